Background: an optimization exercise with open tools, aiming at small area, a short achievable clock period and few clock cycles per item. Do not read the settings as production practice. RTL that was checked went through simulation tests only; none was proved equivalent to the original. Runs are listed by start time; runs that overlapped did not see each other's results, and the first one shown may already differ from the original design. Not every run is shown, and edits may drop behaviour that the tests do not exercise. For runs 2, 7 and 14, only the layout was checked, not whether the RTL still works. The flow treats the clock pin as an ideal source, which a real chip does not have.

## config.mk

```make
export PLATFORM = sky130hd
export DESIGN_NAME = timing_recovery_top
export DESIGN_NICKNAME = timing_recovery_top
export VERILOG_FILES = /design/flow/design.v
export SDC_FILE = /design/flow/constraint.sdc
export NUM_CORES = 4
export LEC_CHECK = 0
export CAP_MARGIN = 20
export CORE_MARGIN = 2
export CORE_UTILIZATION = 40
export SLEW_MARGIN = 20
```

## constraint.sdc

```tcl
create_clock -name core_clock -period 9.0 [get_ports {clk}]
set_input_delay 1.8000 -clock core_clock [delete_from_list [all_inputs] [get_ports {clk}]]
set_output_delay 1.8000 -clock core_clock [all_outputs]
set_load 0.01 [all_outputs]
```

## design.v

```verilog
`default_nettype none
package timing_pkg;
  localparam int SAMPLE_W  = 16;   
  localparam int SYM_W     = 18;   
  localparam int MU_W      = 8;    
  localparam int MU_GAIN_W = 12;   
  typedef logic signed [SAMPLE_W-1:0] sample_t;
  typedef logic signed [SYM_W-1:0] sym_t;
  typedef logic [MU_W-1:0] mu_t;
  typedef logic [MU_GAIN_W-1:0] mu_gain_t;
endpackage
`default_nettype wire
`timescale 1ns/1ps
`default_nettype none
module symbol_nco #(
  parameter int PHASE_W = 16   
) (
  input  wire                        clk,
  input  wire                        reset_i,
  input  wire                        raw_valid_i,
  input  wire                        raw_ready_i,   
  input  timing_pkg::sample_t        raw_i_i,
  input  timing_pkg::sample_t        raw_q_i,
  input  wire          [PHASE_W-1:0] step_i,        
  input  timing_pkg::mu_gain_t       mu_gain_i,
  output logic                       smp_valid_o,
  output timing_pkg::sample_t        smp_i_o,
  output timing_pkg::sample_t        smp_q_o,
  output logic                       sym_strobe_o,
  output timing_pkg::mu_t            mu_o
);
  localparam int MU_W   = timing_pkg::MU_W;
  localparam int PROD_W = timing_pkg::MU_W + timing_pkg::MU_GAIN_W;   
  logic               accept;
  logic [PHASE_W:0]   phase_sum;    
  logic               wrap;
  logic [MU_W-1:0]    resid_top;    
  logic [PROD_W-1:0]  mu_prod;      
  timing_pkg::mu_t    mu_sat;
  logic [PHASE_W-1:0] acc_q;
  assign accept = raw_valid_i & raw_ready_i;
  assign phase_sum = {1'b0, acc_q} + {1'b0, step_i};
  assign wrap      = phase_sum[PHASE_W];              
  assign resid_top = phase_sum[PHASE_W-1 -: MU_W];    
  assign mu_prod = resid_top * mu_gain_i;
  assign mu_sat  = (|mu_prod[PROD_W-1:2*MU_W]) ? '1    
                                               : mu_prod[2*MU_W-1:MU_W];
  always_ff @(posedge clk) begin
    if (reset_i) begin
      acc_q        <= '0;
      smp_valid_o  <= 1'b0;
      sym_strobe_o <= 1'b0;
    end else begin
      if (accept) begin
        acc_q <= phase_sum[PHASE_W-1:0];   
      end
      smp_valid_o  <= accept;
      sym_strobe_o <= accept & wrap;       
    end
  end
  always_ff @(posedge clk) begin
    if (accept) begin
      smp_i_o <= raw_i_i;
      smp_q_o <= raw_q_i;
      mu_o    <= mu_sat;    
    end
  end
endmodule
`default_nettype wire
`timescale 1ns/1ps
`default_nettype none
module rail_interp (
  input  wire                 clk,
  input  wire                 reset_i,
  input  wire                 smp_valid_i,    
  input  timing_pkg::sample_t smp_i,
  input  wire                 sym_strobe_i,   
  input  timing_pkg::mu_t     mu_i,
  output logic                rail_valid_o,
  output timing_pkg::sym_t    rail_o
);
  localparam int SAMPLE_W = timing_pkg::SAMPLE_W;
  localparam int MU_W     = timing_pkg::MU_W;
  localparam int SYM_W    = timing_pkg::SYM_W;
  localparam int WGT_W    = MU_W + 1;             
  localparam int PROD_W   = SAMPLE_W + MU_W + 2;  
  localparam int SHIFT    = MU_W - (SYM_W - SAMPLE_W);   
  timing_pkg::sample_t prev_q;
  always_ff @(posedge clk) begin
    if (reset_i) begin
      prev_q <= '0;             
    end else if (smp_valid_i) begin
      prev_q <= smp_i;
    end
  end
  logic        [WGT_W-1:0]  wgt_new;    
  logic signed [PROD_W-1:0] prod_new;
  logic signed [PROD_W-1:0] prod_prev;
  logic signed [PROD_W-1:0] p_new_q;
  logic signed [PROD_W-1:0] p_prev_q;
  logic                     s1_valid_q;
  assign wgt_new   = {1'b1, {MU_W{1'b0}}} - {1'b0, mu_i};
  assign prod_new  = smp_i  * $signed({1'b0, wgt_new});   
  assign prod_prev = prev_q * $signed({1'b0, mu_i});
  always_ff @(posedge clk) begin
    if (sym_strobe_i) begin
      p_new_q  <= prod_new;
      p_prev_q <= prod_prev;
    end
  end
  logic signed [PROD_W-1:0] wsum;
  logic signed [PROD_W-1:0] wsum_sh;
  assign wsum    = p_new_q + p_prev_q;   
  assign wsum_sh = wsum >>> SHIFT;       
  always_ff @(posedge clk) begin
    if (s1_valid_q) begin
      rail_o <= wsum_sh[SYM_W-1:0];      
    end
  end
  always_ff @(posedge clk) begin
    if (reset_i) begin
      s1_valid_q   <= 1'b0;
      rail_valid_o <= 1'b0;
    end else begin
      s1_valid_q   <= sym_strobe_i;
      rail_valid_o <= s1_valid_q;
    end
  end
endmodule
`default_nettype wire
`timescale 1ns/1ps
`default_nettype none
module symbol_joiner #(
  parameter int FIFO_DEPTH = 4   
) (
  input  wire              clk,
  input  wire              reset_i,
  input  wire              sym_strobe_i,   
  input  wire              i_valid_i,
  input  timing_pkg::sym_t i_sym_i,
  input  wire              q_valid_i,
  input  timing_pkg::sym_t q_sym_i,
  input  wire              sym_ready_i,
  output logic             raw_ready_o,
  output logic             sym_valid_o,
  output timing_pkg::sym_t sym_i_o,
  output timing_pkg::sym_t sym_q_o
);
  localparam int PTR_W = (FIFO_DEPTH > 1) ? $clog2(FIFO_DEPTH) : 1;
  localparam int CNT_W = $clog2(FIFO_DEPTH + 1);   
  localparam logic [CNT_W-1:0] CREDIT_MAX = CNT_W'(FIFO_DEPTH - 2);
  timing_pkg::sym_t  mem_i [FIFO_DEPTH];
  timing_pkg::sym_t  mem_q [FIFO_DEPTH];
  logic [PTR_W-1:0]  wr_ptr_q;
  logic [PTR_W-1:0]  rd_ptr_q;
  logic [CNT_W-1:0]  fill_q;      
  logic [CNT_W-1:0]  credit_q;    
  logic              wr_en;
  logic              rd_en;
  assign wr_en = i_valid_i & q_valid_i;    
  assign rd_en = sym_valid_o & sym_ready_i;
  always_ff @(posedge clk) begin
    if (wr_en) begin
      mem_i[wr_ptr_q] <= i_sym_i;
      mem_q[wr_ptr_q] <= q_sym_i;
    end
  end
  always_ff @(posedge clk) begin
    if (reset_i) begin
      wr_ptr_q <= '0;
      rd_ptr_q <= '0;
      fill_q   <= '0;
      credit_q <= '0;
    end else begin
      if (wr_en) begin
        wr_ptr_q <= (wr_ptr_q == PTR_W'(FIFO_DEPTH - 1)) ? '0 : wr_ptr_q + 1'b1;
      end
      if (rd_en) begin
        rd_ptr_q <= (rd_ptr_q == PTR_W'(FIFO_DEPTH - 1)) ? '0 : rd_ptr_q + 1'b1;
      end
      case ({wr_en, rd_en})
        2'b10:   fill_q <= fill_q + 1'b1;
        2'b01:   fill_q <= fill_q - 1'b1;
        default: fill_q <= fill_q;         
      endcase
      case ({sym_strobe_i, rd_en})
        2'b10:   credit_q <= credit_q + 1'b1;
        2'b01:   credit_q <= credit_q - 1'b1;
        default: credit_q <= credit_q;
      endcase
    end
  end
  assign raw_ready_o = (credit_q <= CREDIT_MAX);
  assign sym_valid_o = (fill_q != '0);
  assign sym_i_o     = mem_i[rd_ptr_q];    
  assign sym_q_o     = mem_q[rd_ptr_q];
endmodule
`default_nettype wire
`timescale 1ns/1ps
`default_nettype none
module timing_recovery_top #(
  parameter int PHASE_W    = 16,   
  parameter int FIFO_DEPTH = 4     
) (
  input  wire                        clk,
  input  wire                        reset_i,
  input  wire                        raw_valid_i,
  input  timing_pkg::sample_t        raw_i_i,
  input  timing_pkg::sample_t        raw_q_i,
  input  wire          [PHASE_W-1:0] step_i,      
  input  timing_pkg::mu_gain_t       mu_gain_i,   
  input  wire                        sym_ready_i,
  output logic                       raw_ready_o,
  output logic                       sym_valid_o,
  output timing_pkg::sym_t           sym_i_o,
  output timing_pkg::sym_t           sym_q_o
);
  logic                smp_valid;
  timing_pkg::sample_t smp_i;
  timing_pkg::sample_t smp_q;
  logic                sym_strobe;    
  timing_pkg::mu_t     mu;
  logic                rail_i_valid;
  timing_pkg::sym_t    rail_i;
  logic                rail_q_valid;
  timing_pkg::sym_t    rail_q;
  symbol_nco #(
    .PHASE_W (PHASE_W)
  ) i_symbol_nco (
    .clk          (clk),
    .reset_i      (reset_i),
    .raw_valid_i  (raw_valid_i),
    .raw_ready_i  (raw_ready_o),    
    .raw_i_i      (raw_i_i),
    .raw_q_i      (raw_q_i),
    .step_i       (step_i),
    .mu_gain_i    (mu_gain_i),
    .smp_valid_o  (smp_valid),
    .smp_i_o      (smp_i),
    .smp_q_o      (smp_q),
    .sym_strobe_o (sym_strobe),
    .mu_o         (mu)
  );
  rail_interp i_rail_i (
    .clk          (clk),
    .reset_i      (reset_i),
    .smp_valid_i  (smp_valid),
    .smp_i        (smp_i),
    .sym_strobe_i (sym_strobe),
    .mu_i         (mu),
    .rail_valid_o (rail_i_valid),
    .rail_o       (rail_i)
  );
  rail_interp i_rail_q (
    .clk          (clk),
    .reset_i      (reset_i),
    .smp_valid_i  (smp_valid),
    .smp_i        (smp_q),
    .sym_strobe_i (sym_strobe),
    .mu_i         (mu),
    .rail_valid_o (rail_q_valid),
    .rail_o       (rail_q)
  );
  symbol_joiner #(
    .FIFO_DEPTH (FIFO_DEPTH)
  ) i_symbol_joiner (
    .clk          (clk),
    .reset_i      (reset_i),
    .sym_strobe_i (sym_strobe),
    .i_valid_i    (rail_i_valid),
    .i_sym_i      (rail_i),
    .q_valid_i    (rail_q_valid),
    .q_sym_i      (rail_q),
    .sym_ready_i  (sym_ready_i),
    .raw_ready_o  (raw_ready_o),
    .sym_valid_o  (sym_valid_o),
    .sym_i_o      (sym_i_o),
    .sym_q_o      (sym_q_o)
  );
endmodule
`default_nettype wire
```

## run.sh

```bash
#!/bin/bash
# synth_recipe.tcl (not shown) runs the flow's synth.tcl, then flattens the netlist and writes it again
# the make line also repeats each setting of config.mk as NAME=value (left out here)
make -C /OpenROAD-flow-scripts/flow DESIGN_CONFIG=/design/flow/config.mk WORK_HOME=/design/flow/orfs CLKGATE_MAP_FILE= SYNTH_SCRIPT=/design/flow/synth_recipe.tcl finish
```

==> run summary, run 1 <==
The final period demand of the worst path is 8.474 ns. The number of buffers and inverters on the critical path is 4. The floorplan step defined a die boundary enclosing 94,120 sq um. Setup repair after global routing left no endpoint under its margin. By instance count, the cell type seen most on the critical path is sky130_fd_sc_hd__fa_1. The height of the die is 306.8 um, and the number of nets in the synthesized netlist is 4,264. The number of clock sinks was 380.

In the synthesized netlist, the cells that appear most often are 617 x sky130_fd_sc_hd__inv_1, 492 x sky130_fd_sc_hd__fa_1, 440 x sky130_fd_sc_hd__and2_1. Row count: 111. In this run the tightest slew margin relative to its limit is 28.15%. The number of antenna diodes in the final layout is 0. The biggest area contributor in the post-synthesis netlist is sky130_fd_sc_hd__fa_1.

The first TritonRoute pass finished after 5 iterations. The worst hold path class is register to register. The synthesized design contains 316 enable-type register cells. For the number of warnings printed during yosys synthesis, the log shows 3. The number of buffers between clock root and the deepest sink is 3. The average cell area after synthesis was 10.77 sq um; the TritonCTS buffer count was 46.

The congestion estimate from routability-driven global placement came to 0.8044. STA classifies the critical path startpoint as a primary input. Share of the clock period used by the worst path: 94.15%. After detailed routing, the number of vias per cell comes to 4.901. Measured along the x axis, the die boundary spans 306.8 um.

The count of buffers added on input and output ports is 101. Number of hold-slack violations in the final timing report: 0. The cell area that synthesis handed to floorplanning was 36,670 sq um. The total routing usage reported by global routing came out at 17.67%. STA classifies the critical path endpoint as a register.

The initial antenna violation count came out at 9. The smallest hold slack was 0.4578 ns; the post-detailed-route wirelength per cell was 16.85 um. Of the cells placed in the final design, the portion with a size suffix greater than 1 is 5.345%. The final count of negative-setup-slack endpoints came out at 0. Buffers inserted to repair hold after CTS numbered 0. The post-route clock skew is 0.03806 ns. The number of synthesized register bits is 380, and the initial core utilization is 40.19%. The number of primary I/O pins was 102. The critical path in this run is classified as primary input to register.

The fraction of registers with async set or reset after synthesis is 0%. In this design, the stage delay of the slowest critical-path cell is 0.53 ns. The maximum clock frequency is 0.1180 GHz, and the max-capacitance violation count is 0. Leading register cell type out of synthesis: sky130_fd_sc_hd__edfxtp_1. The count of nets left with antenna violations after detail routing was 0. The run gives 91,250 sq um as the placeable core region.

After synthesis, the largest area contributor takes up 26.86% of total cell area. The logs give 29.37% for the sequential fraction of the synthesis area and 3,405 for the instance count of the mapped netlist. At the worst endpoint, the arrival time is 8.79 ns. After synthesis, the netlist uses 72 different library cells. After synthesis, the cell types taking the most area are sky130_fd_sc_hd__fa_1 27%, sky130_fd_sc_hd__edfxtp_1 26%, sky130_fd_sc_hd__ha_1 10%, sky130_fd_sc_hd__and2_1 7.5%, sky130_fd_sc_hd__inv_1 6.3%. The H-tree level count is 2, and the count of vias placed by the detailed router is 23,048.

For this run, design rule violations remaining after detail routing come to 0. The flow ran to the end and the layout has no timing, DRC or antenna violations. The category of cells accounting for the largest share of critical-path delay was compound AO/OA/AOI/OAI gates. TritonCTS built the clock tree. Wires add up to 79,250 um.

After clock tree synthesis, the clock-pin slew on the worst setup and hold paths is 0.06 ns. The tools report the number of global-route vias before repair as 24,597. The largest individual stage delay along the critical path comes from the cell sky130_fd_sc_hd__fa_1.

The synthesis-to-finish area growth works out to 11.02%. Final number of max-transition violations: 0. The clock latency reported for the late side of the worst-skew pair was 0.60 ns. By instance count, the leading cell after synthesis is sky130_fd_sc_hd__inv_1. The logs give 80 for the maximum number of pins on one net before global-route repair and 1,248 for the detailed router's first-iteration violation count. The logs give 0 for the global route total overflow and 4,338 for the final net count. Of all nets on the critical path, the largest fanout is 8.

The first-pass GRT wire length came out at 131,900 um. Detailed-placement wirelength estimate: 60,040 um. The data required time at the worst endpoint came out at 9.32 ns.

The root buffer cell chosen for the clock tree is sky130_fd_sc_hd__clkbuf_16. Transition time at the pin with the least slew margin: 1.078 ns.
==> path summary, 6_finish.rpt <==
check                         startpoint                endpoint  slack (ns)  depth (start not counted)
setup reg to reg    i_symbol_nco.mu_o[0]    i_rail_i.p_new_q[23]        1.24                         24
hold / removal    i_symbol_nco.acc_q[14]  i_symbol_nco.acc_q[14]        0.46                          2
setup / recovery               step_i[0]    i_symbol_nco.mu_o[2]        0.53                         29
hold reg to reg   i_symbol_nco.acc_q[14]  i_symbol_nco.acc_q[14]        0.46                          2
==> area by class of cell <==
cell class	count	area, sq um
Tap cell	1186	1484
Multi-Input combinational cell	2292	23220
Inverter	617	2316
Clock inverter	37	435.4
Sequential cell	380	10780
Timing Repair Buffer	142	1314
Fill cell	8614	50530
Clock buffer	49	1162
==> per-layer routing <==
layer,global-route usage (%),wire (um),vias up
met5,0,0,-
met4,3.226,1126,0
met3,2.784,4230,67
met2,28.51,36170,388
met1,25.41,37730,11603
li1,-,-,10990
==> flip-flops by register name (all words and copies together) (netlist names), 18 cells and up, named ones only <==
signal                 cells
i_rail_q.p_prev_q         24
i_symbol_joiner.mem_q     72
i_rail_i.p_prev_q         24
i_rail_i.rail_o           18
i_rail_i.p_new_q          24
i_rail_q.p_new_q          24
i_rail_q.rail_o           18
i_symbol_joiner.mem_i     72
==> cells in the final DEF (no fill, tap or decap), types with 28 or more instances in the layout <==
cell type | netlist | final
sky130_fd_sc_hd__mux2i_1 | 34 | 34
sky130_fd_sc_hd__o21ai_0 | 42 | 41
sky130_fd_sc_hd__dfxtp_1 | 64 | 59
sky130_fd_sc_hd__a21o_1 | 28 | 28
sky130_fd_sc_hd__buf_4 | 0 | 41
sky130_fd_sc_hd__xnor2_1 | 119 | 116
sky130_fd_sc_hd__edfxtp_1 | 316 | 316
sky130_fd_sc_hd__nor3_1 | 36 | 35
sky130_fd_sc_hd__ha_1 | 303 | 303
sky130_fd_sc_hd__fa_1 | 492 | 492
sky130_fd_sc_hd__nand2_1 | 279 | 279
sky130_fd_sc_hd__nand3_1 | 31 | 31
sky130_fd_sc_hd__mux4_2 | 36 | 36
sky130_fd_sc_hd__xor2_1 | 36 | 33
sky130_fd_sc_hd__inv_1 | 617 | 616
sky130_fd_sc_hd__and2_1 | 440 | 436
sky130_fd_sc_hd__nor2_1 | 139 | 139
sky130_fd_sc_hd__clkdlybuf4s50_1 | 0 | 100
sky130_fd_sc_hd__a21oi_1 | 91 | 91
sky130_fd_sc_hd__clkbuf_16 | 0 | 46
==> timing repair <==
| item | in CTS | in global routing |
|---|---|---|
| setup endpoints to repair | 0 | 8 |
| resized for setup | 0 | 1 |
| setup buffers | 0 | 0 |
==> worst min-delay path: stages, from the launching register on <==
cell and delay (ns):
sky130_fd_sc_hd__dfxtp_1 0.31, sky130_fd_sc_hd__nand2_1 0.05, sky130_fd_sc_hd__a21oi_1 0.05
==> kinds of logic (layout without fill, tap and decap cells) <==
logic type / Yosys count / in the layout / synth area share (%)
AND/OR/NAND/NOR: 997 / 997 / 14.00
adder cells (fa/ha/maj): 795 / 795 / 37.20
buffers and inverters: 733 / 845 / 7.520
flip-flops: 380 / 380 / 29.37
AO/OA/AOI/OAI: 273 / 273 / 4.981
XOR/XNOR: 155 / 155 / 3.702
multiplexers: 72 / 72 / 3.231
==> per-stage QoR <==
step	instance area [sq um]	setup slack [ns]	std cells	utilization [%]	setup TNS [ns]
2_1_floorplan	36670	0.6218	3405	-	0
3_3_place_gp	39110	0.01024	4617	42.87	0
3_5_place_dp	39110	-0.1405	4617	42.87	-0.9724
4_1_cts	40710	0.4737	4703	44.62	0
5_1_grt	40710	0.006602	4703	44.62	0
6_report	40710	0.5262	4703	44.62	0
Testbench counts, summed over its fixed seeds: cycles 26,860, items 24,000.
Power of run 1 is not shown: the default activity estimate is doubtful for this run.
==> run 2: changes to the inputs <==
==> design.v (replaced) <==
`default_nettype none
package timing_pkg;
  localparam int SAMPLE_W  = 16;   
  localparam int SYM_W     = 18;   
  localparam int MU_W      = 8;    
  localparam int MU_GAIN_W = 12;   
  typedef logic signed [SAMPLE_W-1:0] sample_t;
  typedef logic signed [SYM_W-1:0] sym_t;
  typedef logic [MU_W-1:0] mu_t;
  typedef logic [MU_GAIN_W-1:0] mu_gain_t;
endpackage
`default_nettype wire
`timescale 1ns/1ps
`default_nettype none
module symbol_nco (
  input  wire                  clk,
  input  wire                  reset_i,
  input  wire                  accept_i,      
  input  wire           [15:0] step_i,
  input  timing_pkg::mu_gain_t mu_gain_i,
  input  wire                  adv_i,         
  output logic                 wrap_o,        
  output logic                 s1_valid_o,
  output timing_pkg::mu_t      mu_o           
);
  localparam int MU_W   = timing_pkg::MU_W;
  localparam int PROD_W = timing_pkg::MU_W + timing_pkg::MU_GAIN_W;   
  logic [15:0]          acc_q;
  logic [16:0]          phase_sum;
  logic [MU_W-1:0]      resid_q;
  timing_pkg::mu_gain_t gain_q;
  logic [PROD_W-1:0]    mu_prod;
  assign phase_sum = {1'b0, acc_q} + {1'b0, step_i};
  assign wrap_o    = phase_sum[16];
  always_ff @(posedge clk) begin
    if (reset_i) begin
      acc_q      <= '0;
      s1_valid_o <= 1'b0;
    end else if (accept_i) begin
      acc_q      <= phase_sum[15:0];
      s1_valid_o <= phase_sum[16];
    end else if (adv_i) begin
      s1_valid_o <= 1'b0;
    end
  end
  always_ff @(posedge clk) begin
    if (accept_i) begin
      resid_q <= phase_sum[15:8];
      gain_q  <= mu_gain_i;
    end
  end
  mu_mult i_mu_mult (
    .a_i (resid_q),
    .b_i (gain_q),
    .p_o (mu_prod)
  );
  always_ff @(posedge clk) begin
    if (adv_i) begin
      mu_o <= (|mu_prod[PROD_W-1:2*MU_W]) ? '1 : mu_prod[2*MU_W-1:MU_W];
    end
  end
endmodule
`default_nettype wire
`timescale 1ns/1ps
`default_nettype none
module mu_mult (
  input  wire [7:0]  a_i,
  input  wire [11:0] b_i,
  output wire [19:0] p_o
);
  wire [11:0] pp0 = b_i & {12{a_i[0]}};
  wire [11:0] pp1 = b_i & {12{a_i[1]}};
  wire [11:0] pp2 = b_i & {12{a_i[2]}};
  wire [11:0] pp3 = b_i & {12{a_i[3]}};
  wire [11:0] pp4 = b_i & {12{a_i[4]}};
  wire [11:0] pp5 = b_i & {12{a_i[5]}};
  wire [11:0] pp6 = b_i & {12{a_i[6]}};
  wire [11:0] pp7 = b_i & {12{a_i[7]}};
  wire m_s0 = pp0[6] ^ pp1[5];
  wire m_c0 = pp0[6] & pp1[5];
  wire m_s1 = pp0[7] ^ pp1[6] ^ pp2[5];
  wire m_c1 = (pp0[7] & pp1[6]) | (pp2[5] & (pp0[7] ^ pp1[6]));
  wire m_s2 = pp3[4] ^ pp4[3];
  wire m_c2 = pp3[4] & pp4[3];
  wire m_s3 = pp0[8] ^ pp1[7] ^ pp2[6];
  wire m_c3 = (pp0[8] & pp1[7]) | (pp2[6] & (pp0[8] ^ pp1[7]));
  wire m_s4 = pp3[5] ^ pp4[4] ^ pp5[3];
  wire m_c4 = (pp3[5] & pp4[4]) | (pp5[3] & (pp3[5] ^ pp4[4]));
  wire m_s5 = pp0[9] ^ pp1[8] ^ pp2[7];
  wire m_c5 = (pp0[9] & pp1[8]) | (pp2[7] & (pp0[9] ^ pp1[8]));
  wire m_s6 = pp3[6] ^ pp4[5] ^ pp5[4];
  wire m_c6 = (pp3[6] & pp4[5]) | (pp5[4] & (pp3[6] ^ pp4[5]));
  wire m_s7 = pp0[10] ^ pp1[9] ^ pp2[8];
  wire m_c7 = (pp0[10] & pp1[9]) | (pp2[8] & (pp0[10] ^ pp1[9]));
  wire m_s8 = pp3[7] ^ pp4[6] ^ pp5[5];
  wire m_c8 = (pp3[7] & pp4[6]) | (pp5[5] & (pp3[7] ^ pp4[6]));
  wire m_s9 = pp0[11] ^ pp1[10] ^ pp2[9];
  wire m_c9 = (pp0[11] & pp1[10]) | (pp2[9] & (pp0[11] ^ pp1[10]));
  wire m_s10 = pp3[8] ^ pp4[7] ^ pp5[6];
  wire m_c10 = (pp3[8] & pp4[7]) | (pp5[6] & (pp3[8] ^ pp4[7]));
  wire m_s11 = pp1[11] ^ pp2[10] ^ pp3[9];
  wire m_c11 = (pp1[11] & pp2[10]) | (pp3[9] & (pp1[11] ^ pp2[10]));
  wire m_s12 = pp4[8] ^ pp5[7];
  wire m_c12 = pp4[8] & pp5[7];
  wire m_s13 = pp2[11] ^ pp3[10] ^ pp4[9];
  wire m_c13 = (pp2[11] & pp3[10]) | (pp4[9] & (pp2[11] ^ pp3[10]));
  wire m_s14 = pp0[4] ^ pp1[3];
  wire m_c14 = pp0[4] & pp1[3];
  wire m_s15 = pp0[5] ^ pp1[4] ^ pp2[3];
  wire m_c15 = (pp0[5] & pp1[4]) | (pp2[3] & (pp0[5] ^ pp1[4]));
  wire m_s16 = pp3[2] ^ pp4[1];
  wire m_c16 = pp3[2] & pp4[1];
  wire m_s17 = pp2[4] ^ pp3[3] ^ pp4[2];
  wire m_c17 = (pp2[4] & pp3[3]) | (pp4[2] & (pp2[4] ^ pp3[3]));
  wire m_s18 = pp5[1] ^ pp6[0] ^ m_s0;
  wire m_c18 = (pp5[1] & pp6[0]) | (m_s0 & (pp5[1] ^ pp6[0]));
  wire m_s19 = pp5[2] ^ pp6[1] ^ pp7[0];
  wire m_c19 = (pp5[2] & pp6[1]) | (pp7[0] & (pp5[2] ^ pp6[1]));
  wire m_s20 = m_s1 ^ m_s2 ^ m_c0;
  wire m_c20 = (m_s1 & m_s2) | (m_c0 & (m_s1 ^ m_s2));
  wire m_s21 = pp6[2] ^ pp7[1] ^ m_s3;
  wire m_c21 = (pp6[2] & pp7[1]) | (m_s3 & (pp6[2] ^ pp7[1]));
  wire m_s22 = m_s4 ^ m_c1 ^ m_c2;
  wire m_c22 = (m_s4 & m_c1) | (m_c2 & (m_s4 ^ m_c1));
  wire m_s23 = pp6[3] ^ pp7[2] ^ m_s5;
  wire m_c23 = (pp6[3] & pp7[2]) | (m_s5 & (pp6[3] ^ pp7[2]));
  wire m_s24 = m_s6 ^ m_c3 ^ m_c4;
  wire m_c24 = (m_s6 & m_c3) | (m_c4 & (m_s6 ^ m_c3));
  wire m_s25 = pp6[4] ^ pp7[3] ^ m_s7;
  wire m_c25 = (pp6[4] & pp7[3]) | (m_s7 & (pp6[4] ^ pp7[3]));
  wire m_s26 = m_s8 ^ m_c5 ^ m_c6;
  wire m_c26 = (m_s8 & m_c5) | (m_c6 & (m_s8 ^ m_c5));
  wire m_s27 = pp6[5] ^ pp7[4] ^ m_s9;
  wire m_c27 = (pp6[5] & pp7[4]) | (m_s9 & (pp6[5] ^ pp7[4]));
  wire m_s28 = m_s10 ^ m_c7 ^ m_c8;
  wire m_c28 = (m_s10 & m_c7) | (m_c8 & (m_s10 ^ m_c7));
  wire m_s29 = pp6[6] ^ pp7[5] ^ m_s11;
  wire m_c29 = (pp6[6] & pp7[5]) | (m_s11 & (pp6[6] ^ pp7[5]));
  wire m_s30 = m_s12 ^ m_c9 ^ m_c10;
  wire m_c30 = (m_s12 & m_c9) | (m_c10 & (m_s12 ^ m_c9));
  wire m_s31 = pp5[8] ^ pp6[7] ^ pp7[6];
  wire m_c31 = (pp5[8] & pp6[7]) | (pp7[6] & (pp5[8] ^ pp6[7]));
  wire m_s32 = m_s13 ^ m_c11 ^ m_c12;
  wire m_c32 = (m_s13 & m_c11) | (m_c12 & (m_s13 ^ m_c11));
  wire m_s33 = pp3[11] ^ pp4[10] ^ pp5[9];
  wire m_c33 = (pp3[11] & pp4[10]) | (pp5[9] & (pp3[11] ^ pp4[10]));
  wire m_s34 = pp6[8] ^ pp7[7] ^ m_c13;
  wire m_c34 = (pp6[8] & pp7[7]) | (m_c13 & (pp6[8] ^ pp7[7]));
  wire m_s35 = pp4[11] ^ pp5[10] ^ pp6[9];
  wire m_c35 = (pp4[11] & pp5[10]) | (pp6[9] & (pp4[11] ^ pp5[10]));
  wire m_s36 = pp0[3] ^ pp1[2];
  wire m_c36 = pp0[3] & pp1[2];
  wire m_s37 = pp2[2] ^ pp3[1] ^ pp4[0];
  wire m_c37 = (pp2[2] & pp3[1]) | (pp4[0] & (pp2[2] ^ pp3[1]));
  wire m_s38 = pp5[0] ^ m_s15 ^ m_s16;
  wire m_c38 = (pp5[0] & m_s15) | (m_s16 & (pp5[0] ^ m_s15));
  wire m_s39 = m_s17 ^ m_s18 ^ m_c15;
  wire m_c39 = (m_s17 & m_s18) | (m_c15 & (m_s17 ^ m_s18));
  wire m_s40 = m_s19 ^ m_s20 ^ m_c17;
  wire m_c40 = (m_s19 & m_s20) | (m_c17 & (m_s19 ^ m_s20));
  wire m_s41 = m_s21 ^ m_s22 ^ m_c19;
  wire m_c41 = (m_s21 & m_s22) | (m_c19 & (m_s21 ^ m_s22));
  wire m_s42 = m_s23 ^ m_s24 ^ m_c21;
  wire m_c42 = (m_s23 & m_s24) | (m_c21 & (m_s23 ^ m_s24));
  wire m_s43 = m_s25 ^ m_s26 ^ m_c23;
  wire m_c43 = (m_s25 & m_s26) | (m_c23 & (m_s25 ^ m_s26));
  wire m_s44 = m_s27 ^ m_s28 ^ m_c25;
  wire m_c44 = (m_s27 & m_s28) | (m_c25 & (m_s27 ^ m_s28));
  wire m_s45 = m_s29 ^ m_s30 ^ m_c27;
  wire m_c45 = (m_s29 & m_s30) | (m_c27 & (m_s29 ^ m_s30));
  wire m_s46 = m_s31 ^ m_s32 ^ m_c29;
  wire m_c46 = (m_s31 & m_s32) | (m_c29 & (m_s31 ^ m_s32));
  wire m_s47 = m_s33 ^ m_s34 ^ m_c31;
  wire m_c47 = (m_s33 & m_s34) | (m_c31 & (m_s33 ^ m_s34));
  wire m_s48 = pp7[8] ^ m_s35 ^ m_c33;
  wire m_c48 = (pp7[8] & m_s35) | (m_c33 & (pp7[8] ^ m_s35));
  wire m_s49 = pp5[11] ^ pp6[10] ^ pp7[9];
  wire m_c49 = (pp5[11] & pp6[10]) | (pp7[9] & (pp5[11] ^ pp6[10]));
  wire m_s50 = pp0[2] ^ pp1[1];
  wire m_c50 = pp0[2] & pp1[1];
  wire m_s51 = pp2[1] ^ pp3[0] ^ m_s36;
  wire m_c51 = (pp2[1] & pp3[0]) | (m_s36 & (pp2[1] ^ pp3[0]));
  wire m_s52 = m_s14 ^ m_s37 ^ m_c36;
  wire m_c52 = (m_s14 & m_s37) | (m_c36 & (m_s14 ^ m_s37));
  wire m_s53 = m_c14 ^ m_s38 ^ m_c37;
  wire m_c53 = (m_c14 & m_s38) | (m_c37 & (m_c14 ^ m_s38));
  wire m_s54 = m_c16 ^ m_s39 ^ m_c38;
  wire m_c54 = (m_c16 & m_s39) | (m_c38 & (m_c16 ^ m_s39));
  wire m_s55 = m_c18 ^ m_s40 ^ m_c39;
  wire m_c55 = (m_c18 & m_s40) | (m_c39 & (m_c18 ^ m_s40));
  wire m_s56 = m_c20 ^ m_s41 ^ m_c40;
  wire m_c56 = (m_c20 & m_s41) | (m_c40 & (m_c20 ^ m_s41));
  wire m_s57 = m_c22 ^ m_s42 ^ m_c41;
  wire m_c57 = (m_c22 & m_s42) | (m_c41 & (m_c22 ^ m_s42));
  wire m_s58 = m_c24 ^ m_s43 ^ m_c42;
  wire m_c58 = (m_c24 & m_s43) | (m_c42 & (m_c24 ^ m_s43));
  wire m_s59 = m_c26 ^ m_s44 ^ m_c43;
  wire m_c59 = (m_c26 & m_s44) | (m_c43 & (m_c26 ^ m_s44));
  wire m_s60 = m_c28 ^ m_s45 ^ m_c44;
  wire m_c60 = (m_c28 & m_s45) | (m_c44 & (m_c28 ^ m_s45));
  wire m_s61 = m_c30 ^ m_s46 ^ m_c45;
  wire m_c61 = (m_c30 & m_s46) | (m_c45 & (m_c30 ^ m_s46));
  wire m_s62 = m_c32 ^ m_s47 ^ m_c46;
  wire m_c62 = (m_c32 & m_s47) | (m_c46 & (m_c32 ^ m_s47));
  wire m_s63 = m_c34 ^ m_s48 ^ m_c47;
  wire m_c63 = (m_c34 & m_s48) | (m_c47 & (m_c34 ^ m_s48));
  wire m_s64 = m_c35 ^ m_s49 ^ m_c48;
  wire m_c64 = (m_c35 & m_s49) | (m_c48 & (m_c35 ^ m_s49));
  wire m_s65 = pp6[11] ^ pp7[10] ^ m_c49;
  wire m_c65 = (pp6[11] & pp7[10]) | (m_c49 & (pp6[11] ^ pp7[10]));
  wire [19:0] row_a = {1'b0, pp7[11], m_s65, m_s64, m_s63, m_s62, m_s61, m_s60, m_s59, m_s58, m_s57, m_s56, m_s55, m_s54, m_s53, m_s52, m_s51, pp2[0], pp0[1], pp0[0]};
  wire [19:0] row_b = {1'b0, m_c65, m_c64, m_c63, m_c62, m_c61, m_c60, m_c59, m_c58, m_c57, m_c56, m_c55, m_c54, m_c53, m_c52, m_c51, m_c50, m_s50, pp1[0], 1'b0};
  assign p_o = row_a + row_b;
endmodule
`default_nettype wire
`timescale 1ns/1ps
`default_nettype none
module rail_interp (
  input  wire                 clk,
  input  wire                 reset_i,
  input  wire                 accept_i,   
  input  timing_pkg::sample_t smp_i,
  input  wire                 adv_i,      
  input  timing_pkg::mu_t     mu_i,       
  output timing_pkg::sym_t    rail_o      
);
  timing_pkg::sample_t cur_q;     
  timing_pkg::sample_t prev_q;    
  logic [15:0]         xc_q;      
  logic [16:0]         d_q;       
  logic [23:0]         y;
  always_ff @(posedge clk) begin
    if (reset_i) begin
      cur_q <= '0;
    end else if (accept_i) begin
      cur_q <= smp_i;
    end
  end
  always_ff @(posedge clk) begin
    if (accept_i) prev_q <= cur_q;
  end
  always_ff @(posedge clk) begin
    if (adv_i) begin
      xc_q <= cur_q + 16'd256;
      d_q  <= 17'(prev_q) - 17'(cur_q);
    end
  end
  interp_tree i_interp_tree (
    .d_i  (d_q),
    .mu_i (mu_i),
    .xc_i (xc_q),
    .y_o  (y)
  );
  assign rail_o = y[23:6];
endmodule
`default_nettype wire
`timescale 1ns/1ps
`default_nettype none
module interp_tree (
  input  wire [16:0] d_i,
  input  wire [7:0]  mu_i,
  input  wire [15:0] xc_i,
  output wire [23:0] y_o
);
  wire [16:0] pp0 = {~(d_i[16] & mu_i[0]), d_i[15:0] & {16{mu_i[0]}}};
  wire [16:0] pp1 = {~(d_i[16] & mu_i[1]), d_i[15:0] & {16{mu_i[1]}}};
  wire [16:0] pp2 = {~(d_i[16] & mu_i[2]), d_i[15:0] & {16{mu_i[2]}}};
  wire [16:0] pp3 = {~(d_i[16] & mu_i[3]), d_i[15:0] & {16{mu_i[3]}}};
  wire [16:0] pp4 = {~(d_i[16] & mu_i[4]), d_i[15:0] & {16{mu_i[4]}}};
  wire [16:0] pp5 = {~(d_i[16] & mu_i[5]), d_i[15:0] & {16{mu_i[5]}}};
  wire [16:0] pp6 = {~(d_i[16] & mu_i[6]), d_i[15:0] & {16{mu_i[6]}}};
  wire [16:0] pp7 = {~(d_i[16] & mu_i[7]), d_i[15:0] & {16{mu_i[7]}}};
  wire t_s0 = pp0[6] ^ pp1[5];
  wire t_c0 = pp0[6] & pp1[5];
  wire t_s1 = pp0[7] ^ pp1[6] ^ pp2[5];
  wire t_c1 = (pp0[7] & pp1[6]) | (pp2[5] & (pp0[7] ^ pp1[6]));
  wire t_s2 = pp3[4] ^ pp4[3];
  wire t_c2 = pp3[4] & pp4[3];
  wire t_s3 = pp0[8] ^ pp1[7] ^ pp2[6];
  wire t_c3 = (pp0[8] & pp1[7]) | (pp2[6] & (pp0[8] ^ pp1[7]));
  wire t_s4 = pp3[5] ^ pp4[4] ^ pp5[3];
  wire t_c4 = (pp3[5] & pp4[4]) | (pp5[3] & (pp3[5] ^ pp4[4]));
  wire t_s5 = pp6[2] ^ pp7[1];
  wire t_c5 = pp6[2] & pp7[1];
  wire t_s6 = pp0[9] ^ pp1[8] ^ pp2[7];
  wire t_c6 = (pp0[9] & pp1[8]) | (pp2[7] & (pp0[9] ^ pp1[8]));
  wire t_s7 = pp3[6] ^ pp4[5] ^ pp5[4];
  wire t_c7 = (pp3[6] & pp4[5]) | (pp5[4] & (pp3[6] ^ pp4[5]));
  wire t_s8 = pp6[3] ^ pp7[2] ^ xc_i[1];
  wire t_c8 = (pp6[3] & pp7[2]) | (xc_i[1] & (pp6[3] ^ pp7[2]));
  wire t_s9 = pp0[10] ^ pp1[9] ^ pp2[8];
  wire t_c9 = (pp0[10] & pp1[9]) | (pp2[8] & (pp0[10] ^ pp1[9]));
  wire t_s10 = pp3[7] ^ pp4[6] ^ pp5[5];
  wire t_c10 = (pp3[7] & pp4[6]) | (pp5[5] & (pp3[7] ^ pp4[6]));
  wire t_s11 = pp6[4] ^ pp7[3] ^ xc_i[2];
  wire t_c11 = (pp6[4] & pp7[3]) | (xc_i[2] & (pp6[4] ^ pp7[3]));
  wire t_s12 = pp0[11] ^ pp1[10] ^ pp2[9];
  wire t_c12 = (pp0[11] & pp1[10]) | (pp2[9] & (pp0[11] ^ pp1[10]));
  wire t_s13 = pp3[8] ^ pp4[7] ^ pp5[6];
  wire t_c13 = (pp3[8] & pp4[7]) | (pp5[6] & (pp3[8] ^ pp4[7]));
  wire t_s14 = pp6[5] ^ pp7[4] ^ xc_i[3];
  wire t_c14 = (pp6[5] & pp7[4]) | (xc_i[3] & (pp6[5] ^ pp7[4]));
  wire t_s15 = pp0[12] ^ pp1[11] ^ pp2[10];
  wire t_c15 = (pp0[12] & pp1[11]) | (pp2[10] & (pp0[12] ^ pp1[11]));
  wire t_s16 = pp3[9] ^ pp4[8] ^ pp5[7];
  wire t_c16 = (pp3[9] & pp4[8]) | (pp5[7] & (pp3[9] ^ pp4[8]));
  wire t_s17 = pp6[6] ^ pp7[5] ^ xc_i[4];
  wire t_c17 = (pp6[6] & pp7[5]) | (xc_i[4] & (pp6[6] ^ pp7[5]));
  wire t_s18 = pp0[13] ^ pp1[12] ^ pp2[11];
  wire t_c18 = (pp0[13] & pp1[12]) | (pp2[11] & (pp0[13] ^ pp1[12]));
  wire t_s19 = pp3[10] ^ pp4[9] ^ pp5[8];
  wire t_c19 = (pp3[10] & pp4[9]) | (pp5[8] & (pp3[10] ^ pp4[9]));
  wire t_s20 = pp6[7] ^ pp7[6] ^ xc_i[5];
  wire t_c20 = (pp6[7] & pp7[6]) | (xc_i[5] & (pp6[7] ^ pp7[6]));
  wire t_s21 = pp0[14] ^ pp1[13] ^ pp2[12];
  wire t_c21 = (pp0[14] & pp1[13]) | (pp2[12] & (pp0[14] ^ pp1[13]));
  wire t_s22 = pp3[11] ^ pp4[10] ^ pp5[9];
  wire t_c22 = (pp3[11] & pp4[10]) | (pp5[9] & (pp3[11] ^ pp4[10]));
  wire t_s23 = pp6[8] ^ pp7[7] ^ xc_i[6];
  wire t_c23 = (pp6[8] & pp7[7]) | (xc_i[6] & (pp6[8] ^ pp7[7]));
  wire t_s24 = pp0[15] ^ pp1[14] ^ pp2[13];
  wire t_c24 = (pp0[15] & pp1[14]) | (pp2[13] & (pp0[15] ^ pp1[14]));
  wire t_s25 = pp3[12] ^ pp4[11] ^ pp5[10];
  wire t_c25 = (pp3[12] & pp4[11]) | (pp5[10] & (pp3[12] ^ pp4[11]));
  wire t_s26 = pp6[9] ^ pp7[8] ^ xc_i[7];
  wire t_c26 = (pp6[9] & pp7[8]) | (xc_i[7] & (pp6[9] ^ pp7[8]));
  wire t_s27 = pp0[16] ^ pp1[15] ^ pp2[14];
  wire t_c27 = (pp0[16] & pp1[15]) | (pp2[14] & (pp0[16] ^ pp1[15]));
  wire t_s28 = pp3[13] ^ pp4[12] ^ pp5[11];
  wire t_c28 = (pp3[13] & pp4[12]) | (pp5[11] & (pp3[13] ^ pp4[12]));
  wire t_s29 = pp6[10] ^ pp7[9] ^ xc_i[8];
  wire t_c29 = (pp6[10] & pp7[9]) | (xc_i[8] & (pp6[10] ^ pp7[9]));
  wire t_s30 = pp1[16] ^ pp2[15] ^ pp3[14];
  wire t_c30 = (pp1[16] & pp2[15]) | (pp3[14] & (pp1[16] ^ pp2[15]));
  wire t_s31 = pp4[13] ^ pp5[12] ^ pp6[11];
  wire t_c31 = (pp4[13] & pp5[12]) | (pp6[11] & (pp4[13] ^ pp5[12]));
  wire t_s32 = pp7[10] ^ xc_i[9];
  wire t_c32 = pp7[10] & xc_i[9];
  wire t_s33 = pp2[16] ^ pp3[15] ^ pp4[14];
  wire t_c33 = (pp2[16] & pp3[15]) | (pp4[14] & (pp2[16] ^ pp3[15]));
  wire t_s34 = pp5[13] ^ pp6[12] ^ pp7[11];
  wire t_c34 = (pp5[13] & pp6[12]) | (pp7[11] & (pp5[13] ^ pp6[12]));
  wire t_s35 = pp3[16] ^ pp4[15] ^ pp5[14];
  wire t_c35 = (pp3[16] & pp4[15]) | (pp5[14] & (pp3[16] ^ pp4[15]));
  wire t_s36 = pp0[4] ^ pp1[3];
  wire t_c36 = pp0[4] & pp1[3];
  wire t_s37 = pp0[5] ^ pp1[4] ^ pp2[3];
  wire t_c37 = (pp0[5] & pp1[4]) | (pp2[3] & (pp0[5] ^ pp1[4]));
  wire t_s38 = pp3[2] ^ pp4[1];
  wire t_c38 = pp3[2] & pp4[1];
  wire t_s39 = pp2[4] ^ pp3[3] ^ pp4[2];
  wire t_c39 = (pp2[4] & pp3[3]) | (pp4[2] & (pp2[4] ^ pp3[3]));
  wire t_s40 = pp5[1] ^ pp6[0] ^ t_s0;
  wire t_c40 = (pp5[1] & pp6[0]) | (t_s0 & (pp5[1] ^ pp6[0]));
  wire t_s41 = pp5[2] ^ pp6[1] ^ pp7[0];
  wire t_c41 = (pp5[2] & pp6[1]) | (pp7[0] & (pp5[2] ^ pp6[1]));
  wire t_s42 = t_s1 ^ t_s2 ^ t_c0;
  wire t_c42 = (t_s1 & t_s2) | (t_c0 & (t_s1 ^ t_s2));
  wire t_s43 = xc_i[0] ^ t_s3 ^ t_s4;
  wire t_c43 = (xc_i[0] & t_s3) | (t_s4 & (xc_i[0] ^ t_s3));
  wire t_s44 = t_s5 ^ t_c1 ^ t_c2;
  wire t_c44 = (t_s5 & t_c1) | (t_c2 & (t_s5 ^ t_c1));
  wire t_s45 = t_s6 ^ t_s7 ^ t_s8;
  wire t_c45 = (t_s6 & t_s7) | (t_s8 & (t_s6 ^ t_s7));
  wire t_s46 = t_c3 ^ t_c4 ^ t_c5;
  wire t_c46 = (t_c3 & t_c4) | (t_c5 & (t_c3 ^ t_c4));
  wire t_s47 = t_s9 ^ t_s10 ^ t_s11;
  wire t_c47 = (t_s9 & t_s10) | (t_s11 & (t_s9 ^ t_s10));
  wire t_s48 = t_c6 ^ t_c7 ^ t_c8;
  wire t_c48 = (t_c6 & t_c7) | (t_c8 & (t_c6 ^ t_c7));
  wire t_s49 = t_s12 ^ t_s13 ^ t_s14;
  wire t_c49 = (t_s12 & t_s13) | (t_s14 & (t_s12 ^ t_s13));
  wire t_s50 = t_c9 ^ t_c10 ^ t_c11;
  wire t_c50 = (t_c9 & t_c10) | (t_c11 & (t_c9 ^ t_c10));
  wire t_s51 = t_s15 ^ t_s16 ^ t_s17;
  wire t_c51 = (t_s15 & t_s16) | (t_s17 & (t_s15 ^ t_s16));
  wire t_s52 = t_c12 ^ t_c13 ^ t_c14;
  wire t_c52 = (t_c12 & t_c13) | (t_c14 & (t_c12 ^ t_c13));
  wire t_s53 = t_s18 ^ t_s19 ^ t_s20;
  wire t_c53 = (t_s18 & t_s19) | (t_s20 & (t_s18 ^ t_s19));
  wire t_s54 = t_c15 ^ t_c16 ^ t_c17;
  wire t_c54 = (t_c15 & t_c16) | (t_c17 & (t_c15 ^ t_c16));
  wire t_s55 = t_s21 ^ t_s22 ^ t_s23;
  wire t_c55 = (t_s21 & t_s22) | (t_s23 & (t_s21 ^ t_s22));
  wire t_s56 = t_c18 ^ t_c19 ^ t_c20;
  wire t_c56 = (t_c18 & t_c19) | (t_c20 & (t_c18 ^ t_c19));
  wire t_s57 = t_s24 ^ t_s25 ^ t_s26;
  wire t_c57 = (t_s24 & t_s25) | (t_s26 & (t_s24 ^ t_s25));
  wire t_s58 = t_c21 ^ t_c22 ^ t_c23;
  wire t_c58 = (t_c21 & t_c22) | (t_c23 & (t_c21 ^ t_c22));
  wire t_s59 = t_s27 ^ t_s28 ^ t_s29;
  wire t_c59 = (t_s27 & t_s28) | (t_s29 & (t_s27 ^ t_s28));
  wire t_s60 = t_c24 ^ t_c25 ^ t_c26;
  wire t_c60 = (t_c24 & t_c25) | (t_c26 & (t_c24 ^ t_c25));
  wire t_s61 = t_s30 ^ t_s31 ^ t_s32;
  wire t_c61 = (t_s30 & t_s31) | (t_s32 & (t_s30 ^ t_s31));
  wire t_s62 = t_c27 ^ t_c28 ^ t_c29;
  wire t_c62 = (t_c27 & t_c28) | (t_c29 & (t_c27 ^ t_c28));
  wire t_s63 = xc_i[10] ^ t_s33 ^ t_s34;
  wire t_c63 = (xc_i[10] & t_s33) | (t_s34 & (xc_i[10] ^ t_s33));
  wire t_s64 = t_c30 ^ t_c31 ^ t_c32;
  wire t_c64 = (t_c30 & t_c31) | (t_c32 & (t_c30 ^ t_c31));
  wire t_s65 = pp6[13] ^ pp7[12] ^ xc_i[11];
  wire t_c65 = (pp6[13] & pp7[12]) | (xc_i[11] & (pp6[13] ^ pp7[12]));
  wire t_s66 = t_s35 ^ t_c33 ^ t_c34;
  wire t_c66 = (t_s35 & t_c33) | (t_c34 & (t_s35 ^ t_c33));
  wire t_s67 = pp4[16] ^ pp5[15] ^ pp6[14];
  wire t_c67 = (pp4[16] & pp5[15]) | (pp6[14] & (pp4[16] ^ pp5[15]));
  wire t_s68 = pp7[13] ^ xc_i[12] ^ t_c35;
  wire t_c68 = (pp7[13] & xc_i[12]) | (t_c35 & (pp7[13] ^ xc_i[12]));
  wire t_s69 = pp5[16] ^ pp6[15] ^ pp7[14];
  wire t_c69 = (pp5[16] & pp6[15]) | (pp7[14] & (pp5[16] ^ pp6[15]));
  wire t_s70 = pp0[3] ^ pp1[2];
  wire t_c70 = pp0[3] & pp1[2];
  wire t_s71 = pp2[2] ^ pp3[1] ^ pp4[0];
  wire t_c71 = (pp2[2] & pp3[1]) | (pp4[0] & (pp2[2] ^ pp3[1]));
  wire t_s72 = pp5[0] ^ t_s37 ^ t_s38;
  wire t_c72 = (pp5[0] & t_s37) | (t_s38 & (pp5[0] ^ t_s37));
  wire t_s73 = t_s39 ^ t_s40 ^ t_c37;
  wire t_c73 = (t_s39 & t_s40) | (t_c37 & (t_s39 ^ t_s40));
  wire t_s74 = t_s41 ^ t_s42 ^ t_c39;
  wire t_c74 = (t_s41 & t_s42) | (t_c39 & (t_s41 ^ t_s42));
  wire t_s75 = t_s43 ^ t_s44 ^ t_c41;
  wire t_c75 = (t_s43 & t_s44) | (t_c41 & (t_s43 ^ t_s44));
  wire t_s76 = t_s45 ^ t_s46 ^ t_c43;
  wire t_c76 = (t_s45 & t_s46) | (t_c43 & (t_s45 ^ t_s46));
  wire t_s77 = t_s47 ^ t_s48 ^ t_c45;
  wire t_c77 = (t_s47 & t_s48) | (t_c45 & (t_s47 ^ t_s48));
  wire t_s78 = t_s49 ^ t_s50 ^ t_c47;
  wire t_c78 = (t_s49 & t_s50) | (t_c47 & (t_s49 ^ t_s50));
  wire t_s79 = t_s51 ^ t_s52 ^ t_c49;
  wire t_c79 = (t_s51 & t_s52) | (t_c49 & (t_s51 ^ t_s52));
  wire t_s80 = t_s53 ^ t_s54 ^ t_c51;
  wire t_c80 = (t_s53 & t_s54) | (t_c51 & (t_s53 ^ t_s54));
  wire t_s81 = t_s55 ^ t_s56 ^ t_c53;
  wire t_c81 = (t_s55 & t_s56) | (t_c53 & (t_s55 ^ t_s56));
  wire t_s82 = t_s57 ^ t_s58 ^ t_c55;
  wire t_c82 = (t_s57 & t_s58) | (t_c55 & (t_s57 ^ t_s58));
  wire t_s83 = t_s59 ^ t_s60 ^ t_c57;
  wire t_c83 = (t_s59 & t_s60) | (t_c57 & (t_s59 ^ t_s60));
  wire t_s84 = t_s61 ^ t_s62 ^ t_c59;
  wire t_c84 = (t_s61 & t_s62) | (t_c59 & (t_s61 ^ t_s62));
  wire t_s85 = t_s63 ^ t_s64 ^ t_c61;
  wire t_c85 = (t_s63 & t_s64) | (t_c61 & (t_s63 ^ t_s64));
  wire t_s86 = t_s65 ^ t_s66 ^ t_c63;
  wire t_c86 = (t_s65 & t_s66) | (t_c63 & (t_s65 ^ t_s66));
  wire t_s87 = t_s67 ^ t_s68 ^ t_c65;
  wire t_c87 = (t_s67 & t_s68) | (t_c65 & (t_s67 ^ t_s68));
  wire t_s88 = xc_i[13] ^ t_s69 ^ t_c67;
  wire t_c88 = (xc_i[13] & t_s69) | (t_c67 & (xc_i[13] ^ t_s69));
  wire t_s89 = pp6[16] ^ pp7[15] ^ xc_i[14];
  wire t_c89 = (pp6[16] & pp7[15]) | (xc_i[14] & (pp6[16] ^ pp7[15]));
  wire t_s90 = pp0[2] ^ pp1[1];
  wire t_c90 = pp0[2] & pp1[1];
  wire t_s91 = pp2[1] ^ pp3[0] ^ t_s70;
  wire t_c91 = (pp2[1] & pp3[0]) | (t_s70 & (pp2[1] ^ pp3[0]));
  wire t_s92 = t_s36 ^ t_s71 ^ t_c70;
  wire t_c92 = (t_s36 & t_s71) | (t_c70 & (t_s36 ^ t_s71));
  wire t_s93 = t_c36 ^ t_s72 ^ t_c71;
  wire t_c93 = (t_c36 & t_s72) | (t_c71 & (t_c36 ^ t_s72));
  wire t_s94 = t_c38 ^ t_s73 ^ t_c72;
  wire t_c94 = (t_c38 & t_s73) | (t_c72 & (t_c38 ^ t_s73));
  wire t_s95 = t_c40 ^ t_s74 ^ t_c73;
  wire t_c95 = (t_c40 & t_s74) | (t_c73 & (t_c40 ^ t_s74));
  wire t_s96 = t_c42 ^ t_s75 ^ t_c74;
  wire t_c96 = (t_c42 & t_s75) | (t_c74 & (t_c42 ^ t_s75));
  wire t_s97 = t_c44 ^ t_s76 ^ t_c75;
  wire t_c97 = (t_c44 & t_s76) | (t_c75 & (t_c44 ^ t_s76));
  wire t_s98 = t_c46 ^ t_s77 ^ t_c76;
  wire t_c98 = (t_c46 & t_s77) | (t_c76 & (t_c46 ^ t_s77));
  wire t_s99 = t_c48 ^ t_s78 ^ t_c77;
  wire t_c99 = (t_c48 & t_s78) | (t_c77 & (t_c48 ^ t_s78));
  wire t_s100 = t_c50 ^ t_s79 ^ t_c78;
  wire t_c100 = (t_c50 & t_s79) | (t_c78 & (t_c50 ^ t_s79));
  wire t_s101 = t_c52 ^ t_s80 ^ t_c79;
  wire t_c101 = (t_c52 & t_s80) | (t_c79 & (t_c52 ^ t_s80));
  wire t_s102 = t_c54 ^ t_s81 ^ t_c80;
  wire t_c102 = (t_c54 & t_s81) | (t_c80 & (t_c54 ^ t_s81));
  wire t_s103 = t_c56 ^ t_s82 ^ t_c81;
  wire t_c103 = (t_c56 & t_s82) | (t_c81 & (t_c56 ^ t_s82));
  wire t_s104 = t_c58 ^ t_s83 ^ t_c82;
  wire t_c104 = (t_c58 & t_s83) | (t_c82 & (t_c58 ^ t_s83));
  wire t_s105 = t_c60 ^ t_s84 ^ t_c83;
  wire t_c105 = (t_c60 & t_s84) | (t_c83 & (t_c60 ^ t_s84));
  wire t_s106 = t_c62 ^ t_s85 ^ t_c84;
  wire t_c106 = (t_c62 & t_s85) | (t_c84 & (t_c62 ^ t_s85));
  wire t_s107 = t_c64 ^ t_s86 ^ t_c85;
  wire t_c107 = (t_c64 & t_s86) | (t_c85 & (t_c64 ^ t_s86));
  wire t_s108 = t_c66 ^ t_s87 ^ t_c86;
  wire t_c108 = (t_c66 & t_s87) | (t_c86 & (t_c66 ^ t_s87));
  wire t_s109 = t_c68 ^ t_s88 ^ t_c87;
  wire t_c109 = (t_c68 & t_s88) | (t_c87 & (t_c68 ^ t_s88));
  wire t_s110 = t_c69 ^ t_s89 ^ t_c88;
  wire t_c110 = (t_c69 & t_s89) | (t_c88 & (t_c69 ^ t_s89));
  wire t_s111 = pp7[16] ^ xc_i[15] ^ t_c89;
  wire t_c111 = (pp7[16] & xc_i[15]) | (t_c89 & (pp7[16] ^ xc_i[15]));
  wire [23:0] row_a = {t_s111, t_s110, t_s109, t_s108, t_s107, t_s106, t_s105, t_s104, t_s103, t_s102, t_s101, t_s100, t_s99, t_s98, t_s97, t_s96, t_s95, t_s94, t_s93, t_s92, t_s91, pp2[0], pp0[1], pp0[0]};
  wire [23:0] row_b = {t_c110, t_c109, t_c108, t_c107, t_c106, t_c105, t_c104, t_c103, t_c102, t_c101, t_c100, t_c99, t_c98, t_c97, t_c96, t_c95, t_c94, t_c93, t_c92, t_c91, t_c90, t_s90, pp1[0], 1'b0};
  assign y_o = row_a + row_b;
endmodule
`default_nettype wire
`timescale 1ns/1ps
`default_nettype none
module symbol_joiner (
  input  wire              clk,
  input  wire              reset_i,
  input  wire              push_i,
  input  timing_pkg::sym_t i_sym_i,
  input  timing_pkg::sym_t q_sym_i,
  input  wire              sym_ready_i,
  output logic             full_o,
  output logic             full_next_o,
  output logic             sym_valid_o,
  output timing_pkg::sym_t sym_i_o,
  output timing_pkg::sym_t sym_q_o
);
  timing_pkg::sym_t tail_i_q;
  timing_pkg::sym_t tail_q_q;
  logic             tail_v_q;
  logic             pop;
  logic             head_from_tail;
  logic             head_from_in;
  logic             tail_from_in;
  assign pop            = sym_valid_o & sym_ready_i;
  assign full_o         = tail_v_q;
  assign head_from_tail = tail_v_q & pop;
  assign head_from_in   = push_i & (!sym_valid_o | (pop & !tail_v_q));
  assign tail_from_in   = push_i & sym_valid_o & !pop & !tail_v_q;
  assign full_next_o    = (tail_v_q & !pop) | tail_from_in;
  always_ff @(posedge clk) begin
    if (reset_i) begin
      sym_valid_o <= 1'b0;
      tail_v_q    <= 1'b0;
    end else begin
      sym_valid_o <= tail_v_q | push_i | (sym_valid_o & !pop);
      tail_v_q    <= full_next_o;
    end
  end
  always_ff @(posedge clk) begin
    if (head_from_tail) begin
      sym_i_o <= tail_i_q;
      sym_q_o <= tail_q_q;
    end else if (head_from_in) begin
      sym_i_o <= i_sym_i;
      sym_q_o <= q_sym_i;
    end
    if (tail_from_in) begin
      tail_i_q <= i_sym_i;
      tail_q_q <= q_sym_i;
    end
  end
endmodule
`default_nettype wire
`timescale 1ns/1ps
`default_nettype none
module timing_recovery_top (
  input  wire                  clk,
  input  wire                  reset_i,
  input  wire                  raw_valid_i,
  input  timing_pkg::sample_t  raw_i_i,
  input  timing_pkg::sample_t  raw_q_i,
  input  wire           [15:0] step_i,
  input  timing_pkg::mu_gain_t mu_gain_i,
  input  wire                  sym_ready_i,
  output logic                 raw_ready_o,
  output logic                 sym_valid_o,
  output timing_pkg::sym_t     sym_i_o,
  output timing_pkg::sym_t     sym_q_o
);
  logic             accept;
  logic             wrap;
  logic             s1_valid;
  logic             s2_valid;
  logic             q_full;
  logic             q_full_next;
  logic             en2;        
  logic             adv;        
  logic             push;       
  logic             s1_valid_next;
  logic             s2_valid_next;
  timing_pkg::mu_t  mu;
  timing_pkg::sym_t rail_i;
  timing_pkg::sym_t rail_q;
  assign accept = raw_valid_i & raw_ready_o;
  assign push   = s2_valid & !q_full;
  assign en2    = !s2_valid | !q_full;
  assign adv    = s1_valid & en2;
  symbol_nco i_symbol_nco (
    .clk        (clk),
    .reset_i    (reset_i),
    .accept_i   (accept),
    .step_i     (step_i),
    .mu_gain_i  (mu_gain_i),
    .adv_i      (adv),
    .wrap_o     (wrap),
    .s1_valid_o (s1_valid),
    .mu_o       (mu)
  );
  rail_interp i_rail_i (
    .clk      (clk),
    .reset_i  (reset_i),
    .accept_i (accept),
    .smp_i    (raw_i_i),
    .adv_i    (adv),
    .mu_i     (mu),
    .rail_o   (rail_i)
  );
  rail_interp i_rail_q (
    .clk      (clk),
    .reset_i  (reset_i),
    .accept_i (accept),
    .smp_i    (raw_q_i),
    .adv_i    (adv),
    .mu_i     (mu),
    .rail_o   (rail_q)
  );
  symbol_joiner i_symbol_joiner (
    .clk         (clk),
    .reset_i     (reset_i),
    .push_i      (push),
    .i_sym_i     (rail_i),
    .q_sym_i     (rail_q),
    .sym_ready_i (sym_ready_i),
    .full_o      (q_full),
    .full_next_o (q_full_next),
    .sym_valid_o (sym_valid_o),
    .sym_i_o     (sym_i_o),
    .sym_q_o     (sym_q_o)
  );
  assign s1_valid_next = accept | (s1_valid & !en2);
  assign s2_valid_next = adv | (s2_valid & q_full);
  always_ff @(posedge clk) begin
    if (reset_i) begin
      s2_valid    <= 1'b0;
      raw_ready_o <= 1'b0;
    end else begin
      s2_valid    <= s2_valid_next;
      raw_ready_o <= !(s1_valid_next & s2_valid_next & q_full_next);
    end
  end
endmodule
`default_nettype wire
==> run 2 against run 1 <==
- setup slack better by 2.8 ns
- sequential share of layout area up 1.8 points
- core utilization rose by 1.2 points
- critical path type is now register to register
- largest cell class unchanged
- highest routed layer unchanged
==> run summary, run 2 <==
The critical path goes through nand2_1 > fa_1 > inv_1 > fa_1 > fa_1 > inv_1 > fa_1 > inv_1 > ha_1 > a21oi_1 > o21ai_0 > or4_1 > nor2_1 > o31a_1 > mux2i_1 > nand4_1 > or2_2. The run gives 31.99% (+2.6 points) as the sequential fraction of the synthesis area. The worst setup path is captured at a register. Delay contributed by the slowest stage of the critical path: 0.63 ns (+0.10 ns). The setup TNS after final layout is 0 ns (unchanged). The average cell area after synthesis works out to 10.05 sq um (-6.7%). The startpoint identified for the worst hold timing path is i_symbol_nco.acc_q[6]. The worst register-to-register path ends at i_symbol_nco.mu_o[4]. CTS placed an instance of sky130_fd_sc_hd__clkbuf_16 at the clock tree root. The logs give 4 (+1) for the number of warnings printed during yosys synthesis and 0 (unchanged) for the post-cts sizing count. The logs give 3.33 ns (+2.09 ns) for the setup slack on the worst flop-to-flop path and 0.59 ns (about the same) for the clock latency reported for the late side of the worst-skew pair.

Final number of max-transition violations: 0 (unchanged). The source of the worst register-to-register timing path was i_symbol_nco.resid_q[2]. The commonest cells after synthesis are 362 x sky130_fd_sc_hd__inv_1, 318 x sky130_fd_sc_hd__nand2_1, 268 x sky130_fd_sc_hd__fa_1. The post-detailed-route wirelength per cell came out at 15.74 um (-6.6%).

Following the worst setup path forward leads to its endpoint at i_symbol_nco.mu_o[4]. The data arrival time of the critical path is 5.98 ns (-2.81 ns). The initial core utilization is 40.54% (+0.35 points).

The DRC violations left is 0 (unchanged). In the synthesized netlist the dominant register cell turns out to be sky130_fd_sc_hd__edfxtp_1. For the area of the die, the log shows 56,650 sq um (-40%).

The pre-CTS worst setup slack is 3.118 ns (+3.259 ns). Among the stages of the critical path, the cell type that occurs most often is sky130_fd_sc_hd__fa_1. The length in cells of the worst reg-to-reg path came out at 17 (-29%).

For the maximum clock frequency, the log shows 0.1763 GHz (+49%). The run finished with no timing, DRC or antenna violations. The share of the clock period used by the worst path was 63.04% (-31 points); the area of the mapped netlist was 21,900 sq um (-40%).

The startpoint type of the worst setup path was a register. The number of buffers between clock root and the deepest sink was 3 (unchanged); the first-pass GRT wire length was 79,360 um (-40%). The run gives 5 (unchanged) as the length of the first detailed-routing pass in iterations.

The logs give 23,710 sq um (-39%) for the cell area reported after detailed placement and 0 (unchanged) for the final count of negative-setup-slack endpoints. The final period demand of the worst path was 5.673 ns (-2.801 ns); the number of buffers inserted by hold repair at cts was 0 (unchanged). The placeable core region is 54,030 sq um (-41%), and the height of the die is 238.0 um (-22%). The number of post-CTS setup repair buffers came out at 0 (unchanged). The proportion of layout cells with a drive suffix above 1 was 4.666% (-0.68 points); the maximum number of pins on one net before global-route repair was 75 (-6.3%). The count of flip-flops with a built-in enable after synthesis was 198 (-37%).

The critical path starts at i_symbol_nco.resid_q[2]. The final non-filler cell area was 24,740 sq um (-39%). Synthesis-to-finish area growth: 12.93%.

Number of nets in the synthesized netlist: 2,643 (-38%). TritonCTS built the clock tree. The via density per instance is 4.953 (+1.1%). By instance count, the leading cell after synthesis is sky130_fd_sc_hd__inv_1. The number of clock sinks is 251 (-34%). The worst setup path category was register to register. The detailed-placement wirelength estimate is 35,860 um (-40%). For the max-capacitance violation count, the log shows 0 (unchanged). The transition time at the pin with the least slew margin was 0.9133 ns (-0.1644 ns); the final net count was 2,733 (-37%). The tools report the initial antenna violation count as 0 (-9). On the critical path, the stage with the largest delay is an instance of sky130_fd_sc_hd__edfxtp_1. The count of port buffers added during placement is 101 (unchanged), and the final-layout fill cell count is 5,054 (-41%).

Number of synthesized register bits: 251 (-34%). The library cells used most frequently in the layout, excluding fill and tap cells, are 361 x sky130_fd_sc_hd__inv_1, 317 x sky130_fd_sc_hd__nand2_1, 268 x sky130_fd_sc_hd__fa_1. The remaining max-slew budget at the tightest pin was 39.11% (+11 points). For the post-route clock skew, the log shows 0.02847 ns (-0.009589 ns).

The tightest min-delay check is of the register to register type. The register clock-pin slew on the reported worst setup and hold paths works out to 0.06 ns (about the same). The run gives 0.8427 (+4.8%) as the weighted congestion reported at the end of routability-driven placement. The largest total area in the synthesized netlist belongs to sky130_fd_sc_hd__edfxtp_1. The detailed router's first-iteration violation count was 750 (-40%). The count of different cell masters after synthesis is 65 (-9.7%).

Count of nets left with antenna violations after detail routing: 0 (unchanged). Ranked by total cell area, the synthesized netlist is headed by sky130_fd_sc_hd__edfxtp_1 27%, sky130_fd_sc_hd__fa_1 24%, sky130_fd_sc_hd__ha_1 7.5%, sky130_fd_sc_hd__and2_1 6.5%, sky130_fd_sc_hd__inv_1 6.2%. The tools report the count of vias placed by the detailed router as 14,804 (-36%).

The tools report the global route total overflow as 0 (unchanged). The data required time at the worst endpoint was 9.31 ns (about the same). Leaving out fill and tap cells, the most frequent cell in the layout is sky130_fd_sc_hd__inv_1.

The maximum fanout along the worst path is 12 (+4). The overall die width was 238.0 um (-22%); the post-layout worst setup margin was 3.327 ns (+2.801 ns). The row count is 85 (-23%), and the total routing usage reported by global routing is 17.12% (-0.55 points). The portion of synthesized cell area occupied by the leading cell type works out to 27.14% (+0.29 points).

For the H-tree level count, the log shows 1 (-1). The run gives 102 (unchanged) as the number of primary I/O pins. Setup repair after global routing left no endpoint under its margin.

The TritonCTS buffer count was 30 (-35%); the instance count of the mapped netlist was 2,179 (-36%). The tools report the total detailed-routing wirelength as 47,050 um (-41%). The fraction of registers with async set or reset after synthesis is 0% (unchanged). The diode insertion count for antenna repair came out at 0 (unchanged).

The run gives 15,530 (-37%) as the number of global-route vias before repair. Number of hold-slack violations in the final timing report: 0 (unchanged). Core occupancy in the finished layout: 45.79% (+1.2 points).
-- run 2: changes by cell type after synthesis, sizes merged, moves of 17 or more --
| cell | previous run | this run |
|---|---|---|
| and2 | 440 | 227 |
| clkbuf | 109 | 57 |
| edfxtp | 316 | 198 |
| fa | 492 | 268 |
| ha | 303 | 132 |
| inv | 617 | 362 |
| mux2i | 35 | 4 |
| mux4 | 36 | 0 |
| nand2 | 279 | 318 |
| nor2 | 139 | 83 |
| o21ai | 44 | 27 |
| xnor2 | 119 | 63 |
-- run 2: per-stage QoR --
step | hold WS (ns) | cells
2_1_floorplan | 0.4300 | 2179
3_5_place_dp | 0.4501 | 2931
4_1_cts | 0.4585 | 2987
6_report | 0.4581 | 2989
3_3_place_gp | 0.4429 | 2930
5_1_grt | 0.4773 | 2989
-- run 2: worst min path at each step --
stage	to	cells past startpoint	slack, ns
after floorplan	i_rail_q.prev_q[14]	0	0.43
after global placement	i_symbol_nco.acc_q[3]	2	0.44
after detailed placement	i_symbol_nco.acc_q[3]	2	0.45
after CTS	i_symbol_nco.acc_q[3]	2	0.46
after global routing	i_symbol_nco.acc_q[8]	2	0.48
final	i_symbol_nco.acc_q[6]	2	0.46
-- run 2: logic make-up (layout without fill, tap and decap cells) --
kind of cell	count (synthesis)	in the layout	synth area share, %
xor gates and xnor gates	88	88	3.519
and+or+nand+nor	748	748	16.65
AOI/OAI and AO/OA	252	252	7.620
muxes	19	19	0.9711
DFF	251	251	31.99
buffers and inverters	421	535	7.220
adders and majority gates	400	400	32.03
-- run 2: worst max-delay path, delay by kind of cell (launching register included) --
kind,cells,cell delay [ns]
AND/OR/NAND/NOR,5,1.44
adder cells (fa/ha/maj),5,2.38
AO/OA/AOI/OAI,3,0.58
flip-flops,1,0.63
multiplexers,1,0.20
buffers and inverters,3,0.16
-- run 2: layout make-up --
class | instances | area, sq um | area share (%)
Timing Repair Buffer | 117 | 1174 | 4.745
Multi-Input combinational cell | 1507 | 13340 | 53.91
Clock buffer | 43 | 880.8 | 3.561
Tap cell | 696 | 870.8 | 3.520
Sequential cell | 251 | 7007 | 28.33
Clock inverter | 13 | 107.6 | 0.4350
Inverter | 362 | 1360 | 5.498
-- run 2: layer usage --
metal | vias to the layer above | wire length [um] | track usage (%)
met3 | 53 | 2514 | 2.892
met2 | 291 | 21000 | 27.61
li1 | 7175 | - | -
met4 | 0 | 761 | 3.769
met5 | - | 0 | 0
met1 | 7285 | 22780 | 24.29
Power of run 2 is not shown: the default activity estimate is doubtful for this run.
==> run 3: changes to the inputs <==
--- a/design.v
+++ b/design.v
@@ -509,44 +509,22 @@
   input  timing_pkg::sym_t q_sym_i,
   input  wire              sym_ready_i,
-  output logic             full_o,
-  output logic             full_next_o,
+  output logic             free_o,        
   output logic             sym_valid_o,
   output timing_pkg::sym_t sym_i_o,
   output timing_pkg::sym_t sym_q_o
 );
-  timing_pkg::sym_t tail_i_q;
-  timing_pkg::sym_t tail_q_q;
-  logic             tail_v_q;
-  logic             pop;
-  logic             head_from_tail;
-  logic             head_from_in;
-  logic             tail_from_in;
-  assign pop            = sym_valid_o & sym_ready_i;
-  assign full_o         = tail_v_q;
-  assign head_from_tail = tail_v_q & pop;
-  assign head_from_in   = push_i & (!sym_valid_o | (pop & !tail_v_q));
-  assign tail_from_in   = push_i & sym_valid_o & !pop & !tail_v_q;
-  assign full_next_o    = (tail_v_q & !pop) | tail_from_in;
+  assign free_o = !sym_valid_o | sym_ready_i;
   always_ff @(posedge clk) begin
     if (reset_i) begin
       sym_valid_o <= 1'b0;
-      tail_v_q    <= 1'b0;
-    end else begin
-      sym_valid_o <= tail_v_q | push_i | (sym_valid_o & !pop);
-      tail_v_q    <= full_next_o;
+    end else if (free_o) begin
+      sym_valid_o <= push_i;
     end
   end
   always_ff @(posedge clk) begin
-    if (head_from_tail) begin
-      sym_i_o <= tail_i_q;
-      sym_q_o <= tail_q_q;
-    end else if (head_from_in) begin
+    if (push_i) begin
       sym_i_o <= i_sym_i;
       sym_q_o <= q_sym_i;
     end
-    if (tail_from_in) begin
-      tail_i_q <= i_sym_i;
-      tail_q_q <= q_sym_i;
-    end
   end
 endmodule
@@ -569,21 +547,18 @@
 );
   logic             accept;
-  logic             wrap;
   logic             s1_valid;
   logic             s2_valid;
-  logic             q_full;
-  logic             q_full_next;
+  logic             out_free;   
   logic             en2;        
   logic             adv;        
   logic             push;       
-  logic             s1_valid_next;
-  logic             s2_valid_next;
   timing_pkg::mu_t  mu;
   timing_pkg::sym_t rail_i;
   timing_pkg::sym_t rail_q;
-  assign accept = raw_valid_i & raw_ready_o;
-  assign push   = s2_valid & !q_full;
-  assign en2    = !s2_valid | !q_full;
-  assign adv    = s1_valid & en2;
+  assign push        = s2_valid & out_free;
+  assign en2         = !s2_valid | out_free;
+  assign adv         = s1_valid & en2;
+  assign raw_ready_o = !s1_valid | en2;
+  assign accept      = raw_valid_i & raw_ready_o;
   symbol_nco i_symbol_nco (
     .clk        (clk),
@@ -593,5 +568,5 @@
     .mu_gain_i  (mu_gain_i),
     .adv_i      (adv),
-    .wrap_o     (wrap),
+    .wrap_o     (),
     .s1_valid_o (s1_valid),
     .mu_o       (mu)
@@ -622,19 +597,14 @@
     .q_sym_i     (rail_q),
     .sym_ready_i (sym_ready_i),
-    .full_o      (q_full),
-    .full_next_o (q_full_next),
+    .free_o      (out_free),
     .sym_valid_o (sym_valid_o),
     .sym_i_o     (sym_i_o),
     .sym_q_o     (sym_q_o)
   );
-  assign s1_valid_next = accept | (s1_valid & !en2);
-  assign s2_valid_next = adv | (s2_valid & q_full);
   always_ff @(posedge clk) begin
     if (reset_i) begin
-      s2_valid    <= 1'b0;
-      raw_ready_o <= 1'b0;
-    end else begin
-      s2_valid    <= s2_valid_next;
-      raw_ready_o <= !(s1_valid_next & s2_valid_next & q_full_next);
+      s2_valid <= 1'b0;
+    end else if (en2) begin
+      s2_valid <= adv;
     end
   end
--- a/config.mk
+++ b/config.mk
@@ -9,3 +9,4 @@
 export CORE_MARGIN = 2
 export CORE_UTILIZATION = 40
+export SETUP_SLACK_MARGIN = 4.5
 export SLEW_MARGIN = 20
==> run 3 against run 2 <==
- die area fell by 9.3%
- setup slack improved by 0.78 ns
- via count fell by 6.2%
- global-route usage rose by 0.66 points
- critical path depth did not move
- synthesized cell count fell by 8.5%
- sequential cell count fell by 38
==> run summary, run 3 <==
The setup path with the least slack is of type register to register. The proportion of layout cells with a drive suffix above 1 is 13.04% (+8.4 points), and the count of port buffers added during placement is 101 (unchanged). The register clock-pin slew on the reported worst setup and hold paths was 0.06 ns (about the same). Setup repair after global routing could not meet its margin everywhere.

The tightest min-delay check is of the register to register type. The area of the die is 51,380 sq um (-9.3%). The run gives 2,457 (-7.0%) as the number of nets in the synthesized netlist.

The count of flip-flops with a built-in enable after synthesis was 162 (-18%). The fraction of registers with async set or reset after synthesis is 0% (unchanged), and the final-layout fill cell count is 4,469 (-12%). The final count of negative-setup-slack endpoints is 0 (unchanged), and the transition time at the pin with the least slew margin is 1.072 ns (+0.1585 ns). For the count of placed standard cells in the final layout, fillers left out, the log shows 2,849 (-4.7%). The remaining max-slew budget at the tightest pin is 28.54% (-11 points). The H-tree level count came out at 1 (unchanged).

The clock latency reported for the late side of the worst-skew pair was 0.56 ns (-0.03 ns). The delay contributed by the slowest stage of the critical path was 0.56 ns (-0.07 ns). Total placed cells including tap cells: 2,722 (-7.1%). The run gives 31,390 um (-12%) as the detailed-placement wirelength estimate. The synthesized design spends more area on one cell type than any other, namely sky130_fd_sc_hd__fa_1. By area the synthesized netlist is led by sky130_fd_sc_hd__fa_1 27%, sky130_fd_sc_hd__edfxtp_1 25%, sky130_fd_sc_hd__ha_1 8.3%, sky130_fd_sc_hd__inv_1 7.0%, sky130_fd_sc_hd__and2_1 6.6%. The logs give 19,830 sq um (-9.5%) for the area of the mapped netlist and 26 (-13%) for the TritonCTS buffer count. The run gives 0 (unchanged) as the diode insertion count for antenna repair. The most repeated cell in the gate-level netlist after synthesis is sky130_fd_sc_hd__inv_1.

The portion of synthesized cell area occupied by the leading cell type came out at 27.05% (-0.093 points). Number of global-route vias before repair: 14,719 (-5.2%). Highest-delay cell along the critical path: sky130_fd_sc_hd__fa_1.

Among all flip-flop cells after synthesis, the most frequent one is sky130_fd_sc_hd__edfxtp_1. The type of destination of the critical path was a register. The worst setup path is launched from a register. The height of the die is 226.7 um (-4.8%).

The post-detailed-route wirelength per cell is 15.69 um (-0.33%). The setup TNS after final layout was 0 ns (unchanged). Clock tree synthesis selected as its root buffer the cell sky130_fd_sc_hd__clkbuf_16. The cell that appears most often on the critical path is sky130_fd_sc_hd__fa_1. The tools report the count of different cell masters after synthesis as 52 (-20%). The maximum fanout along the worst path is 9 (-3). The run finished with no timing, DRC or antenna violations. The final period demand of the worst path was 4.888 ns (-0.7847 ns); the count of vias placed by the detailed router was 13,893 (-6.2%).

The placeable core region was 48,950 sq um (-9.4%); the number of primary I/O pins was 102 (unchanged). The length of the first detailed-routing pass in iterations is 6 (+1), and the number of buffers between clock root and the deepest sink is 3 (unchanged). The max-capacitance violation count was 0 (unchanged); the number of hold-slack violations in the final timing report was 0 (unchanged). The weighted congestion reported at the end of routability-driven placement came out at 0.8300 (-1.5%).

The instance count along the most critical hold path came out at 2 (unchanged). The number of buffers inserted by hold repair at cts was 0 (unchanged); the overall die width was 226.7 um (-4.8%). In the layout the commonest cells are 355 x sky130_fd_sc_hd__inv_1, 261 x sky130_fd_sc_hd__fa_1, 257 x sky130_fd_sc_hd__nand2_1. The run gives 0 (unchanged) as the initial antenna violation count. The library cell used most frequently in the layout, excluding fill and tap cells, is sky130_fd_sc_hd__inv_1. The tools report the final net count as 2,629 (-3.8%). The count of nets left with antenna violations after detail routing is 0 (unchanged), and the share of the clock period used by the worst path is 54.32% (-8.7 points). The total routing usage reported by global routing came out at 17.78% (+0.66 points).

The data required time at the worst endpoint is 9.30 ns (about the same). The tools report the detailed router's first-iteration violation count as 804 (+7.2%). The largest registers in the layout are i_symbol_joiner.sym_i_o: 18 flops, i_symbol_joiner.sym_q_o: 18 flops. The critical path goes through buf_6 > buf_12 > and2_4 > fa_1 > fa_2 > fa_1 > inv_2 > fa_1 > inv_2 > ha_4 > a21o_1 > a31o_4 > a221o_1 > a31oi_4 > o21bai_4 > a21oi_2 > xnor2_1.

The initial core utilization came out at 40.52% (about the same). The tools report the data arrival time of the critical path as 5.19 ns (-0.79 ns). TritonCTS built the clock tree. The number of clock sinks was 213 (-15%).

The commonest cells after synthesis are 371 x sky130_fd_sc_hd__inv_1, 269 x sky130_fd_sc_hd__nand2_1, 268 x sky130_fd_sc_hd__fa_1. The number of synthesized register bits works out to 213 (-15%). Synthesis-to-finish area growth: 21.93%. The post-route clock skew was 0.01443 ns (-0.01404 ns); the sequential fraction of the synthesis area was 29.68% (-2.3 points). The average cell area after synthesis came out at 9.951 sq um (-1.0%). The logs give 4.11 ns (+0.78 ns) for the setup slack on the worst flop-to-flop path and 1,993 (-8.5%) for the instance count of the mapped netlist.

The run gives 81 (-4.7%) as the row count. DRC violations left: 0 (unchanged). The logs give 0 (unchanged) for the final number of max-transition violations and 44,700 um (-5.0%) for the total detailed-routing wirelength. The first-pass GRT wire length was 73,440 um (-7.5%). For the maximum clock frequency, the log shows 0.2046 GHz (+16%). For the maximum number of pins on one net before global-route repair, the log shows 75 (unchanged).

The via density per instance is 4.876 (-1.5%). The length in cells of the worst reg-to-reg path works out to 17 (unchanged). The tools report the global route total overflow as 0 (unchanged).

For the number of warnings printed during yosys synthesis, the log shows 4 (unchanged).
run 3: changes by cell type in the layout (fill, tap and decap cells not counted), moves of 13 or more:
| cell | change |
|---|---|
| sky130_fd_sc_hd__and2_4 | +20 |
| sky130_fd_sc_hd__ha_4 | +23 |
| sky130_fd_sc_hd__and2_1 | -36 |
| sky130_fd_sc_hd__inv_2 | +15 |
| sky130_fd_sc_hd__edfxtp_1 | -36 |
| sky130_fd_sc_hd__mux2_2 | -14 |
| sky130_fd_sc_hd__nor2_1 | -28 |
| sky130_fd_sc_hd__buf_6 | +14 |
| sky130_fd_sc_hd__buf_4 | +47 |
| sky130_fd_sc_hd__a21oi_2 | +13 |
| sky130_fd_sc_hd__ha_1 | -28 |
| sky130_fd_sc_hd__nand2_1 | -60 |
| sky130_fd_sc_hd__a21oi_1 | -25 |
run 3: per-stage QoR:
stage / instance area [sq um] / utilization [%] / setup WS [ns] / hold slack, ns
2_1_floorplan: 20050 / - / 4.474 / 0.4300
3_3_place_gp: 21750 / 44.43 / 3.738 / 0.4441
3_5_place_dp: 21750 / 44.43 / 3.652 / 0.4474
4_1_cts: 23540 / 48.08 / 4.134 / 0.4586
5_1_grt: 24180 / 49.40 / 3.955 / 0.4806
6_report: 24180 / 49.40 / 4.112 / 0.4588
run 3: timing repair:
action,4_1_cts,5_1_grt
cloned,4,3
gates resized for setup,85,104
setup buffers,52,20
hold endpoints to repair,0,0
pin swaps,49,100
endpoints found under the setup margin,76,57
run 3: path summary, 6_finish.rpt:
| check | from | endpoint |
|---|---|---|
| max | i_symbol_nco.mu_o[2] | i_symbol_joiner.sym_i_o[12] |
| min | i_symbol_nco.acc_q[6] | i_symbol_nco.acc_q[6] |
| max reg2reg | i_symbol_nco.mu_o[2] | i_symbol_joiner.sym_i_o[12] |
| min reg2reg | i_symbol_nco.acc_q[6] | i_symbol_nco.acc_q[6] |
run 3: logic make-up after synthesis:
group | after synthesis | share of synthesized area (%)
simple gates | 652 | 16.28
buf+inv | 419 | 7.930
fa+ha+maj | 400 | 35.38
compound gates | 232 | 7.337
flops | 213 | 29.68
xor+xnor | 77 | 3.400
run 3: area by class of cell:
cell class | count | area, sq um | area share, %
inverters | 371 | 1395 | 5.769
flip-flops and latches | 213 | 5886 | 24.34
clock buffers | 31 | 721.9 | 2.985
repair buffers | 192 | 1984 | 8.206
clock inverters | 17 | 181.4 | 0.7502
well taps | 664 | 830.8 | 3.436
multi-input cells | 1361 | 13180 | 54.51
run 3: worst max-delay path, delay by kind of cell (launching register included):
| kind | cells | cell delay (ns) |
|---|---|---|
| AOI/OAI and AO/OA | 6 | 1.30 |
| xor gates and xnor gates | 1 | 0.08 |
| adders and majority gates | 5 | 2.31 |
| buffers and inverters | 4 | 0.40 |
| DFF | 1 | 0.38 |
| and+or+nand+nor | 1 | 0.14 |
run 3: metal layers:
layer  global-route usage (%)  part of all wire (%)
met1                    24.45                    46
met2                    29.47                    47
met3                    2.358                   5.1
met4                    4.945                   2.6
met5                        0                     0
Testbench counts for the RTL of run 3, summed over its fixed seeds: cycles 24,012, items 24,000.
Power of run 3 is not shown: the default activity estimate is doubtful for this run.
==> run 4: changes to the inputs <==
==> flow/run.sh (new file) <==
#!/bin/bash
# Standard layout with two changes:
#  - plain buffers on the ports instead of the delay buffers buffer_ports picks
#  - after synthesis, inv_opt.tcl pushes inverters through the full adders
#    (a full adder is self-dual), removing inverter pairs between adder cells
set -euo pipefail
export BUFFER_PORTS_ARGS="-buffer_cell sky130_fd_sc_hd__buf_2"
export POST_SYNTH_TCL="$PWD/flow/inv_opt.tcl"
bash standard.sh > standard_flow.log 2>&1
==> flow/inv_opt.tcl (new file) <==
# Push inverters through full adders (sky130 fa is self-dual:
# FA(~a,~b,~c) = (~sum, ~cout)) wherever that removes inverters.
# Runs on the synthesized netlist loaded in OpenROAD (POST_SYNTH_TCL hook).

namespace eval invopt {
  variable block
  variable inv_master
  variable uid 0

  proc is_inv {inst} {
    set n [[$inst getMaster] getName]
    return [string match "sky130_fd_sc_hd__inv_*" $n]
  }
  proc is_fa {inst} {
    return [string match "sky130_fd_sc_hd__fa_*" [[$inst getMaster] getName]]
  }
  proc driver {net} {
    foreach it [$net getITerms] {
      if {[$it isOutputSignal]} { return $it }
    }
    return ""
  }
  proc loads {net} {
    set l {}
    foreach it [$net getITerms] {
      if {[$it isInputSignal]} { lappend l $it }
    }
    return $l
  }
  proc has_bterm {net} {
    return [expr {[llength [$net getBTerms]] > 0}]
  }
  # inverter driven by net, if any: returns its output net or ""
  proc inv_of {net} {
    foreach it [loads $net] {
      set inst [$it getInst]
      if {[is_inv $inst]} { return [[$inst findITerm Y] getNet] }
    }
    return ""
  }
  proc new_net {} {
    variable block
    variable uid
    incr uid
    return [odb::dbNet_create $block "invopt_n$uid"]
  }
  proc new_inv {a y} {
    variable block
    variable inv_master
    variable uid
    incr uid
    set inst [odb::dbInst_create $block $inv_master "invopt_i$uid"]
    [$inst findITerm A] connect $a
    [$inst findITerm Y] connect $y
    return $inst
  }

  proc gain {f} {
    set g 0
    set seen {}
    foreach p {A B CIN} {
      set x [[$f findITerm $p] getNet]
      if {$x eq "NULL" || $x eq ""} { return -99 }
      if {[lsearch $seen $x] >= 0} { return -99 }
      lappend seen $x
      set d [driver $x]
      if {$d ne "" && [is_inv [$d getInst]]} {
        if {[llength [loads $x]] == 1 && ![has_bterm $x]} { incr g }
      } elseif {[inv_of $x] eq ""} {
        incr g -1
      }
    }
    foreach p {SUM COUT} {
      set s [[$f findITerm $p] getNet]
      if {$s eq "NULL" || $s eq ""} { return -99 }
      set other [has_bterm $s]
      foreach it [loads $s] {
        set inst [$it getInst]
        if {[is_inv $inst] && ![has_bterm [[$inst findITerm Y] getNet]]} {
          incr g
        } else {
          set other 1
        }
      }
      if {$other} { incr g -1 }
    }
    return $g
  }

  proc flip {f} {
    foreach p {A B CIN} {
      set it [$f findITerm $p]
      set x [$it getNet]
      set d [driver $x]
      if {$d ne "" && [is_inv [$d getInst]]} {
        set dinst [$d getInst]
        set y [[$dinst findITerm A] getNet]
        $it disconnect
        $it connect $y
        if {[llength [loads $x]] == 0 && ![has_bterm $x]} {
          odb::dbInst_destroy $dinst
          odb::dbNet_destroy $x
        }
      } else {
        set z [inv_of $x]
        if {$z eq ""} {
          set z [new_net]
          new_inv $x $z
        }
        $it disconnect
        $it connect $z
      }
    }
    foreach p {SUM COUT} {
      set it [$f findITerm $p]
      set s [$it getNet]
      set s2 [new_net]
      $it disconnect
      $it connect $s2
      set other [has_bterm $s]
      foreach l [loads $s] {
        set inst [$l getInst]
        if {[is_inv $inst] && ![has_bterm [[$inst findITerm Y] getNet]]} {
          set t [[$inst findITerm Y] getNet]
          foreach tl [loads $t] {
            $tl disconnect
            $tl connect $s2
          }
          odb::dbInst_destroy $inst
          odb::dbNet_destroy $t
        } else {
          set other 1
        }
      }
      if {$other} {
        new_inv $s2 $s
      } else {
        odb::dbNet_destroy $s
      }
    }
  }

  proc count_inv {} {
    variable block
    set n 0
    foreach i [$block getInsts] { if {[is_inv $i]} { incr n } }
    return $n
  }

  proc run {} {
    variable block
    variable inv_master
    set block [ord::get_db_block]
    set inv_master [[ord::get_db] findMaster sky130_fd_sc_hd__inv_1]
    set before [count_inv]
    for {set pass 0} {$pass < 20} {incr pass} {
      set changed 0
      foreach f [$block getInsts] {
        if {![is_fa $f]} { continue }
        if {[gain $f] > 0} {
          flip $f
          incr changed
        }
      }
      if {$changed == 0} { break }
    }
    puts "invopt: inverters $before -> [count_inv] after $pass passes"
  }
}
invopt::run
==> standard.sh (new file) <==
#!/bin/bash
# synth_recipe.tcl (not shown) runs the flow's synth.tcl, then flattens the netlist and writes it again
# the make line also repeats each setting of config.mk as NAME=value (left out here)
make -C /OpenROAD-flow-scripts/flow DESIGN_CONFIG=/design/flow/config.mk WORK_HOME=/design/flow/orfs CLKGATE_MAP_FILE= SYNTH_SCRIPT=/design/flow/synth_recipe.tcl "${@:-finish}"
removed: run.sh
==> run 4 against run 3 <==
- setup slack improved by 0.089 ns
- core utilization shrank 0.052 points
- critical path depth did not move
- via count fell by 3.6%
- clock skew rose by 0.0037 ns
- worst hold slack hardly changed
- largest cell class unchanged
==> run summary, run 4 <==
The flow ran to the end and the layout has no timing, DRC or antenna violations. The delay contributed by the slowest stage of the critical path came out at 0.54 ns (-0.02 ns). The tools report the post-route clock skew as 0.01814 ns (+0.003709 ns). The run gives 0 (unchanged) as the count of nets left with antenna violations after detail routing.

The tightest min-delay check is of the register to register type. In this run the most critical hold path is launched from i_symbol_nco.acc_q[4]. The tools report the source of the worst register-to-register timing path as i_symbol_nco.mu_o[0]. In this design, the largest share of critical-path delay is due to adder cells. The logs give 40.34% (-0.18 points) for the initial core utilization and 13,929 (-5.4%) for the number of global-route vias before repair. The proportion of layout cells with a drive suffix above 1 was 21.02% (+8.0 points). The tools report the final count of negative-setup-slack endpoints as 0 (unchanged). The setup slack on the worst flop-to-flop path was 4.20 ns (+0.09 ns).

The type of destination of the critical path was a register. Setup repair after global routing could not meet its margin everywhere. The area of the mapped netlist is 19,140 sq um (-3.5%), and the initial antenna violation count is 1 (+1). The critical path goes through buf_6 > buf_12 > and2_1 > fa_1 > fa_1 > fa_1 > fa_1 > ha_4 > a211o_1 > o211ai_1 > a21oi_2 > o31ai_2 > buf_4 > o21ai_4 > a211o_1 > a21oi_2 > xnor2_1.

The maximum number of pins on one net before global-route repair is 75 (unchanged). The count of port buffers added during placement was 101 (unchanged). The synthesis-to-finish area growth was 22.34%. The tree is rooted in a sky130_fd_sc_hd__clkbuf_16. The weighted congestion reported at the end of routability-driven placement was 0.8396 (+1.2%). The library cells used most frequently in the layout, excluding fill and tap cells, are 259 x sky130_fd_sc_hd__nand2_1, 246 x sky130_fd_sc_hd__fa_1, 191 x sky130_fd_sc_hd__and2_1. The number of buffers and inverters on the critical path is 3 (-1), and the maximum fanout along the worst path is 8 (-1). The average cell area after synthesis was 10.59 sq um (+6.4%). The tools report the startpoint type of the worst setup path as a register.

The logs give 102 (unchanged) for the number of primary I/O pins and 3 (unchanged) for the number of buffers between clock root and the deepest sink. Instance count of the mapped netlist: 1,808 (-9.3%). The number of nets in the synthesized netlist was 2,272 (-7.5%). The data arrival time of the critical path is 5.11 ns (-0.08 ns). The height of the die is 222.7 um (-1.7%). The largest registers in the layout are i_symbol_joiner.sym_i_o: 18 flops, i_symbol_joiner.sym_q_o: 18 flops. For the data required time at the worst endpoint, the log shows 9.31 ns (about the same). The logs give 13,396 (-3.6%) for the count of vias placed by the detailed router and 3.752 ns (+0.09926 ns) for the pre-CTS worst setup slack. The overall die width is 222.7 um (-1.7%), and the instance count along the most critical hold path is 2 (unchanged). The run gives 213 (unchanged) as the number of clock sinks.

The logs give 2,488 (-8.6%) for the total placed cells including tap cells and 49,610 sq um (-3.4%) for the area of the die. The logs give 47,450 sq um (-3.1%) for the placeable core region and 73,400 um (about the same) for the first-pass GRT wire length. The post-layout worst setup margin is 4.200 ns (+0.08859 ns).

The logs give 1 (unchanged) for the H-tree level count and 0 (unchanged) for the final number of max-transition violations. The via density per instance is 5.044 (+3.4%). The tools report the clock latency reported for the late side of the worst-skew pair as 0.58 ns (+0.02 ns). The diode insertion count for antenna repair was 0 (unchanged); the row count was 80 (-1.2%). The run gives 0.2083 GHz (+1.8%) as the maximum clock frequency.

The highest-delay cell along the critical path is sky130_fd_sc_hd__fa_1. The remaining max-slew budget at the tightest pin is 36.34% (+7.8 points), and the share of the clock period used by the worst path is 53.33% (-0.98 points). The final net count is 2,484 (-5.5%), and the number of hold-slack violations in the final timing report is 0 (unchanged). Among the stages of the critical path, the cell type that occurs most often is sky130_fd_sc_hd__fa_1.

The tools report the total routing usage reported by global routing as 18.51% (+0.73 points). The run gives 0 ns (unchanged) as the setup TNS after final layout. The DRC violations left was 0 (unchanged). For the detailed router's first-iteration violation count, the log shows 651 (-19%). Post-detailed-route wirelength per cell: 17.18 um (+9.5%).

The final-layout fill cell count was 4,269 (-4.5%). The TritonCTS buffer count was 27 (+3.8%). The worst setup path is of the register to register kind.

The count of placed standard cells in the final layout, fillers left out was 2,656 (-6.8%); the total detailed-routing wirelength was 45,630 um (+2.1%). The logs give 5 (-1) for the length of the first detailed-routing pass in iterations and 31,440 um (+0.15%) for the detailed-placement wirelength estimate. The cell area reported after detailed placement is 20,400 sq um (-6.2%). The length in cells of the worst reg-to-reg path came out at 17 (unchanged). The final period demand of the worst path is 4.800 ns (-0.08859 ns), and the final non-filler cell area is 23,410 sq um (-3.2%). Leaving out fill and tap cells, the most frequent cell in the layout is sky130_fd_sc_hd__nand2_1. The endpoint identified for the worst register-to-register timing path is i_symbol_joiner.sym_q_o[17]. The register clock-pin slew on the reported worst setup and hold paths is 0.06 ns (about the same). The max-capacitance violation count is 0 (unchanged), and the number of warnings printed during yosys synthesis is 4 (unchanged). The transition time at the pin with the least slew margin is 0.9549 ns (-0.1169 ns), and the global route total overflow is 0 (unchanged). TritonCTS built the clock tree. The path with the worst hold slack has its endpoint at i_symbol_nco.acc_q[4].
==> run 4: final cells by class <==
cell class                 count  area [sq um]  share of cell area (%)
tap                          615         769.5                   3.286
sequential                   213          5886                   25.14
multi-input combinational   1361         13250                   56.59
clock buffer                  38         789.5                   3.372
timing repair buffer         231          1893                   8.085
inverter                     186         700.7                   2.993
clock inverter                12         126.4                  0.5397
==> run 4: metal layers <==
| metal | vias up | part of all wire (%) | GRT usage [%] |
|---|---|---|---|
| met2 | 262 | 47 | 30.42 |
| li1 | 6381 | - | - |
| met3 | 76 | 4.6 | 2.843 |
| met5 | - | 0.028 | 0 |
| met4 | 2 | 2.7 | 5.326 |
| met1 | 6675 | 46 | 25.44 |
==> run 4: metrics by stage <==
step / utilization, % / hold WS [ns]
floorplan: - / 0.4300
global placement: 42.99 / 0.4430
detailed placement: 42.99 / 0.4521
CTS: 47.46 / 0.4593
global route: 49.35 / 0.4734
finish: 49.35 / 0.4589
==> run 4: worst max path at each step <==
stage,start,endpoint,slack (ns),cells after the start
after floorplan,i_symbol_nco.mu_o[3],i_symbol_joiner.sym_q_o[17],4.44,16
after global placement,i_symbol_nco.mu_o[3],i_symbol_joiner.sym_q_o[17],3.77,16
after detailed placement,i_symbol_nco.mu_o[3],i_symbol_joiner.sym_q_o[17],3.75,16
after CTS,i_symbol_nco.mu_o[2],i_symbol_joiner.sym_i_o[17],4.27,15
after global routing,i_symbol_nco.mu_o[2],i_symbol_joiner.sym_q_o[17],4.04,16
final,i_symbol_nco.mu_o[0],i_symbol_joiner.sym_q_o[17],4.20,17
==> run 4: repair_timing <==
| action | 4_1_cts | 5_1_grt |
|---|---|---|
| setup endpoints to repair | 45 | 80 |
| gates resized for setup | 98 | 121 |
| hold buffers | 0 | 0 |
| pin swaps | 86 | 127 |
| gates cloned | 8 | 1 |
| setup buffers | 70 | 39 |
==> run 4: worst min-delay path: stages, from the launching register on <==
cell and delay (ns):
sky130_fd_sc_hd__dfxtp_1 0.31, sky130_fd_sc_hd__nand2_1 0.05, sky130_fd_sc_hd__a21oi_1 0.05
Power of run 4 is not shown: the default activity estimate is doubtful for this run.
==> run 5: changes to the inputs <==
--- a/config.mk
+++ b/config.mk
@@ -9,4 +9,4 @@
 export CORE_MARGIN = 2
 export CORE_UTILIZATION = 40
-export SETUP_SLACK_MARGIN = 4.5
+export SETUP_SLACK_MARGIN = 4.0
 export SLEW_MARGIN = 20
==> run 5 against run 4 <==
- still clean
- sequential cell count unchanged
- first-iteration DRC count decreased by 14%
- register-to-register slack got worse by 0.04 ns
- core utilization decreased by 3.6 points
- fmax decreased by 0.75%
- via count decreased by 3.9%
- sequential share of layout area increased by 2.0 points
==> run summary, run 5 <==
The logs give 0 (unchanged) for the count of nets left with antenna violations after detail routing and 0 (unchanged) for the diode insertion count for antenna repair. The number of primary I/O pins was 102 (unchanged). Grouping stages by cell kind, the critical path spends the most delay in adder cells. Leaving out fill and tap cells, the most frequent cells in the layout are 268 x sky130_fd_sc_hd__nand2_1, 268 x sky130_fd_sc_hd__fa_1, 209 x sky130_fd_sc_hd__and2_1. For the final number of max-transition violations, the log shows 0 (unchanged). The height of the die was 222.7 um (unchanged).

The endpoint identified for the worst register-to-register timing path is i_symbol_joiner.sym_q_o[17]. The number of buffers and inverters on the critical path works out to 2 (-1). The setup slack on the worst flop-to-flop path was 4.16 ns (-0.04 ns); the detailed-placement wirelength estimate was 31,080 um (-1.1%). Transition time at the pin with the least slew margin: 0.9439 ns (-0.01100 ns). The run gives 0.2068 GHz (-0.75%) as the maximum clock frequency. The detailed router's first-iteration violation count is 558 (-14%).

TritonCTS built the clock tree. For the placeable core region, the log shows 47,450 sq um (unchanged). The setup TNS after final layout is 0 ns (unchanged). The run finished with no timing, DRC or antenna violations. The total routing usage reported by global routing was 17.21% (-1.3 points). The tools report the global route total overflow as 0 (unchanged).

The most critical setup path has its startpoint at i_symbol_nco.mu_o[0]. Number of warnings printed during yosys synthesis: 4 (unchanged). For hold timing, the worst endpoint is i_symbol_nco.acc_q[0]. The instance count along the most critical hold path is 2 (unchanged), and the via density per instance is 5.045 (about the same). The initial antenna violation count is 1 (unchanged). The type of destination of the critical path is a register. The proportion of layout cells with a drive suffix above 1 works out to 10.37% (-11 points). The setup path with the least slack is of type register to register. The run gives 0.8293 (-1.2%) as the weighted congestion reported at the end of routability-driven placement. The run gives 3 (unchanged) as the number of buffers between clock root and the deepest sink.

The clock latency reported for the late side of the worst-skew pair is 0.55 ns (-0.03 ns). The register clock-pin slew on the reported worst setup and hold paths was 0.06 ns (about the same). The number of hold-slack violations in the final timing report was 0 (unchanged).

The critical path goes through buf_6 > buf_4 > and2_1 > fa_1 > fa_1 > fa_1 > fa_1 > ha_4 > and3_1 > nand3_1 > a211oi_4 > o31ai_4 > o21ai_2 > a211o_1 > a21oi_2 > xnor2_1. The share of the clock period used by the worst path was 53.73% (+0.40 points); the count of vias placed by the detailed router was 12,879 (-3.9%). The logs give 5 (unchanged) for the length of the first detailed-routing pass in iterations and 0 (unchanged) for the max-capacitance violation count.

The H-tree level count is 1 (unchanged), and the maximum fanout along the worst path is 11 (+3). The run gives 37.07% (+0.73 points) as the remaining max-slew budget at the tightest pin. Setup repair after global routing left no endpoint under its margin. Number of global-route vias before repair: 13,509 (-3.0%).

The largest registers in the layout are i_symbol_joiner.sym_i_o: 18 flops, i_symbol_joiner.sym_q_o: 18 flops. The area of the die was 49,610 sq um (unchanged). Row count: 80 (unchanged).

The final net count is 2,382 (-4.1%), and the number of nets in the synthesized netlist is 2,272 (unchanged). Among the stages of the critical path, the cell type that occurs most often is sky130_fd_sc_hd__fa_1. The delay contributed by the slowest stage of the critical path was 0.57 ns (+0.03 ns); the instance count of the mapped netlist was 1,808 (unchanged). For the TritonCTS buffer count, the log shows 27 (unchanged).

The number of clock sinks came out at 213 (unchanged). The startpoint identified for the worst register-to-register timing path is i_symbol_nco.mu_o[0]. The final count of negative-setup-slack endpoints came out at 0 (unchanged). The maximum number of pins on one net before global-route repair came out at 75 (unchanged). The data arrival time of the critical path is 5.13 ns (+0.02 ns). The final period demand of the worst path works out to 4.836 ns (+0.03624 ns).

The overall die width works out to 222.7 um (unchanged). Post-detailed-route wirelength per cell: 16.36 um (-4.8%). The count of port buffers added during placement came out at 101 (unchanged). In this run the most critical hold path is launched from i_symbol_nco.acc_q[0]. The worst hold path belongs to the class register to register. For the initial core utilization, the log shows 40.34% (unchanged).

The highest-delay cell along the critical path was sky130_fd_sc_hd__fa_1. Number of buffers inserted by hold repair at cts: 0 (unchanged). Data required time at the worst endpoint: 9.29 ns (-0.02 ns).

The worst setup path is launched from a register. The length in cells of the worst reg-to-reg path was 16 (-1). The area of the mapped netlist is 19,140 sq um (unchanged), and the first-pass GRT wire length is 69,320 um (-5.6%).

Average cell area after synthesis: 10.59 sq um (unchanged). The run gives 0.01376 ns (-0.004382 ns) as the post-route clock skew. Relative to the synthesized area, the layout overhead comes to 13.35%. The DRC violations left came out at 0 (unchanged). The total detailed-routing wirelength was 41,760 um (-8.5%). The clock tree root buffer cell was sky130_fd_sc_hd__clkbuf_16.
run 5: layer usage:
layer	track usage [%]	share of wire [%]	up-vias
met1	24.32	48	6425
met4	3.399	1.5	2
met2	28.08	46	239
met3	2.830	4.6	43
li1	-	-	6170
met5	0	0.031	-
run 5: tightest hold or removal path, cell delays in order, from the launching register on:
cell and delay, ns:
sky130_fd_sc_hd__dfxtp_1 0.31, sky130_fd_sc_hd__nand2_1 0.05, sky130_fd_sc_hd__a21oi_1 0.05
run 5: layout make-up:
| type | count | area [sq um] |
|---|---|---|
| Multi-Input combinational cell | 1361 | 12560 |
| Clock inverter | 15 | 186.4 |
| Tap cell | 615 | 769.5 |
| Fill cell | 4474 | 25750 |
| Sequential cell | 213 | 5886 |
| Inverter | 186 | 699.4 |
| Clock buffer | 34 | 775.7 |
| Timing Repair Buffer | 129 | 812.0 |
run 5: worst max path at each step:
| stage | to | slack (ns) | depth (start not counted) |
|---|---|---|---|
| after global placement | i_symbol_joiner.sym_q_o[17] | 3.43 | 14 |
| after floorplan | i_symbol_joiner.sym_q_o[17] | 4.25 | 16 |
| after detailed placement | i_symbol_joiner.sym_q_o[17] | 3.36 | 14 |
| after CTS | i_symbol_joiner.sym_i_o[17] | 4.00 | 16 |
| after global routing | i_symbol_nco.mu_o[7] | 3.97 | 13 |
| final | i_symbol_joiner.sym_q_o[17] | 4.16 | 16 |
run 5: metrics by stage:
step / std cells / hold slack, ns / cell area [sq um] / utilization [%] / setup slack (ns)
after floorplan: 1808 / 0.4300 / 19140 / - / 4.254
after global placement: 2486 / 0.4386 / 20330 / 42.85 / 3.434
after detailed placement: 2486 / 0.4479 / 20330 / 42.85 / 3.362
after CTS: 2544 / 0.4619 / 21410 / 45.12 / 4.002
after global routing: 2553 / 0.4811 / 21690 / 45.72 / 3.970
final: 2553 / 0.4606 / 21690 / 45.72 / 4.164
run 5: what timing repair did:
item                       CTS  global route
setup endpoints to repair   19            17
resized for setup           10            32
setup buffers                9             7
cloned                       0             1
pin swaps                    3            12
Power of run 5 is not shown: the default activity estimate is doubtful for this run.
==> run 6: changes to the inputs <==
--- a/config.mk
+++ b/config.mk
@@ -8,5 +8,6 @@
 export CAP_MARGIN = 20
 export CORE_MARGIN = 2
-export CORE_UTILIZATION = 40
-export SETUP_SLACK_MARGIN = 4.0
+export CORE_UTILIZATION = 55
+export CTS_BUF_LIST = sky130_fd_sc_hd__clkbuf_4 sky130_fd_sc_hd__clkbuf_8
+export SETUP_SLACK_MARGIN = 4.5
 export SLEW_MARGIN = 20
==> run 6 against run 5 <==
- die area shrank 27%
- sequential share of layout area shrank 1.6 points
- global-route usage grew 8.6 points
- via count grew 4.9%
- synthesized cell count is the same
- first-iteration DRC count grew 23%
- core utilization grew 21 points
- clock-buffer cell count grew 22
- non-clock buffer count grew 88
- critical path type unchanged
- largest cell class unchanged
- highest routed layer unchanged
==> run summary, run 6 <==
The logs give 2 (+1) for the H-tree level count and 55.68% (+15 points) for the initial core utilization. The tools report the setup slack on the worst flop-to-flop path as 4.21 ns (+0.04 ns). The worst hold path belongs to the class register to register.

The tools report the final number of max-transition violations as 0 (unchanged). The average cell area after synthesis came out at 10.59 sq um (unchanged). In this design, the critical path's most frequently occurring cell is sky130_fd_sc_hd__fa_1. STA classifies the critical path startpoint as a register. The length of the first detailed-routing pass in iterations was 5 (unchanged); the data arrival time of the critical path was 5.15 ns (+0.02 ns). The share of the clock period used by the worst path is 53.27% (-0.46 points), and the count of vias placed by the detailed router is 13,512 (+4.9%). The maximum number of pins on one net before global-route repair came out at 75 (unchanged). The height of the die is 190.5 um (-14%). The slowest stage of the critical path belongs to the cell sky130_fd_sc_hd__fa_1.

The remaining max-slew budget at the tightest pin was 29.29% (-7.8 points); the number of nets in the synthesized netlist was 2,272 (unchanged). The proportion of layout cells with a drive suffix above 1 is 21.23% (+11 points), and the total area of multi-input combinational cells is 13,200 sq um (+5.1%). The count of port buffers added during placement was 101 (unchanged).

The area of the mapped netlist is 19,140 sq um (unchanged), and the clock latency reported for the late side of the worst-skew pair is 0.62 ns (+0.07 ns). The final-layout fill cell count is 2,755 (-38%). For the placeable core region, the log shows 34,370 sq um (-28%).

The maximum fanout along the worst path works out to 5 (-6). Setup repair after global routing could not meet its margin everywhere. TritonCTS built the clock tree.

The run gives 36,310 sq um (-27%) as the area of the die. Delay contributed by the slowest stage of the critical path: 0.57 ns (about the same). The max-capacitance violation count is 0 (unchanged), and the data required time at the worst endpoint is 9.36 ns (+0.07 ns). The TritonCTS buffer count is 42 (+56%), and the final net count is 2,485 (+4.3%). The critical path is of the register to register type. Weighted congestion reported at the end of routability-driven placement: 0.8112 (-2.2%).

The largest registers in the layout are i_symbol_joiner.sym_i_o: 18 flops, i_symbol_joiner.sym_q_o: 18 flops. The number of primary I/O pins is 102 (unchanged), and the transition time at the pin with the least slew margin is 1.061 ns (+0.1167 ns). The library cell used most frequently in the layout, excluding fill and tap cells, is sky130_fd_sc_hd__nand2_1.

The final count of negative-setup-slack endpoints came out at 0 (unchanged). The root buffer cell chosen for the clock tree is sky130_fd_sc_hd__clkbuf_8. The run finished with no timing, DRC or antenna violations. The count of nets left with antenna violations after detail routing is 0 (unchanged), and the synthesis-to-finish area growth is 20.40%. For the initial antenna violation count, the log shows 10 (+9). The number of hold-slack violations in the final timing report is 0 (unchanged), and the via density per instance is 5.379 (+6.6%). For the number of buffers between clock root and the deepest sink, the log shows 3 (unchanged).

The tools report the first-pass GRT wire length as 72,950 um (+5.2%). The total detailed-routing wirelength was 44,890 um (+7.5%). In this run the critical register-to-register path is launched from i_symbol_nco.mu_o[1]. The maximum clock frequency was 0.2086 GHz (+0.87%). The tools report the beginning of the worst hold path as i_symbol_nco.acc_q[3]. The global route total overflow is 0 (unchanged), and the overall die width is 190.5 um (-14%). The logs give 0 (unchanged) for the DRC violations left and 0 ns (unchanged) for the setup TNS after final layout.

The total routing usage reported by global routing was 25.83% (+8.6 points); the detailed router's first-iteration violation count was 688 (+23%). The post-detailed-route wirelength per cell was 17.87 um (+9.3%). The most critical setup path has its startpoint at i_symbol_nco.mu_o[1]. The run gives 1,808 (unchanged) as the instance count of the mapped netlist. Leaving out fill and tap cells, the most frequent cells in the layout are 260 x sky130_fd_sc_hd__nand2_1, 247 x sky130_fd_sc_hd__fa_1, 196 x sky130_fd_sc_hd__and2_1. STA classifies the critical path endpoint as a register.

The detailed-placement wirelength estimate was 29,730 um (-4.3%); the post-route clock skew was 0.04711 ns (+0.03335 ns). The run gives 4 (unchanged) as the number of warnings printed during yosys synthesis. The register clock-pin slew on the reported worst setup and hold paths is 0.06 ns (about the same).

The signal on the critical path passes through buf_6 > buf_16 > buf_4 > and2_4 > ha_4 > fa_1 > fa_1 > fa_1 > ha_4 > or3_4 > or2_4 > a221o_1 > a31oi_4 > o21bai_4 > a21oi_2 > xnor2_1. For the register cell area after layout, the log shows 5886 sq um (unchanged). The number of clock sinks came out at 213 (unchanged).

For the number of global-route vias before repair, the log shows 14,300 (+5.9%). The final period demand of the worst path was 4.795 ns (-0.04154 ns); the row count was 68 (-15%).
==> run 6: final timing paths <==
kind | end | cells past startpoint
min | i_symbol_nco.acc_q[3] | 2
max | i_symbol_joiner.sym_i_o[12] | 16
min reg2reg | i_symbol_nco.acc_q[3] | 2
max reg2reg | i_symbol_joiner.sym_i_o[12] | 16
==> run 6: worst max-delay path: cells and delay by family, from the launching register on <==
kind,cells,cell delay (ns)
adders and majority gates,5,1.94
xor gates and xnor gates,1,0.07
DFF,1,0.47
buffers and inverters,3,0.44
AOI/OAI and AO/OA,4,0.91
and+or+nand+nor,3,0.74
==> run 6: cell type report <==
cell class,instances,share of cell area [%]
Sequential cell,213,25.54
Antenna cell,3,0.03258
Tap cell,455,2.471
Clock inverter,21,0.7276
Clock buffer,56,3.046
Inverter,186,3.046
Multi-Input combinational cell,1361,57.29
Timing Repair Buffer,217,7.846
==> run 6: what timing repair did <==
| item | 4_1_cts | 5_1_grt |
|---|---|---|
| gates resized for setup | 140 | 72 |
| setup buffers | 75 | 21 |
| cloned | 7 | 2 |
| setup endpoints to repair | 39 | 34 |
| pin swaps | 108 | 95 |
| hold buffers | 0 | 0 |
==> run 6: per-stage QoR <==
stage,cell area [sq um],cells,hold slack [ns],utilization [%],setup slack (ns)
2_1_floorplan,19230,1808,0.4300,-,4.440
3_3_place_gp,20180,2326,0.4428,58.70,3.582
3_5_place_dp,20180,2326,0.4535,58.70,3.496
4_1_cts,22500,2485,0.4587,65.45,4.275
5_1_grt,23040,2511,0.4795,67.03,4.091
6_report,23040,2512,0.4571,67.04,4.205
==> run 6: routing by layer <==
metal	vias up	part of all wire (%)	GRT usage, %
li1	6386	-	-
met1	6732	44	34.12
met2	290	48	42.13
met3	90	5.9	6.643
met4	14	2.7	7.812
met5	-	0.22	0
Power of run 6 is not shown: the default activity estimate is doubtful for this run.
==> run 7: changes to the inputs <==
--- a/design.v
+++ b/design.v
@@ -22,5 +22,6 @@
   output logic                 wrap_o,        
   output logic                 s1_valid_o,
-  output timing_pkg::mu_t      mu_o           
+  output timing_pkg::mu_t      mu_o,          
+  output timing_pkg::mu_t      mu_n_o         
 );
   localparam int MU_W   = timing_pkg::MU_W;
@@ -57,5 +58,6 @@
   always_ff @(posedge clk) begin
     if (adv_i) begin
-      mu_o <= (|mu_prod[PROD_W-1:2*MU_W]) ? '1 : mu_prod[2*MU_W-1:MU_W];
+      mu_o   <= (|mu_prod[PROD_W-1:2*MU_W]) ? '1 : mu_prod[2*MU_W-1:MU_W];
+      mu_n_o <= (|mu_prod[PROD_W-1:2*MU_W]) ? '0 : ~mu_prod[2*MU_W-1:MU_W];
     end
   end
@@ -216,5 +218,7 @@
 `timescale 1ns/1ps
 `default_nettype none
-module rail_interp (
+module rail_interp #(
+  parameter bit MU_INV = 1'b0    
+) (
   input  wire                 clk,
   input  wire                 reset_i,
@@ -248,5 +252,5 @@
   interp_tree i_interp_tree (
     .d_i  (d_q),
-    .mu_i (mu_i),
+    .mu_i (MU_INV ? ~mu_i : mu_i),
     .xc_i (xc_q),
     .y_o  (y)
@@ -554,4 +558,5 @@
   logic             push;       
   timing_pkg::mu_t  mu;
+  timing_pkg::mu_t  mu_n;
   timing_pkg::sym_t rail_i;
   timing_pkg::sym_t rail_q;
@@ -570,5 +575,6 @@
     .wrap_o     (),
     .s1_valid_o (s1_valid),
-    .mu_o       (mu)
+    .mu_o       (mu),
+    .mu_n_o     (mu_n)
   );
   rail_interp i_rail_i (
@@ -581,5 +587,7 @@
     .rail_o   (rail_i)
   );
-  rail_interp i_rail_q (
+  rail_interp #(
+    .MU_INV (1'b1)
+  ) i_rail_q (
     .clk      (clk),
     .reset_i  (reset_i),
@@ -587,5 +595,5 @@
     .smp_i    (raw_q_i),
     .adv_i    (adv),
-    .mu_i     (mu),
+    .mu_i     (mu_n),
     .rail_o   (rail_q)
   );
--- a/config.mk
+++ b/config.mk
@@ -8,6 +8,5 @@
 export CAP_MARGIN = 20
 export CORE_MARGIN = 2
-export CORE_UTILIZATION = 55
-export CTS_BUF_LIST = sky130_fd_sc_hd__clkbuf_4 sky130_fd_sc_hd__clkbuf_8
-export SETUP_SLACK_MARGIN = 4.5
+export CORE_UTILIZATION = 40
+export SETUP_SLACK_MARGIN = 4.0
 export SLEW_MARGIN = 20
==> run 7 against run 6 <==
- still clean on timing, DRC and antenna
- clock skew fell by 0.040 ns
- global-route usage decreased by 8.5 points
- design area is 2.4% lower
- sequential cell count up 8
- clock-buffer cell count down 28
- synthesized cell count up 1.2%
- routed wire length decreased by 5.6%
- worst hold slack gained 0.0010 ns
- critical path type unchanged
==> run summary, run 7 <==
The placeable core region is 48,750 sq um (+42%), and the number of global-route vias before repair is 13,815 (-3.4%). The clock tree root buffer cell was sky130_fd_sc_hd__clkbuf_16. The post-detailed-route wirelength per cell is 15.84 um (-11%). The number of nets in the synthesized netlist was 2,293 (+0.92%); the synthesis-to-finish area growth was 14.41%. The DRC violations left is 0 (unchanged). The maximum number of pins on one net before global-route repair is 83 (+11%). The tools report the detailed router's first-iteration violation count as 756 (+9.9%). The flow ran to the end and the layout has no timing, DRC or antenna violations. The first-pass GRT wire length is 70,690 um (-3.1%). Clock latency reported for the late side of the worst-skew pair: 0.56 ns (-0.06 ns). The tools report the count of nets left with antenna violations after detail routing as 0 (unchanged). The overall die width is 225.7 um (+18%). The top cell types in the final layout, fill and taps aside, are 268 x sky130_fd_sc_hd__fa_1, 214 x sky130_fd_sc_hd__nand2_1, 187 x sky130_fd_sc_hd__inv_1. Number of clock sinks: 221 (+3.8%). The H-tree level count was 1 (-1). The max-capacitance violation count was 0 (unchanged); the count of vias placed by the detailed router was 13,166 (-2.6%).

The tools report the beginning of the worst hold path as i_symbol_nco.acc_q[5]. The register clock-pin slew on the reported worst setup and hold paths was 0.06 ns (about the same). The area of the die is 50,950 sq um (+40%), and the row count is 81 (+19%). Weighted congestion reported at the end of routability-driven placement: 0.8643 (+6.5%). The tools report the source of the worst register-to-register timing path as i_rail_i.d_q[8]. The number of buffers between clock root and the deepest sink was 3 (unchanged); the final count of negative-setup-slack endpoints was 0 (unchanged). Setup repair after global routing could not meet its margin everywhere. Leaving out fill and tap cells, the most frequent cell in the layout is sky130_fd_sc_hd__fa_1.

The instance count of the mapped netlist is 1,829 (+1.2%), and the total detailed-routing wirelength is 42,380 um (-5.6%). The transition time at the pin with the least slew margin was 1.039 ns (-0.02158 ns); the initial antenna violation count was 6 (-4). The average cell area after synthesis was 10.75 sq um (+1.6%). The share of the clock period used by the worst path was 54.84% (+1.6 points). The worst setup path is launched from a register. The length in cells of the worst reg-to-reg path is 14 (-2). In the final layout, the registers with the most flip-flops are i_symbol_joiner.sym_i_o: 18 flops, i_symbol_joiner.sym_q_o: 18 flops. The height of the die is 225.7 um (+18%), and the pre-CTS worst setup slack is 3.768 ns (+0.2719 ns). Post-route clock skew: 0.007357 ns (-0.03975 ns). The instance count along the most critical hold path was 2 (unchanged); the total routing usage reported by global routing was 17.32% (-8.5 points). TritonCTS buffer count: 27 (-36%). The worst register-to-register path ends at i_symbol_joiner.sym_i_o[17]. Final net count: 2,453 (-1.3%).

The setup slack on the worst flop-to-flop path was 4.06 ns (-0.14 ns); the proportion of layout cells with a drive suffix above 1 was 12.94% (-8.3 points). The run gives 19,660 sq um (+2.7%) as the area of the mapped netlist. For the post-layout worst setup margin, the log shows 4.065 ns (-0.1407 ns).

The final number of max-transition violations was 0 (unchanged). The run gives 40.34% (-15 points) as the initial core utilization. The final period demand of the worst path was 4.935 ns (+0.1407 ns); the count of port buffers added during placement was 101 (unchanged).

The critical path is of the register to register type. Global route total overflow: 0 (unchanged). The path class of the tightest hold or removal check is register to register. The number of hold-slack violations in the final timing report was 0 (unchanged).

Number of buffers inserted by hold repair at cts: 0 (unchanged). The maximum fanout along the worst path was 8 (+3); the maximum clock frequency was 0.2026 GHz (-2.9%). Remaining max-slew budget at the tightest pin: 30.73% (+1.4 points). Number of warnings printed during yosys synthesis: 5 (+1). The tools report the detailed-placement wirelength estimate as 32,240 um (+8.4%).

The number of primary I/O pins is 102 (unchanged). The logs give 5 (unchanged) for the length of the first detailed-routing pass in iterations and 5.24 ns (+0.09 ns) for the data arrival time of the critical path. TritonCTS built the clock tree. Setup TNS after final layout: 0 ns (unchanged). The tools report the end of the worst hold path as i_symbol_nco.acc_q[5]. The via density per instance came out at 4.920 (-8.5%).

The worst setup path is captured at a register. The data required time at the worst endpoint came out at 9.31 ns (-0.05 ns).
## run 7: layout make-up
type	count	area (sq um)
Fill cell	4519	26250
Antenna cell	2	5.005
Multi-Input combinational cell	1377	12850
Inverter	188	708.2
Clock inverter	22	222.7
Sequential cell	221	6126
Tap cell	664	830.8
Clock buffer	28	689.4
Timing Repair Buffer	174	1064
## run 7: critical path, cell delays in order (launching register included)
cell,delay (ns)
sky130_fd_sc_hd__edfxtp_1,0.51
sky130_fd_sc_hd__and2_1,0.24
sky130_fd_sc_hd__fa_1,0.54
sky130_fd_sc_hd__fa_1,0.52
sky130_fd_sc_hd__fa_1,0.57
sky130_fd_sc_hd__fa_1,0.42
sky130_fd_sc_hd__ha_1,0.35
sky130_fd_sc_hd__a21o_1,0.20
sky130_fd_sc_hd__a21oi_1,0.20
sky130_fd_sc_hd__a21bo_2,0.18
sky130_fd_sc_hd__a31oi_1,0.14
sky130_fd_sc_hd__o211a_1,0.26
sky130_fd_sc_hd__a211o_1,0.29
sky130_fd_sc_hd__a21oi_1,0.18
sky130_fd_sc_hd__xnor2_1,0.08
## run 7: metrics by stage
stage / hold slack, ns / util, % / cells / cell area (sq um)
3_3_place_gp: 0.4418 / 42.89 / 2557 / 20910
3_5_place_dp: 0.4470 / 42.89 / 2557 / 20910
4_1_cts: 0.4581 / 45.39 / 2645 / 22130
2_1_floorplan: 0.4300 / - / 1829 / 19670
5_1_grt: 0.4805 / 46.14 / 2675 / 22490
6_report: 0.4581 / 46.15 / 2676 / 22500
## run 7: how the worst max path moves through the flow
stage,startpoint,to,slack (ns)
2_1_floorplan,i_symbol_nco.mu_o[3],i_symbol_joiner.sym_i_o[17],4.07
3_3_place_gp,i_symbol_nco.mu_o[3],i_symbol_joiner.sym_i_o[17],3.83
3_5_place_dp,i_symbol_nco.mu_o[3],i_symbol_joiner.sym_i_o[17],3.77
4_1_cts,i_symbol_nco.mu_n_o[3],i_symbol_joiner.sym_q_o[17],4.01
5_1_grt,i_symbol_nco.mu_o[0],i_symbol_joiner.sym_i_o[17],3.87
6_report,i_rail_i.d_q[8],i_symbol_joiner.sym_i_o[17],4.06
## run 7: per-layer routing
metal  up-vias  routed length (um)  global-route usage (%)  part of all wire, %
li1       6360                   -                       -                    -
met1      6534               19770                   23.55                   47
met2       207               19870                   28.66                   47
met3        57                1845                   2.927                  4.4
met4         8                 831                   4.636                  2.0
met5         -                  57                       0                 0.13
## run 7: repair_timing
action | CTS | global route
cloned | 0 | 1
setup endpoints to repair | 12 | 22
pin swaps | 1 | 9
gates resized for setup | 2 | 21
setup buffers | 38 | 28
Power of run 7 is not shown: the default activity estimate is doubtful for this run.
==> run 8: changes to the inputs <==
--- a/design.v
+++ b/design.v
@@ -22,6 +22,5 @@
   output logic                 wrap_o,        
   output logic                 s1_valid_o,
-  output timing_pkg::mu_t      mu_o,          
-  output timing_pkg::mu_t      mu_n_o         
+  output timing_pkg::mu_t      mu_o           
 );
   localparam int MU_W   = timing_pkg::MU_W;
@@ -58,6 +57,5 @@
   always_ff @(posedge clk) begin
     if (adv_i) begin
-      mu_o   <= (|mu_prod[PROD_W-1:2*MU_W]) ? '1 : mu_prod[2*MU_W-1:MU_W];
-      mu_n_o <= (|mu_prod[PROD_W-1:2*MU_W]) ? '0 : ~mu_prod[2*MU_W-1:MU_W];
+      mu_o <= (|mu_prod[PROD_W-1:2*MU_W]) ? '1 : mu_prod[2*MU_W-1:MU_W];
     end
   end
@@ -218,7 +216,5 @@
 `timescale 1ns/1ps
 `default_nettype none
-module rail_interp #(
-  parameter bit MU_INV = 1'b0    
-) (
+module rail_interp (
   input  wire                 clk,
   input  wire                 reset_i,
@@ -252,5 +248,5 @@
   interp_tree i_interp_tree (
     .d_i  (d_q),
-    .mu_i (MU_INV ? ~mu_i : mu_i),
+    .mu_i (mu_i),
     .xc_i (xc_q),
     .y_o  (y)
@@ -558,5 +554,4 @@
   logic             push;       
   timing_pkg::mu_t  mu;
-  timing_pkg::mu_t  mu_n;
   timing_pkg::sym_t rail_i;
   timing_pkg::sym_t rail_q;
@@ -575,6 +570,5 @@
     .wrap_o     (),
     .s1_valid_o (s1_valid),
-    .mu_o       (mu),
-    .mu_n_o     (mu_n)
+    .mu_o       (mu)
   );
   rail_interp i_rail_i (
@@ -587,7 +581,5 @@
     .rail_o   (rail_i)
   );
-  rail_interp #(
-    .MU_INV (1'b1)
-  ) i_rail_q (
+  rail_interp i_rail_q (
     .clk      (clk),
     .reset_i  (reset_i),
@@ -595,5 +587,5 @@
     .smp_i    (raw_q_i),
     .adv_i    (adv),
-    .mu_i     (mu_n),
+    .mu_i     (mu),
     .rail_o   (rail_q)
   );
--- a/config.mk
+++ b/config.mk
@@ -9,4 +9,4 @@
 export CORE_MARGIN = 2
 export CORE_UTILIZATION = 40
-export SETUP_SLACK_MARGIN = 4.0
+export SETUP_SLACK_MARGIN = 3.0
 export SLEW_MARGIN = 20
==> run 8 against run 7 <==
- first-iteration DRC count fell by 20%
- core utilization fell by 1.4 points
- final cell count fell by 5.3%
- clock-buffer cell count rose by 7
- critical endpoint unchanged
- setup slack got worse by 0.65 ns
- synthesized cell count fell by 1.1%
- die area fell by 2.6%
- fmax fell by 12%
- design area fell by 5.7%
- still clean on timing, DRC and antenna
- largest cell class unchanged
==> run summary, run 8 <==
The post-route clock skew is 0.01276 ns (+0.005402 ns), and the share of the clock period used by the worst path is 62.01% (+7.2 points). The number of hold-slack violations in the final timing report came out at 0 (unchanged). The maximum fanout along the worst path came out at 33 (+25). The number of clock sinks came out at 213 (-3.6%). The data required time at the worst endpoint is 9.30 ns (about the same), and the register clock-pin slew on the reported worst setup and hold paths is 0.06 ns (about the same).

The maximum clock frequency is 0.1792 GHz (-12%). The met1 track demand over resource in global routing is 24.50% (+0.95 points), and the total area of multi-input combinational cells is 12,400 sq um (-3.5%). The initial core utilization came out at 40.34% (about the same). The library cells used most frequently in the layout, excluding fill and tap cells, are 268 x sky130_fd_sc_hd__nand2_1, 268 x sky130_fd_sc_hd__fa_1, 209 x sky130_fd_sc_hd__and2_1. The clock latency reported for the late side of the worst-skew pair is 0.56 ns (about the same), and the TritonCTS buffer count is 26 (-3.7%). The largest registers in the layout are i_symbol_joiner.sym_i_o: 18 flops, i_symbol_joiner.sym_q_o: 18 flops. The initial antenna violation count is 2 (-4). Length of the first detailed-routing pass in iterations: 4 (-1).

The tree is rooted in a sky130_fd_sc_hd__clkbuf_16. For the final-layout fill cell count, the log shows 4,552 (+0.73%). The run gives 0 (unchanged) as the max-capacitance violation count.

The number of warnings printed during yosys synthesis was 4 (-1). The count of nets left with antenna violations after detail routing was 0 (unchanged). The placeable core region came out at 47,450 sq um (-2.7%). Setup repair after global routing left no endpoint under its margin. The count of port buffers added during placement came out at 101 (unchanged). The row count was 80 (-1.2%); the height of the die was 222.7 um (-1.3%).

For the setup TNS after final layout, the log shows 0 ns (unchanged). Startpoint type of the worst setup path: a register. The met2 layer usage reported by global route is 27.60% (-1.1 points). Number of buffers between clock root and the deepest sink: 3 (unchanged).

The post-detailed-route wirelength per cell is 16.29 um (+2.8%). Via density per instance: 5.041 (+2.5%). For the weighted congestion reported at the end of routability-driven placement, the log shows 0.8427 (-2.5%). Routing layer with the top usage in global route: met2. The proportion of layout cells with a drive suffix above 1 was 8.542% (-4.4 points). Among all stages on the critical path, the largest delay is contributed by sky130_fd_sc_hd__edfxtp_1. The final period demand of the worst path came out at 5.581 ns (+0.6456 ns).

The cell family contributing the most delay on the critical path is adder cells. The tools report the final count of negative-setup-slack endpoints as 0 (unchanged). For the register cell area after layout, the log shows 5886 sq um (-3.9%). The worst setup path category was register to register. The diode insertion count for antenna repair came out at 0 (-2). The area of the die was 49,610 sq um (-2.6%). The first-pass GRT wire length is 69,300 um (-2.0%), and the final number of max-transition violations is 0 (unchanged).

The run gives 0 (unchanged) as the DRC violations left. The run finished with no timing, DRC or antenna violations. The average cell area after synthesis was 10.59 sq um (-1.5%). The detailed-placement wirelength estimate is 30,990 um (-3.9%), and the H-tree level count is 1 (unchanged).

The number of nets in the synthesized netlist came out at 2,272 (-0.92%). The run gives 17.25% (-0.071 points) as the total routing usage reported by global routing. For the post-cts sizing count, the log shows 0 (-2). The min-delay analysis places its worst path in the category register to register.

Detailed router's first-iteration violation count: 607 (-20%). Global routing usage on met3: 3.028% (+0.10 points). The maximum number of pins on one net before global-route repair is 75 (-9.6%), and the total detailed-routing wirelength is 41,290 um (-2.6%).

The area of the mapped netlist came out at 19,140 sq um (-2.7%). The logs give 1,808 (-1.1%) for the instance count of the mapped netlist and 0 (unchanged) for the number of buffers inserted by hold repair at cts. For the number of primary I/O pins, the log shows 102 (unchanged). The global route total overflow is 0 (unchanged), and the count of vias placed by the detailed router is 12,778 (-2.9%).

The tools report the final net count as 2,364 (-3.6%). TritonCTS built the clock tree. The number of post-CTS setup repair buffers is 0 (-100%). The most frequent cell on the critical path is sky130_fd_sc_hd__fa_1.

Relative to the synthesized area, the layout overhead comes to 10.86%. The overall die width was 222.7 um (-1.3%). The delay contributed by the slowest stage of the critical path came out at 1.02 ns (+0.45 ns). Number of buffers and inverters on the critical path: 0 (unchanged). The run gives 13,396 (-3.0%) as the number of global-route vias before repair. Walking the worst path, the cells encountered are and2_1 > fa_1 > fa_1 > fa_1 > fa_1 > ha_1 > a21o_1 > a31o_2 > nor2_1 > a21oi_1 > a31oi_1 > o211ai_1 > a21oi_1 > xnor2_1.

The transition time at the pin with the least slew margin was 1.026 ns (-0.01316 ns). The remaining max-slew budget at the tightest pin came out at 31.61% (+0.88 points). Type of destination of the critical path: a register.

The run gives 5.88 ns (+0.64 ns) as the data arrival time of the critical path.
[run 8: cell types whose count changed in the layout (fill, tap and decap cells not counted), moves of 17 or more]
cell,before,now
sky130_fd_sc_hd__nand2_1,214,268
sky130_fd_sc_hd__o21ai_0,23,40
sky130_fd_sc_hd__nand2b_1,66,12
sky130_fd_sc_hd__buf_4,69,12
sky130_fd_sc_hd__and2_1,133,209
sky130_fd_sc_hd__nor2b_1,88,16
[run 8: final timing paths]
path / end / from / cells after the start / slack (ns)
worst max-delay path: i_symbol_joiner.sym_i_o[17] / i_symbol_nco.mu_o[1] / 14 / 3.42
worst min-delay path: i_symbol_nco.acc_q[6] / i_symbol_nco.acc_q[6] / 2 / 0.46
worst max register to register: i_symbol_joiner.sym_i_o[17] / i_symbol_nco.mu_o[1] / 14 / 3.42
worst min register to register: i_symbol_nco.acc_q[6] / i_symbol_nco.acc_q[6] / 2 / 0.46
[run 8: stage by stage]
stage	hold WS [ns]	instance area [sq um]	utilization, %	std cells	setup WS [ns]
floorplan	0.4300	19140	-	1808	3.074
global placement	0.4455	20340	42.87	2487	3.416
detailed placement	0.4531	20340	42.87	2487	3.369
CTS	0.4610	21210	44.71	2535	3.362
global route	0.4838	21220	44.72	2535	3.009
finish	0.4612	21220	44.72	2535	3.419
[run 8: area by class of cell]
| type | count | area share, % |
|---|---|---|
| clock buffers | 35 | 3.468 |
| multi-input cells | 1361 | 58.42 |
| repair buffers | 112 | 2.784 |
| well taps | 615 | 3.627 |
| clock inverters | 13 | 0.6605 |
| flip-flops and latches | 213 | 27.74 |
| inverters | 186 | 3.297 |
[run 8: metal layers]
layer	vias up	wire, um
li1	6134	-
met1	6308	19810
met2	277	18570
met3	55	2178
met4	4	714
met5	-	18
[run 8: worst register-to-register path, stage by stage, from the launching register on]
cell	delay, ns
sky130_fd_sc_hd__edfxtp_1	1.02
sky130_fd_sc_hd__and2_1	0.28
sky130_fd_sc_hd__fa_1	0.45
sky130_fd_sc_hd__fa_1	0.52
sky130_fd_sc_hd__fa_1	0.58
sky130_fd_sc_hd__fa_1	0.42
sky130_fd_sc_hd__ha_1	0.38
sky130_fd_sc_hd__a21o_1	0.23
sky130_fd_sc_hd__a31o_2	0.25
sky130_fd_sc_hd__nor2_1	0.09
sky130_fd_sc_hd__a21oi_1	0.12
sky130_fd_sc_hd__a31oi_1	0.48
sky130_fd_sc_hd__o211ai_1	0.23
sky130_fd_sc_hd__a21oi_1	0.22
sky130_fd_sc_hd__xnor2_1	0.08
Testbench counts for the RTL of run 8, summed over its fixed seeds: cycles 24,012, items 24,000.
Power of run 8 is not shown: the default activity estimate is doubtful for this run.
==> run 9: changes to the inputs <==
--- a/config.mk
+++ b/config.mk
@@ -8,5 +8,6 @@
 export CAP_MARGIN = 20
 export CORE_MARGIN = 2
-export CORE_UTILIZATION = 40
-export SETUP_SLACK_MARGIN = 3.0
+export CORE_UTILIZATION = 55
+export CTS_BUF_LIST = sky130_fd_sc_hd__clkbuf_4 sky130_fd_sc_hd__clkbuf_8
+export SETUP_SLACK_MARGIN = 3.7
 export SLEW_MARGIN = 20
==> run 9 against run 8 <==
- final cell count shrank 5.1%
- critical path type unchanged
- synthesized cell count did not move
- global-route usage up 6.2 points
==> run summary, run 9 <==
For the initial antenna violation count, the log shows 10 (+8). The largest individual stage delay along the critical path comes from the cell sky130_fd_sc_hd__fa_1. The first-pass GRT wire length came out at 67,430 um (-2.7%). The number of buffers inserted by hold repair at cts is 0 (unchanged). Data required time at the worst endpoint: 9.33 ns (+0.03 ns). The critical path is of the register to register type. The run gives 0 (unchanged) as the DRC violations left.

From synthesis to final layout, the design area changed by 10.28%. The path class of the tightest hold or removal check is register to register. The post-cts sizing count is 0 (unchanged). The final net count is 2,379 (+0.63%), and the count of port buffers added during placement is 101 (unchanged). The logs give 23.48% (+6.2 points) for the total routing usage reported by global routing and 0.04101 ns (+0.02825 ns) for the post-route clock skew. The final count of negative-setup-slack endpoints is 0 (unchanged). The tools report the number of warnings printed during yosys synthesis as 4 (unchanged).

The setup TNS after final layout was 0 ns (unchanged); the number of nets in the synthesized netlist was 2,272 (unchanged). For the number of global-route vias before repair, the log shows 13,703 (+2.3%). The met1 track demand over resource in global routing came out at 31.70% (+7.2 points). Leaving out fill and tap cells, the most frequent cell in the layout is sky130_fd_sc_hd__nand2_1.

Final-layout fill cell count: 2,943 (-35%). The proportion of layout cells with a drive suffix above 1 works out to 10.07% (+1.5 points). The critical path goes through buf_6 > nand2_1 > fa_1 > inv_1 > fa_1 > fa_1 > fa_1 > ha_1 > a211o_1 > o211ai_1 > a21oi_1 > o31ai_1 > o21ai_1 > a211o_1 > a21oi_1 > xnor2_1. The height of the die works out to 190.5 um (-14%).

For the initial core utilization, the log shows 55.68% (+15 points). The tools report the number of buffers between clock root and the deepest sink as 3 (unchanged). The delay contributed by the slowest stage of the critical path works out to 0.58 ns (-0.44 ns). TritonCTS built the clock tree. The weighted congestion reported at the end of routability-driven placement was 0.8385 (-0.50%). The tools report the count of vias placed by the detailed router as 12,915 (+1.1%). In the final layout, the registers with the most flip-flops are i_symbol_joiner.sym_i_o: 18 flops, i_symbol_joiner.sym_q_o: 18 flops.

The logs give 39,490 um (-4.3%) for the total detailed-routing wirelength and 0 (unchanged) for the number of post-CTS setup repair buffers. The run gives 634 (+4.4%) as the detailed router's first-iteration violation count. The run gives 1,808 (unchanged) as the instance count of the mapped netlist. The global routing usage on met3 is 6.091% (+3.1 points), and the max-capacitance violation count is 0 (unchanged). The placeable core region was 34,370 sq um (-28%). In the layout the commonest cells are 269 x sky130_fd_sc_hd__nand2_1, 268 x sky130_fd_sc_hd__fa_1, 209 x sky130_fd_sc_hd__and2_1.

Setup repair after global routing could not meet its margin everywhere. The flow ran to the end and the layout has no timing, DRC or antenna violations. Most frequent cell on the critical path: sky130_fd_sc_hd__fa_1. The count of nets left with antenna violations after detail routing is 0 (unchanged), and the area of the mapped netlist is 19,140 sq um (unchanged). Clock tree root buffer cell: sky130_fd_sc_hd__clkbuf_8.

The logs give 5.39 ns (-0.49 ns) for the data arrival time of the critical path and 5886 sq um (unchanged) for the register cell area after layout. TritonCTS buffer count: 40 (+54%). For the number of clock sinks, the log shows 213 (unchanged). The final period demand of the worst path was 5.059 ns (-0.5217 ns); the total area of multi-input combinational cells was 12,400 sq um (about the same).

The run gives 75 (unchanged) as the maximum number of pins on one net before global-route repair. The remaining max-slew budget at the tightest pin is 27.92% (-3.7 points), and the row count is 68 (-15%). The smallest hold slack is 0.4589 ns (-0.002373 ns).

The share of the clock period used by the worst path was 56.21% (-5.8 points); the transition time at the pin with the least slew margin was 1.081 ns (+0.05536 ns). The H-tree level count is 2 (+1), and the number of primary I/O pins is 102 (unchanged). For the area of the die, the log shows 36,310 sq um (-27%). The number of buffers and inverters on the critical path came out at 2 (+2). The average cell area after synthesis came out at 10.59 sq um (unchanged). The overall die width is 190.5 um (-14%), and the post-detailed-route wirelength per cell is 16.42 um (+0.82%).

Register clock-pin slew on the reported worst setup and hold paths: 0.06 ns (about the same). The worst setup path is launched from a register. The clock latency reported for the late side of the worst-skew pair is 0.62 ns (+0.06 ns). The routing layer with the top usage in global route was met2. The final number of max-transition violations is 0 (unchanged), and the via density per instance is 5.370 (+6.5%). Category of cells accounting for the largest share of critical-path delay: adder cells. The detailed-placement wirelength estimate was 29,510 um (-4.8%). The worst setup path is captured at a register. Length of the first detailed-routing pass in iterations: 5 (+1). The run gives 0 (unchanged) as the global route total overflow. The number of hold-slack violations in the final timing report is 0 (unchanged), and the maximum clock frequency is 0.1977 GHz (+10%). The maximum fanout along the worst path was 34 (+3.0%); the met2 layer usage reported by global route was 37.86% (+10 points).
==> run 9: final timing paths <==
check / slack [ns] / cells after the start / to / startpoint
worst max-delay path: 3.94 / 16 / i_symbol_joiner.sym_q_o[17] / i_symbol_nco.mu_o[3]
worst min-delay path: 0.46 / 0 / i_rail_i.xc_q[7] / i_rail_i.cur_q[7]
worst max register to register: 3.94 / 16 / i_symbol_joiner.sym_q_o[17] / i_symbol_nco.mu_o[3]
worst min register to register: 0.46 / 0 / i_rail_i.xc_q[7] / i_rail_i.cur_q[7]
==> run 9: routing by layer <==
| layer | vias to the layer above | share of wire [%] |
|---|---|---|
| met5 | - | 0.22 |
| met4 | 14 | 2.1 |
| met3 | 72 | 5.9 |
| met2 | 254 | 46 |
| met1 | 6404 | 46 |
| li1 | 6171 | - |
==> run 9: per-stage QoR <==
step,setup WS [ns],util [%],std cells,cell area [sq um]
floorplan,4.254,-,1808,19140
global placement,3.869,58.58,2327,20140
detailed placement,3.822,58.58,2327,20140
CTS,3.824,61.22,2400,21040
global route,3.673,61.38,2402,21100
finish,3.941,61.40,2405,21110
==> run 9: worst reg2reg max path: stages (launching register included) <==
cell                       delay [ns]
sky130_fd_sc_hd__edfxtp_1        0.34
sky130_fd_sc_hd__buf_6           0.28
sky130_fd_sc_hd__nand2_1         0.15
sky130_fd_sc_hd__fa_1            0.55
sky130_fd_sc_hd__inv_1           0.05
sky130_fd_sc_hd__fa_1            0.48
sky130_fd_sc_hd__fa_1            0.58
sky130_fd_sc_hd__fa_1            0.42
sky130_fd_sc_hd__ha_1            0.34
sky130_fd_sc_hd__a211o_1         0.28
sky130_fd_sc_hd__o211ai_1        0.09
sky130_fd_sc_hd__a21oi_1         0.12
sky130_fd_sc_hd__o31ai_1         0.36
sky130_fd_sc_hd__o21ai_1         0.20
sky130_fd_sc_hd__a211o_1         0.32
sky130_fd_sc_hd__a21oi_1         0.18
sky130_fd_sc_hd__xnor2_1         0.08
==> run 9: area by class of cell <==
class | instances | share of cell area (%)
timing repair buffer | 113 | 2.988
sequential | 213 | 27.89
antenna | 4 | 0.04742
multi-input combinational | 1361 | 58.76
tap | 455 | 2.697
clock buffer | 59 | 3.492
inverter | 186 | 3.314
clock inverter | 14 | 0.8121
Power of run 9 is not shown: the default activity estimate is doubtful for this run.
==> run 10: changes to the inputs <==
--- a/config.mk
+++ b/config.mk
@@ -10,4 +10,4 @@
 export CORE_UTILIZATION = 55
 export CTS_BUF_LIST = sky130_fd_sc_hd__clkbuf_4 sky130_fd_sc_hd__clkbuf_8
-export SETUP_SLACK_MARGIN = 3.7
+export SETUP_SLACK_MARGIN = 4.0
 export SLEW_MARGIN = 20
==> run 10 against run 9 <==
- critical path depth decreased by 1
- clock skew increased by 0.0013 ns
- global-route usage about the same
- core utilization increased by 0.96 points
- area after synthesis unchanged
- setup slack improved by 0.23 ns
- first-iteration DRC count increased by 4.9%
==> run summary, run 10 <==
The run gives 9.34 ns (about the same) as the data required time at the worst endpoint. The logs give 40,140 um (+1.6%) for the total detailed-routing wirelength and 1,808 (unchanged) for the instance count of the mapped netlist. The largest registers in the layout are i_symbol_joiner.sym_i_o: 18 flops, i_symbol_joiner.sym_q_o: 18 flops. The tools report the number of global-route vias before repair as 13,729 (+0.19%).

The run finished with no timing, DRC or antenna violations. The worst hold path class is register to register. The DRC violations left was 0 (unchanged); the count of placed standard cells in the final layout, fillers left out was 2,424 (+0.79%).

The register clock-pin slew on the reported worst setup and hold paths works out to 0.06 ns (about the same). The tools report the startpoint type of the worst setup path as a register. The detailed-placement wirelength estimate is 29,510 um (unchanged).

The clock tree root buffer cell is sky130_fd_sc_hd__clkbuf_8. The max-capacitance violation count is 0 (unchanged). The number of clock sinks is 213 (unchanged). The critical path is of the register to register type. The post-detailed-route wirelength per cell was 16.56 um (+0.83%). The clock latency reported for the late side of the worst-skew pair is 0.62 ns (about the same). The logs give 0 (unchanged) for the final number of max-transition violations and 36,310 sq um (unchanged) for the area of the die.

The transition time at the pin with the least slew margin was 1.074 ns (-0.007634 ns). The final period demand of the worst path came out at 4.828 ns (-0.2313 ns). The weighted congestion reported at the end of routability-driven placement was 0.8385 (unchanged); the height of the die was 190.5 um (unchanged).

For the global route total overflow, the log shows 0 (unchanged). From synthesis to final layout, the design area changed by 12.01%. The maximum clock frequency is 0.2071 GHz (+4.8%), and the share of the clock period used by the worst path is 53.64% (-2.6 points).

The proportion of layout cells with a drive suffix above 1 is 11.55% (+1.5 points), and the total routing usage reported by global routing is 23.52% (+0.036 points). For the detailed router's first-iteration violation count, the log shows 665 (+4.9%). The pre-CTS worst setup slack came out at 3.822 ns (unchanged). The post-route clock skew came out at 0.04229 ns (+0.001289 ns). The total placed cells including tap cells was 2,327 (unchanged). In the layout the commonest cells are 269 x sky130_fd_sc_hd__nand2_1, 268 x sky130_fd_sc_hd__fa_1, 207 x sky130_fd_sc_hd__and2_1. The tools report the H-tree level count as 2 (unchanged). The maximum number of pins on one net before global-route repair is 75 (unchanged). The overall die width was 190.5 um (unchanged). The library cell used most frequently in the layout, excluding fill and tap cells, is sky130_fd_sc_hd__nand2_1. The maximum fanout along the worst path is 32 (-5.9%). The number of buffers inserted by hold repair at cts was 0 (unchanged); the count of port buffers added during placement was 101 (unchanged). Final count of negative-setup-slack endpoints: 0 (unchanged). The length of the first detailed-routing pass in iterations was 4 (-1). TritonCTS built the clock tree.

The initial antenna violation count came out at 10 (unchanged). The logs give 68 (unchanged) for the row count and 4.17 ns (+0.23 ns) for the setup slack on the worst flop-to-flop path. The area of the mapped netlist is 19,140 sq um (unchanged), and the average cell area after synthesis is 10.59 sq um (unchanged). The logs give 55.68% (unchanged) for the initial core utilization and 0 (unchanged) for the count of nets left with antenna violations after detail routing. The data arrival time of the critical path was 5.17 ns (-0.22 ns); the TritonCTS buffer count was 40 (unchanged). The number of buffers between clock root and the deepest sink came out at 3 (unchanged). The tools report the type of destination of the critical path as a register. The number of primary I/O pins came out at 102 (unchanged). The first-pass GRT wire length is 67,530 um (+0.14%), and the placeable core region is 34,370 sq um (unchanged).

For the remaining max-slew budget at the tightest pin, the log shows 28.43% (+0.51 points). The run gives 4.172 ns (+0.2313 ns) as the post-layout worst setup margin. The run gives 0 (unchanged) as the number of hold-slack violations in the final timing report. The via density per instance was 5.358 (-0.23%); the number of nets in the synthesized netlist was 2,272 (unchanged).

Setup TNS after final layout: 0 ns (unchanged). Setup repair after global routing could not meet its margin everywhere. The run gives 2,398 (+0.80%) as the final net count. The run gives 4 (unchanged) as the number of warnings printed during yosys synthesis. The tools report the core occupancy in the finished layout as 62.37% (+0.96 points). The count of vias placed by the detailed router came out at 12,987 (+0.56%).
## run 10: what timing repair did
action,in CTS,in global routing
resized for setup,6,34
pin swaps,1,6
endpoints found under the setup margin,6,14
hold endpoints to repair,0,0
setup buffers,0,17
cloned,0,2
## run 10: cell type report
class,instances,area [sq um]
fill,2921,12940
multi-input combinational,1361,12510
sequential,213,5886
timing repair buffer,132,854.6
clock buffer,59,737.0
inverter,186,699.4
tap,455,569.3
clock inverter,14,171.4
antenna,4,10.01
## run 10: layer usage
metal,global-route usage (%),part of all wire (%),routed length (um)
met1,31.70,45,18260
met3,6.091,6.1,2437
met5,0,0.21,86
met4,6.321,2.1,830
met2,37.99,46,18520
## run 10: stage by stage
step	cell area [sq um]	hold WS, ns
final	21440	0.4536
after global routing	21430	0.4730
after CTS	21070	0.4563
after detailed placement	20140	0.4532
after global placement	20140	0.4438
after floorplan	19140	0.4300
## run 10: final timing paths
check                            start                          end  cells after the start
setup / recovery  i_symbol_nco.mu_o[0]  i_symbol_joiner.sym_q_o[11]                     15
hold / removal       i_rail_i.cur_q[7]             i_rail_i.xc_q[7]                      0
setup reg to reg  i_symbol_nco.mu_o[0]  i_symbol_joiner.sym_q_o[11]                     15
hold reg to reg      i_rail_i.cur_q[7]             i_rail_i.xc_q[7]                      0
## run 10: worst max-delay path: stages, from the launching register on
cell and delay [ns]:
sky130_fd_sc_hd__edfxtp_1 0.42, sky130_fd_sc_hd__buf_12 0.19, sky130_fd_sc_hd__and2_1 0.19, sky130_fd_sc_hd__fa_1 0.51, sky130_fd_sc_hd__fa_1 0.52, sky130_fd_sc_hd__fa_1 0.59, sky130_fd_sc_hd__fa_1 0.44, sky130_fd_sc_hd__ha_1 0.34
sky130_fd_sc_hd__and3_1 0.16, sky130_fd_sc_hd__nand3_1 0.12, sky130_fd_sc_hd__a211oi_4 0.27, sky130_fd_sc_hd__o31ai_4 0.11, sky130_fd_sc_hd__and2_1 0.20, sky130_fd_sc_hd__o21bai_1 0.24, sky130_fd_sc_hd__a21oi_1 0.13, sky130_fd_sc_hd__xnor2_1 0.13
Power of run 10 is not shown: the default activity estimate is doubtful for this run.
==> run 11: changes to the inputs <==
--- a/config.mk
+++ b/config.mk
@@ -6,4 +6,5 @@
 export NUM_CORES = 4
 export LEC_CHECK = 0
+export ABC_AREA = 1
 export CAP_MARGIN = 20
 export CORE_MARGIN = 2
==> run 11 against run 10 <==
- design area up 4.4%
- fmax grew 1.9%
- clock-buffer cell count is 1 higher
- die area is 7.1% higher
- core utilization fell by 1.4 points
- worst hold slack got worse by 0.022 ns
- register-to-register slack better by 0.09 ns
- critical path depth fell by 1
==> run summary, run 11 <==
The register clock-pin slew on the reported worst setup and hold paths is 0.06 ns (about the same), and the core occupancy in the finished layout is 61.01% (-1.4 points). The placeable core region came out at 36,700 sq um (+6.8%). The critical path goes through buf_4 > nand2_1 > fa_1 > fa_1 > fa_1 > fa_1 > inv_1 > ha_1 > a21o_1 > a21oi_1 > nor2_1 > a211oi_1 > nand3_1 > xnor2_1. The remaining max-slew budget at the tightest pin came out at 32.12% (+3.7 points). The largest registers in the layout are i_symbol_joiner.sym_i_o: 18 flops, i_symbol_joiner.sym_q_o: 18 flops. The post-cts sizing count is 0 (-6), and the area of the die is 38,890 sq um (+7.1%). The run gives 2,756 (+21%) as the number of nets in the synthesized netlist. The tools report the clock tree root buffer cell as sky130_fd_sc_hd__clkbuf_8.

The startpoint type of the worst setup path was a register. The initial core utilization was 55.95% (+0.27 points); the length of the first detailed-routing pass in iterations was 5 (+1). For the total detailed-routing wirelength, the log shows 45,340 um (+13%). TritonCTS built the clock tree. The via density per instance came out at 5.262 (-1.8%). The clock latency reported for the late side of the worst-skew pair came out at 0.62 ns (about the same).

The final-layout fill cell count is 3,256 (+11%). The type of destination of the critical path is a register. The tools report the count of nets left with antenna violations after detail routing as 0 (unchanged). For the final number of max-transition violations, the log shows 0 (unchanged). The number of global-route vias before repair was 15,767 (+15%). Maximum number of pins on one net before global-route repair: 75 (unchanged). In this design, the critical path's most frequently occurring cell is sky130_fd_sc_hd__fa_1. The flow ran to the end and the layout has no timing, DRC or antenna violations. The final count of negative-setup-slack endpoints was 0 (unchanged); the data required time at the worst endpoint was 9.32 ns (-0.02 ns). For the post-route clock skew, the log shows 0.04603 ns (+0.003736 ns). The slowest stage of the critical path belongs to the cell sky130_fd_sc_hd__fa_1.

The H-tree level count was 2 (unchanged). The pre-CTS worst setup slack came out at 4.041 ns (+0.2193 ns). First-pass GRT wire length: 76,530 um (+13%). The number of post-CTS setup repair buffers is 0 (unchanged), and the diode insertion count for antenna repair is 0 (-4). The number of clock sinks is 213 (unchanged), and the instance count of the mapped netlist is 2,292 (+27%). In this run the worst hold path is classified as register to register. For the global route total overflow, the log shows 0 (unchanged). The final net count came out at 2,834 (+18%).

The area of the mapped netlist came out at 20,530 sq um (+7.3%). The overall die width was 197.2 um (+3.5%). The number of buffers between clock root and the deepest sink is 3 (unchanged), and the max-capacitance violation count is 0 (unchanged). The maximum fanout along the worst path is 34 (+6.3%). The data arrival time of the critical path is 5.06 ns (-0.11 ns). The post-detailed-route wirelength per cell was 15.80 um (-4.6%); the number of primary I/O pins was 102 (unchanged). The count of port buffers added during placement is 101 (unchanged). The delay contributed by the slowest stage of the critical path is 0.59 ns (about the same), and the detailed-placement wirelength estimate is 36,410 um (+23%). The TritonCTS buffer count is 40 (unchanged), and the maximum clock frequency is 0.2111 GHz (+1.9%).

The total routing usage reported by global routing came out at 24.45% (+0.93 points). The DRC violations left was 0 (unchanged); the height of the die was 197.2 um (+3.5%). Share of the clock period used by the worst path: 52.64% (-1.0 points). The final period demand of the worst path was 4.738 ns (-0.09030 ns). The average cell area after synthesis was 8.958 sq um (-15%); the initial antenna violation count was 6 (-4). The count of vias placed by the detailed router is 15,102 (+16%). Setup repair after global routing left no endpoint under its margin. For the number of warnings printed during yosys synthesis, the log shows 4 (unchanged). The run gives 633 (-4.8%) as the detailed router's first-iteration violation count. The tools report the row count as 70 (+2.9%). The tools report the number of hold-slack violations in the final timing report as 0 (unchanged). The setup path with the least slack is of type register to register. The library cell used most frequently in the layout, excluding fill and tap cells, is sky130_fd_sc_hd__nand2_1. In the layout the commonest cells are 577 x sky130_fd_sc_hd__nand2_1, 364 x sky130_fd_sc_hd__inv_1, 268 x sky130_fd_sc_hd__fa_1.

The post-layout worst setup margin is 4.262 ns (+0.09030 ns), and the transition time at the pin with the least slew margin is 1.017 ns (-0.05650 ns). The tools report the weighted congestion reported at the end of routability-driven placement as 0.8582 (+2.3%). The synthesis-to-finish area growth was 9.050%. Setup TNS after final layout: 0 ns (unchanged).

The number of buffers inserted by hold repair at cts is 0 (unchanged). The proportion of layout cells with a drive suffix above 1 is 9.908% (-1.6 points).
==> run 11: cell types whose count changed in the layout (fill, tap and decap cells not counted), moves of 15 or more <==
cell / previous run / this run
sky130_fd_sc_hd__a21oi_1: 88 / 140
sky130_fd_sc_hd__and2_1: 207 / 0
sky130_fd_sc_hd__inv_1: 185 / 364
sky130_fd_sc_hd__nand2_1: 269 / 577
sky130_fd_sc_hd__nand2_2: 0 / 19
sky130_fd_sc_hd__nand3_1: 19 / 65
sky130_fd_sc_hd__nor2_1: 58 / 112
sky130_fd_sc_hd__nor2b_1: 16 / 0
sky130_fd_sc_hd__o21a_1: 18 / 0
sky130_fd_sc_hd__o21ai_0: 39 / 81
sky130_fd_sc_hd__o21ai_1: 2 / 17
sky130_fd_sc_hd__o21bai_1: 3 / 19
sky130_fd_sc_hd__xnor2_1: 64 / 27
sky130_fd_sc_hd__xor2_1: 13 / 66
==> run 11: worst paths after layout <==
| path | start | endpoint | slack (ns) | cells after the start |
|---|---|---|---|---|
| setup reg to reg | i_symbol_nco.mu_o[6] | i_symbol_joiner.sym_i_o[17] | 4.26 | 14 |
| hold / removal | i_rail_q.cur_q[15] | i_rail_q.prev_q[15] | 0.43 | 0 |
| setup / recovery | i_symbol_nco.mu_o[6] | i_symbol_joiner.sym_i_o[17] | 4.26 | 14 |
| hold reg to reg | i_rail_q.cur_q[15] | i_rail_q.prev_q[15] | 0.43 | 0 |
==> run 11: metal layers <==
metal,global-route usage [%],vias to the layer above,wire [um]
met2,40.13,358,21120
met5,0,-,67
met1,33.17,7262,20690
met3,4.917,74,2601
li1,-,7396,-
met4,6.878,12,859
==> run 11: final cells by class <==
type,instances,area [sq um],share of cell area [%]
Multi-Input combinational cell,1616,12890,57.59
Sequential cell,213,5886,26.29
Inverter,372,1396,6.237
Clock buffer,60,732.0,3.269
Timing Repair Buffer,127,715.7,3.197
Tap cell,468,585.6,2.615
Clock inverter,14,180.2,0.8047
==> run 11: worst max-delay path: cells and delay by family (launching register included) <==
kind / cells / cell delay [ns]
DFF: 1 / 0.34
adders and majority gates: 5 / 2.43
AOI/OAI and AO/OA: 3 / 0.71
xor gates and xnor gates: 1 / 0.15
buffers and inverters: 2 / 0.44
and+or+nand+nor: 3 / 0.36
==> run 11: stage by stage <==
step,cells,hold WS [ns],instance area (sq um)
finish,2870,0.4318,22390
CTS,2856,0.4333,22280
global route,2870,0.4442,22390
global placement,2780,0.4110,21340
floorplan,2292,0.4082,20530
detailed placement,2782,0.4188,21370
Power of run 11 is not shown: the default activity estimate is doubtful for this run.
==> run 12: changes to the inputs <==
--- a/config.mk
+++ b/config.mk
@@ -6,9 +6,8 @@
 export NUM_CORES = 4
 export LEC_CHECK = 0
-export ABC_AREA = 1
 export CAP_MARGIN = 20
 export CORE_MARGIN = 2
 export CORE_UTILIZATION = 55
 export CTS_BUF_LIST = sky130_fd_sc_hd__clkbuf_4 sky130_fd_sc_hd__clkbuf_8
-export SETUP_SLACK_MARGIN = 4.0
+export SETUP_SLACK_MARGIN = 4.3
 export SLEW_MARGIN = 20
==> run 12 against run 11 <==
- still clean
- critical path depth increased by 1
- via count decreased by 12%
- first-iteration DRC count increased by 31%
- sequential cell count unchanged
- core utilization increased by 3.4 points
- die area decreased by 6.6%
- routed wire length decreased by 6.0%
- non-clock buffer count increased by 50
- clock skew decreased by 0.023 ns
==> run summary, run 12 <==
Startpoint type of the worst setup path: a register. Setup slack on the worst flop-to-flop path: 4.22 ns (-0.04 ns). The end of the worst register-to-register path is i_symbol_joiner.sym_q_o[11]. The tools report the count of vias placed by the detailed router as 13,256 (-12%). Leading cell type in the layout, fill and taps excluded: sky130_fd_sc_hd__nand2_1.

Compared with the post-synthesis result, the final layout area differs by 15.67%. The worst register-to-register path begins at i_symbol_nco.mu_o[0]. The transition time at the pin with the least slew margin is 0.9697 ns (-0.04736 ns), and the number of buffers inserted by hold repair at cts is 0 (unchanged). The run gives 4 (unchanged) as the number of warnings printed during yosys synthesis. The beginning of the worst hold path is i_rail_q.cur_q[14].

The post-route clock skew was 0.02291 ns (-0.02312 ns); the count of nets left with antenna violations after detail routing was 0 (unchanged). The count of placed standard cells in the final layout, fillers left out is 2,469 (-14%), and the number of global-route vias before repair is 13,777 (-13%). The maximum fanout along the worst path was 32 (-5.9%); the clock latency reported for the late side of the worst-skew pair was 0.61 ns (about the same). The count of port buffers added during placement is 101 (unchanged), and the placeable core region is 34,370 sq um (-6.3%).

The average cell area after synthesis is 10.59 sq um (+18%), and the number of clock sinks is 213 (unchanged). The H-tree level count is 2 (unchanged). The share of the clock period used by the worst path works out to 53.08% (+0.44 points).

Clock tree synthesis selected as its root buffer the cell sky130_fd_sc_hd__clkbuf_8. The tools report the end of the worst hold path as i_rail_q.prev_q[14]. The worst setup path category is register to register. For the area of the mapped netlist, the log shows 19,140 sq um (-6.8%). The remaining max-slew budget at the tightest pin came out at 35.35% (+3.2 points).

The number of buffers between clock root and the deepest sink was 3 (unchanged); the data arrival time of the critical path was 5.12 ns (+0.06 ns). The instance count along the most critical hold path is 0 (unchanged). In the final layout, the registers with the most flip-flops are i_symbol_joiner.sym_i_o: 18 flops, i_symbol_joiner.sym_q_o: 18 flops. The total routing usage reported by global routing is 24.37% (-0.079 points), and the global route total overflow is 0 (unchanged).

The tools report the first-pass GRT wire length as 69,540 um (-9.1%). For the total placed cells including tap cells, the log shows 2,327 (-16%). The maximum number of pins on one net before global-route repair was 75 (unchanged); the detailed-placement wirelength estimate was 29,650 um (-19%). The tools report the instance count of the mapped netlist as 1,808 (-21%). The final non-filler cell area is 22,140 sq um (-1.1%). The logs give 102 (unchanged) for the number of primary I/O pins and 2,444 (-14%) for the final net count. The via density per instance works out to 5.369 (+2.0%). Register clock-pin slew on the reported worst setup and hold paths: 0.06 ns (about the same).

The total detailed-routing wirelength was 42,640 um (-6.0%); the proportion of layout cells with a drive suffix above 1 was 15.61% (+5.7 points). The cell area reported after detailed placement was 20,140 sq um (-5.8%); the maximum clock frequency was 0.2093 GHz (-0.83%). The row count came out at 68 (-2.9%). In the layout the commonest cells are 268 x sky130_fd_sc_hd__nand2_1, 261 x sky130_fd_sc_hd__fa_1, 206 x sky130_fd_sc_hd__and2_1.

For the setup TNS after final layout, the log shows 0 ns (unchanged). The smallest hold slack came out at 0.4493 ns (+0.01754 ns). The post-detailed-route wirelength per cell is 17.27 um (+9.3%), and the max-capacitance violation count is 0 (unchanged). The DRC violations left is 0 (unchanged). The flow ran to the end and the layout has no timing, DRC or antenna violations.

Setup repair after global routing could not meet its margin everywhere. The detailed router's first-iteration violation count was 828 (+31%). The weighted congestion reported at the end of routability-driven placement came out at 0.8367 (-2.5%).

The type of destination of the critical path was a register. The final period demand of the worst path was 4.777 ns (+0.03982 ns); the data required time at the worst endpoint was 9.34 ns (+0.02 ns). The tools report the number of hold-slack violations in the final timing report as 0 (unchanged). The logs give 5 (unchanged) for the length of the first detailed-routing pass in iterations and 36,310 sq um (-6.6%) for the area of the die. The number of nets in the synthesized netlist is 2,272 (-18%).

TritonCTS built the clock tree. The final count of negative-setup-slack endpoints is 0 (unchanged). The logs give 10 (+4) for the initial antenna violation count and 41 (+2.5%) for the TritonCTS buffer count.

The overall die width works out to 190.5 um (-3.4%). Height of the die: 190.5 um (-3.4%). In this run the worst hold path is classified as register to register. The length in cells of the worst reg-to-reg path is 15 (+1), and the final number of max-transition violations is 0 (unchanged). The tools report the initial core utilization as 55.68% (-0.27 points).
[run 12: worst max-delay path: stages, from the launching register on]
cell                       delay [ns]
sky130_fd_sc_hd__edfxtp_1        0.41
sky130_fd_sc_hd__buf_12          0.18
sky130_fd_sc_hd__and2_1          0.19
sky130_fd_sc_hd__fa_1            0.52
sky130_fd_sc_hd__fa_1            0.52
sky130_fd_sc_hd__fa_1            0.57
sky130_fd_sc_hd__fa_1            0.47
sky130_fd_sc_hd__ha_4            0.31
sky130_fd_sc_hd__and3_1          0.17
sky130_fd_sc_hd__nand3_2         0.10
sky130_fd_sc_hd__a211oi_4        0.26
sky130_fd_sc_hd__o31ai_4         0.12
sky130_fd_sc_hd__and2_1          0.21
sky130_fd_sc_hd__o21bai_1        0.23
sky130_fd_sc_hd__a21oi_1         0.13
sky130_fd_sc_hd__xnor2_1         0.13
[run 12: metrics by stage]
step	setup WS, ns	utilization, %
2_1_floorplan	4.301	-
3_3_place_gp	3.869	58.58
3_5_place_dp	3.812	58.58
4_1_cts	4.249	62.70
5_1_grt	4.041	64.39
6_report	4.223	64.40
[run 12: worst max path at each step]
stage | start | slack (ns) | cells after the start | to
4_1_cts | i_symbol_nco.mu_o[3] | 4.25 | 16 | i_symbol_joiner.sym_q_o[17]
3_3_place_gp | i_symbol_nco.mu_o[3] | 3.87 | 16 | i_symbol_joiner.sym_i_o[17]
2_1_floorplan | i_symbol_nco.mu_o[4] | 4.30 | 15 | i_symbol_joiner.sym_i_o[12]
3_5_place_dp | i_symbol_nco.mu_o[3] | 3.81 | 16 | i_symbol_joiner.sym_q_o[17]
6_report | i_symbol_nco.mu_o[0] | 4.22 | 15 | i_symbol_joiner.sym_q_o[11]
5_1_grt | i_symbol_nco.mu_o[0] | 4.04 | 15 | i_symbol_joiner.sym_q_o[11]
[run 12: layout make-up]
class / count / area [sq um]
diodes: 2 / 5.005
clock buffers: 60 / 769.5
clock inverters: 15 / 161.4
fillers: 2812 / 12240
inverters: 186 / 699.4
multi-input cells: 1361 / 12720
flip-flops and latches: 213 / 5886
well taps: 455 / 569.3
repair buffers: 177 / 1323
[run 12: timing repair]
action	CTS	global route
setup endpoints to repair	26	25
gates cloned	2	4
resized for setup	41	45
setup buffers	24	33
pin swaps	15	34
[run 12: routing by layer]
metal | wire, um | global-route usage (%)
met5 | 107 | 0
met4 | 876 | 5.784
met3 | 2499 | 5.594
met2 | 20030 | 39.57
met1 | 19130 | 33.47
Power of run 12 is not shown: the default activity estimate is doubtful for this run.
==> run 13: changes to the inputs <==
==> design.v (replaced) <==
`default_nettype none
package timing_pkg;
  localparam int SAMPLE_W  = 16;   
  localparam int SYM_W     = 18;   
  localparam int MU_W      = 8;    
  localparam int MU_GAIN_W = 12;   
  typedef logic signed [SAMPLE_W-1:0] sample_t;
  typedef logic signed [SYM_W-1:0] sym_t;
  typedef logic [MU_W-1:0] mu_t;
  typedef logic [MU_GAIN_W-1:0] mu_gain_t;
endpackage
`default_nettype wire
`timescale 1ns/1ps
`default_nettype none
module symbol_nco (
  input  wire                  clk,
  input  wire                  reset_i,
  input  wire                  accept_i,      
  input  wire           [15:0] step_i,
  input  timing_pkg::mu_gain_t mu_gain_i,
  input  wire                  adv_i,         
  output logic                 s1_valid_o,
  output logic          [12:0] mu_sel_o       
);
  localparam int MU_W   = timing_pkg::MU_W;
  localparam int PROD_W = timing_pkg::MU_W + timing_pkg::MU_GAIN_W;   
  logic [15:0]          acc_q;
  logic [16:0]          phase_sum;
  logic [MU_W-1:0]      resid_q;
  timing_pkg::mu_gain_t gain_q;
  logic [13:0]          gain3_q;
  logic [11:0]          resid_sel;
  logic [PROD_W-1:0]    mu_prod;
  logic                 mu_sat;
  timing_pkg::mu_t      mu;
  logic [8:0]           mu_x;           
  logic [12:0]          mu_sel;
  assign phase_sum = {1'b0, acc_q} + {1'b0, step_i};
  always_ff @(posedge clk) begin
    if (reset_i) begin
      acc_q      <= '0;
      s1_valid_o <= 1'b0;
    end else if (accept_i) begin
      acc_q      <= phase_sum[15:0];
      s1_valid_o <= phase_sum[16];      
    end else if (adv_i) begin
      s1_valid_o <= 1'b0;
    end
  end
  always_ff @(posedge clk) begin
    if (accept_i) begin
      resid_q <= phase_sum[15:8];
      gain_q  <= mu_gain_i;
      gain3_q <= {2'b00, mu_gain_i} + {1'b0, mu_gain_i, 1'b0};
    end
  end
  for (genvar j = 0; j < 4; j++) begin : g_sel
    assign resid_sel[3*j]   = (resid_q[2*j+1:2*j] == 2'd1);
    assign resid_sel[3*j+1] = (resid_q[2*j+1:2*j] == 2'd2);
    assign resid_sel[3*j+2] = (resid_q[2*j+1:2*j] == 2'd3);
  end
  mu_mult i_mu_mult (
    .sel_i (resid_sel),
    .g_i   (gain_q),
    .g3_i  (gain3_q),
    .p_o   (mu_prod)
  );
  assign mu_sat = |mu_prod[PROD_W-1:2*MU_W];
  assign mu   = mu_sat ? '1 : mu_prod[2*MU_W-1:MU_W];
  assign mu_x = {mu, 1'b0};
  for (genvar k = 0; k < 4; k++) begin : g_booth
    assign mu_sel[3*k]   = mu_x[2*k+1] ^ mu_x[2*k];
    assign mu_sel[3*k+1] = (mu_x[2*k+2] & !mu_x[2*k+1] & !mu_x[2*k])
                         | (!mu_x[2*k+2] & mu_x[2*k+1] & mu_x[2*k]);
    assign mu_sel[3*k+2] = mu_x[2*k+2];
  end
  assign mu_sel[12] = mu[7];
  always_ff @(posedge clk) begin
    if (adv_i) mu_sel_o <= mu_sel;
  end
endmodule
`default_nettype wire
`timescale 1ns/1ps
`default_nettype none
module mu_mult (
  input  wire [11:0] sel_i,    
  input  wire [11:0] g_i,
  input  wire [13:0] g3_i,
  output wire [19:0] p_o
);
  wire [13:0] g1 = {2'b00, g_i};
  wire [13:0] g2 = {1'b0, g_i, 1'b0};
  wire [13:0] pp0 = (g1 & {14{sel_i[0]}}) | (g2 & {14{sel_i[1]}}) | (g3_i & {14{sel_i[2]}});
  wire [13:0] pp1 = (g1 & {14{sel_i[3]}}) | (g2 & {14{sel_i[4]}}) | (g3_i & {14{sel_i[5]}});
  wire [13:0] pp2 = (g1 & {14{sel_i[6]}}) | (g2 & {14{sel_i[7]}}) | (g3_i & {14{sel_i[8]}});
  wire [13:0] pp3 = (g1 & {14{sel_i[9]}}) | (g2 & {14{sel_i[10]}}) | (g3_i & {14{sel_i[11]}});
  wire m_s0 = pp0[6] ^ pp1[4];
  wire m_c0 = pp0[6] & pp1[4];
  wire m_s1 = pp0[7] ^ pp1[5] ^ pp2[3];
  wire m_c1 = (pp0[7] & pp1[5]) | (pp2[3] & (pp0[7] ^ pp1[5]));
  wire m_s2 = pp0[8] ^ pp1[6] ^ pp2[4];
  wire m_c2 = (pp0[8] & pp1[6]) | (pp2[4] & (pp0[8] ^ pp1[6]));
  wire m_s3 = pp0[9] ^ pp1[7] ^ pp2[5];
  wire m_c3 = (pp0[9] & pp1[7]) | (pp2[5] & (pp0[9] ^ pp1[7]));
  wire m_s4 = pp0[10] ^ pp1[8] ^ pp2[6];
  wire m_c4 = (pp0[10] & pp1[8]) | (pp2[6] & (pp0[10] ^ pp1[8]));
  wire m_s5 = pp0[11] ^ pp1[9] ^ pp2[7];
  wire m_c5 = (pp0[11] & pp1[9]) | (pp2[7] & (pp0[11] ^ pp1[9]));
  wire m_s6 = pp0[12] ^ pp1[10] ^ pp2[8];
  wire m_c6 = (pp0[12] & pp1[10]) | (pp2[8] & (pp0[12] ^ pp1[10]));
  wire m_s7 = pp0[13] ^ pp1[11] ^ pp2[9];
  wire m_c7 = (pp0[13] & pp1[11]) | (pp2[9] & (pp0[13] ^ pp1[11]));
  wire m_s8 = pp1[12] ^ pp2[10];
  wire m_c8 = pp1[12] & pp2[10];
  wire m_s9 = pp1[13] ^ pp2[11];
  wire m_c9 = pp1[13] & pp2[11];
  wire m_s10 = pp0[4] ^ pp1[2];
  wire m_c10 = pp0[4] & pp1[2];
  wire m_s11 = pp0[5] ^ pp1[3] ^ pp2[1];
  wire m_c11 = (pp0[5] & pp1[3]) | (pp2[1] & (pp0[5] ^ pp1[3]));
  wire m_s12 = pp2[2] ^ pp3[0] ^ m_s0;
  wire m_c12 = (pp2[2] & pp3[0]) | (m_s0 & (pp2[2] ^ pp3[0]));
  wire m_s13 = pp3[1] ^ m_s1 ^ m_c0;
  wire m_c13 = (pp3[1] & m_s1) | (m_c0 & (pp3[1] ^ m_s1));
  wire m_s14 = pp3[2] ^ m_s2 ^ m_c1;
  wire m_c14 = (pp3[2] & m_s2) | (m_c1 & (pp3[2] ^ m_s2));
  wire m_s15 = pp3[3] ^ m_s3 ^ m_c2;
  wire m_c15 = (pp3[3] & m_s3) | (m_c2 & (pp3[3] ^ m_s3));
  wire m_s16 = pp3[4] ^ m_s4 ^ m_c3;
  wire m_c16 = (pp3[4] & m_s4) | (m_c3 & (pp3[4] ^ m_s4));
  wire m_s17 = pp3[5] ^ m_s5 ^ m_c4;
  wire m_c17 = (pp3[5] & m_s5) | (m_c4 & (pp3[5] ^ m_s5));
  wire m_s18 = pp3[6] ^ m_s6 ^ m_c5;
  wire m_c18 = (pp3[6] & m_s6) | (m_c5 & (pp3[6] ^ m_s6));
  wire m_s19 = pp3[7] ^ m_s7 ^ m_c6;
  wire m_c19 = (pp3[7] & m_s7) | (m_c6 & (pp3[7] ^ m_s7));
  wire m_s20 = pp3[8] ^ m_s8 ^ m_c7;
  wire m_c20 = (pp3[8] & m_s8) | (m_c7 & (pp3[8] ^ m_s8));
  wire m_s21 = pp3[9] ^ m_s9 ^ m_c8;
  wire m_c21 = (pp3[9] & m_s9) | (m_c8 & (pp3[9] ^ m_s9));
  wire m_s22 = pp2[12] ^ pp3[10] ^ m_c9;
  wire m_c22 = (pp2[12] & pp3[10]) | (m_c9 & (pp2[12] ^ pp3[10]));
  wire m_s23 = pp2[13] ^ pp3[11];
  wire m_c23 = pp2[13] & pp3[11];
  wire [19:0] row_a = {pp3[13], pp3[12], m_s23, m_s22, m_s21, m_s20, m_s19, m_s18, m_s17, m_s16, m_s15, m_s14, m_s13, m_s12, m_s11, pp2[0], pp0[3], pp0[2], pp0[1], pp0[0]};
  wire [19:0] row_b = {1'b0, m_c23, m_c22, m_c21, m_c20, m_c19, m_c18, m_c17, m_c16, m_c15, m_c14, m_c13, m_c12, m_c11, m_c10, m_s10, pp1[1], pp1[0], 1'b0, 1'b0};
  assign p_o = row_a + row_b;
endmodule
`default_nettype wire
`timescale 1ns/1ps
`default_nettype none
module rail_interp (
  input  wire                 clk,
  input  wire                 reset_i,
  input  wire                 accept_i,   
  input  timing_pkg::sample_t smp_i,
  input  wire                 adv_i,      
  input  wire          [12:0] mu_sel_i,   
  output timing_pkg::sym_t    rail_o      
);
  timing_pkg::sample_t cur_q;     
  timing_pkg::sample_t prev_q;    
  logic [15:0]         xc_q;      
  logic [16:0]         d_q;       
  logic [23:0]         y;
  always_ff @(posedge clk) begin
    if (reset_i) begin
      cur_q <= '0;
    end else if (accept_i) begin
      cur_q <= smp_i;
    end
  end
  always_ff @(posedge clk) begin
    if (accept_i) prev_q <= cur_q;
  end
  always_ff @(posedge clk) begin
    if (adv_i) begin
      xc_q <= cur_q + 16'h5600;              
      d_q  <= 17'(prev_q) - 17'(cur_q);
    end
  end
  interp_tree i_interp_tree (
    .d_i  (d_q),
    .sel_i (mu_sel_i),
    .xc_i (xc_q),
    .y_o  (y)
  );
  assign rail_o = y[23:6];
endmodule
`default_nettype wire
`timescale 1ns/1ps
`default_nettype none
module interp_tree (
  input  wire [12:0] sel_i,    
  input  wire [16:0] d_i,
  input  wire [15:0] xc_i,
  output wire [23:0] y_o
);
  wire [17:0] d1 = {d_i[16], d_i};
  wire [17:0] d2 = {d_i, 1'b0};
  wire [17:0] m0 = (d1 & {18{sel_i[0]}}) | (d2 & {18{sel_i[1]}});
  wire [17:0] v0 = m0 ^ {18{sel_i[2]}};
  wire [17:0] pp0 = {~v0[17], v0[16:0]};
  wire [17:0] m1 = (d1 & {18{sel_i[3]}}) | (d2 & {18{sel_i[4]}});
  wire [17:0] v1 = m1 ^ {18{sel_i[5]}};
  wire [17:0] pp1 = {~v1[17], v1[16:0]};
  wire [17:0] m2 = (d1 & {18{sel_i[6]}}) | (d2 & {18{sel_i[7]}});
  wire [17:0] v2 = m2 ^ {18{sel_i[8]}};
  wire [17:0] pp2 = {~v2[17], v2[16:0]};
  wire [17:0] m3 = (d1 & {18{sel_i[9]}}) | (d2 & {18{sel_i[10]}});
  wire [17:0] v3 = m3 ^ {18{sel_i[11]}};
  wire [17:0] pp3 = {~v3[17], v3[16:0]};
  wire [15:0] pp4 = d_i[15:0] & {16{sel_i[12]}};
  wire t_s0 = pp0[6] ^ pp1[4];
  wire t_c0 = pp0[6] & pp1[4];
  wire t_s1 = pp0[7] ^ pp1[5];
  wire t_c1 = pp0[7] & pp1[5];
  wire t_s2 = pp0[8] ^ pp1[6] ^ pp2[4];
  wire t_c2 = (pp0[8] & pp1[6]) | (pp2[4] & (pp0[8] ^ pp1[6]));
  wire t_s3 = pp3[2] ^ pp4[0];
  wire t_c3 = pp3[2] & pp4[0];
  wire t_s4 = pp0[9] ^ pp1[7] ^ pp2[5];
  wire t_c4 = (pp0[9] & pp1[7]) | (pp2[5] & (pp0[9] ^ pp1[7]));
  wire t_s5 = pp3[3] ^ pp4[1] ^ xc_i[1];
  wire t_c5 = (pp3[3] & pp4[1]) | (xc_i[1] & (pp3[3] ^ pp4[1]));
  wire t_s6 = pp0[10] ^ pp1[8] ^ pp2[6];
  wire t_c6 = (pp0[10] & pp1[8]) | (pp2[6] & (pp0[10] ^ pp1[8]));
  wire t_s7 = pp3[4] ^ pp4[2] ^ xc_i[2];
  wire t_c7 = (pp3[4] & pp4[2]) | (xc_i[2] & (pp3[4] ^ pp4[2]));
  wire t_s8 = pp0[11] ^ pp1[9] ^ pp2[7];
  wire t_c8 = (pp0[11] & pp1[9]) | (pp2[7] & (pp0[11] ^ pp1[9]));
  wire t_s9 = pp3[5] ^ pp4[3] ^ xc_i[3];
  wire t_c9 = (pp3[5] & pp4[3]) | (xc_i[3] & (pp3[5] ^ pp4[3]));
  wire t_s10 = pp0[12] ^ pp1[10] ^ pp2[8];
  wire t_c10 = (pp0[12] & pp1[10]) | (pp2[8] & (pp0[12] ^ pp1[10]));
  wire t_s11 = pp3[6] ^ pp4[4] ^ xc_i[4];
  wire t_c11 = (pp3[6] & pp4[4]) | (xc_i[4] & (pp3[6] ^ pp4[4]));
  wire t_s12 = pp0[13] ^ pp1[11] ^ pp2[9];
  wire t_c12 = (pp0[13] & pp1[11]) | (pp2[9] & (pp0[13] ^ pp1[11]));
  wire t_s13 = pp3[7] ^ pp4[5] ^ xc_i[5];
  wire t_c13 = (pp3[7] & pp4[5]) | (xc_i[5] & (pp3[7] ^ pp4[5]));
  wire t_s14 = pp0[14] ^ pp1[12] ^ pp2[10];
  wire t_c14 = (pp0[14] & pp1[12]) | (pp2[10] & (pp0[14] ^ pp1[12]));
  wire t_s15 = pp3[8] ^ pp4[6] ^ xc_i[6];
  wire t_c15 = (pp3[8] & pp4[6]) | (xc_i[6] & (pp3[8] ^ pp4[6]));
  wire t_s16 = pp0[15] ^ pp1[13] ^ pp2[11];
  wire t_c16 = (pp0[15] & pp1[13]) | (pp2[11] & (pp0[15] ^ pp1[13]));
  wire t_s17 = pp3[9] ^ pp4[7] ^ xc_i[7];
  wire t_c17 = (pp3[9] & pp4[7]) | (xc_i[7] & (pp3[9] ^ pp4[7]));
  wire t_s18 = pp0[16] ^ pp1[14] ^ pp2[12];
  wire t_c18 = (pp0[16] & pp1[14]) | (pp2[12] & (pp0[16] ^ pp1[14]));
  wire t_s19 = pp3[10] ^ pp4[8] ^ xc_i[8];
  wire t_c19 = (pp3[10] & pp4[8]) | (xc_i[8] & (pp3[10] ^ pp4[8]));
  wire t_s20 = pp0[17] ^ pp1[15] ^ pp2[13];
  wire t_c20 = (pp0[17] & pp1[15]) | (pp2[13] & (pp0[17] ^ pp1[15]));
  wire t_s21 = pp3[11] ^ pp4[9] ^ xc_i[9];
  wire t_c21 = (pp3[11] & pp4[9]) | (xc_i[9] & (pp3[11] ^ pp4[9]));
  wire t_s22 = pp1[16] ^ pp2[14] ^ pp3[12];
  wire t_c22 = (pp1[16] & pp2[14]) | (pp3[12] & (pp1[16] ^ pp2[14]));
  wire t_s23 = pp4[10] ^ xc_i[10];
  wire t_c23 = pp4[10] & xc_i[10];
  wire t_s24 = pp1[17] ^ pp2[15] ^ pp3[13];
  wire t_c24 = (pp1[17] & pp2[15]) | (pp3[13] & (pp1[17] ^ pp2[15]));
  wire t_s25 = pp4[11] ^ xc_i[11];
  wire t_c25 = pp4[11] & xc_i[11];
  wire t_s26 = pp2[16] ^ pp3[14] ^ pp4[12];
  wire t_c26 = (pp2[16] & pp3[14]) | (pp4[12] & (pp2[16] ^ pp3[14]));
  wire t_s27 = pp2[17] ^ pp3[15];
  wire t_c27 = pp2[17] & pp3[15];
  wire t_s28 = pp0[4] ^ pp1[2];
  wire t_c28 = pp0[4] & pp1[2];
  wire t_s29 = pp0[5] ^ pp1[3];
  wire t_c29 = pp0[5] & pp1[3];
  wire t_s30 = pp2[2] ^ pp3[0] ^ sel_i[11];
  wire t_c30 = (pp2[2] & pp3[0]) | (sel_i[11] & (pp2[2] ^ pp3[0]));
  wire t_s31 = pp2[3] ^ pp3[1] ^ t_s1;
  wire t_c31 = (pp2[3] & pp3[1]) | (t_s1 & (pp2[3] ^ pp3[1]));
  wire t_s32 = xc_i[0] ^ t_s2 ^ t_s3;
  wire t_c32 = (xc_i[0] & t_s2) | (t_s3 & (xc_i[0] ^ t_s2));
  wire t_s33 = t_s4 ^ t_s5 ^ t_c2;
  wire t_c33 = (t_s4 & t_s5) | (t_c2 & (t_s4 ^ t_s5));
  wire t_s34 = t_s6 ^ t_s7 ^ t_c4;
  wire t_c34 = (t_s6 & t_s7) | (t_c4 & (t_s6 ^ t_s7));
  wire t_s35 = t_s8 ^ t_s9 ^ t_c6;
  wire t_c35 = (t_s8 & t_s9) | (t_c6 & (t_s8 ^ t_s9));
  wire t_s36 = t_s10 ^ t_s11 ^ t_c8;
  wire t_c36 = (t_s10 & t_s11) | (t_c8 & (t_s10 ^ t_s11));
  wire t_s37 = t_s12 ^ t_s13 ^ t_c10;
  wire t_c37 = (t_s12 & t_s13) | (t_c10 & (t_s12 ^ t_s13));
  wire t_s38 = t_s14 ^ t_s15 ^ t_c12;
  wire t_c38 = (t_s14 & t_s15) | (t_c12 & (t_s14 ^ t_s15));
  wire t_s39 = t_s16 ^ t_s17 ^ t_c14;
  wire t_c39 = (t_s16 & t_s17) | (t_c14 & (t_s16 ^ t_s17));
  wire t_s40 = t_s18 ^ t_s19 ^ t_c16;
  wire t_c40 = (t_s18 & t_s19) | (t_c16 & (t_s18 ^ t_s19));
  wire t_s41 = t_s20 ^ t_s21 ^ t_c18;
  wire t_c41 = (t_s20 & t_s21) | (t_c18 & (t_s20 ^ t_s21));
  wire t_s42 = t_s22 ^ t_s23 ^ t_c20;
  wire t_c42 = (t_s22 & t_s23) | (t_c20 & (t_s22 ^ t_s23));
  wire t_s43 = t_s24 ^ t_s25 ^ t_c22;
  wire t_c43 = (t_s24 & t_s25) | (t_c22 & (t_s24 ^ t_s25));
  wire t_s44 = xc_i[12] ^ t_s26 ^ t_c24;
  wire t_c44 = (xc_i[12] & t_s26) | (t_c24 & (xc_i[12] ^ t_s26));
  wire t_s45 = pp4[13] ^ xc_i[13] ^ t_s27;
  wire t_c45 = (pp4[13] & xc_i[13]) | (t_s27 & (pp4[13] ^ xc_i[13]));
  wire t_s46 = pp3[16] ^ pp4[14] ^ xc_i[14];
  wire t_c46 = (pp3[16] & pp4[14]) | (xc_i[14] & (pp3[16] ^ pp4[14]));
  wire t_s47 = pp3[17] ^ pp4[15];
  wire t_c47 = pp3[17] & pp4[15];
  wire t_s48 = pp0[2] ^ pp1[0];
  wire t_c48 = pp0[2] & pp1[0];
  wire t_s49 = pp0[3] ^ pp1[1];
  wire t_c49 = pp0[3] & pp1[1];
  wire t_s50 = pp2[0] ^ sel_i[8] ^ t_s28;
  wire t_c50 = (pp2[0] & sel_i[8]) | (t_s28 & (pp2[0] ^ sel_i[8]));
  wire t_s51 = pp2[1] ^ t_s29 ^ t_c28;
  wire t_c51 = (pp2[1] & t_s29) | (t_c28 & (pp2[1] ^ t_s29));
  wire t_s52 = t_s0 ^ t_s30 ^ t_c29;
  wire t_c52 = (t_s0 & t_s30) | (t_c29 & (t_s0 ^ t_s30));
  wire t_s53 = t_c0 ^ t_s31 ^ t_c30;
  wire t_c53 = (t_c0 & t_s31) | (t_c30 & (t_c0 ^ t_s31));
  wire t_s54 = t_c1 ^ t_s32 ^ t_c31;
  wire t_c54 = (t_c1 & t_s32) | (t_c31 & (t_c1 ^ t_s32));
  wire t_s55 = t_c3 ^ t_s33 ^ t_c32;
  wire t_c55 = (t_c3 & t_s33) | (t_c32 & (t_c3 ^ t_s33));
  wire t_s56 = t_c5 ^ t_s34 ^ t_c33;
  wire t_c56 = (t_c5 & t_s34) | (t_c33 & (t_c5 ^ t_s34));
  wire t_s57 = t_c7 ^ t_s35 ^ t_c34;
  wire t_c57 = (t_c7 & t_s35) | (t_c34 & (t_c7 ^ t_s35));
  wire t_s58 = t_c9 ^ t_s36 ^ t_c35;
  wire t_c58 = (t_c9 & t_s36) | (t_c35 & (t_c9 ^ t_s36));
  wire t_s59 = t_c11 ^ t_s37 ^ t_c36;
  wire t_c59 = (t_c11 & t_s37) | (t_c36 & (t_c11 ^ t_s37));
  wire t_s60 = t_c13 ^ t_s38 ^ t_c37;
  wire t_c60 = (t_c13 & t_s38) | (t_c37 & (t_c13 ^ t_s38));
  wire t_s61 = t_c15 ^ t_s39 ^ t_c38;
  wire t_c61 = (t_c15 & t_s39) | (t_c38 & (t_c15 ^ t_s39));
  wire t_s62 = t_c17 ^ t_s40 ^ t_c39;
  wire t_c62 = (t_c17 & t_s40) | (t_c39 & (t_c17 ^ t_s40));
  wire t_s63 = t_c19 ^ t_s41 ^ t_c40;
  wire t_c63 = (t_c19 & t_s41) | (t_c40 & (t_c19 ^ t_s41));
  wire t_s64 = t_c21 ^ t_s42 ^ t_c41;
  wire t_c64 = (t_c21 & t_s42) | (t_c41 & (t_c21 ^ t_s42));
  wire t_s65 = t_c23 ^ t_s43 ^ t_c42;
  wire t_c65 = (t_c23 & t_s43) | (t_c42 & (t_c23 ^ t_s43));
  wire t_s66 = t_c25 ^ t_s44 ^ t_c43;
  wire t_c66 = (t_c25 & t_s44) | (t_c43 & (t_c25 ^ t_s44));
  wire t_s67 = t_c26 ^ t_s45 ^ t_c44;
  wire t_c67 = (t_c26 & t_s45) | (t_c44 & (t_c26 ^ t_s45));
  wire t_s68 = t_c27 ^ t_s46 ^ t_c45;
  wire t_c68 = (t_c27 & t_s46) | (t_c45 & (t_c27 ^ t_s46));
  wire t_s69 = xc_i[15] ^ t_s47 ^ t_c46;
  wire t_c69 = (xc_i[15] & t_s47) | (t_c46 & (xc_i[15] ^ t_s47));
  wire [23:0] row_a = {t_s69, t_s68, t_s67, t_s66, t_s65, t_s64, t_s63, t_s62, t_s61, t_s60, t_s59, t_s58, t_s57, t_s56, t_s55, t_s54, t_s53, t_s52, t_s51, t_s50, t_s49, sel_i[5], pp0[1], pp0[0]};
  wire [23:0] row_b = {t_c68, t_c67, t_c66, t_c65, t_c64, t_c63, t_c62, t_c61, t_c60, t_c59, t_c58, t_c57, t_c56, t_c55, t_c54, t_c53, t_c52, t_c51, t_c50, t_c49, t_c48, t_s48, 1'b0, sel_i[2]};
  assign y_o = row_a + row_b;
endmodule
`default_nettype wire
`timescale 1ns/1ps
`default_nettype none
module symbol_joiner (
  input  wire              clk,
  input  wire              reset_i,
  input  wire              push_i,
  input  timing_pkg::sym_t i_sym_i,
  input  timing_pkg::sym_t q_sym_i,
  input  wire              sym_ready_i,
  output logic             free_o,        
  output logic             sym_valid_o,
  output timing_pkg::sym_t sym_i_o,
  output timing_pkg::sym_t sym_q_o
);
  assign free_o = !sym_valid_o | sym_ready_i;
  always_ff @(posedge clk) begin
    if (reset_i) begin
      sym_valid_o <= 1'b0;
    end else if (free_o) begin
      sym_valid_o <= push_i;
    end
  end
  always_ff @(posedge clk) begin
    if (push_i) begin
      sym_i_o <= i_sym_i;
      sym_q_o <= q_sym_i;
    end
  end
endmodule
`default_nettype wire
`timescale 1ns/1ps
`default_nettype none
module timing_recovery_top (
  input  wire                  clk,
  input  wire                  reset_i,
  input  wire                  raw_valid_i,
  input  timing_pkg::sample_t  raw_i_i,
  input  timing_pkg::sample_t  raw_q_i,
  input  wire           [15:0] step_i,
  input  timing_pkg::mu_gain_t mu_gain_i,
  input  wire                  sym_ready_i,
  output logic                 raw_ready_o,
  output logic                 sym_valid_o,
  output timing_pkg::sym_t     sym_i_o,
  output timing_pkg::sym_t     sym_q_o
);
  logic             accept;
  logic             s1_valid;
  logic             s2_valid;
  logic             out_free;   
  logic             en2;        
  logic             adv;        
  logic             push;       
  logic      [12:0] mu_sel;
  timing_pkg::sym_t rail_i;
  timing_pkg::sym_t rail_q;
  assign push        = s2_valid & out_free;
  assign en2         = !s2_valid | out_free;
  assign adv         = s1_valid & en2;
  assign raw_ready_o = !s1_valid | en2;
  assign accept      = raw_valid_i & raw_ready_o;
  symbol_nco i_symbol_nco (
    .clk        (clk),
    .reset_i    (reset_i),
    .accept_i   (accept),
    .step_i     (step_i),
    .mu_gain_i  (mu_gain_i),
    .adv_i      (adv),
    .s1_valid_o (s1_valid),
    .mu_sel_o   (mu_sel)
  );
  rail_interp i_rail_i (
    .clk      (clk),
    .reset_i  (reset_i),
    .accept_i (accept),
    .smp_i    (raw_i_i),
    .adv_i    (adv),
    .mu_sel_i (mu_sel),
    .rail_o   (rail_i)
  );
  rail_interp i_rail_q (
    .clk      (clk),
    .reset_i  (reset_i),
    .accept_i (accept),
    .smp_i    (raw_q_i),
    .adv_i    (adv),
    .mu_sel_i (mu_sel),
    .rail_o   (rail_q)
  );
  symbol_joiner i_symbol_joiner (
    .clk         (clk),
    .reset_i     (reset_i),
    .push_i      (push),
    .i_sym_i     (rail_i),
    .q_sym_i     (rail_q),
    .sym_ready_i (sym_ready_i),
    .free_o      (out_free),
    .sym_valid_o (sym_valid_o),
    .sym_i_o     (sym_i_o),
    .sym_q_o     (sym_q_o)
  );
  always_ff @(posedge clk) begin
    if (reset_i) begin
      s2_valid <= 1'b0;
    end else if (en2) begin
      s2_valid <= adv;
    end
  end
endmodule
`default_nettype wire
--- a/config.mk
+++ b/config.mk
@@ -10,4 +10,4 @@
 export CORE_UTILIZATION = 55
 export CTS_BUF_LIST = sky130_fd_sc_hd__clkbuf_4 sky130_fd_sc_hd__clkbuf_8
-export SETUP_SLACK_MARGIN = 4.3
+export SETUP_SLACK_MARGIN = 4.0
 export SLEW_MARGIN = 20
==> run 13 against run 12 <==
- still clean on timing, DRC and antenna
- clock skew up 0.022 ns
- first-iteration DRC count up 3.4%
- area after synthesis up 0.50%
- critical path depth up 1
- via count up 3.1%
- synthesized cell count up 3.3%
- critical endpoint is now i_symbol_joiner.sym_q_o[17]
==> run summary, run 13 <==
The post-detailed-route wirelength per cell is 17.20 um (-0.43%), and the proportion of layout cells with a drive suffix above 1 is 14.35% (-1.3 points). The final net count was 2,270 (-7.1%); the instance count of the mapped netlist was 1,867 (+3.3%). The length in cells of the worst reg-to-reg path is 16 (+1), and the transition time at the pin with the least slew margin is 1.028 ns (+0.05790 ns).

The number of buffers between clock root and the deepest sink is 3 (unchanged), and the final number of max-transition violations is 0 (unchanged). The height of the die was 191 um (+0.24%). The logs give 79 (+5.3%) for the maximum number of pins on one net before global-route repair and 0 (-2) for the diode insertion count for antenna repair. The share of the clock period used by the worst path was 53.51% (+0.43 points). The run finished with no timing, DRC or antenna violations. The clock tree root buffer cell was sky130_fd_sc_hd__clkbuf_8. The via density per instance was 5.665 (+5.5%); the number of clock sinks was 230 (+8.0%). The worst register-to-register path begins at i_symbol_nco.mu_sel_o[9]. The count of nets left with antenna violations after detail routing was 0 (unchanged); the max-capacitance violation count was 0 (unchanged).

The data arrival time of the critical path is 5.18 ns (+0.06 ns), and the setup slack on the worst flop-to-flop path is 4.18 ns (-0.04 ns). The number of global-route vias before repair was 13,716 (-0.44%). The tools report the row count as 68 (unchanged). For the total detailed-routing wirelength, the log shows 41,500 um (-2.7%).

The number of hold-slack violations in the final timing report came out at 0 (unchanged). Leaving out fill and tap cells, the most frequent cell in the layout is sky130_fd_sc_hd__xnor2_1. The endpoint identified for the worst register-to-register timing path is i_symbol_joiner.sym_q_o[17]. For the H-tree level count, the log shows 2 (unchanged).

The number of buffers inserted by hold repair at cts is 0 (unchanged). The tools report the remaining max-slew budget at the tightest pin as 31.49% (-3.9 points). The run gives 0 (unchanged) as the global route total overflow. Highest-delay cell along the critical path: sky130_fd_sc_hd__fa_1. The run gives 36,480 sq um (+0.48%) as the area of the die.

The number of nets in the synthesized netlist is 2,212 (-2.6%), and the TritonCTS buffer count is 41 (unchanged). The initial antenna violation count came out at 0 (-10). Relative to the synthesized area, the layout overhead comes to 9.628%. The count of port buffers added during placement works out to 101 (unchanged).

For the total area of multi-input combinational cells, the log shows 11,970 sq um (-5.9%). Overall die width: 191 um (+0.24%). The weighted congestion reported at the end of routability-driven placement was 0.8609 (+2.9%); the final period demand of the worst path was 4.816 ns (+0.03872 ns). For the number of warnings printed during yosys synthesis, the log shows 4 (unchanged). The maximum clock frequency is 0.2076 GHz (-0.80%), and the delay contributed by the slowest stage of the critical path is 0.55 ns (-0.02 ns). Total routing usage reported by global routing: 23.55% (-0.82 points). The tools report the area of the mapped netlist as 19,230 sq um (+0.50%).

Final count of negative-setup-slack endpoints: 0 (unchanged). TritonCTS built the clock tree. Number of primary I/O pins: 102 (unchanged). The setup TNS after final layout came out at 0 ns (unchanged). The largest registers in the layout are i_symbol_joiner.sym_i_o: 18 flops, i_symbol_joiner.sym_q_o: 18 flops. Traced cell by cell, the critical path runs through buf_8 > a22oi_1 > xor2_1 > inv_1 > fa_1 > fa_1 > fa_1 > ha_1 > a21o_1 > a21o_1 > a21o_1 > o2111ai_4 > a211oi_1 > or3_1 > a21oi_1 > xnor2_1.

For the register cell area after layout, the log shows 6396 sq um (+8.7%). Setup repair after global routing could not meet its margin everywhere. Maximum fanout along the worst path: 36 (+13%). The register clock-pin slew on the reported worst setup and hold paths was 0.06 ns (about the same). The logs give 2,965 (+5.4%) for the final-layout fill cell count and 55.82% (+0.14 points) for the initial core utilization. The run gives 856 (+3.4%) as the detailed router's first-iteration violation count.

The top cell types in the final layout, fill and taps aside, are 182 x sky130_fd_sc_hd__xnor2_1, 179 x sky130_fd_sc_hd__edfxtp_1, 163 x sky130_fd_sc_hd__nand2_1. End of the worst hold path: i_symbol_nco.acc_q[9]. The clock latency reported for the late side of the worst-skew pair is 0.63 ns (+0.02 ns). The startpoint type of the worst setup path was a register. The type of destination of the critical path was a register. The run gives 0.04446 ns (+0.02155 ns) as the post-route clock skew. Data required time at the worst endpoint: 9.36 ns (+0.02 ns). For the count of vias placed by the detailed router, the log shows 13,669 (+3.1%). The run gives 34,460 sq um (+0.25%) as the placeable core region. The average cell area after synthesis is 10.30 sq um (-2.7%). The tools report the beginning of the worst hold path as i_symbol_nco.acc_q[9]. The post-layout worst setup margin was 4.184 ns (-0.03872 ns).

The first-pass GRT wire length was 69,000 um (-0.77%). By startpoint and endpoint, the worst setup path is classified as register to register. The length of the first detailed-routing pass in iterations is 5 (unchanged). The tools report the pre-CTS worst setup slack as 3.440 ns (-0.3725 ns). The instance count along the most critical hold path was 2 (+2). The detailed-placement wirelength estimate is 29,910 um (+0.88%), and the DRC violations left is 0 (unchanged).

The worst hold path class is register to register.
-- run 13: cell count changes in the layout (fill, tap and decap cells not counted), moves of 22 or more --
cell,before,now
sky130_fd_sc_hd__buf_4,56,23
sky130_fd_sc_hd__inv_1,184,127
sky130_fd_sc_hd__a22oi_1,0,141
sky130_fd_sc_hd__xnor2_1,64,182
sky130_fd_sc_hd__and2_1,206,12
sky130_fd_sc_hd__xor2_1,13,51
sky130_fd_sc_hd__ha_1,115,146
sky130_fd_sc_hd__mux2_2,0,48
sky130_fd_sc_hd__fa_1,261,135
sky130_fd_sc_hd__a22o_1,0,27
sky130_fd_sc_hd__nor2_1,58,80
sky130_fd_sc_hd__nand2_1,268,163
-- run 13: final cells by class --
| class | instances | area share [%] |
|---|---|---|
| repair buffers | 136 | 3.934 |
| flip-flops and latches | 230 | 30.33 |
| well taps | 455 | 2.700 |
| multi-input cells | 1388 | 56.76 |
| inverters | 128 | 2.291 |
| clock inverters | 18 | 0.6409 |
| clock buffers | 58 | 3.341 |
-- run 13: worst max-delay path, delay by kind of cell (launching register included) --
kind            cells  cell delay [ns]
buf+inv             2             0.29
fa+ha+maj           4             1.78
xor+xnor            2             0.26
flops               1             0.39
simple gates        1             0.42
compound gates      7             1.42
-- run 13: how the worst max path moves through the flow --
stage                     slack, ns                          end                      start  cells past startpoint
after global routing           3.98  i_symbol_joiner.sym_q_o[17]            i_rail_q.d_q[6]                     15
after global placement         3.59  i_symbol_joiner.sym_q_o[17]  i_symbol_nco.mu_sel_o[11]                     15
after floorplan                4.03           i_rail_i.prev_q[0]                sym_ready_i                      6
after detailed placement       3.44  i_symbol_joiner.sym_q_o[17]  i_symbol_nco.mu_sel_o[11]                     15
final                          4.18  i_symbol_joiner.sym_q_o[17]   i_symbol_nco.mu_sel_o[9]                     16
after CTS                      3.98  i_symbol_joiner.sym_q_o[17]   i_symbol_nco.mu_sel_o[9]                     16
-- run 13: metrics by stage --
stage,hold slack [ns],instance area (sq um),utilization (%),std cells
detailed placement,0.4391,19990,58.00,2319
global placement,0.4383,19990,58.00,2319
floorplan,0.4300,19240,-,1867
CTS,0.4612,20900,60.65,2400
global route,0.4804,21090,61.19,2413
finish,0.4600,21090,61.19,2413
-- run 13: layer usage --
metal	global-route usage [%]	vias to the layer above	wire (um)
met4	6.172	0	749
met5	0	-	0
met1	32.35	6592	19410
met2	38.48	314	19300
li1	-	6703	-
met3	4.241	60	2034
-- run 13: timing repair --
item                       4_1_cts  5_1_grt
setup buffers                    5       13
resized for setup                9       17
setup endpoints to repair       21       12
hold endpoints to repair         0        0
Testbench counts for the RTL of run 13, summed over its fixed seeds: cycles 24,012, items 24,000.
Power of run 13 is not shown: the default activity estimate is doubtful for this run.
==> run 14: changes to the inputs <==
==> design.v (replaced) <==
`default_nettype none
package timing_pkg;
  localparam int SAMPLE_W  = 16;   
  localparam int SYM_W     = 18;   
  localparam int MU_W      = 8;    
  localparam int MU_GAIN_W = 12;   
  typedef logic signed [SAMPLE_W-1:0] sample_t;
  typedef logic signed [SYM_W-1:0] sym_t;
  typedef logic [MU_W-1:0] mu_t;
  typedef logic [MU_GAIN_W-1:0] mu_gain_t;
endpackage
`default_nettype wire
`timescale 1ns/1ps
`default_nettype none
module symbol_nco (
  input  wire                  clk,
  input  wire                  reset_i,
  input  wire                  accept_i,      
  input  wire           [15:0] step_i,
  input  timing_pkg::mu_gain_t mu_gain_i,
  input  wire                  adv_i,         
  output logic                 s1_valid_o,
  output timing_pkg::mu_t      mu_o           
);
  localparam int MU_W   = timing_pkg::MU_W;
  localparam int PROD_W = timing_pkg::MU_W + timing_pkg::MU_GAIN_W;   
  logic [15:0]          acc_q;
  logic [16:0]          phase_sum;
  logic [MU_W-1:0]      resid_q;
  timing_pkg::mu_gain_t gain_q;
  logic [13:0]          gain3_q;
  logic [11:0]          resid_sel;
  logic [PROD_W-1:0]    mu_prod;
  logic                 mu_sat;
  assign phase_sum = {1'b0, acc_q} + {1'b0, step_i};
  always_ff @(posedge clk) begin
    if (reset_i) begin
      acc_q      <= '0;
      s1_valid_o <= 1'b0;
    end else if (accept_i) begin
      acc_q      <= phase_sum[15:0];
      s1_valid_o <= phase_sum[16];      
    end else if (adv_i) begin
      s1_valid_o <= 1'b0;
    end
  end
  always_ff @(posedge clk) begin
    if (accept_i) begin
      resid_q <= phase_sum[15:8];
      gain_q  <= mu_gain_i;
      gain3_q <= {2'b00, mu_gain_i} + {1'b0, mu_gain_i, 1'b0};
    end
  end
  for (genvar j = 0; j < 4; j++) begin : g_sel
    assign resid_sel[3*j]   = (resid_q[2*j+1:2*j] == 2'd1);
    assign resid_sel[3*j+1] = (resid_q[2*j+1:2*j] == 2'd2);
    assign resid_sel[3*j+2] = (resid_q[2*j+1:2*j] == 2'd3);
  end
  mu_mult i_mu_mult (
    .sel_i (resid_sel),
    .g_i   (gain_q),
    .g3_i  (gain3_q),
    .p_o   (mu_prod)
  );
  assign mu_sat = |mu_prod[PROD_W-1:2*MU_W];
  always_ff @(posedge clk) begin
    if (adv_i) begin
      mu_o <= mu_sat ? '1 : mu_prod[2*MU_W-1:MU_W];
    end
  end
endmodule
`default_nettype wire
`timescale 1ns/1ps
`default_nettype none
module mu_mult (
  input  wire [11:0] sel_i,    
  input  wire [11:0] g_i,
  input  wire [13:0] g3_i,
  output wire [19:0] p_o
);
  wire [13:0] g1 = {2'b00, g_i};
  wire [13:0] g2 = {1'b0, g_i, 1'b0};
  wire [13:0] pp0 = (g1 & {14{sel_i[0]}}) | (g2 & {14{sel_i[1]}}) | (g3_i & {14{sel_i[2]}});
  wire [13:0] pp1 = (g1 & {14{sel_i[3]}}) | (g2 & {14{sel_i[4]}}) | (g3_i & {14{sel_i[5]}});
  wire [13:0] pp2 = (g1 & {14{sel_i[6]}}) | (g2 & {14{sel_i[7]}}) | (g3_i & {14{sel_i[8]}});
  wire [13:0] pp3 = (g1 & {14{sel_i[9]}}) | (g2 & {14{sel_i[10]}}) | (g3_i & {14{sel_i[11]}});
  wire m_s0 = pp0[6] ^ pp1[4];
  wire m_c0 = pp0[6] & pp1[4];
  wire m_s1 = pp0[7] ^ pp1[5] ^ pp2[3];
  wire m_c1 = (pp0[7] & pp1[5]) | (pp2[3] & (pp0[7] ^ pp1[5]));
  wire m_s2 = pp0[8] ^ pp1[6] ^ pp2[4];
  wire m_c2 = (pp0[8] & pp1[6]) | (pp2[4] & (pp0[8] ^ pp1[6]));
  wire m_s3 = pp0[9] ^ pp1[7] ^ pp2[5];
  wire m_c3 = (pp0[9] & pp1[7]) | (pp2[5] & (pp0[9] ^ pp1[7]));
  wire m_s4 = pp0[10] ^ pp1[8] ^ pp2[6];
  wire m_c4 = (pp0[10] & pp1[8]) | (pp2[6] & (pp0[10] ^ pp1[8]));
  wire m_s5 = pp0[11] ^ pp1[9] ^ pp2[7];
  wire m_c5 = (pp0[11] & pp1[9]) | (pp2[7] & (pp0[11] ^ pp1[9]));
  wire m_s6 = pp0[12] ^ pp1[10] ^ pp2[8];
  wire m_c6 = (pp0[12] & pp1[10]) | (pp2[8] & (pp0[12] ^ pp1[10]));
  wire m_s7 = pp0[13] ^ pp1[11] ^ pp2[9];
  wire m_c7 = (pp0[13] & pp1[11]) | (pp2[9] & (pp0[13] ^ pp1[11]));
  wire m_s8 = pp1[12] ^ pp2[10];
  wire m_c8 = pp1[12] & pp2[10];
  wire m_s9 = pp1[13] ^ pp2[11];
  wire m_c9 = pp1[13] & pp2[11];
  wire m_s10 = pp0[4] ^ pp1[2];
  wire m_c10 = pp0[4] & pp1[2];
  wire m_s11 = pp0[5] ^ pp1[3] ^ pp2[1];
  wire m_c11 = (pp0[5] & pp1[3]) | (pp2[1] & (pp0[5] ^ pp1[3]));
  wire m_s12 = pp2[2] ^ pp3[0] ^ m_s0;
  wire m_c12 = (pp2[2] & pp3[0]) | (m_s0 & (pp2[2] ^ pp3[0]));
  wire m_s13 = pp3[1] ^ m_s1 ^ m_c0;
  wire m_c13 = (pp3[1] & m_s1) | (m_c0 & (pp3[1] ^ m_s1));
  wire m_s14 = pp3[2] ^ m_s2 ^ m_c1;
  wire m_c14 = (pp3[2] & m_s2) | (m_c1 & (pp3[2] ^ m_s2));
  wire m_s15 = pp3[3] ^ m_s3 ^ m_c2;
  wire m_c15 = (pp3[3] & m_s3) | (m_c2 & (pp3[3] ^ m_s3));
  wire m_s16 = pp3[4] ^ m_s4 ^ m_c3;
  wire m_c16 = (pp3[4] & m_s4) | (m_c3 & (pp3[4] ^ m_s4));
  wire m_s17 = pp3[5] ^ m_s5 ^ m_c4;
  wire m_c17 = (pp3[5] & m_s5) | (m_c4 & (pp3[5] ^ m_s5));
  wire m_s18 = pp3[6] ^ m_s6 ^ m_c5;
  wire m_c18 = (pp3[6] & m_s6) | (m_c5 & (pp3[6] ^ m_s6));
  wire m_s19 = pp3[7] ^ m_s7 ^ m_c6;
  wire m_c19 = (pp3[7] & m_s7) | (m_c6 & (pp3[7] ^ m_s7));
  wire m_s20 = pp3[8] ^ m_s8 ^ m_c7;
  wire m_c20 = (pp3[8] & m_s8) | (m_c7 & (pp3[8] ^ m_s8));
  wire m_s21 = pp3[9] ^ m_s9 ^ m_c8;
  wire m_c21 = (pp3[9] & m_s9) | (m_c8 & (pp3[9] ^ m_s9));
  wire m_s22 = pp2[12] ^ pp3[10] ^ m_c9;
  wire m_c22 = (pp2[12] & pp3[10]) | (m_c9 & (pp2[12] ^ pp3[10]));
  wire m_s23 = pp2[13] ^ pp3[11];
  wire m_c23 = pp2[13] & pp3[11];
  wire [19:0] row_a = {pp3[13], pp3[12], m_s23, m_s22, m_s21, m_s20, m_s19, m_s18, m_s17, m_s16, m_s15, m_s14, m_s13, m_s12, m_s11, pp2[0], pp0[3], pp0[2], pp0[1], pp0[0]};
  wire [19:0] row_b = {1'b0, m_c23, m_c22, m_c21, m_c20, m_c19, m_c18, m_c17, m_c16, m_c15, m_c14, m_c13, m_c12, m_c11, m_c10, m_s10, pp1[1], pp1[0], 1'b0, 1'b0};
  assign p_o = row_a + row_b;
endmodule
`default_nettype wire
`timescale 1ns/1ps
`default_nettype none
module rail_interp (
  input  wire                 clk,
  input  wire                 reset_i,
  input  wire                 accept_i,   
  input  timing_pkg::sample_t smp_i,
  input  wire                 adv_i,      
  input  timing_pkg::mu_t     mu_i,       
  output timing_pkg::sym_t    rail_o      
);
  timing_pkg::sample_t cur_q;     
  timing_pkg::sample_t prev_q;    
  logic [15:0]         xc_q;      
  logic [16:0]         d_q;       
  logic [23:0]         y;
  always_ff @(posedge clk) begin
    if (reset_i) begin
      cur_q <= '0;
    end else if (accept_i) begin
      cur_q <= smp_i;
    end
  end
  always_ff @(posedge clk) begin
    if (accept_i) prev_q <= cur_q;
  end
  always_ff @(posedge clk) begin
    if (adv_i) begin
      xc_q <= cur_q + 16'd256;
      d_q  <= 17'(prev_q) - 17'(cur_q);
    end
  end
  interp_tree i_interp_tree (
    .d_i  (d_q),
    .mu_i (mu_i),
    .xc_i (xc_q),
    .y_o  (y)
  );
  assign rail_o = y[23:6];
endmodule
`default_nettype wire
`timescale 1ns/1ps
`default_nettype none
module interp_tree (
  input  wire [16:0] d_i,
  input  wire [7:0]  mu_i,
  input  wire [15:0] xc_i,
  output wire [23:0] y_o
);
  wire [16:0] pp0 = {~(d_i[16] & mu_i[0]), d_i[15:0] & {16{mu_i[0]}}};
  wire [16:0] pp1 = {~(d_i[16] & mu_i[1]), d_i[15:0] & {16{mu_i[1]}}};
  wire [16:0] pp2 = {~(d_i[16] & mu_i[2]), d_i[15:0] & {16{mu_i[2]}}};
  wire [16:0] pp3 = {~(d_i[16] & mu_i[3]), d_i[15:0] & {16{mu_i[3]}}};
  wire [16:0] pp4 = {~(d_i[16] & mu_i[4]), d_i[15:0] & {16{mu_i[4]}}};
  wire [16:0] pp5 = {~(d_i[16] & mu_i[5]), d_i[15:0] & {16{mu_i[5]}}};
  wire [16:0] pp6 = {~(d_i[16] & mu_i[6]), d_i[15:0] & {16{mu_i[6]}}};
  wire [16:0] pp7 = {~(d_i[16] & mu_i[7]), d_i[15:0] & {16{mu_i[7]}}};
  wire t_s0 = pp0[6] ^ pp1[5];
  wire t_c0 = pp0[6] & pp1[5];
  wire t_s1 = pp0[7] ^ pp1[6] ^ pp2[5];
  wire t_c1 = (pp0[7] & pp1[6]) | (pp2[5] & (pp0[7] ^ pp1[6]));
  wire t_s2 = pp3[4] ^ pp4[3];
  wire t_c2 = pp3[4] & pp4[3];
  wire t_s3 = pp0[8] ^ pp1[7] ^ pp2[6];
  wire t_c3 = (pp0[8] & pp1[7]) | (pp2[6] & (pp0[8] ^ pp1[7]));
  wire t_s4 = pp3[5] ^ pp4[4] ^ pp5[3];
  wire t_c4 = (pp3[5] & pp4[4]) | (pp5[3] & (pp3[5] ^ pp4[4]));
  wire t_s5 = pp6[2] ^ pp7[1];
  wire t_c5 = pp6[2] & pp7[1];
  wire t_s6 = pp0[9] ^ pp1[8] ^ pp2[7];
  wire t_c6 = (pp0[9] & pp1[8]) | (pp2[7] & (pp0[9] ^ pp1[8]));
  wire t_s7 = pp3[6] ^ pp4[5] ^ pp5[4];
  wire t_c7 = (pp3[6] & pp4[5]) | (pp5[4] & (pp3[6] ^ pp4[5]));
  wire t_s8 = pp6[3] ^ pp7[2] ^ xc_i[1];
  wire t_c8 = (pp6[3] & pp7[2]) | (xc_i[1] & (pp6[3] ^ pp7[2]));
  wire t_s9 = pp0[10] ^ pp1[9] ^ pp2[8];
  wire t_c9 = (pp0[10] & pp1[9]) | (pp2[8] & (pp0[10] ^ pp1[9]));
  wire t_s10 = pp3[7] ^ pp4[6] ^ pp5[5];
  wire t_c10 = (pp3[7] & pp4[6]) | (pp5[5] & (pp3[7] ^ pp4[6]));
  wire t_s11 = pp6[4] ^ pp7[3] ^ xc_i[2];
  wire t_c11 = (pp6[4] & pp7[3]) | (xc_i[2] & (pp6[4] ^ pp7[3]));
  wire t_s12 = pp0[11] ^ pp1[10] ^ pp2[9];
  wire t_c12 = (pp0[11] & pp1[10]) | (pp2[9] & (pp0[11] ^ pp1[10]));
  wire t_s13 = pp3[8] ^ pp4[7] ^ pp5[6];
  wire t_c13 = (pp3[8] & pp4[7]) | (pp5[6] & (pp3[8] ^ pp4[7]));
  wire t_s14 = pp6[5] ^ pp7[4] ^ xc_i[3];
  wire t_c14 = (pp6[5] & pp7[4]) | (xc_i[3] & (pp6[5] ^ pp7[4]));
  wire t_s15 = pp0[12] ^ pp1[11] ^ pp2[10];
  wire t_c15 = (pp0[12] & pp1[11]) | (pp2[10] & (pp0[12] ^ pp1[11]));
  wire t_s16 = pp3[9] ^ pp4[8] ^ pp5[7];
  wire t_c16 = (pp3[9] & pp4[8]) | (pp5[7] & (pp3[9] ^ pp4[8]));
  wire t_s17 = pp6[6] ^ pp7[5] ^ xc_i[4];
  wire t_c17 = (pp6[6] & pp7[5]) | (xc_i[4] & (pp6[6] ^ pp7[5]));
  wire t_s18 = pp0[13] ^ pp1[12] ^ pp2[11];
  wire t_c18 = (pp0[13] & pp1[12]) | (pp2[11] & (pp0[13] ^ pp1[12]));
  wire t_s19 = pp3[10] ^ pp4[9] ^ pp5[8];
  wire t_c19 = (pp3[10] & pp4[9]) | (pp5[8] & (pp3[10] ^ pp4[9]));
  wire t_s20 = pp6[7] ^ pp7[6] ^ xc_i[5];
  wire t_c20 = (pp6[7] & pp7[6]) | (xc_i[5] & (pp6[7] ^ pp7[6]));
  wire t_s21 = pp0[14] ^ pp1[13] ^ pp2[12];
  wire t_c21 = (pp0[14] & pp1[13]) | (pp2[12] & (pp0[14] ^ pp1[13]));
  wire t_s22 = pp3[11] ^ pp4[10] ^ pp5[9];
  wire t_c22 = (pp3[11] & pp4[10]) | (pp5[9] & (pp3[11] ^ pp4[10]));
  wire t_s23 = pp6[8] ^ pp7[7] ^ xc_i[6];
  wire t_c23 = (pp6[8] & pp7[7]) | (xc_i[6] & (pp6[8] ^ pp7[7]));
  wire t_s24 = pp0[15] ^ pp1[14] ^ pp2[13];
  wire t_c24 = (pp0[15] & pp1[14]) | (pp2[13] & (pp0[15] ^ pp1[14]));
  wire t_s25 = pp3[12] ^ pp4[11] ^ pp5[10];
  wire t_c25 = (pp3[12] & pp4[11]) | (pp5[10] & (pp3[12] ^ pp4[11]));
  wire t_s26 = pp6[9] ^ pp7[8] ^ xc_i[7];
  wire t_c26 = (pp6[9] & pp7[8]) | (xc_i[7] & (pp6[9] ^ pp7[8]));
  wire t_s27 = pp0[16] ^ pp1[15] ^ pp2[14];
  wire t_c27 = (pp0[16] & pp1[15]) | (pp2[14] & (pp0[16] ^ pp1[15]));
  wire t_s28 = pp3[13] ^ pp4[12] ^ pp5[11];
  wire t_c28 = (pp3[13] & pp4[12]) | (pp5[11] & (pp3[13] ^ pp4[12]));
  wire t_s29 = pp6[10] ^ pp7[9] ^ xc_i[8];
  wire t_c29 = (pp6[10] & pp7[9]) | (xc_i[8] & (pp6[10] ^ pp7[9]));
  wire t_s30 = pp1[16] ^ pp2[15] ^ pp3[14];
  wire t_c30 = (pp1[16] & pp2[15]) | (pp3[14] & (pp1[16] ^ pp2[15]));
  wire t_s31 = pp4[13] ^ pp5[12] ^ pp6[11];
  wire t_c31 = (pp4[13] & pp5[12]) | (pp6[11] & (pp4[13] ^ pp5[12]));
  wire t_s32 = pp7[10] ^ xc_i[9];
  wire t_c32 = pp7[10] & xc_i[9];
  wire t_s33 = pp2[16] ^ pp3[15] ^ pp4[14];
  wire t_c33 = (pp2[16] & pp3[15]) | (pp4[14] & (pp2[16] ^ pp3[15]));
  wire t_s34 = pp5[13] ^ pp6[12] ^ pp7[11];
  wire t_c34 = (pp5[13] & pp6[12]) | (pp7[11] & (pp5[13] ^ pp6[12]));
  wire t_s35 = pp3[16] ^ pp4[15] ^ pp5[14];
  wire t_c35 = (pp3[16] & pp4[15]) | (pp5[14] & (pp3[16] ^ pp4[15]));
  wire t_s36 = pp0[4] ^ pp1[3];
  wire t_c36 = pp0[4] & pp1[3];
  wire t_s37 = pp0[5] ^ pp1[4] ^ pp2[3];
  wire t_c37 = (pp0[5] & pp1[4]) | (pp2[3] & (pp0[5] ^ pp1[4]));
  wire t_s38 = pp3[2] ^ pp4[1];
  wire t_c38 = pp3[2] & pp4[1];
  wire t_s39 = pp2[4] ^ pp3[3] ^ pp4[2];
  wire t_c39 = (pp2[4] & pp3[3]) | (pp4[2] & (pp2[4] ^ pp3[3]));
  wire t_s40 = pp5[1] ^ pp6[0] ^ t_s0;
  wire t_c40 = (pp5[1] & pp6[0]) | (t_s0 & (pp5[1] ^ pp6[0]));
  wire t_s41 = pp5[2] ^ pp6[1] ^ pp7[0];
  wire t_c41 = (pp5[2] & pp6[1]) | (pp7[0] & (pp5[2] ^ pp6[1]));
  wire t_s42 = t_s1 ^ t_s2 ^ t_c0;
  wire t_c42 = (t_s1 & t_s2) | (t_c0 & (t_s1 ^ t_s2));
  wire t_s43 = xc_i[0] ^ t_s3 ^ t_s4;
  wire t_c43 = (xc_i[0] & t_s3) | (t_s4 & (xc_i[0] ^ t_s3));
  wire t_s44 = t_s5 ^ t_c1 ^ t_c2;
  wire t_c44 = (t_s5 & t_c1) | (t_c2 & (t_s5 ^ t_c1));
  wire t_s45 = t_s6 ^ t_s7 ^ t_s8;
  wire t_c45 = (t_s6 & t_s7) | (t_s8 & (t_s6 ^ t_s7));
  wire t_s46 = t_c3 ^ t_c4 ^ t_c5;
  wire t_c46 = (t_c3 & t_c4) | (t_c5 & (t_c3 ^ t_c4));
  wire t_s47 = t_s9 ^ t_s10 ^ t_s11;
  wire t_c47 = (t_s9 & t_s10) | (t_s11 & (t_s9 ^ t_s10));
  wire t_s48 = t_c6 ^ t_c7 ^ t_c8;
  wire t_c48 = (t_c6 & t_c7) | (t_c8 & (t_c6 ^ t_c7));
  wire t_s49 = t_s12 ^ t_s13 ^ t_s14;
  wire t_c49 = (t_s12 & t_s13) | (t_s14 & (t_s12 ^ t_s13));
  wire t_s50 = t_c9 ^ t_c10 ^ t_c11;
  wire t_c50 = (t_c9 & t_c10) | (t_c11 & (t_c9 ^ t_c10));
  wire t_s51 = t_s15 ^ t_s16 ^ t_s17;
  wire t_c51 = (t_s15 & t_s16) | (t_s17 & (t_s15 ^ t_s16));
  wire t_s52 = t_c12 ^ t_c13 ^ t_c14;
  wire t_c52 = (t_c12 & t_c13) | (t_c14 & (t_c12 ^ t_c13));
  wire t_s53 = t_s18 ^ t_s19 ^ t_s20;
  wire t_c53 = (t_s18 & t_s19) | (t_s20 & (t_s18 ^ t_s19));
  wire t_s54 = t_c15 ^ t_c16 ^ t_c17;
  wire t_c54 = (t_c15 & t_c16) | (t_c17 & (t_c15 ^ t_c16));
  wire t_s55 = t_s21 ^ t_s22 ^ t_s23;
  wire t_c55 = (t_s21 & t_s22) | (t_s23 & (t_s21 ^ t_s22));
  wire t_s56 = t_c18 ^ t_c19 ^ t_c20;
  wire t_c56 = (t_c18 & t_c19) | (t_c20 & (t_c18 ^ t_c19));
  wire t_s57 = t_s24 ^ t_s25 ^ t_s26;
  wire t_c57 = (t_s24 & t_s25) | (t_s26 & (t_s24 ^ t_s25));
  wire t_s58 = t_c21 ^ t_c22 ^ t_c23;
  wire t_c58 = (t_c21 & t_c22) | (t_c23 & (t_c21 ^ t_c22));
  wire t_s59 = t_s27 ^ t_s28 ^ t_s29;
  wire t_c59 = (t_s27 & t_s28) | (t_s29 & (t_s27 ^ t_s28));
  wire t_s60 = t_c24 ^ t_c25 ^ t_c26;
  wire t_c60 = (t_c24 & t_c25) | (t_c26 & (t_c24 ^ t_c25));
  wire t_s61 = t_s30 ^ t_s31 ^ t_s32;
  wire t_c61 = (t_s30 & t_s31) | (t_s32 & (t_s30 ^ t_s31));
  wire t_s62 = t_c27 ^ t_c28 ^ t_c29;
  wire t_c62 = (t_c27 & t_c28) | (t_c29 & (t_c27 ^ t_c28));
  wire t_s63 = xc_i[10] ^ t_s33 ^ t_s34;
  wire t_c63 = (xc_i[10] & t_s33) | (t_s34 & (xc_i[10] ^ t_s33));
  wire t_s64 = t_c30 ^ t_c31 ^ t_c32;
  wire t_c64 = (t_c30 & t_c31) | (t_c32 & (t_c30 ^ t_c31));
  wire t_s65 = pp6[13] ^ pp7[12] ^ xc_i[11];
  wire t_c65 = (pp6[13] & pp7[12]) | (xc_i[11] & (pp6[13] ^ pp7[12]));
  wire t_s66 = t_s35 ^ t_c33 ^ t_c34;
  wire t_c66 = (t_s35 & t_c33) | (t_c34 & (t_s35 ^ t_c33));
  wire t_s67 = pp4[16] ^ pp5[15] ^ pp6[14];
  wire t_c67 = (pp4[16] & pp5[15]) | (pp6[14] & (pp4[16] ^ pp5[15]));
  wire t_s68 = pp7[13] ^ xc_i[12] ^ t_c35;
  wire t_c68 = (pp7[13] & xc_i[12]) | (t_c35 & (pp7[13] ^ xc_i[12]));
  wire t_s69 = pp5[16] ^ pp6[15] ^ pp7[14];
  wire t_c69 = (pp5[16] & pp6[15]) | (pp7[14] & (pp5[16] ^ pp6[15]));
  wire t_s70 = pp0[3] ^ pp1[2];
  wire t_c70 = pp0[3] & pp1[2];
  wire t_s71 = pp2[2] ^ pp3[1] ^ pp4[0];
  wire t_c71 = (pp2[2] & pp3[1]) | (pp4[0] & (pp2[2] ^ pp3[1]));
  wire t_s72 = pp5[0] ^ t_s37 ^ t_s38;
  wire t_c72 = (pp5[0] & t_s37) | (t_s38 & (pp5[0] ^ t_s37));
  wire t_s73 = t_s39 ^ t_s40 ^ t_c37;
  wire t_c73 = (t_s39 & t_s40) | (t_c37 & (t_s39 ^ t_s40));
  wire t_s74 = t_s41 ^ t_s42 ^ t_c39;
  wire t_c74 = (t_s41 & t_s42) | (t_c39 & (t_s41 ^ t_s42));
  wire t_s75 = t_s43 ^ t_s44 ^ t_c41;
  wire t_c75 = (t_s43 & t_s44) | (t_c41 & (t_s43 ^ t_s44));
  wire t_s76 = t_s45 ^ t_s46 ^ t_c43;
  wire t_c76 = (t_s45 & t_s46) | (t_c43 & (t_s45 ^ t_s46));
  wire t_s77 = t_s47 ^ t_s48 ^ t_c45;
  wire t_c77 = (t_s47 & t_s48) | (t_c45 & (t_s47 ^ t_s48));
  wire t_s78 = t_s49 ^ t_s50 ^ t_c47;
  wire t_c78 = (t_s49 & t_s50) | (t_c47 & (t_s49 ^ t_s50));
  wire t_s79 = t_s51 ^ t_s52 ^ t_c49;
  wire t_c79 = (t_s51 & t_s52) | (t_c49 & (t_s51 ^ t_s52));
  wire t_s80 = t_s53 ^ t_s54 ^ t_c51;
  wire t_c80 = (t_s53 & t_s54) | (t_c51 & (t_s53 ^ t_s54));
  wire t_s81 = t_s55 ^ t_s56 ^ t_c53;
  wire t_c81 = (t_s55 & t_s56) | (t_c53 & (t_s55 ^ t_s56));
  wire t_s82 = t_s57 ^ t_s58 ^ t_c55;
  wire t_c82 = (t_s57 & t_s58) | (t_c55 & (t_s57 ^ t_s58));
  wire t_s83 = t_s59 ^ t_s60 ^ t_c57;
  wire t_c83 = (t_s59 & t_s60) | (t_c57 & (t_s59 ^ t_s60));
  wire t_s84 = t_s61 ^ t_s62 ^ t_c59;
  wire t_c84 = (t_s61 & t_s62) | (t_c59 & (t_s61 ^ t_s62));
  wire t_s85 = t_s63 ^ t_s64 ^ t_c61;
  wire t_c85 = (t_s63 & t_s64) | (t_c61 & (t_s63 ^ t_s64));
  wire t_s86 = t_s65 ^ t_s66 ^ t_c63;
  wire t_c86 = (t_s65 & t_s66) | (t_c63 & (t_s65 ^ t_s66));
  wire t_s87 = t_s67 ^ t_s68 ^ t_c65;
  wire t_c87 = (t_s67 & t_s68) | (t_c65 & (t_s67 ^ t_s68));
  wire t_s88 = xc_i[13] ^ t_s69 ^ t_c67;
  wire t_c88 = (xc_i[13] & t_s69) | (t_c67 & (xc_i[13] ^ t_s69));
  wire t_s89 = pp6[16] ^ pp7[15] ^ xc_i[14];
  wire t_c89 = (pp6[16] & pp7[15]) | (xc_i[14] & (pp6[16] ^ pp7[15]));
  wire t_s90 = pp0[2] ^ pp1[1];
  wire t_c90 = pp0[2] & pp1[1];
  wire t_s91 = pp2[1] ^ pp3[0] ^ t_s70;
  wire t_c91 = (pp2[1] & pp3[0]) | (t_s70 & (pp2[1] ^ pp3[0]));
  wire t_s92 = t_s36 ^ t_s71 ^ t_c70;
  wire t_c92 = (t_s36 & t_s71) | (t_c70 & (t_s36 ^ t_s71));
  wire t_s93 = t_c36 ^ t_s72 ^ t_c71;
  wire t_c93 = (t_c36 & t_s72) | (t_c71 & (t_c36 ^ t_s72));
  wire t_s94 = t_c38 ^ t_s73 ^ t_c72;
  wire t_c94 = (t_c38 & t_s73) | (t_c72 & (t_c38 ^ t_s73));
  wire t_s95 = t_c40 ^ t_s74 ^ t_c73;
  wire t_c95 = (t_c40 & t_s74) | (t_c73 & (t_c40 ^ t_s74));
  wire t_s96 = t_c42 ^ t_s75 ^ t_c74;
  wire t_c96 = (t_c42 & t_s75) | (t_c74 & (t_c42 ^ t_s75));
  wire t_s97 = t_c44 ^ t_s76 ^ t_c75;
  wire t_c97 = (t_c44 & t_s76) | (t_c75 & (t_c44 ^ t_s76));
  wire t_s98 = t_c46 ^ t_s77 ^ t_c76;
  wire t_c98 = (t_c46 & t_s77) | (t_c76 & (t_c46 ^ t_s77));
  wire t_s99 = t_c48 ^ t_s78 ^ t_c77;
  wire t_c99 = (t_c48 & t_s78) | (t_c77 & (t_c48 ^ t_s78));
  wire t_s100 = t_c50 ^ t_s79 ^ t_c78;
  wire t_c100 = (t_c50 & t_s79) | (t_c78 & (t_c50 ^ t_s79));
  wire t_s101 = t_c52 ^ t_s80 ^ t_c79;
  wire t_c101 = (t_c52 & t_s80) | (t_c79 & (t_c52 ^ t_s80));
  wire t_s102 = t_c54 ^ t_s81 ^ t_c80;
  wire t_c102 = (t_c54 & t_s81) | (t_c80 & (t_c54 ^ t_s81));
  wire t_s103 = t_c56 ^ t_s82 ^ t_c81;
  wire t_c103 = (t_c56 & t_s82) | (t_c81 & (t_c56 ^ t_s82));
  wire t_s104 = t_c58 ^ t_s83 ^ t_c82;
  wire t_c104 = (t_c58 & t_s83) | (t_c82 & (t_c58 ^ t_s83));
  wire t_s105 = t_c60 ^ t_s84 ^ t_c83;
  wire t_c105 = (t_c60 & t_s84) | (t_c83 & (t_c60 ^ t_s84));
  wire t_s106 = t_c62 ^ t_s85 ^ t_c84;
  wire t_c106 = (t_c62 & t_s85) | (t_c84 & (t_c62 ^ t_s85));
  wire t_s107 = t_c64 ^ t_s86 ^ t_c85;
  wire t_c107 = (t_c64 & t_s86) | (t_c85 & (t_c64 ^ t_s86));
  wire t_s108 = t_c66 ^ t_s87 ^ t_c86;
  wire t_c108 = (t_c66 & t_s87) | (t_c86 & (t_c66 ^ t_s87));
  wire t_s109 = t_c68 ^ t_s88 ^ t_c87;
  wire t_c109 = (t_c68 & t_s88) | (t_c87 & (t_c68 ^ t_s88));
  wire t_s110 = t_c69 ^ t_s89 ^ t_c88;
  wire t_c110 = (t_c69 & t_s89) | (t_c88 & (t_c69 ^ t_s89));
  wire t_s111 = pp7[16] ^ xc_i[15] ^ t_c89;
  wire t_c111 = (pp7[16] & xc_i[15]) | (t_c89 & (pp7[16] ^ xc_i[15]));
  wire [23:0] row_a = {t_s111, t_s110, t_s109, t_s108, t_s107, t_s106, t_s105, t_s104, t_s103, t_s102, t_s101, t_s100, t_s99, t_s98, t_s97, t_s96, t_s95, t_s94, t_s93, t_s92, t_s91, pp2[0], pp0[1], pp0[0]};
  wire [23:0] row_b = {t_c110, t_c109, t_c108, t_c107, t_c106, t_c105, t_c104, t_c103, t_c102, t_c101, t_c100, t_c99, t_c98, t_c97, t_c96, t_c95, t_c94, t_c93, t_c92, t_c91, t_c90, t_s90, pp1[0], 1'b0};
  assign y_o = row_a + row_b;
endmodule
`default_nettype wire
`timescale 1ns/1ps
`default_nettype none
module symbol_joiner (
  input  wire              clk,
  input  wire              reset_i,
  input  wire              push_i,
  input  timing_pkg::sym_t i_sym_i,
  input  timing_pkg::sym_t q_sym_i,
  input  wire              sym_ready_i,
  output logic             free_o,        
  output logic             sym_valid_o,
  output timing_pkg::sym_t sym_i_o,
  output timing_pkg::sym_t sym_q_o
);
  assign free_o = !sym_valid_o | sym_ready_i;
  always_ff @(posedge clk) begin
    if (reset_i) begin
      sym_valid_o <= 1'b0;
    end else if (free_o) begin
      sym_valid_o <= push_i;
    end
  end
  always_ff @(posedge clk) begin
    if (push_i) begin
      sym_i_o <= i_sym_i;
      sym_q_o <= q_sym_i;
    end
  end
endmodule
`default_nettype wire
`timescale 1ns/1ps
`default_nettype none
module timing_recovery_top (
  input  wire                  clk,
  input  wire                  reset_i,
  input  wire                  raw_valid_i,
  input  timing_pkg::sample_t  raw_i_i,
  input  timing_pkg::sample_t  raw_q_i,
  input  wire           [15:0] step_i,
  input  timing_pkg::mu_gain_t mu_gain_i,
  input  wire                  sym_ready_i,
  output logic                 raw_ready_o,
  output logic                 sym_valid_o,
  output timing_pkg::sym_t     sym_i_o,
  output timing_pkg::sym_t     sym_q_o
);
  logic             accept;
  logic             s1_valid;
  logic             s2_valid;
  logic             out_free;   
  logic             en2;        
  logic             adv;        
  logic             push;       
  timing_pkg::mu_t  mu;
  timing_pkg::sym_t rail_i;
  timing_pkg::sym_t rail_q;
  assign push        = s2_valid & out_free;
  assign en2         = !s2_valid | out_free;
  assign adv         = s1_valid & en2;
  assign raw_ready_o = !s1_valid | en2;
  assign accept      = raw_valid_i & raw_ready_o;
  symbol_nco i_symbol_nco (
    .clk        (clk),
    .reset_i    (reset_i),
    .accept_i   (accept),
    .step_i     (step_i),
    .mu_gain_i  (mu_gain_i),
    .adv_i      (adv),
    .s1_valid_o (s1_valid),
    .mu_o       (mu)
  );
  rail_interp i_rail_i (
    .clk      (clk),
    .reset_i  (reset_i),
    .accept_i (accept),
    .smp_i    (raw_i_i),
    .adv_i    (adv),
    .mu_i     (mu),
    .rail_o   (rail_i)
  );
  rail_interp i_rail_q (
    .clk      (clk),
    .reset_i  (reset_i),
    .accept_i (accept),
    .smp_i    (raw_q_i),
    .adv_i    (adv),
    .mu_i     (mu),
    .rail_o   (rail_q)
  );
  symbol_joiner i_symbol_joiner (
    .clk         (clk),
    .reset_i     (reset_i),
    .push_i      (push),
    .i_sym_i     (rail_i),
    .q_sym_i     (rail_q),
    .sym_ready_i (sym_ready_i),
    .free_o      (out_free),
    .sym_valid_o (sym_valid_o),
    .sym_i_o     (sym_i_o),
    .sym_q_o     (sym_q_o)
  );
  always_ff @(posedge clk) begin
    if (reset_i) begin
      s2_valid <= 1'b0;
    end else if (en2) begin
      s2_valid <= adv;
    end
  end
endmodule
`default_nettype wire
==> run 14 against run 13 <==
- first-iteration DRC count fell by 27%
- clock-buffer cell count did not move
- area after synthesis rose by 2.6%
- non-clock buffer count is 9 lower
- sequential cell count fell by 4
- design area is 3.7% higher
==> run summary, run 14 <==
The post-detailed-route wirelength per cell works out to 17.27 um (+0.43%). The number of buffers and inverters on the critical path was 3 (+1); the number of hold-slack violations in the final timing report was 0 (unchanged). The number of warnings printed during yosys synthesis was 4 (unchanged). The average cell area after synthesis is 10.72 sq um (+4.0%). The global routing usage on met3 is 4.393% (+0.15 points).

The tools report the row count as 69 (+1.5%). The delay contributed by the slowest stage of the critical path came out at 0.58 ns (+0.03 ns). The overall die width was 193.4 um (+1.3%). The final net count was 2,392 (+5.4%). The instance count of the mapped netlist is 1,841 (-1.4%), and the transition time at the pin with the least slew margin is 1.026 ns (-0.001955 ns).

The register clock-pin slew on the reported worst setup and hold paths came out at 0.06 ns (about the same). The startpoint type of the worst setup path was a register. For the global route total overflow, the log shows 0 (unchanged). The maximum number of pins on one net before global-route repair came out at 77 (-2.5%). The tools report the type of destination of the critical path as a register.

The worst setup path is of the register to register kind. The detailed-placement wirelength estimate was 30,820 um (+3.0%). The max-capacitance violation count was 0 (unchanged).

The count of vias placed by the detailed router was 13,515 (-1.1%). For the data arrival time of the critical path, the log shows 5.14 ns (-0.04 ns). The run gives 2,276 (+2.9%) as the number of nets in the synthesized netlist. The number of clock sinks was 226 (-1.7%); the first-pass GRT wire length was 70,840 um (+2.7%). For the remaining max-slew budget at the tightest pin, the log shows 31.62% (+0.13 points). The length of the first detailed-routing pass in iterations was 5 (unchanged); the H-tree level count was 2 (unchanged). The run gives 38.11% (-0.37 points) as the met2 layer usage reported by global route.

Setup repair after global routing left no endpoint under its margin. The placeable core region was 35,480 sq um (+3.0%). The setup TNS after final layout is 0 ns (unchanged).

For the total detailed-routing wirelength, the log shows 42,350 um (+2.1%). Synthesis-to-finish area growth: 10.79%. For the total routing usage reported by global routing, the log shows 23.30% (-0.25 points). The worst hold path class was register to register. The proportion of layout cells with a drive suffix above 1 came out at 13.93% (-0.42 points).

The maximum fanout along the worst path was 34 (-5.6%); the area of the die was 37,400 sq um (+2.5%). The TritonCTS buffer count came out at 40 (-2.4%). The largest registers in the layout are i_symbol_joiner.sym_i_o: 18 flops, i_symbol_joiner.sym_q_o: 18 flops.

The tools report the met1 track demand over resource in global routing as 31.93% (-0.43 points). The final count of negative-setup-slack endpoints is 0 (unchanged), and the share of the clock period used by the worst path is 53.45% (-0.066 points). The length in cells of the worst reg-to-reg path came out at 16 (unchanged). The area of the mapped netlist is 19,730 sq um (+2.6%). The DRC violations left was 0 (unchanged). The count of nets left with antenna violations after detail routing was 0 (unchanged); the via density per instance was 5.512 (-2.7%).

Walking the worst path, the cells encountered are buf_12 > and2_1 > fa_1 > fa_1 > fa_1 > fa_1 > ha_1 > inv_1 > o21bai_1 > a211oi_2 > o21bai_1 > a31oi_2 > buf_4 > o211ai_1 > a21oi_1 > xnor2_1. The flow ran to the end and the layout has no timing, DRC or antenna violations. The tree is rooted in a sky130_fd_sc_hd__clkbuf_8.

Weighted congestion reported at the end of routability-driven placement: 0.8367 (-2.8%). The number of primary I/O pins was 102 (unchanged); the post-route clock skew was 0.03765 ns (-0.006811 ns). The slowest stage of the critical path is the sky130_fd_sc_hd__fa_1 cell. The tools report the final number of max-transition violations as 0 (unchanged). The routing layer with the top usage in global route is met2. The data required time at the worst endpoint is 9.33 ns (-0.03 ns).

The instance count along the most critical hold path came out at 2 (unchanged). The library cells used most frequently in the layout, excluding fill and tap cells, are 229 x sky130_fd_sc_hd__fa_1, 211 x sky130_fd_sc_hd__nand2_1, 178 x sky130_fd_sc_hd__and2_1. Leaving out fill and tap cells, the most frequent cell in the layout is sky130_fd_sc_hd__fa_1. The logs give 3 (+3) for the initial antenna violation count and 55.60% (-0.21 points) for the initial core utilization. TritonCTS built the clock tree. The run gives 0.61 ns (-0.02 ns) as the clock latency reported for the late side of the worst-skew pair.

The number of global-route vias before repair was 14,038 (+2.3%); the number of cells on the critical path was 16 (unchanged). The detailed router's first-iteration violation count came out at 624 (-27%). The category of cells accounting for the largest share of critical-path delay was adder cells. The height of the die works out to 193.4 um (+1.3%).

The count of port buffers added during placement is 101 (unchanged). The final period demand of the worst path works out to 4.810 ns (-0.005960 ns). The maximum clock frequency is 0.2079 GHz (+0.12%), and the number of buffers between clock root and the deepest sink is 3 (unchanged). The cell that appears most often on the critical path is sky130_fd_sc_hd__fa_1.
-- run 14: path summary, 6_finish.rpt --
kind	slack, ns	endpoint	start
hold / removal	0.46	i_symbol_nco.acc_q[4]	i_symbol_nco.acc_q[4]
hold reg to reg	0.46	i_symbol_nco.acc_q[4]	i_symbol_nco.acc_q[4]
setup / recovery	4.19	i_symbol_joiner.sym_i_o[14]	i_symbol_nco.mu_o[6]
setup reg to reg	4.19	i_symbol_joiner.sym_i_o[14]	i_symbol_nco.mu_o[6]
-- run 14: metrics by stage --
stage	setup slack, ns	hold WS [ns]	cell area, sq um	cells	util [%]
3_5_place_dp	3.399	0.4534	20720	2361	58.38
3_3_place_gp	3.461	0.4429	20720	2361	58.38
5_1_grt	3.984	0.4859	21850	2450	61.59
2_1_floorplan	4.315	0.4356	19730	1841	-
4_1_cts	3.934	0.4619	21660	2445	61.04
6_report	4.190	0.4615	21860	2452	61.61
-- run 14: area by class of cell --
| cell class | instances | area [sq um] |
|---|---|---|
| diodes | 2 | 5.005 |
| multi-input cells | 1410 | 12800 |
| well taps | 461 | 576.8 |
| repair buffers | 127 | 794.5 |
| flip-flops and latches | 226 | 6276 |
| clock inverters | 16 | 95.09 |
| inverters | 152 | 573.1 |
| clock buffers | 58 | 735.7 |
| fillers | 2948 | 13620 |
-- run 14: worst min-delay path: stages, from the launching register on --
cell and delay (ns):
sky130_fd_sc_hd__dfxtp_1 0.31, sky130_fd_sc_hd__nand2_1 0.05, sky130_fd_sc_hd__a21oi_1 0.05
-- run 14: routing by layer --
metal	wire (um)	vias to the layer above	part of all wire [%]
met5	16	-	0.038
met4	873	2	2.1
met3	1923	64	4.5
met2	19830	239	47
met1	19700	6674	47
li1	-	6536	-
-- run 14: repair_timing --
action / in CTS / in global routing
setup buffers: 10 / 4
endpoints found under the setup margin: 32 / 23
endpoints found under the hold margin: 0 / 0
hold buffers: 0 / 0
gates cloned: 0 / 1
pin swaps: 0 / 5
gates resized for setup: 8 / 32
Power of run 14 is not shown: the default activity estimate is doubtful for this run.
==> run 15: changes to the inputs <==
==> design.v (replaced) <==
`default_nettype none
package timing_pkg;
  localparam int SAMPLE_W  = 16;   
  localparam int SYM_W     = 18;   
  localparam int MU_W      = 8;    
  localparam int MU_GAIN_W = 12;   
  typedef logic signed [SAMPLE_W-1:0] sample_t;
  typedef logic signed [SYM_W-1:0] sym_t;
  typedef logic [MU_W-1:0] mu_t;
  typedef logic [MU_GAIN_W-1:0] mu_gain_t;
endpackage
`default_nettype wire
`timescale 1ns/1ps
`default_nettype none
module symbol_nco (
  input  wire                  clk,
  input  wire                  reset_i,
  input  wire                  accept_i,      
  input  wire           [15:0] step_i,
  input  timing_pkg::mu_gain_t mu_gain_i,
  input  wire                  adv_i,         
  output logic                 s1_valid_o,
  output logic                 s1_valid_next_o,   
  output logic          [12:0] mu_sel_o       
);
  localparam int MU_W   = timing_pkg::MU_W;
  localparam int PROD_W = timing_pkg::MU_W + timing_pkg::MU_GAIN_W;   
  logic [15:0]          acc_q;
  logic [16:0]          phase_sum;
  logic [MU_W-1:0]      resid_q;
  timing_pkg::mu_gain_t gain_q;
  logic [13:0]          gain3_q;
  logic [11:0]          resid_sel;
  logic [PROD_W-1:0]    mu_prod;
  logic                 mu_sat;
  timing_pkg::mu_t      mu;
  logic [8:0]           mu_x;           
  logic [12:0]          mu_sel;
  assign phase_sum       = {1'b0, acc_q} + {1'b0, step_i};
  assign s1_valid_next_o = accept_i ? phase_sum[16] : (s1_valid_o & !adv_i);
  always_ff @(posedge clk) begin
    if (reset_i) begin
      acc_q      <= '0;
      s1_valid_o <= 1'b0;
    end else if (accept_i) begin
      acc_q      <= phase_sum[15:0];
      s1_valid_o <= phase_sum[16];      
    end else if (adv_i) begin
      s1_valid_o <= 1'b0;
    end
  end
  always_ff @(posedge clk) begin
    if (accept_i) begin
      resid_q <= phase_sum[15:8];
      gain_q  <= mu_gain_i;
      gain3_q <= {2'b00, mu_gain_i} + {1'b0, mu_gain_i, 1'b0};
    end
  end
  for (genvar j = 0; j < 4; j++) begin : g_sel
    assign resid_sel[3*j]   = (resid_q[2*j+1:2*j] == 2'd1);
    assign resid_sel[3*j+1] = (resid_q[2*j+1:2*j] == 2'd2);
    assign resid_sel[3*j+2] = (resid_q[2*j+1:2*j] == 2'd3);
  end
  mu_mult i_mu_mult (
    .sel_i (resid_sel),
    .g_i   (gain_q),
    .g3_i  (gain3_q),
    .p_o   (mu_prod)
  );
  assign mu_sat = |mu_prod[PROD_W-1:2*MU_W];
  assign mu   = mu_sat ? '1 : mu_prod[2*MU_W-1:MU_W];
  assign mu_x = {mu, 1'b0};
  for (genvar k = 0; k < 4; k++) begin : g_booth
    assign mu_sel[3*k]   = mu_x[2*k+1] ^ mu_x[2*k];
    assign mu_sel[3*k+1] = (mu_x[2*k+2] & !mu_x[2*k+1] & !mu_x[2*k])
                         | (!mu_x[2*k+2] & mu_x[2*k+1] & mu_x[2*k]);
    assign mu_sel[3*k+2] = mu_x[2*k+2];
  end
  assign mu_sel[12] = mu[7];
  always_ff @(posedge clk) begin
    if (adv_i) mu_sel_o <= mu_sel;
  end
endmodule
`default_nettype wire
`timescale 1ns/1ps
`default_nettype none
module mu_mult (
  input  wire [11:0] sel_i,    
  input  wire [11:0] g_i,
  input  wire [13:0] g3_i,
  output wire [19:0] p_o
);
  wire [13:0] g1 = {2'b00, g_i};
  wire [13:0] g2 = {1'b0, g_i, 1'b0};
  wire [13:0] pp0 = (g1 & {14{sel_i[0]}}) | (g2 & {14{sel_i[1]}}) | (g3_i & {14{sel_i[2]}});
  wire [13:0] pp1 = (g1 & {14{sel_i[3]}}) | (g2 & {14{sel_i[4]}}) | (g3_i & {14{sel_i[5]}});
  wire [13:0] pp2 = (g1 & {14{sel_i[6]}}) | (g2 & {14{sel_i[7]}}) | (g3_i & {14{sel_i[8]}});
  wire [13:0] pp3 = (g1 & {14{sel_i[9]}}) | (g2 & {14{sel_i[10]}}) | (g3_i & {14{sel_i[11]}});
  wire m_s0 = pp0[6] ^ pp1[4];
  wire m_c0 = pp0[6] & pp1[4];
  wire m_s1 = pp0[7] ^ pp1[5] ^ pp2[3];
  wire m_c1 = (pp0[7] & pp1[5]) | (pp2[3] & (pp0[7] ^ pp1[5]));
  wire m_s2 = pp0[8] ^ pp1[6] ^ pp2[4];
  wire m_c2 = (pp0[8] & pp1[6]) | (pp2[4] & (pp0[8] ^ pp1[6]));
  wire m_s3 = pp0[9] ^ pp1[7] ^ pp2[5];
  wire m_c3 = (pp0[9] & pp1[7]) | (pp2[5] & (pp0[9] ^ pp1[7]));
  wire m_s4 = pp0[10] ^ pp1[8] ^ pp2[6];
  wire m_c4 = (pp0[10] & pp1[8]) | (pp2[6] & (pp0[10] ^ pp1[8]));
  wire m_s5 = pp0[11] ^ pp1[9] ^ pp2[7];
  wire m_c5 = (pp0[11] & pp1[9]) | (pp2[7] & (pp0[11] ^ pp1[9]));
  wire m_s6 = pp0[12] ^ pp1[10] ^ pp2[8];
  wire m_c6 = (pp0[12] & pp1[10]) | (pp2[8] & (pp0[12] ^ pp1[10]));
  wire m_s7 = pp0[13] ^ pp1[11] ^ pp2[9];
  wire m_c7 = (pp0[13] & pp1[11]) | (pp2[9] & (pp0[13] ^ pp1[11]));
  wire m_s8 = pp1[12] ^ pp2[10];
  wire m_c8 = pp1[12] & pp2[10];
  wire m_s9 = pp1[13] ^ pp2[11];
  wire m_c9 = pp1[13] & pp2[11];
  wire m_s10 = pp0[4] ^ pp1[2];
  wire m_c10 = pp0[4] & pp1[2];
  wire m_s11 = pp0[5] ^ pp1[3] ^ pp2[1];
  wire m_c11 = (pp0[5] & pp1[3]) | (pp2[1] & (pp0[5] ^ pp1[3]));
  wire m_s12 = pp2[2] ^ pp3[0] ^ m_s0;
  wire m_c12 = (pp2[2] & pp3[0]) | (m_s0 & (pp2[2] ^ pp3[0]));
  wire m_s13 = pp3[1] ^ m_s1 ^ m_c0;
  wire m_c13 = (pp3[1] & m_s1) | (m_c0 & (pp3[1] ^ m_s1));
  wire m_s14 = pp3[2] ^ m_s2 ^ m_c1;
  wire m_c14 = (pp3[2] & m_s2) | (m_c1 & (pp3[2] ^ m_s2));
  wire m_s15 = pp3[3] ^ m_s3 ^ m_c2;
  wire m_c15 = (pp3[3] & m_s3) | (m_c2 & (pp3[3] ^ m_s3));
  wire m_s16 = pp3[4] ^ m_s4 ^ m_c3;
  wire m_c16 = (pp3[4] & m_s4) | (m_c3 & (pp3[4] ^ m_s4));
  wire m_s17 = pp3[5] ^ m_s5 ^ m_c4;
  wire m_c17 = (pp3[5] & m_s5) | (m_c4 & (pp3[5] ^ m_s5));
  wire m_s18 = pp3[6] ^ m_s6 ^ m_c5;
  wire m_c18 = (pp3[6] & m_s6) | (m_c5 & (pp3[6] ^ m_s6));
  wire m_s19 = pp3[7] ^ m_s7 ^ m_c6;
  wire m_c19 = (pp3[7] & m_s7) | (m_c6 & (pp3[7] ^ m_s7));
  wire m_s20 = pp3[8] ^ m_s8 ^ m_c7;
  wire m_c20 = (pp3[8] & m_s8) | (m_c7 & (pp3[8] ^ m_s8));
  wire m_s21 = pp3[9] ^ m_s9 ^ m_c8;
  wire m_c21 = (pp3[9] & m_s9) | (m_c8 & (pp3[9] ^ m_s9));
  wire m_s22 = pp2[12] ^ pp3[10] ^ m_c9;
  wire m_c22 = (pp2[12] & pp3[10]) | (m_c9 & (pp2[12] ^ pp3[10]));
  wire m_s23 = pp2[13] ^ pp3[11];
  wire m_c23 = pp2[13] & pp3[11];
  wire [19:0] row_a = {pp3[13], pp3[12], m_s23, m_s22, m_s21, m_s20, m_s19, m_s18, m_s17, m_s16, m_s15, m_s14, m_s13, m_s12, m_s11, pp2[0], pp0[3], pp0[2], pp0[1], pp0[0]};
  wire [19:0] row_b = {1'b0, m_c23, m_c22, m_c21, m_c20, m_c19, m_c18, m_c17, m_c16, m_c15, m_c14, m_c13, m_c12, m_c11, m_c10, m_s10, pp1[1], pp1[0], 1'b0, 1'b0};
  assign p_o = row_a + row_b;
endmodule
`default_nettype wire
`timescale 1ns/1ps
`default_nettype none
module rail_interp (
  input  wire                 clk,
  input  wire                 reset_i,
  input  wire                 accept_i,   
  input  timing_pkg::sample_t smp_i,
  input  wire                 adv_i,      
  input  wire          [12:0] mu_sel_i,   
  output timing_pkg::sym_t    rail_o      
);
  timing_pkg::sample_t cur_q;     
  timing_pkg::sample_t prev_q;    
  logic [15:0]         xc_q;      
  logic [16:0]         d_q;       
  logic [23:0]         y;
  always_ff @(posedge clk) begin
    if (reset_i) begin
      cur_q <= '0;
    end else if (accept_i) begin
      cur_q <= smp_i;
    end
  end
  always_ff @(posedge clk) begin
    if (accept_i) prev_q <= cur_q;
  end
  always_ff @(posedge clk) begin
    if (adv_i) begin
      xc_q <= cur_q + 16'h5600;              
      d_q  <= 17'(prev_q) - 17'(cur_q);
    end
  end
  interp_tree i_interp_tree (
    .d_i  (d_q),
    .sel_i (mu_sel_i),
    .xc_i (xc_q),
    .y_o  (y)
  );
  assign rail_o = y[23:6];
endmodule
`default_nettype wire
`timescale 1ns/1ps
`default_nettype none
module interp_tree (
  input  wire [12:0] sel_i,    
  input  wire [16:0] d_i,
  input  wire [15:0] xc_i,
  output wire [23:0] y_o
);
  wire [17:0] d1 = {d_i[16], d_i};
  wire [17:0] d2 = {d_i, 1'b0};
  wire [17:0] m0 = (d1 & {18{sel_i[0]}}) | (d2 & {18{sel_i[1]}});
  wire [17:0] v0 = m0 ^ {18{sel_i[2]}};
  wire [17:0] pp0 = {~v0[17], v0[16:0]};
  wire [17:0] m1 = (d1 & {18{sel_i[3]}}) | (d2 & {18{sel_i[4]}});
  wire [17:0] v1 = m1 ^ {18{sel_i[5]}};
  wire [17:0] pp1 = {~v1[17], v1[16:0]};
  wire [17:0] m2 = (d1 & {18{sel_i[6]}}) | (d2 & {18{sel_i[7]}});
  wire [17:0] v2 = m2 ^ {18{sel_i[8]}};
  wire [17:0] pp2 = {~v2[17], v2[16:0]};
  wire [17:0] m3 = (d1 & {18{sel_i[9]}}) | (d2 & {18{sel_i[10]}});
  wire [17:0] v3 = m3 ^ {18{sel_i[11]}};
  wire [17:0] pp3 = {~v3[17], v3[16:0]};
  wire [15:0] pp4 = d_i[15:0] & {16{sel_i[12]}};
  wire t_s0 = pp0[6] ^ pp1[4];
  wire t_c0 = pp0[6] & pp1[4];
  wire t_s1 = pp0[7] ^ pp1[5];
  wire t_c1 = pp0[7] & pp1[5];
  wire t_s2 = pp0[8] ^ pp1[6] ^ pp2[4];
  wire t_c2 = (pp0[8] & pp1[6]) | (pp2[4] & (pp0[8] ^ pp1[6]));
  wire t_s3 = pp3[2] ^ pp4[0];
  wire t_c3 = pp3[2] & pp4[0];
  wire t_s4 = pp0[9] ^ pp1[7] ^ pp2[5];
  wire t_c4 = (pp0[9] & pp1[7]) | (pp2[5] & (pp0[9] ^ pp1[7]));
  wire t_s5 = pp3[3] ^ pp4[1] ^ xc_i[1];
  wire t_c5 = (pp3[3] & pp4[1]) | (xc_i[1] & (pp3[3] ^ pp4[1]));
  wire t_s6 = pp0[10] ^ pp1[8] ^ pp2[6];
  wire t_c6 = (pp0[10] & pp1[8]) | (pp2[6] & (pp0[10] ^ pp1[8]));
  wire t_s7 = pp3[4] ^ pp4[2] ^ xc_i[2];
  wire t_c7 = (pp3[4] & pp4[2]) | (xc_i[2] & (pp3[4] ^ pp4[2]));
  wire t_s8 = pp0[11] ^ pp1[9] ^ pp2[7];
  wire t_c8 = (pp0[11] & pp1[9]) | (pp2[7] & (pp0[11] ^ pp1[9]));
  wire t_s9 = pp3[5] ^ pp4[3] ^ xc_i[3];
  wire t_c9 = (pp3[5] & pp4[3]) | (xc_i[3] & (pp3[5] ^ pp4[3]));
  wire t_s10 = pp0[12] ^ pp1[10] ^ pp2[8];
  wire t_c10 = (pp0[12] & pp1[10]) | (pp2[8] & (pp0[12] ^ pp1[10]));
  wire t_s11 = pp3[6] ^ pp4[4] ^ xc_i[4];
  wire t_c11 = (pp3[6] & pp4[4]) | (xc_i[4] & (pp3[6] ^ pp4[4]));
  wire t_s12 = pp0[13] ^ pp1[11] ^ pp2[9];
  wire t_c12 = (pp0[13] & pp1[11]) | (pp2[9] & (pp0[13] ^ pp1[11]));
  wire t_s13 = pp3[7] ^ pp4[5] ^ xc_i[5];
  wire t_c13 = (pp3[7] & pp4[5]) | (xc_i[5] & (pp3[7] ^ pp4[5]));
  wire t_s14 = pp0[14] ^ pp1[12] ^ pp2[10];
  wire t_c14 = (pp0[14] & pp1[12]) | (pp2[10] & (pp0[14] ^ pp1[12]));
  wire t_s15 = pp3[8] ^ pp4[6] ^ xc_i[6];
  wire t_c15 = (pp3[8] & pp4[6]) | (xc_i[6] & (pp3[8] ^ pp4[6]));
  wire t_s16 = pp0[15] ^ pp1[13] ^ pp2[11];
  wire t_c16 = (pp0[15] & pp1[13]) | (pp2[11] & (pp0[15] ^ pp1[13]));
  wire t_s17 = pp3[9] ^ pp4[7] ^ xc_i[7];
  wire t_c17 = (pp3[9] & pp4[7]) | (xc_i[7] & (pp3[9] ^ pp4[7]));
  wire t_s18 = pp0[16] ^ pp1[14] ^ pp2[12];
  wire t_c18 = (pp0[16] & pp1[14]) | (pp2[12] & (pp0[16] ^ pp1[14]));
  wire t_s19 = pp3[10] ^ pp4[8] ^ xc_i[8];
  wire t_c19 = (pp3[10] & pp4[8]) | (xc_i[8] & (pp3[10] ^ pp4[8]));
  wire t_s20 = pp0[17] ^ pp1[15] ^ pp2[13];
  wire t_c20 = (pp0[17] & pp1[15]) | (pp2[13] & (pp0[17] ^ pp1[15]));
  wire t_s21 = pp3[11] ^ pp4[9] ^ xc_i[9];
  wire t_c21 = (pp3[11] & pp4[9]) | (xc_i[9] & (pp3[11] ^ pp4[9]));
  wire t_s22 = pp1[16] ^ pp2[14] ^ pp3[12];
  wire t_c22 = (pp1[16] & pp2[14]) | (pp3[12] & (pp1[16] ^ pp2[14]));
  wire t_s23 = pp4[10] ^ xc_i[10];
  wire t_c23 = pp4[10] & xc_i[10];
  wire t_s24 = pp1[17] ^ pp2[15] ^ pp3[13];
  wire t_c24 = (pp1[17] & pp2[15]) | (pp3[13] & (pp1[17] ^ pp2[15]));
  wire t_s25 = pp4[11] ^ xc_i[11];
  wire t_c25 = pp4[11] & xc_i[11];
  wire t_s26 = pp2[16] ^ pp3[14] ^ pp4[12];
  wire t_c26 = (pp2[16] & pp3[14]) | (pp4[12] & (pp2[16] ^ pp3[14]));
  wire t_s27 = pp2[17] ^ pp3[15];
  wire t_c27 = pp2[17] & pp3[15];
  wire t_s28 = pp0[4] ^ pp1[2];
  wire t_c28 = pp0[4] & pp1[2];
  wire t_s29 = pp0[5] ^ pp1[3];
  wire t_c29 = pp0[5] & pp1[3];
  wire t_s30 = pp2[2] ^ pp3[0] ^ sel_i[11];
  wire t_c30 = (pp2[2] & pp3[0]) | (sel_i[11] & (pp2[2] ^ pp3[0]));
  wire t_s31 = pp2[3] ^ pp3[1] ^ t_s1;
  wire t_c31 = (pp2[3] & pp3[1]) | (t_s1 & (pp2[3] ^ pp3[1]));
  wire t_s32 = xc_i[0] ^ t_s2 ^ t_s3;
  wire t_c32 = (xc_i[0] & t_s2) | (t_s3 & (xc_i[0] ^ t_s2));
  wire t_s33 = t_s4 ^ t_s5 ^ t_c2;
  wire t_c33 = (t_s4 & t_s5) | (t_c2 & (t_s4 ^ t_s5));
  wire t_s34 = t_s6 ^ t_s7 ^ t_c4;
  wire t_c34 = (t_s6 & t_s7) | (t_c4 & (t_s6 ^ t_s7));
  wire t_s35 = t_s8 ^ t_s9 ^ t_c6;
  wire t_c35 = (t_s8 & t_s9) | (t_c6 & (t_s8 ^ t_s9));
  wire t_s36 = t_s10 ^ t_s11 ^ t_c8;
  wire t_c36 = (t_s10 & t_s11) | (t_c8 & (t_s10 ^ t_s11));
  wire t_s37 = t_s12 ^ t_s13 ^ t_c10;
  wire t_c37 = (t_s12 & t_s13) | (t_c10 & (t_s12 ^ t_s13));
  wire t_s38 = t_s14 ^ t_s15 ^ t_c12;
  wire t_c38 = (t_s14 & t_s15) | (t_c12 & (t_s14 ^ t_s15));
  wire t_s39 = t_s16 ^ t_s17 ^ t_c14;
  wire t_c39 = (t_s16 & t_s17) | (t_c14 & (t_s16 ^ t_s17));
  wire t_s40 = t_s18 ^ t_s19 ^ t_c16;
  wire t_c40 = (t_s18 & t_s19) | (t_c16 & (t_s18 ^ t_s19));
  wire t_s41 = t_s20 ^ t_s21 ^ t_c18;
  wire t_c41 = (t_s20 & t_s21) | (t_c18 & (t_s20 ^ t_s21));
  wire t_s42 = t_s22 ^ t_s23 ^ t_c20;
  wire t_c42 = (t_s22 & t_s23) | (t_c20 & (t_s22 ^ t_s23));
  wire t_s43 = t_s24 ^ t_s25 ^ t_c22;
  wire t_c43 = (t_s24 & t_s25) | (t_c22 & (t_s24 ^ t_s25));
  wire t_s44 = xc_i[12] ^ t_s26 ^ t_c24;
  wire t_c44 = (xc_i[12] & t_s26) | (t_c24 & (xc_i[12] ^ t_s26));
  wire t_s45 = pp4[13] ^ xc_i[13] ^ t_s27;
  wire t_c45 = (pp4[13] & xc_i[13]) | (t_s27 & (pp4[13] ^ xc_i[13]));
  wire t_s46 = pp3[16] ^ pp4[14] ^ xc_i[14];
  wire t_c46 = (pp3[16] & pp4[14]) | (xc_i[14] & (pp3[16] ^ pp4[14]));
  wire t_s47 = pp3[17] ^ pp4[15];
  wire t_c47 = pp3[17] & pp4[15];
  wire t_s48 = pp0[2] ^ pp1[0];
  wire t_c48 = pp0[2] & pp1[0];
  wire t_s49 = pp0[3] ^ pp1[1];
  wire t_c49 = pp0[3] & pp1[1];
  wire t_s50 = pp2[0] ^ sel_i[8] ^ t_s28;
  wire t_c50 = (pp2[0] & sel_i[8]) | (t_s28 & (pp2[0] ^ sel_i[8]));
  wire t_s51 = pp2[1] ^ t_s29 ^ t_c28;
  wire t_c51 = (pp2[1] & t_s29) | (t_c28 & (pp2[1] ^ t_s29));
  wire t_s52 = t_s0 ^ t_s30 ^ t_c29;
  wire t_c52 = (t_s0 & t_s30) | (t_c29 & (t_s0 ^ t_s30));
  wire t_s53 = t_c0 ^ t_s31 ^ t_c30;
  wire t_c53 = (t_c0 & t_s31) | (t_c30 & (t_c0 ^ t_s31));
  wire t_s54 = t_c1 ^ t_s32 ^ t_c31;
  wire t_c54 = (t_c1 & t_s32) | (t_c31 & (t_c1 ^ t_s32));
  wire t_s55 = t_c3 ^ t_s33 ^ t_c32;
  wire t_c55 = (t_c3 & t_s33) | (t_c32 & (t_c3 ^ t_s33));
  wire t_s56 = t_c5 ^ t_s34 ^ t_c33;
  wire t_c56 = (t_c5 & t_s34) | (t_c33 & (t_c5 ^ t_s34));
  wire t_s57 = t_c7 ^ t_s35 ^ t_c34;
  wire t_c57 = (t_c7 & t_s35) | (t_c34 & (t_c7 ^ t_s35));
  wire t_s58 = t_c9 ^ t_s36 ^ t_c35;
  wire t_c58 = (t_c9 & t_s36) | (t_c35 & (t_c9 ^ t_s36));
  wire t_s59 = t_c11 ^ t_s37 ^ t_c36;
  wire t_c59 = (t_c11 & t_s37) | (t_c36 & (t_c11 ^ t_s37));
  wire t_s60 = t_c13 ^ t_s38 ^ t_c37;
  wire t_c60 = (t_c13 & t_s38) | (t_c37 & (t_c13 ^ t_s38));
  wire t_s61 = t_c15 ^ t_s39 ^ t_c38;
  wire t_c61 = (t_c15 & t_s39) | (t_c38 & (t_c15 ^ t_s39));
  wire t_s62 = t_c17 ^ t_s40 ^ t_c39;
  wire t_c62 = (t_c17 & t_s40) | (t_c39 & (t_c17 ^ t_s40));
  wire t_s63 = t_c19 ^ t_s41 ^ t_c40;
  wire t_c63 = (t_c19 & t_s41) | (t_c40 & (t_c19 ^ t_s41));
  wire t_s64 = t_c21 ^ t_s42 ^ t_c41;
  wire t_c64 = (t_c21 & t_s42) | (t_c41 & (t_c21 ^ t_s42));
  wire t_s65 = t_c23 ^ t_s43 ^ t_c42;
  wire t_c65 = (t_c23 & t_s43) | (t_c42 & (t_c23 ^ t_s43));
  wire t_s66 = t_c25 ^ t_s44 ^ t_c43;
  wire t_c66 = (t_c25 & t_s44) | (t_c43 & (t_c25 ^ t_s44));
  wire t_s67 = t_c26 ^ t_s45 ^ t_c44;
  wire t_c67 = (t_c26 & t_s45) | (t_c44 & (t_c26 ^ t_s45));
  wire t_s68 = t_c27 ^ t_s46 ^ t_c45;
  wire t_c68 = (t_c27 & t_s46) | (t_c45 & (t_c27 ^ t_s46));
  wire t_s69 = xc_i[15] ^ t_s47 ^ t_c46;
  wire t_c69 = (xc_i[15] & t_s47) | (t_c46 & (xc_i[15] ^ t_s47));
  wire [23:0] row_a = {t_s69, t_s68, t_s67, t_s66, t_s65, t_s64, t_s63, t_s62, t_s61, t_s60, t_s59, t_s58, t_s57, t_s56, t_s55, t_s54, t_s53, t_s52, t_s51, t_s50, t_s49, sel_i[5], pp0[1], pp0[0]};
  wire [23:0] row_b = {t_c68, t_c67, t_c66, t_c65, t_c64, t_c63, t_c62, t_c61, t_c60, t_c59, t_c58, t_c57, t_c56, t_c55, t_c54, t_c53, t_c52, t_c51, t_c50, t_c49, t_c48, t_s48, 1'b0, sel_i[2]};
  assign y_o = row_a + row_b;
endmodule
`default_nettype wire
`timescale 1ns/1ps
`default_nettype none
module symbol_joiner (
  input  wire              clk,
  input  wire              reset_i,
  input  wire              push_i,
  input  timing_pkg::sym_t i_sym_i,
  input  timing_pkg::sym_t q_sym_i,
  input  wire              sym_ready_i,
  output logic             free_o,        
  output logic             sym_valid_o,
  output timing_pkg::sym_t sym_i_o,
  output timing_pkg::sym_t sym_q_o
);
  assign free_o = !sym_valid_o | sym_ready_i;
  always_ff @(posedge clk) begin
    if (reset_i) begin
      sym_valid_o <= 1'b0;
    end else if (free_o) begin
      sym_valid_o <= push_i;
    end
  end
  always_ff @(posedge clk) begin
    if (push_i) begin
      sym_i_o <= i_sym_i;
      sym_q_o <= q_sym_i;
    end
  end
endmodule
`default_nettype wire
`timescale 1ns/1ps
`default_nettype none
module timing_recovery_top (
  input  wire                  clk,
  input  wire                  reset_i,
  input  wire                  raw_valid_i,
  input  timing_pkg::sample_t  raw_i_i,
  input  timing_pkg::sample_t  raw_q_i,
  input  wire           [15:0] step_i,
  input  timing_pkg::mu_gain_t mu_gain_i,
  input  wire                  sym_ready_i,
  output logic                 raw_ready_o,
  output logic                 sym_valid_o,
  output timing_pkg::sym_t     sym_i_o,
  output timing_pkg::sym_t     sym_q_o
);
  logic             accept;
  logic             s1_valid_next;
  logic             ready_q;    
  logic             s1_valid;
  logic             s2_valid;
  logic             out_free;   
  logic             en2;        
  logic             adv;        
  logic             push;       
  logic      [12:0] mu_sel;
  timing_pkg::sym_t rail_i;
  timing_pkg::sym_t rail_q;
  assign push        = s2_valid & out_free;
  assign en2         = !s2_valid | out_free;
  assign adv         = s1_valid & en2;
  assign raw_ready_o = ready_q | sym_ready_i;    
  assign accept      = raw_valid_i & raw_ready_o;
  symbol_nco i_symbol_nco (
    .clk        (clk),
    .reset_i    (reset_i),
    .accept_i   (accept),
    .step_i     (step_i),
    .mu_gain_i  (mu_gain_i),
    .adv_i      (adv),
    .s1_valid_o      (s1_valid),
    .s1_valid_next_o (s1_valid_next),
    .mu_sel_o   (mu_sel)
  );
  rail_interp i_rail_i (
    .clk      (clk),
    .reset_i  (reset_i),
    .accept_i (accept),
    .smp_i    (raw_i_i),
    .adv_i    (adv),
    .mu_sel_i (mu_sel),
    .rail_o   (rail_i)
  );
  rail_interp i_rail_q (
    .clk      (clk),
    .reset_i  (reset_i),
    .accept_i (accept),
    .smp_i    (raw_q_i),
    .adv_i    (adv),
    .mu_sel_i (mu_sel),
    .rail_o   (rail_q)
  );
  symbol_joiner i_symbol_joiner (
    .clk         (clk),
    .reset_i     (reset_i),
    .push_i      (push),
    .i_sym_i     (rail_i),
    .q_sym_i     (rail_q),
    .sym_ready_i (sym_ready_i),
    .free_o      (out_free),
    .sym_valid_o (sym_valid_o),
    .sym_i_o     (sym_i_o),
    .sym_q_o     (sym_q_o)
  );
  always_ff @(posedge clk) begin
    if (reset_i) begin
      s2_valid <= 1'b0;
      ready_q  <= 1'b1;
    end else begin
      if (en2) s2_valid <= adv;
      ready_q <= !(s1_valid_next & (en2 ? adv : s2_valid)
                   & (out_free ? push : sym_valid_o));
    end
  end
endmodule
`default_nettype wire
==> run 15 against run 14 <==
- design area shrank 2.4%
- clock-buffer cell count shrank 3
- synthesized cell count grew 4.2%
- worst hold slack lost 0.0042 ns
- sequential cell count grew 5
- fmax grew 1.8%
- clock skew shrank 0.0033 ns
- area after synthesis shrank 0.54%
- non-clock buffer count shrank 8
- largest cell class unchanged
- highest routed layer is now met4
==> run summary, run 15 <==
The run finished with no timing, DRC or antenna violations. The setup slack on the worst flop-to-flop path was 4.28 ns (+0.09 ns). The tools report the placeable core region as 35,310 sq um (-0.49%). The total routing usage reported by global routing is 23.81% (+0.51 points), and the number of nets in the synthesized netlist is 2,263 (-0.57%). The post-detailed-route wirelength per cell came out at 17.70 um (+2.5%). The largest registers in the layout are i_symbol_joiner.sym_i_o: 18 flops, i_symbol_joiner.sym_q_o: 18 flops. The initial core utilization was 55.58% (about the same); the final count of negative-setup-slack endpoints was 0 (unchanged). The row count came out at 69 (unchanged). Type of destination of the critical path: a register. The data arrival time of the critical path is 5.07 ns (-0.07 ns). The final number of max-transition violations is 0 (unchanged). The logs give 40 (unchanged) for the TritonCTS buffer count and 1,918 (+4.2%) for the instance count of the mapped netlist. Number of primary I/O pins: 102 (unchanged). The logs give 4 (unchanged) for the number of warnings printed during yosys synthesis and 0 (-2) for the diode insertion count for antenna repair. The source of the worst register-to-register timing path is i_symbol_nco.mu_sel_o[10]. The count of nets left with antenna violations after detail routing was 0 (unchanged); the H-tree level count was 2 (unchanged). The maximum number of pins on one net before global-route repair is 80 (+3.9%), and the transition time at the pin with the least slew margin is 1.085 ns (+0.05897 ns). The global route total overflow was 0 (unchanged); the number of clock sinks was 231 (+2.2%). TritonCTS built the clock tree.

The smallest hold slack is 0.4573 ns (-0.004241 ns), and the number of global-route vias before repair is 13,684 (-2.5%). The detailed router's first-iteration violation count came out at 704 (+13%). The setup TNS after final layout is 0 ns (unchanged), and the final net count is 2,303 (-3.7%). The via density per instance came out at 5.748 (+4.3%). In the layout the commonest cells are 188 x sky130_fd_sc_hd__xnor2_1, 179 x sky130_fd_sc_hd__edfxtp_1, 149 x sky130_fd_sc_hd__nand2_1. The startpoint identified for the worst hold timing path is i_symbol_nco.acc_q[2]. The data required time at the worst endpoint is 9.34 ns (about the same), and the clock latency reported for the late side of the worst-skew pair is 0.60 ns (about the same). The proportion of layout cells with a drive suffix above 1 is 13.15% (-0.78 points). STA classifies the critical path startpoint as a register. The length of the first detailed-routing pass in iterations was 5 (unchanged); the length in cells of the worst reg-to-reg path was 16 (unchanged). The detailed-placement wirelength estimate came out at 31,860 um (+3.4%). The path with the worst hold slack has its endpoint at i_symbol_nco.acc_q[2]. The leading cell type in the layout, fill and taps excluded was sky130_fd_sc_hd__xnor2_1. Setup repair after global routing could not meet its margin everywhere. The min-delay analysis places its worst path in the category register to register.

Worst setup path category: register to register. The initial antenna violation count is 0 (-3), and the final period demand of the worst path is 4.725 ns (-0.08562 ns). The register clock-pin slew on the reported worst setup and hold paths works out to 0.07 ns (about the same).

The first-pass GRT wire length is 70,320 um (-0.72%), and the overall die width is 192.9 um (-0.26%). The maximum clock frequency is 0.2117 GHz (+1.8%). Height of the die: 192.9 um (-0.26%).

The number of hold-slack violations in the final timing report is 0 (unchanged), and the count of port buffers added during placement is 101 (unchanged). For the total detailed-routing wirelength, the log shows 43,280 um (+2.2%). The average cell area after synthesis was 10.23 sq um (-4.5%). The remaining max-slew budget at the tightest pin was 27.69% (-3.9 points); the DRC violations left was 0 (unchanged). The worst register-to-register path ends at i_symbol_joiner.sym_q_o[17]. The area of the die was 37,210 sq um (-0.53%); the synthesis-to-finish area growth was 8.710%.

The maximum fanout along the worst path was 34 (unchanged); the count of vias placed by the detailed router was 14,060 (+4.0%). The instance count along the most critical hold path works out to 2 (unchanged). For the number of buffers between clock root and the deepest sink, the log shows 3 (unchanged). The post-route clock skew is 0.03434 ns (-0.003304 ns), and the area of the mapped netlist is 19,620 sq um (-0.54%). The run gives 0 (unchanged) as the max-capacitance violation count. The weighted congestion reported at the end of routability-driven placement was 0.8406 (+0.47%). The clock tree root buffer cell was sky130_fd_sc_hd__clkbuf_8.

The share of the clock period used by the worst path is 52.49% (-0.95 points).
[run 15: through the flow]
step	cells	worst slack [ns]	area (sq um)	utilization, %
floorplan	1918	4.132	19630	-
global placement	2376	3.865	20400	57.77
detailed placement	2376	3.798	20400	57.77
CTS	2446	3.997	21280	60.25
global route	2446	3.956	21330	60.42
finish	2446	4.275	21330	60.42
[run 15: routing by layer]
layer	wire length [um]	GRT usage [%]	up-vias
li1	-	-	6873
met1	19270	32.03	6822
met2	21110	40.24	307
met3	1903	3.164	58
met4	999	6.935	0
met5	0	0	-
[run 15: worst max-delay path, stage by stage, from the launching register on]
cell and delay [ns]:
sky130_fd_sc_hd__edfxtp_1 0.35, sky130_fd_sc_hd__buf_4 0.27, sky130_fd_sc_hd__a22oi_1 0.25, sky130_fd_sc_hd__xor2_1 0.17, sky130_fd_sc_hd__inv_1 0.07, sky130_fd_sc_hd__fa_1 0.46, sky130_fd_sc_hd__fa_1 0.55, sky130_fd_sc_hd__fa_1 0.43
sky130_fd_sc_hd__ha_1 0.36, sky130_fd_sc_hd__a21o_1 0.18, sky130_fd_sc_hd__a21oi_1 0.23, sky130_fd_sc_hd__nand2_1 0.10, sky130_fd_sc_hd__a31oi_2 0.29, sky130_fd_sc_hd__o21ai_0 0.20, sky130_fd_sc_hd__a31oi_1 0.28, sky130_fd_sc_hd__o21bai_1 0.11
sky130_fd_sc_hd__xnor2_1 0.13
[run 15: how the worst max path moves through the flow]
stage,startpoint,to
after floorplan,sym_ready_i,i_rail_i.prev_q[0]
after global placement,i_symbol_nco.mu_sel_o[8],i_symbol_joiner.sym_q_o[17]
after detailed placement,i_symbol_nco.mu_sel_o[8],i_symbol_joiner.sym_q_o[17]
after CTS,i_symbol_nco.mu_sel_o[11],i_symbol_joiner.sym_q_o[17]
after global routing,i_symbol_nco.mu_sel_o[10],i_symbol_joiner.sym_q_o[12]
final,i_symbol_nco.mu_sel_o[10],i_symbol_joiner.sym_q_o[17]
[run 15: what timing repair did]
action | 4_1_cts | 5_1_grt
hold buffers | 0 | 0
gates resized for setup | 2 | 15
setup buffers | 1 | 0
setup endpoints to repair | 8 | 19
[run 15: final cells by class]
cell class / count / area (sq um)
Multi-Input combinational cell: 1424 / 12270
Timing Repair Buffer: 119 / 671.9
Sequential cell: 231 / 6416
Clock buffer: 55 / 681.9
Inverter: 142 / 535.5
Clock inverter: 14 / 181.4
Fill cell: 3037 / 13980
Tap cell: 461 / 576.8
Testbench counts for the RTL of run 15, summed over its fixed seeds: cycles 24,012, items 24,000.
Power of run 15 is not shown: the default activity estimate is doubtful for this run.
==> run 16: changes to the inputs <==
--- a/config.mk
+++ b/config.mk
@@ -8,5 +8,5 @@
 export CAP_MARGIN = 20
 export CORE_MARGIN = 2
-export CORE_UTILIZATION = 55
+export CORE_UTILIZATION = 65
 export CTS_BUF_LIST = sky130_fd_sc_hd__clkbuf_4 sky130_fd_sc_hd__clkbuf_8
 export SETUP_SLACK_MARGIN = 4.0
==> run 16 against run 15 <==
- fmax down 0.35%
- non-clock buffer count rose by 8
- clock-buffer cell count up 3
- sequential cell count did not move
- register-to-register slack got worse by 0.02 ns
- sequential share of layout area is 0.062 points higher
- core utilization rose by 11 points
- final cell count shrank 2.5%
- setup slack worse by 0.016 ns
- first-iteration DRC count rose by 22%
- die area shrank 15%
- critical endpoint is now i_symbol_nco.mu_sel_o[5]
- largest cell class unchanged
==> run summary, run 16 <==
The run gives 231 (unchanged) as the number of clock sinks. The end of the worst hold path is i_symbol_nco.acc_q[11]. The run finished with no timing, DRC or antenna violations. The tools report the final non-filler cell area as 21,290 sq um (-0.21%). Detailed-placement wirelength estimate: 30,750 um (-3.5%). The logs give 860 (+22%) for the detailed router's first-iteration violation count and 2 (unchanged) for the H-tree level count.

Type of destination of the critical path: a register. The register clock-pin slew on the reported worst setup and hold paths was 0.06 ns (about the same). The logs give 4.26 ns (-0.02 ns) for the setup slack on the worst flop-to-flop path and 0 ns (unchanged) for the setup TNS after final layout.

The run gives 0 (unchanged) as the final count of negative-setup-slack endpoints. The maximum clock frequency is 0.2109 GHz (-0.35%). The final net count is 2,310 (+0.30%), and the count of port buffers added during placement is 101 (unchanged). The run gives 39 (-2.5%) as the TritonCTS buffer count.

The maximum number of pins on one net before global-route repair was 79 (-1.3%); the number of nets in the synthesized netlist was 2,263 (unchanged). The worst register-to-register path begins at i_symbol_nco.resid_q[3]. The post-layout worst setup margin was 4.259 ns (-0.01650 ns). The total routing usage reported by global routing was 27.14% (+3.3 points); the number of buffers between clock root and the deepest sink was 3 (unchanged). For the max-capacitance violation count, the log shows 0 (unchanged). The startpoint type of the worst setup path is a register. The logs give 69,430 um (-1.3%) for the first-pass GRT wire length and 0 (unchanged) for the count of nets left with antenna violations after detail routing. The logs give 0 (unchanged) for the final number of max-transition violations and 19,620 sq um (unchanged) for the area of the mapped netlist.

Total detailed-routing wirelength: 42,180 um (-2.6%). The largest registers in the layout are i_symbol_joiner.sym_i_o: 18 flops, i_symbol_joiner.sym_q_o: 18 flops. The height of the die was 177.8 um (-7.8%); the overall die width was 177.8 um (-7.8%).

The final period demand of the worst path came out at 4.741 ns (+0.01650 ns). The beginning of the worst hold path was i_symbol_nco.acc_q[11]. The number of buffers inserted by hold repair at cts is 0 (unchanged), and the data required time at the worst endpoint is 9.31 ns (-0.03 ns). The clock latency reported for the late side of the worst-skew pair was 0.56 ns (-0.04 ns); the number of hold-slack violations in the final timing report was 0 (unchanged). The maximum fanout along the worst path was 14 (-59%). The tightest min-delay check is of the register to register type. Clock tree root buffer cell: sky130_fd_sc_hd__clkbuf_8. The area of the die came out at 31,600 sq um (-15%). The instance count of the mapped netlist was 1,918 (unchanged); the placeable core region was 29,720 sq um (-16%). The length in cells of the worst reg-to-reg path was 13 (-3). Leaving out fill and tap cells, the most frequent cell in the layout is sky130_fd_sc_hd__xnor2_1. For the initial antenna violation count, the log shows 1 (+1). The proportion of layout cells with a drive suffix above 1 came out at 13.54% (+0.39 points). The initial core utilization was 66.04% (+10 points); the average cell area after synthesis was 10.23 sq um (unchanged).

The synthesis-to-finish area growth works out to 8.487%. The share of the clock period used by the worst path is 52.68% (+0.18 points). The data arrival time of the critical path was 5.05 ns (-0.02 ns); the number of global-route vias before repair was 14,241 (+4.1%). The final-layout fill cell count was 2,236 (-26%); the instance count along the most critical hold path was 2 (unchanged). The global route total overflow was 0 (unchanged); the row count was 63 (-8.7%). The pre-CTS worst setup slack came out at 3.803 ns (+0.005360 ns).

Worst setup path category: register to register. The tools report the end of the worst register-to-register path as i_symbol_nco.mu_sel_o[5]. The tools report the count of vias placed by the detailed router as 14,312 (+1.8%). The length of the first detailed-routing pass in iterations is 5 (unchanged), and the DRC violations left is 0 (unchanged).

The via density per instance is 6.003 (+4.4%), and the transition time at the pin with the least slew margin is 1.036 ns (-0.04835 ns). The library cells used most frequently in the layout, excluding fill and tap cells, are 188 x sky130_fd_sc_hd__xnor2_1, 179 x sky130_fd_sc_hd__edfxtp_1, 149 x sky130_fd_sc_hd__nand2_1. The post-detailed-route wirelength per cell was 17.69 um (about the same). Setup repair after global routing could not meet its margin everywhere.

For the post-route clock skew, the log shows 0.02189 ns (-0.01245 ns). The number of primary I/O pins was 102 (unchanged). The logs give 0 (unchanged) for the diode insertion count for antenna repair and 4 (unchanged) for the number of warnings printed during yosys synthesis.

The tools report the cell area reported after detailed placement as 20,310 sq um (-0.44%). The weighted congestion reported at the end of routability-driven placement was 0.8844 (+5.2%). Remaining max-slew budget at the tightest pin: 30.92% (+3.2 points).

TritonCTS built the clock tree.
==> run 16: area by class of cell <==
cell class | instances | area, sq um | share of cell area [%]
repair buffers | 127 | 735.7 | 3.456
multi-input cells | 1424 | 12270 | 57.64
clock buffers | 58 | 685.7 | 3.221
clock inverters | 12 | 157.7 | 0.7405
well taps | 390 | 488.0 | 2.292
inverters | 142 | 535.5 | 2.515
flip-flops and latches | 231 | 6416 | 30.14
==> run 16: how the worst max path moves through the flow <==
stage | slack, ns | startpoint | to | cells after the start
after detailed placement | 3.80 | i_symbol_nco.mu_sel_o[8] | i_symbol_joiner.sym_i_o[17] | 12
after CTS | 4.04 | i_symbol_nco.mu_sel_o[11] | i_symbol_joiner.sym_q_o[17] | 16
final | 4.26 | i_symbol_nco.resid_q[3] | i_symbol_nco.mu_sel_o[5] | 13
after global routing | 4.00 | i_symbol_nco.mu_sel_o[10] | i_symbol_joiner.sym_q_o[17] | 16
after global placement | 3.86 | i_symbol_nco.mu_sel_o[8] | i_symbol_joiner.sym_q_o[17] | 14
after floorplan | 4.13 | sym_ready_i | i_rail_i.prev_q[0] | 5
==> run 16: critical path, stage by stage (launching register included) <==
cell and delay [ns]:
sky130_fd_sc_hd__edfxtp_1 0.69, sky130_fd_sc_hd__mux2_2 0.40, sky130_fd_sc_hd__a22o_1 0.20, sky130_fd_sc_hd__fa_1 0.53
sky130_fd_sc_hd__fa_1 0.42, sky130_fd_sc_hd__ha_1 0.33, sky130_fd_sc_hd__nand3_1 0.10, sky130_fd_sc_hd__o211ai_1 0.30
sky130_fd_sc_hd__o211ai_2 0.24, sky130_fd_sc_hd__o21ai_4 0.33, sky130_fd_sc_hd__a22oi_4 0.11, sky130_fd_sc_hd__nor2b_1 0.17
sky130_fd_sc_hd__o21a_1 0.26, sky130_fd_sc_hd__or3_1 0.39
==> run 16: stage by stage <==
step	std cells	hold WS [ns]	utilization, %
CTS	2376	0.4568	71.23
finish	2384	0.4552	71.64
detailed placement	2305	0.4412	68.34
global placement	2305	0.4392	68.34
floorplan	1918	0.4300	-
global route	2384	0.4688	71.64
==> run 16: metal layers <==
layer / GRT usage (%) / vias up / wire length [um]
met4: 8.436 / 2 / 1181
li1: - / 6897 / -
met1: 35.46 / 6931 / 18320
met5: 0 / - / 11
met3: 3.278 / 89 / 1802
met2: 47.21 / 393 / 20860
==> run 16: what timing repair did <==
item / in CTS / in global routing
setup buffers: 1 / 8
endpoints found under the setup margin: 12 / 18
gates resized for setup: 3 / 15
pin swaps: 0 / 1
endpoints found under the hold margin: 0 / 0
Power of run 16 is not shown: the default activity estimate is doubtful for this run.
==> run 17: changes to the inputs <==
--- a/config.mk
+++ b/config.mk
@@ -8,6 +8,7 @@
 export CAP_MARGIN = 20
 export CORE_MARGIN = 2
-export CORE_UTILIZATION = 65
+export CORE_UTILIZATION = 75
 export CTS_BUF_LIST = sky130_fd_sc_hd__clkbuf_4 sky130_fd_sc_hd__clkbuf_8
+export PLACE_DENSITY = 0.8
 export SETUP_SLACK_MARGIN = 4.0
 export SLEW_MARGIN = 20
==> run 17 against run 16 <==
- via count rose by 2.4%
- critical path depth is 3 higher
- setup slack lost 0.14 ns
- clock skew increased by 0.0032 ns
- critical endpoint is now i_symbol_joiner.sym_q_o[17]
- highest routed layer is now met4
==> run summary, run 17 <==
The run finished with no timing, DRC or antenna violations. For the number of buffers inserted by hold repair at cts, the log shows 0 (unchanged). Maximum clock frequency: 0.2048 GHz (-2.9%). The number of warnings printed during yosys synthesis is 4 (unchanged), and the length in cells of the worst reg-to-reg path is 16 (+3).

The run gives 0.02509 ns (+0.003206 ns) as the post-route clock skew. The run gives 9.30 ns (about the same) as the data required time at the worst endpoint. STA classifies the critical path endpoint as a register. In the final layout, the registers with the most flip-flops are i_symbol_joiner.sym_i_o: 18 flops, i_symbol_joiner.sym_q_o: 18 flops.

The logs give 21,170 sq um (-0.55%) for the final non-filler cell area and 30,930 um (+0.59%) for the detailed-placement wirelength estimate. The leading cell type in the layout, fill and taps excluded is sky130_fd_sc_hd__xnor2_1. DRC violations left: 0 (unchanged). Area of the mapped netlist: 19,620 sq um (unchanged). TritonCTS built the clock tree.

Register clock-pin slew on the reported worst setup and hold paths: 0.06 ns (about the same). The clock latency reported for the late side of the worst-skew pair is 0.57 ns (about the same), and the share of the clock period used by the worst path is 54.25% (+1.6 points). The height of the die was 165.8 um (-6.8%); the final period demand of the worst path was 4.883 ns (+0.1417 ns). Proportion of layout cells with a drive suffix above 1: 13.07% (-0.48 points). For the global routing usage on met3, the log shows 4.671% (+1.4 points). Total routing usage reported by global routing: 31.44% (+4.3 points).

The count of port buffers added during placement is 101 (unchanged). The final-layout fill cell count is 1,591 (-29%). The area of the die was 27,470 sq um (-13%).

Clock tree root buffer cell: sky130_fd_sc_hd__clkbuf_8. The setup slack on the worst flop-to-flop path was 4.12 ns (-0.14 ns); the final net count was 2,306 (-0.17%). The run gives 3 (unchanged) as the number of buffers between clock root and the deepest sink.

End of the worst register-to-register path: i_symbol_joiner.sym_q_o[17]. Setup repair after global routing could not meet its margin everywhere. The average cell area after synthesis works out to 10.23 sq um (unchanged).

The logs give 2,263 (unchanged) for the number of nets in the synthesized netlist and 6 (+1) for the length of the first detailed-routing pass in iterations. The worst setup path is launched from a register. The logs give 0 ns (unchanged) for the setup TNS after final layout and 82 (+3.8%) for the maximum number of pins on one net before global-route repair. The remaining max-slew budget at the tightest pin is 31.31% (+0.39 points). The tools report the diode insertion count for antenna repair as 0 (unchanged).

The data arrival time of the critical path is 5.18 ns (+0.13 ns). Final number of max-transition violations: 0 (unchanged). The worst setup path is of the register to register kind. The worst register-to-register path begins at i_symbol_nco.mu_sel_o[10]. The run gives 0 (unchanged) as the global route total overflow. The cell area reported after detailed placement is 20,220 sq um (-0.45%). The critical path ends at i_symbol_joiner.sym_q_o[17]. For the row count, the log shows 59 (-6.3%). In this run the worst hold path is classified as register to register.

The overall die width works out to 165.8 um (-6.8%). The detailed router's first-iteration violation count was 1,173 (+36%). The logs give 2 (unchanged) for the H-tree level count and 102 (unchanged) for the number of primary I/O pins. The beginning of the critical path was i_symbol_nco.mu_sel_o[10]. For the initial core utilization, the log shows 75.95% (+9.9 points). The post-detailed-route wirelength per cell is 18.47 um (+4.4%). The number of hold-slack violations in the final timing report was 0 (unchanged). The initial antenna violation count was 1 (unchanged); the TritonCTS buffer count was 38 (-2.6%).

The synthesis-to-finish area growth is 7.893%. Leaving out fill and tap cells, the most frequent cells in the layout are 188 x sky130_fd_sc_hd__xnor2_1, 179 x sky130_fd_sc_hd__edfxtp_1, 149 x sky130_fd_sc_hd__nand2_1. The instance count of the mapped netlist was 1,918 (unchanged). The final count of negative-setup-slack endpoints is 0 (unchanged). The transition time at the pin with the least slew margin came out at 1.030 ns (-0.005923 ns).

The total detailed-routing wirelength was 42,950 um (+1.8%); the first-pass GRT wire length was 71,500 um (+3.0%). For the placeable core region, the log shows 25,840 sq um (-13%). The met1 track demand over resource in global routing was 40.86% (+5.4 points); the count of nets left with antenna violations after detail routing was 0 (unchanged). The count of vias placed by the detailed router is 14,660 (+2.4%), and the weighted congestion reported at the end of routability-driven placement is 0.8830 (-0.16%).

The global routing stage identified its most utilized layer as met2. The met2 layer usage reported by global route is 53.67% (+6.5 points), and the maximum fanout along the worst path is 34 (+20). The via density per instance was 6.305 (+5.0%); the number of clock sinks was 231 (unchanged).

The max-capacitance violation count was 0 (unchanged). The number of global-route vias before repair was 14,859 (+4.3%).
==> run 17: metrics by stage <==
stage / hold slack (ns) / setup slack [ns] / util, % / std cells
floorplan: 0.4300 / 4.132 / - / 1918
global placement: 0.4427 / 3.853 / 78.25 / 2247
detailed placement: 0.4490 / 3.722 / 78.25 / 2247
CTS: 0.4568 / 4.021 / 81.42 / 2317
global route: 0.4798 / 3.942 / 81.95 / 2325
finish: 0.4553 / 4.117 / 81.95 / 2325
==> run 17: repair_timing <==
action	4_1_cts	5_1_grt
endpoints found under the setup margin	14	22
gates resized for setup	3	12
gates cloned	0	0
setup buffers	1	7
==> run 17: cell type report <==
cell class              instances  area (sq um)  share of cell area, %
well taps                     335         419.2                  1.980
clock buffers                  48         598.1                  2.825
repair buffers                124         724.4                  3.422
inverters                     142         535.5                  2.529
flip-flops and latches        231          6416                  30.30
clock inverters                21         203.9                 0.9632
multi-input cells            1424         12280                  57.98
==> run 17: worst min path at each step <==
| stage | startpoint | endpoint | slack (ns) | cells after the start |
|---|---|---|---|---|
| floorplan | i_rail_i.cur_q[12] | i_rail_i.prev_q[12] | 0.43 | 0 |
| global placement | i_symbol_nco.acc_q[7] | i_symbol_nco.acc_q[7] | 0.44 | 2 |
| detailed placement | i_symbol_nco.acc_q[7] | i_symbol_nco.acc_q[7] | 0.45 | 2 |
| CTS | i_symbol_nco.acc_q[7] | i_symbol_nco.acc_q[7] | 0.46 | 2 |
| global route | i_symbol_nco.acc_q[5] | i_symbol_nco.acc_q[5] | 0.48 | 2 |
| finish | i_symbol_nco.acc_q[7] | i_symbol_nco.acc_q[7] | 0.46 | 2 |
==> run 17: per-layer routing <==
layer / vias to the layer above / share of wire, %
met3: 106 / 6.8
met5: - / 0
met2: 624 / 49
met1: 7044 / 40
met4: 0 / 3.5
li1: 6886 / -
==> run 17: worst max-delay path, cell delays in order, from the launching register on <==
cell and delay (ns):
sky130_fd_sc_hd__edfxtp_1 0.36, sky130_fd_sc_hd__buf_4 0.28, sky130_fd_sc_hd__a22oi_1 0.27, sky130_fd_sc_hd__xor2_1 0.19, sky130_fd_sc_hd__inv_1 0.08, sky130_fd_sc_hd__fa_1 0.57
sky130_fd_sc_hd__fa_1 0.47, sky130_fd_sc_hd__fa_1 0.47, sky130_fd_sc_hd__ha_1 0.27, sky130_fd_sc_hd__or3_1 0.37, sky130_fd_sc_hd__o211ai_1 0.12, sky130_fd_sc_hd__nand2_1 0.10
sky130_fd_sc_hd__a31oi_2 0.32, sky130_fd_sc_hd__o21ai_0 0.21, sky130_fd_sc_hd__a31oi_1 0.29, sky130_fd_sc_hd__o21bai_1 0.11, sky130_fd_sc_hd__xnor2_1 0.13
Power of run 17 is not shown: the default activity estimate is doubtful for this run.
==> run 18: changes to the inputs <==
==> flow/run.sh (replaced) <==
#!/bin/bash
# Standard layout with three changes:
#  - plain buffers on the ports instead of the delay buffers buffer_ports picks
#  - after synthesis, inv_opt.tcl pushes inverters through the full adders
#    (a full adder is self-dual), removing inverter pairs between adder cells
#  - after clock tree synthesis, skew.tcl gives the mu register and the output
#    symbol register a later clock (useful skew between internal stages)
set -euo pipefail
export BUFFER_PORTS_ARGS="-buffer_cell sky130_fd_sc_hd__buf_2"
export POST_SYNTH_TCL="$PWD/flow/inv_opt.tcl"
export POST_CTS_TCL="$PWD/flow/skew.tcl"
bash standard.sh > standard_flow.log 2>&1
==> flow/skew.tcl (new file) <==
# Useful skew between internal register stages: the mu register (end of
# stage 2) and the output symbol register (end of stage 3) get their clock
# a little later than the other registers, through extra clock buffers
# inserted after clock tree synthesis (POST_CTS_TCL hook). This moves slack
# from the short paths after these registers to the long multiply paths
# that end in them.

namespace eval skew {
  proc insert {pattern masters} {
    set block [ord::get_db_block]
    set db [ord::get_db]
    set groups [dict create]
    foreach inst [$block getInsts] {
      if {![regexp $pattern [$inst getName]]} { continue }
      set ck [$inst findITerm CLK]
      if {$ck eq "NULL" || $ck eq ""} { continue }
      set net [$ck getNet]
      dict lappend groups [$net getName] $inst
    }
    set nb 0
    dict for {netname flops} $groups {
      set net [$block findNet $netname]
      # place the chain at the flops' centroid
      set sx 0; set sy 0
      foreach f $flops {
        set loc [$f getLocation]
        incr sx [lindex $loc 0]; incr sy [lindex $loc 1]
      }
      set cx [expr {$sx / [llength $flops]}]
      set cy [expr {$sy / [llength $flops]}]
      set src $net
      foreach m $masters {
        variable uid
        incr uid
        set master [$db findMaster $m]
        set b [odb::dbInst_create $block $master "skew_buf_$uid"]
        set out [odb::dbNet_create $block "skew_net_$uid"]
        $out setSigType CLOCK
        [$b findITerm A] connect $src
        [$b findITerm X] connect $out
        $b setLocation $cx $cy
        $b setPlacementStatus PLACED
        set src $out
        incr nb
      }
      foreach f $flops {
        set ck [$f findITerm CLK]
        $ck disconnect
        $ck connect $src
      }
    }
    puts "skew: $pattern: [dict size $groups] clock groups, $nb buffers"
  }
  variable uid 0
}

skew::insert {^i_symbol_nco\.mu_sel_o\\?\[} {sky130_fd_sc_hd__clkdlybuf4s25_1 sky130_fd_sc_hd__clkbuf_2}
skew::insert {^i_symbol_joiner\.sym_[iq]_o\\?\[} {sky130_fd_sc_hd__clkdlybuf4s50_1 sky130_fd_sc_hd__clkdlybuf4s25_1 sky130_fd_sc_hd__clkbuf_2}
detailed_placement
check_placement
estimate_parasitics -placement
report_worst_slack -max
report_worst_slack -min
--- a/config.mk
+++ b/config.mk
@@ -8,7 +8,6 @@
 export CAP_MARGIN = 20
 export CORE_MARGIN = 2
-export CORE_UTILIZATION = 75
+export CORE_UTILIZATION = 65
 export CTS_BUF_LIST = sky130_fd_sc_hd__clkbuf_4 sky130_fd_sc_hd__clkbuf_8
-export PLACE_DENSITY = 0.8
 export SETUP_SLACK_MARGIN = 4.0
 export SLEW_MARGIN = 20
==> run 18 against run 17 <==
- sequential share of layout area fell by 0.50 points
- core utilization fell by 9.5 points
- fmax rose by 7.4%
- setup slack improved by 0.34 ns
- critical endpoint unchanged
- via count fell by 1.5%
- first-iteration DRC count fell by 29%
- critical path depth did not move
- sequential cell count did not move
- routed wire length fell by 1.0%
- synthesized cell count did not move
==> run summary, run 18 <==
The flow ran to the end and the layout has no timing, DRC or antenna violations. The tools report the number of global-route vias before repair as 14,589 (-1.8%). TritonCTS built the clock tree. The run gives 70,460 um (-1.4%) as the first-pass GRT wire length. The total detailed-routing wirelength came out at 42,520 um (-1.0%). The register clock-pin slew on the reported worst setup and hold paths is 0.06 ns (about the same). The logs give 0 (unchanged) for the final number of max-transition violations and 0.2201 GHz (+7.4%) for the maximum clock frequency.

The final period demand of the worst path is 4.544 ns (-0.3385 ns). In the layout the commonest cells are 188 x sky130_fd_sc_hd__xnor2_1, 179 x sky130_fd_sc_hd__edfxtp_1, 149 x sky130_fd_sc_hd__nand2_1. STA classifies the critical path startpoint as a register.

The area of the mapped netlist was 19,620 sq um (unchanged); the row count was 63 (+6.8%). The detailed router's first-iteration violation count is 831 (-29%), and the average cell area after synthesis is 10.23 sq um (unchanged). The transition time at the pin with the least slew margin came out at 1.029 ns (-0.0008587 ns). Leaving out fill and tap cells, the most frequent cell in the layout is sky130_fd_sc_hd__xnor2_1. Maximum fanout along the worst path: 42 (+24%).

The final-layout fill cell count is 2,210 (+39%). The remaining max-slew budget at the tightest pin is 31.37% (+0.057 points). The final count of negative-setup-slack endpoints came out at 0 (unchanged).

The setup TNS after final layout was 0 ns (unchanged); the max-capacitance violation count was 0 (unchanged). The total routing usage reported by global routing is 27.52% (-3.9 points), and the count of port buffers added during placement is 101 (unchanged). The placeable core region was 29,720 sq um (+15%). The diode insertion count for antenna repair came out at 0 (unchanged). The share of the clock period used by the worst path came out at 50.49% (-3.8 points). The worst hold path class was register to register. The overall die width is 177.8 um (+7.2%), and the number of clock sinks is 231 (unchanged).

The height of the die works out to 177.8 um (+7.2%). The worst setup path is of the register to register kind. The count of nets left with antenna violations after detail routing is 0 (unchanged), and the clock latency reported for the late side of the worst-skew pair is 1.48 ns (+0.91 ns). The number of nets in the synthesized netlist is 2,263 (unchanged), and the area of the die is 31,600 sq um (+15%). The initial core utilization is 66.04% (-9.9 points). The post-route clock skew is 0.9479 ns (+0.9228 ns), and the proportion of layout cells with a drive suffix above 1 is 13.45% (+0.38 points).

Initial antenna violation count: 1 (unchanged). The via density per instance was 5.967 (-5.4%). The largest registers in the layout are i_symbol_joiner.sym_i_o: 18 flops, i_symbol_joiner.sym_q_o: 18 flops. The tools report the core occupancy in the finished layout as 72.45% (-9.5 points). The data required time at the worst endpoint was 10.13 ns (+0.83 ns).

Compared with the post-synthesis result, the final layout area differs by 9.711%. The logs give 0.8844 (+0.16%) for the weighted congestion reported at the end of routability-driven placement and 4 (unchanged) for the number of warnings printed during yosys synthesis. The logs give 2,346 (+1.7%) for the final net count and 14,439 (-1.5%) for the count of vias placed by the detailed router. The length of the first detailed-routing pass in iterations came out at 5 (-1). For the global route total overflow, the log shows 0 (unchanged). Type of destination of the critical path: a register.

The tools report the DRC violations left as 0 (unchanged). The number of primary I/O pins is 102 (unchanged), and the detailed-placement wirelength estimate is 30,750 um (-0.58%). The post-detailed-route wirelength per cell was 17.57 um (-4.9%).

Setup repair after global routing left no endpoint under its margin. The logs give 0 (unchanged) for the number of hold-slack violations in the final timing report and 1,918 (unchanged) for the instance count of the mapped netlist. The maximum number of pins on one net before global-route repair was 79 (-3.7%). The data arrival time of the critical path is 5.67 ns (+0.49 ns).
[run 18: worst paths after layout]
check	slack [ns]	end	cells past startpoint	start
max	4.46	i_symbol_joiner.sym_q_o[17]	16	i_symbol_nco.mu_sel_o[11]
min	0.14	i_symbol_joiner.sym_q_o[17]	4	i_rail_q.xc_q[15]
max reg2reg	4.46	i_symbol_joiner.sym_q_o[17]	16	i_symbol_nco.mu_sel_o[11]
min reg2reg	0.14	i_symbol_joiner.sym_q_o[17]	4	i_rail_q.xc_q[15]
[run 18: critical path, cell delays in order (launching register included)]
cell,delay (ns)
sky130_fd_sc_hd__edfxtp_1,0.32
sky130_fd_sc_hd__buf_4,0.34
sky130_fd_sc_hd__buf_6,0.40
sky130_fd_sc_hd__xor2_1,0.18
sky130_fd_sc_hd__inv_1,0.07
sky130_fd_sc_hd__fa_1,0.46
sky130_fd_sc_hd__fa_1,0.54
sky130_fd_sc_hd__fa_1,0.42
sky130_fd_sc_hd__ha_1,0.36
sky130_fd_sc_hd__a21o_1,0.18
sky130_fd_sc_hd__a21oi_1,0.20
sky130_fd_sc_hd__nand2_1,0.07
sky130_fd_sc_hd__a31oi_1,0.42
sky130_fd_sc_hd__o21ai_0,0.22
sky130_fd_sc_hd__a31oi_1,0.29
sky130_fd_sc_hd__o21bai_1,0.12
sky130_fd_sc_hd__xnor2_1,0.13
[run 18: through the flow]
stage | hold slack, ns | cell area, sq um | worst slack (ns) | cells
final | 0.1386 | 21530 | 4.456 | 2420
after global routing | 0.2047 | 21530 | 4.153 | 2420
after detailed placement | 0.4412 | 20310 | 3.803 | 2305
after global placement | 0.4392 | 20310 | 3.857 | 2305
after floorplan | 0.4300 | 19630 | 4.132 | 1918
[run 18: layer usage]
| layer | vias up | GRT usage [%] | routed length (um) |
|---|---|---|---|
| met2 | 352 | 47.63 | 21070 |
| met4 | 2 | 9.290 | 1191 |
| met5 | - | 0 | 11 |
| met3 | 101 | 3.706 | 1751 |
| li1 | 6979 | - | - |
| met1 | 7005 | 35.61 | 18500 |
[run 18: cell type report, clock buffers not listed]
| class | instances | area [sq um] | share of cell area [%] |
|---|---|---|---|
| Clock inverter | 12 | 157.7 | 0.7323 |
| Multi-Input combinational cell | 1424 | 12240 | 56.86 |
| Sequential cell | 231 | 6416 | 29.80 |
| Inverter | 142 | 535.5 | 2.487 |
| Tap cell | 390 | 488.0 | 2.267 |
| Buffer | 44 | 360.3 | 1.674 |
| Timing Repair Buffer | 119 | 644.4 | 2.993 |
Power of run 18 is not shown: the default activity estimate is doubtful for this run.
==> run 19: changes to the inputs <==
--- a/flow/skew.tcl
+++ b/flow/skew.tcl
@@ -55,6 +55,6 @@
 }
 
-skew::insert {^i_symbol_nco\.mu_sel_o\\?\[} {sky130_fd_sc_hd__clkdlybuf4s25_1 sky130_fd_sc_hd__clkbuf_2}
-skew::insert {^i_symbol_joiner\.sym_[iq]_o\\?\[} {sky130_fd_sc_hd__clkdlybuf4s50_1 sky130_fd_sc_hd__clkdlybuf4s25_1 sky130_fd_sc_hd__clkbuf_2}
+skew::insert {^i_symbol_nco\.mu_sel_o\\?\[} {sky130_fd_sc_hd__clkdlybuf4s25_1 sky130_fd_sc_hd__clkbuf_4}
+skew::insert {^i_symbol_joiner\.sym_[iq]_o\\?\[} {sky130_fd_sc_hd__clkdlybuf4s50_1 sky130_fd_sc_hd__clkdlybuf4s25_1 sky130_fd_sc_hd__clkbuf_4}
 detailed_placement
 check_placement
==> run 19 against run 18 <==
- core utilization grew 0.13 points
- via count is essentially flat
- setup slack gained 0.0026 ns
- synthesized cell count is the same
- final cell count is the same
- global-route usage grew 0.060 points
- register-to-register slack is essentially flat
- design area grew 0.19%
- sequential share of layout area shrank 0.055 points
- worst hold slack lost 0.023 ns
- sequential cell count is the same
- area after synthesis is the same
- critical path type unchanged
- critical endpoint unchanged
==> run summary, run 19 <==
The run finished with no timing, DRC or antenna violations. Number of global-route vias before repair: 14,620 (+0.21%). In the layout the commonest cells are 188 x sky130_fd_sc_hd__xnor2_1, 179 x sky130_fd_sc_hd__edfxtp_1, 149 x sky130_fd_sc_hd__nand2_1. The total routing usage reported by global routing was 27.59% (+0.060 points). The post-detailed-route wirelength per cell was 17.68 um (+0.60%). The number of primary I/O pins was 102 (unchanged). The tools report the final number of max-transition violations as 0 (unchanged). The overall die width is 177.8 um (unchanged). Final-layout fill cell count: 2,205 (-0.23%).

The final period demand of the worst path was 4.542 ns (-0.002640 ns); the clock latency reported for the late side of the worst-skew pair was 1.48 ns (about the same). For the data arrival time of the critical path, the log shows 5.70 ns (+0.03 ns). The data required time at the worst endpoint is 10.16 ns (+0.03 ns). The maximum number of pins on one net before global-route repair is 79 (unchanged), and the setup TNS after final layout is 0 ns (unchanged). The worst setup path is captured at a register. The synthesis-to-finish area growth is 9.914%, and the number of buffers and inverters on the critical path is 3 (unchanged).

The tools report the initial core utilization as 66.04% (unchanged). The critical path goes through buf_4 > buf_6 > xor2_1 > inv_1 > fa_1 > fa_1 > fa_1 > ha_1 > a21o_1 > a21oi_1 > nand2_1 > a31oi_1 > o21ai_0 > a31oi_1 > o21bai_1 > xnor2_1. The tools report the row count as 63 (unchanged). The highest-delay cell along the critical path was sky130_fd_sc_hd__fa_1. The run gives 14,438 (-0.0069%) as the count of vias placed by the detailed router. Broken down by cell family, the worst path's largest delay share belongs to adder cells. The tools report the maximum clock frequency as 0.2202 GHz (about the same). The via density per instance is 5.966 (about the same), and the smallest hold slack is 0.1157 ns (-0.02289 ns). The post-route clock skew is 0.9514 ns (+0.003470 ns), and the count of nets left with antenna violations after detail routing is 0 (unchanged). The detailed-placement wirelength estimate came out at 30,750 um (unchanged). For the number of warnings printed during yosys synthesis, the log shows 4 (unchanged).

The count of port buffers added during placement is 101 (unchanged), and the register clock-pin slew on the reported worst setup and hold paths is 0.06 ns (about the same). The length of the first detailed-routing pass in iterations is 5 (unchanged). For the total detailed-routing wirelength, the log shows 42,780 um (+0.60%). The transition time at the pin with the least slew margin is 1.042 ns (+0.01296 ns), and the initial antenna violation count is 1 (unchanged). TritonCTS built the clock tree. The average cell area after synthesis came out at 10.23 sq um (unchanged). The run gives 19,620 sq um (unchanged) as the area of the mapped netlist. The run gives 0 (unchanged) as the DRC violations left. The run gives 31,600 sq um (unchanged) as the area of the die.

The first-pass GRT wire length is 70,620 um (+0.23%). The final net count is 2,346 (unchanged), and the height of the die is 177.8 um (unchanged). The number of nets in the synthesized netlist was 2,263 (unchanged); the max-capacitance violation count was 0 (unchanged).

The proportion of layout cells with a drive suffix above 1 is 13.45% (unchanged), and the core occupancy in the finished layout is 72.58% (+0.13 points). The number of clock sinks was 231 (unchanged); the share of the clock period used by the worst path was 50.46% (about the same). For the number of hold-slack violations in the final timing report, the log shows 0 (unchanged).

The worst setup path is launched from a register. The tools report the diode insertion count for antenna repair as 0 (unchanged). The setup path with the least slack is of type register to register. The instance count of the mapped netlist is 1,918 (unchanged). The delay contributed by the slowest stage of the critical path was 0.54 ns (about the same); the placeable core region was 29,720 sq um (unchanged).

Maximum fanout along the worst path: 42 (unchanged). Setup repair after global routing left no endpoint under its margin. The worst hold path class is register to register. The most numerous cell type found on the critical path is sky130_fd_sc_hd__fa_1. The detailed router's first-iteration violation count is 872 (+4.9%).

The leading cell type in the layout, fill and taps excluded is sky130_fd_sc_hd__xnor2_1. The final count of negative-setup-slack endpoints was 0 (unchanged); the global route total overflow was 0 (unchanged). The weighted congestion reported at the end of routability-driven placement is 0.8844 (unchanged). The largest registers in the layout are i_symbol_joiner.sym_i_o: 18 flops, i_symbol_joiner.sym_q_o: 18 flops. The remaining max-slew budget at the tightest pin is 30.50% (-0.86 points).
-- run 19: tightest hold or removal path: cells and delay by family, from the launching register on --
family | cells | cell delay [ns]
XOR/XNOR | 4 | 0.53
flip-flops | 1 | 0.33
-- run 19: metal layers --
| metal | GRT usage, % | vias to the layer above | share of wire, % |
|---|---|---|---|
| met5 | 0 | - | 0.030 |
| met4 | 9.221 | 2 | 2.8 |
| met3 | 3.920 | 98 | 4.3 |
| met2 | 47.85 | 368 | 49 |
| met1 | 35.48 | 6989 | 43 |
| li1 | - | 6981 | - |
-- run 19: final cells by class, clock buffers not listed --
| cell class | count | area, sq um | area share, % |
|---|---|---|---|
| multi-input combinational | 1424 | 12240 | 56.75 |
| sequential | 231 | 6416 | 29.75 |
| timing repair buffer | 119 | 644.4 | 2.987 |
| inverter | 142 | 535.5 | 2.483 |
| tap | 390 | 488.0 | 2.262 |
| buffer | 44 | 400.4 | 1.856 |
| clock inverter | 12 | 157.7 | 0.7309 |
-- run 19: path summary, 6_finish.rpt --
path | endpoint | cells past startpoint | startpoint | slack [ns]
max | i_symbol_joiner.sym_q_o[17] | 16 | i_symbol_nco.mu_sel_o[11] | 4.46
min | i_symbol_joiner.sym_q_o[17] | 4 | i_rail_q.xc_q[15] | 0.12
max reg2reg | i_symbol_joiner.sym_q_o[17] | 16 | i_symbol_nco.mu_sel_o[11] | 4.46
min reg2reg | i_symbol_joiner.sym_q_o[17] | 4 | i_rail_q.xc_q[15] | 0.12
-- run 19: metrics by stage --
step                      setup slack [ns]  cells  area [sq um]
after global routing                 4.154   2420         21570
final                                4.458   2420         21570
after detailed placement             3.803   2305         20310
after global placement               3.857   2305         20310
after floorplan                      4.132   1918         19630
Power of run 19 is not shown: the default activity estimate is doubtful for this run.
==> run 20: changes to the inputs <==
--- a/design.v
+++ b/design.v
@@ -21,5 +21,4 @@
   input  wire                  adv_i,         
   output logic                 s1_valid_o,
-  output logic                 s1_valid_next_o,   
   output logic          [12:0] mu_sel_o       
 );
@@ -37,6 +36,5 @@
   logic [8:0]           mu_x;           
   logic [12:0]          mu_sel;
-  assign phase_sum       = {1'b0, acc_q} + {1'b0, step_i};
-  assign s1_valid_next_o = accept_i ? phase_sum[16] : (s1_valid_o & !adv_i);
+  assign phase_sum = {1'b0, acc_q} + {1'b0, step_i};
   always_ff @(posedge clk) begin
     if (reset_i) begin
@@ -406,6 +404,4 @@
 );
   logic             accept;
-  logic             s1_valid_next;
-  logic             ready_q;    
   logic             s1_valid;
   logic             s2_valid;
@@ -420,5 +416,5 @@
   assign en2         = !s2_valid | out_free;
   assign adv         = s1_valid & en2;
-  assign raw_ready_o = ready_q | sym_ready_i;    
+  assign raw_ready_o = !s1_valid | en2;
   assign accept      = raw_valid_i & raw_ready_o;
   symbol_nco i_symbol_nco (
@@ -429,6 +425,5 @@
     .mu_gain_i  (mu_gain_i),
     .adv_i      (adv),
-    .s1_valid_o      (s1_valid),
-    .s1_valid_next_o (s1_valid_next),
+    .s1_valid_o (s1_valid),
     .mu_sel_o   (mu_sel)
   );
@@ -466,9 +461,6 @@
     if (reset_i) begin
       s2_valid <= 1'b0;
-      ready_q  <= 1'b1;
-    end else begin
-      if (en2) s2_valid <= adv;
-      ready_q <= !(s1_valid_next & (en2 ? adv : s2_valid)
-                   & (out_free ? push : sym_valid_o));
+    end else if (en2) begin
+      s2_valid <= adv;
     end
   end
==> flow/run.sh (replaced) <==
#!/bin/bash
# Standard layout with two changes:
#  - plain buffers on the ports instead of the delay buffers buffer_ports picks
#  - after synthesis, inv_opt.tcl pushes inverters through the full adders
#    (a full adder is self-dual), removing inverter pairs between adder cells
set -euo pipefail
export BUFFER_PORTS_ARGS="-buffer_cell sky130_fd_sc_hd__buf_2"
export POST_SYNTH_TCL="$PWD/flow/inv_opt.tcl"
bash standard.sh > standard_flow.log 2>&1
removed: flow/skew.tcl
==> run 20 against run 19 <==
- routed wire length decreased by 6.7%
- sequential share of layout area increased by 1.0 points
- critical path type unchanged
- largest cell class unchanged
- still clean
- final cell count decreased by 4.3%
- clock skew decreased by 0.90 ns
- critical path depth decreased by 1
- worst hold slack improved by 0.35 ns
==> run summary, run 20 <==
The via density per instance works out to 6.000 (+0.56%). The initial antenna violation count was 0 (-1). For the total detailed-routing wirelength, the log shows 39,890 um (-6.7%).

TritonCTS created 39 clock buffers. The number of hold-slack violations in the final timing report came out at 0 (unchanged). The tools report the DRC violations left as 0 (unchanged). The maximum fanout along the worst path came out at 9 (-79%). The setup TNS after final layout was 0 ns (unchanged); the post-detailed-route wirelength per cell was 17.22 um (-2.6%). In this run the critical register-to-register path is launched from i_rail_q.d_q[3].

STA classifies the critical path endpoint as a register. The diode insertion count for antenna repair is 0 (unchanged). The run gives 835 (-4.2%) as the detailed router's first-iteration violation count. The run finished with no timing, DRC or antenna violations. The tools report the first-pass GRT wire length as 66,710 um (-5.5%).

The data arrival time of the critical path is 5.11 ns (-0.59 ns), and the transition time at the pin with the least slew margin is 1.069 ns (+0.02697 ns). The final period demand of the worst path came out at 4.799 ns (+0.2574 ns). The logs give 0.8756 (-1.0%) for the weighted congestion reported at the end of routability-driven placement and 5 (unchanged) for the length of the first detailed-routing pass in iterations. The share of the clock period used by the worst path came out at 53.32% (+2.9 points).

The run gives 1,867 (-2.7%) as the instance count of the mapped netlist. The worst register-to-register path ends at i_symbol_joiner.sym_q_o[17]. The logs give 13,901 (-3.7%) for the count of vias placed by the detailed router and 13,777 (-5.8%) for the number of global-route vias before repair.

The tools report the clock tree root buffer cell as sky130_fd_sc_hd__clkbuf_8. The instance count along the most critical hold path is 0 (-4). Leading cell type in the layout, fill and taps excluded: sky130_fd_sc_hd__xnor2_1. The average cell area after synthesis was 10.30 sq um (+0.69%); the core occupancy in the finished layout was 71.88% (-0.70 points). The height of the die works out to 176.0 um (-0.98%). Setup repair after global routing could not meet its margin everywhere. Worst hold path class: register to register. Proportion of layout cells with a drive suffix above 1: 13.19% (-0.26 points). The logs give 0 (unchanged) for the count of nets left with antenna violations after detail routing and 4.20 ns (-0.26 ns) for the setup slack on the worst flop-to-flop path. The initial core utilization is 66.47% (+0.44 points). In this run the most critical hold path is launched from i_rail_q.cur_q[12].

The critical path is of the register to register type. The length in cells of the worst reg-to-reg path is 15 (-1). The register clock-pin slew on the reported worst setup and hold paths was 0.06 ns (about the same); the smallest hold slack was 0.4611 ns (+0.3454 ns).

Leaving out fill and tap cells, the most frequent cells in the layout are 182 x sky130_fd_sc_hd__xnor2_1, 179 x sky130_fd_sc_hd__edfxtp_1, 163 x sky130_fd_sc_hd__nand2_1. The logs give 28,560 um (-7.1%) for the detailed-placement wirelength estimate and 0.2084 GHz (-5.4%) for the maximum clock frequency. The logs give 230 (-0.43%) for the number of clock sinks and 0 (unchanged) for the max-capacitance violation count. The synthesis-to-finish area growth was 8.138%; the data required time at the worst endpoint was 9.31 ns (-0.85 ns). The logs give 19,230 sq um (-2.0%) for the area of the mapped netlist and 0 (unchanged) for the final number of max-transition violations.

The tools report the number of buffers between clock root and the deepest sink as 3. For the maximum number of pins on one net before global-route repair, the log shows 92 (+16%). The largest registers in the layout are i_symbol_joiner.sym_i_o: 18 flops, i_symbol_joiner.sym_q_o: 18 flops.

The row count is 62 (-1.6%), and the number of primary I/O pins is 102 (unchanged). The run gives 30,980 sq um (-1.9%) as the area of the die. TritonCTS built the clock tree. The count of port buffers added during placement came out at 101 (unchanged).

The logs give 0 (unchanged) for the final count of negative-setup-slack endpoints and 2 for the H-tree level count. The worst setup path is launched from a register. The overall die width was 176.0 um (-0.98%); the global route total overflow was 0 (unchanged).

The logs give 28.70% (-1.8 points) for the remaining max-slew budget at the tightest pin and 2,212 (-2.3%) for the number of nets in the synthesized netlist. The total routing usage reported by global routing is 26.25% (-1.3 points). For hold timing, the worst endpoint is i_rail_q.prev_q[12]. The number of hold buffers added after CTS was 0. The run gives 0.57 ns (-0.91 ns) as the clock latency reported for the late side of the worst-skew pair.

The number of warnings printed during yosys synthesis is 4 (unchanged), and the placeable core region is 28,940 sq um (-2.6%). The final net count was 2,250 (-4.1%). The run gives 0.04833 ns (-0.9030 ns) as the post-route clock skew.
[run 20: layout make-up]
class                   instances  area (sq um)
clock buffers                  55         675.6
clock inverters                14         122.6
fillers                      2168          8137
inverters                     128         483.0
multi-input cells            1388         11960
flip-flops and latches        230          6396
well taps                     384         480.5
repair buffers                118         680.7
[run 20: how the worst max path moves through the flow]
stage	cells after the start	slack [ns]	start	end
3_3_place_gp	15	3.86	i_symbol_nco.mu_sel_o[3]	i_symbol_joiner.sym_q_o[17]
3_5_place_dp	15	3.80	i_symbol_nco.mu_sel_o[3]	i_symbol_joiner.sym_q_o[17]
4_1_cts	16	3.99	i_symbol_nco.mu_sel_o[9]	i_symbol_joiner.sym_q_o[17]
5_1_grt	15	3.95	i_symbol_nco.mu_sel_o[10]	i_symbol_joiner.sym_q_o[17]
2_1_floorplan	6	4.03	sym_ready_i	i_rail_i.prev_q[0]
6_report	15	4.20	i_rail_q.d_q[3]	i_symbol_joiner.sym_q_o[17]
[run 20: routing by layer]
| layer | share of wire [%] | track usage, % |
|---|---|---|
| met1 | 45 | 36.27 |
| met2 | 48 | 43.67 |
| met3 | 5.4 | 3.876 |
| met4 | 1.9 | 7.197 |
| met5 | 0 | 0 |
[run 20: critical path, stage by stage (launching register included)]
cell,delay [ns]
sky130_fd_sc_hd__edfxtp_1,0.55
sky130_fd_sc_hd__a22oi_1,0.27
sky130_fd_sc_hd__xor2_1,0.16
sky130_fd_sc_hd__inv_1,0.08
sky130_fd_sc_hd__fa_1,0.57
sky130_fd_sc_hd__fa_1,0.44
sky130_fd_sc_hd__fa_1,0.41
sky130_fd_sc_hd__ha_1,0.36
sky130_fd_sc_hd__a21o_1,0.20
sky130_fd_sc_hd__a21o_1,0.19
sky130_fd_sc_hd__a21o_1,0.23
sky130_fd_sc_hd__o2111ai_4,0.26
sky130_fd_sc_hd__a211oi_1,0.13
sky130_fd_sc_hd__or3_1,0.42
sky130_fd_sc_hd__a21oi_1,0.20
sky130_fd_sc_hd__xnor2_1,0.08
[run 20: stage by stage]
stage	area [sq um]	setup slack, ns	std cells
floorplan	19240	4.032	1867
global placement	19880	3.861	2246
detailed placement	19880	3.805	2246
CTS	20700	3.988	2316
global route	20800	3.953	2317
finish	20800	4.201	2317
[run 20: repair_timing]
action                     in CTS  in global routing
setup buffers                   1                  0
gates resized for setup         4                 16
setup endpoints to repair      15                 14
pin swaps                       0                  0
Testbench counts for the RTL of run 20, summed over its fixed seeds: cycles 24,012, items 24,000.
Power of run 20 is not shown: the default activity estimate is doubtful for this run.
==> run 21: changes to the inputs <==
--- a/design.v
+++ b/design.v
@@ -21,4 +21,5 @@
   input  wire                  adv_i,         
   output logic                 s1_valid_o,
+  output logic                 s1_valid_next_o,   
   output logic          [12:0] mu_sel_o       
 );
@@ -36,5 +37,6 @@
   logic [8:0]           mu_x;           
   logic [12:0]          mu_sel;
-  assign phase_sum = {1'b0, acc_q} + {1'b0, step_i};
+  assign phase_sum       = {1'b0, acc_q} + {1'b0, step_i};
+  assign s1_valid_next_o = accept_i ? phase_sum[16] : (s1_valid_o & !adv_i);
   always_ff @(posedge clk) begin
     if (reset_i) begin
@@ -404,4 +406,6 @@
 );
   logic             accept;
+  logic             s1_valid_next;
+  logic             ready_q;    
   logic             s1_valid;
   logic             s2_valid;
@@ -416,5 +420,5 @@
   assign en2         = !s2_valid | out_free;
   assign adv         = s1_valid & en2;
-  assign raw_ready_o = !s1_valid | en2;
+  assign raw_ready_o = ready_q | sym_ready_i;    
   assign accept      = raw_valid_i & raw_ready_o;
   symbol_nco i_symbol_nco (
@@ -425,5 +429,6 @@
     .mu_gain_i  (mu_gain_i),
     .adv_i      (adv),
-    .s1_valid_o (s1_valid),
+    .s1_valid_o      (s1_valid),
+    .s1_valid_next_o (s1_valid_next),
     .mu_sel_o   (mu_sel)
   );
@@ -461,6 +466,9 @@
     if (reset_i) begin
       s2_valid <= 1'b0;
-    end else if (en2) begin
-      s2_valid <= adv;
+      ready_q  <= 1'b1;
+    end else begin
+      if (en2) s2_valid <= adv;
+      ready_q <= !(s1_valid_next & (en2 ? adv : s2_valid)
+                   & (out_free ? push : sym_valid_o));
     end
   end
==> flow/run.sh (replaced) <==
#!/bin/bash
# Standard layout with three changes:
#  - plain buffers on the ports instead of the delay buffers buffer_ports picks
#  - after synthesis, inv_opt.tcl pushes inverters through the full adders
#    (a full adder is self-dual), removing inverter pairs between adder cells
#  - after clock tree synthesis, skew.tcl gives the mu register and the output
#    symbol register a later clock (useful skew between internal stages)
set -euo pipefail
export BUFFER_PORTS_ARGS="-buffer_cell sky130_fd_sc_hd__buf_2"
export POST_SYNTH_TCL="$PWD/flow/inv_opt.tcl"
export POST_CTS_TCL="$PWD/flow/skew.tcl"
bash standard.sh > standard_flow.log 2>&1
==> flow/skew.tcl (new file) <==
# Useful skew between internal register stages: the mu register (end of
# stage 2) and the output symbol register (end of stage 3) get their clock
# a little later than the other registers, through extra clock buffers
# inserted after clock tree synthesis (POST_CTS_TCL hook). This moves slack
# from the short paths after these registers to the long multiply paths
# that end in them. One shared delay chain per register group, then one
# clock buffer per original clock tree leaf.

namespace eval skew {
  variable uid 0
  proc newbuf {master src x y} {
    variable uid
    incr uid
    set block [ord::get_db_block]
    set b [odb::dbInst_create $block [[ord::get_db] findMaster $master] "skew_buf_$uid"]
    set out [odb::dbNet_create $block "skew_net_$uid"]
    $out setSigType CLOCK
    [$b findITerm A] connect $src
    [$b findITerm X] connect $out
    $b setLocation $x $y
    $b setPlacementStatus PLACED
    return $out
  }
  proc centroid {insts} {
    set sx 0; set sy 0
    foreach f $insts {
      set loc [$f getLocation]
      incr sx [lindex $loc 0]; incr sy [lindex $loc 1]
    }
    return [list [expr {$sx / [llength $insts]}] [expr {$sy / [llength $insts]}]]
  }
  proc insert {pattern chain leafbuf} {
    set block [ord::get_db_block]
    set groups [dict create]
    set all {}
    foreach inst [$block getInsts] {
      if {![regexp $pattern [$inst getName]]} { continue }
      set ck [$inst findITerm CLK]
      if {$ck eq "NULL" || $ck eq ""} { continue }
      dict lappend groups [[$ck getNet] getName] $inst
      lappend all $inst
    }
    if {[llength $all] == 0} { return }
    lassign [centroid $all] cx cy
    set src [$block findNet [lindex [dict keys $groups] 0]]
    foreach m $chain { set src [newbuf $m $src $cx $cy] }
    dict for {netname flops} $groups {
      lassign [centroid $flops] gx gy
      set leaf [newbuf $leafbuf $src $gx $gy]
      foreach f $flops {
        set ck [$f findITerm CLK]
        $ck disconnect
        $ck connect $leaf
      }
    }
    puts "skew: $pattern: [llength $all] registers, [dict size $groups] leaves"
  }
}

skew::insert {^i_symbol_nco\.mu_sel_o\\?\[} {sky130_fd_sc_hd__clkdlybuf4s25_1} sky130_fd_sc_hd__clkbuf_4
skew::insert {^i_symbol_joiner\.sym_[iq]_o\\?\[} {sky130_fd_sc_hd__clkdlybuf4s50_1 sky130_fd_sc_hd__clkdlybuf4s18_1 sky130_fd_sc_hd__clkbuf_8} sky130_fd_sc_hd__clkbuf_4
detailed_placement
check_placement
estimate_parasitics -placement
report_worst_slack -max
report_worst_slack -min
==> run 21 against run 20 <==
- now fails the layout checks on negative hold slack
- sequential cell count grew 1
- synthesized cell count grew 2.7%
- highest routed layer is now met5
- area after synthesis grew 2.0%
==> run summary, run 21 <==
The average cell area after synthesis is 10.23 sq um (-0.68%), and the number of buffers and inverters on the critical path is 3 (+2). The run gives 63 (+1.6%) as the row count. The weighted congestion reported at the end of routability-driven placement is 0.8844 (+1.0%).

The run finished, with violations left. The overall die width was 177.8 um (+0.99%). The global route total overflow is 0 (unchanged), and the maximum fanout along the worst path is 42 (+33). The number of clock sinks was 231 (+0.43%).

The signal on the critical path passes through buf_4 > buf_6 > xor2_1 > inv_1 > fa_1 > fa_1 > fa_1 > ha_1 > a21o_1 > a21oi_1 > nand2_1 > a31oi_1 > o21ai_0 > a31oi_1 > o21bai_1 > xnor2_1. For the DRC violations left, the log shows 0 (unchanged). The placeable core region was 29,720 sq um (+2.7%); the data required time at the worst endpoint was 10.39 ns (+1.08 ns). The count of vias placed by the detailed router is 14,403 (+3.6%), and the detailed router's first-iteration violation count is 792 (-5.1%). The number of warnings printed during yosys synthesis is 4 (unchanged), and the proportion of layout cells with a drive suffix above 1 is 13.63% (+0.43 points). The final number of max-transition violations was 0 (unchanged); the area of the die was 31,600 sq um (+2.0%). Setup repair after global routing left no endpoint under its margin. The worst hold path class is register to register. The most frequent cell on the critical path was sky130_fd_sc_hd__fa_1. For the post-route clock skew, the log shows 1.164 ns (+1.116 ns).

The final period demand of the worst path came out at 4.449 ns (-0.3500 ns). The checks that failed were negative hold slack. For the total routing usage reported by global routing, the log shows 27.64% (+1.4 points). The number of global-route vias before repair is 14,459 (+5.0%). The setup path with the least slack is of type register to register. Leaving out fill and tap cells, the most frequent cells in the layout are 188 x sky130_fd_sc_hd__xnor2_1, 179 x sky130_fd_sc_hd__edfxtp_1, 149 x sky130_fd_sc_hd__nand2_1. For this design, the slowest cell found on the critical path is sky130_fd_sc_hd__fa_1. The share of the clock period used by the worst path came out at 49.43% (-3.9 points). The max-capacitance violation count is 0 (unchanged), and the area of the mapped netlist is 19,620 sq um (+2.0%). The length of the first detailed-routing pass in iterations was 5 (unchanged); the setup TNS after final layout was 0 ns (unchanged). The maximum number of pins on one net before global-route repair was 79 (-14%). Broken down by cell family, the worst path's largest delay share belongs to adder cells.

The final-layout fill cell count is 2,232 (+3.0%), and the initial core utilization is 66.04% (-0.44 points). The delay contributed by the slowest stage of the critical path works out to 0.54 ns (-0.03 ns). The register clock-pin slew on the reported worst setup and hold paths is 0.06 ns (about the same). The maximum clock frequency is 0.2248 GHz (+7.9%), and the detailed-placement wirelength estimate is 30,750 um (+7.7%). The remaining max-slew budget at the tightest pin is 30.84% (+2.1 points), and the final net count is 2,327 (+3.4%). The count of nets left with antenna violations after detail routing was 0 (unchanged); the number of hold-slack violations in the final timing report was 2 (+2). The via density per instance is 5.999 (about the same). The height of the die came out at 177.8 um (+0.99%). In the final layout, the registers with the most flip-flops are i_symbol_joiner.sym_i_o: 18 flops, i_symbol_joiner.sym_q_o: 18 flops. The number of nets in the synthesized netlist came out at 2,263 (+2.3%). TritonCTS built the clock tree. The logs give 2,401 (+3.6%) for the count of placed standard cells in the final layout, fillers left out and 1.69 ns (+1.12 ns) for the clock latency reported for the late side of the worst-skew pair. The tools report the type of destination of the critical path as a register. The logs give 1,918 (+2.7%) for the instance count of the mapped netlist and 0 (unchanged) for the diode insertion count for antenna repair. The run gives 42,720 um (+7.1%) as the total detailed-routing wirelength. The count of port buffers added during placement was 101 (unchanged). The tools report the total placed cells including tap cells as 2,305 (+2.6%). The final count of negative-setup-slack endpoints is 0 (unchanged).

STA classifies the critical path startpoint as a register. From synthesis to final layout, the design area changed by 8.965%. For the first-pass GRT wire length, the log shows 70,500 um (+5.7%).

The transition time at the pin with the least slew margin came out at 1.037 ns (-0.03205 ns). The initial antenna violation count was 1 (+1); the data arrival time of the critical path was 5.84 ns (+0.73 ns). The smallest hold slack came out at -0.03160 ns (-0.4927 ns). The number of primary I/O pins came out at 102 (unchanged). Post-detailed-route wirelength per cell: 17.79 um (+3.3%). The library cell used most frequently in the layout, excluding fill and tap cells, is sky130_fd_sc_hd__xnor2_1.
[run 21: worst min-delay path: cells and delay by family (launching register included)]
family / cells / cell delay, ns
xor gates and xnor gates: 1 / 0.13
DFF: 1 / 0.35
adders and majority gates: 3 / 0.49
[run 21: metal layers]
| metal | track usage (%) | wire length, um | part of all wire [%] | vias to the layer above |
|---|---|---|---|---|
| met5 | 0 | 11 | 0.026 | - |
| met4 | 9.734 | 1323 | 3.1 | 2 |
| met3 | 4.006 | 1982 | 4.6 | 98 |
| met1 | 35.50 | 18390 | 43 | 6987 |
| met2 | 47.72 | 21010 | 49 | 372 |
| li1 | - | - | - | 6944 |
[run 21: path summary, 6_finish.rpt]
| check | startpoint | endpoint | slack, ns | depth (start not counted) |
|---|---|---|---|---|
| setup / recovery | i_symbol_nco.mu_sel_o[11] | i_symbol_joiner.sym_q_o[17] | 4.55 | 16 |
| hold reg to reg | i_rail_q.xc_q[11] | i_symbol_joiner.sym_q_o[14] | -0.03 | 4 |
| setup reg to reg | i_symbol_nco.mu_sel_o[11] | i_symbol_joiner.sym_q_o[17] | 4.55 | 16 |
| hold / removal | i_rail_q.xc_q[11] | i_symbol_joiner.sym_q_o[14] | -0.03 | 4 |
[run 21: stage by stage]
| step | setup slack (ns) | utilization (%) | area (sq um) |
|---|---|---|---|
| 3_3_place_gp | 3.857 | 68.34 | 20310 |
| 6_report | 4.551 | 71.95 | 21380 |
| 2_1_floorplan | 4.132 | - | 19630 |
| 3_5_place_dp | 3.803 | 68.34 | 20310 |
| 5_1_grt | 4.211 | 71.95 | 21380 |
[run 21: cell type report, clock buffers not listed]
cell class	count	area, sq um	share of cell area (%)
repair buffers	124	694.4	3.248
inverters	142	535.5	2.504
plain buffers	20	163.9	0.7665
clock inverters	12	157.7	0.7373
multi-input cells	1424	12240	57.25
well taps	390	488.0	2.282
flip-flops and latches	231	6416	30.01
Testbench counts for the RTL of run 21, summed over its fixed seeds: cycles 24,012, items 24,000.
Power of run 21 is not shown: the default activity estimate is doubtful for this run.
==> run 22: changes to the inputs <==
--- a/flow/run.sh
+++ b/flow/run.sh
@@ -7,5 +7,5 @@
 #    symbol register a later clock (useful skew between internal stages)
 set -euo pipefail
-export BUFFER_PORTS_ARGS="-buffer_cell sky130_fd_sc_hd__buf_2"
+export BUFFER_PORTS_ARGS="-buffer_cell sky130_fd_sc_hd__buf_1"
 export POST_SYNTH_TCL="$PWD/flow/inv_opt.tcl"
 export POST_CTS_TCL="$PWD/flow/skew.tcl"
==> run 22 against run 21 <==
- still fails the layout checks on negative hold slack
- sequential cell count unchanged
- synthesized cell count unchanged
- clock skew up 0.016 ns
- setup slack worse by 0.031 ns
- sequential share of layout area up 0.33 points
- critical path depth down 3
- global-route usage up 0.21 points
- highest routed layer is now met4
==> run summary, run 22 <==
The category of cells accounting for the largest share of critical-path delay was compound AO/OA/AOI/OAI gates. The number of primary I/O pins is 102 (unchanged), and the maximum clock frequency is 0.2232 GHz (-0.70%). The smallest hold slack was -0.07644 ns (-0.04483 ns). The height of the die came out at 177.8 um (unchanged). The run gives 829 (+4.7%) as the detailed router's first-iteration violation count.

The share of the clock period used by the worst path came out at 49.78% (+0.35 points). The flow ran to the end, but the layout failed its checks. The worst setup path is launched from a register.

For the data required time at the worst endpoint, the log shows 9.85 ns (-0.54 ns). The tools report the data arrival time of the critical path as 5.33 ns (-0.51 ns). For the final net count, the log shows 2,322 (-0.21%).

Worst hold path class: register to register. The tools report the area of the mapped netlist as 19,620 sq um (unchanged). Leaving out fill and tap cells, the most frequent cell in the layout is sky130_fd_sc_hd__xnor2_1. The transition time at the pin with the least slew margin was 0.9949 ns (-0.04248 ns).

For the number of nets in the synthesized netlist, the log shows 2,263 (unchanged). The total detailed-routing wirelength is 42,800 um (+0.21%). The maximum fanout along the worst path works out to 15 (-64%). For the diode insertion count for antenna repair, the log shows 0 (unchanged). Tracing the worst setup path back leads to its startpoint at i_symbol_nco.resid_q[4]. The worst setup path is of the register to register kind.

The area growth from synthesis to layout is 7.785%. The final period demand of the worst path was 4.480 ns (+0.03130 ns); the area of the die was 31,600 sq um (unchanged). Among all stages on the critical path, the largest delay is contributed by sky130_fd_sc_hd__edfxtp_1. In the layout the commonest cells are 188 x sky130_fd_sc_hd__xnor2_1, 179 x sky130_fd_sc_hd__edfxtp_1, 149 x sky130_fd_sc_hd__nand2_1. The largest registers in the layout are i_symbol_joiner.sym_i_o: 18 flops, i_symbol_joiner.sym_q_o: 18 flops. The startpoint identified for the worst hold timing path is i_rail_q.xc_q[10]. The via density per instance was 6.018 (+0.32%); the length in cells of the worst reg-to-reg path was 13 (-3). Global route total overflow: 0 (unchanged).

The run gives 0.8898 (+0.61%) as the weighted congestion reported at the end of routability-driven placement. The average cell area after synthesis came out at 10.23 sq um (unchanged). The overall die width came out at 177.8 um (unchanged). The placeable core region is 29,720 sq um (unchanged).

The delay contributed by the slowest stage of the critical path was 0.73 ns (+0.19 ns); the number of hold-slack violations in the final timing report was 4 (+2). The number of cells on the critical path was 13 (-3). Setup repair after global routing left no endpoint under its margin. The run gives 4 (unchanged) as the number of warnings printed during yosys synthesis. For the remaining max-slew budget at the tightest pin, the log shows 33.67% (+2.8 points). The run gives 0 (unchanged) as the count of nets left with antenna violations after detail routing.

The number of global-route vias before repair is 14,381 (-0.54%), and the number of clock sinks is 231 (unchanged). The register clock-pin slew on the reported worst setup and hold paths is 0.07 ns (about the same). TritonCTS built the clock tree. The endpoint identified for the worst register-to-register timing path is i_symbol_nco.mu_sel_o[5]. Post-route clock skew: 1.180 ns (+0.01602 ns). The count of vias placed by the detailed router came out at 14,407 (+0.028%).

The initial antenna violation count came out at 0 (-1). A clean result was blocked by negative hold slack. Final count of negative-setup-slack endpoints: 0 (unchanged).

Traced cell by cell, the critical path runs through nor2b_1 > a22o_1 > fa_1 > fa_1 > ha_1 > nand3_1 > o211ai_1 > o211ai_2 > o21ai_4 > a22oi_4 > nor2b_1 > o21a_1 > or3_1. The number of buffers and inverters on the critical path was 0 (-3). The tools report the first-pass GRT wire length as 71,100 um (+0.86%). The instance count of the mapped netlist was 1,918 (unchanged).

The startpoint identified for the worst register-to-register timing path is i_symbol_nco.resid_q[4]. The total routing usage reported by global routing is 27.85% (+0.21 points), and the proportion of layout cells with a drive suffix above 1 is 8.283% (-5.3 points). The count of port buffers added during placement is 101 (unchanged).

The logs give 30,690 um (-0.20%) for the detailed-placement wirelength estimate and 79 (unchanged) for the maximum number of pins on one net before global-route repair. The worst setup path is captured at a register. The clock latency reported for the late side of the worst-skew pair was 1.70 ns (about the same); the length of the first detailed-routing pass in iterations was 5 (unchanged). The post-detailed-route wirelength per cell is 17.88 um (+0.50%), and the row count is 63 (unchanged). Setup slack on the worst flop-to-flop path: 4.52 ns (-0.03 ns). The logs give 0 (unchanged) for the final number of max-transition violations and 0 ns (unchanged) for the setup TNS after final layout. The DRC violations left was 0 (unchanged); the initial core utilization was 66.04% (unchanged). The tools report the max-capacitance violation count as 0 (unchanged).

The capture point of the worst path is i_symbol_nco.mu_sel_o[5].
run 22: cell type report, clock buffers not listed:
class,instances,area [sq um]
clock inverters,12,103.9
flip-flops and latches,231,6416
fillers,2351,8566
well taps,390,488.0
repair buffers,120,531.8
inverters,142,535.5
plain buffers,19,156.4
multi-input cells,1424,12240
run 22: per-layer routing:
layer | GRT usage, % | up-vias | routed length [um]
met5 | 0 | - | 0
met4 | 8.641 | 0 | 1096
met1 | 36.05 | 6997 | 18390
met3 | 4.456 | 94 | 2078
li1 | - | 6930 | -
met2 | 48.01 | 386 | 21240
run 22: worst min path at each step:
stage	endpoint	cells past startpoint	slack (ns)
final	i_symbol_joiner.sym_q_o[14]	4	-0.08
after global routing	i_symbol_joiner.sym_i_o[2]	5	0.009
after detailed placement	i_symbol_nco.acc_q[2]	2	0.45
after global placement	i_rail_i.prev_q[15]	0	0.44
after floorplan	i_rail_i.prev_q[12]	0	0.43
run 22: worst min-delay path, delay by kind of cell (launching register included):
kind	cells	cell delay, ns
flops	1	0.34
xor+xnor	1	0.12
fa+ha+maj	3	0.49
run 22: stage by stage:
stage	util (%)	instance area [sq um]	instances	setup WS, ns
2_1_floorplan	-	19630	1918	4.132
3_3_place_gp	67.90	20180	2304	3.844
3_5_place_dp	67.90	20180	2304	3.808
5_1_grt	71.18	21150	2394	4.206
6_report	71.18	21150	2394	4.520
Power of run 22 is not shown: the default activity estimate is doubtful for this run.
==> run 23: changes to the inputs <==
--- a/flow/run.sh
+++ b/flow/run.sh
@@ -7,5 +7,5 @@
 #    symbol register a later clock (useful skew between internal stages)
 set -euo pipefail
-export BUFFER_PORTS_ARGS="-buffer_cell sky130_fd_sc_hd__buf_1"
+export BUFFER_PORTS_ARGS="-buffer_cell sky130_fd_sc_hd__buf_2"
 export POST_SYNTH_TCL="$PWD/flow/inv_opt.tcl"
 export POST_CTS_TCL="$PWD/flow/skew.tcl"
--- a/config.mk
+++ b/config.mk
@@ -10,4 +10,5 @@
 export CORE_UTILIZATION = 65
 export CTS_BUF_LIST = sky130_fd_sc_hd__clkbuf_4 sky130_fd_sc_hd__clkbuf_8
+export HOLD_SLACK_MARGIN = 0.15
 export SETUP_SLACK_MARGIN = 4.0
 export SLEW_MARGIN = 20
==> run 23 against run 22 <==
- the run now finishes clean
- setup slack got worse by 0.019 ns
- critical path depth is 3 higher
- final cell count rose by 1.7%
- clock skew shrank 0.018 ns
==> run summary, run 23 <==
In this run the critical register-to-register path is captured at i_symbol_joiner.sym_q_o[17]. TritonCTS built the clock tree. The max-capacitance violation count was 0 (unchanged); the smallest hold slack was 0.1290 ns (+0.2054 ns).

In the final layout, the registers with the most flip-flops are i_symbol_joiner.sym_i_o: 18 flops, i_symbol_joiner.sym_q_o: 18 flops. The post-detailed-route wirelength per cell was 17.64 um (-1.3%). The setup slack on the worst flop-to-flop path is 4.50 ns (-0.02 ns). The count of placed standard cells in the final layout, fillers left out was 2,435 (+1.7%). For the initial core utilization, the log shows 66.04% (unchanged).

The height of the die came out at 177.8 um (unchanged). The share of the clock period used by the worst path was 49.99% (+0.21 points). The count of port buffers added during placement came out at 101 (unchanged).

STA classifies the critical path startpoint as a register. The overall die width works out to 177.8 um (unchanged). The transition time at the pin with the least slew margin is 1.021 ns (+0.02633 ns), and the maximum clock frequency is 0.2223 GHz (-0.42%).

The data arrival time of the critical path was 5.90 ns (+0.57 ns); the remaining max-slew budget at the tightest pin was 31.92% (-1.8 points). The maximum number of pins on one net before global-route repair is 79 (unchanged), and the total routing usage reported by global routing is 27.64% (-0.21 points). The pre-CTS worst setup slack came out at 3.803 ns (-0.004750 ns). The length of the first detailed-routing pass in iterations is 5 (unchanged). The proportion of layout cells with a drive suffix above 1 is 13.40% (+5.1 points).

The instance count along the most critical hold path was 5 (+1); the initial antenna violation count was 1 (+1). The setup TNS after final layout is 0 ns (unchanged), and the maximum fanout along the worst path is 42 (+27). The worst hold path begins at i_rail_q.xc_q[9].

The final period demand of the worst path was 4.499 ns (+0.01877 ns); the final number of max-transition violations was 0 (unchanged). The post-layout worst setup margin is 4.501 ns (-0.01877 ns). The count of vias placed by the detailed router came out at 14,555 (+1.0%).

The path with the worst hold slack has its endpoint at i_symbol_joiner.sym_q_o[13]. The post-route clock skew is 1.162 ns (-0.01767 ns), and the instance count of the mapped netlist is 1,918 (unchanged). Via density per instance: 5.977 (-0.67%). The logs give 901 (+8.7%) for the detailed router's first-iteration violation count and 0 (unchanged) for the count of nets left with antenna violations after detail routing.

Setup repair after global routing left no endpoint under its margin. The weighted congestion reported at the end of routability-driven placement is 0.8844 (-0.61%), and the number of nets in the synthesized netlist is 2,263 (unchanged). The run finished with no timing, DRC or antenna violations.

The clock latency reported for the late side of the worst-skew pair came out at 1.69 ns (about the same). The length in cells of the worst reg-to-reg path is 16 (+3), and the first-pass GRT wire length is 70,500 um (-0.85%). For the area of the mapped netlist, the log shows 19,620 sq um (unchanged).

The logs give 29,720 sq um (unchanged) for the placeable core region and 0 (unchanged) for the final count of negative-setup-slack endpoints. For the number of hold-slack violations in the final timing report, the log shows 0 (-4). The row count is 63 (unchanged), and the area of the die is 31,600 sq um (unchanged).

The total placed cells including tap cells is 2,305 (+0.043%), and the number of clock sinks is 231 (unchanged). The detailed-placement wirelength estimate is 30,750 um (+0.20%). The type of destination of the critical path was a register. Synthesis-to-finish area growth: 10.70%. For the DRC violations left, the log shows 0 (unchanged). Worst hold path class: register to register. The average cell area after synthesis is 10.23 sq um (unchanged), and the number of warnings printed during yosys synthesis is 4 (unchanged). The final net count is 2,361 (+1.7%). Leaving out fill and tap cells, the most frequent cell in the layout is sky130_fd_sc_hd__xnor2_1. The tools report the diode insertion count for antenna repair as 0 (unchanged). By startpoint and endpoint, the worst setup path is classified as register to register.

In the layout the commonest cells are 188 x sky130_fd_sc_hd__xnor2_1, 179 x sky130_fd_sc_hd__edfxtp_1, 149 x sky130_fd_sc_hd__nand2_1. Total detailed-routing wirelength: 42,960 um (+0.37%). The source of the worst register-to-register timing path was i_symbol_nco.mu_sel_o[11]. The number of primary I/O pins was 102 (unchanged). The global route total overflow is 0 (unchanged), and the register clock-pin slew on the reported worst setup and hold paths is 0.06 ns (about the same). The run gives 10.40 ns (+0.55 ns) as the data required time at the worst endpoint. Number of global-route vias before repair: 14,459 (+0.54%).
run 23: cell type report, clock buffers not listed:
cell class | count | area [sq um]
Buffer | 20 | 163.9
Multi-Input combinational cell | 1424 | 12240
Inverter | 142 | 535.5
Fill cell | 2195 | 7994
Timing Repair Buffer | 158 | 1035
Tap cell | 390 | 488.0
Sequential cell | 231 | 6416
Clock inverter | 12 | 157.7
run 23: how the worst max path moves through the flow:
stage                     slack (ns)  cells past startpoint                          end                       from
after floorplan                 4.13                      5           i_rail_i.prev_q[0]                sym_ready_i
after global placement          3.86                     14  i_symbol_joiner.sym_q_o[17]   i_symbol_nco.mu_sel_o[8]
after detailed placement        3.80                     12  i_symbol_joiner.sym_i_o[17]   i_symbol_nco.mu_sel_o[8]
after global routing            4.20                     16  i_symbol_joiner.sym_q_o[17]  i_symbol_nco.mu_sel_o[11]
final                           4.50                     16  i_symbol_joiner.sym_q_o[17]  i_symbol_nco.mu_sel_o[11]
run 23: critical path, cell delays in order (launching register included):
cell,delay (ns)
sky130_fd_sc_hd__edfxtp_1,0.32
sky130_fd_sc_hd__buf_4,0.34
sky130_fd_sc_hd__buf_6,0.40
sky130_fd_sc_hd__xor2_1,0.18
sky130_fd_sc_hd__inv_1,0.07
sky130_fd_sc_hd__fa_1,0.46
sky130_fd_sc_hd__fa_1,0.54
sky130_fd_sc_hd__fa_1,0.42
sky130_fd_sc_hd__ha_1,0.36
sky130_fd_sc_hd__a21o_1,0.18
sky130_fd_sc_hd__a21oi_1,0.21
sky130_fd_sc_hd__nand2_1,0.07
sky130_fd_sc_hd__a31oi_1,0.42
sky130_fd_sc_hd__o21ai_0,0.23
sky130_fd_sc_hd__a31oi_1,0.32
sky130_fd_sc_hd__o21bai_1,0.12
sky130_fd_sc_hd__xnor2_1,0.13
run 23: metal layers:
layer / wire (um) / part of all wire (%) / vias up / global-route usage (%)
li1: - / - / 7008 / -
met1: 18490 / 43 / 7090 / 35.50
met2: 21300 / 50 / 361 / 47.72
met3: 1929 / 4.5 / 94 / 4.006
met4: 1220 / 2.8 / 2 / 9.734
met5: 11 / 0.026 / - / 0
run 23: metrics by stage:
step	utilization, %	instance area, sq um
after global placement	68.34	20310
after floorplan	-	19630
after global routing	73.10	21720
after detailed placement	68.34	20310
final	73.10	21720
Power of run 23 is not shown: the default activity estimate is doubtful for this run.
==> run 24: changes to the inputs <==
--- a/flow/run.sh
+++ b/flow/run.sh
@@ -7,5 +7,5 @@
 #    symbol register a later clock (useful skew between internal stages)
 set -euo pipefail
-export BUFFER_PORTS_ARGS="-buffer_cell sky130_fd_sc_hd__buf_2"
+export BUFFER_PORTS_ARGS="-buffer_cell sky130_fd_sc_hd__buf_1"
 export POST_SYNTH_TCL="$PWD/flow/inv_opt.tcl"
 export POST_CTS_TCL="$PWD/flow/skew.tcl"
==> run 24 against run 23 <==
- clock skew grew 0.020 ns
- setup slack gained 0.017 ns
- design area shrank 1.4%
- critical path depth shrank 3
- global-route usage grew 0.21 points
- area after synthesis is the same
- sequential share of layout area grew 0.42 points
- critical path type unchanged
- highest routed layer is now met4
==> run summary, run 24 <==
The max-capacitance violation count is 0 (unchanged), and the first-pass GRT wire length is 71,100 um (+0.86%). The worst setup path is captured at a register. Maximum number of pins on one net before global-route repair: 79 (unchanged).

The proportion of layout cells with a drive suffix above 1 was 8.173% (-5.2 points). Leaving out fill and tap cells, the most frequent cells in the layout are 188 x sky130_fd_sc_hd__xnor2_1, 179 x sky130_fd_sc_hd__edfxtp_1, 149 x sky130_fd_sc_hd__nand2_1. The length of the first detailed-routing pass in iterations was 5 (unchanged).

The post-detailed-route wirelength per cell is 17.76 um (+0.68%). The logs give 0 (unchanged) for the global route total overflow and 0 (unchanged) for the final count of negative-setup-slack endpoints. The number of primary I/O pins is 102 (unchanged), and the detailed router's first-iteration violation count is 861 (-4.4%). The setup slack on the worst flop-to-flop path came out at 4.52 ns (+0.02 ns). The overall die width was 177.8 um (unchanged). The number of buffers and inverters on the critical path was 0 (-3); the via density per instance was 5.990 (+0.22%). The setup TNS after final layout was 0 ns (unchanged). The category of cells accounting for the largest share of critical-path delay was compound AO/OA/AOI/OAI gates. Number of warnings printed during yosys synthesis: 4 (unchanged). The data required time at the worst endpoint was 9.84 ns (-0.56 ns). The number of global-route vias before repair was 14,381 (-0.54%); the row count was 63 (unchanged).

The logs give 0 (unchanged) for the number of hold-slack violations in the final timing report and 2,263 (unchanged) for the number of nets in the synthesized netlist. The final number of max-transition violations came out at 0 (unchanged). For the total detailed-routing wirelength, the log shows 43,010 um (+0.10%). Leaving out fill and tap cells, the most frequent cell in the layout is sky130_fd_sc_hd__xnor2_1. Final period demand of the worst path: 4.482 ns (-0.01739 ns).

TritonCTS built the clock tree. Final net count: 2,349 (-0.51%). Startpoint type of the worst setup path: a register. The highest-delay cell along the critical path is sky130_fd_sc_hd__edfxtp_1.

The maximum fanout along the worst path is 15 (-64%). The tools report the number of clock sinks as 231 (unchanged). Average cell area after synthesis: 10.23 sq um (unchanged). The maximum clock frequency was 0.2231 GHz (+0.39%).

The count of vias placed by the detailed router is 14,503 (-0.36%), and the length in cells of the worst reg-to-reg path is 13 (-3). The critical path in this run is classified as register to register. The count of port buffers added during placement was 101 (unchanged).

The remaining max-slew budget at the tightest pin is 34.46% (+2.5 points), and the share of the clock period used by the worst path is 49.80% (-0.19 points). The critical path goes through nor2b_1 > a22o_1 > fa_1 > fa_1 > ha_1 > nand3_1 > o211ai_1 > o211ai_2 > o21ai_4 > a22oi_4 > nor2b_1 > o21a_1 > or3_1. The DRC violations left is 0 (unchanged). The tightest min-delay check is of the register to register type. The transition time at the pin with the least slew margin works out to 0.9830 ns (-0.03819 ns). The final-layout fill cell count came out at 2,321 (+5.7%). The diode insertion count for antenna repair was 0 (unchanged).

The worst register-to-register path begins at i_symbol_nco.resid_q[4]. For the area of the die, the log shows 31,600 sq um (unchanged). The delay contributed by the slowest stage of the critical path came out at 0.72 ns (+0.18 ns).

Setup repair after global routing left no endpoint under its margin. The logs give 29,720 sq um (unchanged) for the placeable core region and 1.182 ns (+0.02018 ns) for the post-route clock skew. The count of nets left with antenna violations after detail routing is 0 (unchanged). The initial core utilization is 66.04% (unchanged). Beginning of the worst hold path: i_rail_i.xc_q[9].

The height of the die came out at 177.8 um (unchanged). The run finished with no timing, DRC or antenna violations. The tools report the data arrival time of the critical path as 5.33 ns (-0.57 ns). The logs give 1.70 ns (about the same) for the clock latency reported for the late side of the worst-skew pair and 30,690 um (-0.20%) for the detailed-placement wirelength estimate. In this run the critical register-to-register path is captured at i_symbol_nco.mu_sel_o[5]. The tools report the end of the worst hold path as i_symbol_joiner.sym_i_o[13]. The instance count of the mapped netlist is 1,918 (unchanged), and the total routing usage reported by global routing is 27.85% (+0.21 points). The instance count along the most critical hold path came out at 4 (-1). In this run the worst setup path begins at i_symbol_nco.resid_q[4]. The register clock-pin slew on the reported worst setup and hold paths came out at 0.07 ns (about the same). The largest registers in the layout are i_symbol_joiner.sym_i_o: 18 flops, i_symbol_joiner.sym_q_o: 18 flops. Relative to the synthesized area, the layout overhead comes to 9.162%. For the weighted congestion reported at the end of routability-driven placement, the log shows 0.8898 (+0.61%). The logs give 0 (-1) for the initial antenna violation count and 19,620 sq um (unchanged) for the area of the mapped netlist.
[run 24: worst max-delay path by stage]
stage,to,slack [ns],cells after the start
6_report,i_symbol_nco.mu_sel_o[5],4.52,13
5_1_grt,i_symbol_joiner.sym_q_o[17],4.21,15
3_5_place_dp,i_symbol_joiner.sym_q_o[17],3.81,14
3_3_place_gp,i_symbol_joiner.sym_q_o[17],3.84,14
2_1_floorplan,i_rail_i.prev_q[0],4.13,5
[run 24: layout make-up, clock buffers not listed]
type | instances | area (sq um) | share of cell area (%)
Sequential cell | 231 | 6416 | 29.95
Clock inverter | 12 | 103.9 | 0.4848
Buffer | 19 | 156.4 | 0.7301
Inverter | 142 | 535.5 | 2.500
Timing Repair Buffer | 147 | 802.0 | 3.744
Tap cell | 390 | 488.0 | 2.278
Multi-Input combinational cell | 1424 | 12240 | 57.12
[run 24: stage by stage]
step	worst slack, ns	hold WS (ns)	cell area [sq um]	std cells	utilization (%)
final	4.518	0.1024	21420	2421	72.09
after global routing	4.212	0.1604	21420	2421	72.09
after detailed placement	3.808	0.4514	20180	2304	67.90
after global placement	3.844	0.4415	20180	2304	67.90
after floorplan	4.132	0.4300	19630	1918	-
[run 24: layer usage]
metal | routed length, um | vias up | track usage, %
li1 | - | 6976 | -
met1 | 18460 | 7065 | 36.05
met2 | 21540 | 378 | 48.01
met3 | 2006 | 84 | 4.456
met4 | 998 | 0 | 8.641
met5 | 0 | - | 0
[run 24: worst reg2reg max path, delay by kind of cell (launching register included)]
kind | cells | cell delay, ns
adders and majority gates | 3 | 1.23
AOI/OAI and AO/OA | 6 | 1.49
and+or+nand+nor | 4 | 1.33
DFF | 1 | 0.72
Power of run 24 is not shown: the default activity estimate is doubtful for this run.
==> run 25: changes to the inputs <==
--- a/config.mk
+++ b/config.mk
@@ -8,7 +8,7 @@
 export CAP_MARGIN = 20
 export CORE_MARGIN = 2
-export CORE_UTILIZATION = 65
+export CORE_UTILIZATION = 70
 export CTS_BUF_LIST = sky130_fd_sc_hd__clkbuf_4 sky130_fd_sc_hd__clkbuf_8
-export HOLD_SLACK_MARGIN = 0.15
+export HOLD_SLACK_MARGIN = 0.1
 export SETUP_SLACK_MARGIN = 4.0
 export SLEW_MARGIN = 20
==> run 25 against run 24 <==
- sequential cell count is the same
- area after synthesis unchanged
- core utilization up 4.7 points
- via count rose by 0.88%
- final cell count shrank 0.87%
- fmax is 1.8% lower
- sequential share of layout area is 0.20 points higher
- critical endpoint is now i_symbol_joiner.sym_q_o[17]
- routed wire length down 0.54%
- still clean on timing, DRC and antenna
- clock skew decreased by 0.025 ns
- synthesized cell count unchanged
- die area decreased by 7.0%
==> run summary, run 25 <==
The area of the die is 29,390 sq um (-7.0%), and the post-route clock skew is 1.158 ns (-0.02464 ns). The setup slack on the worst flop-to-flop path was 4.43 ns (-0.08 ns); the via density per instance was 6.096 (+1.8%). The run finished with no timing, DRC or antenna violations.

The area of the mapped netlist came out at 19,620 sq um (unchanged). The transition time at the pin with the least slew margin is 0.9980 ns (+0.01498 ns). The placeable core region was 27,710 sq um (-6.8%); the length in cells of the worst reg-to-reg path was 15 (+2). The number of clock sinks is 231 (unchanged), and the initial core utilization is 70.83% (+4.8 points). The proportion of layout cells with a drive suffix above 1 came out at 8.803% (+0.63 points). The startpoint identified for the worst hold timing path is i_rail_q.xc_q[3]. For the instance count of the mapped netlist, the log shows 1,918 (unchanged).

The run gives 6416 sq um (unchanged) as the register cell area after layout. In the final layout, the registers with the most flip-flops are i_symbol_joiner.sym_i_o: 18 flops, i_symbol_joiner.sym_q_o: 18 flops. The run gives 0 ns (unchanged) as the setup TNS after final layout.

The final net count is 2,335 (-0.60%), and the overall die width is 171.4 um (-3.6%). The run gives 1.68 ns (-0.02 ns) as the clock latency reported for the late side of the worst-skew pair. Setup repair after global routing left no endpoint under its margin. The max-capacitance violation count was 0 (unchanged). The tools report the length of the first detailed-routing pass in iterations as 7 (+2). The total detailed-routing wirelength is 42,770 um (-0.54%), and the initial antenna violation count is 0 (unchanged).

The final count of negative-setup-slack endpoints was 0 (unchanged). In the layout the commonest cells are 188 x sky130_fd_sc_hd__xnor2_1, 179 x sky130_fd_sc_hd__edfxtp_1, 149 x sky130_fd_sc_hd__nand2_1. For the final number of max-transition violations, the log shows 0 (unchanged). The post-detailed-route wirelength per cell is 17.82 um (+0.33%).

The leading cell type in the layout, fill and taps excluded is sky130_fd_sc_hd__xnor2_1. The share of the clock period used by the worst path was 50.72% (+0.93 points); the instance count along the most critical hold path was 4 (unchanged). The setup path with the least slack is of type register to register. Final period demand of the worst path: 4.565 ns (+0.08349 ns).

First-pass GRT wire length: 69,680 um (-2.0%). The row count came out at 61 (-3.2%). The data arrival time of the critical path came out at 5.98 ns (+0.65 ns). TritonCTS built the clock tree.

The run gives 0 (unchanged) as the diode insertion count for antenna repair. The tools report the number of hold-slack violations in the final timing report as 0 (unchanged). Relative to the synthesized area, the layout overhead comes to 8.436%.

Type of destination of the critical path: a register. Data required time at the worst endpoint: 10.41 ns (+0.57 ns). Startpoint type of the worst setup path: a register. Pre-CTS worst setup slack: 3.918 ns (+0.1098 ns).

The number of global-route vias before repair was 14,424 (+0.30%). The total area of multi-input combinational cells was 12,240 sq um (unchanged). Worst hold path class: register to register. Detailed router's first-iteration violation count: 944 (+9.6%). The DRC violations left was 0 (unchanged); the maximum number of pins on one net before global-route repair was 79 (unchanged). The logs give 0 (unchanged) for the global route total overflow and 1,913 (-18%) for the final-layout fill cell count. The average cell area after synthesis was 10.23 sq um (unchanged). The count of port buffers added during placement came out at 101 (unchanged). The run gives 14,630 (+0.88%) as the count of vias placed by the detailed router.

The register clock-pin slew on the reported worst setup and hold paths is 0.07 ns (about the same). The run gives 29.39% (+1.5 points) as the total routing usage reported by global routing. The weighted congestion reported at the end of routability-driven placement came out at 0.9078 (+2.0%). The end of the worst register-to-register path is i_symbol_joiner.sym_q_o[17]. The number of primary I/O pins was 102 (unchanged); the remaining max-slew budget at the tightest pin was 33.47% (-1.0 points).

The logs give 4.435 ns (-0.08349 ns) for the post-layout worst setup margin and 0.2191 GHz (-1.8%) for the maximum clock frequency. For hold timing, the worst endpoint is i_symbol_joiner.sym_q_o[6]. The height of the die was 171.4 um (-3.6%); the detailed-placement wirelength estimate was 30,470 um (-0.71%). The beginning of the critical path is i_symbol_nco.mu_sel_o[6].

The count of nets left with antenna violations after detail routing is 0 (unchanged), and the maximum fanout along the worst path is 36 (+21). The source of the worst register-to-register timing path was i_symbol_nco.mu_sel_o[6]. The number of warnings printed during yosys synthesis came out at 4 (unchanged). The number of nets in the synthesized netlist was 2,263 (unchanged).
run 25: per-layer routing:
layer | up-vias | part of all wire [%] | wire length, um | GRT usage [%]
met5 | - | 0 | 0 | 0
met3 | 100 | 5.3 | 2257 | 5.062
met1 | 7127 | 42 | 18150 | 37.76
met4 | 0 | 2.9 | 1235 | 10.54
li1 | 6958 | - | - | -
met2 | 445 | 49 | 21130 | 50.20
run 25: worst max-delay path by stage:
stage | to | slack [ns] | cells after the start
2_1_floorplan | i_rail_i.prev_q[0] | 4.13 | 5
6_report | i_symbol_joiner.sym_q_o[17] | 4.43 | 15
3_3_place_gp | i_symbol_joiner.sym_q_o[17] | 4.11 | 15
5_1_grt | i_symbol_nco.mu_sel_o[5] | 4.23 | 13
3_5_place_dp | i_symbol_joiner.sym_q_o[17] | 3.92 | 15
run 25: area by class of cell, clock buffers not listed:
cell class | count | area share, %
plain buffers | 22 | 0.8408
clock inverters | 14 | 0.3998
inverters | 142 | 2.517
multi-input cells | 1424 | 57.51
flip-flops and latches | 231 | 30.15
well taps | 378 | 2.223
repair buffers | 129 | 2.922
run 25: metrics by stage:
stage | instances | utilization (%) | hold slack [ns] | instance area (sq um)
after floorplan | 1918 | - | 0.4300 | 19630
after global placement | 2293 | 72.80 | 0.4366 | 20170
after detailed placement | 2293 | 72.80 | 0.4418 | 20170
after global routing | 2400 | 76.81 | 0.09805 | 21280
final | 2400 | 76.81 | 0.03077 | 21280
run 25: critical path, cell delays in order, from the launching register on:
cell	delay, ns
sky130_fd_sc_hd__edfxtp_1	0.33
sky130_fd_sc_hd__buf_4	0.39
sky130_fd_sc_hd__a22oi_1	0.18
sky130_fd_sc_hd__xnor2_1	0.18
sky130_fd_sc_hd__fa_1	0.59
sky130_fd_sc_hd__fa_1	0.44
sky130_fd_sc_hd__fa_1	0.47
sky130_fd_sc_hd__ha_1	0.35
sky130_fd_sc_hd__o21a_1	0.23
sky130_fd_sc_hd__o21ai_0	0.24
sky130_fd_sc_hd__inv_1	0.09
sky130_fd_sc_hd__a31oi_1	0.46
sky130_fd_sc_hd__o21ai_0	0.25
sky130_fd_sc_hd__a31oi_1	0.35
sky130_fd_sc_hd__o21bai_1	0.15
sky130_fd_sc_hd__xnor2_1	0.15
Power of run 25 is not shown: the default activity estimate is doubtful for this run.

==> re-timing with driven ports <==
In the flow no input, the clock included, has a driving cell. The finished layouts below were timed again as built, in two steps. Step 1 sets driving cells, clkbuf_16 on the clock port and buf_2 on the other inputs (assumed; they add their load-dependent delay and slew). Step 2, shift: input delay + t, output delay - t, t = (earliest + latest rising clock arrival at the registers) / 2. This alone moves slack from input paths to output paths. Slacks: ideal / step 1 / step 2; pairs: ideal / step 1.
| run | t, ns | setup slack, ns | hold slack, ns | clock arrival spread, ns | worst slew at a driven data input, ns |
|---|---|---|---|---|---|
| run 1 | 0.648 | 0.526 / 0.571 / -0.077 | 0.458 / 0.458 / 0.458 | 0.038 / 0.038 | 0.05 |
| run 2 | 0.625 | 3.327 / 3.327 / 3.327 | 0.458 / 0.458 / 0.458 | 0.037 / 0.038 | 0.05 |
| run 3 | 0.601 | 4.112 / 4.112 / 4.112 | 0.459 / 0.459 / 0.459 | 0.015 / 0.015 | 0.06 |
| run 4 | 0.624 | 4.200 / 4.200 / 4.200 | 0.459 / 0.459 / 0.459 | 0.018 / 0.018 | 0.06 |
| run 5 | 0.601 | 4.164 / 4.164 / 4.164 | 0.461 / 0.461 / 0.461 | 0.016 / 0.016 | 0.06 |
| run 6 | 0.643 | 4.205 / 4.205 / 4.205 | 0.457 / 0.457 / 0.457 | 0.048 / 0.048 | 0.07 |
| run 7 | 0.615 | 4.065 / 4.065 / 4.065 | 0.458 / 0.458 / 0.458 | 0.009 / 0.009 | 0.07 |
| run 8 | 0.603 | 3.419 / 3.419 / 3.419 | 0.461 / 0.461 / 0.461 | 0.015 / 0.015 | 0.06 |
| run 9 | 0.641 | 3.941 / 3.941 / 3.941 | 0.459 / 0.459 / 0.459 | 0.044 / 0.044 | 0.07 |
| run 10 | 0.645 | 4.172 / 4.172 / 4.172 | 0.454 / 0.454 / 0.454 | 0.045 / 0.045 | 0.07 |
| run 11 | 0.643 | 4.262 / 4.262 / 4.262 | 0.432 / 0.432 / 0.432 | 0.050 / 0.050 | 0.07 |
| run 12 | 0.649 | 4.223 / 4.223 / 4.223 | 0.449 / 0.449 / 0.449 | 0.023 / 0.023 | 0.08 |
| run 13 | 0.657 | 4.184 / 4.184 / 4.184 | 0.460 / 0.460 / 0.460 | 0.046 / 0.047 | 0.04 |
| run 14 | 0.644 | 4.190 / 4.190 / 4.190 | 0.462 / 0.462 / 0.462 | 0.039 / 0.038 | 0.08 |
| run 15 | 0.635 | 4.275 / 4.275 / 4.263 | 0.457 / 0.457 / 0.457 | 0.034 / 0.035 | 0.04 |
| run 16 | 0.605 | 4.259 / 4.259 / 4.259 | 0.455 / 0.455 / 0.455 | 0.027 / 0.027 | 0.05 |
| run 17 | 0.605 | 4.117 / 4.117 / 4.117 | 0.455 / 0.455 / 0.455 | 0.025 / 0.026 | 0.04 |
| run 18 | 1.055 | 4.456 / 4.456 / 3.872 | 0.139 / 0.139 / 0.139 | 0.949 / 0.949 | 0.05 |
| run 19 | 1.057 | 4.458 / 4.458 / 3.858 | 0.116 / 0.116 / 0.116 | 0.953 / 0.952 | 0.06 |
| run 20 | 0.593 | 4.201 / 4.201 / 4.201 | 0.461 / 0.461 / 0.461 | 0.053 / 0.053 | 0.04 |
| run 21 | 1.155 | 4.551 / 4.551 / 3.768 | -0.032 / -0.032 / -0.032 | 1.164 / 1.164 | 0.05 |
| run 22 | 1.162 | 4.520 / 4.520 / 3.778 | -0.076 / -0.076 / -0.076 | 1.181 / 1.180 | 0.04 |
| run 23 | 1.156 | 4.501 / 4.501 / 3.761 | 0.129 / 0.129 / 0.129 | 1.163 / 1.162 | 0.05 |
| run 24 | 1.162 | 4.518 / 4.518 / 3.769 | 0.102 / 0.102 / 0.102 | 1.183 / 1.182 | 0.04 |
| run 25 | 1.155 | 4.435 / 4.435 / 3.776 | 0.031 / 0.031 / 0.031 | 1.163 / 1.163 | 0.05 |
In 7 of these runs the clock reaches the registers at very different times; t lies between them, and the last value is a rough guide only. With both steps, setup timing fails in run 1, where it was met with ideal ports. For run 21, which loses most, drivers alone change the setup slack by 0.000 ns; drivers and shift together by -0.783 ns.
